From an optimization exercise on the open Yosys and OpenROAD flow, aimed at small area, a short achievable clock period and few clock cycles; shortcuts taken in it are not production practice. Only simulation tests tie the RTL to the original design; equivalence was not proved. Runs are listed by start time; runs that overlapped did not see each other's results, and the first one shown may already differ from the original design. Not every run is shown, and edits may drop behaviour that the tests do not exercise.

==> flow/design.v <==
`timescale 1ns/100ps
package dlx_pkg;
    localparam int WORD_W    = 32;
    localparam int NUM_REGS  = 32;
    localparam int REG_IDX_W = 5;
    typedef logic [0:WORD_W-1]    word_t;
    typedef logic [0:REG_IDX_W-1] reg_idx_t;
    typedef logic [0:5]           func_t;
    localparam func_t SLL    = 6'h04;
    localparam func_t SRL    = 6'h06;
    localparam func_t SRA    = 6'h07;
    localparam func_t MULT   = 6'h0e;    
    localparam func_t LHI    = 6'h0f;
    localparam func_t MULTHU = 6'h16;    
    localparam func_t ADD    = 6'h20;
    localparam func_t SUB    = 6'h22;
    localparam func_t AND_OP = 6'h24;
    localparam func_t OR_OP  = 6'h25;
    localparam func_t XOR_OP = 6'h26;
    localparam func_t SLT    = 6'h2a;
    localparam func_t SLTU   = 6'h3a;
endpackage
`timescale 1ns/100ps
module dlx_alu (
    input  dlx_pkg::word_t a,
    input  dlx_pkg::word_t b,
    input  dlx_pkg::func_t func,
    output dlx_pkg::word_t result
);
    logic [0:4] shamt;
    logic       lt_s;
    logic       lt_u;
    assign shamt = b[27:31];    
    assign lt_s  = $signed(a) < $signed(b);
    assign lt_u  = a < b;
    always_comb
    begin
        case (func)
            dlx_pkg::ADD:     result = a + b;
            dlx_pkg::SUB:     result = a - b;
            dlx_pkg::AND_OP:  result = a & b;
            dlx_pkg::OR_OP:   result = a | b;
            dlx_pkg::XOR_OP:  result = a ^ b;
            dlx_pkg::SLL:     result = a << shamt;
            dlx_pkg::SRL:     result = a >> shamt;
            dlx_pkg::SRA:     result = $signed(a) >>> shamt;
            dlx_pkg::SLT:     result = dlx_pkg::WORD_W'(lt_s);
            dlx_pkg::SLTU:    result = dlx_pkg::WORD_W'(lt_u);
            dlx_pkg::LHI:     result = b << 16;
            default: result = '0;    
        endcase
    end
endmodule
`timescale 1ns/100ps
module booth_mult #(
    parameter int MULT_RADIX_STEPS = 16    
) (
    input  logic        clk,
    input  logic        rst_n,
    input  logic        start,
    input  logic        is_signed,
    input  dlx_pkg::word_t a,
    input  dlx_pkg::word_t b,
    output logic        busy,
    output logic        done,
    output logic [0:63] product
);
    localparam int MW    = 2 * MULT_RADIX_STEPS;    
    localparam int PW    = 2 * dlx_pkg::WORD_W;
    localparam int CNT_W = $clog2(MULT_RADIX_STEPS + 1);
    logic [0:PW-1]    acc;
    logic [0:PW-1]    mcand;
    logic [0:PW-1]    a_ext;
    logic [0:PW-1]    pp;
    logic [0:MW-1]    b_ext;
    logic [0:MW]      mplier;        
    logic [0:CNT_W-1] steps_left;
    assign a_ext = is_signed ? PW'(signed'(a)) : PW'(a);
    assign b_ext = is_signed ? MW'(signed'(b)) : MW'(b);
    always_comb
    begin
        case (mplier[MW-2:MW])
            3'b001, 3'b010: pp = mcand;
            3'b011:         pp = mcand << 1;
            3'b100:         pp = -(mcand << 1);
            3'b101, 3'b110: pp = -mcand;
            default:        pp = '0;
        endcase
    end
    always_ff @(posedge clk or negedge rst_n)
    begin
        if (!rst_n)
        begin
            busy       <= 1'b0;
            done       <= 1'b0;
            steps_left <= '0;
        end
        else
        begin
            done <= 1'b0;
            if (start)
            begin
                busy       <= 1'b1;
                steps_left <= CNT_W'(MULT_RADIX_STEPS);
            end
            else if (busy)
            begin
                steps_left <= steps_left - 1'b1;
                if (steps_left == CNT_W'(1))
                begin
                    busy <= 1'b0;
                    done <= 1'b1;
                end
            end
        end
    end
    always_ff @(posedge clk)
    begin
        if (start)
        begin
            acc    <= (!is_signed && b_ext[0]) ? (a_ext << MW) : '0;
            mcand  <= a_ext;
            mplier <= {b_ext, 1'b0};
        end
        else if (busy)
        begin
            acc    <= acc + pp;
            mcand  <= mcand << 2;
            mplier <= mplier >> 2;
        end
    end
    assign product = acc;
endmodule
`timescale 1ns/100ps
module operand_issue (
    input  logic      clk,
    input  logic      rst_n,
    input  logic      issue_valid,
    input  dlx_pkg::func_t issue_func,
    input  dlx_pkg::reg_idx_t issue_rd,
    input  dlx_pkg::reg_idx_t issue_rs1,
    input  dlx_pkg::reg_idx_t issue_rs2,
    input  dlx_pkg::word_t issue_imm,
    input  logic      issue_use_imm,
    input  logic      stall,
    input  logic      fwd_wb_valid,
    input  dlx_pkg::reg_idx_t fwd_wb_rd,
    input  dlx_pkg::word_t fwd_wb_data,
    output logic      iss_valid,
    output dlx_pkg::func_t iss_func,
    output dlx_pkg::reg_idx_t iss_rd,
    output dlx_pkg::reg_idx_t iss_rs1,
    output dlx_pkg::reg_idx_t iss_rs2,
    output dlx_pkg::word_t iss_a_val,     
    output dlx_pkg::word_t iss_b_val,     
    output dlx_pkg::word_t iss_imm,
    output logic      iss_use_imm
);
    dlx_pkg::word_t rf [dlx_pkg::NUM_REGS];
    dlx_pkg::word_t rd_a;
    dlx_pkg::word_t rd_b;
    logic  rf_we;
    assign rf_we = fwd_wb_valid && (fwd_wb_rd != '0);    
    always_ff @(posedge clk or negedge rst_n)
    begin
        if (!rst_n)
        begin
            for (int i = 0; i < dlx_pkg::NUM_REGS; i++)
                rf[i] <= '0;
        end
        else if (rf_we)
        begin
            rf[fwd_wb_rd] <= fwd_wb_data;
        end
    end
    assign rd_a = (issue_rs1 == '0)                   ? '0          :
                  (rf_we && fwd_wb_rd == issue_rs1)   ? fwd_wb_data : rf[issue_rs1];
    assign rd_b = (issue_rs2 == '0)                   ? '0          :
                  (rf_we && fwd_wb_rd == issue_rs2)   ? fwd_wb_data : rf[issue_rs2];
    always_ff @(posedge clk or negedge rst_n)
    begin
        if (!rst_n)
            iss_valid <= 1'b0;
        else if (!stall)
            iss_valid <= issue_valid;
    end
    always_ff @(posedge clk)
    begin
        if (!stall)
        begin
            iss_func    <= issue_func;
            iss_rd      <= issue_rd;
            iss_rs1     <= issue_rs1;
            iss_rs2     <= issue_rs2;
            iss_a_val   <= rd_a;
            iss_b_val   <= rd_b;
            iss_imm     <= issue_imm;
            iss_use_imm <= issue_use_imm;
        end
    end
endmodule
`timescale 1ns/100ps
module ex_stage #(
    parameter int MULT_RADIX_STEPS = 16
) (
    input  logic     clk,
    input  logic     rst_n,
    input  logic     iss_valid,
    input  dlx_pkg::func_t iss_func,
    input  dlx_pkg::reg_idx_t iss_rd,
    input  dlx_pkg::reg_idx_t iss_rs1,
    input  dlx_pkg::reg_idx_t iss_rs2,
    input  dlx_pkg::word_t iss_a_val,
    input  dlx_pkg::word_t iss_b_val,
    input  dlx_pkg::word_t iss_imm,
    input  logic     iss_use_imm,
    input  logic     fwd_mem_valid,
    input  dlx_pkg::reg_idx_t fwd_mem_rd,
    input  dlx_pkg::word_t fwd_mem_data,
    input  logic     fwd_wb_valid,
    input  dlx_pkg::reg_idx_t fwd_wb_rd,
    input  dlx_pkg::word_t fwd_wb_data,
    output logic     stall,
    output logic     ex_valid,
    output dlx_pkg::reg_idx_t ex_rd,
    output dlx_pkg::word_t ex_result
);
    dlx_pkg::word_t       op_a;
    dlx_pkg::word_t       op_b;
    dlx_pkg::word_t       fwd_b;
    dlx_pkg::word_t       alu_result;
    dlx_pkg::word_t       mult_word;
    logic [0:63] product;
    logic        ex_wr;
    logic        mem_wr;
    logic        wb_wr;
    logic        a_hit_ex;
    logic        a_hit_mem;
    logic        a_hit_wb;
    logic        b_hit_ex;
    logic        b_hit_mem;
    logic        b_hit_wb;
    logic        is_mult;
    logic        mult_in_ex;
    logic        mult_start;
    logic        mult_busy;
    logic        mult_done;
    logic        started;
    assign ex_wr  = ex_valid && (ex_rd != '0);
    assign mem_wr = fwd_mem_valid && (fwd_mem_rd != '0);
    assign wb_wr  = fwd_wb_valid && (fwd_wb_rd != '0);
    assign a_hit_ex  = ex_wr  && (ex_rd == iss_rs1);      
    assign a_hit_mem = mem_wr && (fwd_mem_rd == iss_rs1);
    assign a_hit_wb  = wb_wr  && (fwd_wb_rd == iss_rs1);
    assign b_hit_ex  = ex_wr  && (ex_rd == iss_rs2);
    assign b_hit_mem = mem_wr && (fwd_mem_rd == iss_rs2);
    assign b_hit_wb  = wb_wr  && (fwd_wb_rd == iss_rs2);
    assign op_a  = a_hit_ex  ? ex_result    :
                   a_hit_mem ? fwd_mem_data :
                   a_hit_wb  ? fwd_wb_data  : iss_a_val;
    assign fwd_b = b_hit_ex  ? ex_result    :
                   b_hit_mem ? fwd_mem_data :
                   b_hit_wb  ? fwd_wb_data  : iss_b_val;
    assign op_b  = iss_use_imm ? iss_imm : fwd_b;
    dlx_alu u_alu (
        .a      (op_a),
        .b      (op_b),
        .func   (iss_func),
        .result (alu_result)
    );
    assign is_mult    = (iss_func == dlx_pkg::MULT) || (iss_func == dlx_pkg::MULTHU);
    assign mult_in_ex = iss_valid && is_mult;
    assign mult_start = mult_in_ex && !started;    
    assign stall      = mult_in_ex && !mult_done;
    assign mult_word  = (iss_func == dlx_pkg::MULT) ? product[32:63] : product[0:31];
    always_ff @(posedge clk or negedge rst_n)
    begin
        if (!rst_n)
            started <= 1'b0;
        else if (mult_done)
            started <= 1'b0;
        else if (mult_start)
            started <= 1'b1;
    end
    booth_mult #(
        .MULT_RADIX_STEPS (MULT_RADIX_STEPS)
    ) u_mult (
        .clk       (clk),
        .rst_n     (rst_n),
        .start     (mult_start),
        .is_signed (iss_func == dlx_pkg::MULT),
        .a         (op_a),
        .b         (op_b),
        .busy      (mult_busy),
        .done      (mult_done),
        .product   (product)
    );
    always_ff @(posedge clk or negedge rst_n)
    begin
        if (!rst_n)
            ex_valid <= 1'b0;
        else
            ex_valid <= iss_valid && !stall;
    end
    always_ff @(posedge clk)
    begin
        if (!stall)
        begin
            ex_rd     <= iss_rd;
            ex_result <= mult_in_ex ? mult_word : alu_result;
        end
    end
endmodule
`timescale 1ns/100ps
module mem_wb_stage (
    input  logic     clk,
    input  logic     rst_n,
    input  logic     ex_valid,
    input  dlx_pkg::reg_idx_t ex_rd,
    input  dlx_pkg::word_t ex_result,
    output logic     fwd_mem_valid,
    output dlx_pkg::reg_idx_t fwd_mem_rd,
    output dlx_pkg::word_t fwd_mem_data,
    output logic     wb_valid,
    output dlx_pkg::reg_idx_t wb_rd,
    output dlx_pkg::word_t wb_data
);
    logic     slot_valid;
    dlx_pkg::reg_idx_t slot_rd;
    dlx_pkg::word_t    slot_data;
    always_ff @(posedge clk or negedge rst_n)
    begin
        if (!rst_n)
        begin
            slot_valid <= 1'b0;
            wb_valid   <= 1'b0;
        end
        else
        begin
            slot_valid <= ex_valid;
            wb_valid   <= slot_valid;    
        end
    end
    always_ff @(posedge clk)
    begin
        slot_rd   <= ex_rd;
        slot_data <= ex_result;
        wb_rd     <= slot_rd;
        wb_data   <= slot_data;
    end
    assign fwd_mem_valid = slot_valid;
    assign fwd_mem_rd    = slot_rd;
    assign fwd_mem_data  = slot_data;
endmodule
`timescale 1ns/100ps
module dlx_ex_top #(
    parameter int MULT_RADIX_STEPS = 16
) (
    input  logic      clk,
    input  logic      rst_n,
    input  logic      issue_valid,
    input  dlx_pkg::func_t issue_func,
    input  dlx_pkg::reg_idx_t issue_rd,
    input  dlx_pkg::reg_idx_t issue_rs1,
    input  dlx_pkg::reg_idx_t issue_rs2,
    input  dlx_pkg::word_t issue_imm,
    input  logic      issue_use_imm,
    output logic      stall,
    output logic      wb_valid,
    output dlx_pkg::reg_idx_t wb_rd,
    output dlx_pkg::word_t wb_data
);
    logic     ex_valid;
    dlx_pkg::reg_idx_t ex_rd;
    dlx_pkg::word_t    ex_result;
    logic     iss_valid;
    dlx_pkg::func_t    iss_func;
    dlx_pkg::reg_idx_t iss_rd;
    dlx_pkg::reg_idx_t iss_rs1;
    dlx_pkg::reg_idx_t iss_rs2;
    dlx_pkg::word_t    iss_a_val;
    dlx_pkg::word_t    iss_b_val;
    dlx_pkg::word_t    iss_imm;
    logic     iss_use_imm;
    logic     fwd_mem_valid;
    dlx_pkg::reg_idx_t fwd_mem_rd;
    dlx_pkg::word_t    fwd_mem_data;
    operand_issue u_issue (
        .clk           (clk),
        .rst_n         (rst_n),
        .issue_valid   (issue_valid),
        .issue_func    (issue_func),
        .issue_rd      (issue_rd),
        .issue_rs1     (issue_rs1),
        .issue_rs2     (issue_rs2),
        .issue_imm     (issue_imm),
        .issue_use_imm (issue_use_imm),
        .stall         (stall),
        .fwd_wb_valid  (wb_valid),
        .fwd_wb_rd     (wb_rd),
        .fwd_wb_data   (wb_data),
        .iss_valid     (iss_valid),
        .iss_func      (iss_func),
        .iss_rd        (iss_rd),
        .iss_rs1       (iss_rs1),
        .iss_rs2       (iss_rs2),
        .iss_a_val     (iss_a_val),
        .iss_b_val     (iss_b_val),
        .iss_imm       (iss_imm),
        .iss_use_imm   (iss_use_imm)
    );
    ex_stage #(
        .MULT_RADIX_STEPS (MULT_RADIX_STEPS)
    ) u_ex (
        .clk           (clk),
        .rst_n         (rst_n),
        .iss_valid     (iss_valid),
        .iss_func      (iss_func),
        .iss_rd        (iss_rd),
        .iss_rs1       (iss_rs1),
        .iss_rs2       (iss_rs2),
        .iss_a_val     (iss_a_val),
        .iss_b_val     (iss_b_val),
        .iss_imm       (iss_imm),
        .iss_use_imm   (iss_use_imm),
        .fwd_mem_valid (fwd_mem_valid),
        .fwd_mem_rd    (fwd_mem_rd),
        .fwd_mem_data  (fwd_mem_data),
        .fwd_wb_valid  (wb_valid),
        .fwd_wb_rd     (wb_rd),
        .fwd_wb_data   (wb_data),
        .stall         (stall),
        .ex_valid      (ex_valid),
        .ex_rd         (ex_rd),
        .ex_result     (ex_result)
    );
    mem_wb_stage u_mem_wb (
        .clk           (clk),
        .rst_n         (rst_n),
        .ex_valid      (ex_valid),
        .ex_rd         (ex_rd),
        .ex_result     (ex_result),
        .fwd_mem_valid (fwd_mem_valid),
        .fwd_mem_rd    (fwd_mem_rd),
        .fwd_mem_data  (fwd_mem_data),
        .wb_valid      (wb_valid),
        .wb_rd         (wb_rd),
        .wb_data       (wb_data)
    );
endmodule
==> flow/run.sh <==
#!/bin/bash
# synth_recipe.tcl (not shown) runs the flow's synth.tcl, then flattens the netlist and writes it again
# the make line also repeats each setting of config.mk as NAME=value (left out here)
make -C /OpenROAD-flow-scripts/flow DESIGN_CONFIG=/design/flow/config.mk WORK_HOME=/design/flow/orfs CLKGATE_MAP_FILE= SYNTH_SCRIPT=/design/flow/synth_recipe.tcl finish
==> flow/config.mk <==
export PLATFORM = sky130hd
export DESIGN_NAME = dlx_ex_top
export DESIGN_NICKNAME = dlx_ex_top
export VERILOG_FILES = /design/flow/design.v
export SDC_FILE = /design/flow/constraint.sdc
export NUM_CORES = 4
export LEC_CHECK = 0
export CAP_MARGIN = 20
export CORE_MARGIN = 2
export CORE_UTILIZATION = 30
export PLACE_DENSITY = 0.45
export SLEW_MARGIN = 20
==> flow/constraint.sdc <==
create_clock -name core_clock -period 8.0 [get_ports {clk}]
set_input_delay 1.6000 -clock core_clock [delete_from_list [all_inputs] [get_ports {clk}]]
set_output_delay 1.6000 -clock core_clock [all_outputs]
set_load 0.01 [all_outputs]
==> flow_summary.yaml, run 1 <==
synth:
  syn-num-nets: 8433
  synth_area_um2: 79600
  yosys-top-cells-area: "dfrtp_1 (32%), edfxtp_1 (12%), mux2_2 (8.1%)"
  ys_warn_count: 6
  yosysSeqAreaShare_pct: 45.3
  syn_area_per_cell_um2: 9.71
  yosysTopAreaCellShare_pct: 31.5
  ys_ff_latch: 1394
  yosys.area.top_type: "dfrtp_1"
  synth_cell_types: 101
  netlist_instances: 8203
  synthFlopType: "dfrtp_1"
  async_reset_ff_share_pct: 72.0
  synth_edf_count: 315
finish:
  final_common_cell: "dfrtp_1"
  final_layout_size_suffix_gt1_share_pct: 16.2
  final_cell_mix: "dfrtp_1 (1004), o21ai_0 (768), nand2_1 (754)"
  syn_to_final_growth_pct: 14.7
  nets: 8276
clock_tree:
  cts-htree-levels: 4
  post_cts_buffers: 0
  clock_latency_ps: 890
  cts.clk_slew.worst_paths_ps: 60
  cts_made_buffers: 175
  clockBufferDepth: 4
  clkSinkCount: 1394
  cts_resized: 0
  cts_hold_buf: 0
  cts_tree: "done"
  clock-root-buffer: "clkbuf_16"
timing:
  hold_viol_final: 0
  relSlewSlack_pct: 10.3
  worst_slew_pin_slew_ps: 1330
  slew_violations: 0
  rsz0062_at_grt: "false"
  fmax_ghz: 0.140
  finalWorstPathRequiredPeriod_ps: 7160
  min_period_over_period_pct: 89.5
  finClkSkew_ps: 91.2
  setup_viol: 0
  totalNegativeSetupSlack_ps: 0
routing:
  wl_per_cell_um: 38.9
  first_pass_iters: 9
  drt_iter0_drc: 12500
  ant_nets: 0
  drcViolationCount: 0
  wl_met1_um: 183000
  routed_wl_um: 456000
  vias: 76900
  routed.top_layer: "met5"
  dr_wl_met2_um: 192000
  viasPerCell: 6.55
  wl_met3_um: 50500
critical_path:
  arrival_ps: 7880
  crit_family: "compound AO/OA/AOI/OAI gates"
  crit_required_ps: 8720
  cp_cell_sequence: "nor3_4, a211o_1, buf_4, o21ai_0, o211ai_1, a22oi_2, buf_4, inv_1, ha_1, o311ai_0, buf_4, a41oi_1, o41a_1, o21ai_0, a21oi_1, a211o_1, nor4b_1, a41oi_1, o211ai_1"
  cpMostUsedCell: "buf_4"
  path_max_fanout: 33
  endpoint_kind: "flop"
  path_buf_inv: 4
  critPathKind: "flop to flop"
  path_depth: 19
  critPathMaxStageDelay_ps: 950
  r2r_cells: 19
  crit_slowest_cell: "o21ai_0"
  cp-start-kind: "flop"
grt:
  grt_max_degree: 172
  grtUsageTotal_pct: 32.7
  grt-ovfl-total: 0
  antenna_found_initial: 39
  grt_pass1_wl_um: 622000
  grt_pass1_vias: 72600
hold_path:
  hold_path_depth: 0
  hold_path.class: "flop to flop"
run:
  drv_cap: 0
floorplanning:
  dieArea_um2: 270000
  core_um2: 265000
  rows: 189
  io_pins: 96
  initial_core_util_pct: 30.1
  die_h_um: 519
  die_x_um: 519
placed_design:
  dp_hpwl_um: 297000
  place.gp.congestion: 0.966
  port-buffer-count: 95
outcome:
  status: "no timing/DRC/antenna violations"
-- logic make-up after synthesis --
group | Yosys count | synth area share (%)
compound gates | 2771 | 23.6
xor+xnor | 214 | 2.35
fa+ha+maj | 173 | 2.75
buf+inv | 900 | 4.40
flops | 1394 | 45.3
mux | 728 | 10.1
simple gates | 2023 | 11.6
-- final cells by class --
class,count,area [um2]
Antenna cell,28,70.1
Clock buffer,259,5120
Clock inverter,46,584
Fill cell,26800,173000
Inverter,156,588
Multi-Input combinational cell,5909,40900
Sequential cell,1394,36100
Tap cell,3533,4420
Timing Repair Buffer,410,3560
-- worst paths after layout --
kind                                                   to                           start  slack, ps
max in group asynchronous    u_issue.rf[1][2]$_DFFE_PN0P_                           rst_n       5580
min in group asynchronous  u_issue.rf[21][14]$_DFFE_PN0P_                           rst_n        820
hold / removal               u_mem_wb.wb_data[17]$_DFF_P_  u_mem_wb.slot_data[17]$_DFF_P_        370
hold reg to reg              u_mem_wb.wb_data[17]$_DFF_P_  u_mem_wb.slot_data[17]$_DFF_P_        370
setup reg to reg              u_ex.ex_result[0]$_DFFE_PN_       u_mem_wb.wb_rd[1]$_DFF_P_        840
setup / recovery              u_ex.ex_result[0]$_DFFE_PN_       u_mem_wb.wb_rd[1]$_DFF_P_        840
-- per-layer routing --
metal	vias to the layer above	GRT usage [%]
met5	-	0
met4	16	18.3
met3	1581	9.15
met2	5776	47.9
met1	38900	43.0
li1	30600	-
-- worst register-to-register path, cell delays in order, from the launching register on --
cell and delay [ps]:
dfxtp_1 830, nor3_4 150, a211o_1 340, buf_4 260, o21ai_0 980, o211ai_1 240, a22oi_2 180, buf_4 240
inv_1 120, ha_1 420, o311ai_0 610, buf_4 250, a41oi_1 260, o41a_1 540, o21ai_0 580, a21oi_1 190
a211o_1 320, nor4b_1 290, a41oi_1 90, o211ai_1 120
-- synthesized netlist by cell type, types with 56 or more instances --
cell type	instances
inv_1	147
a221oi_1	187
a222oi_1	82
buf_1	60
mux2i_1	150
nand4_1	162
clkbuf_1	640
a22o_1	149
nand3_1	194
nor2_1	496
o21ai_0	768
dfrtp_1	1004
xor2_1	100
xnor2_1	114
edfxtp_1	315
a21oi_1	375
o22ai_1	67
a22oi_1	646
a21o_1	73
nor4_1	57
nor3_1	140
ha_1	170
mux2_2	576
dfxtp_1	75
o211ai_1	67
nand2_1	762
a211oi_1	56
-- state kept, by name, indices dropped and copies added (netlist names), 5 cells and up --
register	count
u_issue.rf	992
u_issue.iss_a_val	32
u_issue.iss_b_val	32
u_mem_wb.slot_data	32
u_mem_wb.slot_rd	5
u_issue.iss_rs2	5
u_mem_wb.wb_rd	5
u_ex.u_mult.mplier	33
u_issue.iss_func	6
u_ex.u_mult.steps_left	5
u_ex.u_mult.mcand	64
u_issue.iss_imm	32
u_ex.ex_rd	5
u_issue.iss_rs1	5
u_issue.iss_rd	5
u_ex.u_mult.acc	64
u_mem_wb.wb_data	32
u_ex.ex_result	32
-- stage by stage --
stage	util, %	worst slack (ps)	instance area (um2)	std cells	hold slack, ps
finish	34.5	839	91300	11700	366
CTS	34.5	939	91200	11700	368
global placement	32.3	1030	85400	11400	359
detailed placement	32.3	978	85500	11400	360
floorplan	-	1380	79600	8203	352
global route	34.5	349	91300	11700	372
Testbench counts, summed over its fixed seeds: cycles 14,520.
Power of run 1 is not shown: the default activity estimate is doubtful for this run.
--- run 2: outline of the changes from run 1 ---
flow/design.v: 450 -> 4252 lines; modules unchanged: 0
  dlx_alu: edited, 30 -> 41 lines
  booth_mult: edited, 79 -> 3862 lines, shown in part
  booth_enc: new, 19 lines
  reg_file: new, 41 lines
  dlx_ex_top: edited, 95 -> 261 lines
  removed: operand_issue, ex_stage, mem_wb_stage
  code outside the modules changed too, not shown
==> module dlx_alu as of run 2 <==
module dlx_alu (
    input  logic [31:0] a,
    input  logic [31:0] b,
    input  logic        c_add,     
    input  logic        c_sub,     
    input  logic        c_and,
    input  logic        c_or,
    input  logic        c_xor,
    input  logic        c_sh,      
    input  logic        c_sll,
    input  logic        c_sra,
    input  logic        c_slt,
    input  logic        c_sltu,
    input  logic        c_lhi,
    output logic [31:0] result
);
    logic [31:0] bx;
    logic [31:0] sum;
    logic        cout;
    logic        lt_s;
    logic        lt_u;
    logic [62:0] sh_in;
    logic [4:0]  sh_amt;
    logic [62:0] sh_all;
    logic [31:0] sh_out;
    assign bx            = b ^ {32{c_sub}};
    assign {cout, sum}   = {1'b0, a} + {1'b0, bx} + {32'b0, c_sub};
    assign lt_u          = ~cout;
    assign lt_s          = (a[31] ^ b[31]) ? a[31] : sum[31];
    assign sh_in  = c_sll ? {a, 31'b0} : {{31{c_sra & a[31]}}, a};
    assign sh_amt = b[4:0] ^ {5{c_sll}};
    assign sh_all = sh_in >> sh_amt;
    assign sh_out = sh_all[31:0];
    assign result = ({32{c_add}} & sum)
                  | ({32{c_and}} & (a & b))
                  | ({32{c_or}}  & (a | b))
                  | ({32{c_xor}} & (a ^ b))
                  | ({32{c_sh}}  & sh_out)
                  | ({32{c_lhi}} & {b[15:0], 16'b0})
                  | {31'b0, (c_slt & lt_s) | (c_sltu & lt_u)};
endmodule
==> module booth_mult, changes in run 2, first 58 of 3936 lines <==
@@ -1,79 +1,3862 @@
-module booth_mult #(
-    parameter int MULT_RADIX_STEPS = 16    
-) (
+module booth_mult (
     input  logic        clk,
-    input  logic        rst_n,
-    input  logic        start,
-    input  logic        is_signed,
-    input  dlx_pkg::word_t a,
-    input  dlx_pkg::word_t b,
-    output logic        busy,
-    output logic        done,
-    output logic [0:63] product
+    input  logic [31:0] a,       
+    input  logic [16:0] one,     
+    input  logic [15:0] two,
+    input  logic [15:0] neg,
+    output logic [63:0] product  
 );
-    localparam int MW    = 2 * MULT_RADIX_STEPS;    
-    localparam int PW    = 2 * dlx_pkg::WORD_W;
-    localparam int CNT_W = $clog2(MULT_RADIX_STEPS + 1);
-    logic [0:PW-1]    acc;
-    logic [0:PW-1]    mcand;
-    logic [0:PW-1]    a_ext;
-    logic [0:PW-1]    pp;
-    logic [0:MW-1]    b_ext;
-    logic [0:MW]      mplier;        
-    logic [0:CNT_W-1] steps_left;
-    assign a_ext = is_signed ? PW'(signed'(a)) : PW'(a);
-    assign b_ext = is_signed ? MW'(signed'(b)) : MW'(b);
-    always_comb
-    begin
-        case (mplier[MW-2:MW])
-            3'b001, 3'b010: pp = mcand;
-            3'b011:         pp = mcand << 1;
-            3'b100:         pp = -(mcand << 1);
-            3'b101, 3'b110: pp = -mcand;
-            default:        pp = '0;
-        endcase
-    end
-    always_ff @(posedge clk or negedge rst_n)
-    begin
-        if (!rst_n)
-        begin
-            busy       <= 1'b0;
-            done       <= 1'b0;
-            steps_left <= '0;
-        end
-        else
-        begin
-            done <= 1'b0;
-            if (start)
-            begin
-                busy       <= 1'b1;
-                steps_left <= CNT_W'(MULT_RADIX_STEPS);
-            end
==> module booth_enc as of run 2 <==
module booth_enc (
    input  logic [31:0] b,
    output logic [16:0] one,
    output logic [15:0] two,
    output logic [15:0] neg
);
    logic [32:0] bx;    
    assign bx = {b, 1'b0};
    always_comb
    begin
        for (int i = 0; i < 16; i++)
        begin
            one[i] = bx[2*i+1] ^ bx[2*i];
            two[i] = (bx[2*i+2] & ~bx[2*i+1] & ~bx[2*i]) | (~bx[2*i+2] & bx[2*i+1] & bx[2*i]);
            neg[i] = bx[2*i+2] & ~(bx[2*i+1] & bx[2*i]);
        end
        one[16] = b[31];
    end
endmodule
==> module reg_file as of run 2 <==
module reg_file (
    input  logic        clk,
    input  logic        rst_n,
    input  logic        we,        
    input  logic [4:0]  rd_w,
    input  logic [31:0] wdata,
    input  logic [4:0]  ra,
    input  logic [4:0]  rb,
    output logic [31:0] qa,
    output logic [31:0] qb
);
    logic [31:0] rf [1:31];
    logic [31:1] valid;
    logic [31:1] sel_a;
    logic [31:1] sel_b;
    always_ff @(posedge clk or negedge rst_n)
    begin
        if (!rst_n)
            valid <= '0;
        else if (we)
            valid[rd_w] <= 1'b1;
    end
    always_ff @(posedge clk)
    begin
        for (int i = 1; i < 32; i++)
            if (we && rd_w == 5'(i))
                rf[i] <= wdata;
    end
    always_comb
    begin
        qa = '0;
        qb = '0;
        for (int i = 1; i < 32; i++)
        begin
            sel_a[i] = (ra == 5'(i)) && valid[i];
            sel_b[i] = (rb == 5'(i)) && valid[i];
            qa = qa | ({32{sel_a[i]}} & rf[i]);
            qb = qb | ({32{sel_b[i]}} & rf[i]);
        end
    end
endmodule
==> module dlx_ex_top as of run 2 <==
module dlx_ex_top (
    input  logic      clk,
    input  logic      rst_n,
    input  logic      issue_valid,
    input  dlx_pkg::func_t issue_func,
    input  dlx_pkg::reg_idx_t issue_rd,
    input  dlx_pkg::reg_idx_t issue_rs1,
    input  dlx_pkg::reg_idx_t issue_rs2,
    input  dlx_pkg::word_t issue_imm,
    input  logic      issue_use_imm,
    output logic      stall,
    output logic      wb_valid,
    output dlx_pkg::reg_idx_t wb_rd,
    output dlx_pkg::word_t wb_data
);
    logic [5:0]  in_func;
    logic [4:0]  in_rd;
    logic [4:0]  in_rs1;
    logic [4:0]  in_rs2;
    logic [31:0] in_imm;
    assign in_func = issue_func;
    assign in_rd   = issue_rd;
    assign in_rs1  = issue_rs1;
    assign in_rs2  = issue_rs2;
    assign in_imm  = issue_imm;
    logic        hold_q;
    logic        ir_v;
    logic [5:0]  ir_func;
    logic [4:0]  ir_rd;
    logic [4:0]  ir_rs1;
    logic [4:0]  ir_rs2;
    logic [31:0] ir_imm;
    logic        ir_ui;
    logic        e_v;
    logic        e_wr;
    logic [4:0]  e_rd;
    logic        e_mult;
    logic        e_hi;
    logic        e_add, e_sub, e_and, e_or, e_xor, e_sh, e_sll, e_sra, e_slt, e_sltu, e_lhi;
    logic [31:0] e_a;
    logic [31:0] e_b;
    logic        e_a_r1, e_a_r2, e_b_r1, e_b_r2;
    logic [16:0] e_one;
    logic [15:0] e_two;
    logic [15:0] e_neg;
    logic        v1;
    logic        wr1;
    logic [4:0]  rd1;
    logic        mult1;
    logic        hi1;
    logic [31:0] r1;
    logic        v2;
    logic        wr2;
    logic [4:0]  rd2;
    logic [31:0] r2;
    function automatic logic hazard(
        input logic [4:0] s1, input logic u1,
        input logic [4:0] s2, input logic u2,
        input logic       cmult,
        input logic       pe_wr, input logic [4:0] pe_rd, input logic pe_mult,
        input logic       p1_wr, input logic [4:0] p1_rd, input logic p1_mult);
        logic me1, me2, m11, m12;
        me1 = pe_wr && pe_rd == s1;
        me2 = pe_wr && pe_rd == s2;
        m11 = p1_wr && p1_rd == s1;
        m12 = p1_wr && p1_rd == s2;
        hazard = (u1 && (me1 ? (cmult || pe_mult) : (m11 && p1_mult && cmult)))
              || (u2 && (me2 ? (cmult || pe_mult) : (m12 && p1_mult && cmult)));
    endfunction
    function automatic logic is_mult_f(input logic [5:0] f);
        is_mult_f = (f == 6'h0e) || (f == 6'h16);
    endfunction
    logic d_mult;
    logic d_lhi;
    logic d_wr;
    logic in_mult;
    logic in_lhi;
    logic hold_d;
    assign d_mult  = is_mult_f(ir_func);
    assign d_lhi   = (ir_func == 6'h0f);
    assign d_wr    = ir_v && (ir_rd != 5'd0);
    assign in_mult = is_mult_f(in_func);
    assign in_lhi  = (in_func == 6'h0f);
    assign hold_d = hold_q
        ? hazard(ir_rs1, !d_lhi, ir_rs2, !ir_ui, d_mult,
                 1'b0, 5'd0, 1'b0,
                 e_wr, e_rd, e_mult)
        : issue_valid && hazard(in_rs1, !in_lhi, in_rs2, !issue_use_imm, in_mult,
                                d_wr, ir_rd, d_mult,
                                e_wr, e_rd, e_mult);
    always_ff @(posedge clk or negedge rst_n)
    begin
        if (!rst_n)
        begin
            hold_q <= 1'b0;
            ir_v   <= 1'b0;
        end
        else
        begin
            hold_q <= hold_d;
            if (!hold_q)
                ir_v <= issue_valid;
        end
    end
    always_ff @(posedge clk)
    begin
        if (!hold_q)
        begin
            ir_func <= in_func;
            ir_rd   <= in_rd;
            ir_rs1  <= in_rs1;
            ir_rs2  <= in_rs2;
            ir_imm  <= in_imm;
            ir_ui   <= issue_use_imm;
        end
    end
    assign stall = hold_q;
    logic [31:0] rf_a;
    logic [31:0] rf_b;
    logic        me_a, me_b, m1_a, m1_b, m2_a, m2_b;
    logic [31:0] d_a;
    logic [31:0] d_b;
    logic [16:0] d_one;
    logic [15:0] d_two;
    logic [15:0] d_neg;
    reg_file u_rf (
        .clk   (clk),
        .rst_n (rst_n),
        .we    (wr2),
        .rd_w  (rd2),
        .wdata (r2),
        .ra    (ir_rs1),
        .rb    (ir_rs2),
        .qa    (rf_a),
        .qb    (rf_b)
    );
    assign me_a = e_wr && (e_rd == ir_rs1);
    assign me_b = e_wr && (e_rd == ir_rs2);
    assign m1_a = wr1  && (rd1  == ir_rs1);
    assign m1_b = wr1  && (rd1  == ir_rs2);
    assign m2_a = wr2  && (rd2  == ir_rs1);
    assign m2_b = wr2  && (rd2  == ir_rs2);
    assign d_a = m1_a ? r1 : m2_a ? r2 : rf_a;
    assign d_b = ir_ui ? ir_imm : m1_b ? r1 : m2_b ? r2 : rf_b;
    booth_enc u_enc (
        .b   (d_b),
        .one (d_one),
        .two (d_two),
        .neg (d_neg)
    );
    always_ff @(posedge clk or negedge rst_n)
    begin
        if (!rst_n)
        begin
            e_v  <= 1'b0;
            e_wr <= 1'b0;
        end
        else
        begin
            e_v  <= ir_v && !hold_q;
            e_wr <= d_wr && !hold_q;
        end
    end
    always_ff @(posedge clk)
    begin
        e_rd   <= ir_rd;
        e_mult <= d_mult;
        e_hi   <= (ir_func == 6'h16);
        e_add  <= (ir_func == 6'h20) || (ir_func == 6'h22);
        e_sub  <= (ir_func == 6'h22) || (ir_func == 6'h2a) || (ir_func == 6'h3a);
        e_and  <= (ir_func == 6'h24);
        e_or   <= (ir_func == 6'h25);
        e_xor  <= (ir_func == 6'h26);
        e_sh   <= (ir_func == 6'h04) || (ir_func == 6'h06) || (ir_func == 6'h07);
        e_sll  <= (ir_func == 6'h04);
        e_sra  <= (ir_func == 6'h07);
        e_slt  <= (ir_func == 6'h2a);
        e_sltu <= (ir_func == 6'h3a);
        e_lhi  <= d_lhi;
        e_a    <= d_a;
        e_b    <= d_b;
        e_a_r1 <= !d_mult && me_a;
        e_a_r2 <= !d_mult && !me_a && m1_a;
        e_b_r1 <= !d_mult && !ir_ui && me_b;
        e_b_r2 <= !d_mult && !ir_ui && !me_b && m1_b;
        e_one  <= d_one;
        e_two  <= d_two;
        e_neg  <= d_neg;
    end
    logic [31:0] x_a;
    logic [31:0] x_b;
    logic [31:0] alu_res;
    logic [63:0] product;
    assign x_a = ({32{e_a_r1}} & r1) | ({32{e_a_r2}} & r2) | ({32{!e_a_r1 && !e_a_r2}} & e_a);
    assign x_b = ({32{e_b_r1}} & r1) | ({32{e_b_r2}} & r2) | ({32{!e_b_r1 && !e_b_r2}} & e_b);
    dlx_alu u_alu (
        .a      (x_a),
        .b      (x_b),
        .c_add  (e_add),
        .c_sub  (e_sub),
        .c_and  (e_and),
        .c_or   (e_or),
        .c_xor  (e_xor),
        .c_sh   (e_sh),
        .c_sll  (e_sll),
        .c_sra  (e_sra),
        .c_slt  (e_slt),
        .c_sltu (e_sltu),
        .c_lhi  (e_lhi),
        .result (alu_res)
    );
    booth_mult u_mult (
        .clk     (clk),
        .a       (e_a),
        .one     (e_one),
        .two     (e_two),
        .neg     (e_neg),
        .product (product)
    );
    always_ff @(posedge clk or negedge rst_n)
    begin
        if (!rst_n)
        begin
            v1  <= 1'b0;
            wr1 <= 1'b0;
        end
        else
        begin
            v1  <= e_v;
            wr1 <= e_wr;
        end
    end
    always_ff @(posedge clk)
    begin
        rd1   <= e_rd;
        mult1 <= e_mult;
        hi1   <= e_hi;
        r1    <= alu_res;
    end
    always_ff @(posedge clk or negedge rst_n)
    begin
        if (!rst_n)
        begin
            v2  <= 1'b0;
            wr2 <= 1'b0;
        end
        else
        begin
            v2  <= v1;
            wr2 <= wr1;
        end
    end
    always_ff @(posedge clk)
    begin
        rd2 <= rd1;
        r2  <= !mult1 ? r1 : hi1 ? product[63:32] : product[31:0];
    end
    assign wb_valid = v2;
    assign wb_rd    = rd2;
    assign wb_data  = r2;
endmodule
==> run 2 against run 1 <==
- global-route usage is 2.2 points lower
- non-clock buffer count is 28 lower
- synthesized cell count is 2.6% lower
- die area is 12% higher
- cell count is 1.6% higher
- critical endpoint is now r1[28]$_DFF_P_
- count of clock-buffer cells in the layout is 55 lower
- maximum frequency is 32% higher
- still clean
- sequential cell count is 71 higher
- sequential share of layout area is 0.35 points higher
- worst hold slack worse by 34 ps
==> flow_summary.yaml, run 2 <==
hold_path:
  whs_endpoint: "hi1$_DFF_P_"
  min_from: "e_hi$_DFF_P_"
  hold_path.class: "flop to flop"
  hold_path_depth: 0
routing:
  routed_wl_um: 475000
  vias: 77000
  drt_iter0_drc: 14000
  drcViolationCount: 0
  ant_nets: 0
  viasPerCell: 6.46
  wl_per_cell_um: 39.8
  first_pass_iters: 13
critical_path:
  crit-reg2reg-capture: "r1[28]$_DFF_P_"
  arrival_ps: 6180
  crit_required_ps: 8770
  endpoint_kind: "flop"
  reg2reg_slack_ps: 2590
  path_max_fanout: 27
  critPathKind: "flop to flop"
  r2r-start: "e_neg[0]$_DFF_P_"
  r2r_cells: 16
  cp-start-kind: "flop"
grt:
  grtUsageTotal_pct: 30.4
  grt-ovfl-total: 0
  grt_max_degree: 66
  grt_pass1_vias: 74500
  antenna_found_initial: 34
  grt_pass1_wl_um: 638000
synth:
  yosysTopAreaCellShare_pct: 35.3
  async_reset_ff_share_pct: 2.66
  yosys.area.top_type: "edfxtp_1"
  netlist_instances: 7992
  synthFlopType: "edfxtp_1"
  syn_area_per_cell_um2: 11.1
  yosys-top-cells-area: "edfxtp_1 (35%), fa_1 (11%), a22oi_1 (10%)"
  yosys-top-cells-count: "a22oi_1 (1187), edfxtp_1 (1046), xnor2_1 (554)"
  syn-num-nets: 8768
  synth_area_um2: 89000
  yosysSeqAreaShare_pct: 44.9
  ys_warn_count: 5
  synth_edf_count: 1046
  synth_most_common_cell: "a22oi_1"
  ys_ff_latch: 1465
  synth_cell_types: 95
placed_design:
  post-place-cells: 11600
  port-buffer-count: 95
  dp_hpwl_um: 288000
  place.gp.congestion: 0.948
clock_tree:
  cts_tree: "done"
  clock-root-buffer: "clkbuf_16"
  clockBufferDepth: 4
  cts-htree-levels: 4
  clkSinkCount: 1465
  clock_latency_ps: 920
  post_cts_buffers: 0
  cts.clk_slew.worst_paths_ps: 60
  cts_resized: 0
  cts_hold_buf: 0
  cts_made_buffers: 173
timing:
  finClkSkew_ps: 140
  relSlewSlack_pct: 13.3
  finalWorstPathRequiredPeriod_ps: 5410
  min_period_over_period_pct: 67.6
  totalNegativeSetupSlack_ps: 0
  hold_viol_final: 0
  rsz0062_at_grt: "false"
  fmax_ghz: 0.185
  worst_slew_pin_slew_ps: 1300
  slew_violations: 0
  setup_viol: 0
finish:
  final_cell_mix: "a22oi_1 (1187), edfxtp_1 (1046), xnor2_1 (551)"
  largest_register_ffs: 992
  nFillCells: 29200
  syn_to_final_growth_pct: 12.8
  layout.cells.non_filler: 11900
  final_layout_size_suffix_gt1_share_pct: 9.44
  regMostFlops: "u_rf.rf"
  final_common_cell: "a22oi_1"
  nets: 8622
floorplanning:
  rows: 199
  die_h_um: 549
  die_x_um: 549
  initial_core_util_pct: 30.2
  core_um2: 295000
  io_pins: 96
  dieArea_um2: 301000
outcome:
  status: "no timing/DRC/antenna violations"
run:
  drv_cap: 0
## run 2: logic make-up after synthesis
kind of cell	Yosys count	share of synthesized area, %
simple gates	1457	8.15
fa+ha+maj	719	14.1
xor+xnor	697	6.86
buf+inv	1168	5.07
compound gates	2389	19.8
mux	97	1.13
flops	1465	44.9
## run 2: critical path: stages (launching register included)
cell	delay, ps
dfxtp_1	300
buf_4	390
nor3b_1	520
or2_2	650
inv_1	170
xnor2_1	200
fa_1	450
a21o_1	190
a21o_1	210
a211oi_1	400
o211ai_1	200
a31oi_1	460
o311a_1	300
a21oi_1	100
a21oi_1	240
mux2_2	370
o221ai_1	150
## run 2: how the worst max path moves through the flow
| stage | endpoint | startpoint | cells after the start | slack (ps) |
|---|---|---|---|---|
| detailed placement | r1[28]$_DFF_P_ | e_neg[0]$_DFF_P_ | 16 | 2600 |
| floorplan | r1[28]$_DFF_P_ | r2[1]$_DFF_P_ | 18 | 3450 |
| CTS | r1[28]$_DFF_P_ | e_neg[0]$_DFF_P_ | 16 | 2580 |
| global placement | r1[28]$_DFF_P_ | e_neg[0]$_DFF_P_ | 16 | 2490 |
| global route | r1[28]$_DFF_P_ | e_neg[0]$_DFF_P_ | 16 | 2260 |
| finish | r1[28]$_DFF_P_ | e_neg[0]$_DFF_P_ | 16 | 2590 |
## run 2: metrics by stage
stage / hold WS, ps / worst slack, ps / util [%] / instance area, um2
floorplan: 310 / 3450 / - / 89000
global placement: 315 / 2490 / 32.1 / 94700
detailed placement: 320 / 2600 / 32.1 / 94700
CTS: 333 / 2580 / 34.1 / 100000
global route: 337 / 2260 / 34.1 / 100000
finish: 332 / 2590 / 34.1 / 100000
## run 2: routing by layer
| metal | routed length (um) | global-route usage, % | vias to the layer above |
|---|---|---|---|
| met1 | 184000 | 40.0 | 39100 |
| met5 | 175 | 0.222 | - |
| met3 | 59200 | 8.69 | 1660 |
| met4 | 34800 | 18.2 | 24 |
| met2 | 197000 | 44.3 | 6612 |
| li1 | - | - | 29600 |
## run 2: cell type report
class	instances	area (um2)	share of cell area, %
clock buffer	204	4520	4.50
antenna	17	42.5	0.0424
tap	3919	4900	4.88
clock inverter	111	1130	1.13
inverter	465	1750	1.74
sequential	1465	40000	39.9
multi-input combinational	5359	44900	44.7
timing repair buffer	382	3120	3.11
Testbench counts for the RTL of run 2, summed over its fixed seeds: cycles 3,412.
Power of run 2 is not shown: the default activity estimate is doubtful for this run.
==> run 3: changes to the inputs <==
--- a/flow/design.v
+++ b/flow/design.v
@@ -31,6 +31,7 @@
     input  logic        c_xor,
     input  logic        c_sh,      
     input  logic        c_sll,
+    input  logic [4:0]  sh_amt,    
     input  logic        c_sra,
     input  logic        c_slt,
     input  logic        c_sltu,
@@ -38,20 +39,21 @@
     output logic [31:0] result
 );
     logic [31:0] bx;
+    logic [33:0] sum_x;
     logic [31:0] sum;
     logic        cout;
     logic        lt_s;
     logic        lt_u;
     logic [62:0] sh_in;
-    logic [4:0]  sh_amt;
     logic [62:0] sh_all;
     logic [31:0] sh_out;
     assign bx            = b ^ {32{c_sub}};
-    assign {cout, sum}   = {1'b0, a} + {1'b0, bx} + {32'b0, c_sub};
+    assign sum_x         = {1'b0, a, 1'b1} + {1'b0, bx, c_sub};
+    assign sum           = sum_x[32:1];
+    assign cout          = sum_x[33];
     assign lt_u          = ~cout;
     assign lt_s          = (a[31] ^ b[31]) ? a[31] : sum[31];
     assign sh_in  = c_sll ? {a, 31'b0} : {{31{c_sra & a[31]}}, a};
-    assign sh_amt = b[4:0] ^ {5{c_sll}};
     assign sh_all = sh_in >> sh_amt;
     assign sh_out = sh_all[31:0];
     assign result = ({32{c_add}} & sum)
@@ -69,9 +71,13 @@
     input  logic [16:0] one,     
     input  logic [15:0] two,
     input  logic [15:0] neg,
-    output logic [63:0] product  
+    output logic [31:0] p_lo,    
+    output logic [31:0] p_hi     
 );
     logic [63:0] srow, crow;
+    logic [32:0] lo_sum;
+    logic [31:0] hs_q, hc_q;
+    logic        cy_q;
     logic pp_0_0;
     logic pp_0_1;
     logic pp_0_2;
@@ -1466,130 +1472,6 @@
     logic c816;
     logic s817;
     logic c818;
-    logic s819;
-    logic c820;
-    logic s821;
-    logic c822;
-    logic s823;
-    logic c824;
-    logic s825;
-    logic c826;
-    logic s827;
-    logic c828;
-    logic s829;
-    logic c830;
-    logic s831;
-    logic c832;
-    logic s833;
-    logic c834;
-    logic s835;
-    logic c836;
-    logic s837;
-    logic c838;
-    logic s839;
-    logic c840;
-    logic s841;
-    logic c842;
-    logic s843;
-    logic c844;
-    logic s845;
-    logic c846;
-    logic s847;
-    logic c848;
-    logic s849;
-    logic c850;
-    logic s851;
-    logic c852;
-    logic s853;
-    logic c854;
-    logic s855;
-    logic c856;
-    logic s857;
-    logic c858;
-    logic s859;
-    logic c860;
-    logic s861;
-    logic c862;
-    logic s863;
-    logic c864;
-    logic s865;
-    logic c866;
-    logic s867;
-    logic c868;
-    logic s869;
-    logic c870;
-    logic s871;
-    logic c872;
-    logic s873;
-    logic c874;
-    logic s875;
-    logic c876;
-    logic s877;
-    logic c878;
-    logic s879;
-    logic c880;
-    logic s881;
-    logic c882;
-    logic s883;
-    logic c884;
-    logic s885;
-    logic c886;
-    logic s887;
-    logic c888;
-    logic s889;
-    logic c890;
-    logic s891;
-    logic c892;
-    logic s893;
-    logic c894;
-    logic s895;
-    logic c896;
-    logic s897;
-    logic c898;
-    logic s899;
-    logic c900;
-    logic s901;
-    logic c902;
-    logic s903;
-    logic c904;
-    logic s905;
-    logic c906;
-    logic s907;
-    logic c908;
-    logic s909;
-    logic c910;
-    logic s911;
-    logic c912;
-    logic s913;
-    logic c914;
-    logic s915;
-    logic c916;
-    logic s917;
-    logic c918;
-    logic s919;
-    logic c920;
-    logic s921;
-    logic c922;
-    logic s923;
-    logic c924;
-    logic s925;
-    logic c926;
-    logic s927;
-    logic c928;
-    logic s929;
-    logic c930;
-    logic s931;
-    logic c932;
-    logic s933;
-    logic c934;
-    logic s935;
-    logic c936;
-    logic s937;
-    logic c938;
-    logic s939;
-    logic c940;
-    logic s941;
-    logic c942;
     logic r1_0_0;
     logic r1_0_1;
     logic r1_1_0;
@@ -1597,9 +1479,10 @@
     logic r1_3_0;
     logic r1_4_0;
     logic r1_5_0;
+    logic r1_5_1;
+    logic r1_5_2;
     logic r1_6_0;
     logic r1_6_1;
-    logic r1_6_2;
     logic r1_7_0;
     logic r1_7_1;
     logic r1_8_0;
@@ -1614,37 +1497,52 @@
     logic r1_12_1;
     logic r1_13_0;
     logic r1_13_1;
+    logic r1_13_2;
+    logic r1_13_3;
     logic r1_14_0;
     logic r1_14_1;
+    logic r1_14_2;
     logic r1_15_0;
     logic r1_15_1;
+    logic r1_15_2;
     logic r1_16_0;
     logic r1_16_1;
+    logic r1_16_2;
     logic r1_17_0;
     logic r1_17_1;
+    logic r1_17_2;
     logic r1_18_0;
     logic r1_18_1;
+    logic r1_18_2;
     logic r1_19_0;
     logic r1_19_1;
     logic r1_19_2;
+    logic r1_19_3;
     logic r1_20_0;
     logic r1_20_1;
     logic r1_20_2;
+    logic r1_20_3;
     logic r1_21_0;
     logic r1_21_1;
     logic r1_21_2;
+    logic r1_21_3;
     logic r1_22_0;
     logic r1_22_1;
     logic r1_22_2;
+    logic r1_22_3;
     logic r1_23_0;
     logic r1_23_1;
     logic r1_23_2;
+    logic r1_23_3;
     logic r1_24_0;
     logic r1_24_1;
     logic r1_24_2;
+    logic r1_24_3;
     logic r1_25_0;
     logic r1_25_1;
     logic r1_25_2;
+    logic r1_25_3;
+    logic r1_25_4;
     logic r1_26_0;
     logic r1_26_1;
     logic r1_26_2;
@@ -1652,62 +1550,86 @@
     logic r1_27_0;
     logic r1_27_1;
     logic r1_27_2;
+    logic r1_27_3;
+    logic r1_27_4;
     logic r1_28_0;
     logic r1_28_1;
     logic r1_28_2;
     logic r1_28_3;
+    logic r1_28_4;
     logic r1_29_0;
     logic r1_29_1;
     logic r1_29_2;
     logic r1_29_3;
+    logic r1_29_4;
     logic r1_30_0;
     logic r1_30_1;
     logic r1_30_2;
     logic r1_30_3;
+    logic r1_30_4;
+    logic r1_30_5;
     logic r1_31_0;
     logic r1_31_1;
     logic r1_31_2;
     logic r1_31_3;
+    logic r1_31_4;
     logic r1_32_0;
     logic r1_32_1;
     logic r1_32_2;
     logic r1_32_3;
+    logic r1_32_4;
+    logic r1_32_5;
     logic r1_33_0;
     logic r1_33_1;
     logic r1_33_2;
     logic r1_33_3;
+    logic r1_33_4;
+    logic r1_33_5;
     logic r1_34_0;
     logic r1_34_1;
     logic r1_34_2;
     logic r1_34_3;
+    logic r1_34_4;
+    logic r1_34_5;
     logic r1_35_0;
     logic r1_35_1;
     logic r1_35_2;
     logic r1_35_3;
+    logic r1_35_4;
+    logic r1_35_5;
     logic r1_36_0;
     logic r1_36_1;
     logic r1_36_2;
     logic r1_36_3;
+    logic r1_36_4;
+    logic r1_36_5;
     logic r1_37_0;
     logic r1_37_1;
     logic r1_37_2;
     logic r1_37_3;
+    logic r1_37_4;
+    logic r1_37_5;
     logic r1_38_0;
     logic r1_38_1;
     logic r1_38_2;
     logic r1_38_3;
+    logic r1_38_4;
+    logic r1_38_5;
     logic r1_39_0;
     logic r1_39_1;
     logic r1_39_2;
     logic r1_39_3;
+    logic r1_39_4;
     logic r1_40_0;
     logic r1_40_1;
     logic r1_40_2;
     logic r1_40_3;
+    logic r1_40_4;
     logic r1_41_0;
     logic r1_41_1;
     logic r1_41_2;
     logic r1_41_3;
+    logic r1_41_4;
     logic r1_42_0;
     logic r1_42_1;
     logic r1_42_2;
@@ -1715,53 +1637,190 @@
     logic r1_43_0;
     logic r1_43_1;
     logic r1_43_2;
+    logic r1_43_3;
     logic r1_44_0;
     logic r1_44_1;
     logic r1_44_2;
+    logic r1_44_3;
     logic r1_45_0;
     logic r1_45_1;
     logic r1_45_2;
+    logic r1_45_3;
     logic r1_46_0;
     logic r1_46_1;
     logic r1_46_2;
+    logic r1_46_3;
     logic r1_47_0;
     logic r1_47_1;
     logic r1_47_2;
+    logic r1_47_3;
     logic r1_48_0;
     logic r1_48_1;
     logic r1_48_2;
+    logic r1_48_3;
     logic r1_49_0;
     logic r1_49_1;
     logic r1_49_2;
+    logic r1_49_3;
     logic r1_50_0;
     logic r1_50_1;
+    logic r1_50_2;
     logic r1_51_0;
     logic r1_51_1;
     logic r1_51_2;
+    logic r1_51_3;
     logic r1_52_0;
     logic r1_52_1;
+    logic r1_52_2;
     logic r1_53_0;
     logic r1_53_1;
     logic r1_53_2;
+    logic r1_53_3;
     logic r1_54_0;
     logic r1_54_1;
     logic r1_55_0;
     logic r1_55_1;
-    logic r1_55_2;
     logic r1_56_0;
     logic r1_56_1;
     logic r1_57_0;
+    logic r1_57_1;
+    logic r1_57_2;
     logic r1_58_0;
     logic r1_58_1;
-    logic r1_58_2;
     logic r1_59_0;
+    logic r1_59_1;
+    logic r1_59_2;
     logic r1_60_0;
     logic r1_60_1;
-    logic r1_60_2;
     logic r1_61_0;
     logic r1_62_0;
+    logic r1_62_1;
+    logic r1_62_2;
     logic r1_63_0;
-    logic r1_63_1;
+    logic s819;
+    logic c820;
+    logic s821;
+    logic c822;
+    logic s823;
+    logic c824;
+    logic s825;
+    logic c826;
+    logic s827;
+    logic c828;
+    logic s829;
+    logic c830;
+    logic s831;
+    logic c832;
+    logic s833;
+    logic c834;
+    logic s835;
+    logic c836;
+    logic s837;
+    logic c838;
+    logic s839;
+    logic c840;
+    logic s841;
+    logic c842;
+    logic s843;
+    logic c844;
+    logic s845;
+    logic c846;
+    logic s847;
+    logic c848;
+    logic s849;
+    logic c850;
+    logic s851;
+    logic c852;
+    logic s853;
+    logic c854;
+    logic s855;
+    logic c856;
+    logic s857;
+    logic c858;
+    logic s859;
+    logic c860;
+    logic s861;
+    logic c862;
+    logic s863;
+    logic c864;
+    logic s865;
+    logic c866;
+    logic s867;
+    logic c868;
+    logic s869;
+    logic c870;
+    logic s871;
+    logic c872;
+    logic s873;
+    logic c874;
+    logic s875;
+    logic c876;
+    logic s877;
+    logic c878;
+    logic s879;
+    logic c880;
+    logic s881;
+    logic c882;
+    logic s883;
+    logic c884;
+    logic s885;
+    logic c886;
+    logic s887;
+    logic c888;
+    logic s889;
+    logic c890;
+    logic s891;
+    logic c892;
+    logic s893;
+    logic c894;
+    logic s895;
+    logic c896;
+    logic s897;
+    logic c898;
+    logic s899;
+    logic c900;
+    logic s901;
+    logic c902;
+    logic s903;
+    logic c904;
+    logic s905;
+    logic c906;
+    logic s907;
+    logic c908;
+    logic s909;
+    logic c910;
+    logic s911;
+    logic c912;
+    logic s913;
+    logic c914;
+    logic s915;
+    logic c916;
+    logic s917;
+    logic c918;
+    logic s919;
+    logic c920;
+    logic s921;
+    logic c922;
+    logic s923;
+    logic c924;
+    logic s925;
+    logic c926;
+    logic s927;
+    logic c928;
+    logic s929;
+    logic c930;
+    logic s931;
+    logic c932;
+    logic s933;
+    logic c934;
+    logic s935;
+    logic c936;
+    logic s937;
+    logic c938;
+    logic s939;
+    logic c940;
+    logic s941;
+    logic c942;
     logic s943;
     logic c944;
     logic s945;
@@ -3326,132 +3385,132 @@
     assign c816 = (c628 & s629) | (c628 & 1'b1) | (s629 & 1'b1);
     assign s817 = c634 ^ c372 ^ s373;
     assign c818 = (c634 & c372) | (c634 & s373) | (c372 & s373);
-    assign s819 = c638 ^ c4 ^ s5;
-    assign c820 = (c638 & c4) | (c638 & s5) | (c4 & s5);
-    assign s821 = c646 ^ s647 ^ s31;
-    assign c822 = (c646 & s647) | (c646 & s31) | (s647 & s31);
-    assign s823 = c648 ^ s649 ^ s37;
-    assign c824 = (c648 & s649) | (c648 & s37) | (s649 & s37);
-    assign s825 = c650 ^ s651 ^ pp_7_1;
-    assign c826 = (c650 & s651) | (c650 & pp_7_1) | (s651 & pp_7_1);
-    assign s827 = c652 ^ s653 ^ s405;
-    assign c828 = (c652 & s653) | (c652 & s405) | (s653 & s405);
-    assign s829 = c654 ^ s655 ^ s409;
-    assign c830 = (c654 & s655) | (c654 & s409) | (s655 & s409);
-    assign s831 = c656 ^ s657 ^ s659;
-    assign c832 = (c656 & s657) | (c656 & s659) | (s657 & s659);
-    assign s833 = c658 ^ c660 ^ s661;
-    assign c834 = (c658 & c660) | (c658 & s661) | (c660 & s661);
-    assign s835 = c662 ^ c664 ^ s665;
-    assign c836 = (c662 & c664) | (c662 & s665) | (c664 & s665);
-    assign s837 = c666 ^ c668 ^ s669;
-    assign c838 = (c666 & c668) | (c666 & s669) | (c668 & s669);
-    assign s839 = c670 ^ c672 ^ s673;
-    assign c840 = (c670 & c672) | (c670 & s673) | (c672 & s673);
-    assign s841 = c674 ^ c676 ^ s677;
-    assign c842 = (c674 & c676) | (c674 & s677) | (c676 & s677);
-    assign s843 = c678 ^ c680 ^ s681;
-    assign c844 = (c678 & c680) | (c678 & s681) | (c680 & s681);
-    assign s845 = c682 ^ c684 ^ s685;
-    assign c846 = (c682 & c684) | (c682 & s685) | (c684 & s685);
-    assign s847 = s687 ^ pp_12_1;
-    assign c848 = s687 & pp_12_1;
-    assign s849 = c686 ^ c688 ^ s689;
-    assign c850 = (c686 & c688) | (c686 & s689) | (c688 & s689);
-    assign s851 = c690 ^ c692 ^ s693;
-    assign c852 = (c690 & c692) | (c690 & s693) | (c692 & s693);
-    assign s853 = s695 ^ s133;
-    assign c854 = s695 & s133;
-    assign s855 = c694 ^ c696 ^ s697;
-    assign c856 = (c694 & c696) | (c694 & s697) | (c696 & s697);
-    assign s857 = s699 ^ s471;
-    assign c858 = s699 & s471;
-    assign s859 = c698 ^ c700 ^ s701;
-    assign c860 = (c698 & c700) | (c698 & s701) | (c700 & s701);
-    assign s861 = s703 ^ s705;
-    assign c862 = s703 & s705;
-    assign s863 = c702 ^ c704 ^ c706;
-    assign c864 = (c702 & c704) | (c702 & c706) | (c704 & c706);
-    assign s865 = s707 ^ s709 ^ s485;
-    assign c866 = (s707 & s709) | (s707 & s485) | (s709 & s485);
-    assign s867 = c708 ^ c710 ^ s711;
-    assign c868 = (c708 & c710) | (c708 & s711) | (c710 & s711);
-    assign s869 = s713 ^ s715;
-    assign c870 = s713 & s715;
-    assign s871 = c712 ^ c714 ^ c716;
-    assign c872 = (c712 & c714) | (c712 & c716) | (c714 & c716);
-    assign s873 = s717 ^ s719 ^ s721;
-    assign c874 = (s717 & s719) | (s717 & s721) | (s719 & s721);
-    assign s875 = c718 ^ c720 ^ c722;
-    assign c876 = (c718 & c720) | (c718 & c722) | (c720 & c722);
-    assign s877 = s723 ^ s725 ^ s727;
-    assign c878 = (s723 & s725) | (s723 & s727) | (s725 & s727);
-    assign s879 = c724 ^ c726 ^ c728;
-    assign c880 = (c724 & c726) | (c724 & c728) | (c726 & c728);
-    assign s881 = s729 ^ s731 ^ s733;
-    assign c882 = (s729 & s731) | (s729 & s733) | (s731 & s733);
-    assign s883 = c730 ^ c732 ^ c734;
-    assign c884 = (c730 & c732) | (c730 & c734) | (c732 & c734);
-    assign s885 = s735 ^ s737 ^ s739;
-    assign c886 = (s735 & s737) | (s735 & s739) | (s737 & s739);
-    assign s887 = c736 ^ c738 ^ c740;
-    assign c888 = (c736 & c738) | (c736 & c740) | (c738 & c740);
-    assign s889 = s741 ^ s743 ^ s745;
-    assign c890 = (s741 & s743) | (s741 & s745) | (s743 & s745);
-    assign s891 = c742 ^ c744 ^ c746;
-    assign c892 = (c742 & c744) | (c742 & c746) | (c744 & c746);
-    assign s893 = s747 ^ s749 ^ s751;
-    assign c894 = (s747 & s749) | (s747 & s751) | (s749 & s751);
-    assign s895 = c748 ^ c750 ^ c752;
-    assign c896 = (c748 & c750) | (c748 & c752) | (c750 & c752);
-    assign s897 = s753 ^ s755 ^ s251;
-    assign c898 = (s753 & s755) | (s753 & s251) | (s755 & s251);
-    assign s899 = c754 ^ c756 ^ s757;
-    assign c900 = (c754 & c756) | (c754 & s757) | (c756 & s757);
-    assign s901 = s759 ^ s261;
-    assign c902 = s759 & s261;
-    assign s903 = c758 ^ c760 ^ s761;
-    assign c904 = (c758 & c760) | (c758 & s761) | (c760 & s761);
-    assign s905 = s763 ^ s271;
-    assign c906 = s763 & s271;
-    assign s907 = c762 ^ c764 ^ s765;
-    assign c908 = (c762 & c764) | (c762 & s765) | (c764 & s765);
-    assign s909 = s767 ^ pp_16_9;
-    assign c910 = s767 & pp_16_9;
-    assign s911 = c766 ^ c768 ^ s769;
-    assign c912 = (c766 & c768) | (c766 & s769) | (c768 & s769);
-    assign s913 = c770 ^ c772 ^ s773;
-    assign c914 = (c770 & c772) | (c770 & s773) | (c772 & s773);
-    assign s915 = c774 ^ c776 ^ s777;
-    assign c916 = (c774 & c776) | (c774 & s777) | (c776 & s777);
-    assign s917 = c778 ^ c780 ^ s781;
-    assign c918 = (c778 & c780) | (c778 & s781) | (c780 & s781);
-    assign s919 = c782 ^ c784 ^ s785;
-    assign c920 = (c782 & c784) | (c782 & s785) | (c784 & s785);
-    assign s921 = c786 ^ c788 ^ s789;
-    assign c922 = (c786 & c788) | (c786 & s789) | (c788 & s789);
-    assign s923 = c790 ^ c792 ^ s793;
-    assign c924 = (c790 & c792) | (c790 & s793) | (c792 & s793);
-    assign s925 = c794 ^ c796 ^ s797;
-    assign c926 = (c794 & c796) | (c794 & s797) | (c796 & s797);
-    assign s927 = c798 ^ s799 ^ s609;
-    assign c928 = (c798 & s799) | (c798 & s609) | (s799 & s609);
-    assign s929 = c800 ^ s801 ^ s613;
-    assign c930 = (c800 & s801) | (c800 & s613) | (s801 & s613);
-    assign s931 = c802 ^ s803 ^ s617;
-    assign c932 = (c802 & s803) | (c802 & s617) | (s803 & s617);
-    assign s933 = c804 ^ s805 ^ s351;
-    assign c934 = (c804 & s805) | (c804 & s351) | (s805 & s351);
-    assign s935 = c806 ^ s807 ^ 1'b1;
-    assign c936 = (c806 & s807) | (c806 & 1'b1) | (s807 & 1'b1);
-    assign s937 = c812 ^ s813 ^ pp_16_25;
-    assign c938 = (c812 & s813) | (c812 & pp_16_25) | (s813 & pp_16_25);
-    assign s939 = c816 ^ c630 ^ s631;
-    assign c940 = (c816 & c630) | (c816 & s631) | (c630 & s631);
-    assign s941 = c818 ^ c374 ^ s375;
-    assign c942 = (c818 & c374) | (c818 & s375) | (c374 & s375);
-    assign s943 = r1_6_0 ^ r1_6_1 ^ r1_6_2;
-    assign c944 = (r1_6_0 & r1_6_1) | (r1_6_0 & r1_6_2) | (r1_6_1 & r1_6_2);
+    assign s819 = r1_5_0 ^ r1_5_1 ^ r1_5_2;
+    assign c820 = (r1_5_0 & r1_5_1) | (r1_5_0 & r1_5_2) | (r1_5_1 & r1_5_2);
+    assign s821 = r1_13_0 ^ r1_13_1 ^ r1_13_2;
+    assign c822 = (r1_13_0 & r1_13_1) | (r1_13_0 & r1_13_2) | (r1_13_1 & r1_13_2);
+    assign s823 = r1_14_0 ^ r1_14_1 ^ r1_14_2;
+    assign c824 = (r1_14_0 & r1_14_1) | (r1_14_0 & r1_14_2) | (r1_14_1 & r1_14_2);
+    assign s825 = r1_15_0 ^ r1_15_1 ^ r1_15_2;
+    assign c826 = (r1_15_0 & r1_15_1) | (r1_15_0 & r1_15_2) | (r1_15_1 & r1_15_2);
+    assign s827 = r1_16_0 ^ r1_16_1 ^ r1_16_2;
+    assign c828 = (r1_16_0 & r1_16_1) | (r1_16_0 & r1_16_2) | (r1_16_1 & r1_16_2);
+    assign s829 = r1_17_0 ^ r1_17_1 ^ r1_17_2;
+    assign c830 = (r1_17_0 & r1_17_1) | (r1_17_0 & r1_17_2) | (r1_17_1 & r1_17_2);
+    assign s831 = r1_18_0 ^ r1_18_1 ^ r1_18_2;
+    assign c832 = (r1_18_0 & r1_18_1) | (r1_18_0 & r1_18_2) | (r1_18_1 & r1_18_2);
+    assign s833 = r1_19_0 ^ r1_19_1 ^ r1_19_2;
+    assign c834 = (r1_19_0 & r1_19_1) | (r1_19_0 & r1_19_2) | (r1_19_1 & r1_19_2);
+    assign s835 = r1_20_0 ^ r1_20_1 ^ r1_20_2;
+    assign c836 = (r1_20_0 & r1_20_1) | (r1_20_0 & r1_20_2) | (r1_20_1 & r1_20_2);
+    assign s837 = r1_21_0 ^ r1_21_1 ^ r1_21_2;
+    assign c838 = (r1_21_0 & r1_21_1) | (r1_21_0 & r1_21_2) | (r1_21_1 & r1_21_2);
+    assign s839 = r1_22_0 ^ r1_22_1 ^ r1_22_2;
+    assign c840 = (r1_22_0 & r1_22_1) | (r1_22_0 & r1_22_2) | (r1_22_1 & r1_22_2);
+    assign s841 = r1_23_0 ^ r1_23_1 ^ r1_23_2;
+    assign c842 = (r1_23_0 & r1_23_1) | (r1_23_0 & r1_23_2) | (r1_23_1 & r1_23_2);
+    assign s843 = r1_24_0 ^ r1_24_1 ^ r1_24_2;
+    assign c844 = (r1_24_0 & r1_24_1) | (r1_24_0 & r1_24_2) | (r1_24_1 & r1_24_2);
+    assign s845 = r1_25_0 ^ r1_25_1 ^ r1_25_2;
+    assign c846 = (r1_25_0 & r1_25_1) | (r1_25_0 & r1_25_2) | (r1_25_1 & r1_25_2);
+    assign s847 = r1_25_3 ^ r1_25_4;
+    assign c848 = r1_25_3 & r1_25_4;
+    assign s849 = r1_26_0 ^ r1_26_1 ^ r1_26_2;
+    assign c850 = (r1_26_0 & r1_26_1) | (r1_26_0 & r1_26_2) | (r1_26_1 & r1_26_2);
+    assign s851 = r1_27_0 ^ r1_27_1 ^ r1_27_2;
+    assign c852 = (r1_27_0 & r1_27_1) | (r1_27_0 & r1_27_2) | (r1_27_1 & r1_27_2);
+    assign s853 = r1_27_3 ^ r1_27_4;
+    assign c854 = r1_27_3 & r1_27_4;
+    assign s855 = r1_28_0 ^ r1_28_1 ^ r1_28_2;
+    assign c856 = (r1_28_0 & r1_28_1) | (r1_28_0 & r1_28_2) | (r1_28_1 & r1_28_2);
+    assign s857 = r1_28_3 ^ r1_28_4;
+    assign c858 = r1_28_3 & r1_28_4;
+    assign s859 = r1_29_0 ^ r1_29_1 ^ r1_29_2;
+    assign c860 = (r1_29_0 & r1_29_1) | (r1_29_0 & r1_29_2) | (r1_29_1 & r1_29_2);
+    assign s861 = r1_29_3 ^ r1_29_4;
+    assign c862 = r1_29_3 & r1_29_4;
+    assign s863 = r1_30_0 ^ r1_30_1 ^ r1_30_2;
+    assign c864 = (r1_30_0 & r1_30_1) | (r1_30_0 & r1_30_2) | (r1_30_1 & r1_30_2);
+    assign s865 = r1_30_3 ^ r1_30_4 ^ r1_30_5;
+    assign c866 = (r1_30_3 & r1_30_4) | (r1_30_3 & r1_30_5) | (r1_30_4 & r1_30_5);
+    assign s867 = r1_31_0 ^ r1_31_1 ^ r1_31_2;
+    assign c868 = (r1_31_0 & r1_31_1) | (r1_31_0 & r1_31_2) | (r1_31_1 & r1_31_2);
+    assign s869 = r1_31_3 ^ r1_31_4;
+    assign c870 = r1_31_3 & r1_31_4;
+    assign s871 = r1_32_0 ^ r1_32_1 ^ r1_32_2;
+    assign c872 = (r1_32_0 & r1_32_1) | (r1_32_0 & r1_32_2) | (r1_32_1 & r1_32_2);
+    assign s873 = r1_32_3 ^ r1_32_4 ^ r1_32_5;
+    assign c874 = (r1_32_3 & r1_32_4) | (r1_32_3 & r1_32_5) | (r1_32_4 & r1_32_5);
+    assign s875 = r1_33_0 ^ r1_33_1 ^ r1_33_2;
+    assign c876 = (r1_33_0 & r1_33_1) | (r1_33_0 & r1_33_2) | (r1_33_1 & r1_33_2);
+    assign s877 = r1_33_3 ^ r1_33_4 ^ r1_33_5;
+    assign c878 = (r1_33_3 & r1_33_4) | (r1_33_3 & r1_33_5) | (r1_33_4 & r1_33_5);
+    assign s879 = r1_34_0 ^ r1_34_1 ^ r1_34_2;
+    assign c880 = (r1_34_0 & r1_34_1) | (r1_34_0 & r1_34_2) | (r1_34_1 & r1_34_2);
+    assign s881 = r1_34_3 ^ r1_34_4 ^ r1_34_5;
+    assign c882 = (r1_34_3 & r1_34_4) | (r1_34_3 & r1_34_5) | (r1_34_4 & r1_34_5);
+    assign s883 = r1_35_0 ^ r1_35_1 ^ r1_35_2;
+    assign c884 = (r1_35_0 & r1_35_1) | (r1_35_0 & r1_35_2) | (r1_35_1 & r1_35_2);
+    assign s885 = r1_35_3 ^ r1_35_4 ^ r1_35_5;
+    assign c886 = (r1_35_3 & r1_35_4) | (r1_35_3 & r1_35_5) | (r1_35_4 & r1_35_5);
+    assign s887 = r1_36_0 ^ r1_36_1 ^ r1_36_2;
+    assign c888 = (r1_36_0 & r1_36_1) | (r1_36_0 & r1_36_2) | (r1_36_1 & r1_36_2);
+    assign s889 = r1_36_3 ^ r1_36_4 ^ r1_36_5;
+    assign c890 = (r1_36_3 & r1_36_4) | (r1_36_3 & r1_36_5) | (r1_36_4 & r1_36_5);
+    assign s891 = r1_37_0 ^ r1_37_1 ^ r1_37_2;
+    assign c892 = (r1_37_0 & r1_37_1) | (r1_37_0 & r1_37_2) | (r1_37_1 & r1_37_2);
+    assign s893 = r1_37_3 ^ r1_37_4 ^ r1_37_5;
+    assign c894 = (r1_37_3 & r1_37_4) | (r1_37_3 & r1_37_5) | (r1_37_4 & r1_37_5);
+    assign s895 = r1_38_0 ^ r1_38_1 ^ r1_38_2;
+    assign c896 = (r1_38_0 & r1_38_1) | (r1_38_0 & r1_38_2) | (r1_38_1 & r1_38_2);
+    assign s897 = r1_38_3 ^ r1_38_4 ^ r1_38_5;
+    assign c898 = (r1_38_3 & r1_38_4) | (r1_38_3 & r1_38_5) | (r1_38_4 & r1_38_5);
+    assign s899 = r1_39_0 ^ r1_39_1 ^ r1_39_2;
+    assign c900 = (r1_39_0 & r1_39_1) | (r1_39_0 & r1_39_2) | (r1_39_1 & r1_39_2);
+    assign s901 = r1_39_3 ^ r1_39_4;
+    assign c902 = r1_39_3 & r1_39_4;
+    assign s903 = r1_40_0 ^ r1_40_1 ^ r1_40_2;
+    assign c904 = (r1_40_0 & r1_40_1) | (r1_40_0 & r1_40_2) | (r1_40_1 & r1_40_2);
+    assign s905 = r1_40_3 ^ r1_40_4;
+    assign c906 = r1_40_3 & r1_40_4;
+    assign s907 = r1_41_0 ^ r1_41_1 ^ r1_41_2;
+    assign c908 = (r1_41_0 & r1_41_1) | (r1_41_0 & r1_41_2) | (r1_41_1 & r1_41_2);
+    assign s909 = r1_41_3 ^ r1_41_4;
+    assign c910 = r1_41_3 & r1_41_4;
+    assign s911 = r1_42_0 ^ r1_42_1 ^ r1_42_2;
+    assign c912 = (r1_42_0 & r1_42_1) | (r1_42_0 & r1_42_2) | (r1_42_1 & r1_42_2);
+    assign s913 = r1_43_0 ^ r1_43_1 ^ r1_43_2;
+    assign c914 = (r1_43_0 & r1_43_1) | (r1_43_0 & r1_43_2) | (r1_43_1 & r1_43_2);
+    assign s915 = r1_44_0 ^ r1_44_1 ^ r1_44_2;
+    assign c916 = (r1_44_0 & r1_44_1) | (r1_44_0 & r1_44_2) | (r1_44_1 & r1_44_2);
+    assign s917 = r1_45_0 ^ r1_45_1 ^ r1_45_2;
+    assign c918 = (r1_45_0 & r1_45_1) | (r1_45_0 & r1_45_2) | (r1_45_1 & r1_45_2);
+    assign s919 = r1_46_0 ^ r1_46_1 ^ r1_46_2;
+    assign c920 = (r1_46_0 & r1_46_1) | (r1_46_0 & r1_46_2) | (r1_46_1 & r1_46_2);
+    assign s921 = r1_47_0 ^ r1_47_1 ^ r1_47_2;
+    assign c922 = (r1_47_0 & r1_47_1) | (r1_47_0 & r1_47_2) | (r1_47_1 & r1_47_2);
+    assign s923 = r1_48_0 ^ r1_48_1 ^ r1_48_2;
+    assign c924 = (r1_48_0 & r1_48_1) | (r1_48_0 & r1_48_2) | (r1_48_1 & r1_48_2);
+    assign s925 = r1_49_0 ^ r1_49_1 ^ r1_49_2;
+    assign c926 = (r1_49_0 & r1_49_1) | (r1_49_0 & r1_49_2) | (r1_49_1 & r1_49_2);
+    assign s927 = r1_50_0 ^ r1_50_1 ^ r1_50_2;
+    assign c928 = (r1_50_0 & r1_50_1) | (r1_50_0 & r1_50_2) | (r1_50_1 & r1_50_2);
+    assign s929 = r1_51_0 ^ r1_51_1 ^ r1_51_2;
+    assign c930 = (r1_51_0 & r1_51_1) | (r1_51_0 & r1_51_2) | (r1_51_1 & r1_51_2);
+    assign s931 = r1_52_0 ^ r1_52_1 ^ r1_52_2;
+    assign c932 = (r1_52_0 & r1_52_1) | (r1_52_0 & r1_52_2) | (r1_52_1 & r1_52_2);
+    assign s933 = r1_53_0 ^ r1_53_1 ^ r1_53_2;
+    assign c934 = (r1_53_0 & r1_53_1) | (r1_53_0 & r1_53_2) | (r1_53_1 & r1_53_2);
+    assign s935 = r1_54_0 ^ r1_54_1 ^ 1'b1;
+    assign c936 = (r1_54_0 & r1_54_1) | (r1_54_0 & 1'b1) | (r1_54_1 & 1'b1);
+    assign s937 = r1_57_0 ^ r1_57_1 ^ r1_57_2;
+    assign c938 = (r1_57_0 & r1_57_1) | (r1_57_0 & r1_57_2) | (r1_57_1 & r1_57_2);
+    assign s939 = r1_59_0 ^ r1_59_1 ^ r1_59_2;
+    assign c940 = (r1_59_0 & r1_59_1) | (r1_59_0 & r1_59_2) | (r1_59_1 & r1_59_2);
+    assign s941 = r1_62_0 ^ r1_62_1 ^ r1_62_2;
+    assign c942 = (r1_62_0 & r1_62_1) | (r1_62_0 & r1_62_2) | (r1_62_1 & r1_62_2);
+    assign s943 = c820 ^ r1_6_0 ^ r1_6_1;
+    assign c944 = (c820 & r1_6_0) | (c820 & r1_6_1) | (r1_6_0 & r1_6_1);
     assign s945 = r1_7_0 ^ r1_7_1;
     assign c946 = r1_7_0 & r1_7_1;
     assign s947 = r1_8_0 ^ r1_8_1;
@@ -3464,130 +3523,130 @@
     assign c954 = r1_11_0 & r1_11_1;
     assign s955 = r1_12_0 ^ r1_12_1;
     assign c956 = r1_12_0 & r1_12_1;
-    assign s957 = r1_13_0 ^ r1_13_1;
-    assign c958 = r1_13_0 & r1_13_1;
-    assign s959 = r1_14_0 ^ r1_14_1;
-    assign c960 = r1_14_0 & r1_14_1;
-    assign s961 = r1_15_0 ^ r1_15_1;
-    assign c962 = r1_15_0 & r1_15_1;
-    assign s963 = r1_16_0 ^ r1_16_1;
-    assign c964 = r1_16_0 & r1_16_1;
-    assign s965 = r1_17_0 ^ r1_17_1;
-    assign c966 = r1_17_0 & r1_17_1;
-    assign s967 = r1_18_0 ^ r1_18_1;
-    assign c968 = r1_18_0 & r1_18_1;
-    assign s969 = r1_19_0 ^ r1_19_1 ^ r1_19_2;
-    assign c970 = (r1_19_0 & r1_19_1) | (r1_19_0 & r1_19_2) | (r1_19_1 & r1_19_2);
-    assign s971 = r1_20_0 ^ r1_20_1 ^ r1_20_2;
-    assign c972 = (r1_20_0 & r1_20_1) | (r1_20_0 & r1_20_2) | (r1_20_1 & r1_20_2);
-    assign s973 = r1_21_0 ^ r1_21_1 ^ r1_21_2;
-    assign c974 = (r1_21_0 & r1_21_1) | (r1_21_0 & r1_21_2) | (r1_21_1 & r1_21_2);
-    assign s975 = r1_22_0 ^ r1_22_1 ^ r1_22_2;
-    assign c976 = (r1_22_0 & r1_22_1) | (r1_22_0 & r1_22_2) | (r1_22_1 & r1_22_2);
-    assign s977 = r1_23_0 ^ r1_23_1 ^ r1_23_2;
-    assign c978 = (r1_23_0 & r1_23_1) | (r1_23_0 & r1_23_2) | (r1_23_1 & r1_23_2);
-    assign s979 = r1_24_0 ^ r1_24_1 ^ r1_24_2;
-    assign c980 = (r1_24_0 & r1_24_1) | (r1_24_0 & r1_24_2) | (r1_24_1 & r1_24_2);
-    assign s981 = r1_25_0 ^ r1_25_1 ^ r1_25_2;
-    assign c982 = (r1_25_0 & r1_25_1) | (r1_25_0 & r1_25_2) | (r1_25_1 & r1_25_2);
-    assign s983 = r1_26_0 ^ r1_26_1 ^ r1_26_2;
-    assign c984 = (r1_26_0 & r1_26_1) | (r1_26_0 & r1_26_2) | (r1_26_1 & r1_26_2);
-    assign s985 = r1_27_0 ^ r1_27_1 ^ r1_27_2;
-    assign c986 = (r1_27_0 & r1_27_1) | (r1_27_0 & r1_27_2) | (r1_27_1 & r1_27_2);
-    assign s987 = r1_28_0 ^ r1_28_1 ^ r1_28_2;
-    assign c988 = (r1_28_0 & r1_28_1) | (r1_28_0 & r1_28_2) | (r1_28_1 & r1_28_2);
-    assign s989 = r1_29_0 ^ r1_29_1 ^ r1_29_2;
-    assign c990 = (r1_29_0 & r1_29_1) | (r1_29_0 & r1_29_2) | (r1_29_1 & r1_29_2);
-    assign s991 = r1_30_0 ^ r1_30_1 ^ r1_30_2;
-    assign c992 = (r1_30_0 & r1_30_1) | (r1_30_0 & r1_30_2) | (r1_30_1 & r1_30_2);
-    assign s993 = r1_31_0 ^ r1_31_1 ^ r1_31_2;
-    assign c994 = (r1_31_0 & r1_31_1) | (r1_31_0 & r1_31_2) | (r1_31_1 & r1_31_2);
-    assign s995 = r1_32_0 ^ r1_32_1 ^ r1_32_2;
-    assign c996 = (r1_32_0 & r1_32_1) | (r1_32_0 & r1_32_2) | (r1_32_1 & r1_32_2);
-    assign s997 = r1_33_0 ^ r1_33_1 ^ r1_33_2;
-    assign c998 = (r1_33_0 & r1_33_1) | (r1_33_0 & r1_33_2) | (r1_33_1 & r1_33_2);
-    assign s999 = r1_34_0 ^ r1_34_1 ^ r1_34_2;
-    assign c1000 = (r1_34_0 & r1_34_1) | (r1_34_0 & r1_34_2) | (r1_34_1 & r1_34_2);
-    assign s1001 = r1_35_0 ^ r1_35_1 ^ r1_35_2;
-    assign c1002 = (r1_35_0 & r1_35_1) | (r1_35_0 & r1_35_2) | (r1_35_1 & r1_35_2);
-    assign s1003 = r1_36_0 ^ r1_36_1 ^ r1_36_2;
-    assign c1004 = (r1_36_0 & r1_36_1) | (r1_36_0 & r1_36_2) | (r1_36_1 & r1_36_2);
-    assign s1005 = r1_37_0 ^ r1_37_1 ^ r1_37_2;
-    assign c1006 = (r1_37_0 & r1_37_1) | (r1_37_0 & r1_37_2) | (r1_37_1 & r1_37_2);
-    assign s1007 = r1_38_0 ^ r1_38_1 ^ r1_38_2;
-    assign c1008 = (r1_38_0 & r1_38_1) | (r1_38_0 & r1_38_2) | (r1_38_1 & r1_38_2);
-    assign s1009 = r1_39_0 ^ r1_39_1 ^ r1_39_2;
-    assign c1010 = (r1_39_0 & r1_39_1) | (r1_39_0 & r1_39_2) | (r1_39_1 & r1_39_2);
-    assign s1011 = r1_40_0 ^ r1_40_1 ^ r1_40_2;
-    assign c1012 = (r1_40_0 & r1_40_1) | (r1_40_0 & r1_40_2) | (r1_40_1 & r1_40_2);
-    assign s1013 = r1_41_0 ^ r1_41_1 ^ r1_41_2;
-    assign c1014 = (r1_41_0 & r1_41_1) | (r1_41_0 & r1_41_2) | (r1_41_1 & r1_41_2);
-    assign s1015 = r1_42_0 ^ r1_42_1 ^ r1_42_2;
-    assign c1016 = (r1_42_0 & r1_42_1) | (r1_42_0 & r1_42_2) | (r1_42_1 & r1_42_2);
-    assign s1017 = r1_43_0 ^ r1_43_1 ^ r1_43_2;
-    assign c1018 = (r1_43_0 & r1_43_1) | (r1_43_0 & r1_43_2) | (r1_43_1 & r1_43_2);
-    assign s1019 = r1_44_0 ^ r1_44_1 ^ r1_44_2;
-    assign c1020 = (r1_44_0 & r1_44_1) | (r1_44_0 & r1_44_2) | (r1_44_1 & r1_44_2);
-    assign s1021 = r1_45_0 ^ r1_45_1 ^ r1_45_2;
-    assign c1022 = (r1_45_0 & r1_45_1) | (r1_45_0 & r1_45_2) | (r1_45_1 & r1_45_2);
-    assign s1023 = r1_46_0 ^ r1_46_1 ^ r1_46_2;
-    assign c1024 = (r1_46_0 & r1_46_1) | (r1_46_0 & r1_46_2) | (r1_46_1 & r1_46_2);
-    assign s1025 = r1_47_0 ^ r1_47_1 ^ r1_47_2;
-    assign c1026 = (r1_47_0 & r1_47_1) | (r1_47_0 & r1_47_2) | (r1_47_1 & r1_47_2);
-    assign s1027 = r1_48_0 ^ r1_48_1 ^ r1_48_2;
-    assign c1028 = (r1_48_0 & r1_48_1) | (r1_48_0 & r1_48_2) | (r1_48_1 & r1_48_2);
-    assign s1029 = r1_49_0 ^ r1_49_1 ^ r1_49_2;
-    assign c1030 = (r1_49_0 & r1_49_1) | (r1_49_0 & r1_49_2) | (r1_49_1 & r1_49_2);
-    assign s1031 = r1_50_0 ^ r1_50_1;
-    assign c1032 = r1_50_0 & r1_50_1;
-    assign s1033 = r1_51_0 ^ r1_51_1 ^ r1_51_2;
-    assign c1034 = (r1_51_0 & r1_51_1) | (r1_51_0 & r1_51_2) | (r1_51_1 & r1_51_2);
-    assign s1035 = r1_52_0 ^ r1_52_1;
-    assign c1036 = r1_52_0 & r1_52_1;
-    assign s1037 = r1_53_0 ^ r1_53_1 ^ r1_53_2;
-    assign c1038 = (r1_53_0 & r1_53_1) | (r1_53_0 & r1_53_2) | (r1_53_1 & r1_53_2);
-    assign s1039 = r1_54_0 ^ r1_54_1;
-    assign c1040 = r1_54_0 & r1_54_1;
-    assign s1041 = r1_55_0 ^ r1_55_1 ^ r1_55_2;
-    assign c1042 = (r1_55_0 & r1_55_1) | (r1_55_0 & r1_55_2) | (r1_55_1 & r1_55_2);
+    assign s957 = s821 ^ r1_13_3;
+    assign c958 = s821 & r1_13_3;
+    assign s959 = c822 ^ s823;
+    assign c960 = c822 & s823;
+    assign s961 = c824 ^ s825;
+    assign c962 = c824 & s825;
+    assign s963 = c826 ^ s827;
+    assign c964 = c826 & s827;
+    assign s965 = c828 ^ s829;
+    assign c966 = c828 & s829;
+    assign s967 = c830 ^ s831;
+    assign c968 = c830 & s831;
+    assign s969 = c832 ^ s833 ^ r1_19_3;
+    assign c970 = (c832 & s833) | (c832 & r1_19_3) | (s833 & r1_19_3);
+    assign s971 = c834 ^ s835 ^ r1_20_3;
+    assign c972 = (c834 & s835) | (c834 & r1_20_3) | (s835 & r1_20_3);
+    assign s973 = c836 ^ s837 ^ r1_21_3;
+    assign c974 = (c836 & s837) | (c836 & r1_21_3) | (s837 & r1_21_3);
+    assign s975 = c838 ^ s839 ^ r1_22_3;
+    assign c976 = (c838 & s839) | (c838 & r1_22_3) | (s839 & r1_22_3);
+    assign s977 = c840 ^ s841 ^ r1_23_3;
+    assign c978 = (c840 & s841) | (c840 & r1_23_3) | (s841 & r1_23_3);
+    assign s979 = c842 ^ s843 ^ r1_24_3;
+    assign c980 = (c842 & s843) | (c842 & r1_24_3) | (s843 & r1_24_3);
+    assign s981 = c844 ^ s845 ^ s847;
+    assign c982 = (c844 & s845) | (c844 & s847) | (s845 & s847);
+    assign s983 = c846 ^ c848 ^ s849;
+    assign c984 = (c846 & c848) | (c846 & s849) | (c848 & s849);
+    assign s985 = c850 ^ s851 ^ s853;
+    assign c986 = (c850 & s851) | (c850 & s853) | (s851 & s853);
+    assign s987 = c852 ^ c854 ^ s855;
+    assign c988 = (c852 & c854) | (c852 & s855) | (c854 & s855);
+    assign s989 = c856 ^ c858 ^ s859;
+    assign c990 = (c856 & c858) | (c856 & s859) | (c858 & s859);
+    assign s991 = c860 ^ c862 ^ s863;
+    assign c992 = (c860 & c862) | (c860 & s863) | (c862 & s863);
+    assign s993 = c864 ^ c866 ^ s867;
+    assign c994 = (c864 & c866) | (c864 & s867) | (c866 & s867);
+    assign s995 = c868 ^ c870 ^ s871;
+    assign c996 = (c868 & c870) | (c868 & s871) | (c870 & s871);
+    assign s997 = c872 ^ c874 ^ s875;
+    assign c998 = (c872 & c874) | (c872 & s875) | (c874 & s875);
+    assign s999 = c876 ^ c878 ^ s879;
+    assign c1000 = (c876 & c878) | (c876 & s879) | (c878 & s879);
+    assign s1001 = c880 ^ c882 ^ s883;
+    assign c1002 = (c880 & c882) | (c880 & s883) | (c882 & s883);
+    assign s1003 = c884 ^ c886 ^ s887;
+    assign c1004 = (c884 & c886) | (c884 & s887) | (c886 & s887);
+    assign s1005 = c888 ^ c890 ^ s891;
+    assign c1006 = (c888 & c890) | (c888 & s891) | (c890 & s891);
+    assign s1007 = c892 ^ c894 ^ s895;
+    assign c1008 = (c892 & c894) | (c892 & s895) | (c894 & s895);
+    assign s1009 = c896 ^ c898 ^ s899;
+    assign c1010 = (c896 & c898) | (c896 & s899) | (c898 & s899);
+    assign s1011 = c900 ^ c902 ^ s903;
+    assign c1012 = (c900 & c902) | (c900 & s903) | (c902 & s903);
+    assign s1013 = c904 ^ c906 ^ s907;
+    assign c1014 = (c904 & c906) | (c904 & s907) | (c906 & s907);
+    assign s1015 = c908 ^ c910 ^ s911;
+    assign c1016 = (c908 & c910) | (c908 & s911) | (c910 & s911);
+    assign s1017 = c912 ^ s913 ^ r1_43_3;
+    assign c1018 = (c912 & s913) | (c912 & r1_43_3) | (s913 & r1_43_3);
+    assign s1019 = c914 ^ s915 ^ r1_44_3;
+    assign c1020 = (c914 & s915) | (c914 & r1_44_3) | (s915 & r1_44_3);
+    assign s1021 = c916 ^ s917 ^ r1_45_3;
+    assign c1022 = (c916 & s917) | (c916 & r1_45_3) | (s917 & r1_45_3);
+    assign s1023 = c918 ^ s919 ^ r1_46_3;
+    assign c1024 = (c918 & s919) | (c918 & r1_46_3) | (s919 & r1_46_3);
+    assign s1025 = c920 ^ s921 ^ r1_47_3;
+    assign c1026 = (c920 & s921) | (c920 & r1_47_3) | (s921 & r1_47_3);
+    assign s1027 = c922 ^ s923 ^ r1_48_3;
+    assign c1028 = (c922 & s923) | (c922 & r1_48_3) | (s923 & r1_48_3);
+    assign s1029 = c924 ^ s925 ^ r1_49_3;
+    assign c1030 = (c924 & s925) | (c924 & r1_49_3) | (s925 & r1_49_3);
+    assign s1031 = c926 ^ s927;
+    assign c1032 = c926 & s927;
+    assign s1033 = c928 ^ s929 ^ r1_51_3;
+    assign c1034 = (c928 & s929) | (c928 & r1_51_3) | (s929 & r1_51_3);
+    assign s1035 = c930 ^ s931;
+    assign c1036 = c930 & s931;
+    assign s1037 = c932 ^ s933 ^ r1_53_3;
+    assign c1038 = (c932 & s933) | (c932 & r1_53_3) | (s933 & r1_53_3);
+    assign s1039 = c934 ^ s935;
+    assign c1040 = c934 & s935;
+    assign s1041 = c936 ^ r1_55_0 ^ r1_55_1;
+    assign c1042 = (c936 & r1_55_0) | (c936 & r1_55_1) | (r1_55_0 & r1_55_1);
     assign s1043 = r1_56_0 ^ r1_56_1;
     assign c1044 = r1_56_0 & r1_56_1;
-    assign s1045 = r1_58_0 ^ r1_58_1 ^ r1_58_2;
-    assign c1046 = (r1_58_0 & r1_58_1) | (r1_58_0 & r1_58_2) | (r1_58_1 & r1_58_2);
-    assign s1047 = r1_60_0 ^ r1_60_1 ^ r1_60_2;
-    assign c1048 = (r1_60_0 & r1_60_1) | (r1_60_0 & r1_60_2) | (r1_60_1 & r1_60_2);
+    assign s1045 = c938 ^ r1_58_0 ^ r1_58_1;
+    assign c1046 = (c938 & r1_58_0) | (c938 & r1_58_1) | (r1_58_0 & r1_58_1);
+    assign s1047 = c940 ^ r1_60_0 ^ r1_60_1;
+    assign c1048 = (c940 & r1_60_0) | (c940 & r1_60_1) | (r1_60_0 & r1_60_1);
     assign s1049 = c982 ^ s983 ^ r1_26_3;
     assign c1050 = (c982 & s983) | (c982 & r1_26_3) | (s983 & r1_26_3);
     assign s1051 = c984 ^ s985;
     assign c1052 = c984 & s985;
-    assign s1053 = c986 ^ s987 ^ r1_28_3;
-    assign c1054 = (c986 & s987) | (c986 & r1_28_3) | (s987 & r1_28_3);
-    assign s1055 = c988 ^ s989 ^ r1_29_3;
-    assign c1056 = (c988 & s989) | (c988 & r1_29_3) | (s989 & r1_29_3);
-    assign s1057 = c990 ^ s991 ^ r1_30_3;
-    assign c1058 = (c990 & s991) | (c990 & r1_30_3) | (s991 & r1_30_3);
-    assign s1059 = c992 ^ s993 ^ r1_31_3;
-    assign c1060 = (c992 & s993) | (c992 & r1_31_3) | (s993 & r1_31_3);
-    assign s1061 = c994 ^ s995 ^ r1_32_3;
-    assign c1062 = (c994 & s995) | (c994 & r1_32_3) | (s995 & r1_32_3);
-    assign s1063 = c996 ^ s997 ^ r1_33_3;
-    assign c1064 = (c996 & s997) | (c996 & r1_33_3) | (s997 & r1_33_3);
-    assign s1065 = c998 ^ s999 ^ r1_34_3;
-    assign c1066 = (c998 & s999) | (c998 & r1_34_3) | (s999 & r1_34_3);
-    assign s1067 = c1000 ^ s1001 ^ r1_35_3;
-    assign c1068 = (c1000 & s1001) | (c1000 & r1_35_3) | (s1001 & r1_35_3);
-    assign s1069 = c1002 ^ s1003 ^ r1_36_3;
-    assign c1070 = (c1002 & s1003) | (c1002 & r1_36_3) | (s1003 & r1_36_3);
-    assign s1071 = c1004 ^ s1005 ^ r1_37_3;
-    assign c1072 = (c1004 & s1005) | (c1004 & r1_37_3) | (s1005 & r1_37_3);
-    assign s1073 = c1006 ^ s1007 ^ r1_38_3;
-    assign c1074 = (c1006 & s1007) | (c1006 & r1_38_3) | (s1007 & r1_38_3);
-    assign s1075 = c1008 ^ s1009 ^ r1_39_3;
-    assign c1076 = (c1008 & s1009) | (c1008 & r1_39_3) | (s1009 & r1_39_3);
-    assign s1077 = c1010 ^ s1011 ^ r1_40_3;
-    assign c1078 = (c1010 & s1011) | (c1010 & r1_40_3) | (s1011 & r1_40_3);
-    assign s1079 = c1012 ^ s1013 ^ r1_41_3;
-    assign c1080 = (c1012 & s1013) | (c1012 & r1_41_3) | (s1013 & r1_41_3);
+    assign s1053 = c986 ^ s987 ^ s857;
+    assign c1054 = (c986 & s987) | (c986 & s857) | (s987 & s857);
+    assign s1055 = c988 ^ s989 ^ s861;
+    assign c1056 = (c988 & s989) | (c988 & s861) | (s989 & s861);
+    assign s1057 = c990 ^ s991 ^ s865;
+    assign c1058 = (c990 & s991) | (c990 & s865) | (s991 & s865);
+    assign s1059 = c992 ^ s993 ^ s869;
+    assign c1060 = (c992 & s993) | (c992 & s869) | (s993 & s869);
+    assign s1061 = c994 ^ s995 ^ s873;
+    assign c1062 = (c994 & s995) | (c994 & s873) | (s995 & s873);
+    assign s1063 = c996 ^ s997 ^ s877;
+    assign c1064 = (c996 & s997) | (c996 & s877) | (s997 & s877);
+    assign s1065 = c998 ^ s999 ^ s881;
+    assign c1066 = (c998 & s999) | (c998 & s881) | (s999 & s881);
+    assign s1067 = c1000 ^ s1001 ^ s885;
+    assign c1068 = (c1000 & s1001) | (c1000 & s885) | (s1001 & s885);
+    assign s1069 = c1002 ^ s1003 ^ s889;
+    assign c1070 = (c1002 & s1003) | (c1002 & s889) | (s1003 & s889);
+    assign s1071 = c1004 ^ s1005 ^ s893;
+    assign c1072 = (c1004 & s1005) | (c1004 & s893) | (s1005 & s893);
+    assign s1073 = c1006 ^ s1007 ^ s897;
+    assign c1074 = (c1006 & s1007) | (c1006 & s897) | (s1007 & s897);
+    assign s1075 = c1008 ^ s1009 ^ s901;
+    assign c1076 = (c1008 & s1009) | (c1008 & s901) | (s1009 & s901);
+    assign s1077 = c1010 ^ s1011 ^ s905;
+    assign c1078 = (c1010 & s1011) | (c1010 & s905) | (s1011 & s905);
+    assign s1079 = c1012 ^ s1013 ^ s909;
+    assign c1080 = (c1012 & s1013) | (c1012 & s909) | (s1013 & s909);
     assign s1081 = c1014 ^ s1015 ^ r1_42_3;
     assign c1082 = (c1014 & s1015) | (c1014 & r1_42_3) | (s1015 & r1_42_3);
     assign s1083 = c1016 ^ s1017;
@@ -3618,8 +3677,8 @@
     assign c1108 = c1040 & s1041;
     assign s1109 = c1042 ^ s1043;
     assign c1110 = c1042 & s1043;
-    assign s1111 = c1044 ^ r1_57_0;
-    assign c1112 = c1044 & r1_57_0;
+    assign s1111 = c1044 ^ s937;
+    assign c1112 = c1044 & s937;
     assign srow[0] = r1_0_0;
     assign crow[0] = r1_0_1;
     assign srow[1] = r1_1_0;
@@ -3630,7 +3689,7 @@
     assign crow[3] = 1'b0;
     assign srow[4] = r1_4_0;
     assign crow[4] = 1'b0;
-    assign srow[5] = r1_5_0;
+    assign srow[5] = s819;
     assign crow[5] = 1'b0;
     assign srow[6] = s943;
     assign crow[6] = 1'b0;
@@ -3739,16 +3798,18 @@
     assign srow[58] = c1112;
     assign crow[58] = s1045;
     assign srow[59] = c1046;
-    assign crow[59] = r1_59_0;
+    assign crow[59] = s939;
     assign srow[60] = s1047;
     assign crow[60] = 1'b0;
     assign srow[61] = c1048;
     assign crow[61] = r1_61_0;
-    assign srow[62] = r1_62_0;
+    assign srow[62] = s941;
     assign crow[62] = 1'b0;
-    assign srow[63] = r1_63_0;
-    assign crow[63] = r1_63_1;
-    assign product = srow + crow;
+    assign srow[63] = c942;
+    assign crow[63] = r1_63_0;
+    assign lo_sum = {1'b0, srow[31:0]} + {1'b0, crow[31:0]};
+    assign p_lo = lo_sum[31:0];
+    assign p_hi = hs_q + hc_q + {31'b0, cy_q};
     always_ff @(posedge clk)
     begin
             r1_0_0 <= pp_0_0;
@@ -3757,10 +3818,11 @@
             r1_2_0 <= s1;
             r1_3_0 <= s377;
             r1_4_0 <= s637;
-            r1_5_0 <= s819;
-            r1_6_0 <= c820;
-            r1_6_1 <= s379;
-            r1_6_2 <= neg[3];
+            r1_5_0 <= c638;
+            r1_5_1 <= c4;
+            r1_5_2 <= s5;
+            r1_6_0 <= s379;
+            r1_6_1 <= neg[3];
             r1_7_0 <= c380;
             r1_7_1 <= s381;
             r1_8_0 <= c382;
@@ -3773,156 +3835,211 @@
             r1_11_1 <= s643;
             r1_12_0 <= c644;
             r1_12_1 <= s645;
-            r1_13_0 <= s821;
-            r1_13_1 <= pp_6_1;
-            r1_14_0 <= c822;
-            r1_14_1 <= s823;
-            r1_15_0 <= c824;
-            r1_15_1 <= s825;
-            r1_16_0 <= c826;
-            r1_16_1 <= s827;
-            r1_17_0 <= c828;
-            r1_17_1 <= s829;
-            r1_18_0 <= c830;
-            r1_18_1 <= s831;
-            r1_19_0 <= c832;
-            r1_19_1 <= s833;
-            r1_19_2 <= s663;
-            r1_20_0 <= c834;
-            r1_20_1 <= s835;
-            r1_20_2 <= s667;
-            r1_21_0 <= c836;
-            r1_21_1 <= s837;
-            r1_21_2 <= s671;
-            r1_22_0 <= c838;
-            r1_22_1 <= s839;
-            r1_22_2 <= s675;
-            r1_23_0 <= c840;
-            r1_23_1 <= s841;
-            r1_23_2 <= s679;
-            r1_24_0 <= c842;
-            r1_24_1 <= s843;
-            r1_24_2 <= s683;
-            r1_25_0 <= c844;
-            r1_25_1 <= s845;
-            r1_25_2 <= s847;
-            r1_26_0 <= c846;
-            r1_26_1 <= c848;
-            r1_26_2 <= s849;
+            r1_13_0 <= c646;
+            r1_13_1 <= s647;
+            r1_13_2 <= s31;
+            r1_13_3 <= pp_6_1;
+            r1_14_0 <= c648;
+            r1_14_1 <= s649;
+            r1_14_2 <= s37;
+            r1_15_0 <= c650;
+            r1_15_1 <= s651;
+            r1_15_2 <= pp_7_1;
+            r1_16_0 <= c652;
+            r1_16_1 <= s653;
+            r1_16_2 <= s405;
+            r1_17_0 <= c654;
+            r1_17_1 <= s655;
+            r1_17_2 <= s409;
+            r1_18_0 <= c656;
+            r1_18_1 <= s657;
+            r1_18_2 <= s659;
+            r1_19_0 <= c658;
+            r1_19_1 <= c660;
+            r1_19_2 <= s661;
+            r1_19_3 <= s663;
+            r1_20_0 <= c662;
+            r1_20_1 <= c664;
+            r1_20_2 <= s665;
+            r1_20_3 <= s667;
+            r1_21_0 <= c666;
+            r1_21_1 <= c668;
+            r1_21_2 <= s669;
+            r1_21_3 <= s671;
+            r1_22_0 <= c670;
+            r1_22_1 <= c672;
+            r1_22_2 <= s673;
+            r1_22_3 <= s675;
+            r1_23_0 <= c674;
+            r1_23_1 <= c676;
+            r1_23_2 <= s677;
+            r1_23_3 <= s679;
+            r1_24_0 <= c678;
+            r1_24_1 <= c680;
+            r1_24_2 <= s681;
+            r1_24_3 <= s683;
+            r1_25_0 <= c682;
+            r1_25_1 <= c684;
+            r1_25_2 <= s685;
+            r1_25_3 <= s687;
+            r1_25_4 <= pp_12_1;
+            r1_26_0 <= c686;
+            r1_26_1 <= c688;
+            r1_26_2 <= s689;
             r1_26_3 <= s691;
-            r1_27_0 <= c850;
-            r1_27_1 <= s851;
-            r1_27_2 <= s853;
-            r1_28_0 <= c852;
-            r1_28_1 <= c854;
-            r1_28_2 <= s855;
-            r1_28_3 <= s857;
-            r1_29_0 <= c856;
-            r1_29_1 <= c858;
-            r1_29_2 <= s859;
-            r1_29_3 <= s861;
-            r1_30_0 <= c860;
-            r1_30_1 <= c862;
-            r1_30_2 <= s863;
-            r1_30_3 <= s865;
-            r1_31_0 <= c864;
-            r1_31_1 <= c866;
-            r1_31_2 <= s867;
-            r1_31_3 <= s869;
-            r1_32_0 <= c868;
-            r1_32_1 <= c870;
-            r1_32_2 <= s871;
-            r1_32_3 <= s873;
-            r1_33_0 <= c872;
-            r1_33_1 <= c874;
-            r1_33_2 <= s875;
-            r1_33_3 <= s877;
-            r1_34_0 <= c876;
-            r1_34_1 <= c878;
-            r1_34_2 <= s879;
-            r1_34_3 <= s881;
-            r1_35_0 <= c880;
-            r1_35_1 <= c882;
-            r1_35_2 <= s883;
-            r1_35_3 <= s885;
-            r1_36_0 <= c884;
-            r1_36_1 <= c886;
-            r1_36_2 <= s887;
-            r1_36_3 <= s889;
-            r1_37_0 <= c888;
-            r1_37_1 <= c890;
-            r1_37_2 <= s891;
-            r1_37_3 <= s893;
-            r1_38_0 <= c892;
-            r1_38_1 <= c894;
-            r1_38_2 <= s895;
-            r1_38_3 <= s897;
-            r1_39_0 <= c896;
-            r1_39_1 <= c898;
-            r1_39_2 <= s899;
-            r1_39_3 <= s901;
-            r1_40_0 <= c900;
-            r1_40_1 <= c902;
-            r1_40_2 <= s903;
-            r1_40_3 <= s905;
-            r1_41_0 <= c904;
-            r1_41_1 <= c906;
-            r1_41_2 <= s907;
-            r1_41_3 <= s909;
-            r1_42_0 <= c908;
-            r1_42_1 <= c910;
-            r1_42_2 <= s911;
+            r1_27_0 <= c690;
+            r1_27_1 <= c692;
+            r1_27_2 <= s693;
+            r1_27_3 <= s695;
+            r1_27_4 <= s133;
+            r1_28_0 <= c694;
+            r1_28_1 <= c696;
+            r1_28_2 <= s697;
+            r1_28_3 <= s699;
+            r1_28_4 <= s471;
+            r1_29_0 <= c698;
+            r1_29_1 <= c700;
+            r1_29_2 <= s701;
+            r1_29_3 <= s703;
+            r1_29_4 <= s705;
+            r1_30_0 <= c702;
+            r1_30_1 <= c704;
+            r1_30_2 <= c706;
+            r1_30_3 <= s707;
+            r1_30_4 <= s709;
+            r1_30_5 <= s485;
+            r1_31_0 <= c708;
+            r1_31_1 <= c710;
+            r1_31_2 <= s711;
+            r1_31_3 <= s713;
+            r1_31_4 <= s715;
+            r1_32_0 <= c712;
+            r1_32_1 <= c714;
+            r1_32_2 <= c716;
+            r1_32_3 <= s717;
+            r1_32_4 <= s719;
+            r1_32_5 <= s721;
+            r1_33_0 <= c718;
+            r1_33_1 <= c720;
+            r1_33_2 <= c722;
+            r1_33_3 <= s723;
+            r1_33_4 <= s725;
+            r1_33_5 <= s727;
+            r1_34_0 <= c724;
+            r1_34_1 <= c726;
+            r1_34_2 <= c728;
+            r1_34_3 <= s729;
+            r1_34_4 <= s731;
+            r1_34_5 <= s733;
+            r1_35_0 <= c730;
+            r1_35_1 <= c732;
+            r1_35_2 <= c734;
+            r1_35_3 <= s735;
+            r1_35_4 <= s737;
+            r1_35_5 <= s739;
+            r1_36_0 <= c736;
+            r1_36_1 <= c738;
+            r1_36_2 <= c740;
+            r1_36_3 <= s741;
+            r1_36_4 <= s743;
+            r1_36_5 <= s745;
+            r1_37_0 <= c742;
+            r1_37_1 <= c744;
+            r1_37_2 <= c746;
+            r1_37_3 <= s747;
+            r1_37_4 <= s749;
+            r1_37_5 <= s751;
+            r1_38_0 <= c748;
+            r1_38_1 <= c750;
+            r1_38_2 <= c752;
+            r1_38_3 <= s753;
+            r1_38_4 <= s755;
+            r1_38_5 <= s251;
+            r1_39_0 <= c754;
+            r1_39_1 <= c756;
+            r1_39_2 <= s757;
+            r1_39_3 <= s759;
+            r1_39_4 <= s261;
+            r1_40_0 <= c758;
+            r1_40_1 <= c760;
+            r1_40_2 <= s761;
+            r1_40_3 <= s763;
+            r1_40_4 <= s271;
+            r1_41_0 <= c762;
+            r1_41_1 <= c764;
+            r1_41_2 <= s765;
+            r1_41_3 <= s767;
+            r1_41_4 <= pp_16_9;
+            r1_42_0 <= c766;
+            r1_42_1 <= c768;
+            r1_42_2 <= s769;
             r1_42_3 <= s771;
-            r1_43_0 <= c912;
-            r1_43_1 <= s913;
-            r1_43_2 <= s775;
-            r1_44_0 <= c914;
-            r1_44_1 <= s915;
-            r1_44_2 <= s779;
-            r1_45_0 <= c916;
-            r1_45_1 <= s917;
-            r1_45_2 <= s783;
-            r1_46_0 <= c918;
-            r1_46_1 <= s919;
-            r1_46_2 <= s787;
-            r1_47_0 <= c920;
-            r1_47_1 <= s921;
-            r1_47_2 <= s791;
-            r1_48_0 <= c922;
-            r1_48_1 <= s923;
-            r1_48_2 <= s795;
-            r1_49_0 <= c924;
-            r1_49_1 <= s925;
-            r1_49_2 <= s605;
-            r1_50_0 <= c926;
-            r1_50_1 <= s927;
-            r1_51_0 <= c928;
-            r1_51_1 <= s929;
-            r1_51_2 <= pp_16_19;
-            r1_52_0 <= c930;
-            r1_52_1 <= s931;
-            r1_53_0 <= c932;
-            r1_53_1 <= s933;
-            r1_53_2 <= pp_16_21;
-            r1_54_0 <= c934;
-            r1_54_1 <= s935;
-            r1_55_0 <= c936;
-            r1_55_1 <= c808;
-            r1_55_2 <= s809;
+            r1_43_0 <= c770;
+            r1_43_1 <= c772;
+            r1_43_2 <= s773;
+            r1_43_3 <= s775;
+            r1_44_0 <= c774;
+            r1_44_1 <= c776;
+            r1_44_2 <= s777;
+            r1_44_3 <= s779;
+            r1_45_0 <= c778;
+            r1_45_1 <= c780;
+            r1_45_2 <= s781;
+            r1_45_3 <= s783;
+            r1_46_0 <= c782;
+            r1_46_1 <= c784;
+            r1_46_2 <= s785;
+            r1_46_3 <= s787;
+            r1_47_0 <= c786;
+            r1_47_1 <= c788;
+            r1_47_2 <= s789;
+            r1_47_3 <= s791;
+            r1_48_0 <= c790;
+            r1_48_1 <= c792;
+            r1_48_2 <= s793;
+            r1_48_3 <= s795;
+            r1_49_0 <= c794;
+            r1_49_1 <= c796;
+            r1_49_2 <= s797;
+            r1_49_3 <= s605;
+            r1_50_0 <= c798;
+            r1_50_1 <= s799;
+            r1_50_2 <= s609;
+            r1_51_0 <= c800;
+            r1_51_1 <= s801;
+            r1_51_2 <= s613;
+            r1_51_3 <= pp_16_19;
+            r1_52_0 <= c802;
+            r1_52_1 <= s803;
+            r1_52_2 <= s617;
+            r1_53_0 <= c804;
+            r1_53_1 <= s805;
+            r1_53_2 <= s351;
+            r1_53_3 <= pp_16_21;
+            r1_54_0 <= c806;
+            r1_54_1 <= s807;
+            r1_55_0 <= c808;
+            r1_55_1 <= s809;
             r1_56_0 <= c810;
             r1_56_1 <= s811;
-            r1_57_0 <= s937;
-            r1_58_0 <= c938;
-            r1_58_1 <= c814;
-            r1_58_2 <= s815;
-            r1_59_0 <= s939;
-            r1_60_0 <= c940;
-            r1_60_1 <= c632;
-            r1_60_2 <= s633;
+            r1_57_0 <= c812;
+            r1_57_1 <= s813;
+            r1_57_2 <= pp_16_25;
+            r1_58_0 <= c814;
+            r1_58_1 <= s815;
+            r1_59_0 <= c816;
+            r1_59_1 <= c630;
+            r1_59_2 <= s631;
+            r1_60_0 <= c632;
+            r1_60_1 <= s633;
             r1_61_0 <= s817;
-            r1_62_0 <= s941;
-            r1_63_0 <= c942;
-            r1_63_1 <= s635;
+            r1_62_0 <= c818;
+            r1_62_1 <= c374;
+            r1_62_2 <= s375;
+            r1_63_0 <= s635;
+            hs_q <= srow[63:32];
+            hc_q <= crow[63:32];
+            cy_q <= lo_sum[32];
     end
 endmodule
 module booth_enc (
@@ -3948,29 +4065,26 @@
 module reg_file (
     input  logic        clk,
     input  logic        rst_n,
-    input  logic        we,        
-    input  logic [4:0]  rd_w,
+    input  logic [31:1] we,
     input  logic [31:0] wdata,
-    input  logic [4:0]  ra,
-    input  logic [4:0]  rb,
+    input  logic [31:1] sel_a,
+    input  logic [31:1] sel_b,
+    output logic [31:1] valid,
     output logic [31:0] qa,
     output logic [31:0] qb
 );
     logic [31:0] rf [1:31];
-    logic [31:1] valid;
-    logic [31:1] sel_a;
-    logic [31:1] sel_b;
     always_ff @(posedge clk or negedge rst_n)
     begin
         if (!rst_n)
             valid <= '0;
-        else if (we)
-            valid[rd_w] <= 1'b1;
+        else
+            valid <= valid | we;
     end
     always_ff @(posedge clk)
     begin
         for (int i = 1; i < 32; i++)
-            if (we && rd_w == 5'(i))
+            if (we[i])
                 rf[i] <= wdata;
     end
     always_comb
@@ -3979,8 +4093,6 @@
         qb = '0;
         for (int i = 1; i < 32; i++)
         begin
-            sel_a[i] = (ra == 5'(i)) && valid[i];
-            sel_b[i] = (rb == 5'(i)) && valid[i];
             qa = qa | ({32{sel_a[i]}} & rf[i]);
             qb = qb | ({32{sel_b[i]}} & rf[i]);
         end
@@ -4030,55 +4142,62 @@
     logic        e_add, e_sub, e_and, e_or, e_xor, e_sh, e_sll, e_sra, e_slt, e_sltu, e_lhi;
     logic [31:0] e_a;
     logic [31:0] e_b;
-    logic        e_a_r1, e_a_r2, e_b_r1, e_b_r2;
+    logic [4:0]  e_amt;
+    logic        e_a_r1, e_a_r2, e_a_r3, e_a_o, e_b_r1, e_b_r2, e_b_r3, e_b_o;
     logic [16:0] e_one;
     logic [15:0] e_two;
     logic [15:0] e_neg;
-    logic        v1;
-    logic        wr1;
+    logic        v1, wr1, mult1, hi1;
     logic [4:0]  rd1;
-    logic        mult1;
-    logic        hi1;
     logic [31:0] r1;
-    logic        v2;
-    logic        wr2;
+    logic        v2, wr2, mult2, hi2;
     logic [4:0]  rd2;
     logic [31:0] r2;
-    function automatic logic hazard(
-        input logic [4:0] s1, input logic u1,
-        input logic [4:0] s2, input logic u2,
-        input logic       cmult,
-        input logic       pe_wr, input logic [4:0] pe_rd, input logic pe_mult,
-        input logic       p1_wr, input logic [4:0] p1_rd, input logic p1_mult);
-        logic me1, me2, m11, m12;
-        me1 = pe_wr && pe_rd == s1;
-        me2 = pe_wr && pe_rd == s2;
-        m11 = p1_wr && p1_rd == s1;
-        m12 = p1_wr && p1_rd == s2;
-        hazard = (u1 && (me1 ? (cmult || pe_mult) : (m11 && p1_mult && cmult)))
-              || (u2 && (me2 ? (cmult || pe_mult) : (m12 && p1_mult && cmult)));
+    logic        v3, wr3;
+    logic [4:0]  rd3;
+    logic [31:0] r3;
+    function automatic logic op_hazard(
+        input logic [4:0] s, input logic u, input logic t,
+        input logic p0_wr, input logic [4:0] p0_rd, input logic p0_mult,
+        input logic p1_wr, input logic [4:0] p1_rd, input logic p1_mult, input logic p1_hi,
+        input logic p2_wr, input logic [4:0] p2_rd, input logic p2_hi);
+        logic m0, m1, m2;
+        m0 = p0_wr && p0_rd == s;
+        m1 = p1_wr && p1_rd == s;
+        m2 = p2_wr && p2_rd == s;
+        op_hazard = u && (m0 ? (t || p0_mult) : m1 ? (p1_mult && (t || p1_hi)) : (m2 && p2_hi && t));
     endfunction
     function automatic logic is_mult_f(input logic [5:0] f);
         is_mult_f = (f == 6'h0e) || (f == 6'h16);
     endfunction
+    function automatic logic is_shift_f(input logic [5:0] f);
+        is_shift_f = (f == 6'h04) || (f == 6'h06) || (f == 6'h07);
+    endfunction
     logic d_mult;
+    logic d_shift;
     logic d_lhi;
     logic d_wr;
     logic in_mult;
+    logic in_shift;
     logic in_lhi;
     logic hold_d;
-    assign d_mult  = is_mult_f(ir_func);
-    assign d_lhi   = (ir_func == 6'h0f);
-    assign d_wr    = ir_v && (ir_rd != 5'd0);
-    assign in_mult = is_mult_f(in_func);
-    assign in_lhi  = (in_func == 6'h0f);
+    assign d_mult   = is_mult_f(ir_func);
+    assign d_shift  = is_shift_f(ir_func);
+    assign d_lhi    = (ir_func == 6'h0f);
+    assign d_wr     = ir_v && (ir_rd != 5'd0);
+    assign in_mult  = is_mult_f(in_func);
+    assign in_shift = is_shift_f(in_func);
+    assign in_lhi   = (in_func == 6'h0f);
     assign hold_d = hold_q
-        ? hazard(ir_rs1, !d_lhi, ir_rs2, !ir_ui, d_mult,
-                 1'b0, 5'd0, 1'b0,
-                 e_wr, e_rd, e_mult)
-        : issue_valid && hazard(in_rs1, !in_lhi, in_rs2, !issue_use_imm, in_mult,
-                                d_wr, ir_rd, d_mult,
-                                e_wr, e_rd, e_mult);
+        ? op_hazard(ir_rs1, !d_lhi, d_mult,
+                    1'b0, 5'd0, 1'b0,  e_wr, e_rd, e_mult, e_hi,  wr1, rd1, hi1)
+       || op_hazard(ir_rs2, !ir_ui, d_mult || d_shift,
+                    1'b0, 5'd0, 1'b0,  e_wr, e_rd, e_mult, e_hi,  wr1, rd1, hi1)
+        : issue_valid &&
+         (op_hazard(in_rs1, !in_lhi, in_mult,
+                    d_wr, ir_rd, d_mult,  e_wr, e_rd, e_mult, e_hi,  wr1, rd1, hi1)
+       || op_hazard(in_rs2, !issue_use_imm, in_mult || in_shift,
+                    d_wr, ir_rd, d_mult,  e_wr, e_rd, e_mult, e_hi,  wr1, rd1, hi1));
     always_ff @(posedge clk or negedge rst_n)
     begin
         if (!rst_n)
@@ -4106,33 +4225,85 @@
         end
     end
     assign stall = hold_q;
+    logic [4:0]  next_rs1;
+    logic [4:0]  next_rs2;
+    logic        next_ui;
+    logic [31:1] we_d;
+    logic [31:1] we_q;
+    logic [31:1] rf_valid;
+    logic [31:1] valid_next;
+    logic        n1_a, n2_a, n3_a, n1_b, n2_b, n3_b;
+    logic        q_me_a, q_me_b, q_m1_a, q_m1_b, q_m2_a, q_m2_b;
+    logic        s1_a, s2_a, s3_a, s1_b, s2_b, s3_b, si_b;
+    logic [31:1] sel_a_d;
+    logic [31:1] sel_b_d;
+    logic [31:1] sel_a;
+    logic [31:1] sel_b;
     logic [31:0] rf_a;
     logic [31:0] rf_b;
-    logic        me_a, me_b, m1_a, m1_b, m2_a, m2_b;
     logic [31:0] d_a;
     logic [31:0] d_b;
     logic [16:0] d_one;
     logic [15:0] d_two;
     logic [15:0] d_neg;
+    assign next_rs1 = hold_q ? ir_rs1 : in_rs1;
+    assign next_rs2 = hold_q ? ir_rs2 : in_rs2;
+    assign next_ui  = hold_q ? ir_ui  : issue_use_imm;
+    assign n1_a = e_wr && (e_rd == next_rs1);
+    assign n2_a = wr1  && (rd1  == next_rs1);
+    assign n3_a = wr2  && (rd2  == next_rs1);
+    assign n1_b = e_wr && (e_rd == next_rs2);
+    assign n2_b = wr1  && (rd1  == next_rs2);
+    assign n3_b = wr2  && (rd2  == next_rs2);
+    always_comb
+    begin
+        for (int i = 1; i < 32; i++)
+        begin
+            we_d[i]    = wr2 && (rd2 == 5'(i));
+            sel_a_d[i] = (next_rs1 == 5'(i)) && valid_next[i] && !n1_a && !n2_a && !n3_a;
+            sel_b_d[i] = (next_rs2 == 5'(i)) && valid_next[i] && !n1_b && !n2_b && !n3_b && !next_ui;
+        end
+    end
+    assign valid_next = rf_valid | we_q;
+    always_ff @(posedge clk or negedge rst_n)
+    begin
+        if (!rst_n)
+            we_q <= '0;
+        else
+            we_q <= we_d;
+    end
+    always_ff @(posedge clk)
+    begin
+        sel_a  <= sel_a_d;
+        sel_b  <= sel_b_d;
+        s1_a   <= n1_a;
+        s2_a   <= !n1_a && n2_a;
+        s3_a   <= !n1_a && !n2_a && n3_a;
+        s1_b   <= !next_ui && n1_b;
+        s2_b   <= !next_ui && !n1_b && n2_b;
+        s3_b   <= !next_ui && !n1_b && !n2_b && n3_b;
+        si_b   <= next_ui;
+        q_me_a <= !hold_q && d_wr && (ir_rd == in_rs1);
+        q_me_b <= !hold_q && d_wr && (ir_rd == in_rs2);
+        q_m1_a <= n1_a;
+        q_m1_b <= n1_b;
+        q_m2_a <= n2_a;
+        q_m2_b <= n2_b;
+    end
     reg_file u_rf (
         .clk   (clk),
         .rst_n (rst_n),
-        .we    (wr2),
-        .rd_w  (rd2),
-        .wdata (r2),
-        .ra    (ir_rs1),
-        .rb    (ir_rs2),
+        .we    (we_q),
+        .wdata (r3),
+        .sel_a (sel_a),
+        .sel_b (sel_b),
+        .valid (rf_valid),
         .qa    (rf_a),
         .qb    (rf_b)
     );
-    assign me_a = e_wr && (e_rd == ir_rs1);
-    assign me_b = e_wr && (e_rd == ir_rs2);
-    assign m1_a = wr1  && (rd1  == ir_rs1);
-    assign m1_b = wr1  && (rd1  == ir_rs2);
-    assign m2_a = wr2  && (rd2  == ir_rs1);
-    assign m2_b = wr2  && (rd2  == ir_rs2);
-    assign d_a = m1_a ? r1 : m2_a ? r2 : rf_a;
-    assign d_b = ir_ui ? ir_imm : m1_b ? r1 : m2_b ? r2 : rf_b;
+    assign d_a = rf_a | ({32{s1_a}} & r1) | ({32{s2_a}} & r2) | ({32{s3_a}} & r3);
+    assign d_b = rf_b | ({32{s1_b}} & r1) | ({32{s2_b}} & r2) | ({32{s3_b}} & r3)
+               | ({32{si_b}} & ir_imm);
     booth_enc u_enc (
         .b   (d_b),
         .one (d_one),
@@ -4162,7 +4333,7 @@
         e_and  <= (ir_func == 6'h24);
         e_or   <= (ir_func == 6'h25);
         e_xor  <= (ir_func == 6'h26);
-        e_sh   <= (ir_func == 6'h04) || (ir_func == 6'h06) || (ir_func == 6'h07);
+        e_sh   <= d_shift;
         e_sll  <= (ir_func == 6'h04);
         e_sra  <= (ir_func == 6'h07);
         e_slt  <= (ir_func == 6'h2a);
@@ -4170,10 +4341,15 @@
         e_lhi  <= d_lhi;
         e_a    <= d_a;
         e_b    <= d_b;
-        e_a_r1 <= !d_mult && me_a;
-        e_a_r2 <= !d_mult && !me_a && m1_a;
-        e_b_r1 <= !d_mult && !ir_ui && me_b;
-        e_b_r2 <= !d_mult && !ir_ui && !me_b && m1_b;
+        e_amt  <= d_b[4:0] ^ {5{ir_func == 6'h04}};
+        e_a_r1 <= fx_a && q_me_a;
+        e_a_r2 <= fx_a && !q_me_a && q_m1_a;
+        e_a_r3 <= fx_a && !q_me_a && !q_m1_a && q_m2_a;
+        e_a_o  <= !(fx_a && (q_me_a || q_m1_a || q_m2_a));
+        e_b_r1 <= fx_b && q_me_b;
+        e_b_r2 <= fx_b && !q_me_b && q_m1_b;
+        e_b_r3 <= fx_b && !q_me_b && !q_m1_b && q_m2_b;
+        e_b_o  <= !(fx_b && (q_me_b || q_m1_b || q_m2_b));
         e_one  <= d_one;
         e_two  <= d_two;
         e_neg  <= d_neg;
@@ -4181,9 +4357,14 @@
     logic [31:0] x_a;
     logic [31:0] x_b;
     logic [31:0] alu_res;
-    logic [63:0] product;
-    assign x_a = ({32{e_a_r1}} & r1) | ({32{e_a_r2}} & r2) | ({32{!e_a_r1 && !e_a_r2}} & e_a);
-    assign x_b = ({32{e_b_r1}} & r1) | ({32{e_b_r2}} & r2) | ({32{!e_b_r1 && !e_b_r2}} & e_b);
+    logic [31:0] p_lo;
+    logic [31:0] p_hi;
+    logic        fx_a;
+    logic        fx_b;
+    assign fx_a = !d_mult;
+    assign fx_b = !d_mult && !d_shift && !ir_ui;
+    assign x_a = ({32{e_a_r1}} & r1) | ({32{e_a_r2}} & r2) | ({32{e_a_r3}} & r3) | ({32{e_a_o}} & e_a);
+    assign x_b = ({32{e_b_r1}} & r1) | ({32{e_b_r2}} & r2) | ({32{e_b_r3}} & r3) | ({32{e_b_o}} & e_b);
     dlx_alu u_alu (
         .a      (x_a),
         .b      (x_b),
@@ -4194,6 +4375,7 @@
         .c_xor  (e_xor),
         .c_sh   (e_sh),
         .c_sll  (e_sll),
+        .sh_amt (e_amt),
         .c_sra  (e_sra),
         .c_slt  (e_slt),
         .c_sltu (e_sltu),
@@ -4206,7 +4388,8 @@
         .one     (e_one),
         .two     (e_two),
         .neg     (e_neg),
-        .product (product)
+        .p_lo    (p_lo),
+        .p_hi    (p_hi)
     );
     always_ff @(posedge clk or negedge rst_n)
     begin
@@ -4214,11 +4397,19 @@
         begin
             v1  <= 1'b0;
             wr1 <= 1'b0;
+            v2  <= 1'b0;
+            wr2 <= 1'b0;
+            v3  <= 1'b0;
+            wr3 <= 1'b0;
         end
         else
         begin
             v1  <= e_v;
             wr1 <= e_wr;
+            v2  <= v1;
+            wr2 <= wr1;
+            v3  <= v2;
+            wr3 <= wr2;
         end
     end
     always_ff @(posedge clk)
@@ -4227,26 +4418,14 @@
         mult1 <= e_mult;
         hi1   <= e_hi;
         r1    <= alu_res;
+        rd2   <= rd1;
+        mult2 <= mult1;
+        hi2   <= hi1;
+        r2    <= (mult1 && !hi1) ? p_lo : r1;
+        rd3   <= rd2;
+        r3    <= hi2 ? p_hi : r2;
     end
-    always_ff @(posedge clk or negedge rst_n)
-    begin
-        if (!rst_n)
-        begin
-            v2  <= 1'b0;
-            wr2 <= 1'b0;
-        end
-        else
-        begin
-            v2  <= v1;
-            wr2 <= wr1;
-        end
-    end
-    always_ff @(posedge clk)
-    begin
-        rd2 <= rd1;
-        r2  <= !mult1 ? r1 : hi1 ? product[63:32] : product[31:0];
-    end
-    assign wb_valid = v2;
-    assign wb_rd    = rd2;
-    assign wb_data  = r2;
+    assign wb_valid = v3;
+    assign wb_rd    = rd3;
+    assign wb_data  = r3;
 endmodule
--- a/flow/config.mk
+++ b/flow/config.mk
@@ -5,8 +5,10 @@
 export SDC_FILE = /design/flow/constraint.sdc
 export NUM_CORES = 4
 export LEC_CHECK = 0
+export ABC_AREA = 1
 export CAP_MARGIN = 20
 export CORE_MARGIN = 2
-export CORE_UTILIZATION = 30
-export PLACE_DENSITY = 0.45
+export CORE_UTILIZATION = 35
+export PLACE_DENSITY = 0.5
+export SETUP_SLACK_MARGIN = 4.8
 export SLEW_MARGIN = 20
==> run 3 against run 2 <==
- register-to-register slack improved by 2000 ps
- die area decreased by 6.5%
- highest routed layer unchanged
- wire length increased by 16%
==> flow_summary.yaml, run 3 <==
outcome:
  status: "no timing/DRC/antenna violations"
clock_tree:
  cts.clk_slew.worst_paths_ps: 80
  cts-htree-levels: 4
  clkSinkCount: 1733
  cts_tree: "done"
  clockBufferDepth: 4
  clock-root-buffer: "clkbuf_16"
  clock_latency_ps: 940
  cts_made_buffers: 199
critical_path:
  critPathKind: "flop to flop"
  endpoint_kind: "flop"
  crit_required_ps: 8730
  r2r_cells: 7
  cp_cell_sequence: "buf_4, a221oi_1, nand3_1, nor2_1, nand2_1, nor2_1, nor2_1"
  cp-start-kind: "flop"
  critPathMaxStageDelay_ps: 930
  path_depth: 7
  path_buf_inv: 1
  crit_family: "simple AND/OR/NAND/NOR gates"
  path_max_fanout: 21
  crit_slowest_cell: "dfxtp_2"
  cpMostUsedCell: "nor2_1"
  arrival_ps: 4140
hold_path:
  hold_path_depth: 0
  hold_path.class: "flop to flop"
placed_design:
  place_ws_ps: 3880
  port-buffer-count: 95
  dp_hpwl_um: 347000
  place.gp.congestion: 1.07
synth:
  syn_area_per_cell_um2: 9.37
  ys_ff_latch: 1733
  yosysSeqAreaShare_pct: 46.8
  async_reset_ff_share_pct: 4.10
  yosys-top-cells-area: "edfxtp_1 (32%), dfxtp_1 (13%), nand2_1 (9.8%)"
  synth_cell_types: 57
  ys_warn_count: 5
  syn-num-nets: 11100
  synth_most_common_cell: "nand2_1"
  netlist_instances: 10400
  yosysTopAreaCellShare_pct: 32.0
  yosys-top-cells-count: "nand2_1 (2545), edfxtp_1 (1035), inv_1 (924)"
  synthFlopType: "edfxtp_1"
  synth_area_um2: 97000
  synth_edf_count: 1035
  yosys.area.top_type: "edfxtp_1"
grt:
  antenna_found_initial: 95
  grt_use_met1_pct: 46.8
  grt_pass1_vias: 83900
  grt_max_degree: 71
  gr-usage-met2_pct: 52.1
  grt_pass1_wl_um: 730000
  grtUsageTotal_pct: 38.0
  grt-ovfl-total: 0
  use_met3_pct: 18.3
  grt.busiest_layer: "met2"
routing:
  vias: 91600
  wl_per_cell_um: 38.0
  ant_nets: 0
  first_pass_iters: 10
  viasPerCell: 6.32
  drcViolationCount: 0
  routed_wl_um: 551000
  drt_iter0_drc: 16400
timing:
  totalNegativeSetupSlack_ps: 0
  fin_ws_ps: 4590
  fmax_ghz: 0.293
  slew_violations: 0
  setup_viol: 0
  min_period_over_period_pct: 42.6
  hold_viol_final: 0
  fin_hold_ws_ps: 328
  finalWorstPathRequiredPeriod_ps: 3410
  rsz0062_at_grt: "true"
  relSlewSlack_pct: 3.18
  worst_slew_pin_slew_ps: 1450
  finClkSkew_ps: 128
finish:
  nets: 11300
  largest_register_ffs: 992
  final_layout_size_suffix_gt1_share_pct: 12.2
  regMostFlops: "u_rf.rf"
  final_cell_mix: "nand2_1 (2525), edfxtp_1 (1035), inv_1 (867)"
  syn_to_final_growth_pct: 17.1
  final_common_cell: "nand2_1"
  nFillCells: 27000
floorplanning:
  initial_core_util_pct: 35.2
  rows: 193
  dieArea_um2: 281000
  die_h_um: 531
  core_um2: 276000
  die_x_um: 531
  io_pins: 96
run:
  drv_cap: 0
-- run 3: cell types whose count changed after synthesis, sizes merged, moves of 247 or more --
cell,previous run,this run
nand2,444,2550
xnor2,554,28
a22oi,1188,0
nand3,180,718
o22ai,30,530
inv,458,941
dfxtp,380,627
xor2,143,598
-- run 3: stage by stage --
stage               std cells  util [%]  area [um2]
global route            14400      41.1      113000
global placement        13800      37.2      103000
finish                  14500      41.2      114000
CTS                     14300      40.6      112000
detailed placement      13800      37.2      103000
floorplan               10400         -       97000
-- run 3: worst paths after layout --
kind / start / to / slack (ps)
max in group asynchronous: rst_n / we_q[2]$_DFF_PN0_ / 6250
worst min register to register: u_mult.r1_61_0$_DFF_P_ / u_mult.hc_q[29]$_DFF_P_ / 330
worst min-delay path: u_mult.r1_61_0$_DFF_P_ / u_mult.hc_q[29]$_DFF_P_ / 330
worst max-delay path: sel_b[12]$_DFF_P_ / e_one[14]$_DFF_P_ / 4590
worst max register to register: sel_b[12]$_DFF_P_ / e_one[14]$_DFF_P_ / 4590
min in group asynchronous: rst_n / u_rf.valid[5]$_DFF_PN0_ / 720
-- run 3: timing repair --
item / CTS / global route
setup buffers: 112 / 40
pin swaps: 21 / 48
setup endpoints to repair: 306 / 159
gates resized for setup: 538 / 250
cloned: 26 / 1
hold buffers: 0 / 0
-- run 3: cells by family (layout without fill, tap and decap cells) --
kind of cell,count (synthesis),count (layout),share of synthesized area [%]
compound gates,1511,1511,10.3
xor+xnor,626,626,5.65
fa+ha+maj,692,692,12.6
buf+inv,1547,1868,6.06
flops,1733,1733,46.8
mux,1,1,0.0116
other cells,0,109,0
simple gates,4245,4245,18.6
-- run 3: layer usage --
layer / vias up / wire length (um)
met5: - / 1300
met2: 8513 / 218000
met3: 2088 / 87000
met4: 48 / 44700
met1: 45100 / 199000
li1: 35800 / -
-- run 3: cell type report --
cell class | instances | area [um2] | area share [%]
clock buffers | 253 | 5410 | 4.76
flip-flops and latches | 1733 | 45800 | 40.3
multi-input cells | 7075 | 46900 | 41.3
well taps | 3705 | 4640 | 4.08
inverters | 949 | 3740 | 3.29
clock inverters | 110 | 1130 | 0.998
repair buffers | 556 | 5730 | 5.04
diodes | 109 | 273 | 0.240
Testbench counts for the RTL of run 3, summed over its fixed seeds: cycles 3,509.
Power of run 3 is not shown: the default activity estimate is doubtful for this run.
==> run 4: changes to the inputs <==
--- a/flow/design.v
+++ b/flow/design.v
@@ -4126,7 +4126,8 @@
     assign in_rs1  = issue_rs1;
     assign in_rs2  = issue_rs2;
     assign in_imm  = issue_imm;
-    logic        hold_q;
+    logic        hold_q;      
+    logic        go_q;        
     logic        ir_v;
     logic [5:0]  ir_func;
     logic [4:0]  ir_rd;
@@ -4156,6 +4157,9 @@
     logic        v3, wr3;
     logic [4:0]  rd3;
     logic [31:0] r3;
+    logic [31:0] r3_d;
+    logic [31:0] wb_q;
+    logic [31:0] r3f;      
     function automatic logic op_hazard(
         input logic [4:0] s, input logic u, input logic t,
         input logic p0_wr, input logic [4:0] p0_rd, input logic p0_mult,
@@ -4188,7 +4192,7 @@
     assign in_mult  = is_mult_f(in_func);
     assign in_shift = is_shift_f(in_func);
     assign in_lhi   = (in_func == 6'h0f);
-    assign hold_d = hold_q
+    assign hold_d = !go_q
         ? op_hazard(ir_rs1, !d_lhi, d_mult,
                     1'b0, 5'd0, 1'b0,  e_wr, e_rd, e_mult, e_hi,  wr1, rd1, hi1)
        || op_hazard(ir_rs2, !ir_ui, d_mult || d_shift,
@@ -4203,18 +4207,20 @@
         if (!rst_n)
         begin
             hold_q <= 1'b0;
+            go_q   <= 1'b1;
             ir_v   <= 1'b0;
         end
         else
         begin
             hold_q <= hold_d;
-            if (!hold_q)
+            go_q   <= !hold_d;
+            if (go_q)
                 ir_v <= issue_valid;
         end
     end
     always_ff @(posedge clk)
     begin
-        if (!hold_q)
+        if (go_q)
         begin
             ir_func <= in_func;
             ir_rd   <= in_rd;
@@ -4246,9 +4252,9 @@
     logic [16:0] d_one;
     logic [15:0] d_two;
     logic [15:0] d_neg;
-    assign next_rs1 = hold_q ? ir_rs1 : in_rs1;
-    assign next_rs2 = hold_q ? ir_rs2 : in_rs2;
-    assign next_ui  = hold_q ? ir_ui  : issue_use_imm;
+    assign next_rs1 = go_q ? in_rs1 : ir_rs1;
+    assign next_rs2 = go_q ? in_rs2 : ir_rs2;
+    assign next_ui  = go_q ? issue_use_imm : ir_ui;
     assign n1_a = e_wr && (e_rd == next_rs1);
     assign n2_a = wr1  && (rd1  == next_rs1);
     assign n3_a = wr2  && (rd2  == next_rs1);
@@ -4283,8 +4289,8 @@
         s2_b   <= !next_ui && !n1_b && n2_b;
         s3_b   <= !next_ui && !n1_b && !n2_b && n3_b;
         si_b   <= next_ui;
-        q_me_a <= !hold_q && d_wr && (ir_rd == in_rs1);
-        q_me_b <= !hold_q && d_wr && (ir_rd == in_rs2);
+        q_me_a <= go_q && d_wr && (ir_rd == in_rs1);
+        q_me_b <= go_q && d_wr && (ir_rd == in_rs2);
         q_m1_a <= n1_a;
         q_m1_b <= n1_b;
         q_m2_a <= n2_a;
@@ -4301,8 +4307,8 @@
         .qa    (rf_a),
         .qb    (rf_b)
     );
-    assign d_a = rf_a | ({32{s1_a}} & r1) | ({32{s2_a}} & r2) | ({32{s3_a}} & r3);
-    assign d_b = rf_b | ({32{s1_b}} & r1) | ({32{s2_b}} & r2) | ({32{s3_b}} & r3)
+    assign d_a = rf_a | ({32{s1_a}} & r1) | ({32{s2_a}} & r2) | ({32{s3_a}} & r3f);
+    assign d_b = rf_b | ({32{s1_b}} & r1) | ({32{s2_b}} & r2) | ({32{s3_b}} & r3f)
                | ({32{si_b}} & ir_imm);
     booth_enc u_enc (
         .b   (d_b),
@@ -4319,8 +4325,8 @@
         end
         else
         begin
-            e_v  <= ir_v && !hold_q;
-            e_wr <= d_wr && !hold_q;
+            e_v  <= ir_v && go_q;
+            e_wr <= d_wr && go_q;
         end
     end
     always_ff @(posedge clk)
@@ -4363,8 +4369,8 @@
     logic        fx_b;
     assign fx_a = !d_mult;
     assign fx_b = !d_mult && !d_shift && !ir_ui;
-    assign x_a = ({32{e_a_r1}} & r1) | ({32{e_a_r2}} & r2) | ({32{e_a_r3}} & r3) | ({32{e_a_o}} & e_a);
-    assign x_b = ({32{e_b_r1}} & r1) | ({32{e_b_r2}} & r2) | ({32{e_b_r3}} & r3) | ({32{e_b_o}} & e_b);
+    assign x_a = ({32{e_a_r1}} & r1) | ({32{e_a_r2}} & r2) | ({32{e_a_r3}} & r3f) | ({32{e_a_o}} & e_a);
+    assign x_b = ({32{e_b_r1}} & r1) | ({32{e_b_r2}} & r2) | ({32{e_b_r3}} & r3f) | ({32{e_b_o}} & e_b);
     dlx_alu u_alu (
         .a      (x_a),
         .b      (x_b),
@@ -4412,6 +4418,7 @@
             wr3 <= wr2;
         end
     end
+    assign r3_d = hi2 ? p_hi : r2;
     always_ff @(posedge clk)
     begin
         rd1   <= e_rd;
@@ -4423,9 +4430,11 @@
         hi2   <= hi1;
         r2    <= (mult1 && !hi1) ? p_lo : r1;
         rd3   <= rd2;
-        r3    <= hi2 ? p_hi : r2;
+        r3    <= r3_d;
+        r3f   <= r3_d & {32{wr2}};
+        wb_q  <= r3_d & {32{v2}};
     end
     assign wb_valid = v3;
     assign wb_rd    = rd3;
-    assign wb_data  = r3;
+    assign wb_data  = wb_q;
 endmodule
==> flow/flow/run.sh (new file) <==
#!/bin/bash
# Own layout flow: the standard flow (standard.sh: the standard synthesis,
# then ORFS through finish) with one change: buffer_ports builds the port
# buffers from sky130_fd_sc_hd__buf_4 instead of the delay buffer it picks by
# default, so that timing repair can resize them like any other buffer.
set -euo pipefail
export BUFFER_PORTS_ARGS="-buffer_cell sky130_fd_sc_hd__buf_4"
bash standard.sh finish > standard_flow.log 2>&1
==> flow/standard.sh (new file) <==
#!/bin/bash
# synth_recipe.tcl (not shown) runs the flow's synth.tcl, then flattens the netlist and writes it again
# the make line also repeats each setting of config.mk as NAME=value (left out here)
make -C /OpenROAD-flow-scripts/flow DESIGN_CONFIG=/design/flow/config.mk WORK_HOME=/design/flow/orfs CLKGATE_MAP_FILE= SYNTH_SCRIPT=/design/flow/synth_recipe.tcl "${@:-finish}"
--- a/flow/config.mk
+++ b/flow/config.mk
@@ -9,6 +9,8 @@
 export CAP_MARGIN = 20
 export CORE_MARGIN = 2
 export CORE_UTILIZATION = 35
+export CTS_CLUSTER_DIAMETER = 100
+export CTS_CLUSTER_SIZE = 20
 export PLACE_DENSITY = 0.5
 export SETUP_SLACK_MARGIN = 4.8
 export SLEW_MARGIN = 20
removed: flow/run.sh
==> run 4 against run 3 <==
- synthesized cell count rose by 2.6%
- maximum frequency grew 1.3%
- worst hold slack improved by 24 ps
- register-to-register slack gained 40 ps
- wire length fell by 9.2%
- first-iteration DRC count decreased by 16%
- clock skew decreased by 7.1 ps
- global-route usage decreased by 4.1 points
- highest routed layer unchanged
- count of clock-buffer cells in the layout is 78 lower
==> flow_summary.yaml, run 4 <==
critical_path:
  path_buf_inv: 3
  endpoint_kind: "flop"
  r2r_cells: 14
  path_max_fanout: 3
  critPathMaxStageDelay_ps: 510
  reg2reg_slack_ps: 4630
  cp-start-kind: "flop"
  crit_family: "adder cells"
  cpMostUsedCell: "fa_1"
  crit_end: "r2[30]$_DFF_P_"
  crit_required_ps: 8780
  path_depth: 14
  crit_slowest_cell: "fa_1"
  r2r-start: "u_mult.r1_28_2$_DFF_P_"
  cp_cell_sequence: "fa_1, fa_1, inv_1, fa_1, inv_2, ha_4, a21oi_4, nor2_1, nor2_1, inv_2, nor2_4, a21oi_4, xor2_4, o21ai_2"
  critPathKind: "flop to flop"
  arrival_ps: 4150
  crit-reg2reg-capture: "r2[30]$_DFF_P_"
  crit_start: "u_mult.r1_28_2$_DFF_P_"
synth:
  yosys-top-cells-area: "edfxtp_1 (31%), dfxtp_1 (14%), nand2_1 (10%)"
  synth_area_um2: 99000
  netlist_instances: 10600
  synthFlopType: "edfxtp_1"
  yosys.area.top_type: "edfxtp_1"
  ys_warn_count: 5
  yosys-top-cells-count: "nand2_1 (2679), edfxtp_1 (1035), inv_1 (1030)"
  yosysSeqAreaShare_pct: 47.2
  async_reset_ff_share_pct: 4.00
  synth_most_common_cell: "nand2_1"
  yosysTopAreaCellShare_pct: 31.4
  synth_edf_count: 1035
  synth_cell_types: 59
  syn-num-nets: 11400
  ys_ff_latch: 1798
  syn_area_per_cell_um2: 9.32
routing:
  first_pass_iters: 12
  viasPerCell: 5.98
  wl_per_cell_um: 34.8
  drcViolationCount: 0
  drt_iter0_drc: 13700
  ant_nets: 0
  vias: 86000
  routed_wl_um: 500000
timing:
  fmax_ghz: 0.297
  totalNegativeSetupSlack_ps: 0
  fin_ws_ps: 4630
  min_period_over_period_pct: 42.1
  setup_viol: 0
  hold_viol_final: 0
  worst_slew_pin_slew_ps: 1210
  finalWorstPathRequiredPeriod_ps: 3370
  rsz0062_at_grt: "true"
  relSlewSlack_pct: 19.1
  slew_violations: 0
  finClkSkew_ps: 121
finish:
  final_layout_size_suffix_gt1_share_pct: 9.84
  nFillCells: 28200
  largest_register_ffs: 992
  regMostFlops: "u_rf.rf"
  final_cell_mix: "nand2_1 (2654), edfxtp_1 (1035), inv_1 (984)"
  stdcell_area_um2: 110000
  nets: 11300
  final_common_cell: "nand2_1"
  syn_to_final_growth_pct: 11.0
clock_tree:
  clockBufferDepth: 4
  cts_made_buffers: 115
  clkSinkCount: 1798
  cts_hold_buf: 0
  cts.clk_slew.worst_paths_ps: 100
  cts_tree: "done"
  cts-htree-levels: 3
  clock_latency_ps: 970
  clock-root-buffer: "clkbuf_16"
placed_design:
  dp_hpwl_um: 334000
  port-buffer-count: 95
  place.gp.congestion: 0.994
  place_ws_ps: 3780
  dpl_cell_area_um2: 104000
grt:
  grt-ovfl-total: 0
  grt_pass1_vias: 81200
  antenna_found_initial: 37
  grtUsageTotal_pct: 33.9
  grt_pass1_wl_um: 677000
  grt_max_degree: 73
floorplanning:
  rows: 195
  initial_core_util_pct: 35.1
  io_pins: 96
  die_h_um: 536
  core_um2: 282000
  die_x_um: 536
  dieArea_um2: 287000
outcome:
  status: "no timing/DRC/antenna violations"
run:
  drv_cap: 0
hold_path:
  hold_path.class: "flop to flop"
-- run 4: cell count changes after synthesis, moves of 21 or more --
cell / previous run / this run
nand2_1: 2545 / 2679
inv_1: 924 / 1030
dfxtp_1: 627 / 691
a21oi_1: 211 / 247
or2_2: 49 / 21
a221oi_1: 137 / 111
nor4_1: 45 / 66
-- run 4: logic make-up after synthesis --
logic type	synth area share [%]
simple gates	18.9
flops	47.2
buf+inv	6.37
compound gates	9.78
fa+ha+maj	12.3
xor+xnor	5.46
mux	0.0227
-- run 4: how the worst min path moves through the flow --
stage                               to  depth (start not counted)  slack [ps]              startpoint
2_1_floorplan  u_mult.hc_q[29]$_DFF_P_                          0         310  u_mult.r1_61_0$_DFF_P_
5_1_grt        u_mult.hc_q[31]$_DFF_P_                          0         360  u_mult.r1_63_0$_DFF_P_
3_3_place_gp   u_mult.hc_q[29]$_DFF_P_                          0         320  u_mult.r1_61_0$_DFF_P_
6_report       u_mult.hc_q[31]$_DFF_P_                          0         350  u_mult.r1_63_0$_DFF_P_
3_5_place_dp   u_mult.hc_q[31]$_DFF_P_                          0         330  u_mult.r1_63_0$_DFF_P_
4_1_cts        u_mult.hc_q[31]$_DFF_P_                          0         350  u_mult.r1_63_0$_DFF_P_
-- run 4: repair_timing --
action                                  4_1_cts  5_1_grt
setup buffers                                32       38
gates resized for setup                     257      245
gates cloned                                  3        1
pin swaps                                    32       56
endpoints found under the setup margin      325      192
-- run 4: final cells by class --
class / instances / area [um2] / area share [%]
repair inverters: 2 / 15.0 / 0.0137
flip-flops and latches: 1798 / 47100 / 42.9
multi-input cells: 7170 / 47200 / 42.9
clock buffers: 175 / 3150 / 2.87
inverters: 1052 / 4070 / 3.71
clock inverters: 30 / 419 / 0.382
repair buffers: 387 / 3210 / 2.93
diodes: 14 / 35.0 / 0.0319
well taps: 3743 / 4680 / 4.26
-- run 4: metrics by stage --
stage / util, % / hold slack [ps] / cells
after global placement: 36.9 / 315 / 14100
after global routing: 39.0 / 358 / 14400
after CTS: 38.6 / 352 / 14300
after floorplan: - / 310 / 10600
after detailed placement: 36.9 / 331 / 14100
final: 39.0 / 352 / 14400
-- run 4: per-layer routing --
metal	wire, um	track usage, %	up-vias	part of all wire, %
li1	-	-	35700	-
met2	206000	49.0	5912	41
met3	61400	10.0	1183	12
met1	199000	45.6	43200	40
met5	94	0	-	0.019
met4	32700	17.7	14	6.5
Testbench counts for the RTL of run 4, summed over its fixed seeds: cycles 3,509.
Power of run 4 is not shown: the default activity estimate is doubtful for this run.
==> run 5: changes to the inputs <==
--- a/flow/design.v
+++ b/flow/design.v
@@ -31,28 +31,29 @@
     input  logic        c_xor,
     input  logic        c_sh,      
     input  logic        c_sll,
-    input  logic [4:0]  sh_amt,    
     input  logic        c_sra,
     input  logic        c_slt,
     input  logic        c_sltu,
     input  logic        c_lhi,
     output logic [31:0] result
 );
-    logic [31:0] bx;
     logic [33:0] sum_x;
     logic [31:0] sum;
     logic        cout;
+    logic [31:0] bx;
     logic        lt_s;
     logic        lt_u;
+    logic [4:0]  sh_amt;
     logic [62:0] sh_in;
     logic [62:0] sh_all;
     logic [31:0] sh_out;
-    assign bx            = b ^ {32{c_sub}};
-    assign sum_x         = {1'b0, a, 1'b1} + {1'b0, bx, c_sub};
-    assign sum           = sum_x[32:1];
-    assign cout          = sum_x[33];
-    assign lt_u          = ~cout;
-    assign lt_s          = (a[31] ^ b[31]) ? a[31] : sum[31];
+    assign bx    = b ^ {32{c_sub}};
+    assign sum_x = {1'b0, a, 1'b1} + {1'b0, bx, c_sub};
+    assign sum   = sum_x[32:1];
+    assign cout  = sum_x[33];
+    assign lt_u  = ~cout;
+    assign lt_s  = (a[31] ^ b[31]) ? a[31] : sum[31];
+    assign sh_amt = b[4:0] ^ {5{c_sll}};
     assign sh_in  = c_sll ? {a, 31'b0} : {{31{c_sra & a[31]}}, a};
     assign sh_all = sh_in >> sh_amt;
     assign sh_out = sh_all[31:0];
@@ -71,13 +72,9 @@
     input  logic [16:0] one,     
     input  logic [15:0] two,
     input  logic [15:0] neg,
-    output logic [31:0] p_lo,    
-    output logic [31:0] p_hi     
+    output logic [63:0] product  
 );
     logic [63:0] srow, crow;
-    logic [32:0] lo_sum;
-    logic [31:0] hs_q, hc_q;
-    logic        cy_q;
     logic pp_0_0;
     logic pp_0_1;
     logic pp_0_2;
@@ -1991,6 +1988,125 @@
     logic c1110;
     logic s1111;
     logic c1112;
+    logic r2_0_0;
+    logic r2_0_1;
+    logic r2_1_0;
+    logic r2_2_0;
+    logic r2_3_0;
+    logic r2_4_0;
+    logic r2_5_0;
+    logic r2_6_0;
+    logic r2_7_0;
+    logic r2_7_1;
+    logic r2_8_0;
+    logic r2_8_1;
+    logic r2_9_0;
+    logic r2_9_1;
+    logic r2_10_0;
+    logic r2_10_1;
+    logic r2_11_0;
+    logic r2_11_1;
+    logic r2_12_0;
+    logic r2_12_1;
+    logic r2_13_0;
+    logic r2_13_1;
+    logic r2_14_0;
+    logic r2_14_1;
+    logic r2_15_0;
+    logic r2_15_1;
+    logic r2_16_0;
+    logic r2_16_1;
+    logic r2_17_0;
+    logic r2_17_1;
+    logic r2_18_0;
+    logic r2_18_1;
+    logic r2_19_0;
+    logic r2_19_1;
+    logic r2_20_0;
+    logic r2_20_1;
+    logic r2_21_0;
+    logic r2_21_1;
+    logic r2_22_0;
+    logic r2_22_1;
+    logic r2_23_0;
+    logic r2_23_1;
+    logic r2_24_0;
+    logic r2_24_1;
+    logic r2_25_0;
+    logic r2_25_1;
+    logic r2_26_0;
+    logic r2_27_0;
+    logic r2_27_1;
+    logic r2_28_0;
+    logic r2_28_1;
+    logic r2_29_0;
+    logic r2_29_1;
+    logic r2_30_0;
+    logic r2_30_1;
+    logic r2_31_0;
+    logic r2_31_1;
+    logic r2_32_0;
+    logic r2_32_1;
+    logic r2_33_0;
+    logic r2_33_1;
+    logic r2_34_0;
+    logic r2_34_1;
+    logic r2_35_0;
+    logic r2_35_1;
+    logic r2_36_0;
+    logic r2_36_1;
+    logic r2_37_0;
+    logic r2_37_1;
+    logic r2_38_0;
+    logic r2_38_1;
+    logic r2_39_0;
+    logic r2_39_1;
+    logic r2_40_0;
+    logic r2_40_1;
+    logic r2_41_0;
+    logic r2_41_1;
+    logic r2_42_0;
+    logic r2_42_1;
+    logic r2_43_0;
+    logic r2_43_1;
+    logic r2_44_0;
+    logic r2_44_1;
+    logic r2_45_0;
+    logic r2_45_1;
+    logic r2_46_0;
+    logic r2_46_1;
+    logic r2_47_0;
+    logic r2_47_1;
+    logic r2_48_0;
+    logic r2_48_1;
+    logic r2_49_0;
+    logic r2_49_1;
+    logic r2_50_0;
+    logic r2_50_1;
+    logic r2_51_0;
+    logic r2_51_1;
+    logic r2_52_0;
+    logic r2_52_1;
+    logic r2_53_0;
+    logic r2_53_1;
+    logic r2_54_0;
+    logic r2_54_1;
+    logic r2_55_0;
+    logic r2_55_1;
+    logic r2_56_0;
+    logic r2_56_1;
+    logic r2_57_0;
+    logic r2_57_1;
+    logic r2_58_0;
+    logic r2_58_1;
+    logic r2_59_0;
+    logic r2_59_1;
+    logic r2_60_0;
+    logic r2_61_0;
+    logic r2_61_1;
+    logic r2_62_0;
+    logic r2_63_0;
+    logic r2_63_1;
     assign pp_0_0 = ((one[0] & a[0])) ^ neg[0];
     assign pp_0_1 = ((one[0] & a[1]) | (two[0] & a[0])) ^ neg[0];
     assign pp_0_2 = ((one[0] & a[2]) | (two[0] & a[1])) ^ neg[0];
@@ -3679,137 +3795,135 @@
     assign c1110 = c1042 & s1043;
     assign s1111 = c1044 ^ s937;
     assign c1112 = c1044 & s937;
-    assign srow[0] = r1_0_0;
-    assign crow[0] = r1_0_1;
-    assign srow[1] = r1_1_0;
+    assign srow[0] = r2_0_0;
+    assign crow[0] = r2_0_1;
+    assign srow[1] = r2_1_0;
     assign crow[1] = 1'b0;
-    assign srow[2] = r1_2_0;
+    assign srow[2] = r2_2_0;
     assign crow[2] = 1'b0;
-    assign srow[3] = r1_3_0;
+    assign srow[3] = r2_3_0;
     assign crow[3] = 1'b0;
-    assign srow[4] = r1_4_0;
+    assign srow[4] = r2_4_0;
     assign crow[4] = 1'b0;
-    assign srow[5] = s819;
+    assign srow[5] = r2_5_0;
     assign crow[5] = 1'b0;
-    assign srow[6] = s943;
+    assign srow[6] = r2_6_0;
     assign crow[6] = 1'b0;
-    assign srow[7] = c944;
-    assign crow[7] = s945;
-    assign srow[8] = c946;
-    assign crow[8] = s947;
-    assign srow[9] = c948;
-    assign crow[9] = s949;
-    assign srow[10] = c950;
-    assign crow[10] = s951;
-    assign srow[11] = c952;
-    assign crow[11] = s953;
-    assign srow[12] = c954;
-    assign crow[12] = s955;
-    assign srow[13] = c956;
-    assign crow[13] = s957;
-    assign srow[14] = c958;
-    assign crow[14] = s959;
-    assign srow[15] = c960;
-    assign crow[15] = s961;
-    assign srow[16] = c962;
-    assign crow[16] = s963;
-    assign srow[17] = c964;
-    assign crow[17] = s965;
-    assign srow[18] = c966;
-    assign crow[18] = s967;
-    assign srow[19] = c968;
-    assign crow[19] = s969;
-    assign srow[20] = c970;
-    assign crow[20] = s971;
-    assign srow[21] = c972;
-    assign crow[21] = s973;
-    assign srow[22] = c974;
-    assign crow[22] = s975;
-    assign srow[23] = c976;
-    assign crow[23] = s977;
-    assign srow[24] = c978;
-    assign crow[24] = s979;
-    assign srow[25] = c980;
-    assign crow[25] = s981;
-    assign srow[26] = s1049;
+    assign srow[7] = r2_7_0;
+    assign crow[7] = r2_7_1;
+    assign srow[8] = r2_8_0;
+    assign crow[8] = r2_8_1;
+    assign srow[9] = r2_9_0;
+    assign crow[9] = r2_9_1;
+    assign srow[10] = r2_10_0;
+    assign crow[10] = r2_10_1;
+    assign srow[11] = r2_11_0;
+    assign crow[11] = r2_11_1;
+    assign srow[12] = r2_12_0;
+    assign crow[12] = r2_12_1;
+    assign srow[13] = r2_13_0;
+    assign crow[13] = r2_13_1;
+    assign srow[14] = r2_14_0;
+    assign crow[14] = r2_14_1;
+    assign srow[15] = r2_15_0;
+    assign crow[15] = r2_15_1;
+    assign srow[16] = r2_16_0;
+    assign crow[16] = r2_16_1;
+    assign srow[17] = r2_17_0;
+    assign crow[17] = r2_17_1;
+    assign srow[18] = r2_18_0;
+    assign crow[18] = r2_18_1;
+    assign srow[19] = r2_19_0;
+    assign crow[19] = r2_19_1;
+    assign srow[20] = r2_20_0;
+    assign crow[20] = r2_20_1;
+    assign srow[21] = r2_21_0;
+    assign crow[21] = r2_21_1;
+    assign srow[22] = r2_22_0;
+    assign crow[22] = r2_22_1;
+    assign srow[23] = r2_23_0;
+    assign crow[23] = r2_23_1;
+    assign srow[24] = r2_24_0;
+    assign crow[24] = r2_24_1;
+    assign srow[25] = r2_25_0;
+    assign crow[25] = r2_25_1;
+    assign srow[26] = r2_26_0;
     assign crow[26] = 1'b0;
-    assign srow[27] = c1050;
-    assign crow[27] = s1051;
-    assign srow[28] = c1052;
-    assign crow[28] = s1053;
-    assign srow[29] = c1054;
-    assign crow[29] = s1055;
-    assign srow[30] = c1056;
-    assign crow[30] = s1057;
-    assign srow[31] = c1058;
-    assign crow[31] = s1059;
-    assign srow[32] = c1060;
-    assign crow[32] = s1061;
-    assign srow[33] = c1062;
-    assign crow[33] = s1063;
-    assign srow[34] = c1064;
-    assign crow[34] = s1065;
-    assign srow[35] = c1066;
-    assign crow[35] = s1067;
-    assign srow[36] = c1068;
-    assign crow[36] = s1069;
-    assign srow[37] = c1070;
-    assign crow[37] = s1071;
-    assign srow[38] = c1072;
-    assign crow[38] = s1073;
-    assign srow[39] = c1074;
-    assign crow[39] = s1075;
-    assign srow[40] = c1076;
-    assign crow[40] = s1077;
-    assign srow[41] = c1078;
-    assign crow[41] = s1079;
-    assign srow[42] = c1080;
-    assign crow[42] = s1081;
-    assign srow[43] = c1082;
-    assign crow[43] = s1083;
-    assign srow[44] = c1084;
-    assign crow[44] = s1085;
-    assign srow[45] = c1086;
-    assign crow[45] = s1087;
-    assign srow[46] = c1088;
-    assign crow[46] = s1089;
-    assign srow[47] = c1090;
-    assign crow[47] = s1091;
-    assign srow[48] = c1092;
-    assign crow[48] = s1093;
-    assign srow[49] = c1094;
-    assign crow[49] = s1095;
-    assign srow[50] = c1096;
-    assign crow[50] = s1097;
-    assign srow[51] = c1098;
-    assign crow[51] = s1099;
-    assign srow[52] = c1100;
-    assign crow[52] = s1101;
-    assign srow[53] = c1102;
-    assign crow[53] = s1103;
-    assign srow[54] = c1104;
-    assign crow[54] = s1105;
-    assign srow[55] = c1106;
-    assign crow[55] = s1107;
-    assign srow[56] = c1108;
-    assign crow[56] = s1109;
-    assign srow[57] = c1110;
-    assign crow[57] = s1111;
-    assign srow[58] = c1112;
-    assign crow[58] = s1045;
-    assign srow[59] = c1046;
-    assign crow[59] = s939;
-    assign srow[60] = s1047;
+    assign srow[27] = r2_27_0;
+    assign crow[27] = r2_27_1;
+    assign srow[28] = r2_28_0;
+    assign crow[28] = r2_28_1;
+    assign srow[29] = r2_29_0;
+    assign crow[29] = r2_29_1;
+    assign srow[30] = r2_30_0;
+    assign crow[30] = r2_30_1;
+    assign srow[31] = r2_31_0;
+    assign crow[31] = r2_31_1;
+    assign srow[32] = r2_32_0;
+    assign crow[32] = r2_32_1;
+    assign srow[33] = r2_33_0;
+    assign crow[33] = r2_33_1;
+    assign srow[34] = r2_34_0;
+    assign crow[34] = r2_34_1;
+    assign srow[35] = r2_35_0;
+    assign crow[35] = r2_35_1;
+    assign srow[36] = r2_36_0;
+    assign crow[36] = r2_36_1;
+    assign srow[37] = r2_37_0;
+    assign crow[37] = r2_37_1;
+    assign srow[38] = r2_38_0;
+    assign crow[38] = r2_38_1;
+    assign srow[39] = r2_39_0;
+    assign crow[39] = r2_39_1;
+    assign srow[40] = r2_40_0;
+    assign crow[40] = r2_40_1;
+    assign srow[41] = r2_41_0;
+    assign crow[41] = r2_41_1;
+    assign srow[42] = r2_42_0;
+    assign crow[42] = r2_42_1;
+    assign srow[43] = r2_43_0;
+    assign crow[43] = r2_43_1;
+    assign srow[44] = r2_44_0;
+    assign crow[44] = r2_44_1;
+    assign srow[45] = r2_45_0;
+    assign crow[45] = r2_45_1;
+    assign srow[46] = r2_46_0;
+    assign crow[46] = r2_46_1;
+    assign srow[47] = r2_47_0;
+    assign crow[47] = r2_47_1;
+    assign srow[48] = r2_48_0;
+    assign crow[48] = r2_48_1;
+    assign srow[49] = r2_49_0;
+    assign crow[49] = r2_49_1;
+    assign srow[50] = r2_50_0;
+    assign crow[50] = r2_50_1;
+    assign srow[51] = r2_51_0;
+    assign crow[51] = r2_51_1;
+    assign srow[52] = r2_52_0;
+    assign crow[52] = r2_52_1;
+    assign srow[53] = r2_53_0;
+    assign crow[53] = r2_53_1;
+    assign srow[54] = r2_54_0;
+    assign crow[54] = r2_54_1;
+    assign srow[55] = r2_55_0;
+    assign crow[55] = r2_55_1;
+    assign srow[56] = r2_56_0;
+    assign crow[56] = r2_56_1;
+    assign srow[57] = r2_57_0;
+    assign crow[57] = r2_57_1;
+    assign srow[58] = r2_58_0;
+    assign crow[58] = r2_58_1;
+    assign srow[59] = r2_59_0;
+    assign crow[59] = r2_59_1;
+    assign srow[60] = r2_60_0;
     assign crow[60] = 1'b0;
-    assign srow[61] = c1048;
-    assign crow[61] = r1_61_0;
-    assign srow[62] = s941;
+    assign srow[61] = r2_61_0;
+    assign crow[61] = r2_61_1;
+    assign srow[62] = r2_62_0;
     assign crow[62] = 1'b0;
-    assign srow[63] = c942;
-    assign crow[63] = r1_63_0;
-    assign lo_sum = {1'b0, srow[31:0]} + {1'b0, crow[31:0]};
-    assign p_lo = lo_sum[31:0];
-    assign p_hi = hs_q + hc_q + {31'b0, cy_q};
+    assign srow[63] = r2_63_0;
+    assign crow[63] = r2_63_1;
+    assign product = srow + crow;
     always_ff @(posedge clk)
     begin
             r1_0_0 <= pp_0_0;
@@ -4037,9 +4151,125 @@
             r1_62_1 <= c374;
             r1_62_2 <= s375;
             r1_63_0 <= s635;
-            hs_q <= srow[63:32];
-            hc_q <= crow[63:32];
-            cy_q <= lo_sum[32];
+            r2_0_0 <= r1_0_0;
+            r2_0_1 <= r1_0_1;
+            r2_1_0 <= r1_1_0;
+            r2_2_0 <= r1_2_0;
+            r2_3_0 <= r1_3_0;
+            r2_4_0 <= r1_4_0;
+            r2_5_0 <= s819;
+            r2_6_0 <= s943;
+            r2_7_0 <= c944;
+            r2_7_1 <= s945;
+            r2_8_0 <= c946;
+            r2_8_1 <= s947;
+            r2_9_0 <= c948;
+            r2_9_1 <= s949;
+            r2_10_0 <= c950;
+            r2_10_1 <= s951;
+            r2_11_0 <= c952;
+            r2_11_1 <= s953;
+            r2_12_0 <= c954;
+            r2_12_1 <= s955;
+            r2_13_0 <= c956;
+            r2_13_1 <= s957;
+            r2_14_0 <= c958;
+            r2_14_1 <= s959;
+            r2_15_0 <= c960;
+            r2_15_1 <= s961;
+            r2_16_0 <= c962;
+            r2_16_1 <= s963;
+            r2_17_0 <= c964;
+            r2_17_1 <= s965;
+            r2_18_0 <= c966;
+            r2_18_1 <= s967;
+            r2_19_0 <= c968;
+            r2_19_1 <= s969;
+            r2_20_0 <= c970;
+            r2_20_1 <= s971;
+            r2_21_0 <= c972;
+            r2_21_1 <= s973;
+            r2_22_0 <= c974;
+            r2_22_1 <= s975;
+            r2_23_0 <= c976;
+            r2_23_1 <= s977;
+            r2_24_0 <= c978;
+            r2_24_1 <= s979;
+            r2_25_0 <= c980;
+            r2_25_1 <= s981;
+            r2_26_0 <= s1049;
+            r2_27_0 <= c1050;
+            r2_27_1 <= s1051;
+            r2_28_0 <= c1052;
+            r2_28_1 <= s1053;
+            r2_29_0 <= c1054;
+            r2_29_1 <= s1055;
+            r2_30_0 <= c1056;
+            r2_30_1 <= s1057;
+            r2_31_0 <= c1058;
+            r2_31_1 <= s1059;
+            r2_32_0 <= c1060;
+            r2_32_1 <= s1061;
+            r2_33_0 <= c1062;
+            r2_33_1 <= s1063;
+            r2_34_0 <= c1064;
+            r2_34_1 <= s1065;
+            r2_35_0 <= c1066;
+            r2_35_1 <= s1067;
+            r2_36_0 <= c1068;
+            r2_36_1 <= s1069;
+            r2_37_0 <= c1070;
+            r2_37_1 <= s1071;
+            r2_38_0 <= c1072;
+            r2_38_1 <= s1073;
+            r2_39_0 <= c1074;
+            r2_39_1 <= s1075;
+            r2_40_0 <= c1076;
+            r2_40_1 <= s1077;
+            r2_41_0 <= c1078;
+            r2_41_1 <= s1079;
+            r2_42_0 <= c1080;
+            r2_42_1 <= s1081;
+            r2_43_0 <= c1082;
+            r2_43_1 <= s1083;
+            r2_44_0 <= c1084;
+            r2_44_1 <= s1085;
+            r2_45_0 <= c1086;
+            r2_45_1 <= s1087;
+            r2_46_0 <= c1088;
+            r2_46_1 <= s1089;
+            r2_47_0 <= c1090;
+            r2_47_1 <= s1091;
+            r2_48_0 <= c1092;
+            r2_48_1 <= s1093;
+            r2_49_0 <= c1094;
+            r2_49_1 <= s1095;
+            r2_50_0 <= c1096;
+            r2_50_1 <= s1097;
+            r2_51_0 <= c1098;
+            r2_51_1 <= s1099;
+            r2_52_0 <= c1100;
+            r2_52_1 <= s1101;
+            r2_53_0 <= c1102;
+            r2_53_1 <= s1103;
+            r2_54_0 <= c1104;
+            r2_54_1 <= s1105;
+            r2_55_0 <= c1106;
+            r2_55_1 <= s1107;
+            r2_56_0 <= c1108;
+            r2_56_1 <= s1109;
+            r2_57_0 <= c1110;
+            r2_57_1 <= s1111;
+            r2_58_0 <= c1112;
+            r2_58_1 <= s1045;
+            r2_59_0 <= c1046;
+            r2_59_1 <= s939;
+            r2_60_0 <= s1047;
+            r2_61_0 <= c1048;
+            r2_61_1 <= r1_61_0;
+            r2_62_0 <= s941;
+            r2_63_0 <= c942;
+            r2_63_1 <= r1_63_0;
     end
 endmodule
 module booth_enc (
@@ -4143,7 +4373,6 @@
     logic        e_add, e_sub, e_and, e_or, e_xor, e_sh, e_sll, e_sra, e_slt, e_sltu, e_lhi;
     logic [31:0] e_a;
     logic [31:0] e_b;
-    logic [4:0]  e_amt;
     logic        e_a_r1, e_a_r2, e_a_r3, e_a_o, e_b_r1, e_b_r2, e_b_r3, e_b_o;
     logic [16:0] e_one;
     logic [15:0] e_two;
@@ -4164,12 +4393,12 @@
         input logic [4:0] s, input logic u, input logic t,
         input logic p0_wr, input logic [4:0] p0_rd, input logic p0_mult,
         input logic p1_wr, input logic [4:0] p1_rd, input logic p1_mult, input logic p1_hi,
-        input logic p2_wr, input logic [4:0] p2_rd, input logic p2_hi);
+        input logic p2_wr, input logic [4:0] p2_rd, input logic p2_mult);
         logic m0, m1, m2;
         m0 = p0_wr && p0_rd == s;
         m1 = p1_wr && p1_rd == s;
         m2 = p2_wr && p2_rd == s;
-        op_hazard = u && (m0 ? (t || p0_mult) : m1 ? (p1_mult && (t || p1_hi)) : (m2 && p2_hi && t));
+        op_hazard = u && (m0 ? (t || p0_mult) : m1 ? p1_mult : (m2 && p2_mult && t));
     endfunction
     function automatic logic is_mult_f(input logic [5:0] f);
         is_mult_f = (f == 6'h0e) || (f == 6'h16);
@@ -4179,6 +4408,7 @@
     endfunction
     logic d_mult;
     logic d_shift;
+    logic d_sub;
     logic d_lhi;
     logic d_wr;
     logic in_mult;
@@ -4187,6 +4417,7 @@
     logic hold_d;
     assign d_mult   = is_mult_f(ir_func);
     assign d_shift  = is_shift_f(ir_func);
+    assign d_sub    = (ir_func == 6'h22) || (ir_func == 6'h2a) || (ir_func == 6'h3a);
     assign d_lhi    = (ir_func == 6'h0f);
     assign d_wr     = ir_v && (ir_rd != 5'd0);
     assign in_mult  = is_mult_f(in_func);
@@ -4194,14 +4425,14 @@
     assign in_lhi   = (in_func == 6'h0f);
     assign hold_d = !go_q
         ? op_hazard(ir_rs1, !d_lhi, d_mult,
-                    1'b0, 5'd0, 1'b0,  e_wr, e_rd, e_mult, e_hi,  wr1, rd1, hi1)
-       || op_hazard(ir_rs2, !ir_ui, d_mult || d_shift,
-                    1'b0, 5'd0, 1'b0,  e_wr, e_rd, e_mult, e_hi,  wr1, rd1, hi1)
+                    1'b0, 5'd0, 1'b0,  e_wr, e_rd, e_mult, e_hi,  wr1, rd1, mult1)
+       || op_hazard(ir_rs2, !ir_ui, d_mult,
+                    1'b0, 5'd0, 1'b0,  e_wr, e_rd, e_mult, e_hi,  wr1, rd1, mult1)
         : issue_valid &&
          (op_hazard(in_rs1, !in_lhi, in_mult,
-                    d_wr, ir_rd, d_mult,  e_wr, e_rd, e_mult, e_hi,  wr1, rd1, hi1)
-       || op_hazard(in_rs2, !issue_use_imm, in_mult || in_shift,
-                    d_wr, ir_rd, d_mult,  e_wr, e_rd, e_mult, e_hi,  wr1, rd1, hi1));
+                    d_wr, ir_rd, d_mult,  e_wr, e_rd, e_mult, e_hi,  wr1, rd1, mult1)
+       || op_hazard(in_rs2, !issue_use_imm, in_mult,
+                    d_wr, ir_rd, d_mult,  e_wr, e_rd, e_mult, e_hi,  wr1, rd1, mult1));
     always_ff @(posedge clk or negedge rst_n)
     begin
         if (!rst_n)
@@ -4335,7 +4566,7 @@
         e_mult <= d_mult;
         e_hi   <= (ir_func == 6'h16);
         e_add  <= (ir_func == 6'h20) || (ir_func == 6'h22);
-        e_sub  <= (ir_func == 6'h22) || (ir_func == 6'h2a) || (ir_func == 6'h3a);
+        e_sub  <= d_sub;
         e_and  <= (ir_func == 6'h24);
         e_or   <= (ir_func == 6'h25);
         e_xor  <= (ir_func == 6'h26);
@@ -4347,7 +4578,6 @@
         e_lhi  <= d_lhi;
         e_a    <= d_a;
         e_b    <= d_b;
-        e_amt  <= d_b[4:0] ^ {5{ir_func == 6'h04}};
         e_a_r1 <= fx_a && q_me_a;
         e_a_r2 <= fx_a && !q_me_a && q_m1_a;
         e_a_r3 <= fx_a && !q_me_a && !q_m1_a && q_m2_a;
@@ -4363,12 +4593,11 @@
     logic [31:0] x_a;
     logic [31:0] x_b;
     logic [31:0] alu_res;
-    logic [31:0] p_lo;
-    logic [31:0] p_hi;
+    logic [63:0] product;
     logic        fx_a;
     logic        fx_b;
     assign fx_a = !d_mult;
-    assign fx_b = !d_mult && !d_shift && !ir_ui;
+    assign fx_b = !d_mult && !ir_ui;
     assign x_a = ({32{e_a_r1}} & r1) | ({32{e_a_r2}} & r2) | ({32{e_a_r3}} & r3f) | ({32{e_a_o}} & e_a);
     assign x_b = ({32{e_b_r1}} & r1) | ({32{e_b_r2}} & r2) | ({32{e_b_r3}} & r3f) | ({32{e_b_o}} & e_b);
     dlx_alu u_alu (
@@ -4381,7 +4610,6 @@
         .c_xor  (e_xor),
         .c_sh   (e_sh),
         .c_sll  (e_sll),
-        .sh_amt (e_amt),
         .c_sra  (e_sra),
         .c_slt  (e_slt),
         .c_sltu (e_sltu),
@@ -4394,8 +4622,7 @@
         .one     (e_one),
         .two     (e_two),
         .neg     (e_neg),
-        .p_lo    (p_lo),
-        .p_hi    (p_hi)
+        .product (product)
     );
     always_ff @(posedge clk or negedge rst_n)
     begin
@@ -4418,7 +4645,7 @@
             wr3 <= wr2;
         end
     end
-    assign r3_d = hi2 ? p_hi : r2;
+    assign r3_d = !mult2 ? r2 : hi2 ? product[63:32] : product[31:0];
     always_ff @(posedge clk)
     begin
         rd1   <= e_rd;
@@ -4428,7 +4655,7 @@
         rd2   <= rd1;
         mult2 <= mult1;
         hi2   <= hi1;
-        r2    <= (mult1 && !hi1) ? p_lo : r1;
+        r2    <= r1;
         rd3   <= rd2;
         r3    <= r3_d;
         r3f   <= r3_d & {32{wr2}};
--- a/flow/config.mk
+++ b/flow/config.mk
@@ -12,5 +12,5 @@
 export CTS_CLUSTER_DIAMETER = 100
 export CTS_CLUSTER_SIZE = 20
 export PLACE_DENSITY = 0.5
-export SETUP_SLACK_MARGIN = 4.8
+export SETUP_SLACK_MARGIN = 5
 export SLEW_MARGIN = 20
==> run 5 against run 4 <==
- sequential cell count rose by 52
- worst hold slack got worse by 20 ps
- worst setup slack improved by 160 ps
- global-route usage down 0.67 points
- first-iteration DRC count decreased by 2.6%
- sequential share of layout area fell by 0.88 points
- register-to-register slack gained 160 ps
- die area up 2.5%
- still clean on timing, DRC and antenna
==> flow_summary.yaml, run 5 <==
routing:
  drt_iter0_drc: 13400
  wl_per_cell_um: 34.0
  vias: 89300
  routed_wl_um: 505000
  drcViolationCount: 0
  ant_nets: 0
  viasPerCell: 6.02
  first_pass_iters: 9
grt:
  grt_pass1_vias: 86200
  antenna_found_initial: 40
  grtUsageTotal_pct: 33.2
  grt-ovfl-total: 0
  grt_pass1_wl_um: 689000
  grt_max_degree: 73
timing:
  rsz0062_at_grt: "true"
  slew_violations: 0
  relSlewSlack_pct: 16.3
  hold_viol_final: 0
  finalWorstPathRequiredPeriod_ps: 3210
  setup_viol: 0
  worst_slew_pin_slew_ps: 1240
  totalNegativeSetupSlack_ps: 0
  min_period_over_period_pct: 40.1
  finClkSkew_ps: 118
  fmax_ghz: 0.312
synth:
  ys_ff_latch: 1850
  ys_warn_count: 5
  yosys-top-cells-area: "edfxtp_1 (31%), dfxtp_1 (15%), nand2_1 (10%)"
  syn_area_per_cell_um2: 9.26
  synthFlopType: "edfxtp_1"
  yosys.area.top_type: "edfxtp_1"
  syn-num-nets: 11700
  yosysSeqAreaShare_pct: 47.0
  synth_cell_types: 70
  netlist_instances: 11000
  async_reset_ff_share_pct: 3.89
  synth_area_um2: 102000
  yosysTopAreaCellShare_pct: 30.6
  yosys-top-cells-count: "nand2_1 (2827), inv_1 (1111), edfxtp_1 (1035)"
  synth_most_common_cell: "nand2_1"
  synth_edf_count: 1035
placed_design:
  place.gp.congestion: 1.06
  dp_hpwl_um: 339000
  port-buffer-count: 95
clock_tree:
  cts_tree: "done"
  cts_made_buffers: 113
  clockBufferDepth: 4
  cts-htree-levels: 3
  clkSinkCount: 1850
  clock_latency_ps: 940
  clock-root-buffer: "clkbuf_16"
  cts.clk_slew.worst_paths_ps: 100
hold_path:
  hold_path_depth: 0
  hold_path.class: "flop to flop"
  min_from: "u_mult.r1_63_0$_DFF_P_"
critical_path:
  path_max_fanout: 20
  arrival_ps: 3980
  r2r_cells: 11
  crit_start: "s1_b$_DFF_P_"
  cp-start-kind: "flop"
  endpoint_kind: "flop"
  crit_required_ps: 8780
  critPathKind: "flop to flop"
  r2r-start: "s1_b$_DFF_P_"
finish:
  final_cell_mix: "nand2_1 (2776), inv_1 (1045), edfxtp_1 (1035)"
  syn_to_final_growth_pct: 13.0
  largest_register_ffs: 992
  final_common_cell: "nand2_1"
  final_core_util_pct: 39.8
  final_layout_size_suffix_gt1_share_pct: 11.8
  nets: 11700
  regMostFlops: "u_rf.rf"
floorplanning:
  core_um2: 288000
  io_pins: 96
  initial_core_util_pct: 35.2
  dieArea_um2: 294000
  die_x_um: 543
  die_h_um: 543
  rows: 197
run:
  drv_cap: 0
outcome:
  status: "no timing/DRC/antenna violations"
## run 5: cell types whose count changed in the layout (fill, tap and decap cells not counted), moves of 26 or more
cell	previous run	this run
a21oi_1	225	272
buf_12	5	33
dfxtp_1	547	589
inv_1	984	1045
nand2_1	2654	2776
nand2_2	25	51
xor2_1	598	562
## run 5: critical path, stage by stage, from the launching register on
cell and delay, ps:
dfxtp_1 310, buf_4 220, inv_1 130, buf_6 320, o211ai_1 290, a211oi_2 410, nand4_1 270, nor2_1 150
nand2_1 320, nor2_1 260, nor2_1 60, a21oi_1 230
## run 5: logic make-up (layout without fill, tap and decap cells)
| kind of cell | after synthesis | in the layout | synth area share [%] |
|---|---|---|---|
| adder cells (fa/ha/maj) | 691 | 691 | 12.0 |
| AO/OA/AOI/OAI | 1598 | 1599 | 10.3 |
| AND/OR/NAND/NOR | 4482 | 4485 | 18.7 |
| other | 0 | 27 | 0 |
| flip-flops | 1850 | 1850 | 47.0 |
| XOR/XNOR | 613 | 613 | 5.36 |
| buffers and inverters | 1732 | 1787 | 6.60 |
| multiplexers | 1 | 1 | 0.0111 |
## run 5: layout make-up
class | count | area (um2)
flip-flops and latches | 1850 | 48200
inverters | 1135 | 4480
diodes | 27 | 67.6
fillers | 28700 | 174000
repair buffers | 454 | 4330
multi-input cells | 7389 | 49600
clock buffers | 175 | 3070
clock inverters | 23 | 319
well taps | 3781 | 4730
## run 5: through the flow
| step | area, um2 | worst slack [ps] | instances | hold slack, ps |
|---|---|---|---|---|
| floorplan | 102000 | 5030 | 11000 | 310 |
| CTS | 112000 | 4850 | 14700 | 332 |
| finish | 115000 | 4790 | 14800 | 332 |
| detailed placement | 106000 | 3560 | 14400 | 312 |
| global placement | 106000 | 3610 | 14400 | 315 |
| global route | 115000 | 4840 | 14800 | 346 |
## run 5: path summary, 6_finish.rpt
path | endpoint | slack [ps]
setup / recovery | e_two[6]$_DFF_P_ | 4790
hold / removal | u_mult.r2_63_1$_DFF_P_ | 330
setup reg to reg | e_two[6]$_DFF_P_ | 4790
hold reg to reg | u_mult.r2_63_1$_DFF_P_ | 330
max in group asynchronous | go_q$_DFF_PN1_ | 6700
min in group asynchronous | v3$_DFF_PN0_ | 640
## run 5: what timing repair did
item | 4_1_cts | 5_1_grt
cloned | 5 | 8
pin swaps | 49 | 113
endpoints found under the setup margin | 419 | 217
resized for setup | 500 | 405
setup buffers | 79 | 72
hold buffers | 0 | 0
## run 5: per-layer routing
layer  up-vias  routed length, um  share of wire, %  GRT usage [%]
met5         -                163             0.032         0.0822
met4        24              39300               7.8           20.4
met3      1591              58900                12           8.42
met2      6473             219000                43           51.1
met1     44300             187000                37           41.8
li1      37000                  -                 -              -
Testbench counts for the RTL of run 5, summed over its fixed seeds: cycles 3,565.
Power of run 5 is not shown: the default activity estimate is doubtful for this run.
==> run 6: changes to the inputs <==
--- a/flow/design.v
+++ b/flow/design.v
@@ -72,9 +72,13 @@
     input  logic [16:0] one,     
     input  logic [15:0] two,
     input  logic [15:0] neg,
-    output logic [63:0] product  
+    output logic [31:0] p_lo,    
+    output logic [31:0] p_hi     
 );
     logic [63:0] srow, crow;
+    logic [32:0] lo_sum;
+    logic [31:0] hs_q, hc_q;
+    logic        cy_q;
     logic pp_0_0;
     logic pp_0_1;
     logic pp_0_2;
@@ -1988,125 +1992,6 @@
     logic c1110;
     logic s1111;
     logic c1112;
-    logic r2_0_0;
-    logic r2_0_1;
-    logic r2_1_0;
-    logic r2_2_0;
-    logic r2_3_0;
-    logic r2_4_0;
-    logic r2_5_0;
-    logic r2_6_0;
-    logic r2_7_0;
-    logic r2_7_1;
-    logic r2_8_0;
-    logic r2_8_1;
-    logic r2_9_0;
-    logic r2_9_1;
-    logic r2_10_0;
-    logic r2_10_1;
-    logic r2_11_0;
-    logic r2_11_1;
-    logic r2_12_0;
-    logic r2_12_1;
-    logic r2_13_0;
-    logic r2_13_1;
-    logic r2_14_0;
-    logic r2_14_1;
-    logic r2_15_0;
-    logic r2_15_1;
-    logic r2_16_0;
-    logic r2_16_1;
-    logic r2_17_0;
-    logic r2_17_1;
-    logic r2_18_0;
-    logic r2_18_1;
-    logic r2_19_0;
-    logic r2_19_1;
-    logic r2_20_0;
-    logic r2_20_1;
-    logic r2_21_0;
-    logic r2_21_1;
-    logic r2_22_0;
-    logic r2_22_1;
-    logic r2_23_0;
-    logic r2_23_1;
-    logic r2_24_0;
-    logic r2_24_1;
-    logic r2_25_0;
-    logic r2_25_1;
-    logic r2_26_0;
-    logic r2_27_0;
-    logic r2_27_1;
-    logic r2_28_0;
-    logic r2_28_1;
-    logic r2_29_0;
-    logic r2_29_1;
-    logic r2_30_0;
-    logic r2_30_1;
-    logic r2_31_0;
-    logic r2_31_1;
-    logic r2_32_0;
-    logic r2_32_1;
-    logic r2_33_0;
-    logic r2_33_1;
-    logic r2_34_0;
-    logic r2_34_1;
-    logic r2_35_0;
-    logic r2_35_1;
-    logic r2_36_0;
-    logic r2_36_1;
-    logic r2_37_0;
-    logic r2_37_1;
-    logic r2_38_0;
-    logic r2_38_1;
-    logic r2_39_0;
-    logic r2_39_1;
-    logic r2_40_0;
-    logic r2_40_1;
-    logic r2_41_0;
-    logic r2_41_1;
-    logic r2_42_0;
-    logic r2_42_1;
-    logic r2_43_0;
-    logic r2_43_1;
-    logic r2_44_0;
-    logic r2_44_1;
-    logic r2_45_0;
-    logic r2_45_1;
-    logic r2_46_0;
-    logic r2_46_1;
-    logic r2_47_0;
-    logic r2_47_1;
-    logic r2_48_0;
-    logic r2_48_1;
-    logic r2_49_0;
-    logic r2_49_1;
-    logic r2_50_0;
-    logic r2_50_1;
-    logic r2_51_0;
-    logic r2_51_1;
-    logic r2_52_0;
-    logic r2_52_1;
-    logic r2_53_0;
-    logic r2_53_1;
-    logic r2_54_0;
-    logic r2_54_1;
-    logic r2_55_0;
-    logic r2_55_1;
-    logic r2_56_0;
-    logic r2_56_1;
-    logic r2_57_0;
-    logic r2_57_1;
-    logic r2_58_0;
-    logic r2_58_1;
-    logic r2_59_0;
-    logic r2_59_1;
-    logic r2_60_0;
-    logic r2_61_0;
-    logic r2_61_1;
-    logic r2_62_0;
-    logic r2_63_0;
-    logic r2_63_1;
     assign pp_0_0 = ((one[0] & a[0])) ^ neg[0];
     assign pp_0_1 = ((one[0] & a[1]) | (two[0] & a[0])) ^ neg[0];
     assign pp_0_2 = ((one[0] & a[2]) | (two[0] & a[1])) ^ neg[0];
@@ -3795,135 +3680,137 @@
     assign c1110 = c1042 & s1043;
     assign s1111 = c1044 ^ s937;
     assign c1112 = c1044 & s937;
-    assign srow[0] = r2_0_0;
-    assign crow[0] = r2_0_1;
-    assign srow[1] = r2_1_0;
+    assign srow[0] = r1_0_0;
+    assign crow[0] = r1_0_1;
+    assign srow[1] = r1_1_0;
     assign crow[1] = 1'b0;
-    assign srow[2] = r2_2_0;
+    assign srow[2] = r1_2_0;
     assign crow[2] = 1'b0;
-    assign srow[3] = r2_3_0;
+    assign srow[3] = r1_3_0;
     assign crow[3] = 1'b0;
-    assign srow[4] = r2_4_0;
+    assign srow[4] = r1_4_0;
     assign crow[4] = 1'b0;
-    assign srow[5] = r2_5_0;
+    assign srow[5] = s819;
     assign crow[5] = 1'b0;
-    assign srow[6] = r2_6_0;
+    assign srow[6] = s943;
     assign crow[6] = 1'b0;
-    assign srow[7] = r2_7_0;
-    assign crow[7] = r2_7_1;
-    assign srow[8] = r2_8_0;
-    assign crow[8] = r2_8_1;
-    assign srow[9] = r2_9_0;
-    assign crow[9] = r2_9_1;
-    assign srow[10] = r2_10_0;
-    assign crow[10] = r2_10_1;
-    assign srow[11] = r2_11_0;
-    assign crow[11] = r2_11_1;
-    assign srow[12] = r2_12_0;
-    assign crow[12] = r2_12_1;
-    assign srow[13] = r2_13_0;
-    assign crow[13] = r2_13_1;
-    assign srow[14] = r2_14_0;
-    assign crow[14] = r2_14_1;
-    assign srow[15] = r2_15_0;
-    assign crow[15] = r2_15_1;
-    assign srow[16] = r2_16_0;
-    assign crow[16] = r2_16_1;
-    assign srow[17] = r2_17_0;
-    assign crow[17] = r2_17_1;
-    assign srow[18] = r2_18_0;
-    assign crow[18] = r2_18_1;
-    assign srow[19] = r2_19_0;
-    assign crow[19] = r2_19_1;
-    assign srow[20] = r2_20_0;
-    assign crow[20] = r2_20_1;
-    assign srow[21] = r2_21_0;
-    assign crow[21] = r2_21_1;
-    assign srow[22] = r2_22_0;
-    assign crow[22] = r2_22_1;
-    assign srow[23] = r2_23_0;
-    assign crow[23] = r2_23_1;
-    assign srow[24] = r2_24_0;
-    assign crow[24] = r2_24_1;
-    assign srow[25] = r2_25_0;
-    assign crow[25] = r2_25_1;
-    assign srow[26] = r2_26_0;
+    assign srow[7] = c944;
+    assign crow[7] = s945;
+    assign srow[8] = c946;
+    assign crow[8] = s947;
+    assign srow[9] = c948;
+    assign crow[9] = s949;
+    assign srow[10] = c950;
+    assign crow[10] = s951;
+    assign srow[11] = c952;
+    assign crow[11] = s953;
+    assign srow[12] = c954;
+    assign crow[12] = s955;
+    assign srow[13] = c956;
+    assign crow[13] = s957;
+    assign srow[14] = c958;
+    assign crow[14] = s959;
+    assign srow[15] = c960;
+    assign crow[15] = s961;
+    assign srow[16] = c962;
+    assign crow[16] = s963;
+    assign srow[17] = c964;
+    assign crow[17] = s965;
+    assign srow[18] = c966;
+    assign crow[18] = s967;
+    assign srow[19] = c968;
+    assign crow[19] = s969;
+    assign srow[20] = c970;
+    assign crow[20] = s971;
+    assign srow[21] = c972;
+    assign crow[21] = s973;
+    assign srow[22] = c974;
+    assign crow[22] = s975;
+    assign srow[23] = c976;
+    assign crow[23] = s977;
+    assign srow[24] = c978;
+    assign crow[24] = s979;
+    assign srow[25] = c980;
+    assign crow[25] = s981;
+    assign srow[26] = s1049;
     assign crow[26] = 1'b0;
-    assign srow[27] = r2_27_0;
-    assign crow[27] = r2_27_1;
-    assign srow[28] = r2_28_0;
-    assign crow[28] = r2_28_1;
-    assign srow[29] = r2_29_0;
-    assign crow[29] = r2_29_1;
-    assign srow[30] = r2_30_0;
-    assign crow[30] = r2_30_1;
-    assign srow[31] = r2_31_0;
-    assign crow[31] = r2_31_1;
-    assign srow[32] = r2_32_0;
-    assign crow[32] = r2_32_1;
-    assign srow[33] = r2_33_0;
-    assign crow[33] = r2_33_1;
-    assign srow[34] = r2_34_0;
-    assign crow[34] = r2_34_1;
-    assign srow[35] = r2_35_0;
-    assign crow[35] = r2_35_1;
-    assign srow[36] = r2_36_0;
-    assign crow[36] = r2_36_1;
-    assign srow[37] = r2_37_0;
-    assign crow[37] = r2_37_1;
-    assign srow[38] = r2_38_0;
-    assign crow[38] = r2_38_1;
-    assign srow[39] = r2_39_0;
-    assign crow[39] = r2_39_1;
-    assign srow[40] = r2_40_0;
-    assign crow[40] = r2_40_1;
-    assign srow[41] = r2_41_0;
-    assign crow[41] = r2_41_1;
-    assign srow[42] = r2_42_0;
-    assign crow[42] = r2_42_1;
-    assign srow[43] = r2_43_0;
-    assign crow[43] = r2_43_1;
-    assign srow[44] = r2_44_0;
-    assign crow[44] = r2_44_1;
-    assign srow[45] = r2_45_0;
-    assign crow[45] = r2_45_1;
-    assign srow[46] = r2_46_0;
-    assign crow[46] = r2_46_1;
-    assign srow[47] = r2_47_0;
-    assign crow[47] = r2_47_1;
-    assign srow[48] = r2_48_0;
-    assign crow[48] = r2_48_1;
-    assign srow[49] = r2_49_0;
-    assign crow[49] = r2_49_1;
-    assign srow[50] = r2_50_0;
-    assign crow[50] = r2_50_1;
-    assign srow[51] = r2_51_0;
-    assign crow[51] = r2_51_1;
-    assign srow[52] = r2_52_0;
-    assign crow[52] = r2_52_1;
-    assign srow[53] = r2_53_0;
-    assign crow[53] = r2_53_1;
-    assign srow[54] = r2_54_0;
-    assign crow[54] = r2_54_1;
-    assign srow[55] = r2_55_0;
-    assign crow[55] = r2_55_1;
-    assign srow[56] = r2_56_0;
-    assign crow[56] = r2_56_1;
-    assign srow[57] = r2_57_0;
-    assign crow[57] = r2_57_1;
-    assign srow[58] = r2_58_0;
-    assign crow[58] = r2_58_1;
-    assign srow[59] = r2_59_0;
-    assign crow[59] = r2_59_1;
-    assign srow[60] = r2_60_0;
+    assign srow[27] = c1050;
+    assign crow[27] = s1051;
+    assign srow[28] = c1052;
+    assign crow[28] = s1053;
+    assign srow[29] = c1054;
+    assign crow[29] = s1055;
+    assign srow[30] = c1056;
+    assign crow[30] = s1057;
+    assign srow[31] = c1058;
+    assign crow[31] = s1059;
+    assign srow[32] = c1060;
+    assign crow[32] = s1061;
+    assign srow[33] = c1062;
+    assign crow[33] = s1063;
+    assign srow[34] = c1064;
+    assign crow[34] = s1065;
+    assign srow[35] = c1066;
+    assign crow[35] = s1067;
+    assign srow[36] = c1068;
+    assign crow[36] = s1069;
+    assign srow[37] = c1070;
+    assign crow[37] = s1071;
+    assign srow[38] = c1072;
+    assign crow[38] = s1073;
+    assign srow[39] = c1074;
+    assign crow[39] = s1075;
+    assign srow[40] = c1076;
+    assign crow[40] = s1077;
+    assign srow[41] = c1078;
+    assign crow[41] = s1079;
+    assign srow[42] = c1080;
+    assign crow[42] = s1081;
+    assign srow[43] = c1082;
+    assign crow[43] = s1083;
+    assign srow[44] = c1084;
+    assign crow[44] = s1085;
+    assign srow[45] = c1086;
+    assign crow[45] = s1087;
+    assign srow[46] = c1088;
+    assign crow[46] = s1089;
+    assign srow[47] = c1090;
+    assign crow[47] = s1091;
+    assign srow[48] = c1092;
+    assign crow[48] = s1093;
+    assign srow[49] = c1094;
+    assign crow[49] = s1095;
+    assign srow[50] = c1096;
+    assign crow[50] = s1097;
+    assign srow[51] = c1098;
+    assign crow[51] = s1099;
+    assign srow[52] = c1100;
+    assign crow[52] = s1101;
+    assign srow[53] = c1102;
+    assign crow[53] = s1103;
+    assign srow[54] = c1104;
+    assign crow[54] = s1105;
+    assign srow[55] = c1106;
+    assign crow[55] = s1107;
+    assign srow[56] = c1108;
+    assign crow[56] = s1109;
+    assign srow[57] = c1110;
+    assign crow[57] = s1111;
+    assign srow[58] = c1112;
+    assign crow[58] = s1045;
+    assign srow[59] = c1046;
+    assign crow[59] = s939;
+    assign srow[60] = s1047;
     assign crow[60] = 1'b0;
-    assign srow[61] = r2_61_0;
-    assign crow[61] = r2_61_1;
-    assign srow[62] = r2_62_0;
+    assign srow[61] = c1048;
+    assign crow[61] = r1_61_0;
+    assign srow[62] = s941;
     assign crow[62] = 1'b0;
-    assign srow[63] = r2_63_0;
-    assign crow[63] = r2_63_1;
-    assign product = srow + crow;
+    assign srow[63] = c942;
+    assign crow[63] = r1_63_0;
+    assign lo_sum = {1'b0, srow[31:0]} + {1'b0, crow[31:0]};
+    assign p_lo = lo_sum[31:0];
+    assign p_hi = hs_q + hc_q + {31'b0, cy_q};
     always_ff @(posedge clk)
     begin
             r1_0_0 <= pp_0_0;
@@ -4151,125 +4038,9 @@
             r1_62_1 <= c374;
             r1_62_2 <= s375;
             r1_63_0 <= s635;
-            r2_0_0 <= r1_0_0;
-            r2_0_1 <= r1_0_1;
-            r2_1_0 <= r1_1_0;
-            r2_2_0 <= r1_2_0;
-            r2_3_0 <= r1_3_0;
-            r2_4_0 <= r1_4_0;
-            r2_5_0 <= s819;
-            r2_6_0 <= s943;
-            r2_7_0 <= c944;
-            r2_7_1 <= s945;
-            r2_8_0 <= c946;
-            r2_8_1 <= s947;
-            r2_9_0 <= c948;
-            r2_9_1 <= s949;
-            r2_10_0 <= c950;
-            r2_10_1 <= s951;
-            r2_11_0 <= c952;
-            r2_11_1 <= s953;
-            r2_12_0 <= c954;
-            r2_12_1 <= s955;
-            r2_13_0 <= c956;
-            r2_13_1 <= s957;
-            r2_14_0 <= c958;
-            r2_14_1 <= s959;
-            r2_15_0 <= c960;
-            r2_15_1 <= s961;
-            r2_16_0 <= c962;
-            r2_16_1 <= s963;
-            r2_17_0 <= c964;
-            r2_17_1 <= s965;
-            r2_18_0 <= c966;
-            r2_18_1 <= s967;
-            r2_19_0 <= c968;
-            r2_19_1 <= s969;
-            r2_20_0 <= c970;
-            r2_20_1 <= s971;
-            r2_21_0 <= c972;
-            r2_21_1 <= s973;
-            r2_22_0 <= c974;
-            r2_22_1 <= s975;
-            r2_23_0 <= c976;
-            r2_23_1 <= s977;
-            r2_24_0 <= c978;
-            r2_24_1 <= s979;
-            r2_25_0 <= c980;
-            r2_25_1 <= s981;
-            r2_26_0 <= s1049;
-            r2_27_0 <= c1050;
-            r2_27_1 <= s1051;
-            r2_28_0 <= c1052;
-            r2_28_1 <= s1053;
-            r2_29_0 <= c1054;
-            r2_29_1 <= s1055;
-            r2_30_0 <= c1056;
-            r2_30_1 <= s1057;
-            r2_31_0 <= c1058;
-            r2_31_1 <= s1059;
-            r2_32_0 <= c1060;
-            r2_32_1 <= s1061;
-            r2_33_0 <= c1062;
-            r2_33_1 <= s1063;
-            r2_34_0 <= c1064;
-            r2_34_1 <= s1065;
-            r2_35_0 <= c1066;
-            r2_35_1 <= s1067;
-            r2_36_0 <= c1068;
-            r2_36_1 <= s1069;
-            r2_37_0 <= c1070;
-            r2_37_1 <= s1071;
-            r2_38_0 <= c1072;
-            r2_38_1 <= s1073;
-            r2_39_0 <= c1074;
-            r2_39_1 <= s1075;
-            r2_40_0 <= c1076;
-            r2_40_1 <= s1077;
-            r2_41_0 <= c1078;
-            r2_41_1 <= s1079;
-            r2_42_0 <= c1080;
-            r2_42_1 <= s1081;
-            r2_43_0 <= c1082;
-            r2_43_1 <= s1083;
-            r2_44_0 <= c1084;
-            r2_44_1 <= s1085;
-            r2_45_0 <= c1086;
-            r2_45_1 <= s1087;
-            r2_46_0 <= c1088;
-            r2_46_1 <= s1089;
-            r2_47_0 <= c1090;
-            r2_47_1 <= s1091;
-            r2_48_0 <= c1092;
-            r2_48_1 <= s1093;
-            r2_49_0 <= c1094;
-            r2_49_1 <= s1095;
-            r2_50_0 <= c1096;
-            r2_50_1 <= s1097;
-            r2_51_0 <= c1098;
-            r2_51_1 <= s1099;
-            r2_52_0 <= c1100;
-            r2_52_1 <= s1101;
-            r2_53_0 <= c1102;
-            r2_53_1 <= s1103;
-            r2_54_0 <= c1104;
-            r2_54_1 <= s1105;
-            r2_55_0 <= c1106;
-            r2_55_1 <= s1107;
-            r2_56_0 <= c1108;
-            r2_56_1 <= s1109;
-            r2_57_0 <= c1110;
-            r2_57_1 <= s1111;
-            r2_58_0 <= c1112;
-            r2_58_1 <= s1045;
-            r2_59_0 <= c1046;
-            r2_59_1 <= s939;
-            r2_60_0 <= s1047;
-            r2_61_0 <= c1048;
-            r2_61_1 <= r1_61_0;
-            r2_62_0 <= s941;
-            r2_63_0 <= c942;
-            r2_63_1 <= r1_63_0;
+            hs_q <= srow[63:32];
+            hc_q <= crow[63:32];
+            cy_q <= lo_sum[32];
     end
 endmodule
 module booth_enc (
@@ -4393,12 +4164,12 @@
         input logic [4:0] s, input logic u, input logic t,
         input logic p0_wr, input logic [4:0] p0_rd, input logic p0_mult,
         input logic p1_wr, input logic [4:0] p1_rd, input logic p1_mult, input logic p1_hi,
-        input logic p2_wr, input logic [4:0] p2_rd, input logic p2_mult);
+        input logic p2_wr, input logic [4:0] p2_rd, input logic p2_hi);
         logic m0, m1, m2;
         m0 = p0_wr && p0_rd == s;
         m1 = p1_wr && p1_rd == s;
         m2 = p2_wr && p2_rd == s;
-        op_hazard = u && (m0 ? (t || p0_mult) : m1 ? p1_mult : (m2 && p2_mult && t));
+        op_hazard = u && (m0 ? (t || p0_mult) : m1 ? (p1_mult && (t || p1_hi)) : (m2 && p2_hi && t));
     endfunction
     function automatic logic is_mult_f(input logic [5:0] f);
         is_mult_f = (f == 6'h0e) || (f == 6'h16);
@@ -4408,7 +4179,6 @@
     endfunction
     logic d_mult;
     logic d_shift;
-    logic d_sub;
     logic d_lhi;
     logic d_wr;
     logic in_mult;
@@ -4417,7 +4187,6 @@
     logic hold_d;
     assign d_mult   = is_mult_f(ir_func);
     assign d_shift  = is_shift_f(ir_func);
-    assign d_sub    = (ir_func == 6'h22) || (ir_func == 6'h2a) || (ir_func == 6'h3a);
     assign d_lhi    = (ir_func == 6'h0f);
     assign d_wr     = ir_v && (ir_rd != 5'd0);
     assign in_mult  = is_mult_f(in_func);
@@ -4425,14 +4194,14 @@
     assign in_lhi   = (in_func == 6'h0f);
     assign hold_d = !go_q
         ? op_hazard(ir_rs1, !d_lhi, d_mult,
-                    1'b0, 5'd0, 1'b0,  e_wr, e_rd, e_mult, e_hi,  wr1, rd1, mult1)
+                    1'b0, 5'd0, 1'b0,  e_wr, e_rd, e_mult, e_hi,  wr1, rd1, hi1)
        || op_hazard(ir_rs2, !ir_ui, d_mult,
-                    1'b0, 5'd0, 1'b0,  e_wr, e_rd, e_mult, e_hi,  wr1, rd1, mult1)
+                    1'b0, 5'd0, 1'b0,  e_wr, e_rd, e_mult, e_hi,  wr1, rd1, hi1)
         : issue_valid &&
          (op_hazard(in_rs1, !in_lhi, in_mult,
-                    d_wr, ir_rd, d_mult,  e_wr, e_rd, e_mult, e_hi,  wr1, rd1, mult1)
+                    d_wr, ir_rd, d_mult,  e_wr, e_rd, e_mult, e_hi,  wr1, rd1, hi1)
        || op_hazard(in_rs2, !issue_use_imm, in_mult,
-                    d_wr, ir_rd, d_mult,  e_wr, e_rd, e_mult, e_hi,  wr1, rd1, mult1));
+                    d_wr, ir_rd, d_mult,  e_wr, e_rd, e_mult, e_hi,  wr1, rd1, hi1));
     always_ff @(posedge clk or negedge rst_n)
     begin
         if (!rst_n)
@@ -4566,7 +4335,7 @@
         e_mult <= d_mult;
         e_hi   <= (ir_func == 6'h16);
         e_add  <= (ir_func == 6'h20) || (ir_func == 6'h22);
-        e_sub  <= d_sub;
+        e_sub  <= (ir_func == 6'h22) || (ir_func == 6'h2a) || (ir_func == 6'h3a);
         e_and  <= (ir_func == 6'h24);
         e_or   <= (ir_func == 6'h25);
         e_xor  <= (ir_func == 6'h26);
@@ -4593,7 +4362,8 @@
     logic [31:0] x_a;
     logic [31:0] x_b;
     logic [31:0] alu_res;
-    logic [63:0] product;
+    logic [31:0] p_lo;
+    logic [31:0] p_hi;
     logic        fx_a;
     logic        fx_b;
     assign fx_a = !d_mult;
@@ -4622,7 +4392,8 @@
         .one     (e_one),
         .two     (e_two),
         .neg     (e_neg),
-        .product (product)
+        .p_lo    (p_lo),
+        .p_hi    (p_hi)
     );
     always_ff @(posedge clk or negedge rst_n)
     begin
@@ -4645,7 +4416,7 @@
             wr3 <= wr2;
         end
     end
-    assign r3_d = !mult2 ? r2 : hi2 ? product[63:32] : product[31:0];
+    assign r3_d = hi2 ? p_hi : r2;
     always_ff @(posedge clk)
     begin
         rd1   <= e_rd;
@@ -4655,7 +4426,7 @@
         rd2   <= rd1;
         mult2 <= mult1;
         hi2   <= hi1;
-        r2    <= r1;
+        r2    <= (mult1 && !hi1) ? p_lo : r1;
         rd3   <= rd2;
         r3    <= r3_d;
         r3f   <= r3_d & {32{wr2}};
==> run 6 against run 5 <==
- wire length grew 0.14%
- utilization up 0.56 points
- still clean
- highest routed layer unchanged
- non-clock buffer count rose by 57
==> flow_summary.yaml, run 6 <==
timing:
  worst_slew_pin_slew_ps: 1240
  relSlewSlack_pct: 16.8
  setup_viol: 0
  finalWorstPathRequiredPeriod_ps: 3280
  finClkSkew_ps: 118
  slew_violations: 0
  rsz0062_at_grt: "true"
  hold_viol_final: 0
  fin_ws_ps: 4720
  min_period_over_period_pct: 40.9
  fmax_ghz: 0.305
  totalNegativeSetupSlack_ps: 0
critical_path:
  arrival_ps: 4130
  crit_required_ps: 8850
  r2r_cells: 15
  path_max_fanout: 2
  crit_end: "r2[31]$_DFF_P_"
  path_buf_inv: 3
  critPathKind: "flop to flop"
  r2r-start: "u_mult.r1_28_0$_DFF_P_"
  crit-reg2reg-capture: "r2[31]$_DFF_P_"
  crit_family: "adder cells"
  cp_cell_sequence: "fa_1, fa_1, inv_2, fa_1, inv_2, ha_4, a21oi_4, nor2_1, nor2_1, inv_2, a21oi_4, nand2_1, nand2_2, nand3_4, o21ai_2"
  reg2reg_slack_ps: 4720
  critPathMaxStageDelay_ps: 540
  cp-start-kind: "flop"
  endpoint_kind: "flop"
  path_depth: 15
  crit_slowest_cell: "fa_1"
  crit_start: "u_mult.r1_28_0$_DFF_P_"
clock_tree:
  clock_latency_ps: 960
  clockBufferDepth: 4
  cts-htree-levels: 3
  clkSinkCount: 1793
  clock-root-buffer: "clkbuf_16"
  cts_tree: "done"
  cts_made_buffers: 113
  cts.clk_slew.worst_paths_ps: 90
grt:
  grt-ovfl-total: 0
  grtUsageTotal_pct: 34.1
  antenna_found_initial: 43
  grt_max_degree: 73
  grt_pass1_vias: 83900
  grt_pass1_wl_um: 685000
outcome:
  status: "no timing/DRC/antenna violations"
routing:
  viasPerCell: 6.05
  wl_per_cell_um: 34.9
  ant_nets: 0
  routed_wl_um: 505000
  drcViolationCount: 0
  drt_iter0_drc: 13100
  vias: 87600
  first_pass_iters: 9
finish:
  nFillCells: 28000
  largest_register_ffs: 992
  multiInputGateArea_um2: 49000
  layout.cells.non_filler: 14500
  syn_to_final_growth_pct: 15.0
  final_layout_size_suffix_gt1_share_pct: 13.8
  regArea_um2: 47100
  final_common_cell: "nand2_1"
  final_cell_mix: "nand2_1 (2591), edfxtp_1 (1035), inv_1 (943)"
  nets: 11400
  regMostFlops: "u_rf.rf"
  stdcell_area_um2: 114000
synth:
  yosysTopAreaCellShare_pct: 31.5
  yosys-top-cells-area: "edfxtp_1 (31%), dfxtp_1 (14%), nand2_1 (10%)"
  syn-num-nets: 11300
  synth_most_common_cell: "nand2_1"
  netlist_instances: 10600
  ys_warn_count: 5
  yosysSeqAreaShare_pct: 47.2
  async_reset_ff_share_pct: 4.02
  synth_area_um2: 98800
  synth_cell_types: 57
  synth_edf_count: 1035
  yosys-top-cells-count: "nand2_1 (2661), edfxtp_1 (1035), inv_1 (1020)"
  synthFlopType: "edfxtp_1"
  yosys.area.top_type: "edfxtp_1"
  syn_area_per_cell_um2: 9.32
  ys_ff_latch: 1793
placed_design:
  dp_hpwl_um: 332000
  dpl_cell_area_um2: 104000
  place.gp.congestion: 1.03
  post-place-cells: 14000
  port-buffer-count: 95
  place_ws_ps: 3610
floorplanning:
  rows: 195
  core_um2: 282000
  die_h_um: 535
  initial_core_util_pct: 35.1
  dieArea_um2: 286000
  die_x_um: 535
  io_pins: 96
hold_path:
  hold_path_depth: 0
  hold_path.class: "flop to flop"
run:
  drv_cap: 0
## run 6: cell count changes in the layout (fill, tap and decap cells not counted), moves of 25 or more
cell | before | now
nand2_1 | 2776 | 2591
inv_1 | 1045 | 943
a21oi_1 | 272 | 192
dfxtp_1 | 589 | 513
o22ai_1 | 521 | 491
buf_6 | 55 | 84
a22o_1 | 165 | 140
## run 6: final cells by class
| type | count | area share (%) |
|---|---|---|
| Multi-Input combinational cell | 7161 | 43.1 |
| Inverter | 1043 | 3.65 |
| Antenna cell | 27 | 0.0595 |
| Clock inverter | 24 | 0.303 |
| Tap cell | 3743 | 4.12 |
| Timing Repair Buffer | 511 | 4.45 |
| Clock buffer | 180 | 2.83 |
| Sequential cell | 1793 | 41.5 |
## run 6: layer usage
metal  wire length, um  GRT usage (%)  vias to the layer above
met4             40000           21.3                       46
met5               493              0                        -
met3             60700           9.88                     1575
met2            216000           51.4                     6343
li1                  -              -                    35900
met1            188000           43.0                    43700
## run 6: cell families after synthesis
group | count (synthesis) | share of synthesized area, %
AO/OA/AOI/OAI | 1497 | 9.90
XOR/XNOR | 625 | 5.56
adder cells (fa/ha/maj) | 692 | 12.3
buffers and inverters | 1639 | 6.35
flip-flops | 1793 | 47.2
multiplexers | 2 | 0.0228
AND/OR/NAND/NOR | 4343 | 18.6
## run 6: how the worst min path moves through the flow
| stage | end | from | slack (ps) |
|---|---|---|---|
| 2_1_floorplan | u_mult.hc_q[29]$_DFF_P_ | u_mult.r1_61_0$_DFF_P_ | 310 |
| 3_3_place_gp | u_mult.hc_q[29]$_DFF_P_ | u_mult.r1_61_0$_DFF_P_ | 320 |
| 3_5_place_dp | u_mult.hc_q[29]$_DFF_P_ | u_mult.r1_61_0$_DFF_P_ | 320 |
| 4_1_cts | u_mult.hc_q[29]$_DFF_P_ | u_mult.r1_61_0$_DFF_P_ | 340 |
| 5_1_grt | u_mult.hc_q[29]$_DFF_P_ | u_mult.r1_61_0$_DFF_P_ | 350 |
| 6_report | u_mult.hc_q[29]$_DFF_P_ | u_mult.r1_61_0$_DFF_P_ | 340 |
## run 6: through the flow
step | utilization, % | hold slack, ps
6_report | 40.3 | 336
4_1_cts | 39.3 | 341
5_1_grt | 40.3 | 345
3_3_place_gp | 36.8 | 316
3_5_place_dp | 36.8 | 325
2_1_floorplan | - | 310
## run 6: what timing repair did
item,CTS,global route
cloned,2,8
resized for setup,732,449
setup buffers,106,89
pin swaps,124,160
hold buffers,0,0
setup endpoints to repair,439,199
Testbench counts for the RTL of run 6, summed over its fixed seeds: cycles 3,478.
Power of run 6 is not shown: the default activity estimate is doubtful for this run.
--- run 7: outline of the changes from run 6 ---
flow/design.v: 4438 -> 4805 lines; modules unchanged: 3
  booth_mult: edited, 3977 -> 4361 lines, shown in part
  dlx_ex_top: edited, 334 -> 317 lines
==> module booth_mult, changes in run 7, first 90 of 2464 lines <==
@@ -1,16 +1,13 @@
 module booth_mult (
     input  logic        clk,
     input  logic [31:0] a,       
-    input  logic [16:0] one,     
-    input  logic [15:0] two,
-    input  logic [15:0] neg,
-    output logic [31:0] p_lo,    
-    output logic [31:0] p_hi     
+    input  logic [31:0] b,       
+    output logic [63:0] product  
 );
     logic [63:0] srow, crow;
-    logic [32:0] lo_sum;
-    logic [31:0] hs_q, hc_q;
-    logic        cy_q;
+    logic [16:0] one;
+    logic [15:0] two, neg;
+    booth_enc u_enc (.b (b), .one (one), .two (two), .neg (neg));
     logic pp_0_0;
     logic pp_0_1;
     logic pp_0_2;
@@ -1223,197 +1220,16 @@
     logic c634;
     logic s635;
     logic c636;
-    logic s637;
-    logic c638;
-    logic s639;
-    logic c640;
-    logic s641;
-    logic c642;
-    logic s643;
-    logic c644;
-    logic s645;
-    logic c646;
-    logic s647;
-    logic c648;
-    logic s649;
-    logic c650;
-    logic s651;
-    logic c652;
-    logic s653;
-    logic c654;
-    logic s655;
-    logic c656;
-    logic s657;
-    logic c658;
-    logic s659;
-    logic c660;
-    logic s661;
-    logic c662;
-    logic s663;
-    logic c664;
-    logic s665;
-    logic c666;
-    logic s667;
-    logic c668;
-    logic s669;
-    logic c670;
-    logic s671;
-    logic c672;
-    logic s673;
-    logic c674;
-    logic s675;
-    logic c676;
-    logic s677;
-    logic c678;
-    logic s679;
-    logic c680;
-    logic s681;
-    logic c682;
-    logic s683;
-    logic c684;
-    logic s685;
-    logic c686;
-    logic s687;
-    logic c688;
-    logic s689;
-    logic c690;
-    logic s691;
-    logic c692;
-    logic s693;
-    logic c694;
-    logic s695;
-    logic c696;
-    logic s697;
-    logic c698;
-    logic s699;
-    logic c700;
==> module dlx_ex_top, changes in run 7 <==
@@ -41,9 +41,6 @@
     logic [31:0] e_a;
     logic [31:0] e_b;
     logic        e_a_r1, e_a_r2, e_a_r3, e_a_o, e_b_r1, e_b_r2, e_b_r3, e_b_o;
-    logic [16:0] e_one;
-    logic [15:0] e_two;
-    logic [15:0] e_neg;
     logic        v1, wr1, mult1, hi1;
     logic [4:0]  rd1;
     logic [31:0] r1;
@@ -60,12 +57,12 @@
         input logic [4:0] s, input logic u, input logic t,
         input logic p0_wr, input logic [4:0] p0_rd, input logic p0_mult,
         input logic p1_wr, input logic [4:0] p1_rd, input logic p1_mult, input logic p1_hi,
-        input logic p2_wr, input logic [4:0] p2_rd, input logic p2_hi);
+        input logic p2_wr, input logic [4:0] p2_rd, input logic p2_mult);
         logic m0, m1, m2;
         m0 = p0_wr && p0_rd == s;
         m1 = p1_wr && p1_rd == s;
         m2 = p2_wr && p2_rd == s;
-        op_hazard = u && (m0 ? (t || p0_mult) : m1 ? (p1_mult && (t || p1_hi)) : (m2 && p2_hi && t));
+        op_hazard = u && (m0 ? (t || p0_mult) : m1 ? p1_mult : (m2 && p2_mult && t));
     endfunction
     function automatic logic is_mult_f(input logic [5:0] f);
         is_mult_f = (f == 6'h0e) || (f == 6'h16);
@@ -75,6 +72,7 @@
     endfunction
     logic d_mult;
     logic d_shift;
+    logic d_sub;
     logic d_lhi;
     logic d_wr;
     logic in_mult;
@@ -83,6 +81,7 @@
     logic hold_d;
     assign d_mult   = is_mult_f(ir_func);
     assign d_shift  = is_shift_f(ir_func);
+    assign d_sub    = (ir_func == 6'h22) || (ir_func == 6'h2a) || (ir_func == 6'h3a);
     assign d_lhi    = (ir_func == 6'h0f);
     assign d_wr     = ir_v && (ir_rd != 5'd0);
     assign in_mult  = is_mult_f(in_func);
@@ -90,14 +89,14 @@
     assign in_lhi   = (in_func == 6'h0f);
     assign hold_d = !go_q
         ? op_hazard(ir_rs1, !d_lhi, d_mult,
-                    1'b0, 5'd0, 1'b0,  e_wr, e_rd, e_mult, e_hi,  wr1, rd1, hi1)
+                    1'b0, 5'd0, 1'b0,  e_wr, e_rd, e_mult, e_hi,  wr1, rd1, mult1)
        || op_hazard(ir_rs2, !ir_ui, d_mult,
-                    1'b0, 5'd0, 1'b0,  e_wr, e_rd, e_mult, e_hi,  wr1, rd1, hi1)
+                    1'b0, 5'd0, 1'b0,  e_wr, e_rd, e_mult, e_hi,  wr1, rd1, mult1)
         : issue_valid &&
          (op_hazard(in_rs1, !in_lhi, in_mult,
-                    d_wr, ir_rd, d_mult,  e_wr, e_rd, e_mult, e_hi,  wr1, rd1, hi1)
+                    d_wr, ir_rd, d_mult,  e_wr, e_rd, e_mult, e_hi,  wr1, rd1, mult1)
        || op_hazard(in_rs2, !issue_use_imm, in_mult,
-                    d_wr, ir_rd, d_mult,  e_wr, e_rd, e_mult, e_hi,  wr1, rd1, hi1));
+                    d_wr, ir_rd, d_mult,  e_wr, e_rd, e_mult, e_hi,  wr1, rd1, mult1));
     always_ff @(posedge clk or negedge rst_n)
     begin
         if (!rst_n)
@@ -145,9 +144,6 @@
     logic [31:0] rf_b;
     logic [31:0] d_a;
     logic [31:0] d_b;
-    logic [16:0] d_one;
-    logic [15:0] d_two;
-    logic [15:0] d_neg;
     assign next_rs1 = go_q ? in_rs1 : ir_rs1;
     assign next_rs2 = go_q ? in_rs2 : ir_rs2;
     assign next_ui  = go_q ? issue_use_imm : ir_ui;
@@ -206,12 +202,6 @@
     assign d_a = rf_a | ({32{s1_a}} & r1) | ({32{s2_a}} & r2) | ({32{s3_a}} & r3f);
     assign d_b = rf_b | ({32{s1_b}} & r1) | ({32{s2_b}} & r2) | ({32{s3_b}} & r3f)
                | ({32{si_b}} & ir_imm);
-    booth_enc u_enc (
-        .b   (d_b),
-        .one (d_one),
-        .two (d_two),
-        .neg (d_neg)
-    );
     always_ff @(posedge clk or negedge rst_n)
     begin
         if (!rst_n)
@@ -231,7 +221,7 @@
         e_mult <= d_mult;
         e_hi   <= (ir_func == 6'h16);
         e_add  <= (ir_func == 6'h20) || (ir_func == 6'h22);
-        e_sub  <= (ir_func == 6'h22) || (ir_func == 6'h2a) || (ir_func == 6'h3a);
+        e_sub  <= d_sub;
         e_and  <= (ir_func == 6'h24);
         e_or   <= (ir_func == 6'h25);
         e_xor  <= (ir_func == 6'h26);
@@ -251,15 +241,11 @@
         e_b_r2 <= fx_b && !q_me_b && q_m1_b;
         e_b_r3 <= fx_b && !q_me_b && !q_m1_b && q_m2_b;
         e_b_o  <= !(fx_b && (q_me_b || q_m1_b || q_m2_b));
-        e_one  <= d_one;
-        e_two  <= d_two;
-        e_neg  <= d_neg;
     end
     logic [31:0] x_a;
     logic [31:0] x_b;
     logic [31:0] alu_res;
-    logic [31:0] p_lo;
-    logic [31:0] p_hi;
+    logic [63:0] product;
     logic        fx_a;
     logic        fx_b;
     assign fx_a = !d_mult;
@@ -285,11 +271,8 @@
     booth_mult u_mult (
         .clk     (clk),
         .a       (e_a),
-        .one     (e_one),
-        .two     (e_two),
-        .neg     (e_neg),
-        .p_lo    (p_lo),
-        .p_hi    (p_hi)
+        .b       (e_b),
+        .product (product)
     );
     always_ff @(posedge clk or negedge rst_n)
     begin
@@ -312,7 +295,7 @@
             wr3 <= wr2;
         end
     end
-    assign r3_d = hi2 ? p_hi : r2;
+    assign r3_d = !mult2 ? r2 : hi2 ? product[63:32] : product[31:0];
     always_ff @(posedge clk)
     begin
         rd1   <= e_rd;
@@ -322,7 +305,7 @@
         rd2   <= rd1;
         mult2 <= mult1;
         hi2   <= hi1;
-        r2    <= (mult1 && !hi1) ? p_lo : r1;
+        r2    <= r1;
         rd3   <= rd2;
         r3    <= r3_d;
         r3f   <= r3_d & {32{wr2}};
==> run 7 against run 6 <==
- area after synthesis increased by 3.1%
- worst hold slack got worse by 9.8 ps
- still clean on timing, DRC and antenna
- maximum frequency up 1.1%
- cell count is 3.0% higher
- wire length up 0.29%
- die area increased by 3.1%
- register-to-register slack better by 40 ps
- synthesized cell count rose by 2.9%
- non-clock buffer count decreased by 65
- critical path depth is 8 lower
- largest cell class unchanged
- global-route usage fell by 0.82 points
==> flow_summary.yaml, run 7 <==
hold_path:
  min_from: "hi1$_DFF_P_"
  hold_path_depth: 0
  hold_path.class: "flop to flop"
  whs_endpoint: "hi2$_DFF_P_"
clock_tree:
  clockBufferDepth: 4
  clock-root-buffer: "clkbuf_16"
  cts-htree-levels: 3
  cts.clk_slew.worst_paths_ps: 90
  cts_made_buffers: 119
  clock_latency_ps: 960
  clkSinkCount: 1881
  cts_tree: "done"
synth:
  yosysSeqAreaShare_pct: 47.5
  synth_compound_area_share_pct: 10.3
  synth_edf_count: 1035
  ys_ff_latch: 1881
  synth_xor_area_share_pct: 5.16
  yosysTopAreaCellShare_pct: 30.5
  synth_comb_area_leader: "simple AND/OR/NAND/NOR gates"
  yosys-top-cells-count: "nand2_1 (2800), inv_1 (1041), edfxtp_1 (1035)"
  synth_area_um2: 102000
  syn_area_per_cell_um2: 9.34
  yosys.area.top_type: "edfxtp_1"
  synthFlopType: "edfxtp_1"
  synth_mux_area_share_pct: 0.0111
  netlist_instances: 10900
  synth_most_common_cell: "nand2_1"
  ys_warn_count: 5
  synth_cell_types: 65
  yosys-top-cells-area: "edfxtp_1 (31%), dfxtp_1 (15%), nand2_1 (10%)"
  syn-num-nets: 11700
  synthSimpleGateAreaFrac_pct: 18.5
  async_reset_ff_share_pct: 3.83
  synth-adder-area-share_pct: 12.2
grt:
  antenna_found_initial: 36
  grt_pass1_wl_um: 688000
  grt-ovfl-total: 0
  grtUsageTotal_pct: 33.3
  grt_max_degree: 63
  grt_pass1_vias: 86200
timing:
  min_period_over_period_pct: 40.5
  worst_slew_pin_slew_ps: 1250
  fmax_ghz: 0.309
  finClkSkew_ps: 100
  slew_violations: 0
  finalWorstPathRequiredPeriod_ps: 3240
  rsz0062_at_grt: "true"
  hold_viol_final: 0
  setup_viol: 0
  totalNegativeSetupSlack_ps: 0
  relSlewSlack_pct: 16.8
critical_path:
  crit_slowest_cell: "nand4_1"
  path_max_fanout: 18
  endpoint_kind: "flop"
  arrival_ps: 3690
  critPathMaxStageDelay_ps: 840
  cp_cell_sequence: "buf_6, buf_6, a22o_1, a221oi_1, nand3_1, nor4_4, nand4_1"
  crit_required_ps: 8450
  critPathKind: "flop to flop"
  cp-start-kind: "flop"
  crit-reg2reg-capture: "e_b[18]$_DFF_P_"
  r2r_cells: 7
  cpMostUsedCell: "buf_6"
  reg2reg_slack_ps: 4760
  r2r-start: "sel_b[23]$_DFF_P_"
finish:
  regMostFlops: "u_rf.rf"
  final_common_cell: "nand2_1"
  final_cell_mix: "nand2_1 (2741), edfxtp_1 (1035), inv_1 (963)"
  nets: 11600
  syn_to_final_growth_pct: 13.3
  largest_register_ffs: 992
  nFillCells: 28600
  final_layout_size_suffix_gt1_share_pct: 12.2
floorplanning:
  initial_core_util_pct: 35.1
  die_h_um: 543
  io_pins: 96
  rows: 198
  die_x_um: 543
  core_um2: 290000
  dieArea_um2: 295000
routing:
  wl_per_cell_um: 34.0
  ant_nets: 0
  viasPerCell: 6.00
  drt_iter0_drc: 13800
  first_pass_iters: 9
  routed_wl_um: 507000
  vias: 89500
  drcViolationCount: 0
placed_design:
  port-buffer-count: 95
  place.gp.congestion: 0.993
  dp_hpwl_um: 335000
outcome:
  status: "no timing/DRC/antenna violations"
run:
  drv_cap: 0
[run 7: cell types whose count changed after synthesis, moves of 25 or more]
| cell | before | now |
|---|---|---|
| a21oi_1 | 244 | 339 |
| clkbuf_1 | 461 | 430 |
| dfxtp_1 | 686 | 774 |
| nand2_1 | 2661 | 2800 |
| nor2_1 | 488 | 419 |
| xor2_1 | 601 | 576 |
[run 7: cell families after synthesis]
kind of cell             count (synthesis)
AO/OA/AOI/OAI                         1624
XOR/XNOR                               599
adder cells (fa/ha/maj)                708
buffers and inverters                 1658
flip-flops                            1881
multiplexers                             1
AND/OR/NAND/NOR                       4424
[run 7: routing by layer]
layer  track usage, %  part of all wire (%)  up-vias
met4             22.0                   8.0        2
met3             7.24                    11     1378
met2             48.9                    42     6488
met1             44.0                    39    44700
li1                 -                     -    36900
met5                0                0.0036        -
[run 7: how the worst max path moves through the flow]
stage	cells after the start	to	startpoint	slack, ps
after floorplan	11	sel_a[24]$_DFF_P_	issue_rs1[3]	5000
after global placement	8	u_mult.r1_49_3$_DFF_P_	e_b[19]$_DFF_P_	3910
after detailed placement	8	u_mult.r1_49_3$_DFF_P_	e_b[19]$_DFF_P_	3870
after CTS	13	wb_q[27]$_DFF_P_	u_mult.r2_49_1$_DFF_P_	4750
after global routing	8	e_b[30]$_DFF_P_	s2_b$_DFF_P_	4430
final	7	e_b[18]$_DFF_P_	sel_b[23]$_DFF_P_	4760
[run 7: stage by stage]
stage / cell area [um2] / util [%] / hold WS, ps / worst slack [ps] / std cells
3_3_place_gp: 107000 / 36.9 / 313 / 3910 / 14500
3_5_place_dp: 107000 / 36.9 / 312 / 3870 / 14500
5_1_grt: 115000 / 39.7 / 328 / 4430 / 14900
4_1_cts: 113000 / 38.9 / 323 / 4750 / 14800
2_1_floorplan: 102000 / - / 310 / 5000 / 10900
6_report: 115000 / 39.7 / 326 / 4760 / 14900
[run 7: layout make-up]
| type | count | area [um2] | area share, % |
|---|---|---|---|
| Antenna cell | 41 | 103 | 0.0890 |
| Clock buffer | 186 | 3260 | 2.83 |
| Clock inverter | 25 | 369 | 0.320 |
| Inverter | 1073 | 4280 | 3.71 |
| Multi-Input combinational cell | 7359 | 49400 | 42.9 |
| Sequential cell | 1881 | 48700 | 42.2 |
| Tap cell | 3900 | 4880 | 4.23 |
| Timing Repair Buffer | 446 | 4300 | 3.73 |
| Timing Repair inverter | 1 | 7.51 | 0.00651 |
[run 7: critical path, delay by kind of cell, from the launching register on]
kind / cells / cell delay (ps)
buffers and inverters: 2 / 460
AOI/OAI and AO/OA: 2 / 420
DFF: 1 / 320
and+or+nand+nor: 3 / 1500
[run 7: timing repair]
item	in CTS	in global routing
endpoints found under the setup margin	424	214
resized for setup	513	390
hold buffers	0	0
setup buffers	67	60
pin swaps	42	90
gates cloned	8	4
Testbench counts for the RTL of run 7, summed over its fixed seeds: cycles 3,565.
Power of run 7 is not shown: the default activity estimate is doubtful for this run.
==> run 8: changes to the inputs <==
--- a/flow/design.v
+++ b/flow/design.v
@@ -72,7 +72,9 @@
     input  logic [31:0] b,       
     output logic [63:0] product  
 );
-    logic [63:0] srow, crow;
+    logic [63:0] pq, gq;
+    logic [63:0] gk [0:6];
+    logic [63:0] pk [0:6];
     logic [16:0] one;
     logic [15:0] two, neg;
     booth_enc u_enc (.b (b), .one (one), .two (two), .neg (neg));
@@ -2066,125 +2068,6 @@
     logic c1110;
     logic s1111;
     logic c1112;
-    logic r2_0_0;
-    logic r2_0_1;
-    logic r2_1_0;
-    logic r2_2_0;
-    logic r2_3_0;
-    logic r2_4_0;
-    logic r2_5_0;
-    logic r2_6_0;
-    logic r2_7_0;
-    logic r2_7_1;
-    logic r2_8_0;
-    logic r2_8_1;
-    logic r2_9_0;
-    logic r2_9_1;
-    logic r2_10_0;
-    logic r2_10_1;
-    logic r2_11_0;
-    logic r2_11_1;
-    logic r2_12_0;
-    logic r2_12_1;
-    logic r2_13_0;
-    logic r2_13_1;
-    logic r2_14_0;
-    logic r2_14_1;
-    logic r2_15_0;
-    logic r2_15_1;
-    logic r2_16_0;
-    logic r2_16_1;
-    logic r2_17_0;
-    logic r2_17_1;
-    logic r2_18_0;
-    logic r2_18_1;
-    logic r2_19_0;
-    logic r2_19_1;
-    logic r2_20_0;
-    logic r2_20_1;
-    logic r2_21_0;
-    logic r2_21_1;
-    logic r2_22_0;
-    logic r2_22_1;
-    logic r2_23_0;
-    logic r2_23_1;
-    logic r2_24_0;
-    logic r2_24_1;
-    logic r2_25_0;
-    logic r2_25_1;
-    logic r2_26_0;
-    logic r2_27_0;
-    logic r2_27_1;
-    logic r2_28_0;
-    logic r2_28_1;
-    logic r2_29_0;
-    logic r2_29_1;
-    logic r2_30_0;
-    logic r2_30_1;
-    logic r2_31_0;
-    logic r2_31_1;
-    logic r2_32_0;
-    logic r2_32_1;
-    logic r2_33_0;
-    logic r2_33_1;
-    logic r2_34_0;
-    logic r2_34_1;
-    logic r2_35_0;
-    logic r2_35_1;
-    logic r2_36_0;
-    logic r2_36_1;
-    logic r2_37_0;
-    logic r2_37_1;
-    logic r2_38_0;
-    logic r2_38_1;
-    logic r2_39_0;
-    logic r2_39_1;
-    logic r2_40_0;
-    logic r2_40_1;
-    logic r2_41_0;
-    logic r2_41_1;
-    logic r2_42_0;
-    logic r2_42_1;
-    logic r2_43_0;
-    logic r2_43_1;
-    logic r2_44_0;
-    logic r2_44_1;
-    logic r2_45_0;
-    logic r2_45_1;
-    logic r2_46_0;
-    logic r2_46_1;
-    logic r2_47_0;
-    logic r2_47_1;
-    logic r2_48_0;
-    logic r2_48_1;
-    logic r2_49_0;
-    logic r2_49_1;
-    logic r2_50_0;
-    logic r2_50_1;
-    logic r2_51_0;
-    logic r2_51_1;
-    logic r2_52_0;
-    logic r2_52_1;
-    logic r2_53_0;
-    logic r2_53_1;
-    logic r2_54_0;
-    logic r2_54_1;
-    logic r2_55_0;
-    logic r2_55_1;
-    logic r2_56_0;
-    logic r2_56_1;
-    logic r2_57_0;
-    logic r2_57_1;
-    logic r2_58_0;
-    logic r2_58_1;
-    logic r2_59_0;
-    logic r2_59_1;
-    logic r2_60_0;
-    logic r2_61_0;
-    logic r2_61_1;
-    logic r2_62_0;
-    logic r2_63_0;
-    logic r2_63_1;
     assign pp_0_0 = ((one[0] & a[0])) ^ neg[0];
     assign pp_0_1 = ((one[0] & a[1]) | (two[0] & a[0])) ^ neg[0];
     assign pp_0_2 = ((one[0] & a[2]) | (two[0] & a[1])) ^ neg[0];
@@ -3873,135 +3756,24 @@
     assign c1110 = c1042 & s1043;
     assign s1111 = c1044 ^ s937;
     assign c1112 = c1044 & s937;
-    assign srow[0] = r2_0_0;
-    assign crow[0] = r2_0_1;
-    assign srow[1] = r2_1_0;
-    assign crow[1] = 1'b0;
-    assign srow[2] = r2_2_0;
-    assign crow[2] = 1'b0;
-    assign srow[3] = r2_3_0;
-    assign crow[3] = 1'b0;
-    assign srow[4] = r2_4_0;
-    assign crow[4] = 1'b0;
-    assign srow[5] = r2_5_0;
-    assign crow[5] = 1'b0;
-    assign srow[6] = r2_6_0;
-    assign crow[6] = 1'b0;
-    assign srow[7] = r2_7_0;
-    assign crow[7] = r2_7_1;
-    assign srow[8] = r2_8_0;
-    assign crow[8] = r2_8_1;
-    assign srow[9] = r2_9_0;
-    assign crow[9] = r2_9_1;
-    assign srow[10] = r2_10_0;
-    assign crow[10] = r2_10_1;
-    assign srow[11] = r2_11_0;
-    assign crow[11] = r2_11_1;
-    assign srow[12] = r2_12_0;
-    assign crow[12] = r2_12_1;
-    assign srow[13] = r2_13_0;
-    assign crow[13] = r2_13_1;
-    assign srow[14] = r2_14_0;
-    assign crow[14] = r2_14_1;
-    assign srow[15] = r2_15_0;
-    assign crow[15] = r2_15_1;
-    assign srow[16] = r2_16_0;
-    assign crow[16] = r2_16_1;
-    assign srow[17] = r2_17_0;
-    assign crow[17] = r2_17_1;
-    assign srow[18] = r2_18_0;
-    assign crow[18] = r2_18_1;
-    assign srow[19] = r2_19_0;
-    assign crow[19] = r2_19_1;
-    assign srow[20] = r2_20_0;
-    assign crow[20] = r2_20_1;
-    assign srow[21] = r2_21_0;
-    assign crow[21] = r2_21_1;
-    assign srow[22] = r2_22_0;
-    assign crow[22] = r2_22_1;
-    assign srow[23] = r2_23_0;
-    assign crow[23] = r2_23_1;
-    assign srow[24] = r2_24_0;
-    assign crow[24] = r2_24_1;
-    assign srow[25] = r2_25_0;
-    assign crow[25] = r2_25_1;
-    assign srow[26] = r2_26_0;
-    assign crow[26] = 1'b0;
-    assign srow[27] = r2_27_0;
-    assign crow[27] = r2_27_1;
-    assign srow[28] = r2_28_0;
-    assign crow[28] = r2_28_1;
-    assign srow[29] = r2_29_0;
-    assign crow[29] = r2_29_1;
-    assign srow[30] = r2_30_0;
-    assign crow[30] = r2_30_1;
-    assign srow[31] = r2_31_0;
-    assign crow[31] = r2_31_1;
-    assign srow[32] = r2_32_0;
-    assign crow[32] = r2_32_1;
-    assign srow[33] = r2_33_0;
-    assign crow[33] = r2_33_1;
-    assign srow[34] = r2_34_0;
-    assign crow[34] = r2_34_1;
-    assign srow[35] = r2_35_0;
-    assign crow[35] = r2_35_1;
-    assign srow[36] = r2_36_0;
-    assign crow[36] = r2_36_1;
-    assign srow[37] = r2_37_0;
-    assign crow[37] = r2_37_1;
-    assign srow[38] = r2_38_0;
-    assign crow[38] = r2_38_1;
-    assign srow[39] = r2_39_0;
-    assign crow[39] = r2_39_1;
-    assign srow[40] = r2_40_0;
-    assign crow[40] = r2_40_1;
-    assign srow[41] = r2_41_0;
-    assign crow[41] = r2_41_1;
-    assign srow[42] = r2_42_0;
-    assign crow[42] = r2_42_1;
-    assign srow[43] = r2_43_0;
-    assign crow[43] = r2_43_1;
-    assign srow[44] = r2_44_0;
-    assign crow[44] = r2_44_1;
-    assign srow[45] = r2_45_0;
-    assign crow[45] = r2_45_1;
-    assign srow[46] = r2_46_0;
-    assign crow[46] = r2_46_1;
-    assign srow[47] = r2_47_0;
-    assign crow[47] = r2_47_1;
-    assign srow[48] = r2_48_0;
-    assign crow[48] = r2_48_1;
-    assign srow[49] = r2_49_0;
-    assign crow[49] = r2_49_1;
-    assign srow[50] = r2_50_0;
-    assign crow[50] = r2_50_1;
-    assign srow[51] = r2_51_0;
-    assign crow[51] = r2_51_1;
-    assign srow[52] = r2_52_0;
-    assign crow[52] = r2_52_1;
-    assign srow[53] = r2_53_0;
-    assign crow[53] = r2_53_1;
-    assign srow[54] = r2_54_0;
-    assign crow[54] = r2_54_1;
-    assign srow[55] = r2_55_0;
-    assign crow[55] = r2_55_1;
-    assign srow[56] = r2_56_0;
-    assign crow[56] = r2_56_1;
-    assign srow[57] = r2_57_0;
-    assign crow[57] = r2_57_1;
-    assign srow[58] = r2_58_0;
-    assign crow[58] = r2_58_1;
-    assign srow[59] = r2_59_0;
-    assign crow[59] = r2_59_1;
-    assign srow[60] = r2_60_0;
-    assign crow[60] = 1'b0;
-    assign srow[61] = r2_61_0;
-    assign crow[61] = r2_61_1;
-    assign srow[62] = r2_62_0;
-    assign crow[62] = 1'b0;
-    assign srow[63] = r2_63_0;
-    assign crow[63] = r2_63_1;
-    assign product = srow + crow;
+    always_comb
+    begin
+        gk[0] = gq;
+        pk[0] = pq;
+        for (int l = 0; l < 6; l++)
+            for (int i = 0; i < 64; i++)
+                if (i >= (1 << l))
+                begin
+                    gk[l+1][i] = gk[l][i] | (pk[l][i] & gk[l][i - (1 << l)]);
+                    pk[l+1][i] = pk[l][i] & pk[l][i - (1 << l)];
+                end
+                else
+                begin
+                    gk[l+1][i] = gk[l][i];
+                    pk[l+1][i] = pk[l][i];
+                end
+    end
+    assign product = pq ^ {gk[6][62:0], 1'b0};
     always_ff @(posedge clk)
     begin
             r1_0_0 <= pp_0_0;
@@ -4306,125 +4078,134 @@
             r1_62_0 <= c374;
             r1_62_1 <= s375;
             r1_63_0 <= s635;
-            r2_0_0 <= r1_0_0;
-            r2_0_1 <= r1_0_1;
-            r2_1_0 <= r1_1_0;
-            r2_2_0 <= r1_2_0;
-            r2_3_0 <= r1_3_0;
-            r2_4_0 <= s637;
-            r2_5_0 <= s819;
-            r2_6_0 <= s943;
-            r2_7_0 <= c944;
-            r2_7_1 <= s945;
-            r2_8_0 <= c946;
-            r2_8_1 <= s947;
-            r2_9_0 <= c948;
-            r2_9_1 <= s949;
-            r2_10_0 <= c950;
-            r2_10_1 <= s951;
-            r2_11_0 <= c952;
-            r2_11_1 <= s953;
-            r2_12_0 <= c954;
-            r2_12_1 <= s955;
-            r2_13_0 <= c956;
-            r2_13_1 <= s957;
-            r2_14_0 <= c958;
-            r2_14_1 <= s959;
-            r2_15_0 <= c960;
-            r2_15_1 <= s961;
-            r2_16_0 <= c962;
-            r2_16_1 <= s963;
-            r2_17_0 <= c964;
-            r2_17_1 <= s965;
-            r2_18_0 <= c966;
-            r2_18_1 <= s967;
-            r2_19_0 <= c968;
-            r2_19_1 <= s969;
-            r2_20_0 <= c970;
-            r2_20_1 <= s971;
-            r2_21_0 <= c972;
-            r2_21_1 <= s973;
-            r2_22_0 <= c974;
-            r2_22_1 <= s975;
-            r2_23_0 <= c976;
-            r2_23_1 <= s977;
-            r2_24_0 <= c978;
-            r2_24_1 <= s979;
-            r2_25_0 <= c980;
-            r2_25_1 <= s981;
-            r2_26_0 <= s1049;
-            r2_27_0 <= c1050;
-            r2_27_1 <= s1051;
-            r2_28_0 <= c1052;
-            r2_28_1 <= s1053;
-            r2_29_0 <= c1054;
-            r2_29_1 <= s1055;
-            r2_30_0 <= c1056;
-            r2_30_1 <= s1057;
-            r2_31_0 <= c1058;
-            r2_31_1 <= s1059;
-            r2_32_0 <= c1060;
-            r2_32_1 <= s1061;
-            r2_33_0 <= c1062;
-            r2_33_1 <= s1063;
-            r2_34_0 <= c1064;
-            r2_34_1 <= s1065;
-            r2_35_0 <= c1066;
-            r2_35_1 <= s1067;
-            r2_36_0 <= c1068;
-            r2_36_1 <= s1069;
-            r2_37_0 <= c1070;
-            r2_37_1 <= s1071;
-            r2_38_0 <= c1072;
-            r2_38_1 <= s1073;
-            r2_39_0 <= c1074;
-            r2_39_1 <= s1075;
-            r2_40_0 <= c1076;
-            r2_40_1 <= s1077;
-            r2_41_0 <= c1078;
-            r2_41_1 <= s1079;
-            r2_42_0 <= c1080;
-            r2_42_1 <= s1081;
-            r2_43_0 <= c1082;
-            r2_43_1 <= s1083;
-            r2_44_0 <= c1084;
-            r2_44_1 <= s1085;
-            r2_45_0 <= c1086;
-            r2_45_1 <= s1087;
-            r2_46_0 <= c1088;
-            r2_46_1 <= s1089;
-            r2_47_0 <= c1090;
-            r2_47_1 <= s1091;
-            r2_48_0 <= c1092;
-            r2_48_1 <= s1093;
-            r2_49_0 <= c1094;
-            r2_49_1 <= s1095;
-            r2_50_0 <= c1096;
-            r2_50_1 <= s1097;
-            r2_51_0 <= c1098;
-            r2_51_1 <= s1099;
-            r2_52_0 <= c1100;
-            r2_52_1 <= s1101;
-            r2_53_0 <= c1102;
-            r2_53_1 <= s1103;
-            r2_54_0 <= c1104;
-            r2_54_1 <= s1105;
-            r2_55_0 <= c1106;
-            r2_55_1 <= s1107;
-            r2_56_0 <= c1108;
-            r2_56_1 <= s1109;
-            r2_57_0 <= c1110;
-            r2_57_1 <= s1111;
-            r2_58_0 <= c1112;
-            r2_58_1 <= s1045;
-            r2_59_0 <= c1046;
-            r2_59_1 <= s939;
-            r2_60_0 <= s1047;
-            r2_61_0 <= c1048;
-            r2_61_1 <= s817;
-            r2_62_0 <= s941;
-            r2_63_0 <= c942;
-            r2_63_1 <= r1_63_0;
+            pq[0] <= r1_0_0 ^ r1_0_1;
+            gq[0] <= r1_0_0 & r1_0_1;
+            pq[1] <= r1_1_0 ^ 1'b0;
+            gq[1] <= r1_1_0 & 1'b0;
+            pq[2] <= r1_2_0 ^ 1'b0;
+            gq[2] <= r1_2_0 & 1'b0;
+            pq[3] <= r1_3_0 ^ 1'b0;
+            gq[3] <= r1_3_0 & 1'b0;
+            pq[4] <= s637 ^ 1'b0;
+            gq[4] <= s637 & 1'b0;
+            pq[5] <= s819 ^ 1'b0;
+            gq[5] <= s819 & 1'b0;
+            pq[6] <= s943 ^ 1'b0;
+            gq[6] <= s943 & 1'b0;
+            pq[7] <= c944 ^ s945;
+            gq[7] <= c944 & s945;
+            pq[8] <= c946 ^ s947;
+            gq[8] <= c946 & s947;
+            pq[9] <= c948 ^ s949;
+            gq[9] <= c948 & s949;
+            pq[10] <= c950 ^ s951;
+            gq[10] <= c950 & s951;
+            pq[11] <= c952 ^ s953;
+            gq[11] <= c952 & s953;
+            pq[12] <= c954 ^ s955;
+            gq[12] <= c954 & s955;
+            pq[13] <= c956 ^ s957;
+            gq[13] <= c956 & s957;
+            pq[14] <= c958 ^ s959;
+            gq[14] <= c958 & s959;
+            pq[15] <= c960 ^ s961;
+            gq[15] <= c960 & s961;
+            pq[16] <= c962 ^ s963;
+            gq[16] <= c962 & s963;
+            pq[17] <= c964 ^ s965;
+            gq[17] <= c964 & s965;
+            pq[18] <= c966 ^ s967;
+            gq[18] <= c966 & s967;
+            pq[19] <= c968 ^ s969;
+            gq[19] <= c968 & s969;
+            pq[20] <= c970 ^ s971;
+            gq[20] <= c970 & s971;
+            pq[21] <= c972 ^ s973;
+            gq[21] <= c972 & s973;
+            pq[22] <= c974 ^ s975;
+            gq[22] <= c974 & s975;
+            pq[23] <= c976 ^ s977;
+            gq[23] <= c976 & s977;
+            pq[24] <= c978 ^ s979;
+            gq[24] <= c978 & s979;
+            pq[25] <= c980 ^ s981;
+            gq[25] <= c980 & s981;
+            pq[26] <= s1049 ^ 1'b0;
+            gq[26] <= s1049 & 1'b0;
+            pq[27] <= c1050 ^ s1051;
+            gq[27] <= c1050 & s1051;
+            pq[28] <= c1052 ^ s1053;
+            gq[28] <= c1052 & s1053;
+            pq[29] <= c1054 ^ s1055;
+            gq[29] <= c1054 & s1055;
+            pq[30] <= c1056 ^ s1057;
+            gq[30] <= c1056 & s1057;
+            pq[31] <= c1058 ^ s1059;
+            gq[31] <= c1058 & s1059;
+            pq[32] <= c1060 ^ s1061;
+            gq[32] <= c1060 & s1061;
+            pq[33] <= c1062 ^ s1063;
+            gq[33] <= c1062 & s1063;
+            pq[34] <= c1064 ^ s1065;
+            gq[34] <= c1064 & s1065;
+            pq[35] <= c1066 ^ s1067;
+            gq[35] <= c1066 & s1067;
+            pq[36] <= c1068 ^ s1069;
+            gq[36] <= c1068 & s1069;
+            pq[37] <= c1070 ^ s1071;
+            gq[37] <= c1070 & s1071;
+            pq[38] <= c1072 ^ s1073;
+            gq[38] <= c1072 & s1073;
+            pq[39] <= c1074 ^ s1075;
+            gq[39] <= c1074 & s1075;
+            pq[40] <= c1076 ^ s1077;
+            gq[40] <= c1076 & s1077;
+            pq[41] <= c1078 ^ s1079;
+            gq[41] <= c1078 & s1079;
+            pq[42] <= c1080 ^ s1081;
+            gq[42] <= c1080 & s1081;
+            pq[43] <= c1082 ^ s1083;
+            gq[43] <= c1082 & s1083;
+            pq[44] <= c1084 ^ s1085;
+            gq[44] <= c1084 & s1085;
+            pq[45] <= c1086 ^ s1087;
+            gq[45] <= c1086 & s1087;
+            pq[46] <= c1088 ^ s1089;
+            gq[46] <= c1088 & s1089;
+            pq[47] <= c1090 ^ s1091;
+            gq[47] <= c1090 & s1091;
+            pq[48] <= c1092 ^ s1093;
+            gq[48] <= c1092 & s1093;
+            pq[49] <= c1094 ^ s1095;
+            gq[49] <= c1094 & s1095;
+            pq[50] <= c1096 ^ s1097;
+            gq[50] <= c1096 & s1097;
+            pq[51] <= c1098 ^ s1099;
+            gq[51] <= c1098 & s1099;
+            pq[52] <= c1100 ^ s1101;
+            gq[52] <= c1100 & s1101;
+            pq[53] <= c1102 ^ s1103;
+            gq[53] <= c1102 & s1103;
+            pq[54] <= c1104 ^ s1105;
+            gq[54] <= c1104 & s1105;
+            pq[55] <= c1106 ^ s1107;
+            gq[55] <= c1106 & s1107;
+            pq[56] <= c1108 ^ s1109;
+            gq[56] <= c1108 & s1109;
+            pq[57] <= c1110 ^ s1111;
+            gq[57] <= c1110 & s1111;
+            pq[58] <= c1112 ^ s1045;
+            gq[58] <= c1112 & s1045;
+            pq[59] <= c1046 ^ s939;
+            gq[59] <= c1046 & s939;
+            pq[60] <= s1047 ^ 1'b0;
+            gq[60] <= s1047 & 1'b0;
+            pq[61] <= c1048 ^ s817;
+            gq[61] <= c1048 & s817;
+            pq[62] <= s941 ^ 1'b0;
+            gq[62] <= s941 & 1'b0;
+            pq[63] <= c942 ^ r1_63_0;
+            gq[63] <= c942 & r1_63_0;
     end
 endmodule
 module booth_enc (
==> run 8 against run 7 <==
- critical path depth did not move
- design area up 0.17%
- worst hold slack improved by 11 ps
- area after synthesis is 0.28% higher
- die area up 0.28%
- maximum frequency is essentially flat
- global-route usage increased by 2.3 points
- worst setup slack better by 0.79 ps
- first-iteration DRC count increased by 13%
- synthesized cell count grew 0.14%
- register-to-register slack is essentially flat
==> flow_summary.yaml, run 8 <==
synth:
  ys_warn_count: 7
  yosys-top-cells-area: "edfxtp_1 (30%), dfxtp_1 (15%), nand2_1 (10%)"
  yosys-top-cells-count: "nand2_1 (2768), inv_1 (1081), edfxtp_1 (1035)"
  synthFlopType: "edfxtp_1"
  synth_edf_count: 1035
  synth_area_um2: 102000
  ys_ff_latch: 1880
  synth_cell_types: 70
  yosysSeqAreaShare_pct: 47.4
  yosysTopAreaCellShare_pct: 30.4
  syn_area_per_cell_um2: 9.36
  yosys.area.top_type: "edfxtp_1"
  synth_most_common_cell: "nand2_1"
  syn-num-nets: 11700
  netlist_instances: 10900
  async_reset_ff_share_pct: 3.83
critical_path:
  critPathMaxStageDelay_ps: 790
  arrival_ps: 3570
  crit-reg2reg-capture: "e_b[5]$_DFF_P_"
  critPathKind: "flop to flop"
  cp-start-kind: "flop"
  path_max_fanout: 18
  endpoint_kind: "flop"
  crit_family: "simple AND/OR/NAND/NOR gates"
  r2r-start: "s3_b$_DFF_P_"
  crit_required_ps: 8330
  cpMostUsedCell: "nand4_1"
  path_buf_inv: 1
  crit_slowest_cell: "nand4_1"
  r2r_cells: 7
  cp_cell_sequence: "buf_6, nand2_1, o211ai_1, a221oi_2, nand4_1, nor3_2, nand4_1"
  reg2reg_slack_ps: 4760
timing:
  finalWorstPathRequiredPeriod_ps: 3240
  slew_violations: 0
  min_period_over_period_pct: 40.5
  fin_hold_ws_ps: 337
  rsz0062_at_grt: "true"
  setup_viol: 0
  hold_viol_final: 0
  fin_ws_ps: 4760
  finClkSkew_ps: 142
  worst_slew_pin_slew_ps: 1310
  totalNegativeSetupSlack_ps: 0
  fmax_ghz: 0.309
  relSlewSlack_pct: 12.6
clock_tree:
  cts_made_buffers: 110
  clockBufferDepth: 3
  cts_tree: "done"
  cts-htree-levels: 3
  clkSinkCount: 1880
  cts_hold_buf: 0
  clock_latency_ps: 870
  clock-root-buffer: "clkbuf_16"
  cts.clk_slew.worst_paths_ps: 90
routing:
  viasPerCell: 6.10
  drcViolationCount: 0
  ant_nets: 0
  vias: 91400
  drt_iter0_drc: 15600
  wl_per_cell_um: 36.3
  routed_wl_um: 544000
  first_pass_iters: 7
finish:
  largest_register_ffs: 992
  regMostFlops: "u_rf.rf"
  top_regs: "u_rf.rf: 992 flops, u_mult.pq: 64 flops, u_mult.gq: 54 flops"
  nets: 11700
  final_common_cell: "nand2_1"
  final_layout_size_suffix_gt1_share_pct: 12.2
  nFillCells: 28700
  final_cell_mix: "nand2_1 (2722), edfxtp_1 (1035), inv_1 (989)"
  syn_to_final_growth_pct: 13.1
hold_path:
  hold_path.class: "flop to flop"
  whs_endpoint: "hi2$_DFF_P_"
  hold_path_depth: 0
  min_from: "hi1$_DFF_P_"
grt:
  antenna_found_initial: 56
  grt_max_degree: 63
  grtUsageTotal_pct: 35.6
  grt_pass1_wl_um: 726000
  grt_pass1_vias: 86000
  grt-ovfl-total: 0
floorplanning:
  io_pins: 96
  dieArea_um2: 296000
  core_um2: 291000
  rows: 198
  die_h_um: 544
  die_x_um: 544
  initial_core_util_pct: 35.1
run:
  drv_cap: 0
placed_design:
  port-buffer-count: 95
  place_ws_ps: 3930
  dp_hpwl_um: 357000
  place.gp.congestion: 1.06
outcome:
  status: "no timing/DRC/antenna violations"
==> run 8: cell type report <==
cell class | count | area, um2 | area share (%)
repair buffers | 467 | 4350 | 3.76
multi-input cells | 7336 | 49500 | 42.9
repair inverters | 2 | 23.8 | 0.0206
inverters | 1113 | 4470 | 3.87
clock inverters | 22 | 360 | 0.312
diodes | 77 | 193 | 0.167
flip-flops and latches | 1880 | 48700 | 42.1
clock buffers | 177 | 3020 | 2.62
well taps | 3900 | 4880 | 4.23
==> run 8: what timing repair did <==
| item | CTS | global route |
|---|---|---|
| setup buffers | 54 | 73 |
| cloned | 10 | 5 |
| gates resized for setup | 445 | 415 |
| pin swaps | 43 | 103 |
| endpoints found under the setup margin | 398 | 210 |
==> run 8: logic make-up (layout without fill, tap and decap cells) <==
| kind of cell | after synthesis | after routing | share of synthesized area (%) |
|---|---|---|---|
| AND/OR/NAND/NOR | 4405 | 4411 | 18.4 |
| flip-flops | 1880 | 1880 | 47.4 |
| buffers and inverters | 1700 | 1781 | 6.50 |
| AO/OA/AOI/OAI | 1609 | 1609 | 10.3 |
| adder cells (fa/ha/maj) | 708 | 708 | 12.1 |
| XOR/XNOR | 606 | 606 | 5.23 |
| multiplexers | 2 | 2 | 0.0221 |
| other | 0 | 77 | 0 |
==> run 8: worst max-delay path by stage <==
stage                     slack [ps]              from  depth (start not counted)                end
after global routing            4730  sel_b[2]$_DFF_P_                          8     e_b[5]$_DFF_P_
after CTS                       4860   r3f[13]$_DFF_P_                         14     r1[21]$_DFF_P_
after floorplan                 5070    e_b_r1$_DFF_P_                         18     r1[30]$_DFF_P_
after detailed placement        3930      issue_rs1[0]                          8  sel_a[10]$_DFF_P_
final                           4760      s3_b$_DFF_P_                          7     e_b[5]$_DFF_P_
after global placement          3870    e_b_r1$_DFF_P_                         14     r1[21]$_DFF_P_
==> run 8: metrics by stage <==
stage	instance area, um2	utilization (%)	std cells
after floorplan	102000	-	10900
after global placement	107000	36.9	14600
after detailed placement	107000	36.9	14600
after CTS	113000	38.9	14800
after global routing	115000	39.7	14900
final	115000	39.7	15000
==> run 8: layer usage <==
layer,vias to the layer above,GRT usage [%],wire [um]
met5,-,0.292,412
met4,40,20.2,39700
met3,1639,13.9,79400
met2,7404,49.2,215000
met1,45300,46.9,210000
li1,37000,-,-
Testbench counts for the RTL of run 8, summed over its fixed seeds: cycles 3,565.
Power of run 8 is not shown: the default activity estimate is doubtful for this run.
==> run 9: changes to the inputs <==
--- a/flow/config.mk
+++ b/flow/config.mk
@@ -11,6 +11,6 @@
 export CORE_UTILIZATION = 35
 export CTS_CLUSTER_DIAMETER = 100
 export CTS_CLUSTER_SIZE = 20
-export PLACE_DENSITY = 0.5
+export PLACE_DENSITY = 0.65
 export SETUP_SLACK_MARGIN = 5
 export SLEW_MARGIN = 20
==> run 9 against run 8 <==
- wire length down 12%
- synthesized cell count unchanged
- first-iteration DRC count up 4.5%
- register-to-register slack better by 150 ps
- area after synthesis unchanged
- still clean
- sequential cell count unchanged
- sequential share of layout area up 0.40 points
- largest cell class unchanged
==> flow_summary.yaml, run 9 <==
outcome:
  status: "no timing/DRC/antenna violations"
clock_tree:
  cts_tree: "done"
  clock_latency_ps: 860
  cts-htree-levels: 3
  cts_made_buffers: 111
  clockBufferDepth: 3
  cts.clk_slew.worst_paths_ps: 90
  clock-root-buffer: "clkbuf_16"
  clkSinkCount: 1880
floorplanning:
  core_um2: 291000
  dieArea_um2: 296000
  die_x_um: 544
  die_h_um: 544
  io_pins: 96
  rows: 198
  initial_core_util_pct: 35.1
finish:
  regArea_um2: 48600
  syn_to_final_growth_pct: 12.0
  nFillCells: 28800
  largest_register_ffs: 992
  final_core_util_pct: 39.4
  multiInputGateArea_um2: 49200
  final_common_cell: "nand2_1"
  regMostFlops: "u_rf.rf"
  final_cell_mix: "nand2_1 (2703), edfxtp_1 (1035), inv_1 (1024)"
  layout.cells.non_filler: 14900
  final_layout_size_suffix_gt1_share_pct: 11.2
  top_regs: "u_rf.rf: 992 flops, u_mult.pq: 64 flops, u_mult.gq: 54 flops"
  stdcell_area_um2: 114000
  nets: 11600
synth:
  async_reset_ff_share_pct: 3.83
  ys_warn_count: 7
  syn-num-nets: 11700
  netlist_instances: 10900
  yosys-top-cells-area: "edfxtp_1 (30%), dfxtp_1 (15%), nand2_1 (10%)"
  yosysSeqAreaShare_pct: 47.4
  synthFlopType: "edfxtp_1"
  synth_most_common_cell: "nand2_1"
  yosysTopAreaCellShare_pct: 30.4
  yosys-top-cells-count: "nand2_1 (2768), inv_1 (1081), edfxtp_1 (1035)"
  synth_area_um2: 102000
  syn_area_per_cell_um2: 9.36
  synth_cell_types: 70
  ys_ff_latch: 1880
  yosys.area.top_type: "edfxtp_1"
  synth_edf_count: 1035
placed_design:
  place.gp.congestion: 1.05
  port-buffer-count: 95
  dpl_cell_area_um2: 107000
  post-place-cells: 14500
  dp_hpwl_um: 311000
hold_path:
  hold_path.class: "flop to flop"
  hold_path_depth: 0
routing:
  routed.top_layer: "met5"
  dr_wl_met2_um: 194000
  drcViolationCount: 0
  routed_wl_um: 479000
  ant_nets: 0
  wl_met3_um: 75800
  viasPerCell: 6.09
  wl_per_cell_um: 32.2
  drt_iter0_drc: 16300
  wl_met1_um: 165000
  first_pass_iters: 10
  vias: 90600
critical_path:
  critPathMaxStageDelay_ps: 660
  crit_family: "simple AND/OR/NAND/NOR gates"
  crit_slowest_cell: "nand4_1"
  cp_cell_sequence: "buf_4, nand2_1, nand4_1, a21oi_1, nand4_1, a2111oi_1, nand4_1"
  crit_required_ps: 8480
  path_buf_inv: 1
  r2r_cells: 7
  critPathKind: "flop to flop"
  cpMostUsedCell: "nand4_1"
  path_max_fanout: 21
  cp-start-kind: "flop"
  endpoint_kind: "flop"
  arrival_ps: 3570
  path_depth: 7
grt:
  grt_pass1_vias: 85000
  antenna_found_initial: 28
  grt-ovfl-total: 0
  grtUsageTotal_pct: 31.3
  grt_max_degree: 64
  grt_pass1_wl_um: 653000
timing:
  finalWorstPathRequiredPeriod_ps: 3090
  worst_slew_pin_slew_ps: 1180
  min_period_over_period_pct: 38.6
  finClkSkew_ps: 96.2
  rsz0062_at_grt: "true"
  relSlewSlack_pct: 21.2
  slew_violations: 0
  fmax_ghz: 0.324
  setup_viol: 0
  totalNegativeSetupSlack_ps: 0
  hold_viol_final: 0
run:
  drv_cap: 0
-- run 9: path summary, 6_finish.rpt --
check,startpoint,endpoint,slack [ps]
min in group asynchronous,rst_n,v1$_DFF_PN0_,560
max in group asynchronous,rst_n,we_q[23]$_DFF_PN0_,6190
worst min register to register,u_mult.r1_2_0$_DFF_P_,u_mult.pq[2]$_DFF_P_,330
worst max-delay path,sel_a[15]$_DFF_P_,e_a[20]$_DFF_P_,4910
worst max register to register,sel_a[15]$_DFF_P_,e_a[20]$_DFF_P_,4910
worst min-delay path,u_mult.r1_2_0$_DFF_P_,u_mult.pq[2]$_DFF_P_,330
-- run 9: what timing repair did --
action	4_1_cts	5_1_grt
hold buffers	0	0
setup buffers	58	65
pin swaps	35	98
gates cloned	6	6
endpoints found under the hold margin	0	0
resized for setup	330	384
setup endpoints to repair	333	231
-- run 9: kinds of logic after synthesis --
| logic type | synth area share (%) |
|---|---|
| xor+xnor | 5.23 |
| mux | 0.0221 |
| compound gates | 10.3 |
| flops | 47.4 |
| fa+ha+maj | 12.1 |
| simple gates | 18.4 |
| buf+inv | 6.50 |
-- run 9: final cells by class --
class / count / share of cell area, %
Sequential cell: 1880 / 42.5
Clock inverter: 25 / 0.361
Timing Repair Buffer: 426 / 3.28
Multi-Input combinational cell: 7336 / 43.0
Timing Repair inverter: 3 / 0.0208
Inverter: 1113 / 3.82
Tap cell: 3900 / 4.27
Antenna cell: 20 / 0.0438
Clock buffer: 174 / 2.65
-- run 9: per-stage QoR --
stage                     setup slack, ps  hold slack, ps
after floorplan                      5070             310
after global placement               3790             311
after detailed placement             3780             313
after CTS                            4880             327
after global routing                 4860             335
final                                4910             327
-- run 9: worst reg2reg max path, stage by stage (launching register included) --
cell and delay [ps]:
dfxtp_2 570, buf_4 470, nand2_1 160, nand4_1 90
a21oi_1 140, nand4_1 200, a2111oi_1 470, nand4_1 660
-- run 9: layer usage --
metal | up-vias | track usage (%)
met3 | 2172 | 12.1
met1 | 43300 | 38.3
met4 | 26 | 21.9
met5 | - | 0.211
met2 | 8180 | 44.9
li1 | 36900 | -
Power of run 9 is not shown: the default activity estimate is doubtful for this run.
==> run 10: changes to the inputs <==
--- a/flow/design.v
+++ b/flow/design.v
@@ -72,9 +72,7 @@
     input  logic [31:0] b,       
     output logic [63:0] product  
 );
-    logic [63:0] pq, gq;
-    logic [63:0] gk [0:6];
-    logic [63:0] pk [0:6];
+    logic [63:0] srow, crow;
     logic [16:0] one;
     logic [15:0] two, neg;
     booth_enc u_enc (.b (b), .one (one), .two (two), .neg (neg));
@@ -2068,6 +2066,125 @@
     logic c1110;
     logic s1111;
     logic c1112;
+    logic r2_0_0;
+    logic r2_0_1;
+    logic r2_1_0;
+    logic r2_2_0;
+    logic r2_3_0;
+    logic r2_4_0;
+    logic r2_5_0;
+    logic r2_6_0;
+    logic r2_7_0;
+    logic r2_7_1;
+    logic r2_8_0;
+    logic r2_8_1;
+    logic r2_9_0;
+    logic r2_9_1;
+    logic r2_10_0;
+    logic r2_10_1;
+    logic r2_11_0;
+    logic r2_11_1;
+    logic r2_12_0;
+    logic r2_12_1;
+    logic r2_13_0;
+    logic r2_13_1;
+    logic r2_14_0;
+    logic r2_14_1;
+    logic r2_15_0;
+    logic r2_15_1;
+    logic r2_16_0;
+    logic r2_16_1;
+    logic r2_17_0;
+    logic r2_17_1;
+    logic r2_18_0;
+    logic r2_18_1;
+    logic r2_19_0;
+    logic r2_19_1;
+    logic r2_20_0;
+    logic r2_20_1;
+    logic r2_21_0;
+    logic r2_21_1;
+    logic r2_22_0;
+    logic r2_22_1;
+    logic r2_23_0;
+    logic r2_23_1;
+    logic r2_24_0;
+    logic r2_24_1;
+    logic r2_25_0;
+    logic r2_25_1;
+    logic r2_26_0;
+    logic r2_27_0;
+    logic r2_27_1;
+    logic r2_28_0;
+    logic r2_28_1;
+    logic r2_29_0;
+    logic r2_29_1;
+    logic r2_30_0;
+    logic r2_30_1;
+    logic r2_31_0;
+    logic r2_31_1;
+    logic r2_32_0;
+    logic r2_32_1;
+    logic r2_33_0;
+    logic r2_33_1;
+    logic r2_34_0;
+    logic r2_34_1;
+    logic r2_35_0;
+    logic r2_35_1;
+    logic r2_36_0;
+    logic r2_36_1;
+    logic r2_37_0;
+    logic r2_37_1;
+    logic r2_38_0;
+    logic r2_38_1;
+    logic r2_39_0;
+    logic r2_39_1;
+    logic r2_40_0;
+    logic r2_40_1;
+    logic r2_41_0;
+    logic r2_41_1;
+    logic r2_42_0;
+    logic r2_42_1;
+    logic r2_43_0;
+    logic r2_43_1;
+    logic r2_44_0;
+    logic r2_44_1;
+    logic r2_45_0;
+    logic r2_45_1;
+    logic r2_46_0;
+    logic r2_46_1;
+    logic r2_47_0;
+    logic r2_47_1;
+    logic r2_48_0;
+    logic r2_48_1;
+    logic r2_49_0;
+    logic r2_49_1;
+    logic r2_50_0;
+    logic r2_50_1;
+    logic r2_51_0;
+    logic r2_51_1;
+    logic r2_52_0;
+    logic r2_52_1;
+    logic r2_53_0;
+    logic r2_53_1;
+    logic r2_54_0;
+    logic r2_54_1;
+    logic r2_55_0;
+    logic r2_55_1;
+    logic r2_56_0;
+    logic r2_56_1;
+    logic r2_57_0;
+    logic r2_57_1;
+    logic r2_58_0;
+    logic r2_58_1;
+    logic r2_59_0;
+    logic r2_59_1;
+    logic r2_60_0;
+    logic r2_61_0;
+    logic r2_61_1;
+    logic r2_62_0;
+    logic r2_63_0;
+    logic r2_63_1;
     assign pp_0_0 = ((one[0] & a[0])) ^ neg[0];
     assign pp_0_1 = ((one[0] & a[1]) | (two[0] & a[0])) ^ neg[0];
     assign pp_0_2 = ((one[0] & a[2]) | (two[0] & a[1])) ^ neg[0];
@@ -3756,24 +3873,135 @@
     assign c1110 = c1042 & s1043;
     assign s1111 = c1044 ^ s937;
     assign c1112 = c1044 & s937;
-    always_comb
-    begin
-        gk[0] = gq;
-        pk[0] = pq;
-        for (int l = 0; l < 6; l++)
-            for (int i = 0; i < 64; i++)
-                if (i >= (1 << l))
-                begin
-                    gk[l+1][i] = gk[l][i] | (pk[l][i] & gk[l][i - (1 << l)]);
-                    pk[l+1][i] = pk[l][i] & pk[l][i - (1 << l)];
-                end
-                else
-                begin
-                    gk[l+1][i] = gk[l][i];
-                    pk[l+1][i] = pk[l][i];
-                end
-    end
-    assign product = pq ^ {gk[6][62:0], 1'b0};
+    assign srow[0] = r2_0_0;
+    assign crow[0] = r2_0_1;
+    assign srow[1] = r2_1_0;
+    assign crow[1] = 1'b0;
+    assign srow[2] = r2_2_0;
+    assign crow[2] = 1'b0;
+    assign srow[3] = r2_3_0;
+    assign crow[3] = 1'b0;
+    assign srow[4] = r2_4_0;
+    assign crow[4] = 1'b0;
+    assign srow[5] = r2_5_0;
+    assign crow[5] = 1'b0;
+    assign srow[6] = r2_6_0;
+    assign crow[6] = 1'b0;
+    assign srow[7] = r2_7_0;
+    assign crow[7] = r2_7_1;
+    assign srow[8] = r2_8_0;
+    assign crow[8] = r2_8_1;
+    assign srow[9] = r2_9_0;
+    assign crow[9] = r2_9_1;
+    assign srow[10] = r2_10_0;
+    assign crow[10] = r2_10_1;
+    assign srow[11] = r2_11_0;
+    assign crow[11] = r2_11_1;
+    assign srow[12] = r2_12_0;
+    assign crow[12] = r2_12_1;
+    assign srow[13] = r2_13_0;
+    assign crow[13] = r2_13_1;
+    assign srow[14] = r2_14_0;
+    assign crow[14] = r2_14_1;
+    assign srow[15] = r2_15_0;
+    assign crow[15] = r2_15_1;
+    assign srow[16] = r2_16_0;
+    assign crow[16] = r2_16_1;
+    assign srow[17] = r2_17_0;
+    assign crow[17] = r2_17_1;
+    assign srow[18] = r2_18_0;
+    assign crow[18] = r2_18_1;
+    assign srow[19] = r2_19_0;
+    assign crow[19] = r2_19_1;
+    assign srow[20] = r2_20_0;
+    assign crow[20] = r2_20_1;
+    assign srow[21] = r2_21_0;
+    assign crow[21] = r2_21_1;
+    assign srow[22] = r2_22_0;
+    assign crow[22] = r2_22_1;
+    assign srow[23] = r2_23_0;
+    assign crow[23] = r2_23_1;
+    assign srow[24] = r2_24_0;
+    assign crow[24] = r2_24_1;
+    assign srow[25] = r2_25_0;
+    assign crow[25] = r2_25_1;
+    assign srow[26] = r2_26_0;
+    assign crow[26] = 1'b0;
+    assign srow[27] = r2_27_0;
+    assign crow[27] = r2_27_1;
+    assign srow[28] = r2_28_0;
+    assign crow[28] = r2_28_1;
+    assign srow[29] = r2_29_0;
+    assign crow[29] = r2_29_1;
+    assign srow[30] = r2_30_0;
+    assign crow[30] = r2_30_1;
+    assign srow[31] = r2_31_0;
+    assign crow[31] = r2_31_1;
+    assign srow[32] = r2_32_0;
+    assign crow[32] = r2_32_1;
+    assign srow[33] = r2_33_0;
+    assign crow[33] = r2_33_1;
+    assign srow[34] = r2_34_0;
+    assign crow[34] = r2_34_1;
+    assign srow[35] = r2_35_0;
+    assign crow[35] = r2_35_1;
+    assign srow[36] = r2_36_0;
+    assign crow[36] = r2_36_1;
+    assign srow[37] = r2_37_0;
+    assign crow[37] = r2_37_1;
+    assign srow[38] = r2_38_0;
+    assign crow[38] = r2_38_1;
+    assign srow[39] = r2_39_0;
+    assign crow[39] = r2_39_1;
+    assign srow[40] = r2_40_0;
+    assign crow[40] = r2_40_1;
+    assign srow[41] = r2_41_0;
+    assign crow[41] = r2_41_1;
+    assign srow[42] = r2_42_0;
+    assign crow[42] = r2_42_1;
+    assign srow[43] = r2_43_0;
+    assign crow[43] = r2_43_1;
+    assign srow[44] = r2_44_0;
+    assign crow[44] = r2_44_1;
+    assign srow[45] = r2_45_0;
+    assign crow[45] = r2_45_1;
+    assign srow[46] = r2_46_0;
+    assign crow[46] = r2_46_1;
+    assign srow[47] = r2_47_0;
+    assign crow[47] = r2_47_1;
+    assign srow[48] = r2_48_0;
+    assign crow[48] = r2_48_1;
+    assign srow[49] = r2_49_0;
+    assign crow[49] = r2_49_1;
+    assign srow[50] = r2_50_0;
+    assign crow[50] = r2_50_1;
+    assign srow[51] = r2_51_0;
+    assign crow[51] = r2_51_1;
+    assign srow[52] = r2_52_0;
+    assign crow[52] = r2_52_1;
+    assign srow[53] = r2_53_0;
+    assign crow[53] = r2_53_1;
+    assign srow[54] = r2_54_0;
+    assign crow[54] = r2_54_1;
+    assign srow[55] = r2_55_0;
+    assign crow[55] = r2_55_1;
+    assign srow[56] = r2_56_0;
+    assign crow[56] = r2_56_1;
+    assign srow[57] = r2_57_0;
+    assign crow[57] = r2_57_1;
+    assign srow[58] = r2_58_0;
+    assign crow[58] = r2_58_1;
+    assign srow[59] = r2_59_0;
+    assign crow[59] = r2_59_1;
+    assign srow[60] = r2_60_0;
+    assign crow[60] = 1'b0;
+    assign srow[61] = r2_61_0;
+    assign crow[61] = r2_61_1;
+    assign srow[62] = r2_62_0;
+    assign crow[62] = 1'b0;
+    assign srow[63] = r2_63_0;
+    assign crow[63] = r2_63_1;
+    assign product = srow + crow;
     always_ff @(posedge clk)
     begin
             r1_0_0 <= pp_0_0;
@@ -4078,134 +4306,125 @@
             r1_62_0 <= c374;
             r1_62_1 <= s375;
             r1_63_0 <= s635;
-            pq[0] <= r1_0_0 ^ r1_0_1;
-            gq[0] <= r1_0_0 & r1_0_1;
-            pq[1] <= r1_1_0 ^ 1'b0;
-            gq[1] <= r1_1_0 & 1'b0;
-            pq[2] <= r1_2_0 ^ 1'b0;
-            gq[2] <= r1_2_0 & 1'b0;
-            pq[3] <= r1_3_0 ^ 1'b0;
-            gq[3] <= r1_3_0 & 1'b0;
-            pq[4] <= s637 ^ 1'b0;
-            gq[4] <= s637 & 1'b0;
-            pq[5] <= s819 ^ 1'b0;
-            gq[5] <= s819 & 1'b0;
-            pq[6] <= s943 ^ 1'b0;
-            gq[6] <= s943 & 1'b0;
-            pq[7] <= c944 ^ s945;
-            gq[7] <= c944 & s945;
-            pq[8] <= c946 ^ s947;
-            gq[8] <= c946 & s947;
-            pq[9] <= c948 ^ s949;
-            gq[9] <= c948 & s949;
-            pq[10] <= c950 ^ s951;
-            gq[10] <= c950 & s951;
-            pq[11] <= c952 ^ s953;
-            gq[11] <= c952 & s953;
-            pq[12] <= c954 ^ s955;
-            gq[12] <= c954 & s955;
-            pq[13] <= c956 ^ s957;
-            gq[13] <= c956 & s957;
-            pq[14] <= c958 ^ s959;
-            gq[14] <= c958 & s959;
-            pq[15] <= c960 ^ s961;
-            gq[15] <= c960 & s961;
-            pq[16] <= c962 ^ s963;
-            gq[16] <= c962 & s963;
-            pq[17] <= c964 ^ s965;
-            gq[17] <= c964 & s965;
-            pq[18] <= c966 ^ s967;
-            gq[18] <= c966 & s967;
-            pq[19] <= c968 ^ s969;
-            gq[19] <= c968 & s969;
-            pq[20] <= c970 ^ s971;
-            gq[20] <= c970 & s971;
-            pq[21] <= c972 ^ s973;
-            gq[21] <= c972 & s973;
-            pq[22] <= c974 ^ s975;
-            gq[22] <= c974 & s975;
-            pq[23] <= c976 ^ s977;
-            gq[23] <= c976 & s977;
-            pq[24] <= c978 ^ s979;
-            gq[24] <= c978 & s979;
-            pq[25] <= c980 ^ s981;
-            gq[25] <= c980 & s981;
-            pq[26] <= s1049 ^ 1'b0;
-            gq[26] <= s1049 & 1'b0;
-            pq[27] <= c1050 ^ s1051;
-            gq[27] <= c1050 & s1051;
-            pq[28] <= c1052 ^ s1053;
-            gq[28] <= c1052 & s1053;
-            pq[29] <= c1054 ^ s1055;
-            gq[29] <= c1054 & s1055;
-            pq[30] <= c1056 ^ s1057;
-            gq[30] <= c1056 & s1057;
-            pq[31] <= c1058 ^ s1059;
-            gq[31] <= c1058 & s1059;
-            pq[32] <= c1060 ^ s1061;
-            gq[32] <= c1060 & s1061;
-            pq[33] <= c1062 ^ s1063;
-            gq[33] <= c1062 & s1063;
-            pq[34] <= c1064 ^ s1065;
-            gq[34] <= c1064 & s1065;
-            pq[35] <= c1066 ^ s1067;
-            gq[35] <= c1066 & s1067;
-            pq[36] <= c1068 ^ s1069;
-            gq[36] <= c1068 & s1069;
-            pq[37] <= c1070 ^ s1071;
-            gq[37] <= c1070 & s1071;
-            pq[38] <= c1072 ^ s1073;
-            gq[38] <= c1072 & s1073;
-            pq[39] <= c1074 ^ s1075;
-            gq[39] <= c1074 & s1075;
-            pq[40] <= c1076 ^ s1077;
-            gq[40] <= c1076 & s1077;
-            pq[41] <= c1078 ^ s1079;
-            gq[41] <= c1078 & s1079;
-            pq[42] <= c1080 ^ s1081;
-            gq[42] <= c1080 & s1081;
-            pq[43] <= c1082 ^ s1083;
-            gq[43] <= c1082 & s1083;
-            pq[44] <= c1084 ^ s1085;
-            gq[44] <= c1084 & s1085;
-            pq[45] <= c1086 ^ s1087;
-            gq[45] <= c1086 & s1087;
-            pq[46] <= c1088 ^ s1089;
-            gq[46] <= c1088 & s1089;
-            pq[47] <= c1090 ^ s1091;
-            gq[47] <= c1090 & s1091;
-            pq[48] <= c1092 ^ s1093;
-            gq[48] <= c1092 & s1093;
-            pq[49] <= c1094 ^ s1095;
-            gq[49] <= c1094 & s1095;
-            pq[50] <= c1096 ^ s1097;
-            gq[50] <= c1096 & s1097;
-            pq[51] <= c1098 ^ s1099;
-            gq[51] <= c1098 & s1099;
-            pq[52] <= c1100 ^ s1101;
-            gq[52] <= c1100 & s1101;
-            pq[53] <= c1102 ^ s1103;
-            gq[53] <= c1102 & s1103;
-            pq[54] <= c1104 ^ s1105;
-            gq[54] <= c1104 & s1105;
-            pq[55] <= c1106 ^ s1107;
-            gq[55] <= c1106 & s1107;
-            pq[56] <= c1108 ^ s1109;
-            gq[56] <= c1108 & s1109;
-            pq[57] <= c1110 ^ s1111;
-            gq[57] <= c1110 & s1111;
-            pq[58] <= c1112 ^ s1045;
-            gq[58] <= c1112 & s1045;
-            pq[59] <= c1046 ^ s939;
-            gq[59] <= c1046 & s939;
-            pq[60] <= s1047 ^ 1'b0;
-            gq[60] <= s1047 & 1'b0;
-            pq[61] <= c1048 ^ s817;
-            gq[61] <= c1048 & s817;
-            pq[62] <= s941 ^ 1'b0;
-            gq[62] <= s941 & 1'b0;
-            pq[63] <= c942 ^ r1_63_0;
-            gq[63] <= c942 & r1_63_0;
+            r2_0_0 <= r1_0_0;
+            r2_0_1 <= r1_0_1;
+            r2_1_0 <= r1_1_0;
+            r2_2_0 <= r1_2_0;
+            r2_3_0 <= r1_3_0;
+            r2_4_0 <= s637;
+            r2_5_0 <= s819;
+            r2_6_0 <= s943;
+            r2_7_0 <= c944;
+            r2_7_1 <= s945;
+            r2_8_0 <= c946;
+            r2_8_1 <= s947;
+            r2_9_0 <= c948;
+            r2_9_1 <= s949;
+            r2_10_0 <= c950;
+            r2_10_1 <= s951;
+            r2_11_0 <= c952;
+            r2_11_1 <= s953;
+            r2_12_0 <= c954;
+            r2_12_1 <= s955;
+            r2_13_0 <= c956;
+            r2_13_1 <= s957;
+            r2_14_0 <= c958;
+            r2_14_1 <= s959;
+            r2_15_0 <= c960;
+            r2_15_1 <= s961;
+            r2_16_0 <= c962;
+            r2_16_1 <= s963;
+            r2_17_0 <= c964;
+            r2_17_1 <= s965;
+            r2_18_0 <= c966;
+            r2_18_1 <= s967;
+            r2_19_0 <= c968;
+            r2_19_1 <= s969;
+            r2_20_0 <= c970;
+            r2_20_1 <= s971;
+            r2_21_0 <= c972;
+            r2_21_1 <= s973;
+            r2_22_0 <= c974;
+            r2_22_1 <= s975;
+            r2_23_0 <= c976;
+            r2_23_1 <= s977;
+            r2_24_0 <= c978;
+            r2_24_1 <= s979;
+            r2_25_0 <= c980;
+            r2_25_1 <= s981;
+            r2_26_0 <= s1049;
+            r2_27_0 <= c1050;
+            r2_27_1 <= s1051;
+            r2_28_0 <= c1052;
+            r2_28_1 <= s1053;
+            r2_29_0 <= c1054;
+            r2_29_1 <= s1055;
+            r2_30_0 <= c1056;
+            r2_30_1 <= s1057;
+            r2_31_0 <= c1058;
+            r2_31_1 <= s1059;
+            r2_32_0 <= c1060;
+            r2_32_1 <= s1061;
+            r2_33_0 <= c1062;
+            r2_33_1 <= s1063;
+            r2_34_0 <= c1064;
+            r2_34_1 <= s1065;
+            r2_35_0 <= c1066;
+            r2_35_1 <= s1067;
+            r2_36_0 <= c1068;
+            r2_36_1 <= s1069;
+            r2_37_0 <= c1070;
+            r2_37_1 <= s1071;
+            r2_38_0 <= c1072;
+            r2_38_1 <= s1073;
+            r2_39_0 <= c1074;
+            r2_39_1 <= s1075;
+            r2_40_0 <= c1076;
+            r2_40_1 <= s1077;
+            r2_41_0 <= c1078;
+            r2_41_1 <= s1079;
+            r2_42_0 <= c1080;
+            r2_42_1 <= s1081;
+            r2_43_0 <= c1082;
+            r2_43_1 <= s1083;
+            r2_44_0 <= c1084;
+            r2_44_1 <= s1085;
+            r2_45_0 <= c1086;
+            r2_45_1 <= s1087;
+            r2_46_0 <= c1088;
+            r2_46_1 <= s1089;
+            r2_47_0 <= c1090;
+            r2_47_1 <= s1091;
+            r2_48_0 <= c1092;
+            r2_48_1 <= s1093;
+            r2_49_0 <= c1094;
+            r2_49_1 <= s1095;
+            r2_50_0 <= c1096;
+            r2_50_1 <= s1097;
+            r2_51_0 <= c1098;
+            r2_51_1 <= s1099;
+            r2_52_0 <= c1100;
+            r2_52_1 <= s1101;
+            r2_53_0 <= c1102;
+            r2_53_1 <= s1103;
+            r2_54_0 <= c1104;
+            r2_54_1 <= s1105;
+            r2_55_0 <= c1106;
+            r2_55_1 <= s1107;
+            r2_56_0 <= c1108;
+            r2_56_1 <= s1109;
+            r2_57_0 <= c1110;
+            r2_57_1 <= s1111;
+            r2_58_0 <= c1112;
+            r2_58_1 <= s1045;
+            r2_59_0 <= c1046;
+            r2_59_1 <= s939;
+            r2_60_0 <= s1047;
+            r2_61_0 <= c1048;
+            r2_61_1 <= s817;
+            r2_62_0 <= s941;
+            r2_63_0 <= c942;
+            r2_63_1 <= r1_63_0;
     end
 endmodule
 module booth_enc (
@@ -4309,6 +4528,8 @@
     logic        e_add, e_sub, e_and, e_or, e_xor, e_sh, e_sll, e_sra, e_slt, e_sltu, e_lhi;
     logic [31:0] e_a;
     logic [31:0] e_b;
+    logic [31:0] em_a;
+    logic [31:0] em_b;
     logic        e_a_r1, e_a_r2, e_a_r3, e_a_o, e_b_r1, e_b_r2, e_b_r3, e_b_o;
     logic        v1, wr1, mult1, hi1;
     logic [4:0]  rd1;
@@ -4502,6 +4723,8 @@
         e_lhi  <= d_lhi;
         e_a    <= d_a;
         e_b    <= d_b;
+        em_a   <= d_a & {32{d_mult}};
+        em_b   <= d_b & {32{d_mult}};
         e_a_r1 <= fx_a && q_me_a;
         e_a_r2 <= fx_a && !q_me_a && q_m1_a;
         e_a_r3 <= fx_a && !q_me_a && !q_m1_a && q_m2_a;
@@ -4539,8 +4762,8 @@
     );
     booth_mult u_mult (
         .clk     (clk),
-        .a       (e_a),
-        .b       (e_b),
+        .a       (em_a),
+        .b       (em_b),
         .product (product)
     );
     always_ff @(posedge clk or negedge rst_n)
--- a/flow/config.mk
+++ b/flow/config.mk
@@ -11,6 +11,6 @@
 export CORE_UTILIZATION = 35
 export CTS_CLUSTER_DIAMETER = 100
 export CTS_CLUSTER_SIZE = 20
-export PLACE_DENSITY = 0.65
+export PLACE_DENSITY = 0.5
 export SETUP_SLACK_MARGIN = 5
 export SLEW_MARGIN = 20
==> run 10 against run 9 <==
- sequential cell count rose by 65
- area after synthesis rose by 1.1%
- worst hold slack improved by 5.0 ps
- worst setup slack got worse by 66 ps
- via count fell by 0.43%
- critical path depth did not move
- utilization rose by 0.39 points
- non-clock buffer count fell by 1
==> flow_summary.yaml, run 10 <==
hold_path:
  hold_path_depth: 0
  min_from: "u_mult.r1_1_0$_DFF_P_"
  hold_path.class: "flop to flop"
  whs_endpoint: "u_mult.r2_1_0$_DFF_P_"
finish:
  stdcell_area_um2: 117000
  final_core_util_pct: 39.7
  regMostFlops: "u_rf.rf"
  final_layout_size_suffix_gt1_share_pct: 11.7
  final_cell_mix: "nand2_1 (2612), edfxtp_1 (1035), inv_1 (977)"
  syn_to_final_growth_pct: 13.1
  regArea_um2: 50000
  multiInputGateArea_um2: 50200
  final_common_cell: "nand2_1"
  largest_register_ffs: 992
  nets: 11600
  nFillCells: 29400
grt:
  antenna_found_initial: 36
  grt_max_degree: 73
  grt_pass1_vias: 87200
  grtUsageTotal_pct: 33.9
  grt-ovfl-total: 0
  grt_pass1_wl_um: 712000
floorplanning:
  die_x_um: 547
  rows: 199
  io_pins: 96
  core_um2: 294000
  die_h_um: 547
  dieArea_um2: 299000
  initial_core_util_pct: 35.1
critical_path:
  crit_required_ps: 8750
  r2r-start: "sel_a[31]$_DFF_P_"
  crit-reg2reg-capture: "em_a[4]$_DFF_P_"
  r2r_cells: 7
  endpoint_kind: "flop"
  cp-start-kind: "flop"
  path_max_fanout: 27
  reg2reg_slack_ps: 4850
  critPathKind: "flop to flop"
  arrival_ps: 3900
run:
  drv_cap: 0
timing:
  rsz0062_at_grt: "true"
  setup_viol: 0
  totalNegativeSetupSlack_ps: 0
  slew_violations: 0
  fin_hold_ws_ps: 332
  worst_slew_pin_slew_ps: 1190
  hold_viol_final: 0
  relSlewSlack_pct: 20.6
  finClkSkew_ps: 153
  fmax_ghz: 0.317
  min_period_over_period_pct: 39.4
  finalWorstPathRequiredPeriod_ps: 3150
synth:
  yosysTopAreaCellShare_pct: 30.1
  ys_ff_latch: 1945
  synth_area_um2: 103000
  async_reset_ff_share_pct: 3.70
  netlist_instances: 10900
  synth_cell_types: 63
  synthFlopType: "edfxtp_1"
  syn_area_per_cell_um2: 9.45
  synth_edf_count: 1035
  yosysSeqAreaShare_pct: 48.1
  yosys.area.top_type: "edfxtp_1"
  ys_warn_count: 5
  yosys-top-cells-area: "edfxtp_1 (30%), dfxtp_1 (16%), nand2_1 (9.8%)"
  yosys-top-cells-count: "nand2_1 (2701), inv_1 (1036), edfxtp_1 (1035)"
  syn-num-nets: 11700
  synth_most_common_cell: "nand2_1"
routing:
  wl_per_cell_um: 35.4
  viasPerCell: 6.05
  routed_wl_um: 528000
  ant_nets: 0
  drcViolationCount: 0
  drt_iter0_drc: 13800
  vias: 90200
  first_pass_iters: 8
clock_tree:
  clock_latency_ps: 950
  clkSinkCount: 1945
  cts.clk_slew.worst_paths_ps: 90
  cts_hold_buf: 0
  cts-htree-levels: 3
  clock-root-buffer: "clkbuf_16"
  cts_tree: "done"
  cts_made_buffers: 118
  clockBufferDepth: 4
placed_design:
  dp_hpwl_um: 341000
  port-buffer-count: 95
  place.gp.congestion: 1.00
  dpl_cell_area_um2: 108000
outcome:
  status: "no timing/DRC/antenna violations"
-- run 10: cell count changes in the layout (fill, tap and decap cells not counted), sizes merged, moves of 47 or more --
| cell | change |
|---|---|
| a21oi | -47 |
| a22o | +118 |
| nor4 | +55 |
| nand2 | -89 |
| inv | -54 |
| dfxtp | +65 |
-- run 10: critical path: stages, from the launching register on --
cell       delay, ps
dfxtp_2          420
buf_4            380
nand2_1          340
o2111ai_1        460
nor2_1           310
and3_1           190
nand4_1          420
and2_1           370
-- run 10: worst max path at each step --
stage                     startpoint         endpoint  cells past startpoint
2_1_floorplan         e_b_r3$_DFF_P_   r1[22]$_DFF_P_                     16
3_3_place_gp           e_sll$_DFF_P_    r1[6]$_DFF_P_                     10
3_5_place_dp           e_sll$_DFF_P_    r1[6]$_DFF_P_                     11
4_1_cts        u_mult.r2_0_1$_DFF_P_  wb_q[2]$_DFF_P_                     14
5_1_grt               e_b_r3$_DFF_P_    r1[0]$_DFF_P_                     19
6_report           sel_a[31]$_DFF_P_  em_a[4]$_DFF_P_                      7
-- run 10: layout make-up --
class | count | share of cell area [%]
Antenna cell | 14 | 0.0300
Clock buffer | 185 | 2.81
Clock inverter | 23 | 0.207
Inverter | 1059 | 3.53
Multi-Input combinational cell | 7332 | 43.0
Sequential cell | 1945 | 42.8
Tap cell | 3919 | 4.20
Timing Repair Buffer | 425 | 3.45
-- run 10: logic make-up after synthesis --
family,after synthesis,share of synthesized area [%]
XOR/XNOR,597,5.07
AND/OR/NAND/NOR,4384,18.0
multiplexers,2,0.0218
AO/OA/AOI/OAI,1637,10.6
buffers and inverters,1653,6.14
adder cells (fa/ha/maj),708,12.0
flip-flops,1945,48.1
-- run 10: routing by layer --
metal	global-route usage, %	part of all wire, %
met1	42.8	37
met2	52.5	44
met3	8.90	11
met4	19.7	7.5
met5	0	0.041
-- run 10: metrics by stage --
step | setup slack (ps) | std cells
6_report | 4850 | 14900
5_1_grt | 4830 | 14900
4_1_cts | 4760 | 14800
3_5_place_dp | 3510 | 14500
3_3_place_gp | 3180 | 14500
2_1_floorplan | 4950 | 10900
-- run 10: repair_timing --
| item | 4_1_cts | 5_1_grt |
|---|---|---|
| cloned | 6 | 11 |
| resized for setup | 464 | 365 |
| setup buffers | 59 | 65 |
| pin swaps | 56 | 125 |
| setup endpoints to repair | 417 | 219 |
Testbench counts for the RTL of run 10, summed over its fixed seeds: cycles 3,565.
Power of run 10 is not shown: the default activity estimate is doubtful for this run.
==> run 11: changes to the inputs <==
--- a/flow/design.v
+++ b/flow/design.v
@@ -4453,7 +4453,8 @@
     input  logic [31:1] we,
     input  logic [31:0] wdata,
     input  logic [31:1] sel_a,
-    input  logic [31:1] sel_b,
+    input  logic [31:1] sel_b,     
+    input  logic [31:1] sel_bh,    
     output logic [31:1] valid,
     output logic [31:0] qa,
     output logic [31:0] qb
@@ -4479,7 +4480,7 @@
         for (int i = 1; i < 32; i++)
         begin
             qa = qa | ({32{sel_a[i]}} & rf[i]);
-            qb = qb | ({32{sel_b[i]}} & rf[i]);
+            qb = qb | ({{16{sel_bh[i]}}, {16{sel_b[i]}}} & rf[i]);
         end
     end
 endmodule
@@ -4630,6 +4631,9 @@
     logic [31:1] sel_b_d;
     logic [31:1] sel_a;
     logic [31:1] sel_b;
+    logic [31:1] sel_bh;
+    logic [5:0]  next_func;
+    logic        next_lo_only;
     logic [31:0] rf_a;
     logic [31:0] rf_b;
     logic [31:0] d_a;
@@ -4637,6 +4641,8 @@
     assign next_rs1 = go_q ? in_rs1 : ir_rs1;
     assign next_rs2 = go_q ? in_rs2 : ir_rs2;
     assign next_ui  = go_q ? issue_use_imm : ir_ui;
+    assign next_func = go_q ? in_func : ir_func;
+    assign next_lo_only = (next_func == 6'h0f) || is_shift_f(next_func);
     assign n1_a = e_wr && (e_rd == next_rs1);
     assign n2_a = wr1  && (rd1  == next_rs1);
     assign n3_a = wr2  && (rd2  == next_rs1);
@@ -4664,6 +4670,7 @@
     begin
         sel_a  <= sel_a_d;
         sel_b  <= sel_b_d;
+        sel_bh <= sel_b_d & {31{!next_lo_only}};
         s1_a   <= n1_a;
         s2_a   <= !n1_a && n2_a;
         s3_a   <= !n1_a && !n2_a && n3_a;
@@ -4685,6 +4692,7 @@
         .wdata (r3),
         .sel_a (sel_a),
         .sel_b (sel_b),
+        .sel_bh(sel_bh),
         .valid (rf_valid),
         .qa    (rf_a),
         .qb    (rf_b)
--- a/flow/config.mk
+++ b/flow/config.mk
@@ -11,6 +11,6 @@
 export CORE_UTILIZATION = 35
 export CTS_CLUSTER_DIAMETER = 100
 export CTS_CLUSTER_SIZE = 20
-export PLACE_DENSITY = 0.5
+export PLACE_DENSITY = 0.65
 export SETUP_SLACK_MARGIN = 5
 export SLEW_MARGIN = 20
==> run 11 against run 10 <==
- critical path depth is 1 higher
- sequential share of layout area grew 0.33 points
- design area rose by 0.14%
- first-iteration DRC count up 22%
- global-route usage down 2.5 points
- sequential cell count rose by 31
- cell count up 1.1%
- worst hold slack worse by 1.2 ps
- area after synthesis grew 1.4%
- maximum frequency decreased by 0.48%
- non-clock buffer count fell by 14
- register-to-register slack lost 20 ps
- critical path type unchanged
==> flow_summary.yaml, run 11 <==
clock_tree:
  cts.clk_slew.worst_paths_ps: 80
  cts-htree-levels: 3
  clockBufferDepth: 3
  cts_hold_buf: 0
  clkSinkCount: 1976
  clock_latency_ps: 870
  cts_tree: "done"
  cts_made_buffers: 116
  clock-root-buffer: "clkbuf_16"
synth:
  yosys.area.top_type: "edfxtp_1"
  synth_edf_count: 1029
  netlist_instances: 11100
  ys_warn_count: 5
  synth_cell_types: 62
  syn_area_per_cell_um2: 9.41
  ys_ff_latch: 1976
  yosysSeqAreaShare_pct: 48.0
  yosys-top-cells-area: "edfxtp_1 (30%), dfxtp_1 (17%), nand2_1 (9.6%)"
  synth_area_um2: 105000
  synthFlopType: "edfxtp_1"
  yosysTopAreaCellShare_pct: 29.5
  async_reset_ff_share_pct: 3.64
  synth_most_common_cell: "nand2_1"
  syn-num-nets: 11900
  yosys-top-cells-count: "nand2_1 (2670), inv_1 (1049), edfxtp_1 (1029)"
routing:
  vias: 92700
  wl_per_cell_um: 32.8
  viasPerCell: 6.15
  drt_iter0_drc: 16900
  drcViolationCount: 0
  ant_nets: 0
  first_pass_iters: 9
  routed_wl_um: 495000
timing:
  relSlewSlack_pct: 20.2
  min_period_over_period_pct: 39.6
  fmax_ghz: 0.316
  totalNegativeSetupSlack_ps: 0
  worst_slew_pin_slew_ps: 1190
  rsz0062_at_grt: "true"
  hold_viol_final: 0
  finClkSkew_ps: 147
  setup_viol: 0
  finalWorstPathRequiredPeriod_ps: 3170
  slew_violations: 0
critical_path:
  arrival_ps: 3870
  endpoint_kind: "flop"
  cp_cell_sequence: "buf_4, inv_2, buf_6, o2111ai_1, nor2_1, and3_1, nand4_1, and2_1"
  path_buf_inv: 3
  path_max_fanout: 27
  reg2reg_slack_ps: 4830
  crit_family: "simple AND/OR/NAND/NOR gates"
  cp-start-kind: "flop"
  critPathKind: "flop to flop"
  critPathMaxStageDelay_ps: 580
  crit_required_ps: 8710
  crit_slowest_cell: "nand4_1"
finish:
  syn_to_final_growth_pct: 11.7
  regMostFlops: "u_rf.rf"
  largest_register_ffs: 992
  final_layout_size_suffix_gt1_share_pct: 10.8
  final_cell_mix: "nand2_1 (2613), edfxtp_1 (1029), inv_1 (994)"
  final_common_cell: "nand2_1"
  nets: 11800
floorplanning:
  io_pins: 96
  die_x_um: 551
  die_h_um: 551
  core_um2: 297000
  initial_core_util_pct: 35.2
  dieArea_um2: 303000
  rows: 200
grt:
  grtUsageTotal_pct: 31.5
  grt_pass1_wl_um: 674000
  grt-ovfl-total: 0
  antenna_found_initial: 34
  grt_max_degree: 66
  grt_pass1_vias: 87200
placed_design:
  dp_hpwl_um: 315000
  place.gp.congestion: 1.04
  port-buffer-count: 95
outcome:
  status: "no timing/DRC/antenna violations"
run:
  drv_cap: 0
hold_path:
  hold_path.class: "flop to flop"
-- run 11: changes by cell type after synthesis, moves of 13 or more --
| cell | before | now |
|---|---|---|
| o21ai_0 | 209 | 243 |
| nand2_1 | 2701 | 2670 |
| inv_1 | 1036 | 1049 |
| clkbuf_1 | 474 | 535 |
| nor3_2 | 11 | 30 |
| a22o_1 | 274 | 259 |
| nor3_1 | 55 | 68 |
| dfxtp_1 | 838 | 875 |
| nand4_1 | 238 | 252 |
| nor2_1 | 453 | 501 |
| a211oi_1 | 49 | 36 |
| nor4_1 | 106 | 91 |
| a21oi_1 | 288 | 305 |
-- run 11: kinds of logic (layout without fill, tap and decap cells) --
| logic type | after synthesis | after routing | synth area share, % |
|---|---|---|---|
| other | 0 | 34 | 0 |
| DFF | 1976 | 1976 | 48.0 |
| muxes | 1 | 1 | 0.0108 |
| and+or+nand+nor | 4445 | 4447 | 18.2 |
| adders and majority gates | 708 | 708 | 11.8 |
| xor gates and xnor gates | 596 | 596 | 5.00 |
| AOI/OAI and AO/OA | 1670 | 1670 | 10.6 |
| buffers and inverters | 1724 | 1700 | 6.35 |
-- run 11: layer usage --
metal / share of wire, % / global-route usage [%] / routed length (um)
met5: 0.039 / 0.125 / 194
met2: 40 / 44.3 / 198000
met4: 8.2 / 20.2 / 40400
met3: 17 / 14.4 / 84500
met1: 35 / 38.7 / 172000
-- run 11: metrics by stage --
step	utilization, %	instances	hold slack, ps	worst slack, ps	instance area [um2]
after floorplan	-	11100	310	5010	105000
after global placement	36.9	14700	312	3810	110000
after detailed placement	36.9	14700	314	3850	110000
after CTS	38.7	15000	332	4660	115000
after global routing	39.3	15000	335	4750	117000
final	39.3	15100	330	4830	117000
-- run 11: what timing repair did --
action / CTS / global route
cloned: 11 / 3
pin swaps: 41 / 81
resized for setup: 357 / 342
endpoints found under the setup margin: 424 / 250
setup buffers: 42 / 59
-- run 11: area by class of cell --
| class | instances | area (um2) |
|---|---|---|
| clock buffers | 183 | 3160 |
| inverters | 1081 | 4180 |
| repair inverters | 2 | 15.0 |
| well taps | 3939 | 4930 |
| clock inverters | 23 | 402 |
| repair buffers | 411 | 3750 |
| flip-flops and latches | 1976 | 50500 |
| multi-input cells | 7422 | 49900 |
| fillers | 29400 | 180000 |
| diodes | 34 | 85.1 |
-- run 11: path summary, 6_finish.rpt --
check | to | cells after the start | from
setup / recovery | em_a[31]$_DFF_P_ | 8 | s1_a$_DFF_P_
hold / removal | u_mult.r2_0_0$_DFF_P_ | 0 | u_mult.r1_0_0$_DFF_P_
setup reg to reg | em_a[31]$_DFF_P_ | 8 | s1_a$_DFF_P_
hold reg to reg | u_mult.r2_0_0$_DFF_P_ | 0 | u_mult.r1_0_0$_DFF_P_
max in group asynchronous | we_q[16]$_DFF_PN0_ | 2 | rst_n
min in group asynchronous | u_rf.valid[7]$_DFF_PN0_ | 1 | rst_n
Testbench counts for the RTL of run 11, summed over its fixed seeds: cycles 3,565.
Power of run 11 is not shown: the default activity estimate is doubtful for this run.
==> run 12: changes to the inputs <==
==> flow/design.v: back to that of run 6 <==
==> run 12 against run 11 <==
- area after synthesis fell by 5.7%
- global-route usage fell by 2.0 points
- utilization rose by 0.28 points
- register-to-register slack got worse by 220 ps
- wire length fell by 11%
- design area fell by 4.6%
==> flow_summary.yaml, run 12 <==
synth:
  yosys-top-cells-area: "edfxtp_1 (31%), dfxtp_1 (14%), nand2_1 (10%)"
  synth_edf_count: 1035
  synth_most_common_cell: "nand2_1"
  synth_area_um2: 98800
  yosys-top-cells-count: "nand2_1 (2661), edfxtp_1 (1035), inv_1 (1020)"
  syn-num-nets: 11300
  syn_area_per_cell_um2: 9.32
  ys_ff_latch: 1793
  synth_cell_types: 57
  synthFlopType: "edfxtp_1"
  netlist_instances: 10600
  yosys.area.top_type: "edfxtp_1"
  async_reset_ff_share_pct: 4.02
  yosysSeqAreaShare_pct: 47.2
  yosysTopAreaCellShare_pct: 31.5
  ys_warn_count: 5
routing:
  wl_met1_um: 152000
  vias: 86400
  first_pass_iters: 9
  wl_met3_um: 67000
  routed.top_layer: "met5"
  ant_nets: 0
  drt_iter0_drc: 14100
  drcViolationCount: 0
  routed_wl_um: 439000
  wl_per_cell_um: 30.5
  dr_wl_met2_um: 183000
  viasPerCell: 6.00
critical_path:
  endpoint_kind: "flop"
  arrival_ps: 4080
  cp_cell_sequence: "fa_1, fa_1, inv_2, fa_1, inv_2, ha_4, a21oi_4, nor2_1, nor2_1, inv_1, a21oi_2, nand2_2, o21ai_4, o21ai_1"
  critPathMaxStageDelay_ps: 520
  cp-start-kind: "flop"
  critPathKind: "flop to flop"
  path_max_fanout: 2
  cpMostUsedCell: "fa_1"
  crit_required_ps: 8690
  crit_slowest_cell: "fa_1"
timing:
  setup_viol: 0
  hold_viol_final: 0
  relSlewSlack_pct: 21.1
  totalNegativeSetupSlack_ps: 0
  finClkSkew_ps: 52.9
  rsz0062_at_grt: "true"
  finalWorstPathRequiredPeriod_ps: 3390
  fmax_ghz: 0.295
  slew_violations: 0
  worst_slew_pin_slew_ps: 1180
  min_period_over_period_pct: 42.3
clock_tree:
  cts.clk_slew.worst_paths_ps: 90
  clock-root-buffer: "clkbuf_16"
  cts-htree-levels: 3
  cts_made_buffers: 106
  clock_latency_ps: 840
  cts_tree: "done"
  clkSinkCount: 1793
  clockBufferDepth: 3
  cts_hold_buf: 0
grt:
  grt_pass1_wl_um: 605000
  antenna_found_initial: 37
  grt_pass1_vias: 80200
  grtUsageTotal_pct: 29.5
  grt-ovfl-total: 0
  grt_max_degree: 73
placed_design:
  dpl_cell_area_um2: 104000
  dp_hpwl_um: 285000
  place.gp.congestion: 1.05
  port-buffer-count: 95
finish:
  largest_register_ffs: 992
  final_cell_mix: "nand2_1 (2595), edfxtp_1 (1035), inv_1 (964)"
  syn_to_final_growth_pct: 12.9
  multiInputGateArea_um2: 48300
  final_common_cell: "nand2_1"
  regArea_um2: 47000
  regMostFlops: "u_rf.rf"
  nFillCells: 27900
  stdcell_area_um2: 112000
  nets: 11300
  final_layout_size_suffix_gt1_share_pct: 11.9
hold_path:
  hold_path.class: "flop to flop"
floorplanning:
  die_h_um: 535
  io_pins: 96
  rows: 195
  dieArea_um2: 286000
  die_x_um: 535
  initial_core_util_pct: 35.1
  core_um2: 282000
run:
  drv_cap: 0
outcome:
  status: "no timing/DRC/antenna violations"
run 12: changes by cell type in the layout (fill, tap and decap cells not counted), sizes merged, moves of 42 or more:
cell | previous run | this run
dfxtp | 875 | 686
a221oi | 162 | 119
nor4 | 106 | 64
buf | 399 | 457
a22o | 259 | 142
a21oi | 305 | 244
run 12: cell type report:
| type | count | area share [%] |
|---|---|---|
| repair buffers | 465 | 3.80 |
| clock inverters | 16 | 0.234 |
| inverters | 1043 | 3.66 |
| multi-input cells | 7160 | 43.3 |
| clock buffers | 158 | 2.61 |
| well taps | 3743 | 4.20 |
| diodes | 26 | 0.0583 |
| flip-flops and latches | 1793 | 42.1 |
run 12: metal layers:
metal  track usage, %  vias up
met2             43.2     7350
met4             19.5       28
met5                0        -
met3             11.8     1952
li1                 -    35800
met1             35.7    41300
run 12: critical path: cells and delay by family, from the launching register on:
kind	cells	cell delay, ps
compound gates	4	650
fa+ha+maj	4	1800
buf+inv	3	180
flops	1	330
simple gates	3	260
run 12: metrics by stage:
| stage | hold WS (ps) | utilization (%) | cells | worst slack [ps] |
|---|---|---|---|---|
| 2_1_floorplan | 310 | - | 10600 | 4980 |
| 3_3_place_gp | 313 | 36.8 | 14000 | 3970 |
| 3_5_place_dp | 319 | 36.8 | 14000 | 3990 |
| 4_1_cts | 338 | 38.7 | 14300 | 4630 |
| 5_1_grt | 350 | 39.6 | 14400 | 4500 |
| 6_report | 338 | 39.6 | 14400 | 4610 |
run 12: worst paths after layout:
kind / from / endpoint / slack, ps / depth (start not counted)
max: u_mult.r1_28_2$_DFF_P_ / r2[30]$_DFF_P_ / 4610 / 14
min reg2reg: u_mult.r1_63_0$_DFF_P_ / u_mult.hc_q[31]$_DFF_P_ / 340 / 0
max in group asynchronous: rst_n / we_q[16]$_DFF_PN0_ / 6300 / 1
min in group asynchronous: rst_n / we_q[19]$_DFF_PN0_ / 960 / 1
min: u_mult.r1_63_0$_DFF_P_ / u_mult.hc_q[31]$_DFF_P_ / 340 / 0
max reg2reg: u_mult.r1_28_2$_DFF_P_ / r2[30]$_DFF_P_ / 4610 / 14
run 12: logic make-up after synthesis:
group                      share of synthesized area (%)
and+or+nand+nor                                     18.6
DFF                                                 47.2
buffers and inverters                               6.35
AOI/OAI and AO/OA                                   9.90
adders and majority gates                           12.3
xor gates and xnor gates                            5.56
muxes                                             0.0228
run 12: repair_timing:
item | in CTS | in global routing
pin swaps | 101 | 136
setup buffers | 80 | 82
resized for setup | 487 | 421
endpoints found under the setup margin | 384 | 225
gates cloned | 2 | 6
Testbench counts for the RTL of run 12, summed over its fixed seeds: cycles 3,478.
Power of run 12 is not shown: the default activity estimate is doubtful for this run.
==> run 13: changes to the inputs <==
==> flow/design.v: back to that of run 7 <==
==> run 13 against run 12 <==
- global-route usage is 0.89 points higher
- wire length is 5.5% higher
- cell count is 3.6% higher
- critical path depth is 8 lower
- area after synthesis is 3.1% higher
- worst setup slack worse by 5.5 ps
- register-to-register slack hardly changed
- critical endpoint is now e_b[18]$_DFF_P_
==> flow_summary.yaml, run 13 <==
timing:
  rsz0062_at_grt: "true"
  worst_slew_pin_slew_ps: 1280
  setup_viol: 0
  totalNegativeSetupSlack_ps: 0
  fmax_ghz: 0.295
  min_period_over_period_pct: 42.4
  slew_violations: 0
  relSlewSlack_pct: 14.4
  finalWorstPathRequiredPeriod_ps: 3390
  hold_viol_final: 0
  finClkSkew_ps: 109
critical_path:
  endpoint_kind: "flop"
  crit_family: "simple AND/OR/NAND/NOR gates"
  reg2reg_slack_ps: 4610
  r2r-start: "s2_b$_DFF_P_"
  critPathMaxStageDelay_ps: 880
  crit-reg2reg-capture: "e_b[18]$_DFF_P_"
  path_buf_inv: 3
  cp-start-kind: "flop"
  critPathKind: "flop to flop"
  arrival_ps: 3950
  crit_required_ps: 8560
  crit_slowest_cell: "nor4_4"
  cp_cell_sequence: "buf_4, inv_1, buf_6, o2111ai_2, nor4_4, nand4_1"
  path_max_fanout: 17
  r2r_cells: 6
grt:
  antenna_found_initial: 32
  grt_use_met1_pct: 37.8
  grt-ovfl-total: 0
  gr-usage-met2_pct: 42.9
  grt_max_degree: 64
  use_met3_pct: 10.3
  grt_pass1_wl_um: 638000
  grt_pass1_vias: 85300
  grt.busiest_layer: "met2"
  grtUsageTotal_pct: 30.4
synth:
  synth_edf_count: 1035
  ys_ff_latch: 1881
  yosys-top-cells-area: "edfxtp_1 (31%), dfxtp_1 (15%), nand2_1 (10%)"
  synth_area_um2: 102000
  async_reset_ff_share_pct: 3.83
  yosys.area.top_type: "edfxtp_1"
  yosysTopAreaCellShare_pct: 30.5
  synth_cell_types: 65
  synth_most_common_cell: "nand2_1"
  netlist_instances: 10900
  syn_area_per_cell_um2: 9.34
  yosys-top-cells-count: "nand2_1 (2800), inv_1 (1041), edfxtp_1 (1035)"
  synthFlopType: "edfxtp_1"
  syn-num-nets: 11700
  ys_warn_count: 5
  yosysSeqAreaShare_pct: 47.5
finish:
  final_cell_mix: "nand2_1 (2709), edfxtp_1 (1035), inv_1 (972)"
  final_layout_size_suffix_gt1_share_pct: 12.4
  syn_to_final_growth_pct: 13.8
  layout.cells.non_filler: 14900
  multiInputGateArea_um2: 50100
  final_core_util_pct: 39.9
  regArea_um2: 48600
  nets: 11700
  final_common_cell: "nand2_1"
  stdcell_area_um2: 116000
  regMostFlops: "u_rf.rf"
  largest_register_ffs: 992
  nFillCells: 28500
outcome:
  status: "no timing/DRC/antenna violations"
routing:
  wl_per_cell_um: 31.1
  routed_wl_um: 463000
  vias: 89900
  first_pass_iters: 7
  viasPerCell: 6.03
  ant_nets: 0
  drcViolationCount: 0
  drt_iter0_drc: 15600
clock_tree:
  clkSinkCount: 1881
  cts_tree: "done"
  cts_hold_buf: 0
  cts.clk_slew.worst_paths_ps: 100
  cts-htree-levels: 3
  clock_latency_ps: 960
  clock-root-buffer: "clkbuf_16"
  cts_made_buffers: 121
  clockBufferDepth: 4
placed_design:
  dp_hpwl_um: 306000
  dpl_cell_area_um2: 107000
  place.gp.congestion: 1.03
  post-place-cells: 14500
  port-buffer-count: 95
floorplanning:
  die_h_um: 543
  core_um2: 290000
  io_pins: 96
  initial_core_util_pct: 35.1
  die_x_um: 543
  dieArea_um2: 295000
  rows: 198
hold_path:
  min_from: "r1[15]$_DFF_P_"
  hold_path_depth: 0
  whs_endpoint: "r2[15]$_DFF_P_"
  hold_path.class: "flop to flop"
run:
  drv_cap: 0
==> run 13: cell count changes after synthesis, moves of 17 or more <==
cell	previous run	this run
a21oi_1	244	339
inv_1	1020	1041
nand2_1	2661	2800
clkbuf_1	461	430
xor2_1	601	576
nor2_1	488	419
ha_1	221	238
nor4_1	64	40
dfxtp_1	686	774
nor3_2	10	33
==> run 13: logic make-up after synthesis <==
| family | Yosys count | synth area share (%) |
|---|---|---|
| AOI/OAI and AO/OA | 1624 | 10.3 |
| xor gates and xnor gates | 599 | 5.16 |
| adders and majority gates | 708 | 12.2 |
| buffers and inverters | 1658 | 6.29 |
| DFF | 1881 | 47.5 |
| muxes | 1 | 0.0111 |
| and+or+nand+nor | 4424 | 18.5 |
==> run 13: final cells by class <==
type | count | share of cell area (%)
timing repair buffer | 473 | 3.74
tap | 3900 | 4.21
sequential | 1881 | 41.9
multi-input combinational | 7363 | 43.2
timing repair inverter | 2 | 0.0130
clock inverter | 31 | 0.405
clock buffer | 183 | 2.83
antenna | 11 | 0.0238
inverter | 1073 | 3.64
==> run 13: routing by layer <==
metal	up-vias	routed length [um]	share of wire, %
li1	36900	-	-
met1	43600	163000	35
met2	7506	186000	40
met3	1858	68100	15
met4	26	45100	9.7
met5	-	404	0.087
==> run 13: through the flow <==
step / setup WS [ps] / hold slack, ps
4_1_cts: 4750 / 310
3_5_place_dp: 3950 / 316
5_1_grt: 4630 / 311
6_report: 4610 / 322
3_3_place_gp: 3970 / 314
2_1_floorplan: 5000 / 310
==> run 13: how the worst max path moves through the flow <==
stage	endpoint	from	depth (start not counted)	slack, ps
3_3_place_gp	r1[10]$_DFF_P_	e_b_o$_DFF_P_	14	3970
4_1_cts	wb_q[25]$_DFF_P_	u_mult.r2_34_1$_DFF_P_	10	4750
2_1_floorplan	sel_a[24]$_DFF_P_	issue_rs1[3]	11	5000
6_report	e_b[18]$_DFF_P_	s2_b$_DFF_P_	6	4610
5_1_grt	e_b[18]$_DFF_P_	s2_b$_DFF_P_	6	4630
3_5_place_dp	r1[10]$_DFF_P_	e_b_o$_DFF_P_	14	3950
==> run 13: repair_timing <==
action	CTS	global route
gates cloned	9	4
setup buffers	69	80
setup endpoints to repair	409	250
pin swaps	45	163
gates resized for setup	444	553
endpoints found under the hold margin	0	0
Testbench counts for the RTL of run 13, summed over its fixed seeds: cycles 3,565.
Power of run 13 is not shown: the default activity estimate is doubtful for this run.
==> run 14: changes to the inputs <==
--- a/flow/config.mk
+++ b/flow/config.mk
@@ -8,7 +8,7 @@
 export ABC_AREA = 1
 export CAP_MARGIN = 20
 export CORE_MARGIN = 2
-export CORE_UTILIZATION = 35
+export CORE_UTILIZATION = 40
 export CTS_CLUSTER_DIAMETER = 100
 export CTS_CLUSTER_SIZE = 20
 export PLACE_DENSITY = 0.65
==> run 14 against run 13 <==
- still clean on timing, DRC and antenna
- critical path depth rose by 1
- sequential share of layout area rose by 0.65 points
- synthesized cell count did not move
- area after synthesis did not move
- sequential cell count did not move
- wire length rose by 2.4%
- worst setup slack improved by 250 ps
- first-iteration DRC count rose by 3.7%
- design area fell by 1.6%
- count of clock-buffer cells in the layout fell by 7
- critical endpoint is now e_b[4]$_DFF_P_
==> flow_summary.yaml, run 14 <==
finish:
  largest_register_ffs: 992
  nets: 11700
  final_common_cell: "nand2_1"
  regMostFlops: "u_rf.rf"
  final_cell_mix: "nand2_1 (2740), edfxtp_1 (1035), inv_1 (979)"
  final_layout_size_suffix_gt1_share_pct: 11.0
  syn_to_final_growth_pct: 12.0
grt:
  antenna_found_initial: 40
  grt-ovfl-total: 0
  grtUsageTotal_pct: 35.5
  grt_pass1_wl_um: 654000
  grt_pass1_vias: 87600
  grt_max_degree: 64
critical_path:
  crit_required_ps: 8430
  crit_slowest_cell: "nand4_1"
  arrival_ps: 3580
  cp-start-kind: "flop"
  cp_cell_sequence: "buf_4, buf_6, a22o_1, a21oi_1, nand3_1, a2111oi_4, nand4_1"
  critPathMaxStageDelay_ps: 740
  r2r_cells: 7
  path_max_fanout: 21
  reg2reg_slack_ps: 4860
  critPathKind: "flop to flop"
  endpoint_kind: "flop"
timing:
  finClkSkew_ps: 140
  min_period_over_period_pct: 39.3
  setup_viol: 0
  finalWorstPathRequiredPeriod_ps: 3140
  rsz0062_at_grt: "true"
  relSlewSlack_pct: 16.5
  fmax_ghz: 0.318
  hold_viol_final: 0
  worst_slew_pin_slew_ps: 1250
  totalNegativeSetupSlack_ps: 0
  slew_violations: 0
synth:
  netlist_instances: 10900
  yosysTopAreaCellShare_pct: 30.5
  syn_area_per_cell_um2: 9.34
  ys_ff_latch: 1881
  yosysSeqAreaShare_pct: 47.5
  syn-num-nets: 11700
  synth_cell_types: 65
  synth_most_common_cell: "nand2_1"
  yosys-top-cells-area: "edfxtp_1 (31%), dfxtp_1 (15%), nand2_1 (10%)"
  async_reset_ff_share_pct: 3.83
  yosys-top-cells-count: "nand2_1 (2800), inv_1 (1041), edfxtp_1 (1035)"
  ys_warn_count: 5
  synth_area_um2: 102000
  yosys.area.top_type: "edfxtp_1"
  synth_edf_count: 1035
  synthFlopType: "edfxtp_1"
floorplanning:
  core_um2: 254000
  initial_core_util_pct: 40.1
  rows: 185
  die_h_um: 508
  die_x_um: 508
  dieArea_um2: 259000
  io_pins: 96
placed_design:
  port-buffer-count: 95
  place.gp.congestion: 1.06
  dp_hpwl_um: 308000
routing:
  viasPerCell: 6.35
  drt_iter0_drc: 16200
  ant_nets: 0
  vias: 91200
  first_pass_iters: 10
  wl_per_cell_um: 33.0
  drcViolationCount: 0
  routed_wl_um: 474000
clock_tree:
  cts.clk_slew.worst_paths_ps: 90
  cts_made_buffers: 111
  clockBufferDepth: 3
  clkSinkCount: 1881
  cts_tree: "done"
  clock-root-buffer: "clkbuf_16"
  clock_latency_ps: 900
  cts-htree-levels: 3
run:
  drv_cap: 0
hold_path:
  hold_path.class: "flop to flop"
  hold_path_depth: 0
outcome:
  status: "no timing/DRC/antenna violations"
[run 14: cell counts after synthesis]
No cell type changed its count.
[run 14: layout make-up]
cell class | count | area, um2
antenna | 17 | 42.5
clock buffer | 176 | 3060
clock inverter | 26 | 500
fill | 24100 | 140000
inverter | 1073 | 4200
multi-input combinational | 7362 | 49100
sequential | 1881 | 48500
tap | 3366 | 4210
timing repair buffer | 470 | 4290
timing repair inverter | 2 | 15.0
[run 14: final timing paths]
kind                                             from                    end
worst max-delay path                sel_b[27]$_DFF_P_         e_b[4]$_DFF_P_
worst min-delay path            u_mult.r1_2_0$_DFF_P_  u_mult.r2_2_0$_DFF_P_
worst max register to register      sel_b[27]$_DFF_P_         e_b[4]$_DFF_P_
worst min register to register  u_mult.r1_2_0$_DFF_P_  u_mult.r2_2_0$_DFF_P_
max in group asynchronous                       rst_n     we_q[24]$_DFF_PN0_
min in group asynchronous                       rst_n          wr1$_DFF_PN0_
[run 14: stage by stage]
step | setup WS, ps | instance area (um2) | std cells | util, % | hold WS, ps
after floorplan | 5000 | 102000 | 10900 | - | 310
after global placement | 3770 | 106000 | 14000 | 41.9 | 312
after detailed placement | 3850 | 106000 | 14000 | 41.9 | 312
after CTS | 4890 | 112000 | 14300 | 44.1 | 294
after global routing | 4800 | 114000 | 14400 | 44.9 | 295
final | 4860 | 114000 | 14400 | 44.9 | 295
[run 14: worst max-delay path: cells and delay by family, from the launching register on]
family	cells	cell delay (ps)
flops	1	310
compound gates	3	960
buf+inv	2	490
simple gates	2	880
[run 14: cells by family (layout without fill, tap and decap cells)]
| kind of cell | Yosys count | count (layout) | synth area share [%] |
|---|---|---|---|
| AO/OA/AOI/OAI | 1624 | 1624 | 10.3 |
| XOR/XNOR | 599 | 599 | 5.16 |
| flip-flops | 1881 | 1881 | 47.5 |
| buffers and inverters | 1658 | 1747 | 6.29 |
| other | 0 | 17 | 0 |
| multiplexers | 1 | 1 | 0.0111 |
| adder cells (fa/ha/maj) | 708 | 708 | 12.2 |
| AND/OR/NAND/NOR | 4424 | 4430 | 18.5 |
[run 14: layer usage]
metal,routed length (um),up-vias,part of all wire [%],track usage [%]
met4,47000,30,9.9,26.9
met5,262,-,0.055,0
li1,-,36900,-,-
met3,70100,2163,15,11.7
met1,164000,44000,35,44.6
met2,193000,8146,41,50.6
[run 14: timing repair]
item / CTS / global route
hold buffers: 0 / 0
setup buffers: 66 / 67
resized for setup: 358 / 347
cloned: 10 / 4
setup endpoints to repair: 408 / 258
pin swaps: 47 / 78
Power of run 14 is not shown: the default activity estimate is doubtful for this run.

-- afterwards: timing with drivers on the ports --
The results above use ideal ports. As a check the final layouts listed here were re-extracted and re-timed, cells and wires unchanged. Step 1 (the two cells are an assumption about what drives the block):
set clk [get_ports {clk}]
set_driving_cell -lib_cell sky130_fd_sc_hd__clkbuf_16 $clk
set_driving_cell -lib_cell sky130_fd_sc_hd__buf_2 [delete_from_list [all_inputs] $clk]
Step 2 also shifts input and output timing later by t, the mid clock arrival at the registers, as if the neighbouring blocks saw the same clock. a / b / c = no drivers / after step 1 / after step 2; a / b = the first two.
run | shift t [ns] | setup slack, ns | worst setup path at the end | slew at the worst register clock pin (ns) | worst slew at a driven data input, ns
run 1 | 0.940 | 0.839 / 0.839 / 0.839 | register to register | 0.07 / 0.07 | 0.26
run 2 | 0.940 | 2.595 / 2.595 / 2.595 | register to register | 0.07 / 0.07 | 0.15
run 3 | 0.974 | 4.589 / 4.589 / 3.861 | input to register | 0.08 / 0.08 | 0.30
run 4 | 1.012 | 4.632 / 4.632 / 4.095 | input to register | 0.10 / 0.10 | 0.11
run 5 | 0.985 | 4.795 / 4.795 / 4.249 | input to register | 0.10 / 0.10 | 0.11
run 6 | 0.999 | 4.724 / 4.724 / 4.498 | input to register | 0.10 / 0.10 | 0.10
run 7 | 1.013 | 4.760 / 4.760 / 4.421 | input to register | 0.10 / 0.10 | 0.10
run 8 | 0.899 | 4.761 / 4.761 / 4.252 | input to register | 0.10 / 0.10 | 0.09
run 9 | 0.916 | 4.914 / 4.914 / 4.256 | input to register | 0.10 / 0.10 | 0.07
run 10 | 0.973 | 4.848 / 4.848 / 4.420 | input to register | 0.10 / 0.10 | 0.06
run 11 | 0.896 | 4.833 / 4.833 / 4.543 | input to register | 0.10 / 0.10 | 0.10
run 12 | 0.906 | 4.614 / 4.614 / 4.249 | input to register | 0.10 / 0.10 | 0.11
run 13 | 1.002 | 4.608 / 4.608 / 4.423 | input to register | 0.10 / 0.10 | 0.07
run 14 | 0.931 | 4.858 / 4.858 / 4.331 | input to register | 0.10 / 0.10 | 0.07
After both steps every run listed still meets setup and hold. The setup slack of run 3, which loses most, moves by 0.000 ns with the drivers and by -0.728 ns with both steps.
